Background: an optimization exercise with open tools, aiming at small area, a short achievable clock period and few clock cycles per item. Do not read the settings as production practice.
At most, simulation tests tie the RTL to the original design; equivalence was not proved.
Runs are listed by start time; runs that overlapped did not see each other's results, and the first one shown may already differ from the original design.
Not every run is shown, and edits may drop behaviour that the tests do not exercise.
The RTL of runs 2 to 7, 9 to 11 and 14 to 16 was laid out without a check of its function.

==> design.v <==
package cordic_pkg;
    typedef enum logic [1:0] {
        IDLE,
        ITER,
        SCALE,
        DONE
    } state_e;
    localparam logic signed [31:0] PI     = 32'sh0003_243F;
    localparam logic signed [31:0] TWO_PI = 32'sh0006_487F;
    localparam logic        [31:0] K_INV  = 32'h0000_9B75;
    function automatic logic [31:0] atan_lut(input logic [3:0] idx);
        logic [31:0] val;
        case (idx)
            4'd0:    val = 32'h0000_C910;
            4'd1:    val = 32'h0000_76B2;
            4'd2:    val = 32'h0000_3EB7;
            4'd3:    val = 32'h0000_1FD6;
            4'd4:    val = 32'h0000_0FFB;
            4'd5:    val = 32'h0000_07FF;
            4'd6:    val = 32'h0000_0400;
            4'd7:    val = 32'h0000_0200;
            4'd8:    val = 32'h0000_0100;
            4'd9:    val = 32'h0000_0080;
            4'd10:   val = 32'h0000_0040;
            4'd11:   val = 32'h0000_0020;
            4'd12:   val = 32'h0000_0010;
            4'd13:   val = 32'h0000_0008;
            4'd14:   val = 32'h0000_0004;
            default: val = 32'h0000_0002;
        endcase
        atan_lut = val;
    endfunction
endpackage
module cordic_vec_stage #(
    parameter int IW = 34
) (
    input  logic signed [IW-1:0] x_in,
    input  logic signed [IW-1:0] y_in,
    input  logic signed [IW-1:0] z_in,
    input  logic        [3:0]    shift,
    input  logic signed [IW-1:0] atan_i,
    output logic signed [IW-1:0] x_out,
    output logic signed [IW-1:0] y_out,
    output logic signed [IW-1:0] z_out
);
    logic signed [IW-1:0] x_sh;
    logic signed [IW-1:0] y_sh;
    always_comb begin
        x_sh = x_in >>> shift;
        y_sh = y_in >>> shift;
        if (!y_in[IW-1]) begin
            x_out = x_in + y_sh;
            y_out = y_in - x_sh;
            z_out = z_in + atan_i;
        end else begin
            x_out = x_in - y_sh;
            y_out = y_in + x_sh;
            z_out = z_in - atan_i;
        end
    end
endmodule
module cordic_atan2 #(
    parameter int NITER = 16,
    parameter int IW    = 34
) (
    input  logic        clk,
    input  logic        rst,
    input  logic        in_valid,
    output logic        in_ready,
    input  logic [31:0] in_x,
    input  logic [31:0] in_y,
    output logic        out_valid,
    input  logic        out_ready,
    output logic [31:0] out_angle,
    output logic [31:0] out_mag,
    output logic        out_zero
);
    localparam int MW = IW + 18;
    localparam logic        [3:0]    LAST_ITER = 4'(NITER - 1);
    localparam logic signed [IW-1:0] PI_W      = {{(IW-32){1'b0}}, cordic_pkg::PI};
    localparam logic signed [MW-1:0] K_INV_W   = {{(MW-32){1'b0}}, cordic_pkg::K_INV};
    localparam logic signed [MW-1:0] ROUND_W   = {{(MW-16){1'b0}}, 16'h8000};
    localparam logic signed [MW-1:0] MAG_MAX_W = {{(MW-32){1'b0}}, 32'h7FFF_FFFF};
    cordic_pkg::state_e               state_q, state_d;
    logic signed [IW-1:0] x_q, x_d;
    logic signed [IW-1:0] y_q, y_d;
    logic signed [IW-1:0] z_q, z_d;
    logic        [3:0]    iter_q, iter_d;
    logic                 out_valid_q, out_valid_d;
    logic        [31:0]   out_angle_q, out_angle_d;
    logic        [31:0]   out_mag_q, out_mag_d;
    logic                 out_zero_q, out_zero_d;
    logic signed [IW-1:0] x_ext, y_ext;
    logic signed [IW-1:0] x_nxt, y_nxt, z_nxt;
    logic signed [IW-1:0] atan_i;
    logic signed [MW-1:0] x_wide, prod, mag_full;
    logic signed [31:0]   z_lo, angle_wrap;
    logic        [31:0]   mag_sat;
    logic        [31:0]   atan_val;
    assign x_ext  = {{(IW-32){in_x[31]}}, in_x};
    assign y_ext  = {{(IW-32){in_y[31]}}, in_y};
    assign atan_i = {{(IW-32){1'b0}}, atan_val};
    always_comb begin
        case (iter_q)
            4'd0:    atan_val = 32'h0000_C910;
            4'd1:    atan_val = 32'h0000_76B2;
            4'd2:    atan_val = 32'h0000_3EB7;
            4'd3:    atan_val = 32'h0000_1FD6;
            4'd4:    atan_val = 32'h0000_0FFB;
            4'd5:    atan_val = 32'h0000_07FF;
            4'd6:    atan_val = 32'h0000_0400;
            4'd7:    atan_val = 32'h0000_0200;
            4'd8:    atan_val = 32'h0000_0100;
            4'd9:    atan_val = 32'h0000_0080;
            4'd10:   atan_val = 32'h0000_0040;
            4'd11:   atan_val = 32'h0000_0020;
            4'd12:   atan_val = 32'h0000_0010;
            4'd13:   atan_val = 32'h0000_0008;
            4'd14:   atan_val = 32'h0000_0004;
            default: atan_val = 32'h0000_0002;
        endcase
    end
    cordic_vec_stage #(
        .IW(IW)
    ) u_stage (
        .x_in  (x_q),
        .y_in  (y_q),
        .z_in  (z_q),
        .shift (iter_q),
        .atan_i(atan_i),
        .x_out (x_nxt),
        .y_out (y_nxt),
        .z_out (z_nxt)
    );
    always_comb begin
        x_wide   = {{(MW-IW){x_q[IW-1]}}, x_q};
        prod     = x_wide * K_INV_W;
        mag_full = (prod + ROUND_W) >>> 16;
        if (mag_full[MW-1]) begin
            mag_sat = 32'h0;
        end else if (mag_full > MAG_MAX_W) begin
            mag_sat = 32'h7FFF_FFFF;
        end else begin
            mag_sat = mag_full[31:0];
        end
        z_lo = z_q[31:0];
        if (z_lo > cordic_pkg::PI) begin
            angle_wrap = z_lo - cordic_pkg::TWO_PI;
        end else if (z_lo <= -cordic_pkg::PI) begin
            angle_wrap = z_lo + cordic_pkg::TWO_PI;
        end else begin
            angle_wrap = z_lo;
        end
    end
    always_comb begin
        state_d     = state_q;
        x_d         = x_q;
        y_d         = y_q;
        z_d         = z_q;
        iter_d      = iter_q;
        out_valid_d = out_valid_q;
        out_angle_d = out_angle_q;
        out_mag_d   = out_mag_q;
        out_zero_d  = out_zero_q;
        case (state_q)
            cordic_pkg::IDLE: begin
                if (in_valid) begin
                    if (in_x[31]) begin
                        x_d = -x_ext;
                        y_d = -y_ext;
                        z_d = in_y[31] ? -PI_W : PI_W;
                    end else begin
                        x_d = x_ext;
                        y_d = y_ext;
                        z_d = '0;
                    end
                    out_zero_d = (in_x == 32'h0) && (in_y == 32'h0);
                    iter_d     = 4'd0;
                    state_d    = cordic_pkg::ITER;
                end
            end
            cordic_pkg::ITER: begin
                x_d    = x_nxt;
                y_d    = y_nxt;
                z_d    = z_nxt;
                iter_d = iter_q + 4'd1;
                if (iter_q == LAST_ITER) begin
                    state_d = cordic_pkg::SCALE;
                end
            end
            cordic_pkg::SCALE: begin
                out_angle_d = out_zero_q ? 32'h0 : angle_wrap;
                out_mag_d   = out_zero_q ? 32'h0 : mag_sat;
                out_valid_d = 1'b1;
                state_d     = cordic_pkg::DONE;
            end
            cordic_pkg::DONE: begin
                if (out_ready) begin
                    out_valid_d = 1'b0;
                    state_d     = cordic_pkg::IDLE;
                end
            end
            default: state_d = cordic_pkg::IDLE;
        endcase
    end
    always_ff @(posedge clk) begin
        if (rst) begin
            state_q     <= cordic_pkg::IDLE;
            x_q         <= '0;
            y_q         <= '0;
            z_q         <= '0;
            iter_q      <= 4'd0;
            out_valid_q <= 1'b0;
            out_angle_q <= 32'h0;
            out_mag_q   <= 32'h0;
            out_zero_q  <= 1'b0;
        end else begin
            state_q     <= state_d;
            x_q         <= x_d;
            y_q         <= y_d;
            z_q         <= z_d;
            iter_q      <= iter_d;
            out_valid_q <= out_valid_d;
            out_angle_q <= out_angle_d;
            out_mag_q   <= out_mag_d;
            out_zero_q  <= out_zero_d;
        end
    end
    assign in_ready  = (state_q == cordic_pkg::IDLE);
    assign out_valid = out_valid_q;
    assign out_angle = out_angle_q;
    assign out_mag   = out_mag_q;
    assign out_zero  = out_zero_q;
endmodule
==> run.sh <==
#!/bin/bash
# synth_recipe.tcl (not shown) runs the flow's synth.tcl, then flattens the netlist and writes it again
# the make line also repeats each setting of config.mk as NAME=value (left out here)
make -C /OpenROAD-flow-scripts/flow DESIGN_CONFIG=/design/flow/config.mk WORK_HOME=/design/flow/orfs CLKGATE_MAP_FILE= SYNTH_SCRIPT=/design/flow/synth_recipe.tcl finish
==> config.mk <==
export PLATFORM = sky130hd
export DESIGN_NAME = cordic_atan2
export DESIGN_NICKNAME = cordic_atan2
export VERILOG_FILES = /design/flow/design.v
export SDC_FILE = /design/flow/constraint.sdc
export NUM_CORES = 4
export LEC_CHECK = 0
export CAP_MARGIN = 20
export CORE_MARGIN = 2
export CORE_UTILIZATION = 40
export SLEW_MARGIN = 20
==> constraint.sdc <==
create_clock -name core_clock -period 10.0 [get_ports {clk}]
set_input_delay 2.0000 -clock core_clock [delete_from_list [all_inputs] [get_ports {clk}]]
set_output_delay 2.0000 -clock core_clock [all_outputs]
set_load 0.01 [all_outputs]
==> reports/metrics.cfg, run 1 <==
[outcome]
status = complete, no violations

[placement]
place.gp.congestion = 0.945
place_hpwl_um = 76700
port_buffers = 134

[yosys]
yosysUniqueCellTypes = 94
netlist_instances = 3860
synth_edf_count = 0
synth_area_leaders = fa_1, ha_1, dfxtp_1, inv_1, a21oi_1
synth_nets = 4532
synth_flop_cell = dfxtp_1
netlist.area_leader.share = 0.166
synth_area_per_cell_um2 = 8.25
synth_area_um2 = 31900
yosys.area.top_type = fa_1
synth_seq_cells = 188
synth_warnings = 2
postSynth.asyncResetShare = 0
yosysSeqAreaShare = 0.118

[critical_path]
cp.required_ps = 10400
rr_startpoint = x_q[8]$_SDFFE_PP0P_
crit_type = reg -> reg
r2r_cells = 21
reg2reg_slack_ps = 2570
endpoint_kind = flop
critPathLaunchType = flop
rr_endpoint = out_mag_q[18]$_SDFFE_PP0N_
startpoint = x_q[8]$_SDFFE_PP0P_
crit_path_max_fanout = 30
cp.arrival_ps = 7830

[min_path]
hp-start = out_mag_q[31]$_SDFFE_PP0N_
whs_path_depth = 1
min_path_type = reg -> reg
min_to = out_mag_q[31]$_SDFFE_PP0N_

[timing]
rsz0062_at_grt = no
fin_skew_ps = 22.5
finalMaxSlewViolations = 0
fin_crit_sh = 0.743
fin_crit_ps = 7430
final-setup-viol-count = 0
worst_pin_slew_ps = 1120
finalSetupTns_ps = 0
hold_violations = 0
slew-limit-headroom = 0.252
fmaxAchievable_mhz = 135

[cells_and_area]
fin_nets = 4534
syn_to_final_growth_pct = 8.75
drive_above_1_share = 0.0503
antenna_cells = 0

[drt]
drt_iter0_drc = 1871
vias = 28100
postRouteAntennaNets = 0
drc = 0
via_per_inst = 5.71
finalWirelength_um = 97400
drt_pre_antenna_iters = 5
routedWlPerCell_um = 19.8

[job]
maxCapViolCount = 0

[global_routing]
grt_max_degree = 81
top_usage_layer = met2
gr-total-overflow = 0
grtUsageMet3 = 0.0234
gr-usage-met1 = 0.306
grt_pass1_wl_um = 155000
grt_use_total = 0.238
grt_pass1_vias = 27500
grt_antenna_before_repair = 0
grt_use_met2 = 0.412

[floorplanning]
fp.dieW_um = 286
rows = 103
initial_core_util = 0.404
coreArea_um2 = 78900
dieArea_um2 = 81900
fp.dieH_um = 286
ios = 135

[clocking]
cts_tree = done
clock-sinks = 188
root_buffer = clkbuf_16
h-tree-depth = 4
clockBufferDepth = 2
worstSkewPairLatency_ps = 530
postCtsResizedCells = 0
clkTransAtPathRegs_ps = 100
post_cts_buffers = 0
cts_made_buffers = 17
hold_buffers = 0

==> cells in the mapped netlist, types with 46 or more instances <==
cell type,n
a211oi_1,46
a21o_1,67
a21oi_1,293
a31oi_1,46
clkbuf_1,135
dfxtp_1,188
fa_1,264
ha_1,340
inv_1,484
mux2i_1,73
mux4_2,61
nand2_1,301
nand3_1,64
nor2_1,303
nor3_1,96
o21ai_0,173
xnor2_1,153
xor2_1,111
==> critical path, stage by stage (launching register included) <==
cell and delay, ps:
dfxtp_1 750, ha_1 360, inv_1 80, fa_1 480, fa_1 520, inv_1 50, fa_1 460, fa_1 540
inv_1 50, fa_1 520, inv_1 40, ha_1 310, a211oi_1 220, o21ai_0 210, a2111oi_0 430, a21oi_1 210
a221o_1 420, a21oi_1 470, o21ai_0 230, a21boi_0 160, o21a_2 410, a221o_1 340
==> metrics by stage <==
step / cell area (µm²) / instances / hold slack, ps / utilization / worst slack (ps)
final: 34600 / 4925 / 471 / 0.439 / 2570
after CTS: 34600 / 4925 / 474 / 0.439 / 2000
after global placement: 34000 / 4893 / 444 / 0.431 / 2230
after global routing: 34600 / 4925 / 497 / 0.439 / 2150
after floorplan: 31900 / 3860 / 453 / - / 3740
after detailed placement: 34000 / 4893 / 447 / 0.431 / 2060
==> sequential cells by signal (all words and copies together), names as in the netlist <==
| register | count |
|---|---|
| atan_val | 16 |
| iter_q | 4 |
| out_angle_q | 32 |
| out_mag_q | 32 |
| out_valid_q | 1 |
| out_zero_q | 1 |
| state_q | 2 |
| x_q | 34 |
| y_q | 34 |
| z_q | 32 |
==> metal layers <==
| metal | up-vias | share of wire |
|---|---|---|
| met3 | 141 | 0.039 |
| met5 | - | 0 |
| met4 | 0 | 0.040 |
| met2 | 672 | 0.49 |
| met1 | 13700 | 0.43 |
| li1 | 13600 | - |
==> worst max-delay path by stage <==
| stage | end | cells past startpoint | slack [ps] |
|---|---|---|---|
| 6_report | out_mag_q[18]$_SDFFE_PP0N_ | 21 | 2570 |
| 5_1_grt | out_mag_q[18]$_SDFFE_PP0N_ | 21 | 2150 |
| 4_1_cts | out_mag_q[18]$_SDFFE_PP0N_ | 21 | 2000 |
| 3_5_place_dp | out_mag_q[1]$_SDFFE_PP0N_ | 21 | 2060 |
| 3_3_place_gp | out_mag_q[0]$_SDFFE_PP0N_ | 21 | 2230 |
| 2_1_floorplan | out_mag_q[0]$_SDFFE_PP0N_ | 22 | 3740 |
==> layout make-up <==
type,count,area [µm²]
Inverter,489,1840
Tap cell,1050,1310
Sequential cell,188,3780
Timing Repair Buffer,169,1600
Clock inverter,15,230
Fill cell,7996,44200
Multi-Input combinational cell,2997,25500
Clock buffer,17,425
==> placed cells by master (no fill, tap or decap), types with 25 or more instances in the layout <==
master,count
a21o_1,67
o31ai_1,37
o211ai_1,30
fa_1,264
nor2_1,302
mux2i_1,73
a221o_1,35
ha_1,339
nand3_1,64
inv_1,484
and3_1,27
dfxtp_1,183
a21oi_1,293
a31oi_1,46
o21ai_0,173
xor2_1,111
nand2b_1,34
nand2_1,301
nor3_1,95
clkdlybuf4s50_1,132
nor2b_1,35
o21a_1,25
nand4_1,28
buf_4,36
mux4_2,61
xnor2_1,153
a211oi_1,46
==> kinds of logic (layout without fill, tap and decap cells) <==
| logic type | after synthesis | count (layout) | synth area share |
|---|---|---|---|
| AO/OA/AOI/OAI | 958 | 958 | 0.197 |
| XOR/XNOR | 264 | 264 | 0.0726 |
| AND/OR/NAND/NOR | 1008 | 1008 | 0.148 |
| adder cells (fa/ha/maj) | 604 | 604 | 0.299 |
| buffers and inverters | 675 | 690 | 0.0835 |
| flip-flops | 188 | 188 | 0.118 |
| multiplexers | 163 | 163 | 0.0805 |
Testbench counts, summed over its fixed seeds: cycles 9,728, items 512.
Power of run 1 is not shown: default switching activity piles up to over one toggle a cycle in this logic, so the estimate is an artifact.
==> run 2: changes to the inputs <==
==> design.v (replaced) <==
package cordic_pkg;
    typedef enum logic [1:0] {
        IDLE,
        ITER,
        SCALE,
        DONE
    } state_e;
    localparam logic signed [31:0] PI     = 32'sh0003_243F;
    localparam logic signed [31:0] TWO_PI = 32'sh0006_487F;
    localparam logic        [31:0] K_INV  = 32'h0000_9B75;
    function automatic logic [31:0] atan_lut(input logic [3:0] idx);
        logic [31:0] val;
        case (idx)
            4'd0:    val = 32'h0000_C910;
            4'd1:    val = 32'h0000_76B2;
            4'd2:    val = 32'h0000_3EB7;
            4'd3:    val = 32'h0000_1FD6;
            4'd4:    val = 32'h0000_0FFB;
            4'd5:    val = 32'h0000_07FF;
            4'd6:    val = 32'h0000_0400;
            4'd7:    val = 32'h0000_0200;
            4'd8:    val = 32'h0000_0100;
            4'd9:    val = 32'h0000_0080;
            4'd10:   val = 32'h0000_0040;
            4'd11:   val = 32'h0000_0020;
            4'd12:   val = 32'h0000_0010;
            4'd13:   val = 32'h0000_0008;
            4'd14:   val = 32'h0000_0004;
            default: val = 32'h0000_0002;
        endcase
        atan_lut = val;
    endfunction
endpackage
module cordic_vec_stage #(
    parameter int IW = 34
) (
    input  logic signed [IW-1:0] x_in,
    input  logic signed [IW-1:0] y_in,
    input  logic signed [IW-1:0] z_in,
    input  logic        [3:0]    shift,
    input  logic signed [IW-1:0] atan_i,
    output logic signed [IW-1:0] x_out,
    output logic signed [IW-1:0] y_out,
    output logic signed [IW-1:0] z_out
);
    logic signed [IW-1:0] x_sh;
    logic signed [IW-1:0] y_sh;
    always_comb begin
        x_sh = x_in >>> shift;
        y_sh = y_in >>> shift;
        if (!y_in[IW-1]) begin
            x_out = x_in + y_sh;
            y_out = y_in - x_sh;
            z_out = z_in + atan_i;
        end else begin
            x_out = x_in - y_sh;
            y_out = y_in + x_sh;
            z_out = z_in - atan_i;
        end
    end
endmodule
module cordic_atan2 (
    input  logic        clk,
    input  logic        rst,
    input  logic        in_valid,
    output logic        in_ready,
    input  logic [31:0] in_x,
    input  logic [31:0] in_y,
    output logic        out_valid,
    input  logic        out_ready,
    output logic [31:0] out_angle,
    output logic [31:0] out_mag,
    output logic        out_zero
);
    logic run_q;
    logic [31:0] r0_x, r0_y;
    logic        r0_v;
    always_ff @(posedge clk) begin
        if (run_q) begin
            r0_x <= in_x;
            r0_y <= in_y;
        end
    end
    always_ff @(posedge clk) begin
        if (rst) r0_v <= 1'b0;
        else if (run_q) r0_v <= in_valid;
    end
    wire        fd_f  = r0_x[31];
    wire        fd_sy = r0_y[31];
    wire [32:0] fd_x = {1'b0, r0_x ^ {32{fd_f}}} + {32'b0, fd_f};
    wire [32:0] fd_y = {r0_y[31], r0_y} ^ {33{fd_f}};
    wire [32:0] fd_y0 = fd_y + {32'b0, fd_f};
    wire i0_d = ~fd_y0[32];   
    wire [32:0] i0_x = fd_x + (fd_y0[32:0] ^ {33{~i0_d}}) + {32'b0, ~i0_d};
    wire [33:0] i0_y = {{1{fd_y0[32]}}, fd_y0} + ({1'b0, fd_x[32:0]} ^ {34{i0_d}}) + {33'b0, i0_d};
    logic [32:0] r1_x;
    logic [0:0] r1_f;
    logic [0:0] r1_sy;
    logic [33:0] r1_y;
    logic [0:0] r1_b0;
    logic r1_v;
    always_ff @(posedge clk) begin
        if (run_q) begin
            r1_x <= i0_x;
            r1_f <= fd_f;
            r1_sy <= fd_sy;
            r1_y <= i0_y;
            r1_b0 <= i0_d;
        end
    end
    always_ff @(posedge clk) begin
        if (rst) r1_v <= 1'b0;
        else if (run_q) r1_v <= r0_v;
    end
    wire i1_d = ~r1_y[33];   
    wire [32:0] i1_ysh = r1_y[33:1];
    wire [32:0] i1_x = r1_x + (i1_ysh[32:0] ^ {33{~i1_d}}) + {32'b0, ~i1_d};
    wire [32:0] i1_y = r1_y[32:0] + ({1'b0, r1_x[32:1]} ^ {33{i1_d}}) + {32'b0, i1_d};
    logic [32:0] r2_x;
    logic [0:0] r2_f;
    logic [0:0] r2_sy;
    logic [0:0] r2_b0;
    logic [32:0] r2_y;
    logic [0:0] r2_b1;
    logic r2_v;
    always_ff @(posedge clk) begin
        if (run_q) begin
            r2_x <= i1_x;
            r2_f <= r1_f;
            r2_sy <= r1_sy;
            r2_b0 <= r1_b0;
            r2_y <= i1_y;
            r2_b1 <= i1_d;
        end
    end
    always_ff @(posedge clk) begin
        if (rst) r2_v <= 1'b0;
        else if (run_q) r2_v <= r1_v;
    end
    wire i2_d = ~r2_y[32];   
    wire [30:0] i2_ysh = r2_y[32:2];
    wire [32:0] i2_x = r2_x + ({{2{i2_ysh[30]}}, i2_ysh} ^ {33{~i2_d}}) + {32'b0, ~i2_d};
    wire [31:0] i2_y = r2_y[31:0] + ({1'b0, r2_x[32:2]} ^ {32{i2_d}}) + {31'b0, i2_d};
    logic [32:0] r3_x;
    logic [0:0] r3_f;
    logic [0:0] r3_sy;
    logic [0:0] r3_b0;
    logic [0:0] r3_b1;
    logic [31:0] r3_y;
    logic [0:0] r3_b2;
    logic r3_v;
    always_ff @(posedge clk) begin
        if (run_q) begin
            r3_x <= i2_x;
            r3_f <= r2_f;
            r3_sy <= r2_sy;
            r3_b0 <= r2_b0;
            r3_b1 <= r2_b1;
            r3_y <= i2_y;
            r3_b2 <= i2_d;
        end
    end
    always_ff @(posedge clk) begin
        if (rst) r3_v <= 1'b0;
        else if (run_q) r3_v <= r2_v;
    end
    wire i3_d = ~r3_y[31];   
    wire [28:0] i3_ysh = r3_y[31:3];
    wire [32:0] i3_x = r3_x + ({{4{i3_ysh[28]}}, i3_ysh} ^ {33{~i3_d}}) + {32'b0, ~i3_d};
    wire [30:0] i3_y = r3_y[30:0] + ({1'b0, r3_x[32:3]} ^ {31{i3_d}}) + {30'b0, i3_d};
    logic [32:0] r4_x;
    logic [0:0] r4_f;
    logic [0:0] r4_sy;
    logic [0:0] r4_b0;
    logic [0:0] r4_b1;
    logic [0:0] r4_b2;
    logic [30:0] r4_y;
    logic [0:0] r4_b3;
    logic r4_v;
    always_ff @(posedge clk) begin
        if (run_q) begin
            r4_x <= i3_x;
            r4_f <= r3_f;
            r4_sy <= r3_sy;
            r4_b0 <= r3_b0;
            r4_b1 <= r3_b1;
            r4_b2 <= r3_b2;
            r4_y <= i3_y;
            r4_b3 <= i3_d;
        end
    end
    always_ff @(posedge clk) begin
        if (rst) r4_v <= 1'b0;
        else if (run_q) r4_v <= r3_v;
    end
    wire i4_d = ~r4_y[30];   
    wire [26:0] i4_ysh = r4_y[30:4];
    wire [32:0] i4_x = r4_x + ({{6{i4_ysh[26]}}, i4_ysh} ^ {33{~i4_d}}) + {32'b0, ~i4_d};
    wire [29:0] i4_y = r4_y[29:0] + ({1'b0, r4_x[32:4]} ^ {30{i4_d}}) + {29'b0, i4_d};
    logic [32:0] r5_x;
    logic [0:0] r5_f;
    logic [0:0] r5_sy;
    logic [0:0] r5_b0;
    logic [0:0] r5_b1;
    logic [0:0] r5_b2;
    logic [0:0] r5_b3;
    logic [29:0] r5_y;
    logic [0:0] r5_b4;
    logic r5_v;
    always_ff @(posedge clk) begin
        if (run_q) begin
            r5_x <= i4_x;
            r5_f <= r4_f;
            r5_sy <= r4_sy;
            r5_b0 <= r4_b0;
            r5_b1 <= r4_b1;
            r5_b2 <= r4_b2;
            r5_b3 <= r4_b3;
            r5_y <= i4_y;
            r5_b4 <= i4_d;
        end
    end
    always_ff @(posedge clk) begin
        if (rst) r5_v <= 1'b0;
        else if (run_q) r5_v <= r4_v;
    end
    wire i5_d = ~r5_y[29];   
    wire [24:0] i5_ysh = r5_y[29:5];
    wire [32:0] i5_x = r5_x + ({{8{i5_ysh[24]}}, i5_ysh} ^ {33{~i5_d}}) + {32'b0, ~i5_d};
    wire [28:0] i5_y = r5_y[28:0] + ({1'b0, r5_x[32:5]} ^ {29{i5_d}}) + {28'b0, i5_d};
    logic [32:0] r6_x;
    logic [0:0] r6_f;
    logic [0:0] r6_sy;
    logic [0:0] r6_b0;
    logic [0:0] r6_b1;
    logic [0:0] r6_b2;
    logic [0:0] r6_b3;
    logic [0:0] r6_b4;
    logic [28:0] r6_y;
    logic [0:0] r6_b5;
    logic r6_v;
    always_ff @(posedge clk) begin
        if (run_q) begin
            r6_x <= i5_x;
            r6_f <= r5_f;
            r6_sy <= r5_sy;
            r6_b0 <= r5_b0;
            r6_b1 <= r5_b1;
            r6_b2 <= r5_b2;
            r6_b3 <= r5_b3;
            r6_b4 <= r5_b4;
            r6_y <= i5_y;
            r6_b5 <= i5_d;
        end
    end
    always_ff @(posedge clk) begin
        if (rst) r6_v <= 1'b0;
        else if (run_q) r6_v <= r5_v;
    end
    wire i6_d = ~r6_y[28];   
    wire [22:0] i6_ysh = r6_y[28:6];
    wire [32:0] i6_x = r6_x + ({{10{i6_ysh[22]}}, i6_ysh} ^ {33{~i6_d}}) + {32'b0, ~i6_d};
    wire [27:0] i6_y = r6_y[27:0] + ({1'b0, r6_x[32:6]} ^ {28{i6_d}}) + {27'b0, i6_d};
    logic [32:0] r7_x;
    logic [0:0] r7_f;
    logic [0:0] r7_sy;
    logic [0:0] r7_b0;
    logic [0:0] r7_b1;
    logic [0:0] r7_b2;
    logic [0:0] r7_b3;
    logic [0:0] r7_b4;
    logic [0:0] r7_b5;
    logic [27:0] r7_y;
    logic [0:0] r7_b6;
    logic r7_v;
    always_ff @(posedge clk) begin
        if (run_q) begin
            r7_x <= i6_x;
            r7_f <= r6_f;
            r7_sy <= r6_sy;
            r7_b0 <= r6_b0;
            r7_b1 <= r6_b1;
            r7_b2 <= r6_b2;
            r7_b3 <= r6_b3;
            r7_b4 <= r6_b4;
            r7_b5 <= r6_b5;
            r7_y <= i6_y;
            r7_b6 <= i6_d;
        end
    end
    always_ff @(posedge clk) begin
        if (rst) r7_v <= 1'b0;
        else if (run_q) r7_v <= r6_v;
    end
    wire i7_d = ~r7_y[27];   
    wire [20:0] i7_ysh = r7_y[27:7];
    wire [32:0] i7_x = r7_x + ({{12{i7_ysh[20]}}, i7_ysh} ^ {33{~i7_d}}) + {32'b0, ~i7_d};
    wire [26:0] i7_y = r7_y[26:0] + ({1'b0, r7_x[32:7]} ^ {27{i7_d}}) + {26'b0, i7_d};
    logic [32:0] r8_x;
    logic [0:0] r8_f;
    logic [0:0] r8_sy;
    logic [0:0] r8_b0;
    logic [0:0] r8_b1;
    logic [0:0] r8_b2;
    logic [0:0] r8_b3;
    logic [0:0] r8_b4;
    logic [0:0] r8_b5;
    logic [0:0] r8_b6;
    logic [26:0] r8_y;
    logic [0:0] r8_b7;
    logic r8_v;
    always_ff @(posedge clk) begin
        if (run_q) begin
            r8_x <= i7_x;
            r8_f <= r7_f;
            r8_sy <= r7_sy;
            r8_b0 <= r7_b0;
            r8_b1 <= r7_b1;
            r8_b2 <= r7_b2;
            r8_b3 <= r7_b3;
            r8_b4 <= r7_b4;
            r8_b5 <= r7_b5;
            r8_b6 <= r7_b6;
            r8_y <= i7_y;
            r8_b7 <= i7_d;
        end
    end
    always_ff @(posedge clk) begin
        if (rst) r8_v <= 1'b0;
        else if (run_q) r8_v <= r7_v;
    end
    wire i8_d = ~r8_y[26];   
    wire [18:0] i8_ysh = r8_y[26:8];
    wire [32:0] i8_x = r8_x + ({{14{i8_ysh[18]}}, i8_ysh} ^ {33{~i8_d}}) + {32'b0, ~i8_d};
    wire [25:0] i8_y = r8_y[25:0] + ({1'b0, r8_x[32:8]} ^ {26{i8_d}}) + {25'b0, i8_d};
    logic [32:0] r9_x;
    logic [0:0] r9_f;
    logic [0:0] r9_sy;
    logic [0:0] r9_b0;
    logic [0:0] r9_b1;
    logic [0:0] r9_b2;
    logic [0:0] r9_b3;
    logic [0:0] r9_b4;
    logic [0:0] r9_b5;
    logic [0:0] r9_b6;
    logic [0:0] r9_b7;
    logic [25:0] r9_y;
    logic [0:0] r9_b8;
    logic r9_v;
    always_ff @(posedge clk) begin
        if (run_q) begin
            r9_x <= i8_x;
            r9_f <= r8_f;
            r9_sy <= r8_sy;
            r9_b0 <= r8_b0;
            r9_b1 <= r8_b1;
            r9_b2 <= r8_b2;
            r9_b3 <= r8_b3;
            r9_b4 <= r8_b4;
            r9_b5 <= r8_b5;
            r9_b6 <= r8_b6;
            r9_b7 <= r8_b7;
            r9_y <= i8_y;
            r9_b8 <= i8_d;
        end
    end
    always_ff @(posedge clk) begin
        if (rst) r9_v <= 1'b0;
        else if (run_q) r9_v <= r8_v;
    end
    wire i9_d = ~r9_y[25];   
    wire [16:0] i9_ysh = r9_y[25:9];
    wire [32:0] i9_x = r9_x + ({{16{i9_ysh[16]}}, i9_ysh} ^ {33{~i9_d}}) + {32'b0, ~i9_d};
    wire [24:0] i9_y = r9_y[24:0] + ({1'b0, r9_x[32:9]} ^ {25{i9_d}}) + {24'b0, i9_d};
    logic [32:0] r10_x;
    logic [0:0] r10_f;
    logic [0:0] r10_sy;
    logic [0:0] r10_b0;
    logic [0:0] r10_b1;
    logic [0:0] r10_b2;
    logic [0:0] r10_b3;
    logic [0:0] r10_b4;
    logic [0:0] r10_b5;
    logic [0:0] r10_b6;
    logic [0:0] r10_b7;
    logic [0:0] r10_b8;
    logic [24:0] r10_y;
    logic [0:0] r10_b9;
    logic r10_v;
    always_ff @(posedge clk) begin
        if (run_q) begin
            r10_x <= i9_x;
            r10_f <= r9_f;
            r10_sy <= r9_sy;
            r10_b0 <= r9_b0;
            r10_b1 <= r9_b1;
            r10_b2 <= r9_b2;
            r10_b3 <= r9_b3;
            r10_b4 <= r9_b4;
            r10_b5 <= r9_b5;
            r10_b6 <= r9_b6;
            r10_b7 <= r9_b7;
            r10_b8 <= r9_b8;
            r10_y <= i9_y;
            r10_b9 <= i9_d;
        end
    end
    always_ff @(posedge clk) begin
        if (rst) r10_v <= 1'b0;
        else if (run_q) r10_v <= r9_v;
    end
    wire i10_d = ~r10_y[24];   
    wire [14:0] i10_ysh = r10_y[24:10];
    wire [32:0] i10_x = r10_x + ({{18{i10_ysh[14]}}, i10_ysh} ^ {33{~i10_d}}) + {32'b0, ~i10_d};
    wire [23:0] i10_y = r10_y[23:0] + ({1'b0, r10_x[32:10]} ^ {24{i10_d}}) + {23'b0, i10_d};
    logic [32:0] r11_x;
    logic [0:0] r11_f;
    logic [0:0] r11_sy;
    logic [0:0] r11_b0;
    logic [0:0] r11_b1;
    logic [0:0] r11_b2;
    logic [0:0] r11_b3;
    logic [0:0] r11_b4;
    logic [0:0] r11_b5;
    logic [0:0] r11_b6;
    logic [0:0] r11_b7;
    logic [0:0] r11_b8;
    logic [0:0] r11_b9;
    logic [23:0] r11_y;
    logic [0:0] r11_b10;
    logic r11_v;
    always_ff @(posedge clk) begin
        if (run_q) begin
            r11_x <= i10_x;
            r11_f <= r10_f;
            r11_sy <= r10_sy;
            r11_b0 <= r10_b0;
            r11_b1 <= r10_b1;
            r11_b2 <= r10_b2;
            r11_b3 <= r10_b3;
            r11_b4 <= r10_b4;
            r11_b5 <= r10_b5;
            r11_b6 <= r10_b6;
            r11_b7 <= r10_b7;
            r11_b8 <= r10_b8;
            r11_b9 <= r10_b9;
            r11_y <= i10_y;
            r11_b10 <= i10_d;
        end
    end
    always_ff @(posedge clk) begin
        if (rst) r11_v <= 1'b0;
        else if (run_q) r11_v <= r10_v;
    end
    wire i11_d = ~r11_y[23];   
    wire [12:0] i11_ysh = r11_y[23:11];
    wire [32:0] i11_x = r11_x + ({{20{i11_ysh[12]}}, i11_ysh} ^ {33{~i11_d}}) + {32'b0, ~i11_d};
    wire [22:0] i11_y = r11_y[22:0] + ({1'b0, r11_x[32:11]} ^ {23{i11_d}}) + {22'b0, i11_d};
    logic [32:0] r12_x;
    logic [0:0] r12_f;
    logic [0:0] r12_sy;
    logic [0:0] r12_b0;
    logic [0:0] r12_b1;
    logic [0:0] r12_b2;
    logic [0:0] r12_b3;
    logic [0:0] r12_b4;
    logic [0:0] r12_b5;
    logic [0:0] r12_b6;
    logic [0:0] r12_b7;
    logic [0:0] r12_b8;
    logic [0:0] r12_b9;
    logic [0:0] r12_b10;
    logic [22:0] r12_y;
    logic [0:0] r12_b11;
    logic r12_v;
    always_ff @(posedge clk) begin
        if (run_q) begin
            r12_x <= i11_x;
            r12_f <= r11_f;
            r12_sy <= r11_sy;
            r12_b0 <= r11_b0;
            r12_b1 <= r11_b1;
            r12_b2 <= r11_b2;
            r12_b3 <= r11_b3;
            r12_b4 <= r11_b4;
            r12_b5 <= r11_b5;
            r12_b6 <= r11_b6;
            r12_b7 <= r11_b7;
            r12_b8 <= r11_b8;
            r12_b9 <= r11_b9;
            r12_b10 <= r11_b10;
            r12_y <= i11_y;
            r12_b11 <= i11_d;
        end
    end
    always_ff @(posedge clk) begin
        if (rst) r12_v <= 1'b0;
        else if (run_q) r12_v <= r11_v;
    end
    wire i12_d = ~r12_y[22];   
    wire [10:0] i12_ysh = r12_y[22:12];
    wire [32:0] i12_x = r12_x + ({{22{i12_ysh[10]}}, i12_ysh} ^ {33{~i12_d}}) + {32'b0, ~i12_d};
    wire [21:0] i12_y = r12_y[21:0] + ({1'b0, r12_x[32:12]} ^ {22{i12_d}}) + {21'b0, i12_d};
    logic [32:0] r13_x;
    logic [0:0] r13_f;
    logic [0:0] r13_sy;
    logic [0:0] r13_b0;
    logic [0:0] r13_b1;
    logic [0:0] r13_b2;
    logic [0:0] r13_b3;
    logic [0:0] r13_b4;
    logic [0:0] r13_b5;
    logic [0:0] r13_b6;
    logic [0:0] r13_b7;
    logic [0:0] r13_b8;
    logic [0:0] r13_b9;
    logic [0:0] r13_b10;
    logic [0:0] r13_b11;
    logic [21:0] r13_y;
    logic [0:0] r13_b12;
    logic r13_v;
    always_ff @(posedge clk) begin
        if (run_q) begin
            r13_x <= i12_x;
            r13_f <= r12_f;
            r13_sy <= r12_sy;
            r13_b0 <= r12_b0;
            r13_b1 <= r12_b1;
            r13_b2 <= r12_b2;
            r13_b3 <= r12_b3;
            r13_b4 <= r12_b4;
            r13_b5 <= r12_b5;
            r13_b6 <= r12_b6;
            r13_b7 <= r12_b7;
            r13_b8 <= r12_b8;
            r13_b9 <= r12_b9;
            r13_b10 <= r12_b10;
            r13_b11 <= r12_b11;
            r13_y <= i12_y;
            r13_b12 <= i12_d;
        end
    end
    always_ff @(posedge clk) begin
        if (rst) r13_v <= 1'b0;
        else if (run_q) r13_v <= r12_v;
    end
    wire i13_d = ~r13_y[21];   
    wire [8:0] i13_ysh = r13_y[21:13];
    wire [32:0] i13_x = r13_x + ({{24{i13_ysh[8]}}, i13_ysh} ^ {33{~i13_d}}) + {32'b0, ~i13_d};
    wire [20:0] i13_y = r13_y[20:0] + ({1'b0, r13_x[32:13]} ^ {21{i13_d}}) + {20'b0, i13_d};
    logic [32:0] r14_x;
    logic [0:0] r14_f;
    logic [0:0] r14_sy;
    logic [0:0] r14_b0;
    logic [0:0] r14_b1;
    logic [0:0] r14_b2;
    logic [0:0] r14_b3;
    logic [0:0] r14_b4;
    logic [0:0] r14_b5;
    logic [0:0] r14_b6;
    logic [0:0] r14_b7;
    logic [0:0] r14_b8;
    logic [0:0] r14_b9;
    logic [0:0] r14_b10;
    logic [0:0] r14_b11;
    logic [0:0] r14_b12;
    logic [20:0] r14_y;
    logic [0:0] r14_b13;
    logic r14_v;
    always_ff @(posedge clk) begin
        if (run_q) begin
            r14_x <= i13_x;
            r14_f <= r13_f;
            r14_sy <= r13_sy;
            r14_b0 <= r13_b0;
            r14_b1 <= r13_b1;
            r14_b2 <= r13_b2;
            r14_b3 <= r13_b3;
            r14_b4 <= r13_b4;
            r14_b5 <= r13_b5;
            r14_b6 <= r13_b6;
            r14_b7 <= r13_b7;
            r14_b8 <= r13_b8;
            r14_b9 <= r13_b9;
            r14_b10 <= r13_b10;
            r14_b11 <= r13_b11;
            r14_b12 <= r13_b12;
            r14_y <= i13_y;
            r14_b13 <= i13_d;
        end
    end
    always_ff @(posedge clk) begin
        if (rst) r14_v <= 1'b0;
        else if (run_q) r14_v <= r13_v;
    end
    wire i14_d = ~r14_y[20];   
    wire [6:0] i14_ysh = r14_y[20:14];
    wire [32:0] i14_x = r14_x + ({{26{i14_ysh[6]}}, i14_ysh} ^ {33{~i14_d}}) + {32'b0, ~i14_d};
    wire [19:0] i14_y = r14_y[19:0] + ({1'b0, r14_x[32:14]} ^ {20{i14_d}}) + {19'b0, i14_d};
    logic [32:0] r15_x;
    logic [0:0] r15_f;
    logic [0:0] r15_sy;
    logic [0:0] r15_b0;
    logic [0:0] r15_b1;
    logic [0:0] r15_b2;
    logic [0:0] r15_b3;
    logic [0:0] r15_b4;
    logic [0:0] r15_b5;
    logic [0:0] r15_b6;
    logic [0:0] r15_b7;
    logic [0:0] r15_b8;
    logic [0:0] r15_b9;
    logic [0:0] r15_b10;
    logic [0:0] r15_b11;
    logic [0:0] r15_b12;
    logic [0:0] r15_b13;
    logic [19:0] r15_y;
    logic [0:0] r15_b14;
    logic r15_v;
    always_ff @(posedge clk) begin
        if (run_q) begin
            r15_x <= i14_x;
            r15_f <= r14_f;
            r15_sy <= r14_sy;
            r15_b0 <= r14_b0;
            r15_b1 <= r14_b1;
            r15_b2 <= r14_b2;
            r15_b3 <= r14_b3;
            r15_b4 <= r14_b4;
            r15_b5 <= r14_b5;
            r15_b6 <= r14_b6;
            r15_b7 <= r14_b7;
            r15_b8 <= r14_b8;
            r15_b9 <= r14_b9;
            r15_b10 <= r14_b10;
            r15_b11 <= r14_b11;
            r15_b12 <= r14_b12;
            r15_b13 <= r14_b13;
            r15_y <= i14_y;
            r15_b14 <= i14_d;
        end
    end
    always_ff @(posedge clk) begin
        if (rst) r15_v <= 1'b0;
        else if (run_q) r15_v <= r14_v;
    end
    wire i15_d = ~r15_y[19];   
    wire [4:0] i15_ysh = r15_y[19:15];
    wire [32:0] i15_x = r15_x + ({{28{i15_ysh[4]}}, i15_ysh} ^ {33{~i15_d}}) + {32'b0, ~i15_d};
    logic [32:0] r16_x;
    logic [0:0] r16_f;
    logic [0:0] r16_sy;
    logic [0:0] r16_b0;
    logic [0:0] r16_b1;
    logic [0:0] r16_b2;
    logic [0:0] r16_b3;
    logic [0:0] r16_b4;
    logic [0:0] r16_b5;
    logic [0:0] r16_b6;
    logic [0:0] r16_b7;
    logic [0:0] r16_b8;
    logic [0:0] r16_b9;
    logic [0:0] r16_b10;
    logic [0:0] r16_b11;
    logic [0:0] r16_b12;
    logic [0:0] r16_b13;
    logic [0:0] r16_b14;
    logic [0:0] r16_b15;
    logic r16_v;
    always_ff @(posedge clk) begin
        if (run_q) begin
            r16_x <= i15_x;
            r16_f <= r15_f;
            r16_sy <= r15_sy;
            r16_b0 <= r15_b0;
            r16_b1 <= r15_b1;
            r16_b2 <= r15_b2;
            r16_b3 <= r15_b3;
            r16_b4 <= r15_b4;
            r16_b5 <= r15_b5;
            r16_b6 <= r15_b6;
            r16_b7 <= r15_b7;
            r16_b8 <= r15_b8;
            r16_b9 <= r15_b9;
            r16_b10 <= r15_b10;
            r16_b11 <= r15_b11;
            r16_b12 <= r15_b12;
            r16_b13 <= r15_b13;
            r16_b14 <= r15_b14;
            r16_b15 <= i15_d;
        end
    end
    always_ff @(posedge clk) begin
        if (rst) r16_v <= 1'b0;
        else if (run_q) r16_v <= r15_v;
    end
    wire m1_zero = (r16_x == 33'd0);
    wire [48:0] m1_t15_u = {16'b0, r16_x};
    wire [48:0] m1_t15 = {m1_t15_u[33:0], 15'b0};
    wire [48:0] m1_t13_u = {16'b0, r16_x};
    wire [48:0] m1_t13 = {m1_t13_u[35:0], 13'b0};
    wire [48:0] m1_t10_u = {16'b0, ~r16_x};
    wire [48:0] m1_t10 = {m1_t10_u[38:0], 10'b0};
    wire [48:0] m1_t7_u = {16'b0, ~r16_x};
    wire [48:0] m1_t7 = {m1_t7_u[41:0], 7'b0};
    wire [48:0] m1_t4_u = {16'b0, ~r16_x};
    wire [48:0] m1_t4 = {m1_t4_u[44:0], 4'b0};
    wire [48:0] m1_t2_u = {16'b0, r16_x};
    wire [48:0] m1_t2 = {m1_t2_u[46:0], 2'b0};
    wire [48:0] m1_t0_u = {16'b0, r16_x};
    wire [48:0] m1_t0 = m1_t0_u;
    wire [48:0] m1_mc_l0_0_s = m1_t15 ^ m1_t13 ^ m1_t10;
    wire [48:0] m1_mc_l0_0_m = (m1_t15 & m1_t13) | (m1_t15 & m1_t10) | (m1_t13 & m1_t10);
    wire [48:0] m1_mc_l0_0_c = {m1_mc_l0_0_m[47:0], 1'b0};
    wire [48:0] m1_mc_l0_1_s = m1_t7 ^ m1_t4 ^ m1_t2;
    wire [48:0] m1_mc_l0_1_m = (m1_t7 & m1_t4) | (m1_t7 & m1_t2) | (m1_t4 & m1_t2);
    wire [48:0] m1_mc_l0_1_c = {m1_mc_l0_1_m[47:0], 1'b0};
    wire [48:0] m1_mc_l1_0_s = m1_mc_l0_0_s ^ m1_mc_l0_0_c ^ m1_mc_l0_1_s;
    wire [48:0] m1_mc_l1_0_m = (m1_mc_l0_0_s & m1_mc_l0_0_c) | (m1_mc_l0_0_s & m1_mc_l0_1_s) | (m1_mc_l0_0_c & m1_mc_l0_1_s);
    wire [48:0] m1_mc_l1_0_c = {m1_mc_l1_0_m[47:0], 1'b0};
    wire [48:0] m1_mc_l1_1_s = m1_mc_l0_1_c ^ m1_t0 ^ 49'h1f6e000008490;
    wire [48:0] m1_mc_l1_1_m = (m1_mc_l0_1_c & m1_t0) | (m1_mc_l0_1_c & 49'h1f6e000008490) | (m1_t0 & 49'h1f6e000008490);
    wire [48:0] m1_mc_l1_1_c = {m1_mc_l1_1_m[47:0], 1'b0};
    wire [48:0] m1_mc_l2_0_s = m1_mc_l1_0_s ^ m1_mc_l1_0_c ^ m1_mc_l1_1_s;
    wire [48:0] m1_mc_l2_0_m = (m1_mc_l1_0_s & m1_mc_l1_0_c) | (m1_mc_l1_0_s & m1_mc_l1_1_s) | (m1_mc_l1_0_c & m1_mc_l1_1_s);
    wire [48:0] m1_mc_l2_0_c = {m1_mc_l2_0_m[47:0], 1'b0};
    wire [48:0] m1_mc_l3_0_s = m1_mc_l2_0_s ^ m1_mc_l2_0_c ^ m1_mc_l1_1_c;
    wire [48:0] m1_mc_l3_0_m = (m1_mc_l2_0_s & m1_mc_l2_0_c) | (m1_mc_l2_0_s & m1_mc_l1_1_c) | (m1_mc_l2_0_c & m1_mc_l1_1_c);
    wire [48:0] m1_mc_l3_0_c = {m1_mc_l3_0_m[47:0], 1'b0};
    wire [19:0] m1_zlo = {8'b0, r16_b6, r16_b7, r16_b8, r16_b9, r16_b10, r16_b11, r16_b12, r16_b13, r16_b14, r16_b15, 2'b00};
    wire [19:0] m1_zc_l0_0_s = 20'he41b9 ^ ({20{r16_b0}} & 20'h19220) ^ ({20{r16_b1}} & 20'hed64);
    wire [19:0] m1_zc_l0_0_m = (20'he41b9 & ({20{r16_b0}} & 20'h19220)) | (20'he41b9 & ({20{r16_b1}} & 20'hed64)) | (({20{r16_b0}} & 20'h19220) & ({20{r16_b1}} & 20'hed64));
    wire [19:0] m1_zc_l0_0_c = {m1_zc_l0_0_m[18:0], 1'b0};
    wire [19:0] m1_zc_l0_1_s = ({20{r16_b2}} & 20'h7d6e) ^ ({20{r16_b3}} & 20'h3fac) ^ ({20{r16_b4}} & 20'h1ff6);
    wire [19:0] m1_zc_l0_1_m = (({20{r16_b2}} & 20'h7d6e) & ({20{r16_b3}} & 20'h3fac)) | (({20{r16_b2}} & 20'h7d6e) & ({20{r16_b4}} & 20'h1ff6)) | (({20{r16_b3}} & 20'h3fac) & ({20{r16_b4}} & 20'h1ff6));
    wire [19:0] m1_zc_l0_1_c = {m1_zc_l0_1_m[18:0], 1'b0};
    wire [19:0] m1_zc_l1_0_s = m1_zc_l0_0_s ^ m1_zc_l0_0_c ^ m1_zc_l0_1_s;
    wire [19:0] m1_zc_l1_0_m = (m1_zc_l0_0_s & m1_zc_l0_0_c) | (m1_zc_l0_0_s & m1_zc_l0_1_s) | (m1_zc_l0_0_c & m1_zc_l0_1_s);
    wire [19:0] m1_zc_l1_0_c = {m1_zc_l1_0_m[18:0], 1'b0};
    wire [19:0] m1_zc_l1_1_s = m1_zc_l0_1_c ^ ({20{r16_b5}} & 20'hffe) ^ m1_zlo;
    wire [19:0] m1_zc_l1_1_m = (m1_zc_l0_1_c & ({20{r16_b5}} & 20'hffe)) | (m1_zc_l0_1_c & m1_zlo) | (({20{r16_b5}} & 20'hffe) & m1_zlo);
    wire [19:0] m1_zc_l1_1_c = {m1_zc_l1_1_m[18:0], 1'b0};
    wire [19:0] m1_zc_l2_0_s = m1_zc_l1_0_s ^ m1_zc_l1_0_c ^ m1_zc_l1_1_s;
    wire [19:0] m1_zc_l2_0_m = (m1_zc_l1_0_s & m1_zc_l1_0_c) | (m1_zc_l1_0_s & m1_zc_l1_1_s) | (m1_zc_l1_0_c & m1_zc_l1_1_s);
    wire [19:0] m1_zc_l2_0_c = {m1_zc_l2_0_m[18:0], 1'b0};
    wire [19:0] m1_zc_l3_0_s = m1_zc_l2_0_s ^ m1_zc_l2_0_c ^ m1_zc_l1_1_c;
    wire [19:0] m1_zc_l3_0_m = (m1_zc_l2_0_s & m1_zc_l2_0_c) | (m1_zc_l2_0_s & m1_zc_l1_1_c) | (m1_zc_l2_0_c & m1_zc_l1_1_c);
    wire [19:0] m1_zc_l3_0_c = {m1_zc_l3_0_m[18:0], 1'b0};
    wire [19:0] m1_theta = m1_zc_l3_0_s + m1_zc_l3_0_c;
    logic [48:0] r17_ms;
    logic [48:0] r17_mc;
    logic [19:0] r17_theta;
    logic [0:0] r17_zero;
    logic [0:0] r17_f;
    logic [0:0] r17_sy;
    logic r17_v;
    always_ff @(posedge clk) begin
        if (run_q) begin
            r17_ms <= m1_mc_l3_0_s;
            r17_mc <= m1_mc_l3_0_c;
            r17_theta <= m1_theta;
            r17_zero <= m1_zero;
            r17_f <= r16_f;
            r17_sy <= r16_sy;
        end
    end
    always_ff @(posedge clk) begin
        if (rst) r17_v <= 1'b0;
        else if (run_q) r17_v <= r16_v;
    end
    wire [48:0] m2_s = r17_ms + r17_mc;
    wire        m2_sat = m2_s[48] | m2_s[47];
    wire [30:0] m2_mag = m2_sat ? 31'h7FFF_FFFF : m2_s[46:16];
    wire        m2_pos = ~r17_theta[19] & (|r17_theta);
    logic [19:0] m2_off;
    always_comb begin
        if (!r17_f)            m2_off = 20'h0;
        else if (r17_sy) m2_off = m2_pos ? 20'hcdbc1 : 20'h32440;
        else              m2_off = m2_pos ? 20'hcdbc0 : 20'h3243f;
    end
    wire [19:0] m2_ang = r17_theta + m2_off;
    wire [31:0] m2_angle = r17_zero ? 32'h0 : {{12{m2_ang[19]}}, m2_ang};
    logic        ov_q, sv_q;
    logic [31:0] oa_q, om_q, sa_q, sm_q;
    logic        oz_q, sz_q;
    wire push = run_q & r17_v;
    wire pop  = ov_q & out_ready;
    logic ov_d, sv_d;
    always_comb begin
        if (ov_q & ~pop) begin
            ov_d = 1'b1;
            sv_d = sv_q | push;
        end else begin
            ov_d = sv_q | push;
            sv_d = 1'b0;
        end
    end
    always_ff @(posedge clk) begin
        if (rst) begin
            ov_q  <= 1'b0;
            sv_q  <= 1'b0;
            run_q <= 1'b1;
        end else begin
            ov_q  <= ov_d;
            sv_q  <= sv_d;
            run_q <= ~sv_d;
        end
    end
    always_ff @(posedge clk) begin
        if (~sv_q) begin
            sa_q <= m2_angle;
            sm_q <= {1'b0, m2_mag};
            sz_q <= r17_zero;
        end
    end
    always_ff @(posedge clk) begin
        if (out_ready | ~ov_q) begin
            oa_q <= sv_q ? sa_q : m2_angle;
            om_q <= sv_q ? sm_q : {1'b0, m2_mag};
            oz_q <= sv_q ? sz_q : r17_zero;
        end
    end
    assign in_ready  = run_q;
    assign out_valid = ov_q;
    assign out_angle = oa_q;
    assign out_mag   = om_q;
    assign out_zero  = oz_q;
endmodule
==> run 2 against run 1 <==
Highest routed layer unchanged; critical path type unchanged; via count rose by 120%; sequential share of layout area increased by 28 points; flip-flop and latch count increased by 1225; clock skew increased by 35 ps; final cell count grew 140%.
==> reports/metrics.cfg, run 2 <==
[yosys]
netlist.area_leader.share = 0.420  ; +0.254
synth_area_per_cell_um2 = 11.2  ; +36%
synth_area_um2 = 94900  ; +200%
synth_commonest_cells = edfxtp_1, xnor2_1, ha_1
postSynth.asyncResetShare = 0  ; unchanged
yosys.area.top_type = edfxtp_1
yosysUniqueCellTypes = 98  ; +4.3%
synth_seq_cells = 1413  ; +650%
yosysSeqAreaShare = 0.438  ; +0.320
synth_edf_count = 1327  ; +1,327
synth_flop_cell = edfxtp_1
synth_area_leaders = edfxtp_1, ha_1, xnor2_1, xor2_1, fa_1
netlist_instances = 8453  ; +120%
synth_most_common_cell = edfxtp_1
synth_warnings = 1  ; -1
synth_nets = 9577  ; +110%

[global_routing]
gr-usage-met1 = 0.216  ; -0.0901
grt_pass1_vias = 63000  ; +130%
top_usage_layer = met2
grt_use_met2 = 0.310  ; -0.102
gr-total-overflow = 0  ; unchanged
grt_pass1_wl_um = 341000  ; +120%
grt_max_degree = 141  ; +74%
grt_use_total = 0.174  ; -0.0640
grt_antenna_before_repair = 5  ; +5
grtUsageMet3 = 0.0226  ; -0.000847

[timing]
final-setup-viol-count = 0  ; unchanged
hold_violations = 0  ; unchanged
rsz0062_at_grt = no
finalMaxSlewViolations = 0  ; unchanged
fin_crit_ps = 6840  ; -587 ps
fin_skew_ps = 57.6  ; +35.2 ps
worst_pin_slew_ps = 1060  ; -51.4 ps
fin_crit_sh = 0.684  ; -0.0587
slew-limit-headroom = 0.290  ; +0.0377
fmaxAchievable_mhz = 146  ; +8.6%

[job]
maxCapViolCount = 0  ; unchanged

[clocking]
hold_buffers = 0  ; unchanged
post_cts_buffers = 0  ; unchanged
clockBufferDepth = 3  ; +1
cts_tree = done
cts_made_buffers = 165  ; +148
postCtsResizedCells = 0  ; unchanged
root_buffer = clkbuf_16
clock-sinks = 1413  ; +650%
h-tree-depth = 4  ; unchanged
worstSkewPairLatency_ps = 850  ; +320 ps
clkTransAtPathRegs_ps = 60  ; -40 ps

[critical_path]
endpoint_kind = flop
r2r_cells = 20  ; -4.8%
rr_endpoint = r1_y[32]$_DFFE_PP_
max_stage_delay_ps = 990  ; +240 ps
rr_startpoint = r0_x[31]$_DFFE_PP_
worstPathCellList = buf_12 > or4b_1 > o22a_1 > nor4_4 > a21oi_4 > inv_2 > a21o_1 > o21ai_0 > fa_1 > nor2b_1 > o21ai_0 > a21boi_0 > o21a_1 > a2bb2oi_1 > a221o_1 > a41oi_1 > o311ai_0 > a21oi_1 > nor2_1 > a211oi_1
critPathLaunchType = flop
cp.required_ps = 10540  ; +140 ps
crit_path_max_fanout = 48  ; +60%
cp.arrival_ps = 7380  ; -450 ps
path_common_cell = o21ai_0
reg2reg_slack_ps = 3160  ; +590 ps
crit_type = reg -> reg
slowest_stage = edfxtp_1
startpoint = r0_x[31]$_DFFE_PP_

[placement]
place_inst = 11600  ; +140%
place_hpwl_um = 167000  ; +120%
port_buffers = 134  ; unchanged
place.gp.congestion = 0.867  ; -8.2%

[min_path]
whs_path_depth = 0  ; -1
hp-start = r11_f$_DFFE_PP_
min_to = r12_f$_DFFE_PP_
min_path_type = reg -> reg

[cells_and_area]
syn_to_final_growth_pct = 11.5
drive_above_1_share = 0.0465  ; -0.00381
layout_common_cells = edfxtp_1, xnor2_1, ha_1, xor2_1, a21oi_1
top_regs = r17_mc x45, r17_ms x45, r1_y x34
fin_nets = 9758  ; +120%
seq_area_um2 = 41600  ; +1000%
multi_input_area_um2 = 51000  ; +100%
final_common_cell = edfxtp_1
stdcell_count = 11900  ; +140%
nFillCells = 21900  ; +170%

[drt]
drt_iter0_drc = 3631  ; +94%
vias = 62700  ; +120%
drt_pre_antenna_iters = 6  ; +1
routedWlPerCell_um = 18.0  ; -9.1%
postRouteAntennaNets = 0  ; unchanged
finalWirelength_um = 215000  ; +120%
drc = 0  ; unchanged
via_per_inst = 5.26  ; -7.8%

[floorplanning]
initial_core_util = 0.403  ; -0.00132
rows = 178  ; +73%
fp.dieH_um = 491  ; +72%
coreArea_um2 = 236000  ; +200%
dieArea_um2 = 241000  ; +190%
fp.dieW_um = 491  ; +72%
ios = 135  ; unchanged

[outcome]
status = complete, no violations

==> run 2: through the flow <==
| step | utilization | area [µm²] | worst slack, ps | setup TNS, ps | hold slack [ps] |
|---|---|---|---|---|---|
| CTS | 0.449 | 106000 | 3140 | 0 | 399 |
| global route | 0.449 | 106000 | 2620 | 0 | 396 |
| global placement | 0.424 | 99900 | 3180 | 0 | 401 |
| finish | 0.449 | 106000 | 3160 | 0 | 394 |
| floorplan | - | 94900 | -626 | -626 | 400 |
| detailed placement | 0.424 | 99900 | 3150 | 0 | 405 |
==> run 2: final cells by class <==
class | instances | share of cell area
antenna | 7 | 0.000166
inverter | 463 | 0.0164
clock inverter | 113 | 0.0140
multi-input combinational | 6410 | 0.482
tap | 3150 | 0.0372
clock buffer | 191 | 0.0415
timing repair buffer | 181 | 0.0164
sequential | 1413 | 0.393
==> run 2: cell families (layout without fill, tap and decap cells) <==
family,count (synthesis),after routing,synth area share
AND/OR/NAND/NOR,1821,1821,0.0965
buffers and inverters,630,948,0.0251
adder cells (fa/ha/maj),1058,1058,0.155
other,0,7,0
AO/OA/AOI/OAI,1868,1868,0.130
multiplexers,58,58,0.00634
flip-flops,1413,1413,0.438
XOR/XNOR,1605,1605,0.148
==> run 2: worst max path at each step <==
stage	cells after the start	endpoint	slack (ps)
2_1_floorplan	0	in_ready	-630
3_3_place_gp	20	r1_y[32]$_DFFE_PP_	3180
3_5_place_dp	20	r1_y[32]$_DFFE_PP_	3150
4_1_cts	20	r1_y[32]$_DFFE_PP_	3140
5_1_grt	20	r1_y[32]$_DFFE_PP_	2620
6_report	20	r1_y[32]$_DFFE_PP_	3160
==> run 2: worst max-delay path: cells and delay by family (launching register included) <==
family          cells  cell delay, ps
compound gates     13            3050
simple gates        4            1130
flops               1             990
buf+inv             2             850
fa+ha+maj           1             510
==> run 2: layer usage <==
| metal | vias up | wire length (µm) |
|---|---|---|
| met4 | 0 | 7740 |
| met5 | - | 0 |
| met2 | 1149 | 107000 |
| li1 | 31100 | - |
| met1 | 30100 | 92500 |
| met3 | 363 | 7590 |
Power of run 2 is left out for the same reason.
==> run 3: changes to the inputs <==
==> design.v (replaced) <==
package cordic_pkg;
    typedef enum logic [1:0] {
        IDLE,
        ITER,
        SCALE,
        DONE
    } state_e;
    localparam logic signed [31:0] PI     = 32'sh0003_243F;
    localparam logic signed [31:0] TWO_PI = 32'sh0006_487F;
    localparam logic        [31:0] K_INV  = 32'h0000_9B75;
    function automatic logic [31:0] atan_lut(input logic [3:0] idx);
        logic [31:0] val;
        case (idx)
            4'd0:    val = 32'h0000_C910;
            4'd1:    val = 32'h0000_76B2;
            4'd2:    val = 32'h0000_3EB7;
            4'd3:    val = 32'h0000_1FD6;
            4'd4:    val = 32'h0000_0FFB;
            4'd5:    val = 32'h0000_07FF;
            4'd6:    val = 32'h0000_0400;
            4'd7:    val = 32'h0000_0200;
            4'd8:    val = 32'h0000_0100;
            4'd9:    val = 32'h0000_0080;
            4'd10:   val = 32'h0000_0040;
            4'd11:   val = 32'h0000_0020;
            4'd12:   val = 32'h0000_0010;
            4'd13:   val = 32'h0000_0008;
            4'd14:   val = 32'h0000_0004;
            default: val = 32'h0000_0002;
        endcase
        atan_lut = val;
    endfunction
endpackage
module cordic_vec_stage #(
    parameter int IW = 34
) (
    input  logic signed [IW-1:0] x_in,
    input  logic signed [IW-1:0] y_in,
    input  logic signed [IW-1:0] z_in,
    input  logic        [3:0]    shift,
    input  logic signed [IW-1:0] atan_i,
    output logic signed [IW-1:0] x_out,
    output logic signed [IW-1:0] y_out,
    output logic signed [IW-1:0] z_out
);
    logic signed [IW-1:0] x_sh;
    logic signed [IW-1:0] y_sh;
    always_comb begin
        x_sh = x_in >>> shift;
        y_sh = y_in >>> shift;
        if (!y_in[IW-1]) begin
            x_out = x_in + y_sh;
            y_out = y_in - x_sh;
            z_out = z_in + atan_i;
        end else begin
            x_out = x_in - y_sh;
            y_out = y_in + x_sh;
            z_out = z_in - atan_i;
        end
    end
endmodule
module cordic_atan2 (
    input  logic        clk,
    input  logic        rst,
    input  logic        in_valid,
    output logic        in_ready,
    input  logic [31:0] in_x,
    input  logic [31:0] in_y,
    output logic        out_valid,
    input  logic        out_ready,
    output logic [31:0] out_angle,
    output logic [31:0] out_mag,
    output logic        out_zero
);
    logic run_q;
    logic [31:0] r0_x, r0_y;
    logic        r0_v;
    always_ff @(posedge clk) begin
        if (run_q) begin
            r0_x <= in_x;
            r0_y <= in_y;
        end
    end
    always_ff @(posedge clk) begin
        if (rst) r0_v <= 1'b0;
        else if (run_q) r0_v <= in_valid;
    end
    wire        fd_f  = r0_x[31];
    wire        fd_sy = r0_y[31];
    wire [32:0] fd_x = {1'b0, r0_x ^ {32{fd_f}}} + {32'b0, fd_f};
    wire [32:0] fd_y = {r0_y[31], r0_y} ^ {33{fd_f}};
    wire [32:0] fd_y0 = fd_y + {32'b0, fd_f};
    logic [32:0] r1_x;
    logic [32:0] r1_y;
    logic [0:0] r1_f;
    logic [0:0] r1_sy;
    logic r1_v;
    always_ff @(posedge clk) begin
        if (run_q) begin
            r1_x <= fd_x;
            r1_y <= fd_y0;
            r1_f <= fd_f;
            r1_sy <= fd_sy;
        end
    end
    always_ff @(posedge clk) begin
        if (rst) r1_v <= 1'b0;
        else if (run_q) r1_v <= r0_v;
    end
    wire i0_d = ~r1_y[32];   
    wire [32:0] i0_x = r1_x + (r1_y[32:0] ^ {33{~i0_d}}) + {32'b0, ~i0_d};
    wire [33:0] i0_y = {{1{r1_y[32]}}, r1_y} + ({1'b0, r1_x[32:0]} ^ {34{i0_d}}) + {33'b0, i0_d};
    logic [32:0] r2_x;
    logic [0:0] r2_f;
    logic [0:0] r2_sy;
    logic [33:0] r2_y;
    logic [0:0] r2_b0;
    logic r2_v;
    always_ff @(posedge clk) begin
        if (run_q) begin
            r2_x <= i0_x;
            r2_f <= r1_f;
            r2_sy <= r1_sy;
            r2_y <= i0_y;
            r2_b0 <= i0_d;
        end
    end
    always_ff @(posedge clk) begin
        if (rst) r2_v <= 1'b0;
        else if (run_q) r2_v <= r1_v;
    end
    wire i1_d = ~r2_y[33];   
    wire [32:0] i1_ysh = r2_y[33:1];
    wire [32:0] i1_x = r2_x + (i1_ysh[32:0] ^ {33{~i1_d}}) + {32'b0, ~i1_d};
    wire [32:0] i1_y = r2_y[32:0] + ({1'b0, r2_x[32:1]} ^ {33{i1_d}}) + {32'b0, i1_d};
    logic [32:0] r3_x;
    logic [0:0] r3_f;
    logic [0:0] r3_sy;
    logic [0:0] r3_b0;
    logic [32:0] r3_y;
    logic [0:0] r3_b1;
    logic r3_v;
    always_ff @(posedge clk) begin
        if (run_q) begin
            r3_x <= i1_x;
            r3_f <= r2_f;
            r3_sy <= r2_sy;
            r3_b0 <= r2_b0;
            r3_y <= i1_y;
            r3_b1 <= i1_d;
        end
    end
    always_ff @(posedge clk) begin
        if (rst) r3_v <= 1'b0;
        else if (run_q) r3_v <= r2_v;
    end
    wire i2_d = ~r3_y[32];   
    wire [30:0] i2_ysh = r3_y[32:2];
    wire [32:0] i2_x = r3_x + ({{2{i2_ysh[30]}}, i2_ysh} ^ {33{~i2_d}}) + {32'b0, ~i2_d};
    wire [31:0] i2_y = r3_y[31:0] + ({1'b0, r3_x[32:2]} ^ {32{i2_d}}) + {31'b0, i2_d};
    logic [32:0] r4_x;
    logic [0:0] r4_f;
    logic [0:0] r4_sy;
    logic [0:0] r4_b0;
    logic [0:0] r4_b1;
    logic [31:0] r4_y;
    logic [0:0] r4_b2;
    logic r4_v;
    always_ff @(posedge clk) begin
        if (run_q) begin
            r4_x <= i2_x;
            r4_f <= r3_f;
            r4_sy <= r3_sy;
            r4_b0 <= r3_b0;
            r4_b1 <= r3_b1;
            r4_y <= i2_y;
            r4_b2 <= i2_d;
        end
    end
    always_ff @(posedge clk) begin
        if (rst) r4_v <= 1'b0;
        else if (run_q) r4_v <= r3_v;
    end
    wire i3_d = ~r4_y[31];   
    wire [28:0] i3_ysh = r4_y[31:3];
    wire [32:0] i3_x = r4_x + ({{4{i3_ysh[28]}}, i3_ysh} ^ {33{~i3_d}}) + {32'b0, ~i3_d};
    wire [30:0] i3_y = r4_y[30:0] + ({1'b0, r4_x[32:3]} ^ {31{i3_d}}) + {30'b0, i3_d};
    logic [32:0] r5_x;
    logic [0:0] r5_f;
    logic [0:0] r5_sy;
    logic [0:0] r5_b0;
    logic [0:0] r5_b1;
    logic [0:0] r5_b2;
    logic [30:0] r5_y;
    logic [0:0] r5_b3;
    logic r5_v;
    always_ff @(posedge clk) begin
        if (run_q) begin
            r5_x <= i3_x;
            r5_f <= r4_f;
            r5_sy <= r4_sy;
            r5_b0 <= r4_b0;
            r5_b1 <= r4_b1;
            r5_b2 <= r4_b2;
            r5_y <= i3_y;
            r5_b3 <= i3_d;
        end
    end
    always_ff @(posedge clk) begin
        if (rst) r5_v <= 1'b0;
        else if (run_q) r5_v <= r4_v;
    end
    wire i4_d = ~r5_y[30];   
    wire [26:0] i4_ysh = r5_y[30:4];
    wire [32:0] i4_x = r5_x + ({{6{i4_ysh[26]}}, i4_ysh} ^ {33{~i4_d}}) + {32'b0, ~i4_d};
    wire [29:0] i4_y = r5_y[29:0] + ({1'b0, r5_x[32:4]} ^ {30{i4_d}}) + {29'b0, i4_d};
    logic [32:0] r6_x;
    logic [0:0] r6_f;
    logic [0:0] r6_sy;
    logic [0:0] r6_b0;
    logic [0:0] r6_b1;
    logic [0:0] r6_b2;
    logic [0:0] r6_b3;
    logic [29:0] r6_y;
    logic [0:0] r6_b4;
    logic r6_v;
    always_ff @(posedge clk) begin
        if (run_q) begin
            r6_x <= i4_x;
            r6_f <= r5_f;
            r6_sy <= r5_sy;
            r6_b0 <= r5_b0;
            r6_b1 <= r5_b1;
            r6_b2 <= r5_b2;
            r6_b3 <= r5_b3;
            r6_y <= i4_y;
            r6_b4 <= i4_d;
        end
    end
    always_ff @(posedge clk) begin
        if (rst) r6_v <= 1'b0;
        else if (run_q) r6_v <= r5_v;
    end
    wire i5_d = ~r6_y[29];   
    wire [24:0] i5_ysh = r6_y[29:5];
    wire [32:0] i5_x = r6_x + ({{8{i5_ysh[24]}}, i5_ysh} ^ {33{~i5_d}}) + {32'b0, ~i5_d};
    wire [28:0] i5_y = r6_y[28:0] + ({1'b0, r6_x[32:5]} ^ {29{i5_d}}) + {28'b0, i5_d};
    logic [32:0] r7_x;
    logic [0:0] r7_f;
    logic [0:0] r7_sy;
    logic [0:0] r7_b0;
    logic [0:0] r7_b1;
    logic [0:0] r7_b2;
    logic [0:0] r7_b3;
    logic [0:0] r7_b4;
    logic [28:0] r7_y;
    logic [0:0] r7_b5;
    logic r7_v;
    always_ff @(posedge clk) begin
        if (run_q) begin
            r7_x <= i5_x;
            r7_f <= r6_f;
            r7_sy <= r6_sy;
            r7_b0 <= r6_b0;
            r7_b1 <= r6_b1;
            r7_b2 <= r6_b2;
            r7_b3 <= r6_b3;
            r7_b4 <= r6_b4;
            r7_y <= i5_y;
            r7_b5 <= i5_d;
        end
    end
    always_ff @(posedge clk) begin
        if (rst) r7_v <= 1'b0;
        else if (run_q) r7_v <= r6_v;
    end
    wire i6_d = ~r7_y[28];   
    wire [22:0] i6_ysh = r7_y[28:6];
    wire [32:0] i6_x = r7_x + ({{10{i6_ysh[22]}}, i6_ysh} ^ {33{~i6_d}}) + {32'b0, ~i6_d};
    wire [27:0] i6_y = r7_y[27:0] + ({1'b0, r7_x[32:6]} ^ {28{i6_d}}) + {27'b0, i6_d};
    logic [32:0] r8_x;
    logic [0:0] r8_f;
    logic [0:0] r8_sy;
    logic [0:0] r8_b0;
    logic [0:0] r8_b1;
    logic [0:0] r8_b2;
    logic [0:0] r8_b3;
    logic [0:0] r8_b4;
    logic [0:0] r8_b5;
    logic [27:0] r8_y;
    logic [0:0] r8_b6;
    logic r8_v;
    always_ff @(posedge clk) begin
        if (run_q) begin
            r8_x <= i6_x;
            r8_f <= r7_f;
            r8_sy <= r7_sy;
            r8_b0 <= r7_b0;
            r8_b1 <= r7_b1;
            r8_b2 <= r7_b2;
            r8_b3 <= r7_b3;
            r8_b4 <= r7_b4;
            r8_b5 <= r7_b5;
            r8_y <= i6_y;
            r8_b6 <= i6_d;
        end
    end
    always_ff @(posedge clk) begin
        if (rst) r8_v <= 1'b0;
        else if (run_q) r8_v <= r7_v;
    end
    wire i7_d = ~r8_y[27];   
    wire [20:0] i7_ysh = r8_y[27:7];
    wire [32:0] i7_x = r8_x + ({{12{i7_ysh[20]}}, i7_ysh} ^ {33{~i7_d}}) + {32'b0, ~i7_d};
    wire [26:0] i7_y = r8_y[26:0] + ({1'b0, r8_x[32:7]} ^ {27{i7_d}}) + {26'b0, i7_d};
    logic [32:0] r9_x;
    logic [0:0] r9_f;
    logic [0:0] r9_sy;
    logic [0:0] r9_b0;
    logic [0:0] r9_b1;
    logic [0:0] r9_b2;
    logic [0:0] r9_b3;
    logic [0:0] r9_b4;
    logic [0:0] r9_b5;
    logic [0:0] r9_b6;
    logic [26:0] r9_y;
    logic [0:0] r9_b7;
    logic r9_v;
    always_ff @(posedge clk) begin
        if (run_q) begin
            r9_x <= i7_x;
            r9_f <= r8_f;
            r9_sy <= r8_sy;
            r9_b0 <= r8_b0;
            r9_b1 <= r8_b1;
            r9_b2 <= r8_b2;
            r9_b3 <= r8_b3;
            r9_b4 <= r8_b4;
            r9_b5 <= r8_b5;
            r9_b6 <= r8_b6;
            r9_y <= i7_y;
            r9_b7 <= i7_d;
        end
    end
    always_ff @(posedge clk) begin
        if (rst) r9_v <= 1'b0;
        else if (run_q) r9_v <= r8_v;
    end
    wire i8_d = ~r9_y[26];   
    wire [18:0] i8_ysh = r9_y[26:8];
    wire [32:0] i8_x = r9_x + ({{14{i8_ysh[18]}}, i8_ysh} ^ {33{~i8_d}}) + {32'b0, ~i8_d};
    wire [25:0] i8_y = r9_y[25:0] + ({1'b0, r9_x[32:8]} ^ {26{i8_d}}) + {25'b0, i8_d};
    logic [32:0] r10_x;
    logic [0:0] r10_f;
    logic [0:0] r10_sy;
    logic [0:0] r10_b0;
    logic [0:0] r10_b1;
    logic [0:0] r10_b2;
    logic [0:0] r10_b3;
    logic [0:0] r10_b4;
    logic [0:0] r10_b5;
    logic [0:0] r10_b6;
    logic [0:0] r10_b7;
    logic [25:0] r10_y;
    logic [0:0] r10_b8;
    logic r10_v;
    always_ff @(posedge clk) begin
        if (run_q) begin
            r10_x <= i8_x;
            r10_f <= r9_f;
            r10_sy <= r9_sy;
            r10_b0 <= r9_b0;
            r10_b1 <= r9_b1;
            r10_b2 <= r9_b2;
            r10_b3 <= r9_b3;
            r10_b4 <= r9_b4;
            r10_b5 <= r9_b5;
            r10_b6 <= r9_b6;
            r10_b7 <= r9_b7;
            r10_y <= i8_y;
            r10_b8 <= i8_d;
        end
    end
    always_ff @(posedge clk) begin
        if (rst) r10_v <= 1'b0;
        else if (run_q) r10_v <= r9_v;
    end
    wire i9_d = ~r10_y[25];   
    wire [16:0] i9_ysh = r10_y[25:9];
    wire [32:0] i9_x = r10_x + ({{16{i9_ysh[16]}}, i9_ysh} ^ {33{~i9_d}}) + {32'b0, ~i9_d};
    wire [24:0] i9_y = r10_y[24:0] + ({1'b0, r10_x[32:9]} ^ {25{i9_d}}) + {24'b0, i9_d};
    logic [32:0] r11_x;
    logic [0:0] r11_f;
    logic [0:0] r11_sy;
    logic [0:0] r11_b0;
    logic [0:0] r11_b1;
    logic [0:0] r11_b2;
    logic [0:0] r11_b3;
    logic [0:0] r11_b4;
    logic [0:0] r11_b5;
    logic [0:0] r11_b6;
    logic [0:0] r11_b7;
    logic [0:0] r11_b8;
    logic [24:0] r11_y;
    logic [0:0] r11_b9;
    logic r11_v;
    always_ff @(posedge clk) begin
        if (run_q) begin
            r11_x <= i9_x;
            r11_f <= r10_f;
            r11_sy <= r10_sy;
            r11_b0 <= r10_b0;
            r11_b1 <= r10_b1;
            r11_b2 <= r10_b2;
            r11_b3 <= r10_b3;
            r11_b4 <= r10_b4;
            r11_b5 <= r10_b5;
            r11_b6 <= r10_b6;
            r11_b7 <= r10_b7;
            r11_b8 <= r10_b8;
            r11_y <= i9_y;
            r11_b9 <= i9_d;
        end
    end
    always_ff @(posedge clk) begin
        if (rst) r11_v <= 1'b0;
        else if (run_q) r11_v <= r10_v;
    end
    wire i10_d = ~r11_y[24];   
    wire [14:0] i10_ysh = r11_y[24:10];
    wire [32:0] i10_x = r11_x + ({{18{i10_ysh[14]}}, i10_ysh} ^ {33{~i10_d}}) + {32'b0, ~i10_d};
    wire [23:0] i10_y = r11_y[23:0] + ({1'b0, r11_x[32:10]} ^ {24{i10_d}}) + {23'b0, i10_d};
    logic [32:0] r12_x;
    logic [0:0] r12_f;
    logic [0:0] r12_sy;
    logic [0:0] r12_b0;
    logic [0:0] r12_b1;
    logic [0:0] r12_b2;
    logic [0:0] r12_b3;
    logic [0:0] r12_b4;
    logic [0:0] r12_b5;
    logic [0:0] r12_b6;
    logic [0:0] r12_b7;
    logic [0:0] r12_b8;
    logic [0:0] r12_b9;
    logic [23:0] r12_y;
    logic [0:0] r12_b10;
    logic r12_v;
    always_ff @(posedge clk) begin
        if (run_q) begin
            r12_x <= i10_x;
            r12_f <= r11_f;
            r12_sy <= r11_sy;
            r12_b0 <= r11_b0;
            r12_b1 <= r11_b1;
            r12_b2 <= r11_b2;
            r12_b3 <= r11_b3;
            r12_b4 <= r11_b4;
            r12_b5 <= r11_b5;
            r12_b6 <= r11_b6;
            r12_b7 <= r11_b7;
            r12_b8 <= r11_b8;
            r12_b9 <= r11_b9;
            r12_y <= i10_y;
            r12_b10 <= i10_d;
        end
    end
    always_ff @(posedge clk) begin
        if (rst) r12_v <= 1'b0;
        else if (run_q) r12_v <= r11_v;
    end
    wire i11_d = ~r12_y[23];   
    wire [12:0] i11_ysh = r12_y[23:11];
    wire [32:0] i11_x = r12_x + ({{20{i11_ysh[12]}}, i11_ysh} ^ {33{~i11_d}}) + {32'b0, ~i11_d};
    wire [22:0] i11_y = r12_y[22:0] + ({1'b0, r12_x[32:11]} ^ {23{i11_d}}) + {22'b0, i11_d};
    logic [32:0] r13_x;
    logic [0:0] r13_f;
    logic [0:0] r13_sy;
    logic [0:0] r13_b0;
    logic [0:0] r13_b1;
    logic [0:0] r13_b2;
    logic [0:0] r13_b3;
    logic [0:0] r13_b4;
    logic [0:0] r13_b5;
    logic [0:0] r13_b6;
    logic [0:0] r13_b7;
    logic [0:0] r13_b8;
    logic [0:0] r13_b9;
    logic [0:0] r13_b10;
    logic [22:0] r13_y;
    logic [0:0] r13_b11;
    logic r13_v;
    always_ff @(posedge clk) begin
        if (run_q) begin
            r13_x <= i11_x;
            r13_f <= r12_f;
            r13_sy <= r12_sy;
            r13_b0 <= r12_b0;
            r13_b1 <= r12_b1;
            r13_b2 <= r12_b2;
            r13_b3 <= r12_b3;
            r13_b4 <= r12_b4;
            r13_b5 <= r12_b5;
            r13_b6 <= r12_b6;
            r13_b7 <= r12_b7;
            r13_b8 <= r12_b8;
            r13_b9 <= r12_b9;
            r13_b10 <= r12_b10;
            r13_y <= i11_y;
            r13_b11 <= i11_d;
        end
    end
    always_ff @(posedge clk) begin
        if (rst) r13_v <= 1'b0;
        else if (run_q) r13_v <= r12_v;
    end
    wire i12_d = ~r13_y[22];   
    wire [10:0] i12_ysh = r13_y[22:12];
    wire [32:0] i12_x = r13_x + ({{22{i12_ysh[10]}}, i12_ysh} ^ {33{~i12_d}}) + {32'b0, ~i12_d};
    wire [21:0] i12_y = r13_y[21:0] + ({1'b0, r13_x[32:12]} ^ {22{i12_d}}) + {21'b0, i12_d};
    logic [32:0] r14_x;
    logic [0:0] r14_f;
    logic [0:0] r14_sy;
    logic [0:0] r14_b0;
    logic [0:0] r14_b1;
    logic [0:0] r14_b2;
    logic [0:0] r14_b3;
    logic [0:0] r14_b4;
    logic [0:0] r14_b5;
    logic [0:0] r14_b6;
    logic [0:0] r14_b7;
    logic [0:0] r14_b8;
    logic [0:0] r14_b9;
    logic [0:0] r14_b10;
    logic [0:0] r14_b11;
    logic [21:0] r14_y;
    logic [0:0] r14_b12;
    logic r14_v;
    always_ff @(posedge clk) begin
        if (run_q) begin
            r14_x <= i12_x;
            r14_f <= r13_f;
            r14_sy <= r13_sy;
            r14_b0 <= r13_b0;
            r14_b1 <= r13_b1;
            r14_b2 <= r13_b2;
            r14_b3 <= r13_b3;
            r14_b4 <= r13_b4;
            r14_b5 <= r13_b5;
            r14_b6 <= r13_b6;
            r14_b7 <= r13_b7;
            r14_b8 <= r13_b8;
            r14_b9 <= r13_b9;
            r14_b10 <= r13_b10;
            r14_b11 <= r13_b11;
            r14_y <= i12_y;
            r14_b12 <= i12_d;
        end
    end
    always_ff @(posedge clk) begin
        if (rst) r14_v <= 1'b0;
        else if (run_q) r14_v <= r13_v;
    end
    wire i13_d = ~r14_y[21];   
    wire [8:0] i13_ysh = r14_y[21:13];
    wire [32:0] i13_x = r14_x + ({{24{i13_ysh[8]}}, i13_ysh} ^ {33{~i13_d}}) + {32'b0, ~i13_d};
    wire [20:0] i13_y = r14_y[20:0] + ({1'b0, r14_x[32:13]} ^ {21{i13_d}}) + {20'b0, i13_d};
    logic [32:0] r15_x;
    logic [0:0] r15_f;
    logic [0:0] r15_sy;
    logic [0:0] r15_b0;
    logic [0:0] r15_b1;
    logic [0:0] r15_b2;
    logic [0:0] r15_b3;
    logic [0:0] r15_b4;
    logic [0:0] r15_b5;
    logic [0:0] r15_b6;
    logic [0:0] r15_b7;
    logic [0:0] r15_b8;
    logic [0:0] r15_b9;
    logic [0:0] r15_b10;
    logic [0:0] r15_b11;
    logic [0:0] r15_b12;
    logic [20:0] r15_y;
    logic [0:0] r15_b13;
    logic r15_v;
    always_ff @(posedge clk) begin
        if (run_q) begin
            r15_x <= i13_x;
            r15_f <= r14_f;
            r15_sy <= r14_sy;
            r15_b0 <= r14_b0;
            r15_b1 <= r14_b1;
            r15_b2 <= r14_b2;
            r15_b3 <= r14_b3;
            r15_b4 <= r14_b4;
            r15_b5 <= r14_b5;
            r15_b6 <= r14_b6;
            r15_b7 <= r14_b7;
            r15_b8 <= r14_b8;
            r15_b9 <= r14_b9;
            r15_b10 <= r14_b10;
            r15_b11 <= r14_b11;
            r15_b12 <= r14_b12;
            r15_y <= i13_y;
            r15_b13 <= i13_d;
        end
    end
    always_ff @(posedge clk) begin
        if (rst) r15_v <= 1'b0;
        else if (run_q) r15_v <= r14_v;
    end
    wire i14_d = ~r15_y[20];   
    wire [6:0] i14_ysh = r15_y[20:14];
    wire [32:0] i14_x = r15_x + ({{26{i14_ysh[6]}}, i14_ysh} ^ {33{~i14_d}}) + {32'b0, ~i14_d};
    wire [19:0] i14_y = r15_y[19:0] + ({1'b0, r15_x[32:14]} ^ {20{i14_d}}) + {19'b0, i14_d};
    logic [32:0] r16_x;
    logic [0:0] r16_f;
    logic [0:0] r16_sy;
    logic [0:0] r16_b0;
    logic [0:0] r16_b1;
    logic [0:0] r16_b2;
    logic [0:0] r16_b3;
    logic [0:0] r16_b4;
    logic [0:0] r16_b5;
    logic [0:0] r16_b6;
    logic [0:0] r16_b7;
    logic [0:0] r16_b8;
    logic [0:0] r16_b9;
    logic [0:0] r16_b10;
    logic [0:0] r16_b11;
    logic [0:0] r16_b12;
    logic [0:0] r16_b13;
    logic [19:0] r16_y;
    logic [0:0] r16_b14;
    logic r16_v;
    always_ff @(posedge clk) begin
        if (run_q) begin
            r16_x <= i14_x;
            r16_f <= r15_f;
            r16_sy <= r15_sy;
            r16_b0 <= r15_b0;
            r16_b1 <= r15_b1;
            r16_b2 <= r15_b2;
            r16_b3 <= r15_b3;
            r16_b4 <= r15_b4;
            r16_b5 <= r15_b5;
            r16_b6 <= r15_b6;
            r16_b7 <= r15_b7;
            r16_b8 <= r15_b8;
            r16_b9 <= r15_b9;
            r16_b10 <= r15_b10;
            r16_b11 <= r15_b11;
            r16_b12 <= r15_b12;
            r16_b13 <= r15_b13;
            r16_y <= i14_y;
            r16_b14 <= i14_d;
        end
    end
    always_ff @(posedge clk) begin
        if (rst) r16_v <= 1'b0;
        else if (run_q) r16_v <= r15_v;
    end
    wire i15_d = ~r16_y[19];   
    wire [4:0] i15_ysh = r16_y[19:15];
    wire [32:0] i15_x = r16_x + ({{28{i15_ysh[4]}}, i15_ysh} ^ {33{~i15_d}}) + {32'b0, ~i15_d};
    logic [32:0] r17_x;
    logic [0:0] r17_f;
    logic [0:0] r17_sy;
    logic [0:0] r17_b0;
    logic [0:0] r17_b1;
    logic [0:0] r17_b2;
    logic [0:0] r17_b3;
    logic [0:0] r17_b4;
    logic [0:0] r17_b5;
    logic [0:0] r17_b6;
    logic [0:0] r17_b7;
    logic [0:0] r17_b8;
    logic [0:0] r17_b9;
    logic [0:0] r17_b10;
    logic [0:0] r17_b11;
    logic [0:0] r17_b12;
    logic [0:0] r17_b13;
    logic [0:0] r17_b14;
    logic [0:0] r17_b15;
    logic r17_v;
    always_ff @(posedge clk) begin
        if (run_q) begin
            r17_x <= i15_x;
            r17_f <= r16_f;
            r17_sy <= r16_sy;
            r17_b0 <= r16_b0;
            r17_b1 <= r16_b1;
            r17_b2 <= r16_b2;
            r17_b3 <= r16_b3;
            r17_b4 <= r16_b4;
            r17_b5 <= r16_b5;
            r17_b6 <= r16_b6;
            r17_b7 <= r16_b7;
            r17_b8 <= r16_b8;
            r17_b9 <= r16_b9;
            r17_b10 <= r16_b10;
            r17_b11 <= r16_b11;
            r17_b12 <= r16_b12;
            r17_b13 <= r16_b13;
            r17_b14 <= r16_b14;
            r17_b15 <= i15_d;
        end
    end
    always_ff @(posedge clk) begin
        if (rst) r17_v <= 1'b0;
        else if (run_q) r17_v <= r16_v;
    end
    wire m1_zero = (r17_x == 33'd0);
    wire [48:0] m1_t15_u = {16'b0, r17_x};
    wire [48:0] m1_t15 = {m1_t15_u[33:0], 15'b0};
    wire [48:0] m1_t13_u = {16'b0, r17_x};
    wire [48:0] m1_t13 = {m1_t13_u[35:0], 13'b0};
    wire [48:0] m1_t10_u = {16'b0, ~r17_x};
    wire [48:0] m1_t10 = {m1_t10_u[38:0], 10'b0};
    wire [48:0] m1_t7_u = {16'b0, ~r17_x};
    wire [48:0] m1_t7 = {m1_t7_u[41:0], 7'b0};
    wire [48:0] m1_t4_u = {16'b0, ~r17_x};
    wire [48:0] m1_t4 = {m1_t4_u[44:0], 4'b0};
    wire [48:0] m1_t2_u = {16'b0, r17_x};
    wire [48:0] m1_t2 = {m1_t2_u[46:0], 2'b0};
    wire [48:0] m1_t0_u = {16'b0, r17_x};
    wire [48:0] m1_t0 = m1_t0_u;
    wire [48:0] m1_mc_l0_0_s = m1_t15 ^ m1_t13 ^ m1_t10;
    wire [48:0] m1_mc_l0_0_m = (m1_t15 & m1_t13) | (m1_t15 & m1_t10) | (m1_t13 & m1_t10);
    wire [48:0] m1_mc_l0_0_c = {m1_mc_l0_0_m[47:0], 1'b0};
    wire [48:0] m1_mc_l0_1_s = m1_t7 ^ m1_t4 ^ m1_t2;
    wire [48:0] m1_mc_l0_1_m = (m1_t7 & m1_t4) | (m1_t7 & m1_t2) | (m1_t4 & m1_t2);
    wire [48:0] m1_mc_l0_1_c = {m1_mc_l0_1_m[47:0], 1'b0};
    wire [48:0] m1_mc_l1_0_s = m1_mc_l0_0_s ^ m1_mc_l0_0_c ^ m1_mc_l0_1_s;
    wire [48:0] m1_mc_l1_0_m = (m1_mc_l0_0_s & m1_mc_l0_0_c) | (m1_mc_l0_0_s & m1_mc_l0_1_s) | (m1_mc_l0_0_c & m1_mc_l0_1_s);
    wire [48:0] m1_mc_l1_0_c = {m1_mc_l1_0_m[47:0], 1'b0};
    wire [48:0] m1_mc_l1_1_s = m1_mc_l0_1_c ^ m1_t0 ^ 49'h1f6e000008490;
    wire [48:0] m1_mc_l1_1_m = (m1_mc_l0_1_c & m1_t0) | (m1_mc_l0_1_c & 49'h1f6e000008490) | (m1_t0 & 49'h1f6e000008490);
    wire [48:0] m1_mc_l1_1_c = {m1_mc_l1_1_m[47:0], 1'b0};
    wire [48:0] m1_mc_l2_0_s = m1_mc_l1_0_s ^ m1_mc_l1_0_c ^ m1_mc_l1_1_s;
    wire [48:0] m1_mc_l2_0_m = (m1_mc_l1_0_s & m1_mc_l1_0_c) | (m1_mc_l1_0_s & m1_mc_l1_1_s) | (m1_mc_l1_0_c & m1_mc_l1_1_s);
    wire [48:0] m1_mc_l2_0_c = {m1_mc_l2_0_m[47:0], 1'b0};
    wire [48:0] m1_mc_l3_0_s = m1_mc_l2_0_s ^ m1_mc_l2_0_c ^ m1_mc_l1_1_c;
    wire [48:0] m1_mc_l3_0_m = (m1_mc_l2_0_s & m1_mc_l2_0_c) | (m1_mc_l2_0_s & m1_mc_l1_1_c) | (m1_mc_l2_0_c & m1_mc_l1_1_c);
    wire [48:0] m1_mc_l3_0_c = {m1_mc_l3_0_m[47:0], 1'b0};
    wire [19:0] m1_zlo = {8'b0, r17_b6, r17_b7, r17_b8, r17_b9, r17_b10, r17_b11, r17_b12, r17_b13, r17_b14, r17_b15, 2'b00};
    wire [19:0] m1_zc_l0_0_s = 20'he41b9 ^ ({20{r17_b0}} & 20'h19220) ^ ({20{r17_b1}} & 20'hed64);
    wire [19:0] m1_zc_l0_0_m = (20'he41b9 & ({20{r17_b0}} & 20'h19220)) | (20'he41b9 & ({20{r17_b1}} & 20'hed64)) | (({20{r17_b0}} & 20'h19220) & ({20{r17_b1}} & 20'hed64));
    wire [19:0] m1_zc_l0_0_c = {m1_zc_l0_0_m[18:0], 1'b0};
    wire [19:0] m1_zc_l0_1_s = ({20{r17_b2}} & 20'h7d6e) ^ ({20{r17_b3}} & 20'h3fac) ^ ({20{r17_b4}} & 20'h1ff6);
    wire [19:0] m1_zc_l0_1_m = (({20{r17_b2}} & 20'h7d6e) & ({20{r17_b3}} & 20'h3fac)) | (({20{r17_b2}} & 20'h7d6e) & ({20{r17_b4}} & 20'h1ff6)) | (({20{r17_b3}} & 20'h3fac) & ({20{r17_b4}} & 20'h1ff6));
    wire [19:0] m1_zc_l0_1_c = {m1_zc_l0_1_m[18:0], 1'b0};
    wire [19:0] m1_zc_l1_0_s = m1_zc_l0_0_s ^ m1_zc_l0_0_c ^ m1_zc_l0_1_s;
    wire [19:0] m1_zc_l1_0_m = (m1_zc_l0_0_s & m1_zc_l0_0_c) | (m1_zc_l0_0_s & m1_zc_l0_1_s) | (m1_zc_l0_0_c & m1_zc_l0_1_s);
    wire [19:0] m1_zc_l1_0_c = {m1_zc_l1_0_m[18:0], 1'b0};
    wire [19:0] m1_zc_l1_1_s = m1_zc_l0_1_c ^ ({20{r17_b5}} & 20'hffe) ^ m1_zlo;
    wire [19:0] m1_zc_l1_1_m = (m1_zc_l0_1_c & ({20{r17_b5}} & 20'hffe)) | (m1_zc_l0_1_c & m1_zlo) | (({20{r17_b5}} & 20'hffe) & m1_zlo);
    wire [19:0] m1_zc_l1_1_c = {m1_zc_l1_1_m[18:0], 1'b0};
    wire [19:0] m1_zc_l2_0_s = m1_zc_l1_0_s ^ m1_zc_l1_0_c ^ m1_zc_l1_1_s;
    wire [19:0] m1_zc_l2_0_m = (m1_zc_l1_0_s & m1_zc_l1_0_c) | (m1_zc_l1_0_s & m1_zc_l1_1_s) | (m1_zc_l1_0_c & m1_zc_l1_1_s);
    wire [19:0] m1_zc_l2_0_c = {m1_zc_l2_0_m[18:0], 1'b0};
    wire [19:0] m1_zc_l3_0_s = m1_zc_l2_0_s ^ m1_zc_l2_0_c ^ m1_zc_l1_1_c;
    wire [19:0] m1_zc_l3_0_m = (m1_zc_l2_0_s & m1_zc_l2_0_c) | (m1_zc_l2_0_s & m1_zc_l1_1_c) | (m1_zc_l2_0_c & m1_zc_l1_1_c);
    wire [19:0] m1_zc_l3_0_c = {m1_zc_l3_0_m[18:0], 1'b0};
    wire [19:0] m1_theta = m1_zc_l3_0_s + m1_zc_l3_0_c;
    logic [48:0] r18_ms;
    logic [48:0] r18_mc;
    logic [19:0] r18_theta;
    logic [0:0] r18_zero;
    logic [0:0] r18_f;
    logic [0:0] r18_sy;
    logic r18_v;
    always_ff @(posedge clk) begin
        if (run_q) begin
            r18_ms <= m1_mc_l3_0_s;
            r18_mc <= m1_mc_l3_0_c;
            r18_theta <= m1_theta;
            r18_zero <= m1_zero;
            r18_f <= r17_f;
            r18_sy <= r17_sy;
        end
    end
    always_ff @(posedge clk) begin
        if (rst) r18_v <= 1'b0;
        else if (run_q) r18_v <= r17_v;
    end
    wire [48:0] m2_s = r18_ms + r18_mc;
    wire        m2_sat = m2_s[48] | m2_s[47];
    wire [30:0] m2_mag = m2_sat ? 31'h7FFF_FFFF : m2_s[46:16];
    wire        m2_pos = ~r18_theta[19] & (|r18_theta);
    logic [19:0] m2_off;
    always_comb begin
        if (!r18_f)            m2_off = 20'h0;
        else if (r18_sy) m2_off = m2_pos ? 20'hcdbc1 : 20'h32440;
        else              m2_off = m2_pos ? 20'hcdbc0 : 20'h3243f;
    end
    wire [19:0] m2_ang = r18_theta + m2_off;
    wire [31:0] m2_angle = r18_zero ? 32'h0 : {{12{m2_ang[19]}}, m2_ang};
    logic        ov_q, sv_q;
    logic [31:0] oa_q, om_q, sa_q, sm_q;
    logic        oz_q, sz_q;
    wire push = run_q & r18_v;
    wire pop  = ov_q & out_ready;
    logic ov_d, sv_d;
    always_comb begin
        if (ov_q & ~pop) begin
            ov_d = 1'b1;
            sv_d = sv_q | push;
        end else begin
            ov_d = sv_q | push;
            sv_d = 1'b0;
        end
    end
    always_ff @(posedge clk) begin
        if (rst) begin
            ov_q  <= 1'b0;
            sv_q  <= 1'b0;
            run_q <= 1'b1;
        end else begin
            ov_q  <= ov_d;
            sv_q  <= sv_d;
            run_q <= ~sv_d;
        end
    end
    always_ff @(posedge clk) begin
        if (~sv_q) begin
            sa_q <= m2_angle;
            sm_q <= {1'b0, m2_mag};
            sz_q <= r18_zero;
        end
    end
    always_ff @(posedge clk) begin
        if (out_ready | ~ov_q) begin
            oa_q <= sv_q ? sa_q : m2_angle;
            om_q <= sv_q ? sm_q : {1'b0, m2_mag};
            oz_q <= sv_q ? sz_q : r18_zero;
        end
    end
    assign in_ready  = run_q;
    assign out_valid = ov_q;
    assign out_angle = oa_q;
    assign out_mag   = om_q;
    assign out_zero  = oz_q;
endmodule
--- a/config.mk
+++ b/config.mk
@@ -8,4 +8,5 @@
 export CAP_MARGIN = 20
 export CORE_MARGIN = 2
 export CORE_UTILIZATION = 40
+export SETUP_SLACK_MARGIN = 5
 export SLEW_MARGIN = 20
==> run 3 against run 2 <==
Final cell count rose by 0.52%; register-to-register slack gained 2000 ps; largest cell class unchanged; critical endpoint is now r4_x[32]$_DFFE_PP_; maximum frequency is 43% higher; flip-flop and latch count increased by 67; critical path depth decreased by 6; setup slack gained 2000 ps; routed wire length grew 2.9%; highest routed layer unchanged; core utilization hardly changed.
==> reports/metrics.cfg, run 3 <==
[outcome]
status = complete, no violations

[yosys]
synth_area_um2 = 96600  ; +1.8%
synth_comb_area_leader = adder cells
yosys.area.top_type = edfxtp_1
synth_adder_area_share = 0.153  ; -0.00272
netlist.area_leader.share = 0.433  ; +0.0132
synth_area_per_cell_um2 = 11.5  ; +2.1%
synth_edf_count = 1393  ; +5.0%
synth-xor-area-share = 0.145  ; -0.00332
yosysUniqueCellTypes = 110  ; +12%
yosysSeqAreaShare = 0.451  ; +0.0131
synth_mux_area_frac = 0.00586  ; -0.000487
synth_warnings = 1  ; unchanged
synth_area_leaders = edfxtp_1, ha_1, xnor2_1, xor2_1, fa_1
synth_compound_area_frac = 0.130  ; -0.000207
netlist_instances = 8429  ; -0.28%
synth_commonest_cells = edfxtp_1, xnor2_1, ha_1
postSynth.asyncResetShare = 0  ; unchanged
synth_most_common_cell = edfxtp_1
synth_seq_cells = 1480  ; +4.7%
synth_nets = 9553  ; -0.25%
synth-simple-area-share = 0.0933  ; -0.00321
synth_flop_cell = edfxtp_1

[clocking]
worstSkewPairLatency_ps = 830  ; -20 ps
cts_made_buffers = 179  ; +8.5%
clockBufferDepth = 3  ; unchanged
hold_buffers = 0  ; unchanged
cts_tree = done
h-tree-depth = 4  ; unchanged
root_buffer = clkbuf_16
clock-sinks = 1480  ; +4.7%
clkTransAtPathRegs_ps = 60  ; about the same

[floorplanning]
fp.dieH_um = 495  ; +0.88%
dieArea_um2 = 245000  ; +1.8%
initial_core_util = 0.402  ; -0.000798
rows = 180  ; +1.1%
ios = 135  ; unchanged
fp.dieW_um = 495  ; +0.88%
coreArea_um2 = 240000  ; +2.0%

[global_routing]
grt_antenna_before_repair = 3  ; -2
grt_max_degree = 192  ; +36%
grt_pass1_vias = 64900  ; +3.0%
grt_use_total = 0.177  ; +0.00299
grt_pass1_wl_um = 346000  ; +1.6%
gr-total-overflow = 0  ; unchanged

[timing]
slew-limit-headroom = 0.0590  ; -0.231
fin_skew_ps = 64.9  ; +7.28 ps
finalMaxSlewViolations = 0  ; unchanged
fin_crit_sh = 0.479  ; -0.205
fmaxAchievable_mhz = 209  ; +43%
fin_crit_ps = 4790  ; -2050 ps
rsz0062_at_grt = yes
final-setup-viol-count = 0  ; unchanged
fin_hold_ws_ps = 391  ; -2.75 ps
hold_violations = 0  ; unchanged
setup_slack_ps = 5210  ; +2050 ps
finalSetupTns_ps = 0  ; unchanged
worst_pin_slew_ps = 1410  ; +347 ps

[critical_path]
path_depth = 14  ; -30%
crit_type = reg -> reg
r2r_cells = 14  ; -30%
crit_path_max_fanout = 35  ; -27%
crit_family = compound AO/OA/AOI/OAI gates
max_stage_delay_ps = 630  ; -360 ps
cp.arrival_ps = 5350  ; -2030 ps
cp.required_ps = 10560  ; +20 ps
crit_buf_inv = 2  ; unchanged
critPathLaunchType = flop
endpoint_kind = flop
worstPathCellList = buf_4 > buf_4 > xor2_1 > fa_1 > a21o_1 > a21oi_1 > o21ai_0 > a21oi_1 > nor3_1 > o21ai_1 > o311ai_2 > a211o_1 > o2111ai_1 > xnor2_1
slowest_stage = nor3_1

[drt]
drc = 0  ; unchanged
vias = 63100  ; +0.64%
postRouteAntennaNets = 0  ; unchanged
drt_pre_antenna_iters = 8  ; +2
via_per_inst = 5.27  ; +0.12%
routedWlPerCell_um = 18.4  ; +2.3%
drt_iter0_drc = 2994  ; -18%
finalWirelength_um = 221000  ; +2.9%

[placement]
pre_cts_ws_ps = 4600  ; +1450 ps
place_hpwl_um = 173000  ; +3.8%
port_buffers = 134  ; unchanged
place.gp.congestion = 0.905  ; +4.3%

[min_path]
min_path_type = reg -> reg
whs_path_depth = 0  ; unchanged

[cells_and_area]
fin_util = 0.450  ; about the same
seq_area_um2 = 43600  ; +4.8%
final_common_cell = edfxtp_1
multi_input_area_um2 = 51000  ; about the same
top_regs = r18_mc x45, r18_ms x45
drive_above_1_share = 0.0524  ; +0.00585
nFillCells = 22000  ; +0.43%
layout_common_cells = edfxtp_1, xnor2_1, ha_1, xor2_1, a21oi_1
syn_to_final_growth_pct = 11.9
fin_nets = 9780  ; +0.23%

[job]
maxCapViolCount = 0  ; unchanged

## run 3: worst reg2reg max path, stage by stage (launching register included)
cell,delay (ps)
edfxtp_1,320
buf_4,450
buf_4,520
xor2_1,310
fa_1,280
a21o_1,130
a21oi_1,120
o21ai_0,260
a21oi_1,180
nor3_1,630
o21ai_1,290
o311ai_2,540
a211o_1,200
o2111ai_1,130
xnor2_1,160
## run 3: cells by family after synthesis
kind of cell / Yosys count
multiplexers: 54
XOR/XNOR: 1597
buffers and inverters: 554
flip-flops: 1480
AO/OA/AOI/OAI: 1897
adder cells (fa/ha/maj): 1058
AND/OR/NAND/NOR: 1789
## run 3: path summary, 6_finish.rpt
path / from / to / slack, ps
setup / recovery: r3_y[32]$_DFFE_PP_ / r4_x[32]$_DFFE_PP_ / 5210
hold / removal: r13_b5$_DFFE_PP_ / r14_b5$_DFFE_PP_ / 390
setup reg to reg: r3_y[32]$_DFFE_PP_ / r4_x[32]$_DFFE_PP_ / 5210
hold reg to reg: r13_b5$_DFFE_PP_ / r14_b5$_DFFE_PP_ / 390
## run 3: layout make-up
| class | count | share of cell area |
|---|---|---|
| multi-input cells | 6395 | 0.472 |
| flip-flops and latches | 1480 | 0.403 |
| clock buffers | 222 | 0.0446 |
| well taps | 3185 | 0.0369 |
| repair buffers | 195 | 0.0172 |
| inverters | 405 | 0.0141 |
| clock inverters | 107 | 0.0119 |
| diodes | 1 | 0.0000232 |
## run 3: per-layer routing
metal  vias to the layer above  GRT usage  routed length, µm
met5                         -          0                  0
met2                      1064      0.340             118000
li1                      31300          -                  -
met3                       528     0.0235               6240
met1                     30300      0.185              84000
met4                         0     0.0972              12900
## run 3: timing repair
| item | in CTS | in global routing |
|---|---|---|
| setup endpoints to repair | 3 | 11 |
| hold endpoints to repair | 0 | 0 |
| pin swaps | 2 | 8 |
| resized for setup | 6 | 12 |
| setup buffers | 2 | 9 |
## run 3: through the flow
| stage | instance area [µm²] | instances |
|---|---|---|
| 2_1_floorplan | 96600 | 8429 |
| 3_3_place_gp | 102000 | 11600 |
| 3_5_place_dp | 102000 | 11600 |
| 4_1_cts | 108000 | 12000 |
| 5_1_grt | 108000 | 12000 |
| 6_report | 108000 | 12000 |
Power of run 3 is left out for the same reason.
==> run 4: changes to the inputs <==
==> design.v: back to that of run 2 <==
==> run 4 against run 3 <==
Via count barely moved; worst hold slack got worse by 11 ps; non-clock buffer count rose by 62; routed wire length shrank 1.9%; still clean on timing, DRC and antenna; final cell count is essentially flat; critical path depth rose by 5; critical path type unchanged; global-route usage is 0.28 points lower; flip-flop and latch count shrank 67; setup slack worse by 340 ps.
==> reports/metrics.cfg, run 4 <==
[clocking]
root_buffer = clkbuf_16
worstSkewPairLatency_ps = 830  ; about the same
clock-sinks = 1413  ; -4.5%
clockBufferDepth = 3  ; unchanged
hold_buffers = 0  ; unchanged
h-tree-depth = 4  ; unchanged
clkTransAtPathRegs_ps = 60  ; about the same
cts_tree = done
cts_made_buffers = 162  ; -9.5%

[timing]
fin_skew_ps = 66.7  ; +1.84 ps
fin_hold_ws_ps = 380  ; -10.7 ps
fin_crit_sh = 0.513  ; +0.0340
fin_crit_ps = 5130  ; +340 ps
final-setup-viol-count = 0  ; unchanged
worst_pin_slew_ps = 1280  ; -128 ps
hold_violations = 0  ; unchanged
finalSetupTns_ps = 0  ; unchanged
fmaxAchievable_mhz = 195  ; -6.6%
rsz0062_at_grt = yes
finalMaxSlewViolations = 0  ; unchanged
slew-limit-headroom = 0.144  ; +0.0851

[critical_path]
crit_path_max_fanout = 3  ; -91%
endpoint_kind = flop
cp.required_ps = 10550  ; about the same
slowest_stage = fa_1
crit_family = adder cells
cp.arrival_ps = 5680  ; +330 ps
reg2reg_slack_ps = 4870  ; -340 ps
crit_type = reg -> reg
r2r_cells = 19  ; +5
crit_buf_inv = 2  ; unchanged
max_stage_delay_ps = 540  ; -90 ps
rr_endpoint = r17_theta[19]$_DFFE_PP_
critPathLaunchType = flop
rr_startpoint = r16_b3$_DFFE_PP_
path_common_cell = a21oi_2
worstPathCellList = inv_2 > fa_2 > fa_1 > xor2_1 > fa_1 > inv_2 > ha_4 > fa_2 > a21o_1 > a21oi_2 > o21bai_1 > a21oi_2 > o21bai_1 > a21oi_2 > nor2b_1 > o311a_1 > o41a_1 > a311oi_2 > mux2_4

[cells_and_area]
fin_nets = 9831  ; +0.52%
stdcell_count = 12000  ; +0.025%
drive_above_1_share = 0.0661  ; +0.0137
layout_common_cells = edfxtp_1, xnor2_1, ha_1, xor2_1, a21oi_1
fin_util = 0.454  ; +0.00493
final_common_cell = edfxtp_1
syn_to_final_growth_pct = 12.9
top_regs = r17_mc x45, r17_ms x45, r1_y x34

[drt]
via_per_inst = 5.26  ; about the same
vias = 63100  ; -0.054%
met2_length_um = 109000  ; -7.4%
top_layer = met4
met3_length_um = 7440  ; +19%
drt_pre_antenna_iters = 6  ; -2
wl_met1_um = 92400  ; +9.9%
drc = 0  ; unchanged
drt_iter0_drc = 3529  ; +18%
routedWlPerCell_um = 18.0  ; -1.9%
postRouteAntennaNets = 0  ; unchanged
finalWirelength_um = 216000  ; -1.9%

[job]
maxCapViolCount = 0  ; unchanged

[placement]
port_buffers = 134  ; unchanged
place_inst = 11600  ; -0.27%
place.gp.congestion = 0.875  ; -3.2%
place_hpwl_um = 165000  ; -4.5%

[yosys]
synth_nets = 9577  ; +0.25%
synth_commonest_cells = edfxtp_1, xnor2_1, ha_1
yosysSeqAreaShare = 0.438  ; -0.0131
synth_area_um2 = 94900  ; -1.8%
synth_most_common_cell = edfxtp_1
synth_edf_count = 1327  ; -4.7%
yosys.area.top_type = edfxtp_1
postSynth.asyncResetShare = 0  ; unchanged
netlist.area_leader.share = 0.420  ; -0.0132
synth_area_leaders = edfxtp_1, ha_1, xnor2_1, xor2_1, fa_1
yosysUniqueCellTypes = 98  ; -11%
synth_seq_cells = 1413  ; -4.5%
synth_flop_cell = edfxtp_1
netlist_instances = 8453  ; +0.28%
synth_warnings = 1  ; unchanged
synth_area_per_cell_um2 = 11.2  ; -2.0%

[floorplanning]
fp.dieH_um = 491  ; -0.87%
ios = 135  ; unchanged
rows = 178  ; -1.1%
initial_core_util = 0.403  ; +0.000798
fp.dieW_um = 491  ; -0.87%
coreArea_um2 = 236000  ; -1.9%
dieArea_um2 = 241000  ; -1.7%

[global_routing]
grt_pass1_wl_um = 341000  ; -1.6%
grt_use_total = 0.175  ; -0.00275
gr-total-overflow = 0  ; unchanged
grt_antenna_before_repair = 2  ; -1
grt_pass1_vias = 63500  ; -2.2%
grt_max_degree = 179  ; -6.8%

[min_path]
min_to = r4_b2$_DFFE_PP_
hp-start = r3_b2$_DFFE_PP_
whs_path_depth = 0  ; unchanged
min_path_type = reg -> reg

[outcome]
status = complete, no violations

[run 4: changes by cell type after synthesis, sizes merged, moves of 18 or more]
cell / delta
a21o: -25
nand2: +42
a31oi: -20
nor3b: +25
nor2: +30
o21bai: +28
edfxtp: -66
o21ai: -32
nor3: -20
or2: -18
clkbuf: +29
nand3: -28
and3: -32
inv: +58
[run 4: worst max path at each step]
stage,end,start,slack (ps),cells after the start
3_5_place_dp,r1_y[32]$_DFFE_PP_,r0_x[31]$_DFFE_PP_,3340,21
3_3_place_gp,r1_y[32]$_DFFE_PP_,r0_x[31]$_DFFE_PP_,3370,21
4_1_cts,r17_theta[19]$_DFFE_PP_,r16_b3$_DFFE_PP_,4830,19
5_1_grt,r17_theta[19]$_DFFE_PP_,r16_b2$_DFFE_PP_,4630,19
6_report,r17_theta[19]$_DFFE_PP_,r16_b3$_DFFE_PP_,4870,19
2_1_floorplan,in_ready,run_q$_SDFF_PP1_,-630,0
[run 4: cell type report]
cell class                 instances  area, µm²
fill                           21800     129000
multi-input combinational       6410      51700
sequential                      1413      41600
clock buffer                     192       4280
tap                             3150       3940
timing repair buffer             257       2540
inverter                         463       1770
clock inverter                   105       1300
antenna                            3       7.51
[run 4: layer usage]
| layer | track usage | up-vias |
|---|---|---|
| li1 | - | 31300 |
| met1 | 0.213 | 30300 |
| met2 | 0.313 | 1152 |
| met3 | 0.0231 | 377 |
| met4 | 0.0654 | 0 |
| met5 | 0 | - |
[run 4: cells by family after synthesis]
family,count (synthesis),share of synthesized area
XOR/XNOR,1605,0.148
buffers and inverters,630,0.0251
AO/OA/AOI/OAI,1868,0.130
flip-flops,1413,0.438
AND/OR/NAND/NOR,1821,0.0965
adder cells (fa/ha/maj),1058,0.155
multiplexers,58,0.00634
[run 4: what timing repair did]
action / 4_1_cts / 5_1_grt
pin swaps: 21 / 59
cloned: 3 / 3
gates resized for setup: 69 / 127
setup buffers: 33 / 38
setup endpoints to repair: 60 / 51
[run 4: per-stage QoR]
stage                     worst slack [ps]  cell area, µm²
after global placement                3370          100000
after detailed placement              3340          100000
final                                 4870          107000
after floorplan                       -626           94900
after global routing                  4630          107000
after CTS                             4830          106000
Power of run 4 is left out for the same reason.
==> run 5: changes to the inputs <==
==> design.v: back to that of run 3 <==
==> flow/run.sh (new file) <==
#!/bin/bash
# Standard ORFS layout, with timing repair aimed at a tighter setup margin.
set -euo pipefail
bash standard.sh SETUP_SLACK_MARGIN=6.5 finish > make_finish.log 2>&1
==> standard.sh (new file) <==
#!/bin/bash
# synth_recipe.tcl (not shown) runs the flow's synth.tcl, then flattens the netlist and writes it again
# the make line also repeats each setting of config.mk as NAME=value (left out here)
make -C /OpenROAD-flow-scripts/flow DESIGN_CONFIG=/design/flow/config.mk WORK_HOME=/design/flow/orfs CLKGATE_MAP_FILE= SYNTH_SCRIPT=/design/flow/synth_recipe.tcl "${@:-finish}"
--- a/config.mk
+++ b/config.mk
@@ -8,5 +8,4 @@
 export CAP_MARGIN = 20
 export CORE_MARGIN = 2
 export CORE_UTILIZATION = 40
-export SETUP_SLACK_MARGIN = 5
 export SLEW_MARGIN = 20
removed: run.sh
==> run 5 against run 4 <==
Clock skew is 5.2 ps lower; critical endpoint is now r18_theta[19]$_DFFE_PP_; largest cell class unchanged; non-clock buffer count grew 464; still clean on timing, DRC and antenna; critical path depth up 1; highest routed layer is now met5; die area increased by 1.8%.
==> reports/metrics.cfg, run 5 <==
[clocking]
root_buffer = clkbuf_16
cts_made_buffers = 179  ; +10%
cts_tree = done
clock-sinks = 1480  ; +4.7%
clockBufferDepth = 3  ; unchanged
clkTransAtPathRegs_ps = 60  ; about the same
hold_buffers = 0  ; unchanged
h-tree-depth = 4  ; unchanged
worstSkewPairLatency_ps = 840  ; about the same

[floorplanning]
rows = 180  ; +1.1%
dieArea_um2 = 245000  ; +1.8%
initial_core_util = 0.402  ; -0.000798
coreArea_um2 = 240000  ; +2.0%
ios = 135  ; unchanged
fp.dieH_um = 495  ; +0.88%
fp.dieW_um = 495  ; +0.88%

[placement]
port_buffers = 134  ; unchanged
place_hpwl_um = 173000  ; +4.7%
place.gp.congestion = 0.905  ; +3.3%

[yosys]
synth_flop_cell = edfxtp_1
yosys.area.top_type = edfxtp_1
synth_nets = 9553  ; -0.25%
synth_edf_count = 1393  ; +5.0%
synth_area_leaders = edfxtp_1, ha_1, xnor2_1, xor2_1, fa_1
postSynth.asyncResetShare = 0  ; unchanged
synth_commonest_cells = edfxtp_1, xnor2_1, ha_1
synth_most_common_cell = edfxtp_1
synth_area_um2 = 96600  ; +1.8%
synth_warnings = 1  ; unchanged
netlist.area_leader.share = 0.433  ; +0.0132
synth_area_per_cell_um2 = 11.5  ; +2.1%
yosysUniqueCellTypes = 110  ; +12%
netlist_instances = 8429  ; -0.28%
yosysSeqAreaShare = 0.451  ; +0.0131
synth_seq_cells = 1480  ; +4.7%

[cells_and_area]
final_common_cell = edfxtp_1
fin_util = 0.495  ; +0.0405
top_regs = r18_mc x45, r18_ms x45
syn_to_final_growth_pct = 23.2
drive_above_1_share = 0.191  ; +0.125
nFillCells = 20900  ; -4.2%
fin_nets = 10300  ; +4.9%
layout_common_cells = edfxtp_1, xnor2_1, ha_1, xor2_1, a21oi_1

[drt]
vias = 66600  ; +5.5%
drt_pre_antenna_iters = 6  ; unchanged
postRouteAntennaNets = 0  ; unchanged
drc = 0  ; unchanged
via_per_inst = 5.32  ; +1.1%
finalWirelength_um = 246000  ; +14%
routedWlPerCell_um = 19.6  ; +8.7%
drt_iter0_drc = 3251  ; -7.9%

[timing]
fmaxAchievable_mhz = 216  ; +11%
fin_skew_ps = 61.6  ; -5.19 ps
finalMaxSlewViolations = 0  ; unchanged
final-setup-viol-count = 0  ; unchanged
finalSetupTns_ps = 0  ; unchanged
fin_crit_ps = 4620  ; -510 ps
slew-limit-headroom = 0.147  ; +0.00335
fin_crit_sh = 0.462  ; -0.0510
worst_pin_slew_ps = 1280  ; -5.03 ps
rsz0062_at_grt = yes
hold_violations = 0  ; unchanged

[critical_path]
crit_path_max_fanout = 4  ; +1
cp.required_ps = 10590  ; +40 ps
cp.arrival_ps = 5210  ; -470 ps
crit_family = adder cells
worstPathCellList = buf_6 > inv_4 > fa_2 > inv_4 > ha_4 > inv_2 > fa_1 > inv_2 > fa_1 > ha_4 > a21o_1 > a21oi_2 > o21bai_1 > a21oi_2 > o21bai_1 > a21oi_2 > o2111ai_2 > a31oi_2 > o21bai_1 > mux2_2
crit_buf_inv = 5  ; +3
crit_type = reg -> reg
endpoint_kind = flop
critPathLaunchType = flop
slowest_stage = fa_2
max_stage_delay_ps = 570  ; +30 ps

[min_path]
min_path_type = reg -> reg

[global_routing]
grt_pass1_vias = 67400  ; +6.2%
grt_use_total = 0.190  ; +0.0148
grt_pass1_wl_um = 367000  ; +7.6%
grt_antenna_before_repair = 4  ; +2
grt_max_degree = 192  ; +7.3%
gr-total-overflow = 0  ; unchanged

[outcome]
status = complete, no violations

[job]
maxCapViolCount = 0  ; unchanged

-- run 5: area by class of cell --
class	instances	area [µm²]	area share
Antenna cell	3	7.51	0.0000631
Clock buffer	222	4820	0.0405
Clock inverter	107	1290	0.0108
Inverter	405	1530	0.0129
Multi-Input combinational cell	6400	56600	0.476
Sequential cell	1480	43600	0.366
Tap cell	3185	3990	0.0335
Timing Repair Buffer	721	7110	0.0597
-- run 5: timing repair --
item / 4_1_cts / 5_1_grt
setup endpoints to repair: 812 / 432
gates resized for setup: 824 / 686
cloned: 31 / 13
setup buffers: 241 / 257
pin swaps: 250 / 477
-- run 5: through the flow --
| step | hold WS (ps) | instances | instance area [µm²] | setup slack, ps |
|---|---|---|---|---|
| after CTS | 386 | 12200 | 113000 | 5350 |
| final | 385 | 12500 | 119000 | 5380 |
| after global placement | 400 | 11600 | 102000 | 4510 |
| after floorplan | 400 | 8429 | 96600 | -1060 |
| after global routing | 392 | 12500 | 119000 | 5200 |
| after detailed placement | 405 | 11600 | 102000 | 4600 |
-- run 5: kinds of logic (layout without fill, tap and decap cells) --
logic type      count (synthesis)  after routing  synth area share
flops                        1480           1480             0.451
other cells                     0              3                 0
compound gates               1897           1901             0.130
mux                            54             54           0.00586
buf+inv                       554           1455            0.0220
simple gates                 1789           1790            0.0933
xor+xnor                     1597           1597             0.145
fa+ha+maj                    1058           1058             0.153
-- run 5: metal layers --
layer | vias to the layer above | global-route usage | wire length (µm)
met2 | 1247 | 0.371 | 134000
met5 | - | 0 | 15
met1 | 32400 | 0.193 | 89400
met4 | 2 | 0.100 | 15400
met3 | 635 | 0.0241 | 6960
li1 | 32300 | - | -
-- run 5: path summary, 6_finish.rpt --
path,startpoint,end,slack (ps),depth (start not counted)
max,r17_b2$_DFFE_PP_,r18_theta[19]$_DFFE_PP_,5380,20
min,r13_b5$_DFFE_PP_,r14_b5$_DFFE_PP_,390,0
max reg2reg,r17_b2$_DFFE_PP_,r18_theta[19]$_DFFE_PP_,5380,20
min reg2reg,r13_b5$_DFFE_PP_,r14_b5$_DFFE_PP_,390,0
-- run 5: worst register-to-register path, delay by kind of cell (launching register included) --
kind                     cells  cell delay (ps)
AO/OA/AOI/OAI                9             1320
adder cells (fa/ha/maj)      5             2100
buffers and inverters        5              290
flip-flops                   1              390
multiplexers                 1              280
Power of run 5 is left out for the same reason.
==> run 6: changes to the inputs <==
==> flow/run.sh (replaced) <==
#!/bin/bash
# Standard ORFS layout, with timing repair aimed at a tighter setup margin.
set -euo pipefail
bash standard.sh SETUP_SLACK_MARGIN=7 finish > make_finish.log 2>&1
==> run 6 against run 5 <==
Still clean; sequential share of layout area shrank 3.1 points; synthesized cell count did not move; maximum frequency rose by 0.32%; first-iteration DRC count grew 5.9%; register-to-register slack about the same; routed wire length grew 8.8%; flip-flop and latch count unchanged; critical path type unchanged; largest cell class unchanged.
==> reports/metrics.cfg, run 6 <==
[global_routing]
grt_pass1_vias = 71700  ; +6.4%
top_usage_layer = met2
grt_max_degree = 97  ; -49%
gr-usage-met1 = 0.206  ; +0.0126
grtUsageMet3 = 0.0270  ; +0.00287
grt_use_total = 0.206  ; +0.0166
grt_pass1_wl_um = 396000  ; +8.1%
gr-total-overflow = 0  ; unchanged
grt_antenna_before_repair = 3  ; -1
grt_use_met2 = 0.402  ; +0.0311

[min_path]
min_path_type = reg -> reg

[timing]
hold_violations = 0  ; unchanged
fin_skew_ps = 63.3  ; +1.80 ps
final-setup-viol-count = 0  ; unchanged
worst_pin_slew_ps = 1420  ; +139 ps
fin_hold_ws_ps = 392  ; +6.70 ps
fin_crit_ps = 4610  ; -14.9 ps
fmaxAchievable_mhz = 217  ; +0.32%
finalMaxSlewViolations = 0  ; unchanged
fin_crit_sh = 0.461  ; -0.00149
finalSetupTns_ps = 0  ; unchanged
rsz0062_at_grt = yes
slew-limit-headroom = 0.0478  ; -0.0997

[clocking]
cts_made_buffers = 179  ; unchanged
root_buffer = clkbuf_16
cts_tree = done
clockBufferDepth = 3  ; unchanged
clock-sinks = 1480  ; unchanged
worstSkewPairLatency_ps = 840  ; about the same
h-tree-depth = 4  ; unchanged
clkTransAtPathRegs_ps = 60  ; about the same

[cells_and_area]
fin_nets = 10900  ; +6.0%
multi_input_area_um2 = 61400  ; +8.5%
layout_common_cells = edfxtp_1, xnor2_1, buf_4, ha_1, xor2_1
syn_to_final_growth_pct = 34.6
final_common_cell = edfxtp_1
nFillCells = 19600  ; -6.2%
seq_area_um2 = 43600  ; unchanged
fin_util = 0.541  ; +0.0459
drive_above_1_share = 0.312  ; +0.121
top_regs = r18_mc x45, r18_ms x45
fin_area_um2 = 130000  ; +9.3%

[critical_path]
cp.arrival_ps = 5190  ; -20 ps
cp.required_ps = 10580  ; about the same
crit_path_max_fanout = 4  ; unchanged
reg2reg_slack_ps = 5390  ; about the same
endpoint_kind = flop
crit_type = reg -> reg
max_stage_delay_ps = 570  ; about the same
critPathLaunchType = flop
worstPathCellList = buf_6 > inv_4 > fa_2 > inv_4 > ha_4 > inv_2 > fa_1 > inv_2 > fa_1 > ha_4 > a21o_1 > a21oi_2 > o21bai_1 > a21oi_2 > o21bai_1 > a21oi_2 > o2111ai_2 > a31oi_2 > o21bai_1 > mux2_2
slowest_stage = fa_2

[floorplanning]
fp.dieH_um = 495  ; unchanged
rows = 180  ; unchanged
initial_core_util = 0.402  ; unchanged
ios = 135  ; unchanged
dieArea_um2 = 245000  ; unchanged
coreArea_um2 = 240000  ; unchanged
fp.dieW_um = 495  ; unchanged

[drt]
routedWlPerCell_um = 20.3  ; +3.7%
via_per_inst = 5.34  ; +0.42%
finalWirelength_um = 267000  ; +8.8%
postRouteAntennaNets = 0  ; unchanged
drc = 0  ; unchanged
vias = 70200  ; +5.4%
drt_pre_antenna_iters = 7  ; +1
drt_iter0_drc = 3442  ; +5.9%

[yosys]
yosysUniqueCellTypes = 110  ; unchanged
synth_commonest_cells = edfxtp_1, xnor2_1, ha_1
netlist_instances = 8429  ; unchanged
synth_warnings = 1  ; unchanged
synth_edf_count = 1393  ; unchanged
netlist.area_leader.share = 0.433  ; unchanged
yosysSeqAreaShare = 0.451  ; unchanged
synth_nets = 9553  ; unchanged
postSynth.asyncResetShare = 0  ; unchanged
synth_area_per_cell_um2 = 11.5  ; unchanged
yosys.area.top_type = edfxtp_1
synth_seq_cells = 1480  ; unchanged
synth_most_common_cell = edfxtp_1
synth_area_um2 = 96600  ; unchanged
synth_area_leaders = edfxtp_1, ha_1, xnor2_1, xor2_1, fa_1
synth_flop_cell = edfxtp_1

[placement]
placed_cell_area_um2 = 102000  ; unchanged
port_buffers = 134  ; unchanged
place.gp.congestion = 0.905  ; unchanged
place_hpwl_um = 173000  ; unchanged

[outcome]
status = complete, no violations

[job]
maxCapViolCount = 0  ; unchanged

[run 6: cell counts after synthesis]
Identical to the previous run, type by type.
[run 6: final cells by class]
| cell class | count | share of cell area |
|---|---|---|
| Multi-Input combinational cell | 6403 | 0.473 |
| Clock inverter | 107 | 0.00993 |
| Antenna cell | 4 | 0.0000770 |
| Clock buffer | 222 | 0.0371 |
| Tap cell | 3185 | 0.0307 |
| Inverter | 405 | 0.0122 |
| Timing Repair Buffer | 1340 | 0.102 |
| Sequential cell | 1480 | 0.335 |
[run 6: through the flow]
stage | setup slack [ps] | cells
final | 5390 | 13100
after detailed placement | 4600 | 11600
after global placement | 4510 | 11600
after floorplan | -1060 | 8429
after CTS | 5350 | 12800
after global routing | 5210 | 13100
[run 6: logic make-up (layout without fill, tap and decap cells)]
family | Yosys count | count (layout) | share of synthesized area
buffers and inverters | 554 | 2074 | 0.0220
other | 0 | 4 | 0
adders and majority gates | 1058 | 1058 | 0.153
muxes | 54 | 54 | 0.00586
DFF | 1480 | 1480 | 0.451
and+or+nand+nor | 1789 | 1790 | 0.0933
AOI/OAI and AO/OA | 1897 | 1904 | 0.130
xor gates and xnor gates | 1597 | 1597 | 0.145
[run 6: repair_timing]
action / in CTS / in global routing
cloned: 49 / 2
pin swaps: 810 / 793
endpoints found under the setup margin: 1730 / 951
hold buffers: 0 / 0
resized for setup: 1893 / 985
endpoints found under the hold margin: 0 / 0
setup buffers: 746 / 368
[run 6: routing by layer]
layer | vias to the layer above | wire [µm]
li1 | 33600 | -
met1 | 34300 | 95000
met2 | 1575 | 146000
met3 | 747 | 8420
met4 | 0 | 18000
met5 | - | 0
[run 6: path summary, 6_finish.rpt]
check              startpoint                       to  cells after the start
max          r17_b2$_DFFE_PP_  r18_theta[19]$_DFFE_PP_                     20
min          r13_b5$_DFFE_PP_         r14_b5$_DFFE_PP_                      0
max reg2reg  r17_b2$_DFFE_PP_  r18_theta[19]$_DFFE_PP_                     20
min reg2reg  r13_b5$_DFFE_PP_         r14_b5$_DFFE_PP_                      0
[run 6: worst max-delay path, delay by kind of cell (launching register included)]
kind / cells / cell delay [ps]
AOI/OAI and AO/OA: 9 / 1310
adders and majority gates: 5 / 2090
buffers and inverters: 5 / 290
DFF: 1 / 390
muxes: 1 / 280
Power of run 6 is left out for the same reason.
==> run 7: changes to the inputs <==
==> design.v (replaced) <==
package cordic_pkg;
    typedef enum logic [1:0] {
        IDLE,
        ITER,
        SCALE,
        DONE
    } state_e;
    localparam logic signed [31:0] PI     = 32'sh0003_243F;
    localparam logic signed [31:0] TWO_PI = 32'sh0006_487F;
    localparam logic        [31:0] K_INV  = 32'h0000_9B75;
    function automatic logic [31:0] atan_lut(input logic [3:0] idx);
        logic [31:0] val;
        case (idx)
            4'd0:    val = 32'h0000_C910;
            4'd1:    val = 32'h0000_76B2;
            4'd2:    val = 32'h0000_3EB7;
            4'd3:    val = 32'h0000_1FD6;
            4'd4:    val = 32'h0000_0FFB;
            4'd5:    val = 32'h0000_07FF;
            4'd6:    val = 32'h0000_0400;
            4'd7:    val = 32'h0000_0200;
            4'd8:    val = 32'h0000_0100;
            4'd9:    val = 32'h0000_0080;
            4'd10:   val = 32'h0000_0040;
            4'd11:   val = 32'h0000_0020;
            4'd12:   val = 32'h0000_0010;
            4'd13:   val = 32'h0000_0008;
            4'd14:   val = 32'h0000_0004;
            default: val = 32'h0000_0002;
        endcase
        atan_lut = val;
    endfunction
endpackage
module cordic_vec_stage #(
    parameter int IW = 34
) (
    input  logic signed [IW-1:0] x_in,
    input  logic signed [IW-1:0] y_in,
    input  logic signed [IW-1:0] z_in,
    input  logic        [3:0]    shift,
    input  logic signed [IW-1:0] atan_i,
    output logic signed [IW-1:0] x_out,
    output logic signed [IW-1:0] y_out,
    output logic signed [IW-1:0] z_out
);
    logic signed [IW-1:0] x_sh;
    logic signed [IW-1:0] y_sh;
    always_comb begin
        x_sh = x_in >>> shift;
        y_sh = y_in >>> shift;
        if (!y_in[IW-1]) begin
            x_out = x_in + y_sh;
            y_out = y_in - x_sh;
            z_out = z_in + atan_i;
        end else begin
            x_out = x_in - y_sh;
            y_out = y_in + x_sh;
            z_out = z_in - atan_i;
        end
    end
endmodule
module cordic_atan2 (
    input  logic        clk,
    input  logic        rst,
    input  logic        in_valid,
    output logic        in_ready,
    input  logic [31:0] in_x,
    input  logic [31:0] in_y,
    output logic        out_valid,
    input  logic        out_ready,
    output logic [31:0] out_angle,
    output logic [31:0] out_mag,
    output logic        out_zero
);
    logic run_q;
    wire        fd_f  = in_x[31];
    wire        fd_sy = in_y[31];
    wire [32:0] fd_x = {1'b0, in_x ^ {32{fd_f}}} + {32'b0, fd_f};
    wire [32:0] fd_y = {in_y[31], in_y} ^ {33{fd_f}};
    wire [32:0] fd_y0 = fd_y + {32'b0, fd_f};
    logic [32:0] r0_x;
    logic [32:0] r0_y;
    logic [0:0] r0_f;
    logic [0:0] r0_sy;
    logic r0_v;
    always_ff @(posedge clk) begin
        if (run_q) begin
            r0_x <= fd_x;
            r0_y <= fd_y0;
            r0_f <= fd_f;
            r0_sy <= fd_sy;
        end
    end
    always_ff @(posedge clk) begin
        if (rst) r0_v <= 1'b0;
        else if (run_q) r0_v <= in_valid;
    end
    wire i0_d = ~r0_y[32];   
    wire [32:0] i0_x = r0_x + (r0_y[32:0] ^ {33{~i0_d}}) + {32'b0, ~i0_d};
    wire [33:0] i0_y = {{1{r0_y[32]}}, r0_y} + ({1'b0, r0_x[32:0]} ^ {34{i0_d}}) + {33'b0, i0_d};
    logic [32:0] r1_x;
    logic [0:0] r1_f;
    logic [0:0] r1_sy;
    logic [33:0] r1_y;
    logic [0:0] r1_b0;
    logic r1_v;
    always_ff @(posedge clk) begin
        if (run_q) begin
            r1_x <= i0_x;
            r1_f <= r0_f;
            r1_sy <= r0_sy;
            r1_y <= i0_y;
            r1_b0 <= i0_d;
        end
    end
    always_ff @(posedge clk) begin
        if (rst) r1_v <= 1'b0;
        else if (run_q) r1_v <= r0_v;
    end
    wire i1_d = ~r1_y[33];   
    wire [32:0] i1_ysh = r1_y[33:1];
    wire [32:0] i1_x = r1_x + (i1_ysh[32:0] ^ {33{~i1_d}}) + {32'b0, ~i1_d};
    wire [32:0] i1_y = r1_y[32:0] + ({1'b0, r1_x[32:1]} ^ {33{i1_d}}) + {32'b0, i1_d};
    logic [32:0] r2_x;
    logic [0:0] r2_f;
    logic [0:0] r2_sy;
    logic [0:0] r2_b0;
    logic [32:0] r2_y;
    logic [0:0] r2_b1;
    logic r2_v;
    always_ff @(posedge clk) begin
        if (run_q) begin
            r2_x <= i1_x;
            r2_f <= r1_f;
            r2_sy <= r1_sy;
            r2_b0 <= r1_b0;
            r2_y <= i1_y;
            r2_b1 <= i1_d;
        end
    end
    always_ff @(posedge clk) begin
        if (rst) r2_v <= 1'b0;
        else if (run_q) r2_v <= r1_v;
    end
    wire i2_d = ~r2_y[32];   
    wire [30:0] i2_ysh = r2_y[32:2];
    wire [32:0] i2_x = r2_x + ({{2{i2_ysh[30]}}, i2_ysh} ^ {33{~i2_d}}) + {32'b0, ~i2_d};
    wire [31:0] i2_y = r2_y[31:0] + ({1'b0, r2_x[32:2]} ^ {32{i2_d}}) + {31'b0, i2_d};
    logic [32:0] r3_x;
    logic [0:0] r3_f;
    logic [0:0] r3_sy;
    logic [0:0] r3_b0;
    logic [0:0] r3_b1;
    logic [31:0] r3_y;
    logic [0:0] r3_b2;
    logic r3_v;
    always_ff @(posedge clk) begin
        if (run_q) begin
            r3_x <= i2_x;
            r3_f <= r2_f;
            r3_sy <= r2_sy;
            r3_b0 <= r2_b0;
            r3_b1 <= r2_b1;
            r3_y <= i2_y;
            r3_b2 <= i2_d;
        end
    end
    always_ff @(posedge clk) begin
        if (rst) r3_v <= 1'b0;
        else if (run_q) r3_v <= r2_v;
    end
    wire i3_d = ~r3_y[31];   
    wire [28:0] i3_ysh = r3_y[31:3];
    wire [32:0] i3_x = r3_x + ({{4{i3_ysh[28]}}, i3_ysh} ^ {33{~i3_d}}) + {32'b0, ~i3_d};
    wire [30:0] i3_y = r3_y[30:0] + ({1'b0, r3_x[32:3]} ^ {31{i3_d}}) + {30'b0, i3_d};
    logic [32:0] r4_x;
    logic [0:0] r4_f;
    logic [0:0] r4_sy;
    logic [0:0] r4_b0;
    logic [0:0] r4_b1;
    logic [0:0] r4_b2;
    logic [30:0] r4_y;
    logic [0:0] r4_b3;
    logic r4_v;
    always_ff @(posedge clk) begin
        if (run_q) begin
            r4_x <= i3_x;
            r4_f <= r3_f;
            r4_sy <= r3_sy;
            r4_b0 <= r3_b0;
            r4_b1 <= r3_b1;
            r4_b2 <= r3_b2;
            r4_y <= i3_y;
            r4_b3 <= i3_d;
        end
    end
    always_ff @(posedge clk) begin
        if (rst) r4_v <= 1'b0;
        else if (run_q) r4_v <= r3_v;
    end
    wire i4_d = ~r4_y[30];   
    wire [26:0] i4_ysh = r4_y[30:4];
    wire [32:0] i4_x = r4_x + ({{6{i4_ysh[26]}}, i4_ysh} ^ {33{~i4_d}}) + {32'b0, ~i4_d};
    wire [29:0] i4_y = r4_y[29:0] + ({1'b0, r4_x[32:4]} ^ {30{i4_d}}) + {29'b0, i4_d};
    logic [32:0] r5_x;
    logic [0:0] r5_f;
    logic [0:0] r5_sy;
    logic [0:0] r5_b0;
    logic [0:0] r5_b1;
    logic [0:0] r5_b2;
    logic [0:0] r5_b3;
    logic [29:0] r5_y;
    logic [0:0] r5_b4;
    logic r5_v;
    always_ff @(posedge clk) begin
        if (run_q) begin
            r5_x <= i4_x;
            r5_f <= r4_f;
            r5_sy <= r4_sy;
            r5_b0 <= r4_b0;
            r5_b1 <= r4_b1;
            r5_b2 <= r4_b2;
            r5_b3 <= r4_b3;
            r5_y <= i4_y;
            r5_b4 <= i4_d;
        end
    end
    always_ff @(posedge clk) begin
        if (rst) r5_v <= 1'b0;
        else if (run_q) r5_v <= r4_v;
    end
    wire i5_d = ~r5_y[29];   
    wire [24:0] i5_ysh = r5_y[29:5];
    wire [32:0] i5_x = r5_x + ({{8{i5_ysh[24]}}, i5_ysh} ^ {33{~i5_d}}) + {32'b0, ~i5_d};
    wire [28:0] i5_y = r5_y[28:0] + ({1'b0, r5_x[32:5]} ^ {29{i5_d}}) + {28'b0, i5_d};
    logic [32:0] r6_x;
    logic [0:0] r6_f;
    logic [0:0] r6_sy;
    logic [0:0] r6_b0;
    logic [0:0] r6_b1;
    logic [0:0] r6_b2;
    logic [0:0] r6_b3;
    logic [0:0] r6_b4;
    logic [28:0] r6_y;
    logic [0:0] r6_b5;
    logic r6_v;
    always_ff @(posedge clk) begin
        if (run_q) begin
            r6_x <= i5_x;
            r6_f <= r5_f;
            r6_sy <= r5_sy;
            r6_b0 <= r5_b0;
            r6_b1 <= r5_b1;
            r6_b2 <= r5_b2;
            r6_b3 <= r5_b3;
            r6_b4 <= r5_b4;
            r6_y <= i5_y;
            r6_b5 <= i5_d;
        end
    end
    always_ff @(posedge clk) begin
        if (rst) r6_v <= 1'b0;
        else if (run_q) r6_v <= r5_v;
    end
    wire i6_d = ~r6_y[28];   
    wire [22:0] i6_ysh = r6_y[28:6];
    wire [32:0] i6_x = r6_x + ({{10{i6_ysh[22]}}, i6_ysh} ^ {33{~i6_d}}) + {32'b0, ~i6_d};
    wire [27:0] i6_y = r6_y[27:0] + ({1'b0, r6_x[32:6]} ^ {28{i6_d}}) + {27'b0, i6_d};
    logic [32:0] r7_x;
    logic [0:0] r7_f;
    logic [0:0] r7_sy;
    logic [0:0] r7_b0;
    logic [0:0] r7_b1;
    logic [0:0] r7_b2;
    logic [0:0] r7_b3;
    logic [0:0] r7_b4;
    logic [0:0] r7_b5;
    logic [27:0] r7_y;
    logic [0:0] r7_b6;
    logic r7_v;
    always_ff @(posedge clk) begin
        if (run_q) begin
            r7_x <= i6_x;
            r7_f <= r6_f;
            r7_sy <= r6_sy;
            r7_b0 <= r6_b0;
            r7_b1 <= r6_b1;
            r7_b2 <= r6_b2;
            r7_b3 <= r6_b3;
            r7_b4 <= r6_b4;
            r7_b5 <= r6_b5;
            r7_y <= i6_y;
            r7_b6 <= i6_d;
        end
    end
    always_ff @(posedge clk) begin
        if (rst) r7_v <= 1'b0;
        else if (run_q) r7_v <= r6_v;
    end
    wire i7_d = ~r7_y[27];   
    wire [20:0] i7_ysh = r7_y[27:7];
    wire [32:0] i7_x = r7_x + ({{12{i7_ysh[20]}}, i7_ysh} ^ {33{~i7_d}}) + {32'b0, ~i7_d};
    wire [26:0] i7_y = r7_y[26:0] + ({1'b0, r7_x[32:7]} ^ {27{i7_d}}) + {26'b0, i7_d};
    logic [32:0] r8_x;
    logic [0:0] r8_f;
    logic [0:0] r8_sy;
    logic [0:0] r8_b0;
    logic [0:0] r8_b1;
    logic [0:0] r8_b2;
    logic [0:0] r8_b3;
    logic [0:0] r8_b4;
    logic [0:0] r8_b5;
    logic [0:0] r8_b6;
    logic [26:0] r8_y;
    logic [0:0] r8_b7;
    logic r8_v;
    always_ff @(posedge clk) begin
        if (run_q) begin
            r8_x <= i7_x;
            r8_f <= r7_f;
            r8_sy <= r7_sy;
            r8_b0 <= r7_b0;
            r8_b1 <= r7_b1;
            r8_b2 <= r7_b2;
            r8_b3 <= r7_b3;
            r8_b4 <= r7_b4;
            r8_b5 <= r7_b5;
            r8_b6 <= r7_b6;
            r8_y <= i7_y;
            r8_b7 <= i7_d;
        end
    end
    always_ff @(posedge clk) begin
        if (rst) r8_v <= 1'b0;
        else if (run_q) r8_v <= r7_v;
    end
    wire i8_d = ~r8_y[26];   
    wire [18:0] i8_ysh = r8_y[26:8];
    wire [32:0] i8_x = r8_x + ({{14{i8_ysh[18]}}, i8_ysh} ^ {33{~i8_d}}) + {32'b0, ~i8_d};
    wire [25:0] i8_y = r8_y[25:0] + ({1'b0, r8_x[32:8]} ^ {26{i8_d}}) + {25'b0, i8_d};
    logic [32:0] r9_x;
    logic [0:0] r9_f;
    logic [0:0] r9_sy;
    logic [0:0] r9_b0;
    logic [0:0] r9_b1;
    logic [0:0] r9_b2;
    logic [0:0] r9_b3;
    logic [0:0] r9_b4;
    logic [0:0] r9_b5;
    logic [0:0] r9_b6;
    logic [0:0] r9_b7;
    logic [25:0] r9_y;
    logic [0:0] r9_b8;
    logic r9_v;
    always_ff @(posedge clk) begin
        if (run_q) begin
            r9_x <= i8_x;
            r9_f <= r8_f;
            r9_sy <= r8_sy;
            r9_b0 <= r8_b0;
            r9_b1 <= r8_b1;
            r9_b2 <= r8_b2;
            r9_b3 <= r8_b3;
            r9_b4 <= r8_b4;
            r9_b5 <= r8_b5;
            r9_b6 <= r8_b6;
            r9_b7 <= r8_b7;
            r9_y <= i8_y;
            r9_b8 <= i8_d;
        end
    end
    always_ff @(posedge clk) begin
        if (rst) r9_v <= 1'b0;
        else if (run_q) r9_v <= r8_v;
    end
    wire i9_d = ~r9_y[25];   
    wire [16:0] i9_ysh = r9_y[25:9];
    wire [32:0] i9_x = r9_x + ({{16{i9_ysh[16]}}, i9_ysh} ^ {33{~i9_d}}) + {32'b0, ~i9_d};
    wire [24:0] i9_y = r9_y[24:0] + ({1'b0, r9_x[32:9]} ^ {25{i9_d}}) + {24'b0, i9_d};
    logic [32:0] r10_x;
    logic [0:0] r10_f;
    logic [0:0] r10_sy;
    logic [0:0] r10_b0;
    logic [0:0] r10_b1;
    logic [0:0] r10_b2;
    logic [0:0] r10_b3;
    logic [0:0] r10_b4;
    logic [0:0] r10_b5;
    logic [0:0] r10_b6;
    logic [0:0] r10_b7;
    logic [0:0] r10_b8;
    logic [24:0] r10_y;
    logic [0:0] r10_b9;
    logic r10_v;
    always_ff @(posedge clk) begin
        if (run_q) begin
            r10_x <= i9_x;
            r10_f <= r9_f;
            r10_sy <= r9_sy;
            r10_b0 <= r9_b0;
            r10_b1 <= r9_b1;
            r10_b2 <= r9_b2;
            r10_b3 <= r9_b3;
            r10_b4 <= r9_b4;
            r10_b5 <= r9_b5;
            r10_b6 <= r9_b6;
            r10_b7 <= r9_b7;
            r10_b8 <= r9_b8;
            r10_y <= i9_y;
            r10_b9 <= i9_d;
        end
    end
    always_ff @(posedge clk) begin
        if (rst) r10_v <= 1'b0;
        else if (run_q) r10_v <= r9_v;
    end
    wire i10_d = ~r10_y[24];   
    wire [14:0] i10_ysh = r10_y[24:10];
    wire [32:0] i10_x = r10_x + ({{18{i10_ysh[14]}}, i10_ysh} ^ {33{~i10_d}}) + {32'b0, ~i10_d};
    wire [23:0] i10_y = r10_y[23:0] + ({1'b0, r10_x[32:10]} ^ {24{i10_d}}) + {23'b0, i10_d};
    logic [32:0] r11_x;
    logic [0:0] r11_f;
    logic [0:0] r11_sy;
    logic [0:0] r11_b0;
    logic [0:0] r11_b1;
    logic [0:0] r11_b2;
    logic [0:0] r11_b3;
    logic [0:0] r11_b4;
    logic [0:0] r11_b5;
    logic [0:0] r11_b6;
    logic [0:0] r11_b7;
    logic [0:0] r11_b8;
    logic [0:0] r11_b9;
    logic [23:0] r11_y;
    logic [0:0] r11_b10;
    logic r11_v;
    always_ff @(posedge clk) begin
        if (run_q) begin
            r11_x <= i10_x;
            r11_f <= r10_f;
            r11_sy <= r10_sy;
            r11_b0 <= r10_b0;
            r11_b1 <= r10_b1;
            r11_b2 <= r10_b2;
            r11_b3 <= r10_b3;
            r11_b4 <= r10_b4;
            r11_b5 <= r10_b5;
            r11_b6 <= r10_b6;
            r11_b7 <= r10_b7;
            r11_b8 <= r10_b8;
            r11_b9 <= r10_b9;
            r11_y <= i10_y;
            r11_b10 <= i10_d;
        end
    end
    always_ff @(posedge clk) begin
        if (rst) r11_v <= 1'b0;
        else if (run_q) r11_v <= r10_v;
    end
    wire i11_d = ~r11_y[23];   
    wire [12:0] i11_ysh = r11_y[23:11];
    wire [32:0] i11_x = r11_x + ({{20{i11_ysh[12]}}, i11_ysh} ^ {33{~i11_d}}) + {32'b0, ~i11_d};
    wire [22:0] i11_y = r11_y[22:0] + ({1'b0, r11_x[32:11]} ^ {23{i11_d}}) + {22'b0, i11_d};
    logic [32:0] r12_x;
    logic [0:0] r12_f;
    logic [0:0] r12_sy;
    logic [0:0] r12_b0;
    logic [0:0] r12_b1;
    logic [0:0] r12_b2;
    logic [0:0] r12_b3;
    logic [0:0] r12_b4;
    logic [0:0] r12_b5;
    logic [0:0] r12_b6;
    logic [0:0] r12_b7;
    logic [0:0] r12_b8;
    logic [0:0] r12_b9;
    logic [0:0] r12_b10;
    logic [22:0] r12_y;
    logic [0:0] r12_b11;
    logic r12_v;
    always_ff @(posedge clk) begin
        if (run_q) begin
            r12_x <= i11_x;
            r12_f <= r11_f;
            r12_sy <= r11_sy;
            r12_b0 <= r11_b0;
            r12_b1 <= r11_b1;
            r12_b2 <= r11_b2;
            r12_b3 <= r11_b3;
            r12_b4 <= r11_b4;
            r12_b5 <= r11_b5;
            r12_b6 <= r11_b6;
            r12_b7 <= r11_b7;
            r12_b8 <= r11_b8;
            r12_b9 <= r11_b9;
            r12_b10 <= r11_b10;
            r12_y <= i11_y;
            r12_b11 <= i11_d;
        end
    end
    always_ff @(posedge clk) begin
        if (rst) r12_v <= 1'b0;
        else if (run_q) r12_v <= r11_v;
    end
    wire i12_d = ~r12_y[22];   
    wire [10:0] i12_ysh = r12_y[22:12];
    wire [32:0] i12_x = r12_x + ({{22{i12_ysh[10]}}, i12_ysh} ^ {33{~i12_d}}) + {32'b0, ~i12_d};
    wire [21:0] i12_y = r12_y[21:0] + ({1'b0, r12_x[32:12]} ^ {22{i12_d}}) + {21'b0, i12_d};
    logic [32:0] r13_x;
    logic [0:0] r13_f;
    logic [0:0] r13_sy;
    logic [0:0] r13_b0;
    logic [0:0] r13_b1;
    logic [0:0] r13_b2;
    logic [0:0] r13_b3;
    logic [0:0] r13_b4;
    logic [0:0] r13_b5;
    logic [0:0] r13_b6;
    logic [0:0] r13_b7;
    logic [0:0] r13_b8;
    logic [0:0] r13_b9;
    logic [0:0] r13_b10;
    logic [0:0] r13_b11;
    logic [21:0] r13_y;
    logic [0:0] r13_b12;
    logic r13_v;
    always_ff @(posedge clk) begin
        if (run_q) begin
            r13_x <= i12_x;
            r13_f <= r12_f;
            r13_sy <= r12_sy;
            r13_b0 <= r12_b0;
            r13_b1 <= r12_b1;
            r13_b2 <= r12_b2;
            r13_b3 <= r12_b3;
            r13_b4 <= r12_b4;
            r13_b5 <= r12_b5;
            r13_b6 <= r12_b6;
            r13_b7 <= r12_b7;
            r13_b8 <= r12_b8;
            r13_b9 <= r12_b9;
            r13_b10 <= r12_b10;
            r13_b11 <= r12_b11;
            r13_y <= i12_y;
            r13_b12 <= i12_d;
        end
    end
    always_ff @(posedge clk) begin
        if (rst) r13_v <= 1'b0;
        else if (run_q) r13_v <= r12_v;
    end
    wire i13_d = ~r13_y[21];   
    wire [8:0] i13_ysh = r13_y[21:13];
    wire [32:0] i13_x = r13_x + ({{24{i13_ysh[8]}}, i13_ysh} ^ {33{~i13_d}}) + {32'b0, ~i13_d};
    wire [20:0] i13_y = r13_y[20:0] + ({1'b0, r13_x[32:13]} ^ {21{i13_d}}) + {20'b0, i13_d};
    logic [32:0] r14_x;
    logic [0:0] r14_f;
    logic [0:0] r14_sy;
    logic [0:0] r14_b0;
    logic [0:0] r14_b1;
    logic [0:0] r14_b2;
    logic [0:0] r14_b3;
    logic [0:0] r14_b4;
    logic [0:0] r14_b5;
    logic [0:0] r14_b6;
    logic [0:0] r14_b7;
    logic [0:0] r14_b8;
    logic [0:0] r14_b9;
    logic [0:0] r14_b10;
    logic [0:0] r14_b11;
    logic [0:0] r14_b12;
    logic [20:0] r14_y;
    logic [0:0] r14_b13;
    logic r14_v;
    always_ff @(posedge clk) begin
        if (run_q) begin
            r14_x <= i13_x;
            r14_f <= r13_f;
            r14_sy <= r13_sy;
            r14_b0 <= r13_b0;
            r14_b1 <= r13_b1;
            r14_b2 <= r13_b2;
            r14_b3 <= r13_b3;
            r14_b4 <= r13_b4;
            r14_b5 <= r13_b5;
            r14_b6 <= r13_b6;
            r14_b7 <= r13_b7;
            r14_b8 <= r13_b8;
            r14_b9 <= r13_b9;
            r14_b10 <= r13_b10;
            r14_b11 <= r13_b11;
            r14_b12 <= r13_b12;
            r14_y <= i13_y;
            r14_b13 <= i13_d;
        end
    end
    always_ff @(posedge clk) begin
        if (rst) r14_v <= 1'b0;
        else if (run_q) r14_v <= r13_v;
    end
    wire i14_d = ~r14_y[20];   
    wire [6:0] i14_ysh = r14_y[20:14];
    wire [32:0] i14_x = r14_x + ({{26{i14_ysh[6]}}, i14_ysh} ^ {33{~i14_d}}) + {32'b0, ~i14_d};
    wire [19:0] i14_y = r14_y[19:0] + ({1'b0, r14_x[32:14]} ^ {20{i14_d}}) + {19'b0, i14_d};
    logic [32:0] r15_x;
    logic [0:0] r15_f;
    logic [0:0] r15_sy;
    logic [0:0] r15_b0;
    logic [0:0] r15_b1;
    logic [0:0] r15_b2;
    logic [0:0] r15_b3;
    logic [0:0] r15_b4;
    logic [0:0] r15_b5;
    logic [0:0] r15_b6;
    logic [0:0] r15_b7;
    logic [0:0] r15_b8;
    logic [0:0] r15_b9;
    logic [0:0] r15_b10;
    logic [0:0] r15_b11;
    logic [0:0] r15_b12;
    logic [0:0] r15_b13;
    logic [19:0] r15_y;
    logic [0:0] r15_b14;
    logic r15_v;
    always_ff @(posedge clk) begin
        if (run_q) begin
            r15_x <= i14_x;
            r15_f <= r14_f;
            r15_sy <= r14_sy;
            r15_b0 <= r14_b0;
            r15_b1 <= r14_b1;
            r15_b2 <= r14_b2;
            r15_b3 <= r14_b3;
            r15_b4 <= r14_b4;
            r15_b5 <= r14_b5;
            r15_b6 <= r14_b6;
            r15_b7 <= r14_b7;
            r15_b8 <= r14_b8;
            r15_b9 <= r14_b9;
            r15_b10 <= r14_b10;
            r15_b11 <= r14_b11;
            r15_b12 <= r14_b12;
            r15_b13 <= r14_b13;
            r15_y <= i14_y;
            r15_b14 <= i14_d;
        end
    end
    always_ff @(posedge clk) begin
        if (rst) r15_v <= 1'b0;
        else if (run_q) r15_v <= r14_v;
    end
    wire i15_d = ~r15_y[19];   
    wire [4:0] i15_ysh = r15_y[19:15];
    wire [32:0] i15_x = r15_x + ({{28{i15_ysh[4]}}, i15_ysh} ^ {33{~i15_d}}) + {32'b0, ~i15_d};
    logic [32:0] r16_x;
    logic [0:0] r16_f;
    logic [0:0] r16_sy;
    logic [0:0] r16_b0;
    logic [0:0] r16_b1;
    logic [0:0] r16_b2;
    logic [0:0] r16_b3;
    logic [0:0] r16_b4;
    logic [0:0] r16_b5;
    logic [0:0] r16_b6;
    logic [0:0] r16_b7;
    logic [0:0] r16_b8;
    logic [0:0] r16_b9;
    logic [0:0] r16_b10;
    logic [0:0] r16_b11;
    logic [0:0] r16_b12;
    logic [0:0] r16_b13;
    logic [0:0] r16_b14;
    logic [0:0] r16_b15;
    logic r16_v;
    always_ff @(posedge clk) begin
        if (run_q) begin
            r16_x <= i15_x;
            r16_f <= r15_f;
            r16_sy <= r15_sy;
            r16_b0 <= r15_b0;
            r16_b1 <= r15_b1;
            r16_b2 <= r15_b2;
            r16_b3 <= r15_b3;
            r16_b4 <= r15_b4;
            r16_b5 <= r15_b5;
            r16_b6 <= r15_b6;
            r16_b7 <= r15_b7;
            r16_b8 <= r15_b8;
            r16_b9 <= r15_b9;
            r16_b10 <= r15_b10;
            r16_b11 <= r15_b11;
            r16_b12 <= r15_b12;
            r16_b13 <= r15_b13;
            r16_b14 <= r15_b14;
            r16_b15 <= i15_d;
        end
    end
    always_ff @(posedge clk) begin
        if (rst) r16_v <= 1'b0;
        else if (run_q) r16_v <= r15_v;
    end
    wire m1_zero = (r16_x == 33'd0);
    wire [48:0] m1_t15_u = {16'b0, r16_x};
    wire [48:0] m1_t15 = {m1_t15_u[33:0], 15'b0};
    wire [48:0] m1_t13_u = {16'b0, r16_x};
    wire [48:0] m1_t13 = {m1_t13_u[35:0], 13'b0};
    wire [48:0] m1_t10_u = {16'b0, ~r16_x};
    wire [48:0] m1_t10 = {m1_t10_u[38:0], 10'b0};
    wire [48:0] m1_t7_u = {16'b0, ~r16_x};
    wire [48:0] m1_t7 = {m1_t7_u[41:0], 7'b0};
    wire [48:0] m1_t4_u = {16'b0, ~r16_x};
    wire [48:0] m1_t4 = {m1_t4_u[44:0], 4'b0};
    wire [48:0] m1_t2_u = {16'b0, r16_x};
    wire [48:0] m1_t2 = {m1_t2_u[46:0], 2'b0};
    wire [48:0] m1_t0_u = {16'b0, r16_x};
    wire [48:0] m1_t0 = m1_t0_u;
    wire [48:0] m1_mc_l0_0_s = m1_t15 ^ m1_t13 ^ m1_t10;
    wire [48:0] m1_mc_l0_0_m = (m1_t15 & m1_t13) | (m1_t15 & m1_t10) | (m1_t13 & m1_t10);
    wire [48:0] m1_mc_l0_0_c = {m1_mc_l0_0_m[47:0], 1'b0};
    wire [48:0] m1_mc_l0_1_s = m1_t7 ^ m1_t4 ^ m1_t2;
    wire [48:0] m1_mc_l0_1_m = (m1_t7 & m1_t4) | (m1_t7 & m1_t2) | (m1_t4 & m1_t2);
    wire [48:0] m1_mc_l0_1_c = {m1_mc_l0_1_m[47:0], 1'b0};
    wire [48:0] m1_mc_l1_0_s = m1_mc_l0_0_s ^ m1_mc_l0_0_c ^ m1_mc_l0_1_s;
    wire [48:0] m1_mc_l1_0_m = (m1_mc_l0_0_s & m1_mc_l0_0_c) | (m1_mc_l0_0_s & m1_mc_l0_1_s) | (m1_mc_l0_0_c & m1_mc_l0_1_s);
    wire [48:0] m1_mc_l1_0_c = {m1_mc_l1_0_m[47:0], 1'b0};
    wire [48:0] m1_mc_l1_1_s = m1_mc_l0_1_c ^ m1_t0 ^ 49'h1f6e000008490;
    wire [48:0] m1_mc_l1_1_m = (m1_mc_l0_1_c & m1_t0) | (m1_mc_l0_1_c & 49'h1f6e000008490) | (m1_t0 & 49'h1f6e000008490);
    wire [48:0] m1_mc_l1_1_c = {m1_mc_l1_1_m[47:0], 1'b0};
    wire [48:0] m1_mc_l2_0_s = m1_mc_l1_0_s ^ m1_mc_l1_0_c ^ m1_mc_l1_1_s;
    wire [48:0] m1_mc_l2_0_m = (m1_mc_l1_0_s & m1_mc_l1_0_c) | (m1_mc_l1_0_s & m1_mc_l1_1_s) | (m1_mc_l1_0_c & m1_mc_l1_1_s);
    wire [48:0] m1_mc_l2_0_c = {m1_mc_l2_0_m[47:0], 1'b0};
    wire [48:0] m1_mc_l3_0_s = m1_mc_l2_0_s ^ m1_mc_l2_0_c ^ m1_mc_l1_1_c;
    wire [48:0] m1_mc_l3_0_m = (m1_mc_l2_0_s & m1_mc_l2_0_c) | (m1_mc_l2_0_s & m1_mc_l1_1_c) | (m1_mc_l2_0_c & m1_mc_l1_1_c);
    wire [48:0] m1_mc_l3_0_c = {m1_mc_l3_0_m[47:0], 1'b0};
    wire [16:0] m1_lo = {1'b0, m1_mc_l3_0_s[15:0]} + {1'b0, m1_mc_l3_0_c[15:0]};
    logic [19:0] m1_ta;
    always_comb begin
        case ({r16_b2, r16_b1, r16_b0})
            3'd0: m1_ta = 20'he41b9;
            3'd1: m1_ta = 20'hfd3d9;
            3'd2: m1_ta = 20'hf2f1d;
            3'd3: m1_ta = 20'hc13d;
            3'd4: m1_ta = 20'hebf27;
            3'd5: m1_ta = 20'h5147;
            3'd6: m1_ta = 20'hfac8b;
            3'd7: m1_ta = 20'h13eab;
            default: m1_ta = '0;
        endcase
    end
    logic [19:0] m1_tb;
    always_comb begin
        case ({r16_b5, r16_b4, r16_b3})
            3'd0: m1_tb = 20'h0;
            3'd1: m1_tb = 20'h3fac;
            3'd2: m1_tb = 20'h1ff6;
            3'd3: m1_tb = 20'h5fa2;
            3'd4: m1_tb = 20'hffe;
            3'd5: m1_tb = 20'h4faa;
            3'd6: m1_tb = 20'h2ff4;
            3'd7: m1_tb = 20'h6fa0;
            default: m1_tb = '0;
        endcase
    end
    wire [19:0] m1_zlo = {8'b0, r16_b6, r16_b7, r16_b8, r16_b9, r16_b10, r16_b11, r16_b12, r16_b13, r16_b14, r16_b15, 2'b00};
    wire [19:0] m1_zc_l0_0_s = m1_ta ^ m1_tb ^ m1_zlo;
    wire [19:0] m1_zc_l0_0_m = (m1_ta & m1_tb) | (m1_ta & m1_zlo) | (m1_tb & m1_zlo);
    wire [19:0] m1_zc_l0_0_c = {m1_zc_l0_0_m[18:0], 1'b0};
    wire [19:0] m1_theta = m1_zc_l0_0_s + m1_zc_l0_0_c;
    logic [32:0] r17_ms;
    logic [32:0] r17_mc;
    logic [0:0] r17_mci;
    logic [19:0] r17_theta;
    logic [0:0] r17_zero;
    logic [0:0] r17_f;
    logic [0:0] r17_sy;
    logic r17_v;
    always_ff @(posedge clk) begin
        if (run_q) begin
            r17_ms <= m1_mc_l3_0_s[48:16];
            r17_mc <= m1_mc_l3_0_c[48:16];
            r17_mci <= m1_lo[16];
            r17_theta <= m1_theta;
            r17_zero <= m1_zero;
            r17_f <= r16_f;
            r17_sy <= r16_sy;
        end
    end
    always_ff @(posedge clk) begin
        if (rst) r17_v <= 1'b0;
        else if (run_q) r17_v <= r16_v;
    end
    wire [32:0] m2_s = r17_ms + r17_mc + {32'b0, r17_mci};
    wire        m2_sat = m2_s[32] | m2_s[31];
    wire [30:0] m2_mag = m2_sat ? 31'h7FFF_FFFF : m2_s[30:0];
    wire        m2_pos = ~r17_theta[19] & (|r17_theta);
    logic [19:0] m2_off;
    always_comb begin
        if (!r17_f)            m2_off = 20'h0;
        else if (r17_sy) m2_off = m2_pos ? 20'hcdbc1 : 20'h32440;
        else              m2_off = m2_pos ? 20'hcdbc0 : 20'h3243f;
    end
    wire [19:0] m2_ang = r17_theta + m2_off;
    wire [31:0] m2_angle = r17_zero ? 32'h0 : {{12{m2_ang[19]}}, m2_ang};
    logic        ov_q, sv_q;
    logic [31:0] oa_q, om_q, sa_q, sm_q;
    logic        oz_q, sz_q;
    wire push = run_q & r17_v;
    wire pop  = ov_q & out_ready;
    logic ov_d, sv_d;
    always_comb begin
        if (ov_q & ~pop) begin
            ov_d = 1'b1;
            sv_d = sv_q | push;
        end else begin
            ov_d = sv_q | push;
            sv_d = 1'b0;
        end
    end
    always_ff @(posedge clk) begin
        if (rst) begin
            ov_q  <= 1'b0;
            sv_q  <= 1'b0;
            run_q <= 1'b1;
        end else begin
            ov_q  <= ov_d;
            sv_q  <= sv_d;
            run_q <= ~sv_d;
        end
    end
    always_ff @(posedge clk) begin
        if (~sv_q) begin
            sa_q <= m2_angle;
            sm_q <= {1'b0, m2_mag};
            sz_q <= r17_zero;
        end
    end
    always_ff @(posedge clk) begin
        if (out_ready | ~ov_q) begin
            oa_q <= sv_q ? sa_q : m2_angle;
            om_q <= sv_q ? sm_q : {1'b0, m2_mag};
            oz_q <= sv_q ? sz_q : r17_zero;
        end
    end
    assign in_ready  = run_q;
    assign out_valid = ov_q;
    assign out_angle = oa_q;
    assign out_mag   = om_q;
    assign out_zero  = oz_q;
endmodule
==> flow/run.sh (replaced) <==
#!/bin/bash
# Standard ORFS layout, with timing repair aimed at a tighter setup margin.
set -euo pipefail
bash standard.sh SETUP_SLACK_MARGIN=6.5 finish > make_finish.log 2>&1
==> run 7 against run 6 <==
First-iteration DRC count is 11% lower; maximum frequency is 17% higher; highest routed layer unchanged; non-clock buffer count decreased by 576; synthesized cell count grew 0.42%; routed wire length fell by 8.1%; final cell count fell by 4.6%; still clean on timing, DRC and antenna.
==> reports/metrics.cfg, run 7 <==
[outcome]
status = complete, no violations

[yosys]
synth_area_leaders = edfxtp_1, ha_1, xnor2_1, xor2_1, fa_1
netlist_instances = 8464  ; +0.42%
synth_commonest_cells = edfxtp_1, xnor2_1, ha_1
netlist.area_leader.share = 0.416  ; -0.0176
synth_area_per_cell_um2 = 11.2  ; -2.6%
synth_warnings = 1  ; unchanged
yosysUniqueCellTypes = 109  ; -0.91%
yosysSeqAreaShare = 0.439  ; -0.0125
synth_edf_count = 1307  ; -6.2%
synth_most_common_cell = edfxtp_1
synth_seq_cells = 1416  ; -4.3%
synth_nets = 9555  ; +0.021%
postSynth.asyncResetShare = 0  ; unchanged
synth_area_um2 = 94400  ; -2.2%
yosys.area.top_type = edfxtp_1
synth_flop_cell = edfxtp_1

[global_routing]
grt_antenna_before_repair = 1  ; -2
gr-total-overflow = 0  ; unchanged
grt_max_degree = 163  ; +68%
grt_pass1_wl_um = 369000  ; -6.8%
grt_pass1_vias = 68000  ; -5.2%
grt_use_total = 0.193  ; -0.0132

[clocking]
root_buffer = clkbuf_16
clkTransAtPathRegs_ps = 60  ; about the same
clockBufferDepth = 3  ; unchanged
clock-sinks = 1416  ; -4.3%
cts_made_buffers = 170  ; -5.0%
h-tree-depth = 4  ; unchanged
hold_buffers = 0  ; unchanged
worstSkewPairLatency_ps = 840  ; about the same
cts_tree = done

[drt]
via_per_inst = 5.30  ; -0.81%
postRouteAntennaNets = 0  ; unchanged
drt_pre_antenna_iters = 5  ; -2
drt_iter0_drc = 3064  ; -11%
finalWirelength_um = 246000  ; -8.1%
drc = 0  ; unchanged
routedWlPerCell_um = 19.6  ; -3.6%
vias = 66400  ; -5.4%

[cells_and_area]
drive_above_1_share = 0.197  ; -0.115
largest_reg_flops = 34
stdcell_count = 12500  ; -4.6%
syn_to_final_growth_pct = 24.0
layout_common_cells = edfxtp_1, xnor2_1, ha_1, xor2_1, nor2_1
fin_area_um2 = 117000  ; -9.9%
final_common_cell = edfxtp_1
fin_nets = 10300  ; -5.5%
top_register = r1_y

[placement]
place_hpwl_um = 172000  ; -0.57%
place_inst = 11600  ; -0.077%
placed_cell_area_um2 = 99600  ; -2.1%
place.gp.congestion = 0.949  ; +4.9%
port_buffers = 134  ; unchanged

[timing]
fin_hold_ws_ps = 396  ; +3.56 ps
fin_crit_sh = 0.392  ; -0.0685
worst_pin_slew_ps = 1060  ; -357 ps
fin_crit_ps = 3920  ; -685 ps
final-setup-viol-count = 0  ; unchanged
slew-limit-headroom = 0.293  ; +0.246
rsz0062_at_grt = yes
hold_violations = 0  ; unchanged
fmaxAchievable_mhz = 255  ; +17%
fin_skew_ps = 47.1  ; -16.2 ps
finalMaxSlewViolations = 0  ; unchanged

[job]
maxCapViolCount = 0  ; unchanged

[floorplanning]
dieArea_um2 = 240000  ; -2.2%
fp.dieW_um = 490  ; -1.1%
ios = 135  ; unchanged
rows = 178  ; -1.1%
fp.dieH_um = 490  ; -1.1%
coreArea_um2 = 235000  ; -2.2%
initial_core_util = 0.402  ; about the same

[critical_path]
crit_type = reg -> reg
startpoint = r2_y[32]$_DFFE_PP_
r2r_cells = 18  ; -10%
critPathLaunchType = flop
path_common_cell = a21oi_2
cp.arrival_ps = 4480  ; -710 ps
endpoint_kind = flop
crit_family = compound AO/OA/AOI/OAI gates
max_stage_delay_ps = 490  ; -80 ps
crit_end = r3_x[32]$_DFFE_PP_
rr_startpoint = r2_y[32]$_DFFE_PP_
worstPathCellList = buf_6 > buf_6 > buf_8 > buf_16 > buf_8 > buf_4 > xor2_1 > ha_1 > a21oi_1 > o21ai_1 > nand2b_1 > o31a_1 > a21oi_2 > a21oi_4 > a21oi_2 > a21oi_2 > nand3_1 > xnor2_1
crit_path_max_fanout = 7  ; +3
cp.required_ps = 10560  ; -20 ps
rr_endpoint = r3_x[32]$_DFFE_PP_
path_depth = 18  ; -10%
crit_buf_inv = 6  ; +1
slowest_stage = o21ai_1
reg2reg_slack_ps = 6080  ; +680 ps

[min_path]
min_path_type = reg -> reg

==> run 7: cell types whose count changed after synthesis, sizes merged, moves of 28 or more <==
cell,change
nor3,-28
o22a,-29
nor2,+95
edfxtp,-86
nand3,-35
xor2,+33
nand2,+52
and3,-35
a41oi,+42
xnor2,-34
a21o,-43
inv,+43
==> run 7: cell type report <==
type	count	area, µm²
multi-input cells	6440	56300
repair buffers	764	7880
fillers	20500	118000
clock buffers	207	4530
clock inverters	109	1340
well taps	3150	3940
diodes	1	2.50
inverters	448	1690
flip-flops and latches	1416	41400
==> run 7: what timing repair did <==
action                                  4_1_cts  5_1_grt
resized for setup                           950      645
setup buffers                               247      286
endpoints found under the setup margin     1118      643
pin swaps                                   313      454
gates cloned                                 35       11
==> run 7: how the worst min path moves through the flow <==
stage,start,end,depth (start not counted)
3_5_place_dp,r11_b4$_DFFE_PP_,r12_b4$_DFFE_PP_,0
4_1_cts,r10_b2$_DFFE_PP_,r11_b2$_DFFE_PP_,0
5_1_grt,r12_sy$_DFFE_PP_,r13_sy$_DFFE_PP_,0
6_report,r10_b5$_DFFE_PP_,r11_b5$_DFFE_PP_,0
3_3_place_gp,r3_f$_DFFE_PP_,r4_f$_DFFE_PP_,0
2_1_floorplan,r9_b0$_DFFE_PP_,r10_b0$_DFFE_PP_,0
==> run 7: layer usage <==
metal | global-route usage | part of all wire | wire length [µm]
met5 | 0 | 0 | 0
met2 | 0.381 | 0.55 | 136000
met4 | 0.109 | 0.064 | 15800
met3 | 0.0234 | 0.027 | 6560
met1 | 0.191 | 0.35 | 87000
==> run 7: per-stage QoR <==
| step | setup TNS (ps) | setup slack (ps) | utilization |
|---|---|---|---|
| finish | 0 | 6080 | 0.498 |
| global route | 0 | 6000 | 0.498 |
| CTS | 0 | 6090 | 0.475 |
| detailed placement | 0 | 4400 | 0.424 |
| global placement | 0 | 4420 | 0.424 |
| floorplan | -2020 | -495 | - |
==> run 7: kinds of logic (layout without fill, tap and decap cells) <==
group | Yosys count | in the layout | synth area share
AO/OA/AOI/OAI | 1886 | 1886 | 0.134
XOR/XNOR | 1596 | 1596 | 0.148
adder cells (fa/ha/maj) | 1023 | 1023 | 0.150
buffers and inverters | 609 | 1528 | 0.0247
flip-flops | 1416 | 1416 | 0.439
multiplexers | 62 | 63 | 0.00686
other | 0 | 1 | 0
AND/OR/NAND/NOR | 1872 | 1872 | 0.0973
Power of run 7 is left out for the same reason.
==> run 8: changes to the inputs <==
==> design.v (replaced) <==
package cordic_pkg;
    typedef enum logic [1:0] {
        IDLE,
        ITER,
        SCALE,
        DONE
    } state_e;
    localparam logic signed [31:0] PI     = 32'sh0003_243F;
    localparam logic signed [31:0] TWO_PI = 32'sh0006_487F;
    localparam logic        [31:0] K_INV  = 32'h0000_9B75;
    function automatic logic [31:0] atan_lut(input logic [3:0] idx);
        logic [31:0] val;
        case (idx)
            4'd0:    val = 32'h0000_C910;
            4'd1:    val = 32'h0000_76B2;
            4'd2:    val = 32'h0000_3EB7;
            4'd3:    val = 32'h0000_1FD6;
            4'd4:    val = 32'h0000_0FFB;
            4'd5:    val = 32'h0000_07FF;
            4'd6:    val = 32'h0000_0400;
            4'd7:    val = 32'h0000_0200;
            4'd8:    val = 32'h0000_0100;
            4'd9:    val = 32'h0000_0080;
            4'd10:   val = 32'h0000_0040;
            4'd11:   val = 32'h0000_0020;
            4'd12:   val = 32'h0000_0010;
            4'd13:   val = 32'h0000_0008;
            4'd14:   val = 32'h0000_0004;
            default: val = 32'h0000_0002;
        endcase
        atan_lut = val;
    endfunction
endpackage
module cordic_vec_stage #(
    parameter int IW = 34
) (
    input  logic signed [IW-1:0] x_in,
    input  logic signed [IW-1:0] y_in,
    input  logic signed [IW-1:0] z_in,
    input  logic        [3:0]    shift,
    input  logic signed [IW-1:0] atan_i,
    output logic signed [IW-1:0] x_out,
    output logic signed [IW-1:0] y_out,
    output logic signed [IW-1:0] z_out
);
    logic signed [IW-1:0] x_sh;
    logic signed [IW-1:0] y_sh;
    always_comb begin
        x_sh = x_in >>> shift;
        y_sh = y_in >>> shift;
        if (!y_in[IW-1]) begin
            x_out = x_in + y_sh;
            y_out = y_in - x_sh;
            z_out = z_in + atan_i;
        end else begin
            x_out = x_in - y_sh;
            y_out = y_in + x_sh;
            z_out = z_in - atan_i;
        end
    end
endmodule
module cordic_atan2 (
    input  logic        clk,
    input  logic        rst,
    input  logic        in_valid,
    output logic        in_ready,
    input  logic [31:0] in_x,
    input  logic [31:0] in_y,
    output logic        out_valid,
    input  logic        out_ready,
    output logic [31:0] out_angle,
    output logic [31:0] out_mag,
    output logic        out_zero
);
    logic run_q;
    logic [31:0] r0_x, r0_y;
    logic        r0_v;
    always_ff @(posedge clk) begin
        if (run_q) begin
            r0_x <= in_x;
            r0_y <= in_y;
        end
    end
    always_ff @(posedge clk) begin
        if (rst) r0_v <= 1'b0;
        else if (run_q) r0_v <= in_valid;
    end
    wire        fd_f  = r0_x[31];
    wire        fd_sy = r0_y[31];
    wire [32:0] fd_x = {1'b0, r0_x ^ {32{fd_f}}} + {32'b0, fd_f};
    wire [32:0] fd_y = {r0_y[31], r0_y} ^ {33{fd_f}};
    wire [32:0] fd_y0 = fd_y + {32'b0, fd_f};
    logic [32:0] r1_x;
    logic [32:0] r1_y;
    logic [0:0] r1_f;
    logic [0:0] r1_sy;
    logic r1_v;
    always_ff @(posedge clk) begin
        if (run_q) begin
            r1_x <= fd_x;
            r1_y <= fd_y0;
            r1_f <= fd_f;
            r1_sy <= fd_sy;
        end
    end
    always_ff @(posedge clk) begin
        if (rst) r1_v <= 1'b0;
        else if (run_q) r1_v <= r0_v;
    end
    wire i0_d = ~r1_y[32];   
    wire [32:0] i0_x = r1_x + (r1_y[32:0] ^ {33{~i0_d}}) + {32'b0, ~i0_d};
    wire [33:0] i0_y = {{1{r1_y[32]}}, r1_y} + ({1'b0, r1_x[32:0]} ^ {34{i0_d}}) + {33'b0, i0_d};
    logic [32:0] r2_x;
    logic [0:0] r2_f;
    logic [0:0] r2_sy;
    logic [33:0] r2_y;
    logic [0:0] r2_b0;
    logic r2_v;
    always_ff @(posedge clk) begin
        if (run_q) begin
            r2_x <= i0_x;
            r2_f <= r1_f;
            r2_sy <= r1_sy;
            r2_y <= i0_y;
            r2_b0 <= i0_d;
        end
    end
    always_ff @(posedge clk) begin
        if (rst) r2_v <= 1'b0;
        else if (run_q) r2_v <= r1_v;
    end
    wire i1_d = ~r2_y[33];   
    wire [32:0] i1_ysh = r2_y[33:1];
    wire [32:0] i1_x = r2_x + (i1_ysh[32:0] ^ {33{~i1_d}}) + {32'b0, ~i1_d};
    wire [32:0] i1_y = r2_y[32:0] + ({1'b0, r2_x[32:1]} ^ {33{i1_d}}) + {32'b0, i1_d};
    logic [32:0] r3_x;
    logic [0:0] r3_f;
    logic [0:0] r3_sy;
    logic [0:0] r3_b0;
    logic [32:0] r3_y;
    logic [0:0] r3_b1;
    logic r3_v;
    always_ff @(posedge clk) begin
        if (run_q) begin
            r3_x <= i1_x;
            r3_f <= r2_f;
            r3_sy <= r2_sy;
            r3_b0 <= r2_b0;
            r3_y <= i1_y;
            r3_b1 <= i1_d;
        end
    end
    always_ff @(posedge clk) begin
        if (rst) r3_v <= 1'b0;
        else if (run_q) r3_v <= r2_v;
    end
    wire i2_d = ~r3_y[32];   
    wire [30:0] i2_ysh = r3_y[32:2];
    wire [32:0] i2_x = r3_x + ({{2{i2_ysh[30]}}, i2_ysh} ^ {33{~i2_d}}) + {32'b0, ~i2_d};
    wire [31:0] i2_y = r3_y[31:0] + ({1'b0, r3_x[32:2]} ^ {32{i2_d}}) + {31'b0, i2_d};
    logic [32:0] r4_x;
    logic [0:0] r4_f;
    logic [0:0] r4_sy;
    logic [0:0] r4_b0;
    logic [0:0] r4_b1;
    logic [31:0] r4_y;
    logic [0:0] r4_b2;
    logic r4_v;
    always_ff @(posedge clk) begin
        if (run_q) begin
            r4_x <= i2_x;
            r4_f <= r3_f;
            r4_sy <= r3_sy;
            r4_b0 <= r3_b0;
            r4_b1 <= r3_b1;
            r4_y <= i2_y;
            r4_b2 <= i2_d;
        end
    end
    always_ff @(posedge clk) begin
        if (rst) r4_v <= 1'b0;
        else if (run_q) r4_v <= r3_v;
    end
    wire i3_d = ~r4_y[31];   
    wire [28:0] i3_ysh = r4_y[31:3];
    wire [32:0] i3_x = r4_x + ({{4{i3_ysh[28]}}, i3_ysh} ^ {33{~i3_d}}) + {32'b0, ~i3_d};
    wire [30:0] i3_y = r4_y[30:0] + ({1'b0, r4_x[32:3]} ^ {31{i3_d}}) + {30'b0, i3_d};
    logic [32:0] r5_x;
    logic [0:0] r5_f;
    logic [0:0] r5_sy;
    logic [0:0] r5_b0;
    logic [0:0] r5_b1;
    logic [0:0] r5_b2;
    logic [30:0] r5_y;
    logic [0:0] r5_b3;
    logic r5_v;
    always_ff @(posedge clk) begin
        if (run_q) begin
            r5_x <= i3_x;
            r5_f <= r4_f;
            r5_sy <= r4_sy;
            r5_b0 <= r4_b0;
            r5_b1 <= r4_b1;
            r5_b2 <= r4_b2;
            r5_y <= i3_y;
            r5_b3 <= i3_d;
        end
    end
    always_ff @(posedge clk) begin
        if (rst) r5_v <= 1'b0;
        else if (run_q) r5_v <= r4_v;
    end
    wire i4_d = ~r5_y[30];   
    wire [26:0] i4_ysh = r5_y[30:4];
    wire [32:0] i4_x = r5_x + ({{6{i4_ysh[26]}}, i4_ysh} ^ {33{~i4_d}}) + {32'b0, ~i4_d};
    wire [29:0] i4_y = r5_y[29:0] + ({1'b0, r5_x[32:4]} ^ {30{i4_d}}) + {29'b0, i4_d};
    logic [32:0] r6_x;
    logic [0:0] r6_f;
    logic [0:0] r6_sy;
    logic [0:0] r6_b0;
    logic [0:0] r6_b1;
    logic [0:0] r6_b2;
    logic [0:0] r6_b3;
    logic [29:0] r6_y;
    logic [0:0] r6_b4;
    logic r6_v;
    always_ff @(posedge clk) begin
        if (run_q) begin
            r6_x <= i4_x;
            r6_f <= r5_f;
            r6_sy <= r5_sy;
            r6_b0 <= r5_b0;
            r6_b1 <= r5_b1;
            r6_b2 <= r5_b2;
            r6_b3 <= r5_b3;
            r6_y <= i4_y;
            r6_b4 <= i4_d;
        end
    end
    always_ff @(posedge clk) begin
        if (rst) r6_v <= 1'b0;
        else if (run_q) r6_v <= r5_v;
    end
    wire i5_d = ~r6_y[29];   
    wire [24:0] i5_ysh = r6_y[29:5];
    wire [32:0] i5_x = r6_x + ({{8{i5_ysh[24]}}, i5_ysh} ^ {33{~i5_d}}) + {32'b0, ~i5_d};
    wire [28:0] i5_y = r6_y[28:0] + ({1'b0, r6_x[32:5]} ^ {29{i5_d}}) + {28'b0, i5_d};
    logic [32:0] r7_x;
    logic [0:0] r7_f;
    logic [0:0] r7_sy;
    logic [0:0] r7_b0;
    logic [0:0] r7_b1;
    logic [0:0] r7_b2;
    logic [0:0] r7_b3;
    logic [0:0] r7_b4;
    logic [28:0] r7_y;
    logic [0:0] r7_b5;
    logic r7_v;
    always_ff @(posedge clk) begin
        if (run_q) begin
            r7_x <= i5_x;
            r7_f <= r6_f;
            r7_sy <= r6_sy;
            r7_b0 <= r6_b0;
            r7_b1 <= r6_b1;
            r7_b2 <= r6_b2;
            r7_b3 <= r6_b3;
            r7_b4 <= r6_b4;
            r7_y <= i5_y;
            r7_b5 <= i5_d;
        end
    end
    always_ff @(posedge clk) begin
        if (rst) r7_v <= 1'b0;
        else if (run_q) r7_v <= r6_v;
    end
    wire i6_d = ~r7_y[28];   
    wire [22:0] i6_ysh = r7_y[28:6];
    wire [32:0] i6_x = r7_x + ({{10{i6_ysh[22]}}, i6_ysh} ^ {33{~i6_d}}) + {32'b0, ~i6_d};
    wire [27:0] i6_y = r7_y[27:0] + ({1'b0, r7_x[32:6]} ^ {28{i6_d}}) + {27'b0, i6_d};
    logic [32:0] r8_x;
    logic [0:0] r8_f;
    logic [0:0] r8_sy;
    logic [0:0] r8_b0;
    logic [0:0] r8_b1;
    logic [0:0] r8_b2;
    logic [0:0] r8_b3;
    logic [0:0] r8_b4;
    logic [0:0] r8_b5;
    logic [27:0] r8_y;
    logic [0:0] r8_b6;
    logic r8_v;
    always_ff @(posedge clk) begin
        if (run_q) begin
            r8_x <= i6_x;
            r8_f <= r7_f;
            r8_sy <= r7_sy;
            r8_b0 <= r7_b0;
            r8_b1 <= r7_b1;
            r8_b2 <= r7_b2;
            r8_b3 <= r7_b3;
            r8_b4 <= r7_b4;
            r8_b5 <= r7_b5;
            r8_y <= i6_y;
            r8_b6 <= i6_d;
        end
    end
    always_ff @(posedge clk) begin
        if (rst) r8_v <= 1'b0;
        else if (run_q) r8_v <= r7_v;
    end
    wire i7_d = ~r8_y[27];   
    wire [20:0] i7_ysh = r8_y[27:7];
    wire [32:0] i7_x = r8_x + ({{12{i7_ysh[20]}}, i7_ysh} ^ {33{~i7_d}}) + {32'b0, ~i7_d};
    wire [26:0] i7_y = r8_y[26:0] + ({1'b0, r8_x[32:7]} ^ {27{i7_d}}) + {26'b0, i7_d};
    logic [32:0] r9_x;
    logic [0:0] r9_f;
    logic [0:0] r9_sy;
    logic [0:0] r9_b0;
    logic [0:0] r9_b1;
    logic [0:0] r9_b2;
    logic [0:0] r9_b3;
    logic [0:0] r9_b4;
    logic [0:0] r9_b5;
    logic [0:0] r9_b6;
    logic [26:0] r9_y;
    logic [0:0] r9_b7;
    logic r9_v;
    always_ff @(posedge clk) begin
        if (run_q) begin
            r9_x <= i7_x;
            r9_f <= r8_f;
            r9_sy <= r8_sy;
            r9_b0 <= r8_b0;
            r9_b1 <= r8_b1;
            r9_b2 <= r8_b2;
            r9_b3 <= r8_b3;
            r9_b4 <= r8_b4;
            r9_b5 <= r8_b5;
            r9_b6 <= r8_b6;
            r9_y <= i7_y;
            r9_b7 <= i7_d;
        end
    end
    always_ff @(posedge clk) begin
        if (rst) r9_v <= 1'b0;
        else if (run_q) r9_v <= r8_v;
    end
    wire i8_d = ~r9_y[26];   
    wire [18:0] i8_ysh = r9_y[26:8];
    wire [32:0] i8_x = r9_x + ({{14{i8_ysh[18]}}, i8_ysh} ^ {33{~i8_d}}) + {32'b0, ~i8_d};
    wire [25:0] i8_y = r9_y[25:0] + ({1'b0, r9_x[32:8]} ^ {26{i8_d}}) + {25'b0, i8_d};
    logic [32:0] r10_x;
    logic [0:0] r10_f;
    logic [0:0] r10_sy;
    logic [0:0] r10_b0;
    logic [0:0] r10_b1;
    logic [0:0] r10_b2;
    logic [0:0] r10_b3;
    logic [0:0] r10_b4;
    logic [0:0] r10_b5;
    logic [0:0] r10_b6;
    logic [0:0] r10_b7;
    logic [25:0] r10_y;
    logic [0:0] r10_b8;
    logic r10_v;
    always_ff @(posedge clk) begin
        if (run_q) begin
            r10_x <= i8_x;
            r10_f <= r9_f;
            r10_sy <= r9_sy;
            r10_b0 <= r9_b0;
            r10_b1 <= r9_b1;
            r10_b2 <= r9_b2;
            r10_b3 <= r9_b3;
            r10_b4 <= r9_b4;
            r10_b5 <= r9_b5;
            r10_b6 <= r9_b6;
            r10_b7 <= r9_b7;
            r10_y <= i8_y;
            r10_b8 <= i8_d;
        end
    end
    always_ff @(posedge clk) begin
        if (rst) r10_v <= 1'b0;
        else if (run_q) r10_v <= r9_v;
    end
    wire i9_d = ~r10_y[25];   
    wire [16:0] i9_ysh = r10_y[25:9];
    wire [32:0] i9_x = r10_x + ({{16{i9_ysh[16]}}, i9_ysh} ^ {33{~i9_d}}) + {32'b0, ~i9_d};
    wire [24:0] i9_y = r10_y[24:0] + ({1'b0, r10_x[32:9]} ^ {25{i9_d}}) + {24'b0, i9_d};
    logic [32:0] r11_x;
    logic [0:0] r11_f;
    logic [0:0] r11_sy;
    logic [0:0] r11_b0;
    logic [0:0] r11_b1;
    logic [0:0] r11_b2;
    logic [0:0] r11_b3;
    logic [0:0] r11_b4;
    logic [0:0] r11_b5;
    logic [0:0] r11_b6;
    logic [0:0] r11_b7;
    logic [0:0] r11_b8;
    logic [24:0] r11_y;
    logic [0:0] r11_b9;
    logic r11_v;
    always_ff @(posedge clk) begin
        if (run_q) begin
            r11_x <= i9_x;
            r11_f <= r10_f;
            r11_sy <= r10_sy;
            r11_b0 <= r10_b0;
            r11_b1 <= r10_b1;
            r11_b2 <= r10_b2;
            r11_b3 <= r10_b3;
            r11_b4 <= r10_b4;
            r11_b5 <= r10_b5;
            r11_b6 <= r10_b6;
            r11_b7 <= r10_b7;
            r11_b8 <= r10_b8;
            r11_y <= i9_y;
            r11_b9 <= i9_d;
        end
    end
    always_ff @(posedge clk) begin
        if (rst) r11_v <= 1'b0;
        else if (run_q) r11_v <= r10_v;
    end
    wire i10_d = ~r11_y[24];   
    wire [14:0] i10_ysh = r11_y[24:10];
    wire [32:0] i10_x = r11_x + ({{18{i10_ysh[14]}}, i10_ysh} ^ {33{~i10_d}}) + {32'b0, ~i10_d};
    wire [23:0] i10_y = r11_y[23:0] + ({1'b0, r11_x[32:10]} ^ {24{i10_d}}) + {23'b0, i10_d};
    logic [32:0] r12_x;
    logic [0:0] r12_f;
    logic [0:0] r12_sy;
    logic [0:0] r12_b0;
    logic [0:0] r12_b1;
    logic [0:0] r12_b2;
    logic [0:0] r12_b3;
    logic [0:0] r12_b4;
    logic [0:0] r12_b5;
    logic [0:0] r12_b6;
    logic [0:0] r12_b7;
    logic [0:0] r12_b8;
    logic [0:0] r12_b9;
    logic [23:0] r12_y;
    logic [0:0] r12_b10;
    logic r12_v;
    always_ff @(posedge clk) begin
        if (run_q) begin
            r12_x <= i10_x;
            r12_f <= r11_f;
            r12_sy <= r11_sy;
            r12_b0 <= r11_b0;
            r12_b1 <= r11_b1;
            r12_b2 <= r11_b2;
            r12_b3 <= r11_b3;
            r12_b4 <= r11_b4;
            r12_b5 <= r11_b5;
            r12_b6 <= r11_b6;
            r12_b7 <= r11_b7;
            r12_b8 <= r11_b8;
            r12_b9 <= r11_b9;
            r12_y <= i10_y;
            r12_b10 <= i10_d;
        end
    end
    always_ff @(posedge clk) begin
        if (rst) r12_v <= 1'b0;
        else if (run_q) r12_v <= r11_v;
    end
    wire i11_d = ~r12_y[23];   
    wire [12:0] i11_ysh = r12_y[23:11];
    wire [32:0] i11_x = r12_x + ({{20{i11_ysh[12]}}, i11_ysh} ^ {33{~i11_d}}) + {32'b0, ~i11_d};
    wire [22:0] i11_y = r12_y[22:0] + ({1'b0, r12_x[32:11]} ^ {23{i11_d}}) + {22'b0, i11_d};
    logic [32:0] r13_x;
    logic [0:0] r13_f;
    logic [0:0] r13_sy;
    logic [0:0] r13_b0;
    logic [0:0] r13_b1;
    logic [0:0] r13_b2;
    logic [0:0] r13_b3;
    logic [0:0] r13_b4;
    logic [0:0] r13_b5;
    logic [0:0] r13_b6;
    logic [0:0] r13_b7;
    logic [0:0] r13_b8;
    logic [0:0] r13_b9;
    logic [0:0] r13_b10;
    logic [22:0] r13_y;
    logic [0:0] r13_b11;
    logic r13_v;
    always_ff @(posedge clk) begin
        if (run_q) begin
            r13_x <= i11_x;
            r13_f <= r12_f;
            r13_sy <= r12_sy;
            r13_b0 <= r12_b0;
            r13_b1 <= r12_b1;
            r13_b2 <= r12_b2;
            r13_b3 <= r12_b3;
            r13_b4 <= r12_b4;
            r13_b5 <= r12_b5;
            r13_b6 <= r12_b6;
            r13_b7 <= r12_b7;
            r13_b8 <= r12_b8;
            r13_b9 <= r12_b9;
            r13_b10 <= r12_b10;
            r13_y <= i11_y;
            r13_b11 <= i11_d;
        end
    end
    always_ff @(posedge clk) begin
        if (rst) r13_v <= 1'b0;
        else if (run_q) r13_v <= r12_v;
    end
    wire i12_d = ~r13_y[22];   
    wire [10:0] i12_ysh = r13_y[22:12];
    wire [32:0] i12_x = r13_x + ({{22{i12_ysh[10]}}, i12_ysh} ^ {33{~i12_d}}) + {32'b0, ~i12_d};
    wire [21:0] i12_y = r13_y[21:0] + ({1'b0, r13_x[32:12]} ^ {22{i12_d}}) + {21'b0, i12_d};
    logic [32:0] r14_x;
    logic [0:0] r14_f;
    logic [0:0] r14_sy;
    logic [0:0] r14_b0;
    logic [0:0] r14_b1;
    logic [0:0] r14_b2;
    logic [0:0] r14_b3;
    logic [0:0] r14_b4;
    logic [0:0] r14_b5;
    logic [0:0] r14_b6;
    logic [0:0] r14_b7;
    logic [0:0] r14_b8;
    logic [0:0] r14_b9;
    logic [0:0] r14_b10;
    logic [0:0] r14_b11;
    logic [21:0] r14_y;
    logic [0:0] r14_b12;
    logic r14_v;
    always_ff @(posedge clk) begin
        if (run_q) begin
            r14_x <= i12_x;
            r14_f <= r13_f;
            r14_sy <= r13_sy;
            r14_b0 <= r13_b0;
            r14_b1 <= r13_b1;
            r14_b2 <= r13_b2;
            r14_b3 <= r13_b3;
            r14_b4 <= r13_b4;
            r14_b5 <= r13_b5;
            r14_b6 <= r13_b6;
            r14_b7 <= r13_b7;
            r14_b8 <= r13_b8;
            r14_b9 <= r13_b9;
            r14_b10 <= r13_b10;
            r14_b11 <= r13_b11;
            r14_y <= i12_y;
            r14_b12 <= i12_d;
        end
    end
    always_ff @(posedge clk) begin
        if (rst) r14_v <= 1'b0;
        else if (run_q) r14_v <= r13_v;
    end
    wire i13_d = ~r14_y[21];   
    wire [8:0] i13_ysh = r14_y[21:13];
    wire [32:0] i13_x = r14_x + ({{24{i13_ysh[8]}}, i13_ysh} ^ {33{~i13_d}}) + {32'b0, ~i13_d};
    wire [20:0] i13_y = r14_y[20:0] + ({1'b0, r14_x[32:13]} ^ {21{i13_d}}) + {20'b0, i13_d};
    logic [32:0] r15_x;
    logic [0:0] r15_f;
    logic [0:0] r15_sy;
    logic [0:0] r15_b0;
    logic [0:0] r15_b1;
    logic [0:0] r15_b2;
    logic [0:0] r15_b3;
    logic [0:0] r15_b4;
    logic [0:0] r15_b5;
    logic [0:0] r15_b6;
    logic [0:0] r15_b7;
    logic [0:0] r15_b8;
    logic [0:0] r15_b9;
    logic [0:0] r15_b10;
    logic [0:0] r15_b11;
    logic [0:0] r15_b12;
    logic [20:0] r15_y;
    logic [0:0] r15_b13;
    logic r15_v;
    always_ff @(posedge clk) begin
        if (run_q) begin
            r15_x <= i13_x;
            r15_f <= r14_f;
            r15_sy <= r14_sy;
            r15_b0 <= r14_b0;
            r15_b1 <= r14_b1;
            r15_b2 <= r14_b2;
            r15_b3 <= r14_b3;
            r15_b4 <= r14_b4;
            r15_b5 <= r14_b5;
            r15_b6 <= r14_b6;
            r15_b7 <= r14_b7;
            r15_b8 <= r14_b8;
            r15_b9 <= r14_b9;
            r15_b10 <= r14_b10;
            r15_b11 <= r14_b11;
            r15_b12 <= r14_b12;
            r15_y <= i13_y;
            r15_b13 <= i13_d;
        end
    end
    always_ff @(posedge clk) begin
        if (rst) r15_v <= 1'b0;
        else if (run_q) r15_v <= r14_v;
    end
    wire i14_d = ~r15_y[20];   
    wire [6:0] i14_ysh = r15_y[20:14];
    wire [32:0] i14_x = r15_x + ({{26{i14_ysh[6]}}, i14_ysh} ^ {33{~i14_d}}) + {32'b0, ~i14_d};
    wire [19:0] i14_y = r15_y[19:0] + ({1'b0, r15_x[32:14]} ^ {20{i14_d}}) + {19'b0, i14_d};
    logic [32:0] r16_x;
    logic [0:0] r16_f;
    logic [0:0] r16_sy;
    logic [0:0] r16_b0;
    logic [0:0] r16_b1;
    logic [0:0] r16_b2;
    logic [0:0] r16_b3;
    logic [0:0] r16_b4;
    logic [0:0] r16_b5;
    logic [0:0] r16_b6;
    logic [0:0] r16_b7;
    logic [0:0] r16_b8;
    logic [0:0] r16_b9;
    logic [0:0] r16_b10;
    logic [0:0] r16_b11;
    logic [0:0] r16_b12;
    logic [0:0] r16_b13;
    logic [19:0] r16_y;
    logic [0:0] r16_b14;
    logic r16_v;
    always_ff @(posedge clk) begin
        if (run_q) begin
            r16_x <= i14_x;
            r16_f <= r15_f;
            r16_sy <= r15_sy;
            r16_b0 <= r15_b0;
            r16_b1 <= r15_b1;
            r16_b2 <= r15_b2;
            r16_b3 <= r15_b3;
            r16_b4 <= r15_b4;
            r16_b5 <= r15_b5;
            r16_b6 <= r15_b6;
            r16_b7 <= r15_b7;
            r16_b8 <= r15_b8;
            r16_b9 <= r15_b9;
            r16_b10 <= r15_b10;
            r16_b11 <= r15_b11;
            r16_b12 <= r15_b12;
            r16_b13 <= r15_b13;
            r16_y <= i14_y;
            r16_b14 <= i14_d;
        end
    end
    always_ff @(posedge clk) begin
        if (rst) r16_v <= 1'b0;
        else if (run_q) r16_v <= r15_v;
    end
    wire i15_d = ~r16_y[19];   
    wire [4:0] i15_ysh = r16_y[19:15];
    wire [32:0] i15_x = r16_x + ({{28{i15_ysh[4]}}, i15_ysh} ^ {33{~i15_d}}) + {32'b0, ~i15_d};
    logic [32:0] r17_x;
    logic [0:0] r17_f;
    logic [0:0] r17_sy;
    logic [0:0] r17_b0;
    logic [0:0] r17_b1;
    logic [0:0] r17_b2;
    logic [0:0] r17_b3;
    logic [0:0] r17_b4;
    logic [0:0] r17_b5;
    logic [0:0] r17_b6;
    logic [0:0] r17_b7;
    logic [0:0] r17_b8;
    logic [0:0] r17_b9;
    logic [0:0] r17_b10;
    logic [0:0] r17_b11;
    logic [0:0] r17_b12;
    logic [0:0] r17_b13;
    logic [0:0] r17_b14;
    logic [0:0] r17_b15;
    logic r17_v;
    always_ff @(posedge clk) begin
        if (run_q) begin
            r17_x <= i15_x;
            r17_f <= r16_f;
            r17_sy <= r16_sy;
            r17_b0 <= r16_b0;
            r17_b1 <= r16_b1;
            r17_b2 <= r16_b2;
            r17_b3 <= r16_b3;
            r17_b4 <= r16_b4;
            r17_b5 <= r16_b5;
            r17_b6 <= r16_b6;
            r17_b7 <= r16_b7;
            r17_b8 <= r16_b8;
            r17_b9 <= r16_b9;
            r17_b10 <= r16_b10;
            r17_b11 <= r16_b11;
            r17_b12 <= r16_b12;
            r17_b13 <= r16_b13;
            r17_b14 <= r16_b14;
            r17_b15 <= i15_d;
        end
    end
    always_ff @(posedge clk) begin
        if (rst) r17_v <= 1'b0;
        else if (run_q) r17_v <= r16_v;
    end
    wire m1_zero = (r17_x == 33'd0);
    wire [48:0] m1_t15_u = {16'b0, r17_x};
    wire [48:0] m1_t15 = {m1_t15_u[33:0], 15'b0};
    wire [48:0] m1_t13_u = {16'b0, r17_x};
    wire [48:0] m1_t13 = {m1_t13_u[35:0], 13'b0};
    wire [48:0] m1_t10_u = {16'b0, ~r17_x};
    wire [48:0] m1_t10 = {m1_t10_u[38:0], 10'b0};
    wire [48:0] m1_t7_u = {16'b0, ~r17_x};
    wire [48:0] m1_t7 = {m1_t7_u[41:0], 7'b0};
    wire [48:0] m1_t4_u = {16'b0, ~r17_x};
    wire [48:0] m1_t4 = {m1_t4_u[44:0], 4'b0};
    wire [48:0] m1_t2_u = {16'b0, r17_x};
    wire [48:0] m1_t2 = {m1_t2_u[46:0], 2'b0};
    wire [48:0] m1_t0_u = {16'b0, r17_x};
    wire [48:0] m1_t0 = m1_t0_u;
    wire [48:0] m1_mc_l0_0_s = m1_t15 ^ m1_t13 ^ m1_t10;
    wire [48:0] m1_mc_l0_0_m = (m1_t15 & m1_t13) | (m1_t15 & m1_t10) | (m1_t13 & m1_t10);
    wire [48:0] m1_mc_l0_0_c = {m1_mc_l0_0_m[47:0], 1'b0};
    wire [48:0] m1_mc_l0_1_s = m1_t7 ^ m1_t4 ^ m1_t2;
    wire [48:0] m1_mc_l0_1_m = (m1_t7 & m1_t4) | (m1_t7 & m1_t2) | (m1_t4 & m1_t2);
    wire [48:0] m1_mc_l0_1_c = {m1_mc_l0_1_m[47:0], 1'b0};
    wire [48:0] m1_mc_l1_0_s = m1_mc_l0_0_s ^ m1_mc_l0_0_c ^ m1_mc_l0_1_s;
    wire [48:0] m1_mc_l1_0_m = (m1_mc_l0_0_s & m1_mc_l0_0_c) | (m1_mc_l0_0_s & m1_mc_l0_1_s) | (m1_mc_l0_0_c & m1_mc_l0_1_s);
    wire [48:0] m1_mc_l1_0_c = {m1_mc_l1_0_m[47:0], 1'b0};
    wire [48:0] m1_mc_l1_1_s = m1_mc_l0_1_c ^ m1_t0 ^ 49'h1f6e000008490;
    wire [48:0] m1_mc_l1_1_m = (m1_mc_l0_1_c & m1_t0) | (m1_mc_l0_1_c & 49'h1f6e000008490) | (m1_t0 & 49'h1f6e000008490);
    wire [48:0] m1_mc_l1_1_c = {m1_mc_l1_1_m[47:0], 1'b0};
    wire [48:0] m1_mc_l2_0_s = m1_mc_l1_0_s ^ m1_mc_l1_0_c ^ m1_mc_l1_1_s;
    wire [48:0] m1_mc_l2_0_m = (m1_mc_l1_0_s & m1_mc_l1_0_c) | (m1_mc_l1_0_s & m1_mc_l1_1_s) | (m1_mc_l1_0_c & m1_mc_l1_1_s);
    wire [48:0] m1_mc_l2_0_c = {m1_mc_l2_0_m[47:0], 1'b0};
    wire [48:0] m1_mc_l3_0_s = m1_mc_l2_0_s ^ m1_mc_l2_0_c ^ m1_mc_l1_1_c;
    wire [48:0] m1_mc_l3_0_m = (m1_mc_l2_0_s & m1_mc_l2_0_c) | (m1_mc_l2_0_s & m1_mc_l1_1_c) | (m1_mc_l2_0_c & m1_mc_l1_1_c);
    wire [48:0] m1_mc_l3_0_c = {m1_mc_l3_0_m[47:0], 1'b0};
    logic [19:0] m1_ta;
    always_comb begin
        case ({r17_b2, r17_b1, r17_b0})
            3'd0: m1_ta = 20'he41b9;
            3'd1: m1_ta = 20'hfd3d9;
            3'd2: m1_ta = 20'hf2f1d;
            3'd3: m1_ta = 20'hc13d;
            3'd4: m1_ta = 20'hebf27;
            3'd5: m1_ta = 20'h5147;
            3'd6: m1_ta = 20'hfac8b;
            3'd7: m1_ta = 20'h13eab;
            default: m1_ta = '0;
        endcase
    end
    logic [19:0] m1_tb;
    always_comb begin
        case ({r17_b5, r17_b4, r17_b3})
            3'd0: m1_tb = 20'h0;
            3'd1: m1_tb = 20'h3fac;
            3'd2: m1_tb = 20'h1ff6;
            3'd3: m1_tb = 20'h5fa2;
            3'd4: m1_tb = 20'hffe;
            3'd5: m1_tb = 20'h4faa;
            3'd6: m1_tb = 20'h2ff4;
            3'd7: m1_tb = 20'h6fa0;
            default: m1_tb = '0;
        endcase
    end
    wire [19:0] m1_zlo = {8'b0, r17_b6, r17_b7, r17_b8, r17_b9, r17_b10, r17_b11, r17_b12, r17_b13, r17_b14, r17_b15, 2'b00};
    wire [19:0] m1_zc_l0_0_s = m1_ta ^ m1_tb ^ m1_zlo;
    wire [19:0] m1_zc_l0_0_m = (m1_ta & m1_tb) | (m1_ta & m1_zlo) | (m1_tb & m1_zlo);
    wire [19:0] m1_zc_l0_0_c = {m1_zc_l0_0_m[18:0], 1'b0};
    wire [19:0] m1_theta = m1_zc_l0_0_s + m1_zc_l0_0_c;
    logic [48:0] r18_ms;
    logic [48:0] r18_mc;
    logic [19:0] r18_theta;
    logic [0:0] r18_zero;
    logic [0:0] r18_f;
    logic [0:0] r18_sy;
    logic r18_v;
    always_ff @(posedge clk) begin
        if (run_q) begin
            r18_ms <= m1_mc_l3_0_s;
            r18_mc <= m1_mc_l3_0_c;
            r18_theta <= m1_theta;
            r18_zero <= m1_zero;
            r18_f <= r17_f;
            r18_sy <= r17_sy;
        end
    end
    always_ff @(posedge clk) begin
        if (rst) r18_v <= 1'b0;
        else if (run_q) r18_v <= r17_v;
    end
    wire [48:0] m2_s = r18_ms + r18_mc;
    wire        m2_sat = m2_s[48] | m2_s[47];
    wire [30:0] m2_mag = m2_sat ? 31'h7FFF_FFFF : m2_s[46:16];
    wire        m2_pos = ~r18_theta[19] & (|r18_theta);
    logic [19:0] m2_off;
    always_comb begin
        if (!r18_f)            m2_off = 20'h0;
        else if (r18_sy) m2_off = m2_pos ? 20'hcdbc1 : 20'h32440;
        else              m2_off = m2_pos ? 20'hcdbc0 : 20'h3243f;
    end
    wire [19:0] m2_ang = r18_theta + m2_off;
    wire [31:0] m2_angle = r18_zero ? 32'h0 : {{12{m2_ang[19]}}, m2_ang};
    logic        ov_q, sv_q;
    logic [31:0] oa_q, om_q, sa_q, sm_q;
    logic        oz_q, sz_q;
    wire push = run_q & r18_v;
    wire pop  = ov_q & out_ready;
    logic ov_d, sv_d;
    always_comb begin
        if (ov_q & ~pop) begin
            ov_d = 1'b1;
            sv_d = sv_q | push;
        end else begin
            ov_d = sv_q | push;
            sv_d = 1'b0;
        end
    end
    always_ff @(posedge clk) begin
        if (rst) begin
            ov_q  <= 1'b0;
            sv_q  <= 1'b0;
            run_q <= 1'b1;
        end else begin
            ov_q  <= ov_d;
            sv_q  <= sv_d;
            run_q <= ~sv_d;
        end
    end
    always_ff @(posedge clk) begin
        if (~sv_q) begin
            sa_q <= m2_angle;
            sm_q <= {1'b0, m2_mag};
            sz_q <= r18_zero;
        end
    end
    always_ff @(posedge clk) begin
        if (out_ready | ~ov_q) begin
            oa_q <= sv_q ? sa_q : m2_angle;
            om_q <= sv_q ? sm_q : {1'b0, m2_mag};
            oz_q <= sv_q ? sz_q : r18_zero;
        end
    end
    assign in_ready  = run_q;
    assign out_valid = ov_q;
    assign out_angle = oa_q;
    assign out_mag   = om_q;
    assign out_zero  = oz_q;
endmodule
==> run 8 against run 7 <==
First-iteration DRC count increased by 21%; final cell count barely moved; sequential share of layout area rose by 1.9 points; maximum frequency up 2.3%; non-clock buffer count down 43; core utilization fell by 0.59 points; setup slack better by 89 ps; die area up 1.9%; register-to-register slack better by 90 ps; routed wire length decreased by 4.5%; design area increased by 0.87%; clock skew increased by 29 ps; critical endpoint is now r3_y[32]$_DFFE_PP_; highest routed layer is now met5.
==> reports/metrics.cfg, run 8 <==
[outcome]
status = complete, no violations

[global_routing]
grt_pass1_vias = 65800  ; -3.2%
grt_pass1_wl_um = 353000  ; -4.4%
grt_antenna_before_repair = 3  ; +2
gr-total-overflow = 0  ; unchanged
grt_max_degree = 158  ; -3.1%
grt_use_total = 0.180  ; -0.0128

[yosys]
yosysSeqAreaShare = 0.458  ; +0.0189
synth_area_leaders = edfxtp_1, ha_1, xnor2_1, xor2_1, fa_1
synth_seq_cells = 1504  ; +6.2%
yosysUniqueCellTypes = 99  ; -9.2%
synth_warnings = 1  ; unchanged
synth_most_common_cell = edfxtp_1
synth_area_per_cell_um2 = 11.4  ; +2.1%
netlist.area_leader.share = 0.435  ; +0.0192
postSynth.asyncResetShare = 0  ; unchanged
yosys.area.top_type = edfxtp_1
synth_edf_count = 1394  ; +6.7%
netlist_instances = 8450  ; -0.17%
synth_flop_cell = edfxtp_1
synth_commonest_cells = edfxtp_1, xnor2_1, ha_1
synth_nets = 9535  ; -0.21%
synth_area_um2 = 96300  ; +2.0%

[floorplanning]
rows = 180  ; +1.1%
fp.dieW_um = 495  ; +0.96%
dieArea_um2 = 245000  ; +1.9%
coreArea_um2 = 240000  ; +2.1%
fp.dieH_um = 495  ; +0.96%
initial_core_util = 0.401  ; -0.000520
ios = 135  ; unchanged

[clocking]
clockBufferDepth = 3  ; unchanged
hold_buffers = 0  ; unchanged
clkTransAtPathRegs_ps = 60  ; about the same
worstSkewPairLatency_ps = 840  ; about the same
root_buffer = clkbuf_16
cts_tree = done
clock-sinks = 1504  ; +6.2%
h-tree-depth = 4  ; unchanged
cts_made_buffers = 174  ; +2.4%

[placement]
place_inst = 11700  ; +0.27%
port_buffers = 134  ; unchanged
place.gp.congestion = 0.890  ; -6.3%
place_hpwl_um = 163000  ; -5.3%
pre_cts_ws_ps = 5180  ; +775 ps

[drt]
drt_pre_antenna_iters = 6  ; +1
finalWirelength_um = 235000  ; -4.5%
drt_iter0_drc = 3701  ; +21%
routedWlPerCell_um = 18.7  ; -4.5%
vias = 66400  ; +0.0090%
postRouteAntennaNets = 0  ; unchanged
via_per_inst = 5.29  ; about the same
drc = 0  ; unchanged

[critical_path]
endpoint_kind = flop
cp.arrival_ps = 4350  ; -130 ps
crit_path_max_fanout = 6  ; -1
crit_type = reg -> reg
critPathLaunchType = flop
cp.required_ps = 10510  ; -50 ps

[timing]
slew-limit-headroom = 0.271  ; -0.0224
fmaxAchievable_mhz = 261  ; +2.3%
final-setup-viol-count = 0  ; unchanged
finalSetupTns_ps = 0  ; unchanged
worst_pin_slew_ps = 1090  ; +27.7 ps
setup_slack_ps = 6170  ; +89.1 ps
fin_skew_ps = 75.9  ; +28.8 ps
fin_crit_ps = 3830  ; -89.1 ps
finalMaxSlewViolations = 0  ; unchanged
fin_crit_sh = 0.383  ; -0.00891
hold_violations = 0  ; unchanged
rsz0062_at_grt = yes

[cells_and_area]
fin_nets = 10300  ; -0.42%
final_common_cell = edfxtp_1
layout_common_cells = edfxtp_1, xnor2_1, ha_1, xor2_1, nor2_1
syn_to_final_growth_pct = 22.7
drive_above_1_share = 0.184  ; -0.0132
top_regs = r18_mc x45, r18_ms x45, r2_y x34
nFillCells = 20900  ; +1.8%
stdcell_count = 12500  ; +0.032%

[job]
maxCapViolCount = 0  ; unchanged

[min_path]
min_path_type = reg -> reg

## run 8: cell families after synthesis
logic type      after synthesis  synth area share
xor+xnor                   1604             0.146
simple gates               1879            0.0965
compound gates             1852             0.126
buf+inv                     526            0.0207
flops                      1504             0.458
fa+ha+maj                  1017             0.146
mux                          68           0.00728
## run 8: final timing paths
kind	start	to	slack (ps)	cells after the start
setup / recovery	r2_y[33]$_DFFE_PP_	r3_y[32]$_DFFE_PP_	6170	14
hold / removal	r7_b2$_DFFE_PP_	r8_b2$_DFFE_PP_	380	0
setup reg to reg	r2_y[33]$_DFFE_PP_	r3_y[32]$_DFFE_PP_	6170	14
hold reg to reg	r7_b2$_DFFE_PP_	r8_b2$_DFFE_PP_	380	0
## run 8: stage by stage
step / util / cell area (µm²) / hold slack [ps]
after floorplan: - / 96400 / 400
after global placement: 0.423 / 102000 / 400
after detailed placement: 0.423 / 102000 / 405
after CTS: 0.470 / 113000 / 379
after global routing: 0.492 / 118000 / 394
final: 0.492 / 118000 / 383
## run 8: cell type report
class | instances | area (µm²) | share of cell area
Antenna cell | 7 | 17.5 | 0.000148
Clock buffer | 216 | 4680 | 0.0396
Clock inverter | 104 | 1310 | 0.0111
Inverter | 380 | 1430 | 0.0121
Multi-Input combinational cell | 6421 | 55600 | 0.471
Sequential cell | 1504 | 44100 | 0.373
Tap cell | 3185 | 3990 | 0.0337
Timing Repair Buffer | 721 | 6990 | 0.0592
Timing Repair inverter | 1 | 5.00 | 0.0000424
## run 8: worst max-delay path: stages (launching register included)
cell	delay [ps]
edfxtp_1	430
buf_12	180
buf_16	160
xnor2_2	130
ha_1	330
o21a_1	220
o2111ai_1	180
a41o_1	170
a31oi_4	110
a221o_1	390
a41o_1	260
o41a_1	400
a41oi_2	250
a31oi_1	150
xnor2_1	150
## run 8: layer usage
| metal | wire, µm | vias up | track usage |
|---|---|---|---|
| met3 | 9240 | 533 | 0.0269 |
| met4 | 11800 | 2 | 0.0860 |
| met2 | 118000 | 1431 | 0.317 |
| li1 | - | 32400 | - |
| met1 | 95500 | 32000 | 0.215 |
| met5 | 7 | - | 0 |
## run 8: repair_timing
action / 4_1_cts / 5_1_grt
endpoints found under the setup margin: 1213 / 659
pin swaps: 256 / 403
cloned: 29 / 12
resized for setup: 796 / 641
setup buffers: 234 / 267
Testbench counts for the RTL of run 8, summed over its fixed seeds: cycles 672, items 512.
Power of run 8 is left out for the same reason.
==> run 9: changes to the inputs <==
==> design.v (replaced) <==
package cordic_pkg;
    typedef enum logic [1:0] {
        IDLE,
        ITER,
        SCALE,
        DONE
    } state_e;
    localparam logic signed [31:0] PI     = 32'sh0003_243F;
    localparam logic signed [31:0] TWO_PI = 32'sh0006_487F;
    localparam logic        [31:0] K_INV  = 32'h0000_9B75;
    function automatic logic [31:0] atan_lut(input logic [3:0] idx);
        logic [31:0] val;
        case (idx)
            4'd0:    val = 32'h0000_C910;
            4'd1:    val = 32'h0000_76B2;
            4'd2:    val = 32'h0000_3EB7;
            4'd3:    val = 32'h0000_1FD6;
            4'd4:    val = 32'h0000_0FFB;
            4'd5:    val = 32'h0000_07FF;
            4'd6:    val = 32'h0000_0400;
            4'd7:    val = 32'h0000_0200;
            4'd8:    val = 32'h0000_0100;
            4'd9:    val = 32'h0000_0080;
            4'd10:   val = 32'h0000_0040;
            4'd11:   val = 32'h0000_0020;
            4'd12:   val = 32'h0000_0010;
            4'd13:   val = 32'h0000_0008;
            4'd14:   val = 32'h0000_0004;
            default: val = 32'h0000_0002;
        endcase
        atan_lut = val;
    endfunction
endpackage
module cordic_vec_stage #(
    parameter int IW = 34
) (
    input  logic signed [IW-1:0] x_in,
    input  logic signed [IW-1:0] y_in,
    input  logic signed [IW-1:0] z_in,
    input  logic        [3:0]    shift,
    input  logic signed [IW-1:0] atan_i,
    output logic signed [IW-1:0] x_out,
    output logic signed [IW-1:0] y_out,
    output logic signed [IW-1:0] z_out
);
    logic signed [IW-1:0] x_sh;
    logic signed [IW-1:0] y_sh;
    always_comb begin
        x_sh = x_in >>> shift;
        y_sh = y_in >>> shift;
        if (!y_in[IW-1]) begin
            x_out = x_in + y_sh;
            y_out = y_in - x_sh;
            z_out = z_in + atan_i;
        end else begin
            x_out = x_in - y_sh;
            y_out = y_in + x_sh;
            z_out = z_in - atan_i;
        end
    end
endmodule
module cordic_atan2 (
    input  logic        clk,
    input  logic        rst,
    input  logic        in_valid,
    output logic        in_ready,
    input  logic [31:0] in_x,
    input  logic [31:0] in_y,
    output logic        out_valid,
    input  logic        out_ready,
    output logic [31:0] out_angle,
    output logic [31:0] out_mag,
    output logic        out_zero
);
    logic run_q;
    wire        fd_f  = in_x[31];
    wire        fd_sy = in_y[31];
    wire [32:0] fd_x = {1'b0, in_x ^ {32{fd_f}}} + {32'b0, fd_f};
    wire [32:0] fd_y = {in_y[31], in_y} ^ {33{fd_f}};
    wire [32:0] fd_y0 = fd_y + {32'b0, fd_f};
    logic [32:0] r0_x;
    logic [32:0] r0_y;
    logic [0:0] r0_f;
    logic [0:0] r0_sy;
    logic r0_v;
    always_ff @(posedge clk) begin
        if (run_q) begin
            r0_x <= fd_x;
            r0_y <= fd_y0;
            r0_f <= fd_f;
            r0_sy <= fd_sy;
        end
    end
    always_ff @(posedge clk) begin
        if (rst) r0_v <= 1'b0;
        else if (run_q) r0_v <= in_valid;
    end
    wire i0_d = ~r0_y[32];   
    wire [32:0] i0_x = r0_x + (r0_y[32:0] ^ {33{~i0_d}}) + {32'b0, ~i0_d};
    wire [33:0] i0_y = {{1{r0_y[32]}}, r0_y} + ({1'b0, r0_x[32:0]} ^ {34{i0_d}}) + {33'b0, i0_d};
    logic [32:0] r1_x;
    logic [0:0] r1_f;
    logic [0:0] r1_sy;
    logic [33:0] r1_y;
    logic [0:0] r1_b0;
    logic r1_v;
    always_ff @(posedge clk) begin
        if (run_q) begin
            r1_x <= i0_x;
            r1_f <= r0_f;
            r1_sy <= r0_sy;
            r1_y <= i0_y;
            r1_b0 <= i0_d;
        end
    end
    always_ff @(posedge clk) begin
        if (rst) r1_v <= 1'b0;
        else if (run_q) r1_v <= r0_v;
    end
    wire i1_d = ~r1_y[33];   
    wire [32:0] i1_ysh = r1_y[33:1];
    wire [32:0] i1_x = r1_x + (i1_ysh[32:0] ^ {33{~i1_d}}) + {32'b0, ~i1_d};
    wire [32:0] i1_y = r1_y[32:0] + ({1'b0, r1_x[32:1]} ^ {33{i1_d}}) + {32'b0, i1_d};
    logic [32:0] r2_x;
    logic [0:0] r2_f;
    logic [0:0] r2_sy;
    logic [0:0] r2_b0;
    logic [32:0] r2_y;
    logic [0:0] r2_b1;
    logic r2_v;
    always_ff @(posedge clk) begin
        if (run_q) begin
            r2_x <= i1_x;
            r2_f <= r1_f;
            r2_sy <= r1_sy;
            r2_b0 <= r1_b0;
            r2_y <= i1_y;
            r2_b1 <= i1_d;
        end
    end
    always_ff @(posedge clk) begin
        if (rst) r2_v <= 1'b0;
        else if (run_q) r2_v <= r1_v;
    end
    wire i2_d = ~r2_y[32];   
    wire [30:0] i2_ysh = r2_y[32:2];
    wire [32:0] i2_x = r2_x + ({{2{i2_ysh[30]}}, i2_ysh} ^ {33{~i2_d}}) + {32'b0, ~i2_d};
    wire [31:0] i2_y = r2_y[31:0] + ({1'b0, r2_x[32:2]} ^ {32{i2_d}}) + {31'b0, i2_d};
    logic [32:0] r3_x;
    logic [0:0] r3_f;
    logic [0:0] r3_sy;
    logic [0:0] r3_b0;
    logic [0:0] r3_b1;
    logic [31:0] r3_y;
    logic [0:0] r3_b2;
    logic r3_v;
    always_ff @(posedge clk) begin
        if (run_q) begin
            r3_x <= i2_x;
            r3_f <= r2_f;
            r3_sy <= r2_sy;
            r3_b0 <= r2_b0;
            r3_b1 <= r2_b1;
            r3_y <= i2_y;
            r3_b2 <= i2_d;
        end
    end
    always_ff @(posedge clk) begin
        if (rst) r3_v <= 1'b0;
        else if (run_q) r3_v <= r2_v;
    end
    wire i3_d = ~r3_y[31];   
    wire [28:0] i3_ysh = r3_y[31:3];
    wire [32:0] i3_x = r3_x + ({{4{i3_ysh[28]}}, i3_ysh} ^ {33{~i3_d}}) + {32'b0, ~i3_d};
    wire [30:0] i3_y = r3_y[30:0] + ({1'b0, r3_x[32:3]} ^ {31{i3_d}}) + {30'b0, i3_d};
    logic [32:0] r4_x;
    logic [0:0] r4_f;
    logic [0:0] r4_sy;
    logic [0:0] r4_b0;
    logic [0:0] r4_b1;
    logic [0:0] r4_b2;
    logic [30:0] r4_y;
    logic [0:0] r4_b3;
    logic r4_v;
    always_ff @(posedge clk) begin
        if (run_q) begin
            r4_x <= i3_x;
            r4_f <= r3_f;
            r4_sy <= r3_sy;
            r4_b0 <= r3_b0;
            r4_b1 <= r3_b1;
            r4_b2 <= r3_b2;
            r4_y <= i3_y;
            r4_b3 <= i3_d;
        end
    end
    always_ff @(posedge clk) begin
        if (rst) r4_v <= 1'b0;
        else if (run_q) r4_v <= r3_v;
    end
    wire i4_d = ~r4_y[30];   
    wire [26:0] i4_ysh = r4_y[30:4];
    wire [32:0] i4_x = r4_x + ({{6{i4_ysh[26]}}, i4_ysh} ^ {33{~i4_d}}) + {32'b0, ~i4_d};
    wire [29:0] i4_y = r4_y[29:0] + ({1'b0, r4_x[32:4]} ^ {30{i4_d}}) + {29'b0, i4_d};
    logic [32:0] r5_x;
    logic [0:0] r5_f;
    logic [0:0] r5_sy;
    logic [0:0] r5_b0;
    logic [0:0] r5_b1;
    logic [0:0] r5_b2;
    logic [0:0] r5_b3;
    logic [29:0] r5_y;
    logic [0:0] r5_b4;
    logic r5_v;
    always_ff @(posedge clk) begin
        if (run_q) begin
            r5_x <= i4_x;
            r5_f <= r4_f;
            r5_sy <= r4_sy;
            r5_b0 <= r4_b0;
            r5_b1 <= r4_b1;
            r5_b2 <= r4_b2;
            r5_b3 <= r4_b3;
            r5_y <= i4_y;
            r5_b4 <= i4_d;
        end
    end
    always_ff @(posedge clk) begin
        if (rst) r5_v <= 1'b0;
        else if (run_q) r5_v <= r4_v;
    end
    wire i5_d = ~r5_y[29];   
    wire [24:0] i5_ysh = r5_y[29:5];
    wire [32:0] i5_x = r5_x + ({{8{i5_ysh[24]}}, i5_ysh} ^ {33{~i5_d}}) + {32'b0, ~i5_d};
    wire [28:0] i5_y = r5_y[28:0] + ({1'b0, r5_x[32:5]} ^ {29{i5_d}}) + {28'b0, i5_d};
    logic [32:0] r6_x;
    logic [0:0] r6_f;
    logic [0:0] r6_sy;
    logic [0:0] r6_b0;
    logic [0:0] r6_b1;
    logic [0:0] r6_b2;
    logic [0:0] r6_b3;
    logic [0:0] r6_b4;
    logic [28:0] r6_y;
    logic [0:0] r6_b5;
    logic r6_v;
    always_ff @(posedge clk) begin
        if (run_q) begin
            r6_x <= i5_x;
            r6_f <= r5_f;
            r6_sy <= r5_sy;
            r6_b0 <= r5_b0;
            r6_b1 <= r5_b1;
            r6_b2 <= r5_b2;
            r6_b3 <= r5_b3;
            r6_b4 <= r5_b4;
            r6_y <= i5_y;
            r6_b5 <= i5_d;
        end
    end
    always_ff @(posedge clk) begin
        if (rst) r6_v <= 1'b0;
        else if (run_q) r6_v <= r5_v;
    end
    wire i6_d = ~r6_y[28];   
    wire [22:0] i6_ysh = r6_y[28:6];
    wire [32:0] i6_x = r6_x + ({{10{i6_ysh[22]}}, i6_ysh} ^ {33{~i6_d}}) + {32'b0, ~i6_d};
    wire [27:0] i6_y = r6_y[27:0] + ({1'b0, r6_x[32:6]} ^ {28{i6_d}}) + {27'b0, i6_d};
    logic [32:0] r7_x;
    logic [0:0] r7_f;
    logic [0:0] r7_sy;
    logic [0:0] r7_b0;
    logic [0:0] r7_b1;
    logic [0:0] r7_b2;
    logic [0:0] r7_b3;
    logic [0:0] r7_b4;
    logic [0:0] r7_b5;
    logic [27:0] r7_y;
    logic [0:0] r7_b6;
    logic r7_v;
    always_ff @(posedge clk) begin
        if (run_q) begin
            r7_x <= i6_x;
            r7_f <= r6_f;
            r7_sy <= r6_sy;
            r7_b0 <= r6_b0;
            r7_b1 <= r6_b1;
            r7_b2 <= r6_b2;
            r7_b3 <= r6_b3;
            r7_b4 <= r6_b4;
            r7_b5 <= r6_b5;
            r7_y <= i6_y;
            r7_b6 <= i6_d;
        end
    end
    always_ff @(posedge clk) begin
        if (rst) r7_v <= 1'b0;
        else if (run_q) r7_v <= r6_v;
    end
    wire i7_d = ~r7_y[27];   
    wire [20:0] i7_ysh = r7_y[27:7];
    wire [32:0] i7_x = r7_x + ({{12{i7_ysh[20]}}, i7_ysh} ^ {33{~i7_d}}) + {32'b0, ~i7_d};
    wire [26:0] i7_y = r7_y[26:0] + ({1'b0, r7_x[32:7]} ^ {27{i7_d}}) + {26'b0, i7_d};
    logic [32:0] r8_x;
    logic [0:0] r8_f;
    logic [0:0] r8_sy;
    logic [0:0] r8_b0;
    logic [0:0] r8_b1;
    logic [0:0] r8_b2;
    logic [0:0] r8_b3;
    logic [0:0] r8_b4;
    logic [0:0] r8_b5;
    logic [0:0] r8_b6;
    logic [26:0] r8_y;
    logic [0:0] r8_b7;
    logic r8_v;
    always_ff @(posedge clk) begin
        if (run_q) begin
            r8_x <= i7_x;
            r8_f <= r7_f;
            r8_sy <= r7_sy;
            r8_b0 <= r7_b0;
            r8_b1 <= r7_b1;
            r8_b2 <= r7_b2;
            r8_b3 <= r7_b3;
            r8_b4 <= r7_b4;
            r8_b5 <= r7_b5;
            r8_b6 <= r7_b6;
            r8_y <= i7_y;
            r8_b7 <= i7_d;
        end
    end
    always_ff @(posedge clk) begin
        if (rst) r8_v <= 1'b0;
        else if (run_q) r8_v <= r7_v;
    end
    wire i8_d = ~r8_y[26];   
    wire [18:0] i8_ysh = r8_y[26:8];
    wire [32:0] i8_x = r8_x + ({{14{i8_ysh[18]}}, i8_ysh} ^ {33{~i8_d}}) + {32'b0, ~i8_d};
    wire [25:0] i8_y = r8_y[25:0] + ({1'b0, r8_x[32:8]} ^ {26{i8_d}}) + {25'b0, i8_d};
    logic [32:0] r9_x;
    logic [0:0] r9_f;
    logic [0:0] r9_sy;
    logic [0:0] r9_b0;
    logic [0:0] r9_b1;
    logic [0:0] r9_b2;
    logic [0:0] r9_b3;
    logic [0:0] r9_b4;
    logic [0:0] r9_b5;
    logic [0:0] r9_b6;
    logic [0:0] r9_b7;
    logic [25:0] r9_y;
    logic [0:0] r9_b8;
    logic r9_v;
    always_ff @(posedge clk) begin
        if (run_q) begin
            r9_x <= i8_x;
            r9_f <= r8_f;
            r9_sy <= r8_sy;
            r9_b0 <= r8_b0;
            r9_b1 <= r8_b1;
            r9_b2 <= r8_b2;
            r9_b3 <= r8_b3;
            r9_b4 <= r8_b4;
            r9_b5 <= r8_b5;
            r9_b6 <= r8_b6;
            r9_b7 <= r8_b7;
            r9_y <= i8_y;
            r9_b8 <= i8_d;
        end
    end
    always_ff @(posedge clk) begin
        if (rst) r9_v <= 1'b0;
        else if (run_q) r9_v <= r8_v;
    end
    wire i9_d = ~r9_y[25];   
    wire [16:0] i9_ysh = r9_y[25:9];
    wire [32:0] i9_x = r9_x + ({{16{i9_ysh[16]}}, i9_ysh} ^ {33{~i9_d}}) + {32'b0, ~i9_d};
    wire [24:0] i9_y = r9_y[24:0] + ({1'b0, r9_x[32:9]} ^ {25{i9_d}}) + {24'b0, i9_d};
    logic [32:0] r10_x;
    logic [0:0] r10_f;
    logic [0:0] r10_sy;
    logic [0:0] r10_b0;
    logic [0:0] r10_b1;
    logic [0:0] r10_b2;
    logic [0:0] r10_b3;
    logic [0:0] r10_b4;
    logic [0:0] r10_b5;
    logic [0:0] r10_b6;
    logic [0:0] r10_b7;
    logic [0:0] r10_b8;
    logic [24:0] r10_y;
    logic [0:0] r10_b9;
    logic r10_v;
    always_ff @(posedge clk) begin
        if (run_q) begin
            r10_x <= i9_x;
            r10_f <= r9_f;
            r10_sy <= r9_sy;
            r10_b0 <= r9_b0;
            r10_b1 <= r9_b1;
            r10_b2 <= r9_b2;
            r10_b3 <= r9_b3;
            r10_b4 <= r9_b4;
            r10_b5 <= r9_b5;
            r10_b6 <= r9_b6;
            r10_b7 <= r9_b7;
            r10_b8 <= r9_b8;
            r10_y <= i9_y;
            r10_b9 <= i9_d;
        end
    end
    always_ff @(posedge clk) begin
        if (rst) r10_v <= 1'b0;
        else if (run_q) r10_v <= r9_v;
    end
    wire i10_d = ~r10_y[24];   
    wire [14:0] i10_ysh = r10_y[24:10];
    wire [32:0] i10_x = r10_x + ({{18{i10_ysh[14]}}, i10_ysh} ^ {33{~i10_d}}) + {32'b0, ~i10_d};
    wire [23:0] i10_y = r10_y[23:0] + ({1'b0, r10_x[32:10]} ^ {24{i10_d}}) + {23'b0, i10_d};
    logic [32:0] r11_x;
    logic [0:0] r11_f;
    logic [0:0] r11_sy;
    logic [0:0] r11_b0;
    logic [0:0] r11_b1;
    logic [0:0] r11_b2;
    logic [0:0] r11_b3;
    logic [0:0] r11_b4;
    logic [0:0] r11_b5;
    logic [0:0] r11_b6;
    logic [0:0] r11_b7;
    logic [0:0] r11_b8;
    logic [0:0] r11_b9;
    logic [23:0] r11_y;
    logic [0:0] r11_b10;
    logic r11_v;
    always_ff @(posedge clk) begin
        if (run_q) begin
            r11_x <= i10_x;
            r11_f <= r10_f;
            r11_sy <= r10_sy;
            r11_b0 <= r10_b0;
            r11_b1 <= r10_b1;
            r11_b2 <= r10_b2;
            r11_b3 <= r10_b3;
            r11_b4 <= r10_b4;
            r11_b5 <= r10_b5;
            r11_b6 <= r10_b6;
            r11_b7 <= r10_b7;
            r11_b8 <= r10_b8;
            r11_b9 <= r10_b9;
            r11_y <= i10_y;
            r11_b10 <= i10_d;
        end
    end
    always_ff @(posedge clk) begin
        if (rst) r11_v <= 1'b0;
        else if (run_q) r11_v <= r10_v;
    end
    wire i11_d = ~r11_y[23];   
    wire [12:0] i11_ysh = r11_y[23:11];
    wire [32:0] i11_x = r11_x + ({{20{i11_ysh[12]}}, i11_ysh} ^ {33{~i11_d}}) + {32'b0, ~i11_d};
    wire [22:0] i11_y = r11_y[22:0] + ({1'b0, r11_x[32:11]} ^ {23{i11_d}}) + {22'b0, i11_d};
    logic [32:0] r12_x;
    logic [0:0] r12_f;
    logic [0:0] r12_sy;
    logic [0:0] r12_b0;
    logic [0:0] r12_b1;
    logic [0:0] r12_b2;
    logic [0:0] r12_b3;
    logic [0:0] r12_b4;
    logic [0:0] r12_b5;
    logic [0:0] r12_b6;
    logic [0:0] r12_b7;
    logic [0:0] r12_b8;
    logic [0:0] r12_b9;
    logic [0:0] r12_b10;
    logic [22:0] r12_y;
    logic [0:0] r12_b11;
    logic r12_v;
    always_ff @(posedge clk) begin
        if (run_q) begin
            r12_x <= i11_x;
            r12_f <= r11_f;
            r12_sy <= r11_sy;
            r12_b0 <= r11_b0;
            r12_b1 <= r11_b1;
            r12_b2 <= r11_b2;
            r12_b3 <= r11_b3;
            r12_b4 <= r11_b4;
            r12_b5 <= r11_b5;
            r12_b6 <= r11_b6;
            r12_b7 <= r11_b7;
            r12_b8 <= r11_b8;
            r12_b9 <= r11_b9;
            r12_b10 <= r11_b10;
            r12_y <= i11_y;
            r12_b11 <= i11_d;
        end
    end
    always_ff @(posedge clk) begin
        if (rst) r12_v <= 1'b0;
        else if (run_q) r12_v <= r11_v;
    end
    wire i12_d = ~r12_y[22];   
    wire [10:0] i12_ysh = r12_y[22:12];
    wire [32:0] i12_x = r12_x + ({{22{i12_ysh[10]}}, i12_ysh} ^ {33{~i12_d}}) + {32'b0, ~i12_d};
    wire [21:0] i12_y = r12_y[21:0] + ({1'b0, r12_x[32:12]} ^ {22{i12_d}}) + {21'b0, i12_d};
    logic [32:0] r13_x;
    logic [0:0] r13_f;
    logic [0:0] r13_sy;
    logic [0:0] r13_b0;
    logic [0:0] r13_b1;
    logic [0:0] r13_b2;
    logic [0:0] r13_b3;
    logic [0:0] r13_b4;
    logic [0:0] r13_b5;
    logic [0:0] r13_b6;
    logic [0:0] r13_b7;
    logic [0:0] r13_b8;
    logic [0:0] r13_b9;
    logic [0:0] r13_b10;
    logic [0:0] r13_b11;
    logic [21:0] r13_y;
    logic [0:0] r13_b12;
    logic r13_v;
    always_ff @(posedge clk) begin
        if (run_q) begin
            r13_x <= i12_x;
            r13_f <= r12_f;
            r13_sy <= r12_sy;
            r13_b0 <= r12_b0;
            r13_b1 <= r12_b1;
            r13_b2 <= r12_b2;
            r13_b3 <= r12_b3;
            r13_b4 <= r12_b4;
            r13_b5 <= r12_b5;
            r13_b6 <= r12_b6;
            r13_b7 <= r12_b7;
            r13_b8 <= r12_b8;
            r13_b9 <= r12_b9;
            r13_b10 <= r12_b10;
            r13_b11 <= r12_b11;
            r13_y <= i12_y;
            r13_b12 <= i12_d;
        end
    end
    always_ff @(posedge clk) begin
        if (rst) r13_v <= 1'b0;
        else if (run_q) r13_v <= r12_v;
    end
    wire i13_d = ~r13_y[21];   
    wire [8:0] i13_ysh = r13_y[21:13];
    wire [32:0] i13_x = r13_x + ({{24{i13_ysh[8]}}, i13_ysh} ^ {33{~i13_d}}) + {32'b0, ~i13_d};
    wire [20:0] i13_y = r13_y[20:0] + ({1'b0, r13_x[32:13]} ^ {21{i13_d}}) + {20'b0, i13_d};
    logic [32:0] r14_x;
    logic [0:0] r14_f;
    logic [0:0] r14_sy;
    logic [0:0] r14_b0;
    logic [0:0] r14_b1;
    logic [0:0] r14_b2;
    logic [0:0] r14_b3;
    logic [0:0] r14_b4;
    logic [0:0] r14_b5;
    logic [0:0] r14_b6;
    logic [0:0] r14_b7;
    logic [0:0] r14_b8;
    logic [0:0] r14_b9;
    logic [0:0] r14_b10;
    logic [0:0] r14_b11;
    logic [0:0] r14_b12;
    logic [20:0] r14_y;
    logic [0:0] r14_b13;
    logic r14_v;
    always_ff @(posedge clk) begin
        if (run_q) begin
            r14_x <= i13_x;
            r14_f <= r13_f;
            r14_sy <= r13_sy;
            r14_b0 <= r13_b0;
            r14_b1 <= r13_b1;
            r14_b2 <= r13_b2;
            r14_b3 <= r13_b3;
            r14_b4 <= r13_b4;
            r14_b5 <= r13_b5;
            r14_b6 <= r13_b6;
            r14_b7 <= r13_b7;
            r14_b8 <= r13_b8;
            r14_b9 <= r13_b9;
            r14_b10 <= r13_b10;
            r14_b11 <= r13_b11;
            r14_b12 <= r13_b12;
            r14_y <= i13_y;
            r14_b13 <= i13_d;
        end
    end
    always_ff @(posedge clk) begin
        if (rst) r14_v <= 1'b0;
        else if (run_q) r14_v <= r13_v;
    end
    wire i14_d = ~r14_y[20];   
    wire [6:0] i14_ysh = r14_y[20:14];
    wire [32:0] i14_x = r14_x + ({{26{i14_ysh[6]}}, i14_ysh} ^ {33{~i14_d}}) + {32'b0, ~i14_d};
    wire [19:0] i14_y = r14_y[19:0] + ({1'b0, r14_x[32:14]} ^ {20{i14_d}}) + {19'b0, i14_d};
    logic [32:0] r15_x;
    logic [0:0] r15_f;
    logic [0:0] r15_sy;
    logic [0:0] r15_b0;
    logic [0:0] r15_b1;
    logic [0:0] r15_b2;
    logic [0:0] r15_b3;
    logic [0:0] r15_b4;
    logic [0:0] r15_b5;
    logic [0:0] r15_b6;
    logic [0:0] r15_b7;
    logic [0:0] r15_b8;
    logic [0:0] r15_b9;
    logic [0:0] r15_b10;
    logic [0:0] r15_b11;
    logic [0:0] r15_b12;
    logic [0:0] r15_b13;
    logic [19:0] r15_y;
    logic [0:0] r15_b14;
    logic r15_v;
    always_ff @(posedge clk) begin
        if (run_q) begin
            r15_x <= i14_x;
            r15_f <= r14_f;
            r15_sy <= r14_sy;
            r15_b0 <= r14_b0;
            r15_b1 <= r14_b1;
            r15_b2 <= r14_b2;
            r15_b3 <= r14_b3;
            r15_b4 <= r14_b4;
            r15_b5 <= r14_b5;
            r15_b6 <= r14_b6;
            r15_b7 <= r14_b7;
            r15_b8 <= r14_b8;
            r15_b9 <= r14_b9;
            r15_b10 <= r14_b10;
            r15_b11 <= r14_b11;
            r15_b12 <= r14_b12;
            r15_b13 <= r14_b13;
            r15_y <= i14_y;
            r15_b14 <= i14_d;
        end
    end
    always_ff @(posedge clk) begin
        if (rst) r15_v <= 1'b0;
        else if (run_q) r15_v <= r14_v;
    end
    wire i15_d = ~r15_y[19];   
    wire [4:0] i15_ysh = r15_y[19:15];
    wire [32:0] i15_x = r15_x + ({{28{i15_ysh[4]}}, i15_ysh} ^ {33{~i15_d}}) + {32'b0, ~i15_d};
    logic [32:0] r16_x;
    logic [0:0] r16_f;
    logic [0:0] r16_sy;
    logic [0:0] r16_b0;
    logic [0:0] r16_b1;
    logic [0:0] r16_b2;
    logic [0:0] r16_b3;
    logic [0:0] r16_b4;
    logic [0:0] r16_b5;
    logic [0:0] r16_b6;
    logic [0:0] r16_b7;
    logic [0:0] r16_b8;
    logic [0:0] r16_b9;
    logic [0:0] r16_b10;
    logic [0:0] r16_b11;
    logic [0:0] r16_b12;
    logic [0:0] r16_b13;
    logic [0:0] r16_b14;
    logic [0:0] r16_b15;
    logic r16_v;
    always_ff @(posedge clk) begin
        if (run_q) begin
            r16_x <= i15_x;
            r16_f <= r15_f;
            r16_sy <= r15_sy;
            r16_b0 <= r15_b0;
            r16_b1 <= r15_b1;
            r16_b2 <= r15_b2;
            r16_b3 <= r15_b3;
            r16_b4 <= r15_b4;
            r16_b5 <= r15_b5;
            r16_b6 <= r15_b6;
            r16_b7 <= r15_b7;
            r16_b8 <= r15_b8;
            r16_b9 <= r15_b9;
            r16_b10 <= r15_b10;
            r16_b11 <= r15_b11;
            r16_b12 <= r15_b12;
            r16_b13 <= r15_b13;
            r16_b14 <= r15_b14;
            r16_b15 <= i15_d;
        end
    end
    always_ff @(posedge clk) begin
        if (rst) r16_v <= 1'b0;
        else if (run_q) r16_v <= r15_v;
    end
    wire m1_zero = (r16_x == 33'd0);
    wire [48:0] m1_t15_u = {16'b0, r16_x};
    wire [48:0] m1_t15 = {m1_t15_u[33:0], 15'b0};
    wire [48:0] m1_t13_u = {16'b0, r16_x};
    wire [48:0] m1_t13 = {m1_t13_u[35:0], 13'b0};
    wire [48:0] m1_t10_u = {16'b0, ~r16_x};
    wire [48:0] m1_t10 = {m1_t10_u[38:0], 10'b0};
    wire [48:0] m1_t7_u = {16'b0, ~r16_x};
    wire [48:0] m1_t7 = {m1_t7_u[41:0], 7'b0};
    wire [48:0] m1_t4_u = {16'b0, ~r16_x};
    wire [48:0] m1_t4 = {m1_t4_u[44:0], 4'b0};
    wire [48:0] m1_t2_u = {16'b0, r16_x};
    wire [48:0] m1_t2 = {m1_t2_u[46:0], 2'b0};
    wire [48:0] m1_t0_u = {16'b0, r16_x};
    wire [48:0] m1_t0 = m1_t0_u;
    wire [48:0] m1_mc_l0_0_s = m1_t15 ^ m1_t13 ^ m1_t10;
    wire [48:0] m1_mc_l0_0_m = (m1_t15 & m1_t13) | (m1_t15 & m1_t10) | (m1_t13 & m1_t10);
    wire [48:0] m1_mc_l0_0_c = {m1_mc_l0_0_m[47:0], 1'b0};
    wire [48:0] m1_mc_l0_1_s = m1_t7 ^ m1_t4 ^ m1_t2;
    wire [48:0] m1_mc_l0_1_m = (m1_t7 & m1_t4) | (m1_t7 & m1_t2) | (m1_t4 & m1_t2);
    wire [48:0] m1_mc_l0_1_c = {m1_mc_l0_1_m[47:0], 1'b0};
    wire [48:0] m1_mc_l1_0_s = m1_mc_l0_0_s ^ m1_mc_l0_0_c ^ m1_mc_l0_1_s;
    wire [48:0] m1_mc_l1_0_m = (m1_mc_l0_0_s & m1_mc_l0_0_c) | (m1_mc_l0_0_s & m1_mc_l0_1_s) | (m1_mc_l0_0_c & m1_mc_l0_1_s);
    wire [48:0] m1_mc_l1_0_c = {m1_mc_l1_0_m[47:0], 1'b0};
    wire [48:0] m1_mc_l1_1_s = m1_mc_l0_1_c ^ m1_t0 ^ 49'h1f6e000008490;
    wire [48:0] m1_mc_l1_1_m = (m1_mc_l0_1_c & m1_t0) | (m1_mc_l0_1_c & 49'h1f6e000008490) | (m1_t0 & 49'h1f6e000008490);
    wire [48:0] m1_mc_l1_1_c = {m1_mc_l1_1_m[47:0], 1'b0};
    wire [48:0] m1_mc_l2_0_s = m1_mc_l1_0_s ^ m1_mc_l1_0_c ^ m1_mc_l1_1_s;
    wire [48:0] m1_mc_l2_0_m = (m1_mc_l1_0_s & m1_mc_l1_0_c) | (m1_mc_l1_0_s & m1_mc_l1_1_s) | (m1_mc_l1_0_c & m1_mc_l1_1_s);
    wire [48:0] m1_mc_l2_0_c = {m1_mc_l2_0_m[47:0], 1'b0};
    wire [48:0] m1_mc_l3_0_s = m1_mc_l2_0_s ^ m1_mc_l2_0_c ^ m1_mc_l1_1_c;
    wire [48:0] m1_mc_l3_0_m = (m1_mc_l2_0_s & m1_mc_l2_0_c) | (m1_mc_l2_0_s & m1_mc_l1_1_c) | (m1_mc_l2_0_c & m1_mc_l1_1_c);
    wire [48:0] m1_mc_l3_0_c = {m1_mc_l3_0_m[47:0], 1'b0};
    wire [16:0] m1_lo = {1'b0, m1_mc_l3_0_s[15:0]} + {1'b0, m1_mc_l3_0_c[15:0]};
    wire [2:0] m1_ta_s = {r16_b2, r16_b1, r16_b0};
    wire [19:0] m1_ta =
        ({20{m1_ta_s == 3'd0}} & 20'he41b9) |
        ({20{m1_ta_s == 3'd1}} & 20'hfd3d9) |
        ({20{m1_ta_s == 3'd2}} & 20'hf2f1d) |
        ({20{m1_ta_s == 3'd3}} & 20'hc13d) |
        ({20{m1_ta_s == 3'd4}} & 20'hebf27) |
        ({20{m1_ta_s == 3'd5}} & 20'h5147) |
        ({20{m1_ta_s == 3'd6}} & 20'hfac8b) |
        ({20{m1_ta_s == 3'd7}} & 20'h13eab);
    wire [2:0] m1_tb_s = {r16_b5, r16_b4, r16_b3};
    wire [19:0] m1_tb =
        ({20{m1_tb_s == 3'd0}} & 20'h0) |
        ({20{m1_tb_s == 3'd1}} & 20'h3fac) |
        ({20{m1_tb_s == 3'd2}} & 20'h1ff6) |
        ({20{m1_tb_s == 3'd3}} & 20'h5fa2) |
        ({20{m1_tb_s == 3'd4}} & 20'hffe) |
        ({20{m1_tb_s == 3'd5}} & 20'h4faa) |
        ({20{m1_tb_s == 3'd6}} & 20'h2ff4) |
        ({20{m1_tb_s == 3'd7}} & 20'h6fa0);
    wire [19:0] m1_zlo = {8'b0, r16_b6, r16_b7, r16_b8, r16_b9, r16_b10, r16_b11, r16_b12, r16_b13, r16_b14, r16_b15, 2'b00};
    wire [19:0] m1_zc_l0_0_s = m1_ta ^ m1_tb ^ m1_zlo;
    wire [19:0] m1_zc_l0_0_m = (m1_ta & m1_tb) | (m1_ta & m1_zlo) | (m1_tb & m1_zlo);
    wire [19:0] m1_zc_l0_0_c = {m1_zc_l0_0_m[18:0], 1'b0};
    wire [19:0] m1_theta = m1_zc_l0_0_s + m1_zc_l0_0_c;
    logic [32:0] r17_ms;
    logic [32:0] r17_mc;
    logic [0:0] r17_mci;
    logic [19:0] r17_theta;
    logic [0:0] r17_zero;
    logic [0:0] r17_f;
    logic [0:0] r17_sy;
    logic r17_v;
    always_ff @(posedge clk) begin
        if (run_q) begin
            r17_ms <= m1_mc_l3_0_s[48:16];
            r17_mc <= m1_mc_l3_0_c[48:16];
            r17_mci <= m1_lo[16];
            r17_theta <= m1_theta;
            r17_zero <= m1_zero;
            r17_f <= r16_f;
            r17_sy <= r16_sy;
        end
    end
    always_ff @(posedge clk) begin
        if (rst) r17_v <= 1'b0;
        else if (run_q) r17_v <= r16_v;
    end
    wire [32:0] m2_s = r17_ms + r17_mc + {32'b0, r17_mci};
    wire        m2_sat = m2_s[32] | m2_s[31];
    wire [30:0] m2_mag = m2_sat ? 31'h7FFF_FFFF : m2_s[30:0];
    wire        m2_pos = ~r17_theta[19] & (|r17_theta);
    logic [19:0] m2_off;
    always_comb begin
        if (!r17_f)            m2_off = 20'h0;
        else if (r17_sy) m2_off = m2_pos ? 20'hcdbc1 : 20'h32440;
        else              m2_off = m2_pos ? 20'hcdbc0 : 20'h3243f;
    end
    wire [19:0] m2_ang = r17_theta + m2_off;
    wire [31:0] m2_angle = r17_zero ? 32'h0 : {{12{m2_ang[19]}}, m2_ang};
    logic        ov_q, sv_q;
    logic [31:0] oa_q, om_q, sa_q, sm_q;
    logic        oz_q, sz_q;
    wire push = run_q & r17_v;
    wire pop  = ov_q & out_ready;
    logic ov_d, sv_d;
    always_comb begin
        if (ov_q & ~pop) begin
            ov_d = 1'b1;
            sv_d = sv_q | push;
        end else begin
            ov_d = sv_q | push;
            sv_d = 1'b0;
        end
    end
    always_ff @(posedge clk) begin
        if (rst) begin
            ov_q  <= 1'b0;
            sv_q  <= 1'b0;
            run_q <= 1'b1;
        end else begin
            ov_q  <= ov_d;
            sv_q  <= sv_d;
            run_q <= ~sv_d;
        end
    end
    always_ff @(posedge clk) begin
        if (~sv_q) begin
            sa_q <= m2_angle;
            sm_q <= {1'b0, m2_mag};
            sz_q <= r17_zero;
        end
    end
    always_ff @(posedge clk) begin
        if (out_ready | ~ov_q) begin
            oa_q <= sv_q ? sa_q : m2_angle;
            om_q <= sv_q ? sm_q : {1'b0, m2_mag};
            oz_q <= sv_q ? sz_q : r17_zero;
        end
    end
    assign in_ready  = run_q;
    assign out_valid = ov_q;
    assign out_angle = oa_q;
    assign out_mag   = om_q;
    assign out_zero  = oz_q;
endmodule
--- a/config.mk
+++ b/config.mk
@@ -5,6 +5,7 @@
 export SDC_FILE = /design/flow/constraint.sdc
 export NUM_CORES = 4
 export LEC_CHECK = 0
+export ABC_AREA = 1
 export CAP_MARGIN = 20
 export CORE_MARGIN = 2
 export CORE_UTILIZATION = 40
==> run 9 against run 8 <==
Still clean on timing, DRC and antenna; via count is 20% higher; routed wire length up 25%; first-iteration DRC count up 73%; die area rose by 7.2%; maximum frequency grew 10%; global-route usage grew 4.0 points; area after synthesis rose by 7.2%; design area down 2.9%; flip-flop and latch count fell by 110; register-to-register slack improved by 420 ps; critical path depth fell by 13; critical path type is now reg -> out; critical endpoint is now out_angle[16]; largest cell class unchanged.
==> reports/metrics.cfg, run 9 <==
[floorplanning]
initial_core_util = 0.402  ; +0.000744
dieArea_um2 = 262000  ; +7.2%
coreArea_um2 = 257000  ; +7.0%
fp.dieW_um = 512  ; +3.5%
rows = 186  ; +3.3%
ios = 135  ; unchanged
fp.dieH_um = 512  ; +3.5%

[cells_and_area]
largest_reg_flops = 34
fin_area_um2 = 115000  ; -2.9%
layout_common_cells = nand2_1, edfxtp_1, inv_1, nor2_1, xor2_1
top_register = r1_y
drive_above_1_share = 0.0431  ; -0.141
syn_to_final_growth_pct = 11.1
fin_nets = 13000  ; +27%
final_common_cell = nand2_1

[min_path]
hp-start = r15_b12$_DFFE_PP_
min_path_type = reg -> reg
min_to = r16_b12$_DFFE_PP_
whs_path_depth = 0  ; unchanged

[drt]
drc = 0  ; unchanged
met2_length_um = 145000  ; +23%
met3_length_um = 13100  ; +41%
routedWlPerCell_um = 19.0  ; +1.5%
finalWirelength_um = 294000  ; +25%
drt_iter0_drc = 6393  ; +73%
postRouteAntennaNets = 0  ; unchanged
top_layer = met5
wl_met1_um = 127000  ; +33%
via_per_inst = 5.16  ; -2.5%
drt_pre_antenna_iters = 8  ; +2
vias = 79800  ; +20%

[critical_path]
crit_buf_inv = 1  ; -1
rr_endpoint = r17_mci$_DFFE_PP_
reg2reg_slack_ps = 6590  ; +420 ps
slowest_stage = edfxtp_1
critPathLaunchType = flop
cp.required_ps = 8000  ; -2510 ps
endpoint_kind = primary output
startpoint = oa_q[16]$_DFFE_PP_
worstPathCellList = buf_2
crit_type = reg -> out
cp.arrival_ps = 1480  ; -2870 ps
r2r_cells = 13  ; -1
crit_family = flip-flops
crit_path_max_fanout = 1  ; -5
rr_startpoint = r16_x[5]$_DFFE_PP_
max_stage_delay_ps = 460  ; +30 ps

[timing]
slew-limit-headroom = 0.285  ; +0.0142
rsz0062_at_grt = yes
finalSetupTns_ps = 0  ; unchanged
fin_crit_ps = 3480  ; -351 ps
worst_pin_slew_ps = 1070  ; -15.4 ps
fin_skew_ps = 75.2  ; -0.754 ps
fin_hold_ws_ps = 406  ; +23.6 ps
finalMaxSlewViolations = 0  ; unchanged
setup_slack_ps = 6520  ; +351 ps
fmaxAchievable_mhz = 287  ; +10%
fin_crit_sh = 0.348  ; -0.0351
final-setup-viol-count = 0  ; unchanged
hold_violations = 0  ; unchanged

[yosys]
synth_area_leaders = edfxtp_1, ha_1, nand2_1, xor2_1, xnor2_1
yosysUniqueCellTypes = 64  ; -35%
synth_nets = 12800  ; +34%
synth_area_per_cell_um2 = 8.84  ; -22%
yosys.area.top_type = edfxtp_1
yosysSeqAreaShare = 0.397  ; -0.0605
postSynth.asyncResetShare = 0  ; unchanged
synth_commonest_cells = nand2_1, edfxtp_1, inv_1
synth_flop_cell = edfxtp_1
netlist.area_leader.share = 0.380  ; -0.0543
synth_area_um2 = 103000  ; +7.2%
synth_edf_count = 1308  ; -6.2%
netlist_instances = 11700  ; +38%
synth_most_common_cell = nand2_1
synth_seq_cells = 1394  ; -7.3%
synth_warnings = 1  ; unchanged

[placement]
pre_cts_ws_ps = 4960  ; -221 ps
port_buffers = 134  ; unchanged
placed_cell_area_um2 = 109000  ; +7.0%
place.gp.congestion = 0.984  ; +11%
place_hpwl_um = 238000  ; +46%

[global_routing]
grt_pass1_wl_um = 453000  ; +28%
gr-total-overflow = 0  ; unchanged
grt_max_degree = 177  ; +12%
grt_pass1_vias = 78300  ; +19%
grt_use_total = 0.220  ; +0.0398
grt_antenna_before_repair = 2  ; -1

[clocking]
clockBufferDepth = 3  ; unchanged
root_buffer = clkbuf_16
clock-sinks = 1394  ; -7.3%
h-tree-depth = 4  ; unchanged
cts_made_buffers = 157  ; -9.8%
clkTransAtPathRegs_ps = 60  ; about the same
cts_tree = done
worstSkewPairLatency_ps = 850  ; about the same

[outcome]
status = complete, no violations

[job]
maxCapViolCount = 0  ; unchanged

run 9: cells by family (layout without fill, tap and decap cells):
group / Yosys count / after routing / synth area share
XOR/XNOR: 1591 / 1591 / 0.136
AO/OA/AOI/OAI: 1846 / 1846 / 0.0999
flip-flops: 1394 / 1394 / 0.397
adder cells (fa/ha/maj): 1018 / 1018 / 0.137
AND/OR/NAND/NOR: 4413 / 4414 / 0.177
other: 0 / 2 / 0
buffers and inverters: 1420 / 1813 / 0.0528
run 9: final cells by class:
type,instances,area [µm²]
fill,25200,142000
multi-input combinational,8869,57000
sequential,1394,41000
inverter,1306,4920
tap,3384,4230
clock buffer,189,4110
timing repair buffer,218,1920
clock inverter,100,1460
antenna,2,5.00
run 9: worst max path at each step:
stage | end | cells after the start
after floorplan | in_ready | 0
after global placement | r0_x[28]$_DFFE_PP_ | 12
after detailed placement | r0_x[28]$_DFFE_PP_ | 12
after CTS | in_ready | 1
after global routing | out_angle[16] | 1
final | out_angle[16] | 1
run 9: timing repair:
item | CTS | global route
pin swaps | 8 | 20
resized for setup | 284 | 97
gates cloned | 1 | 1
endpoints found under the setup margin | 438 | 363
setup buffers | 23 | 24
endpoints found under the hold margin | 0 | 0
hold buffers | 0 | 0
run 9: layer usage:
metal / vias to the layer above / track usage
met5: - / 0
met4: 2 / 0.0612
met3: 401 / 0.0228
met2: 2009 / 0.389
met1: 37400 / 0.283
li1: 40000 / -
run 9: metrics by stage:
stage | instances | util
floorplan | 11700 | -
global placement | 15100 | 0.423
detailed placement | 15100 | 0.423
CTS | 15400 | 0.445
global route | 15500 | 0.447
finish | 15500 | 0.447
Power of run 9 is left out for the same reason.
==> run 10: changes to the inputs <==
--- a/design.v
+++ b/design.v
@@ -826,12 +826,21 @@
             sz_q <= r17_zero;
         end
     end
+    logic [31:0] ha_q, hm_q;
+    logic        hz_q;
+    wire         load = out_ready | ~ov_q;
+    wire [31:0]  na = sv_q ? sa_q : m2_angle;
+    wire [31:0]  nm = sv_q ? sm_q : {1'b0, m2_mag};
+    wire         nz = sv_q ? sz_q : r17_zero;
     always_ff @(posedge clk) begin
-        if (out_ready | ~ov_q) begin
-            oa_q <= sv_q ? sa_q : m2_angle;
-            om_q <= sv_q ? sm_q : {1'b0, m2_mag};
-            oz_q <= sv_q ? sz_q : r17_zero;
-        end
+        ha_q <= load ? na : oa_q;
+        hm_q <= load ? nm : om_q;
+        hz_q <= load ? nz : oz_q;
+    end
+    always_ff @(posedge clk) begin
+        oa_q <= load ? na : ha_q;
+        om_q <= load ? nm : hm_q;
+        oz_q <= load ? nz : hz_q;
     end
     assign in_ready  = run_q;
     assign out_valid = ov_q;
==> flow/run.sh (replaced) <==
#!/bin/bash
# Standard ORFS layout, with timing repair aimed at a tighter setup margin.
set -euo pipefail
bash standard.sh SETUP_SLACK_MARGIN=6.8 finish > make_finish.log 2>&1
==> run 10 against run 9 <==
Still clean; first-iteration DRC count up 1.2%; non-clock buffer count up 126; routed wire length up 6.6%; final cell count up 0.14%; core utilization up 1.2 points; via count up 1.8%; maximum frequency about the same.
==> reports/metrics.cfg, run 10 <==
[timing]
final-setup-viol-count = 0  ; unchanged
fin_crit_ps = 3480  ; -1.07 ps
fmaxAchievable_mhz = 287  ; about the same
fin_skew_ps = 67.2  ; -8.00 ps
finalMaxSlewViolations = 0  ; unchanged
rsz0062_at_grt = yes
finalSetupTns_ps = 0  ; unchanged
fin_crit_sh = 0.348  ; about the same
worst_pin_slew_ps = 999  ; -73.3 ps
slew-limit-headroom = 0.333  ; +0.0481
hold_violations = 0  ; unchanged

[global_routing]
grt_antenna_before_repair = 5  ; +3
grt_max_degree = 178  ; +0.56%
grt_pass1_vias = 79400  ; +1.3%
grt_pass1_wl_um = 473000  ; +4.3%
gr-total-overflow = 0  ; unchanged
grt_use_total = 0.231  ; +0.0110

[drt]
finalWirelength_um = 313000  ; +6.6%
drt_pre_antenna_iters = 7  ; -1
via_per_inst = 5.25  ; +1.7%
wl_met1_um = 142000  ; +11%
postRouteAntennaNets = 0  ; unchanged
routedWlPerCell_um = 20.2  ; +6.5%
drc = 0  ; unchanged
top_layer = met5
met3_length_um = 13500  ; +3.6%
met2_length_um = 148000  ; +2.3%
vias = 81200  ; +1.8%
drt_iter0_drc = 6467  ; +1.2%

[cells_and_area]
fin_util = 0.459  ; +0.0119
top_register = r1_y
largest_reg_flops = 34  ; unchanged
syn_to_final_growth_pct = 14.0
final_common_cell = nand2_1
layout_common_cells = nand2_1, edfxtp_1, inv_1, nor2_1, xor2_1
fin_nets = 13000  ; +0.092%
drive_above_1_share = 0.0800  ; +0.0369

[yosys]
yosysUniqueCellTypes = 62  ; -3.1%
synth_edf_count = 1243  ; -5.0%
synth_seq_cells = 1459  ; +4.7%
synth_area_per_cell_um2 = 8.93  ; +1.0%
synth_nets = 12700  ; -0.91%
synth_commonest_cells = nand2_1, edfxtp_1, inv_1
synth_flop_cell = edfxtp_1
synth_most_common_cell = nand2_1
yosys.area.top_type = edfxtp_1
netlist.area_leader.share = 0.361  ; -0.0190
yosysSeqAreaShare = 0.403  ; +0.00620
netlist_instances = 11600  ; -0.99%
synth_area_leaders = edfxtp_1, ha_1, nand2_1, xor2_1, xnor2_1
postSynth.asyncResetShare = 0  ; unchanged
synth_warnings = 1  ; unchanged
synth_area_um2 = 103000  ; about the same

[critical_path]
rr_startpoint = r16_x[11]$_DFFE_PP_
crit_family = flip-flops
worstPathCellList = buf_12
r2r_cells = 10  ; -3
rr_endpoint = r17_mci$_DFFE_PP_
endpoint_kind = primary output
cp.required_ps = 8000  ; about the same
max_stage_delay_ps = 430  ; -30 ps
slowest_stage = dfxtp_4
crit_type = reg -> out
path_depth = 1  ; unchanged
cp.arrival_ps = 1480  ; about the same
reg2reg_slack_ps = 6590  ; about the same
crit_buf_inv = 1  ; unchanged
crit_path_max_fanout = 2  ; +1
critPathLaunchType = flop

[clocking]
cts_tree = done
clock-sinks = 1459  ; +4.7%
clkTransAtPathRegs_ps = 60  ; about the same
worstSkewPairLatency_ps = 870  ; +20 ps
clockBufferDepth = 4  ; +1
hold_buffers = 0  ; unchanged
h-tree-depth = 4  ; unchanged
cts_made_buffers = 179  ; +14%
root_buffer = clkbuf_16

[floorplanning]
rows = 186  ; unchanged
fp.dieW_um = 512  ; about the same
dieArea_um2 = 262000  ; about the same
ios = 135  ; unchanged
fp.dieH_um = 512  ; about the same
coreArea_um2 = 257000  ; unchanged
initial_core_util = 0.402  ; about the same

[placement]
port_buffers = 134  ; unchanged
place_hpwl_um = 248000  ; +4.0%
place.gp.congestion = 0.935  ; -4.9%

[min_path]
hp-start = r5_sy$_DFFE_PP_
min_path_type = reg -> reg
min_to = r6_sy$_DFFE_PP_
whs_path_depth = 0  ; unchanged

[outcome]
status = complete, no violations

[job]
maxCapViolCount = 0  ; unchanged

-- run 10: cell types whose count changed in the layout (fill, tap and decap cells not counted), moves of 65 or more --
cell,previous run,this run
buf_6,9,81
dfxtp_1,83,148
edfxtp_1,1308,1243
a21oi_1,906,834
nor2_1,1051,935
buf_4,62,160
inv_1,1284,1120
nand2_1,2349,2415
-- run 10: repair_timing --
action | CTS | global route
gates resized for setup | 611 | 272
pin swaps | 62 | 85
setup endpoints to repair | 951 | 700
setup buffers | 92 | 76
gates cloned | 2 | 8
-- run 10: per-stage QoR --
step | instance area [µm²] | hold WS [ps] | worst slack [ps] | cells
final | 118000 | 356 | 6520 | 15500
after global routing | 118000 | 377 | 6460 | 15500
after CTS | 116000 | 353 | 6440 | 15400
after detailed placement | 109000 | 405 | 5160 | 15000
after global placement | 109000 | 401 | 5120 | 15000
after floorplan | 103000 | 400 | -506 | 11600
-- run 10: layout make-up --
cell class	count	area, µm²
inverter	1161	4390
fill	24700	139000
multi-input combinational	8813	57900
tap	3384	4230
antenna	1	2.50
timing repair buffer	344	3590
clock buffer	217	4740
clock inverter	104	1130
sequential	1459	41700
-- run 10: metal layers --
metal / vias to the layer above / global-route usage
li1: 39900 / -
met1: 38900 / 0.312
met2: 2015 / 0.392
met3: 437 / 0.0228
met4: 2 / 0.0648
met5: - / 0
-- run 10: worst max path at each step --
stage / to / slack, ps / start
after detailed placement: r0_x[26]$_DFFE_PP_ / 5160 / in_x[31]
after floorplan: in_ready / -510 / run_q$_SDFF_PP1_
after CTS: in_ready / 6440 / run_q$_SDFF_PP1_
after global routing: in_ready / 6460 / run_q$_SDFF_PP1_
final: in_ready / 6520 / run_q$_SDFF_PP1_
after global placement: r0_y[30]$_DFFE_PP_ / 5120 / in_x[31]
-- run 10: cells by family after synthesis --
kind of cell             after synthesis  share of synthesized area
adder cells (fa/ha/maj)             1018                      0.137
AO/OA/AOI/OAI                       1738                     0.0942
buffers and inverters               1296                     0.0482
XOR/XNOR                            1646                      0.140
AND/OR/NAND/NOR                     4409                      0.177
flip-flops                          1459                      0.403
Power of run 10 is left out for the same reason.
==> run 11: changes to the inputs <==
==> flow/run.sh (replaced) <==
#!/bin/bash
# Standard ORFS layout, with timing repair aimed at a tighter setup margin.
set -euo pipefail
bash standard.sh SETUP_SLACK_MARGIN=7.2 finish > make_finish.log 2>&1
==> run 11 against run 10 <==
Via count is 4.9% higher; global-route usage is 0.86 points higher; maximum frequency hardly changed; core utilization is 5.4 points higher; design area is 12% higher; non-clock buffer count is 634 higher; critical path depth stayed put; worst hold slack hardly changed; sequential share of layout area is 3.7 points lower; final cell count is 4.1% higher; clock-buffer cell count stayed put; die area stayed put; critical endpoint unchanged; largest cell class unchanged; highest routed layer unchanged.
==> reports/metrics.cfg, run 11 <==
[global_routing]
grt_pass1_wl_um = 490000  ; +3.7%
grt_max_degree = 161  ; -9.6%
gr-total-overflow = 0  ; unchanged
grt_pass1_vias = 82300  ; +3.7%
grt_antenna_before_repair = 9  ; +4
grt_use_total = 0.239  ; +0.00856

[cells_and_area]
top_register = r1_y
fin_nets = 13700  ; +4.9%
largest_reg_flops = 34  ; unchanged
layout_common_cells = nand2_1, edfxtp_1, inv_1, xor2_1, nor2_1
fin_area_um2 = 132000  ; +12%
syn_to_final_growth_pct = 27.5
fin_util = 0.513  ; +0.0540
nFillCells = 23500  ; -4.8%
final_common_cell = nand2_1
drive_above_1_share = 0.241  ; +0.161

[yosys]
synth_most_common_cell = nand2_1
synth_nets = 12700  ; unchanged
yosysUniqueCellTypes = 62  ; unchanged
synth_area_um2 = 103000  ; unchanged
synth_seq_cells = 1459  ; unchanged
synth_area_per_cell_um2 = 8.93  ; unchanged
synth_edf_count = 1243  ; unchanged
netlist_instances = 11600  ; unchanged
synth_area_leaders = edfxtp_1, ha_1, nand2_1, xor2_1, xnor2_1
postSynth.asyncResetShare = 0  ; unchanged
synth_warnings = 1  ; unchanged
synth_commonest_cells = nand2_1, edfxtp_1, inv_1
yosysSeqAreaShare = 0.403  ; unchanged
yosys.area.top_type = edfxtp_1
synth_flop_cell = edfxtp_1
netlist.area_leader.share = 0.361  ; unchanged

[clocking]
clock-sinks = 1459  ; unchanged
clockBufferDepth = 4  ; unchanged
root_buffer = clkbuf_16
hold_buffers = 0  ; unchanged
worstSkewPairLatency_ps = 870  ; about the same
cts_made_buffers = 179  ; unchanged
cts_tree = done
h-tree-depth = 4  ; unchanged
clkTransAtPathRegs_ps = 60  ; about the same

[critical_path]
slowest_stage = dfxtp_4
max_stage_delay_ps = 430  ; about the same
critPathLaunchType = flop
crit_path_max_fanout = 2  ; unchanged
endpoint_kind = primary output
worstPathCellList = buf_12
crit_buf_inv = 1  ; unchanged
cp.required_ps = 8000  ; about the same
crit_family = flip-flops
crit_type = reg -> out
cp.arrival_ps = 1480  ; about the same

[placement]
placed_cell_area_um2 = 109000  ; unchanged
port_buffers = 134  ; unchanged
place_hpwl_um = 248000  ; unchanged
place.gp.congestion = 0.935  ; unchanged

[drt]
drt_pre_antenna_iters = 8  ; +1
drt_iter0_drc = 6329  ; -2.1%
drc = 0  ; unchanged
postRouteAntennaNets = 0  ; unchanged
finalWirelength_um = 334000  ; +6.8%
routedWlPerCell_um = 20.7  ; +2.6%
via_per_inst = 5.29  ; +0.81%
vias = 85200  ; +4.9%

[job]
maxCapViolCount = 0  ; unchanged

[timing]
final-setup-viol-count = 0  ; unchanged
rsz0062_at_grt = yes
fin_crit_ps = 3480  ; +3.34 ps
hold_violations = 0  ; unchanged
slew-limit-headroom = 0.333  ; -0.000710
fin_skew_ps = 68.9  ; +1.70 ps
worst_pin_slew_ps = 1000  ; +2.17 ps
fin_hold_ws_ps = 356  ; -0.305 ps
finalSetupTns_ps = 0  ; unchanged
fin_crit_sh = 0.348  ; about the same
finalMaxSlewViolations = 0  ; unchanged
fmaxAchievable_mhz = 287  ; about the same

[floorplanning]
coreArea_um2 = 257000  ; unchanged
initial_core_util = 0.402  ; unchanged
rows = 186  ; unchanged
fp.dieW_um = 512  ; unchanged
dieArea_um2 = 262000  ; unchanged
fp.dieH_um = 512  ; unchanged
ios = 135  ; unchanged

[outcome]
status = complete, no violations

[min_path]
min_path_type = reg -> reg

## run 11: cell count changes in the layout (fill, tap and decap cells not counted), moves of 143 or more
cell / previous run / this run
nand2_1: 2415 / 2109
o21ai_0: 407 / 260
ha_1: 809 / 666
a21oi_1: 834 / 559
buf_4: 160 / 654
a21oi_2: 27 / 255
nand2_2: 36 / 306
## run 11: routing by layer
layer / GRT usage / share of wire / up-vias
li1: - / - / 41100
met1: 0.320 / 0.44 / 41300
met2: 0.408 / 0.48 / 2273
met3: 0.0243 / 0.047 / 584
met4: 0.0721 / 0.034 / 4
met5: 0 / 0.000057 / -
## run 11: area by class of cell
class                      count  area [µm²]  share of cell area
antenna                        3        7.51           0.0000570
clock buffer                 217        4740              0.0360
clock inverter               104        1130             0.00861
inverter                    1161        4420              0.0336
multi-input combinational   8813       65800               0.500
sequential                  1459       41700               0.317
tap                         3384        4230              0.0322
timing repair buffer         978        9540              0.0725
## run 11: what timing repair did
action,in CTS,in global routing
endpoints found under the setup margin,1502,750
cloned,24,27
pin swaps,333,707
gates resized for setup,1505,1509
setup buffers,372,389
## run 11: final timing paths
kind / start / to / slack [ps] / depth (start not counted)
worst min register to register: r5_sy$_DFFE_PP_ / r6_sy$_DFFE_PP_ / 360 / 0
worst max register to register: r16_x[5]$_DFFE_PP_ / r17_mci$_DFFE_PP_ / 6590 / 15
worst max-delay path: run_q$_SDFF_PP1_ / in_ready / 6520 / 1
worst min-delay path: r5_sy$_DFFE_PP_ / r6_sy$_DFFE_PP_ / 360 / 0
## run 11: per-stage QoR
stage	worst slack, ps	instances
finish	6520	16100
global route	6430	16100
CTS	6440	15700
detailed placement	5160	15000
global placement	5120	15000
floorplan	-506	11600
## run 11: logic make-up (layout without fill, tap and decap cells)
| family | count (synthesis) | after routing | synth area share |
|---|---|---|---|
| xor gates and xnor gates | 1646 | 1646 | 0.140 |
| buffers and inverters | 1296 | 2460 | 0.0482 |
| DFF | 1459 | 1459 | 0.403 |
| and+or+nand+nor | 4409 | 4411 | 0.177 |
| adders and majority gates | 1018 | 1018 | 0.137 |
| other | 0 | 3 | 0 |
| AOI/OAI and AO/OA | 1738 | 1738 | 0.0942 |
Power of run 11 is left out for the same reason.
==> run 12: changes to the inputs <==
--- a/design.v
+++ b/design.v
@@ -72,7 +72,8 @@
     output logic [31:0] out_mag,
     output logic        out_zero
 );
-    logic run_q;
+    logic run_q, sv_q;
+    wire  adv = ~sv_q;
     wire        fd_f  = in_x[31];
     wire        fd_sy = in_y[31];
     wire [32:0] fd_x = {1'b0, in_x ^ {32{fd_f}}} + {32'b0, fd_f};
@@ -84,7 +85,7 @@
     logic [0:0] r0_sy;
     logic r0_v;
     always_ff @(posedge clk) begin
-        if (run_q) begin
+        if (adv) begin
             r0_x <= fd_x;
             r0_y <= fd_y0;
             r0_f <= fd_f;
@@ -93,7 +94,7 @@
     end
     always_ff @(posedge clk) begin
         if (rst) r0_v <= 1'b0;
-        else if (run_q) r0_v <= in_valid;
+        else if (adv) r0_v <= in_valid;
     end
     wire i0_d = ~r0_y[32];   
     wire [32:0] i0_x = r0_x + (r0_y[32:0] ^ {33{~i0_d}}) + {32'b0, ~i0_d};
@@ -105,7 +106,7 @@
     logic [0:0] r1_b0;
     logic r1_v;
     always_ff @(posedge clk) begin
-        if (run_q) begin
+        if (adv) begin
             r1_x <= i0_x;
             r1_f <= r0_f;
             r1_sy <= r0_sy;
@@ -115,7 +116,7 @@
     end
     always_ff @(posedge clk) begin
         if (rst) r1_v <= 1'b0;
-        else if (run_q) r1_v <= r0_v;
+        else if (adv) r1_v <= r0_v;
     end
     wire i1_d = ~r1_y[33];   
     wire [32:0] i1_ysh = r1_y[33:1];
@@ -129,7 +130,7 @@
     logic [0:0] r2_b1;
     logic r2_v;
     always_ff @(posedge clk) begin
-        if (run_q) begin
+        if (adv) begin
             r2_x <= i1_x;
             r2_f <= r1_f;
             r2_sy <= r1_sy;
@@ -140,7 +141,7 @@
     end
     always_ff @(posedge clk) begin
         if (rst) r2_v <= 1'b0;
-        else if (run_q) r2_v <= r1_v;
+        else if (adv) r2_v <= r1_v;
     end
     wire i2_d = ~r2_y[32];   
     wire [30:0] i2_ysh = r2_y[32:2];
@@ -155,7 +156,7 @@
     logic [0:0] r3_b2;
     logic r3_v;
     always_ff @(posedge clk) begin
-        if (run_q) begin
+        if (adv) begin
             r3_x <= i2_x;
             r3_f <= r2_f;
             r3_sy <= r2_sy;
@@ -167,7 +168,7 @@
     end
     always_ff @(posedge clk) begin
         if (rst) r3_v <= 1'b0;
-        else if (run_q) r3_v <= r2_v;
+        else if (adv) r3_v <= r2_v;
     end
     wire i3_d = ~r3_y[31];   
     wire [28:0] i3_ysh = r3_y[31:3];
@@ -183,7 +184,7 @@
     logic [0:0] r4_b3;
     logic r4_v;
     always_ff @(posedge clk) begin
-        if (run_q) begin
+        if (adv) begin
             r4_x <= i3_x;
             r4_f <= r3_f;
             r4_sy <= r3_sy;
@@ -196,7 +197,7 @@
     end
     always_ff @(posedge clk) begin
         if (rst) r4_v <= 1'b0;
-        else if (run_q) r4_v <= r3_v;
+        else if (adv) r4_v <= r3_v;
     end
     wire i4_d = ~r4_y[30];   
     wire [26:0] i4_ysh = r4_y[30:4];
@@ -213,7 +214,7 @@
     logic [0:0] r5_b4;
     logic r5_v;
     always_ff @(posedge clk) begin
-        if (run_q) begin
+        if (adv) begin
             r5_x <= i4_x;
             r5_f <= r4_f;
             r5_sy <= r4_sy;
@@ -227,7 +228,7 @@
     end
     always_ff @(posedge clk) begin
         if (rst) r5_v <= 1'b0;
-        else if (run_q) r5_v <= r4_v;
+        else if (adv) r5_v <= r4_v;
     end
     wire i5_d = ~r5_y[29];   
     wire [24:0] i5_ysh = r5_y[29:5];
@@ -245,7 +246,7 @@
     logic [0:0] r6_b5;
     logic r6_v;
     always_ff @(posedge clk) begin
-        if (run_q) begin
+        if (adv) begin
             r6_x <= i5_x;
             r6_f <= r5_f;
             r6_sy <= r5_sy;
@@ -260,7 +261,7 @@
     end
     always_ff @(posedge clk) begin
         if (rst) r6_v <= 1'b0;
-        else if (run_q) r6_v <= r5_v;
+        else if (adv) r6_v <= r5_v;
     end
     wire i6_d = ~r6_y[28];   
     wire [22:0] i6_ysh = r6_y[28:6];
@@ -279,7 +280,7 @@
     logic [0:0] r7_b6;
     logic r7_v;
     always_ff @(posedge clk) begin
-        if (run_q) begin
+        if (adv) begin
             r7_x <= i6_x;
             r7_f <= r6_f;
             r7_sy <= r6_sy;
@@ -295,7 +296,7 @@
     end
     always_ff @(posedge clk) begin
         if (rst) r7_v <= 1'b0;
-        else if (run_q) r7_v <= r6_v;
+        else if (adv) r7_v <= r6_v;
     end
     wire i7_d = ~r7_y[27];   
     wire [20:0] i7_ysh = r7_y[27:7];
@@ -315,7 +316,7 @@
     logic [0:0] r8_b7;
     logic r8_v;
     always_ff @(posedge clk) begin
-        if (run_q) begin
+        if (adv) begin
             r8_x <= i7_x;
             r8_f <= r7_f;
             r8_sy <= r7_sy;
@@ -332,7 +333,7 @@
     end
     always_ff @(posedge clk) begin
         if (rst) r8_v <= 1'b0;
-        else if (run_q) r8_v <= r7_v;
+        else if (adv) r8_v <= r7_v;
     end
     wire i8_d = ~r8_y[26];   
     wire [18:0] i8_ysh = r8_y[26:8];
@@ -353,7 +354,7 @@
     logic [0:0] r9_b8;
     logic r9_v;
     always_ff @(posedge clk) begin
-        if (run_q) begin
+        if (adv) begin
             r9_x <= i8_x;
             r9_f <= r8_f;
             r9_sy <= r8_sy;
@@ -371,7 +372,7 @@
     end
     always_ff @(posedge clk) begin
         if (rst) r9_v <= 1'b0;
-        else if (run_q) r9_v <= r8_v;
+        else if (adv) r9_v <= r8_v;
     end
     wire i9_d = ~r9_y[25];   
     wire [16:0] i9_ysh = r9_y[25:9];
@@ -393,7 +394,7 @@
     logic [0:0] r10_b9;
     logic r10_v;
     always_ff @(posedge clk) begin
-        if (run_q) begin
+        if (adv) begin
             r10_x <= i9_x;
             r10_f <= r9_f;
             r10_sy <= r9_sy;
@@ -412,7 +413,7 @@
     end
     always_ff @(posedge clk) begin
         if (rst) r10_v <= 1'b0;
-        else if (run_q) r10_v <= r9_v;
+        else if (adv) r10_v <= r9_v;
     end
     wire i10_d = ~r10_y[24];   
     wire [14:0] i10_ysh = r10_y[24:10];
@@ -435,7 +436,7 @@
     logic [0:0] r11_b10;
     logic r11_v;
     always_ff @(posedge clk) begin
-        if (run_q) begin
+        if (adv) begin
             r11_x <= i10_x;
             r11_f <= r10_f;
             r11_sy <= r10_sy;
@@ -455,7 +456,7 @@
     end
     always_ff @(posedge clk) begin
         if (rst) r11_v <= 1'b0;
-        else if (run_q) r11_v <= r10_v;
+        else if (adv) r11_v <= r10_v;
     end
     wire i11_d = ~r11_y[23];   
     wire [12:0] i11_ysh = r11_y[23:11];
@@ -479,7 +480,7 @@
     logic [0:0] r12_b11;
     logic r12_v;
     always_ff @(posedge clk) begin
-        if (run_q) begin
+        if (adv) begin
             r12_x <= i11_x;
             r12_f <= r11_f;
             r12_sy <= r11_sy;
@@ -500,7 +501,7 @@
     end
     always_ff @(posedge clk) begin
         if (rst) r12_v <= 1'b0;
-        else if (run_q) r12_v <= r11_v;
+        else if (adv) r12_v <= r11_v;
     end
     wire i12_d = ~r12_y[22];   
     wire [10:0] i12_ysh = r12_y[22:12];
@@ -525,7 +526,7 @@
     logic [0:0] r13_b12;
     logic r13_v;
     always_ff @(posedge clk) begin
-        if (run_q) begin
+        if (adv) begin
             r13_x <= i12_x;
             r13_f <= r12_f;
             r13_sy <= r12_sy;
@@ -547,7 +548,7 @@
     end
     always_ff @(posedge clk) begin
         if (rst) r13_v <= 1'b0;
-        else if (run_q) r13_v <= r12_v;
+        else if (adv) r13_v <= r12_v;
     end
     wire i13_d = ~r13_y[21];   
     wire [8:0] i13_ysh = r13_y[21:13];
@@ -573,7 +574,7 @@
     logic [0:0] r14_b13;
     logic r14_v;
     always_ff @(posedge clk) begin
-        if (run_q) begin
+        if (adv) begin
             r14_x <= i13_x;
             r14_f <= r13_f;
             r14_sy <= r13_sy;
@@ -596,7 +597,7 @@
     end
     always_ff @(posedge clk) begin
         if (rst) r14_v <= 1'b0;
-        else if (run_q) r14_v <= r13_v;
+        else if (adv) r14_v <= r13_v;
     end
     wire i14_d = ~r14_y[20];   
     wire [6:0] i14_ysh = r14_y[20:14];
@@ -623,7 +624,7 @@
     logic [0:0] r15_b14;
     logic r15_v;
     always_ff @(posedge clk) begin
-        if (run_q) begin
+        if (adv) begin
             r15_x <= i14_x;
             r15_f <= r14_f;
             r15_sy <= r14_sy;
@@ -647,7 +648,7 @@
     end
     always_ff @(posedge clk) begin
         if (rst) r15_v <= 1'b0;
-        else if (run_q) r15_v <= r14_v;
+        else if (adv) r15_v <= r14_v;
     end
     wire i15_d = ~r15_y[19];   
     wire [4:0] i15_ysh = r15_y[19:15];
@@ -673,7 +674,7 @@
     logic [0:0] r16_b15;
     logic r16_v;
     always_ff @(posedge clk) begin
-        if (run_q) begin
+        if (adv) begin
             r16_x <= i15_x;
             r16_f <= r15_f;
             r16_sy <= r15_sy;
@@ -697,7 +698,7 @@
     end
     always_ff @(posedge clk) begin
         if (rst) r16_v <= 1'b0;
-        else if (run_q) r16_v <= r15_v;
+        else if (adv) r16_v <= r15_v;
     end
     wire m1_zero = (r16_x == 33'd0);
     wire [48:0] m1_t15_u = {16'b0, r16_x};
@@ -732,7 +733,6 @@
     wire [48:0] m1_mc_l3_0_s = m1_mc_l2_0_s ^ m1_mc_l2_0_c ^ m1_mc_l1_1_c;
     wire [48:0] m1_mc_l3_0_m = (m1_mc_l2_0_s & m1_mc_l2_0_c) | (m1_mc_l2_0_s & m1_mc_l1_1_c) | (m1_mc_l2_0_c & m1_mc_l1_1_c);
     wire [48:0] m1_mc_l3_0_c = {m1_mc_l3_0_m[47:0], 1'b0};
-    wire [16:0] m1_lo = {1'b0, m1_mc_l3_0_s[15:0]} + {1'b0, m1_mc_l3_0_c[15:0]};
     wire [2:0] m1_ta_s = {r16_b2, r16_b1, r16_b0};
     wire [19:0] m1_ta =
         ({20{m1_ta_s == 3'd0}} & 20'he41b9) |
@@ -758,19 +758,17 @@
     wire [19:0] m1_zc_l0_0_m = (m1_ta & m1_tb) | (m1_ta & m1_zlo) | (m1_tb & m1_zlo);
     wire [19:0] m1_zc_l0_0_c = {m1_zc_l0_0_m[18:0], 1'b0};
     wire [19:0] m1_theta = m1_zc_l0_0_s + m1_zc_l0_0_c;
-    logic [32:0] r17_ms;
-    logic [32:0] r17_mc;
-    logic [0:0] r17_mci;
+    logic [48:0] r17_ms;
+    logic [48:0] r17_mc;
     logic [19:0] r17_theta;
     logic [0:0] r17_zero;
     logic [0:0] r17_f;
     logic [0:0] r17_sy;
     logic r17_v;
     always_ff @(posedge clk) begin
-        if (run_q) begin
-            r17_ms <= m1_mc_l3_0_s[48:16];
-            r17_mc <= m1_mc_l3_0_c[48:16];
-            r17_mci <= m1_lo[16];
+        if (adv) begin
+            r17_ms <= m1_mc_l3_0_s;
+            r17_mc <= m1_mc_l3_0_c;
             r17_theta <= m1_theta;
             r17_zero <= m1_zero;
             r17_f <= r16_f;
@@ -779,11 +777,11 @@
     end
     always_ff @(posedge clk) begin
         if (rst) r17_v <= 1'b0;
-        else if (run_q) r17_v <= r16_v;
+        else if (adv) r17_v <= r16_v;
     end
-    wire [32:0] m2_s = r17_ms + r17_mc + {32'b0, r17_mci};
-    wire        m2_sat = m2_s[32] | m2_s[31];
-    wire [30:0] m2_mag = m2_sat ? 31'h7FFF_FFFF : m2_s[30:0];
+    wire [48:0] m2_s = r17_ms + r17_mc;
+    wire        m2_sat = m2_s[48] | m2_s[47];
+    wire [30:0] m2_mag = m2_sat ? 31'h7FFF_FFFF : m2_s[46:16];
     wire        m2_pos = ~r17_theta[19] & (|r17_theta);
     logic [19:0] m2_off;
     always_comb begin
@@ -793,10 +791,10 @@
     end
     wire [19:0] m2_ang = r17_theta + m2_off;
     wire [31:0] m2_angle = r17_zero ? 32'h0 : {{12{m2_ang[19]}}, m2_ang};
-    logic        ov_q, sv_q;
+    logic        ov_q;
     logic [31:0] oa_q, om_q, sa_q, sm_q;
     logic        oz_q, sz_q;
-    wire push = run_q & r17_v;
+    wire push = adv & r17_v;
     wire pop  = ov_q & out_ready;
     logic ov_d, sv_d;
     always_comb begin
==> flow/run.sh (replaced) <==
#!/bin/bash
# Standard ORFS layout, with timing repair aimed at a tighter setup margin.
set -euo pipefail
bash standard.sh SETUP_SLACK_MARGIN=6.8 finish > make_finish.log 2>&1
==> run 12 against run 11 <==
Still clean; core utilization fell by 5.3 points; clock skew fell by 7.7 ps; maximum frequency rose by 4.1%; clock-buffer cell count did not move; register-to-register slack improved by 150 ps; critical endpoint is now out_mag[24].
==> reports/metrics.cfg, run 12 <==
[yosys]
postSynth.asyncResetShare = 0  ; unchanged
yosysSeqAreaShare = 0.411  ; +0.00784
synth_warnings = 1  ; unchanged
synth-simple-area-share = 0.170  ; -0.00758
synth_seq_cells = 1482  ; +1.6%
yosys.area.top_type = edfxtp_1
synth_area_um2 = 103000  ; -0.28%
synth_adder_area_share = 0.137  ; about the same
synth_commonest_cells = nand2_1, edfxtp_1, inv_1
netlist_instances = 11400  ; -1.5%
synth_comb_area_leader = simple AND/OR/NAND/NOR gates
synth_flop_cell = edfxtp_1
synth_compound_area_frac = 0.0933  ; -0.000866
netlist.area_leader.share = 0.369  ; +0.00772
synth_mux_area_frac = 0  ; unchanged
synth_edf_count = 1266  ; +1.9%
synth-xor-area-share = 0.142  ; +0.00177
synth_area_per_cell_um2 = 9.04  ; +1.3%
synth_nets = 12500  ; -1.4%
synth_area_leaders = edfxtp_1, ha_1, nand2_1, xor2_1, xnor2_1
yosysUniqueCellTypes = 59  ; -4.8%
synth_most_common_cell = nand2_1

[cells_and_area]
final_common_cell = nand2_1
drive_above_1_share = 0.0838  ; -0.157
nFillCells = 24400  ; +4.0%
fin_nets = 12900  ; -5.8%
layout_common_cells = nand2_1, edfxtp_1, inv_1, xor2_1, nor2_1
syn_to_final_growth_pct = 14.5
top_regs = r17_mc x45, r17_ms x45, r1_y x34

[job]
maxCapViolCount = 0  ; unchanged

[timing]
worst_pin_slew_ps = 1080  ; +79.3 ps
finalMaxSlewViolations = 0  ; unchanged
slew-limit-headroom = 0.280  ; -0.0529
finalSetupTns_ps = 0  ; unchanged
fin_skew_ps = 61.2  ; -7.66 ps
final-setup-viol-count = 0  ; unchanged
fin_crit_sh = 0.335  ; -0.0136
fin_crit_ps = 3350  ; -136 ps
rsz0062_at_grt = yes
hold_violations = 0  ; unchanged
fmaxAchievable_mhz = 299  ; +4.1%

[global_routing]
grt_pass1_vias = 79700  ; -3.2%
grt_antenna_before_repair = 4  ; -5
grt_use_total = 0.231  ; -0.00816
grt_pass1_wl_um = 474000  ; -3.3%
gr-total-overflow = 0  ; unchanged
grt_max_degree = 186  ; +16%

[drt]
routedWlPerCell_um = 20.3  ; -2.3%
drt_iter0_drc = 5933  ; -6.3%
postRouteAntennaNets = 0  ; unchanged
via_per_inst = 5.25  ; -0.76%
drc = 0  ; unchanged
drt_pre_antenna_iters = 7  ; -1
vias = 80400  ; -5.7%
finalWirelength_um = 311000  ; -7.1%

[floorplanning]
coreArea_um2 = 256000  ; about the same
fp.dieW_um = 511  ; -0.14%
dieArea_um2 = 262000  ; -0.28%
initial_core_util = 0.402  ; -0.000762
ios = 135  ; unchanged
fp.dieH_um = 511  ; -0.14%
rows = 186  ; unchanged

[critical_path]
cp.required_ps = 8000  ; about the same
crit_path_max_fanout = 2  ; unchanged
worstPathCellList = buf_6
endpoint_kind = primary output
slowest_stage = dfxtp_4
crit_type = reg -> out
crit_buf_inv = 1  ; unchanged
cp.arrival_ps = 1350  ; -130 ps
max_stage_delay_ps = 360  ; -70 ps
crit_family = flip-flops
critPathLaunchType = flop

[clocking]
clkTransAtPathRegs_ps = 60  ; about the same
worstSkewPairLatency_ps = 860  ; about the same
root_buffer = clkbuf_16
clock-sinks = 1482  ; +1.6%
cts_made_buffers = 181  ; +1.1%
h-tree-depth = 4  ; unchanged
clockBufferDepth = 4  ; unchanged
cts_tree = done

[outcome]
status = complete, no violations

[placement]
port_buffers = 134  ; unchanged
place_hpwl_um = 245000  ; -1.3%
place.gp.congestion = 0.971  ; +3.9%

[min_path]
min_path_type = reg -> reg

run 12: metrics by stage:
stage / std cells / area (µm²) / setup WS (ps) / hold slack (ps) / utilization
finish: 15300 / 118000 / 6650 / 379 / 0.460
global route: 15300 / 118000 / 6590 / 386 / 0.460
CTS: 15200 / 116000 / 6580 / 376 / 0.452
detailed placement: 14800 / 108000 / 4890 / 405 / 0.422
global placement: 14800 / 108000 / 4900 / 401 / 0.422
floorplan: 11400 / 103000 / 5840 / 400 / -
run 12: per-layer routing:
layer	vias to the layer above	GRT usage	routed length, µm
met2	1986	0.386	145000
li1	39300	-	-
met3	446	0.0258	14300
met4	0	0.0649	9280
met1	38700	0.316	142000
met5	-	0	0
run 12: cells by family (layout without fill, tap and decap cells):
kind of cell,after synthesis,count (layout)
xor gates and xnor gates,1666,1666
and+or+nand+nor,4243,4245
adders and majority gates,1017,1017
buffers and inverters,1269,1813
other,0,4
AOI/OAI and AO/OA,1713,1713
DFF,1482,1482
run 12: path summary, 6_finish.rpt:
check / cells after the start / slack (ps) / end / from
hold reg to reg: 0 / 380 / r15_b9$_DFFE_PN_ / r14_b9$_DFFE_PN_
hold / removal: 0 / 380 / r15_b9$_DFFE_PN_ / r14_b9$_DFFE_PN_
setup / recovery: 1 / 6650 / out_mag[24] / om_q[24]$_DFF_P_
setup reg to reg: 20 / 6740 / r17_theta[14]$_DFFE_PN_ / r16_b0$_DFFE_PN_
run 12: area by class of cell:
type                    count  area [µm²]  area share
clock inverters           102        1010     0.00861
clock buffers             217        4800      0.0408
diodes                      4        10.0   0.0000849
repair buffers            368        3730      0.0317
flip-flops and latches   1482       42400       0.360
well taps                3384        4230      0.0359
inverters                1126        4280      0.0363
multi-input cells        8641       57400       0.487
run 12: repair_timing:
action | in CTS | in global routing
gates resized for setup | 649 | 310
pin swaps | 53 | 80
setup endpoints to repair | 688 | 513
setup buffers | 100 | 81
hold buffers | 0 | 0
cloned | 5 | 8
Testbench counts for the RTL of run 12, summed over its fixed seeds: cycles 664, items 512.
Power of run 12 is left out for the same reason.
==> run 13: changes to the inputs <==
--- a/config.mk
+++ b/config.mk
@@ -8,5 +8,8 @@
 export ABC_AREA = 1
 export CAP_MARGIN = 20
 export CORE_MARGIN = 2
-export CORE_UTILIZATION = 40
+export CORE_UTILIZATION = 50
+export CTS_CLUSTER_DIAMETER = 60
+export CTS_CLUSTER_SIZE = 24
+export PLACE_DENSITY = 0.7
 export SLEW_MARGIN = 20
==> run 13 against run 12 <==
Setup slack got worse by 66 ps; via count up 1.5%; synthesized cell count did not move; maximum frequency fell by 1.9%; routed wire length fell by 3.9%; area after synthesis unchanged; worst hold slack gained 34 ps; die area shrank 20%; design area shrank 0.96%.
==> reports/metrics.cfg, run 13 <==
[outcome]
status = complete, no violations

[floorplanning]
fp.dieW_um = 458  ; -10%
initial_core_util = 0.503  ; +0.102
ios = 135  ; unchanged
rows = 166  ; -11%
coreArea_um2 = 205000  ; -20%
dieArea_um2 = 210000  ; -20%
fp.dieH_um = 458  ; -10%

[critical_path]
crit_family = adder cells
crit_buf_inv = 5  ; +4
path_common_cell = inv_2
max_stage_delay_ps = 580  ; +220 ps
crit_type = reg -> reg
crit_path_max_fanout = 3  ; +1
slowest_stage = fa_1
worstPathCellList = buf_6 > buf_6 > ha_4 > nor2_4 > inv_2 > nand2_2 > nand2_2 > fa_1 > inv_2 > fa_2 > inv_2 > nand3_2 > nand2_4 > a21oi_4 > o21bai_1 > a21oi_2 > o21ai_2 > nand2_1 > nand3_1 > nand2_1
cp.required_ps = 10580  ; +2580 ps
critPathLaunchType = flop
endpoint_kind = flop
cp.arrival_ps = 3990  ; +2640 ps

[yosys]
yosysUniqueCellTypes = 59  ; unchanged
synth_comb_area_leader = simple AND/OR/NAND/NOR gates
synth_area_um2 = 103000  ; unchanged
synth-xor-area-share = 0.142  ; unchanged
synth_area_leaders = edfxtp_1, ha_1, nand2_1, xor2_1, xnor2_1
synth_edf_count = 1266  ; unchanged
synth_most_common_cell = nand2_1
yosys.area.top_type = edfxtp_1
yosysSeqAreaShare = 0.411  ; unchanged
synth_warnings = 1  ; unchanged
synth-simple-area-share = 0.170  ; unchanged
synth_flop_cell = edfxtp_1
postSynth.asyncResetShare = 0  ; unchanged
netlist_instances = 11400  ; unchanged
netlist.area_leader.share = 0.369  ; unchanged
synth_seq_cells = 1482  ; unchanged
synth_mux_area_frac = 0  ; unchanged
synth_area_per_cell_um2 = 9.04  ; unchanged
synth_compound_area_frac = 0.0933  ; unchanged
synth_commonest_cells = nand2_1, edfxtp_1, inv_1
synth_adder_area_share = 0.137  ; unchanged
synth_nets = 12500  ; unchanged

[placement]
place_hpwl_um = 232000  ; -5.1%
port_buffers = 134  ; unchanged
placed_cell_area_um2 = 107000  ; -0.82%
place.gp.congestion = 0.984  ; +1.3%

[timing]
rsz0062_at_grt = yes
fin_crit_sh = 0.341  ; +0.00655
fin_crit_ps = 3410  ; +65.5 ps
finalMaxSlewViolations = 0  ; unchanged
slew-limit-headroom = 0.315  ; +0.0349
final-setup-viol-count = 0  ; unchanged
hold_violations = 0  ; unchanged
worst_pin_slew_ps = 1030  ; -52.3 ps
fmaxAchievable_mhz = 293  ; -1.9%
fin_skew_ps = 54.9  ; -6.34 ps
finalSetupTns_ps = 0  ; unchanged

[clocking]
worstSkewPairLatency_ps = 830  ; -30 ps
cts_tree = done
clkTransAtPathRegs_ps = 80  ; +20 ps
clockBufferDepth = 3  ; -1
root_buffer = clkbuf_16
h-tree-depth = 4  ; unchanged
cts_made_buffers = 131  ; -28%
hold_buffers = 0  ; unchanged
clock-sinks = 1482  ; unchanged

[cells_and_area]
fin_util = 0.571  ; +0.111
syn_to_final_growth_pct = 13.4
layout_common_cells = nand2_1, edfxtp_1, inv_1, xor2_1, nor2_1
drive_above_1_share = 0.0899  ; +0.00617
top_regs = r17_mc x45, r17_ms x45, r1_y x34
fin_nets = 12900  ; +0.070%
final_common_cell = nand2_1
fin_area_um2 = 117000  ; -0.96%

[drt]
drt_iter0_drc = 6815  ; +15%
routedWlPerCell_um = 20.4  ; +0.78%
finalWirelength_um = 298000  ; -3.9%
vias = 81600  ; +1.5%
drc = 0  ; unchanged
via_per_inst = 5.59  ; +6.4%
drt_pre_antenna_iters = 6  ; -1
postRouteAntennaNets = 0  ; unchanged

[global_routing]
grt_use_total = 0.277  ; +0.0452
gr-total-overflow = 0  ; unchanged
grt_pass1_wl_um = 454000  ; -4.2%
grt_pass1_vias = 79200  ; -0.54%
grt_max_degree = 183  ; -1.6%
grt_antenna_before_repair = 6  ; +2

[job]
maxCapViolCount = 0  ; unchanged

[min_path]
min_path_type = reg -> reg

run 13: what timing repair did:
action                                  CTS  global route
setup buffers                           128           115
resized for setup                       657           380
endpoints found under the setup margin  631           474
pin swaps                                72           124
cloned                                    5            10
run 13: stage by stage:
stage                     instances  hold slack (ps)  setup WS, ps
final                         14600              414          6590
after detailed placement      14100              405          4840
after global routing          14600              424          6440
after global placement        14100              401          4860
after floorplan               11400              400          5840
after CTS                     14500              417          6560
run 13: per-layer routing:
layer / routed length, µm / up-vias / global-route usage
met5: 0 / - / 0
met4: 9910 / 0 / 0.0840
met3: 18800 / 494 / 0.0382
met2: 135000 / 2657 / 0.448
met1: 134000 / 39200 / 0.385
li1: - / 39300 / -
run 13: area by class of cell:
type	instances	area (µm²)
clock inverters	101	1290
diodes	4	10.0
multi-input cells	8642	57700
inverters	1126	4280
flip-flops and latches	1482	42400
fillers	17800	87800
well taps	2688	3360
repair buffers	426	4210
clock buffers	141	3440
run 13: path summary, 6_finish.rpt:
kind	start	slack (ps)	end	cells after the start
worst max-delay path	r16_b0$_DFFE_PN_	6590	r17_theta[14]$_DFFE_PN_	20
worst min-delay path	r14_b6$_DFFE_PN_	410	r15_b6$_DFFE_PN_	0
worst max register to register	r16_b0$_DFFE_PN_	6590	r17_theta[14]$_DFFE_PN_	20
worst min register to register	r14_b6$_DFFE_PN_	410	r15_b6$_DFFE_PN_	0
run 13: logic make-up (layout without fill, tap and decap cells):
| family | count (synthesis) | in the layout |
|---|---|---|
| simple gates | 4243 | 4246 |
| flops | 1482 | 1482 |
| xor+xnor | 1666 | 1666 |
| compound gates | 1713 | 1713 |
| buf+inv | 1269 | 1794 |
| fa+ha+maj | 1017 | 1017 |
| other cells | 0 | 4 |
run 13: worst reg2reg max path, stage by stage, from the launching register on:
cell      delay, ps
edfxtp_1        460
buf_6           150
buf_6           110
ha_4            160
nor2_4          110
inv_2            70
nand2_2          80
nand2_2          80
fa_1            580
inv_2            50
fa_2            370
inv_2            60
nand3_2          70
nand2_4         100
a21oi_4          70
o21bai_1        160
a21oi_2          90
o21ai_2         160
nand2_1          90
nand3_1          70
nand2_1          60
Power of run 13 is left out for the same reason.
==> run 14: changes to the inputs <==
--- a/design.v
+++ b/design.v
@@ -76,9 +76,16 @@
     wire  adv = ~sv_q;
     wire        fd_f  = in_x[31];
     wire        fd_sy = in_y[31];
-    wire [32:0] fd_x = {1'b0, in_x ^ {32{fd_f}}} + {32'b0, fd_f};
-    wire [32:0] fd_y = {in_y[31], in_y} ^ {33{fd_f}};
-    wire [32:0] fd_y0 = fd_y + {32'b0, fd_f};
+    wire [31:0] fd_xo, fd_yo;   
+    assign fd_xo[0] = 1'b0;
+    assign fd_yo[0] = 1'b0;
+    for (genvar k = 1; k < 32; k++) begin : g_fold
+        assign fd_xo[k] = |in_x[k-1:0];
+        assign fd_yo[k] = |in_y[k-1:0];
+    end
+    wire [32:0] fd_x = {1'b0, in_x ^ (fd_xo & {32{fd_f}})};
+    wire        fd_ynz = fd_yo[31] | in_y[31];
+    wire [32:0] fd_y0 = {in_y[31] ^ (fd_f & fd_ynz), in_y ^ (fd_yo & {32{fd_f}})};
     logic [32:0] r0_x;
     logic [32:0] r0_y;
     logic [0:0] r0_f;
@@ -651,70 +658,53 @@
         else if (adv) r15_v <= r14_v;
     end
     wire i15_d = ~r15_y[19];   
-    wire [4:0] i15_ysh = r15_y[19:15];
-    wire [32:0] i15_x = r15_x + ({{28{i15_ysh[4]}}, i15_ysh} ^ {33{~i15_d}}) + {32'b0, ~i15_d};
-    logic [32:0] r16_x;
-    logic [0:0] r16_f;
-    logic [0:0] r16_sy;
-    logic [0:0] r16_b0;
-    logic [0:0] r16_b1;
-    logic [0:0] r16_b2;
-    logic [0:0] r16_b3;
-    logic [0:0] r16_b4;
-    logic [0:0] r16_b5;
-    logic [0:0] r16_b6;
-    logic [0:0] r16_b7;
-    logic [0:0] r16_b8;
-    logic [0:0] r16_b9;
-    logic [0:0] r16_b10;
-    logic [0:0] r16_b11;
-    logic [0:0] r16_b12;
-    logic [0:0] r16_b13;
-    logic [0:0] r16_b14;
-    logic [0:0] r16_b15;
-    logic r16_v;
-    always_ff @(posedge clk) begin
-        if (adv) begin
-            r16_x <= i15_x;
-            r16_f <= r15_f;
-            r16_sy <= r15_sy;
-            r16_b0 <= r15_b0;
-            r16_b1 <= r15_b1;
-            r16_b2 <= r15_b2;
-            r16_b3 <= r15_b3;
-            r16_b4 <= r15_b4;
-            r16_b5 <= r15_b5;
-            r16_b6 <= r15_b6;
-            r16_b7 <= r15_b7;
-            r16_b8 <= r15_b8;
-            r16_b9 <= r15_b9;
-            r16_b10 <= r15_b10;
-            r16_b11 <= r15_b11;
-            r16_b12 <= r15_b12;
-            r16_b13 <= r15_b13;
-            r16_b14 <= r15_b14;
-            r16_b15 <= i15_d;
-        end
-    end
-    always_ff @(posedge clk) begin
-        if (rst) r16_v <= 1'b0;
-        else if (adv) r16_v <= r15_v;
-    end
-    wire m1_zero = (r16_x == 33'd0);
-    wire [48:0] m1_t15_u = {16'b0, r16_x};
-    wire [48:0] m1_t15 = {m1_t15_u[33:0], 15'b0};
-    wire [48:0] m1_t13_u = {16'b0, r16_x};
-    wire [48:0] m1_t13 = {m1_t13_u[35:0], 13'b0};
-    wire [48:0] m1_t10_u = {16'b0, ~r16_x};
-    wire [48:0] m1_t10 = {m1_t10_u[38:0], 10'b0};
-    wire [48:0] m1_t7_u = {16'b0, ~r16_x};
-    wire [48:0] m1_t7 = {m1_t7_u[41:0], 7'b0};
-    wire [48:0] m1_t4_u = {16'b0, ~r16_x};
-    wire [48:0] m1_t4 = {m1_t4_u[44:0], 4'b0};
-    wire [48:0] m1_t2_u = {16'b0, r16_x};
-    wire [48:0] m1_t2 = {m1_t2_u[46:0], 2'b0};
-    wire [48:0] m1_t0_u = {16'b0, r16_x};
+    wire m1_zero = (r15_x == 33'd0);
+    wire [48:0] m1_t15_u = {16'b0, r15_x};
+    wire [48:0] m1_t15 = {m1_t15_u[33:0], 15'd32767};
+    wire [48:0] m1_t13_u = {16'b0, r15_x};
+    wire [48:0] m1_t13 = {m1_t13_u[35:0], 13'd1169};
+    wire [48:0] m1_t10_u = {{16{1'b1}}, ~r15_x};
+    wire [48:0] m1_t10 = {m1_t10_u[38:0], 10'd0};
+    wire [48:0] m1_t7_u = {{16{1'b1}}, ~r15_x};
+    wire [48:0] m1_t7 = {m1_t7_u[41:0], 7'd0};
+    wire [48:0] m1_t4_u = {{16{1'b1}}, ~r15_x};
+    wire [48:0] m1_t4 = {m1_t4_u[44:0], 4'd0};
+    wire [48:0] m1_t2_u = {16'b0, r15_x};
+    wire [48:0] m1_t2 = {m1_t2_u[46:0], 2'd0};
+    wire [48:0] m1_t0_u = {16'b0, r15_x};
     wire [48:0] m1_t0 = m1_t0_u;
+    wire [48:0] m1_dk =
+        ({49{r15_y[19:15] == 5'd1}} & 49'd39797) |
+        ({49{r15_y[19:15] == 5'd2}} & 49'd79594) |
+        ({49{r15_y[19:15] == 5'd3}} & 49'd119391) |
+        ({49{r15_y[19:15] == 5'd4}} & 49'd159188) |
+        ({49{r15_y[19:15] == 5'd5}} & 49'd198985) |
+        ({49{r15_y[19:15] == 5'd6}} & 49'd238782) |
+        ({49{r15_y[19:15] == 5'd7}} & 49'd278579) |
+        ({49{r15_y[19:15] == 5'd8}} & 49'd318376) |
+        ({49{r15_y[19:15] == 5'd9}} & 49'd358173) |
+        ({49{r15_y[19:15] == 5'd10}} & 49'd397970) |
+        ({49{r15_y[19:15] == 5'd11}} & 49'd437767) |
+        ({49{r15_y[19:15] == 5'd12}} & 49'd477564) |
+        ({49{r15_y[19:15] == 5'd13}} & 49'd517361) |
+        ({49{r15_y[19:15] == 5'd14}} & 49'd557158) |
+        ({49{r15_y[19:15] == 5'd15}} & 49'd596955) |
+        ({49{r15_y[19:15] == 5'd16}} & 49'd636752) |
+        ({49{r15_y[19:15] == 5'd17}} & 49'd596955) |
+        ({49{r15_y[19:15] == 5'd18}} & 49'd557158) |
+        ({49{r15_y[19:15] == 5'd19}} & 49'd517361) |
+        ({49{r15_y[19:15] == 5'd20}} & 49'd477564) |
+        ({49{r15_y[19:15] == 5'd21}} & 49'd437767) |
+        ({49{r15_y[19:15] == 5'd22}} & 49'd397970) |
+        ({49{r15_y[19:15] == 5'd23}} & 49'd358173) |
+        ({49{r15_y[19:15] == 5'd24}} & 49'd318376) |
+        ({49{r15_y[19:15] == 5'd25}} & 49'd278579) |
+        ({49{r15_y[19:15] == 5'd26}} & 49'd238782) |
+        ({49{r15_y[19:15] == 5'd27}} & 49'd198985) |
+        ({49{r15_y[19:15] == 5'd28}} & 49'd159188) |
+        ({49{r15_y[19:15] == 5'd29}} & 49'd119391) |
+        ({49{r15_y[19:15] == 5'd30}} & 49'd79594) |
+        ({49{r15_y[19:15] == 5'd31}} & 49'd39797);
     wire [48:0] m1_mc_l0_0_s = m1_t15 ^ m1_t13 ^ m1_t10;
     wire [48:0] m1_mc_l0_0_m = (m1_t15 & m1_t13) | (m1_t15 & m1_t10) | (m1_t13 & m1_t10);
     wire [48:0] m1_mc_l0_0_c = {m1_mc_l0_0_m[47:0], 1'b0};
@@ -724,8 +714,8 @@
     wire [48:0] m1_mc_l1_0_s = m1_mc_l0_0_s ^ m1_mc_l0_0_c ^ m1_mc_l0_1_s;
     wire [48:0] m1_mc_l1_0_m = (m1_mc_l0_0_s & m1_mc_l0_0_c) | (m1_mc_l0_0_s & m1_mc_l0_1_s) | (m1_mc_l0_0_c & m1_mc_l0_1_s);
     wire [48:0] m1_mc_l1_0_c = {m1_mc_l1_0_m[47:0], 1'b0};
-    wire [48:0] m1_mc_l1_1_s = m1_mc_l0_1_c ^ m1_t0 ^ 49'h1f6e000008490;
-    wire [48:0] m1_mc_l1_1_m = (m1_mc_l0_1_c & m1_t0) | (m1_mc_l0_1_c & 49'h1f6e000008490) | (m1_t0 & 49'h1f6e000008490);
+    wire [48:0] m1_mc_l1_1_s = m1_mc_l0_1_c ^ m1_t0 ^ m1_dk;
+    wire [48:0] m1_mc_l1_1_m = (m1_mc_l0_1_c & m1_t0) | (m1_mc_l0_1_c & m1_dk) | (m1_t0 & m1_dk);
     wire [48:0] m1_mc_l1_1_c = {m1_mc_l1_1_m[47:0], 1'b0};
     wire [48:0] m1_mc_l2_0_s = m1_mc_l1_0_s ^ m1_mc_l1_0_c ^ m1_mc_l1_1_s;
     wire [48:0] m1_mc_l2_0_m = (m1_mc_l1_0_s & m1_mc_l1_0_c) | (m1_mc_l1_0_s & m1_mc_l1_1_s) | (m1_mc_l1_0_c & m1_mc_l1_1_s);
@@ -733,7 +723,7 @@
     wire [48:0] m1_mc_l3_0_s = m1_mc_l2_0_s ^ m1_mc_l2_0_c ^ m1_mc_l1_1_c;
     wire [48:0] m1_mc_l3_0_m = (m1_mc_l2_0_s & m1_mc_l2_0_c) | (m1_mc_l2_0_s & m1_mc_l1_1_c) | (m1_mc_l2_0_c & m1_mc_l1_1_c);
     wire [48:0] m1_mc_l3_0_c = {m1_mc_l3_0_m[47:0], 1'b0};
-    wire [2:0] m1_ta_s = {r16_b2, r16_b1, r16_b0};
+    wire [2:0] m1_ta_s = {r15_b2, r15_b1, r15_b0};
     wire [19:0] m1_ta =
         ({20{m1_ta_s == 3'd0}} & 20'he41b9) |
         ({20{m1_ta_s == 3'd1}} & 20'hfd3d9) |
@@ -743,7 +733,7 @@
         ({20{m1_ta_s == 3'd5}} & 20'h5147) |
         ({20{m1_ta_s == 3'd6}} & 20'hfac8b) |
         ({20{m1_ta_s == 3'd7}} & 20'h13eab);
-    wire [2:0] m1_tb_s = {r16_b5, r16_b4, r16_b3};
+    wire [2:0] m1_tb_s = {r15_b5, r15_b4, r15_b3};
     wire [19:0] m1_tb =
         ({20{m1_tb_s == 3'd0}} & 20'h0) |
         ({20{m1_tb_s == 3'd1}} & 20'h3fac) |
@@ -753,48 +743,48 @@
         ({20{m1_tb_s == 3'd5}} & 20'h4faa) |
         ({20{m1_tb_s == 3'd6}} & 20'h2ff4) |
         ({20{m1_tb_s == 3'd7}} & 20'h6fa0);
-    wire [19:0] m1_zlo = {8'b0, r16_b6, r16_b7, r16_b8, r16_b9, r16_b10, r16_b11, r16_b12, r16_b13, r16_b14, r16_b15, 2'b00};
+    wire [19:0] m1_zlo = {8'b0, r15_b6, r15_b7, r15_b8, r15_b9, r15_b10, r15_b11, r15_b12, r15_b13, r15_b14, i15_d, 2'b00};
     wire [19:0] m1_zc_l0_0_s = m1_ta ^ m1_tb ^ m1_zlo;
     wire [19:0] m1_zc_l0_0_m = (m1_ta & m1_tb) | (m1_ta & m1_zlo) | (m1_tb & m1_zlo);
     wire [19:0] m1_zc_l0_0_c = {m1_zc_l0_0_m[18:0], 1'b0};
     wire [19:0] m1_theta = m1_zc_l0_0_s + m1_zc_l0_0_c;
-    logic [48:0] r17_ms;
-    logic [48:0] r17_mc;
-    logic [19:0] r17_theta;
-    logic [0:0] r17_zero;
-    logic [0:0] r17_f;
-    logic [0:0] r17_sy;
-    logic r17_v;
+    logic [48:0] r16_ms;
+    logic [48:0] r16_mc;
+    logic [19:0] r16_theta;
+    logic [0:0] r16_zero;
+    logic [0:0] r16_f;
+    logic [0:0] r16_sy;
+    logic r16_v;
     always_ff @(posedge clk) begin
         if (adv) begin
-            r17_ms <= m1_mc_l3_0_s;
-            r17_mc <= m1_mc_l3_0_c;
-            r17_theta <= m1_theta;
-            r17_zero <= m1_zero;
-            r17_f <= r16_f;
-            r17_sy <= r16_sy;
+            r16_ms <= m1_mc_l3_0_s;
+            r16_mc <= m1_mc_l3_0_c;
+            r16_theta <= m1_theta;
+            r16_zero <= m1_zero;
+            r16_f <= r15_f;
+            r16_sy <= r15_sy;
         end
     end
     always_ff @(posedge clk) begin
-        if (rst) r17_v <= 1'b0;
-        else if (adv) r17_v <= r16_v;
+        if (rst) r16_v <= 1'b0;
+        else if (adv) r16_v <= r15_v;
     end
-    wire [48:0] m2_s = r17_ms + r17_mc;
+    wire [48:0] m2_s = r16_ms + r16_mc;
     wire        m2_sat = m2_s[48] | m2_s[47];
     wire [30:0] m2_mag = m2_sat ? 31'h7FFF_FFFF : m2_s[46:16];
-    wire        m2_pos = ~r17_theta[19] & (|r17_theta);
+    wire        m2_pos = ~r16_theta[19] & (|r16_theta);
     logic [19:0] m2_off;
     always_comb begin
-        if (!r17_f)            m2_off = 20'h0;
-        else if (r17_sy) m2_off = m2_pos ? 20'hcdbc1 : 20'h32440;
+        if (!r16_f)            m2_off = 20'h0;
+        else if (r16_sy) m2_off = m2_pos ? 20'hcdbc1 : 20'h32440;
         else              m2_off = m2_pos ? 20'hcdbc0 : 20'h3243f;
     end
-    wire [19:0] m2_ang = r17_theta + m2_off;
-    wire [31:0] m2_angle = r17_zero ? 32'h0 : {{12{m2_ang[19]}}, m2_ang};
+    wire [19:0] m2_ang = r16_theta + m2_off;
+    wire [31:0] m2_angle = r16_zero ? 32'h0 : {{12{m2_ang[19]}}, m2_ang};
     logic        ov_q;
     logic [31:0] oa_q, om_q, sa_q, sm_q;
     logic        oz_q, sz_q;
-    wire push = adv & r17_v;
+    wire push = adv & r16_v;
     wire pop  = ov_q & out_ready;
     logic ov_d, sv_d;
     always_comb begin
@@ -821,7 +811,7 @@
         if (~sv_q) begin
             sa_q <= m2_angle;
             sm_q <= {1'b0, m2_mag};
-            sz_q <= r17_zero;
+            sz_q <= r16_zero;
         end
     end
     logic [31:0] ha_q, hm_q;
@@ -829,7 +819,7 @@
     wire         load = out_ready | ~ov_q;
     wire [31:0]  na = sv_q ? sa_q : m2_angle;
     wire [31:0]  nm = sv_q ? sm_q : {1'b0, m2_mag};
-    wire         nz = sv_q ? sz_q : r17_zero;
+    wire         nz = sv_q ? sz_q : r16_zero;
     always_ff @(posedge clk) begin
         ha_q <= load ? na : oa_q;
         hm_q <= load ? nm : om_q;
--- a/config.mk
+++ b/config.mk
@@ -8,8 +8,5 @@
 export ABC_AREA = 1
 export CAP_MARGIN = 20
 export CORE_MARGIN = 2
-export CORE_UTILIZATION = 50
-export CTS_CLUSTER_DIAMETER = 60
-export CTS_CLUSTER_SIZE = 24
-export PLACE_DENSITY = 0.7
+export CORE_UTILIZATION = 40
 export SLEW_MARGIN = 20
==> run 14 against run 13 <==
Still clean on timing, DRC and antenna; synthesized cell count up 0.77%; flip-flop and latch count is 48 lower; first-iteration DRC count shrank 9.3%; clock-buffer cell count is 54 higher; die area increased by 24%; routed wire length grew 5.9%; non-clock buffer count decreased by 5; core utilization shrank 10 points; final cell count increased by 5.7%; maximum frequency is 5.5% lower; largest cell class unchanged.
==> reports/metrics.cfg, run 14 <==
[drt]
routedWlPerCell_um = 20.5  ; +0.25%
drt_pre_antenna_iters = 6  ; unchanged
drc = 0  ; unchanged
postRouteAntennaNets = 0  ; unchanged
vias = 81300  ; -0.37%
via_per_inst = 5.27  ; -5.7%
drt_iter0_drc = 6180  ; -9.3%
finalWirelength_um = 316000  ; +5.9%

[floorplanning]
coreArea_um2 = 254000  ; +24%
fp.dieW_um = 510  ; +11%
fp.dieH_um = 510  ; +11%
initial_core_util = 0.403  ; -0.101
dieArea_um2 = 260000  ; +24%
ios = 135  ; unchanged
rows = 185  ; +11%

[critical_path]
cp.arrival_ps = 4180  ; +190 ps
critPathLaunchType = flop
crit_path_max_fanout = 3  ; unchanged
crit_family = adder cells
rr_endpoint = r16_ms[18]$_DFFE_PN_
slowest_stage = fa_1
path_common_cell = inv_2
rr_startpoint = r15_y[15]$_DFFE_PN_
worstPathCellList = buf_6 > nor2_4 > inv_2 > buf_6 > nor2_4 > inv_2 > nor2_4 > or2_4 > nor4_4 > nand4_1 > fa_1 > inv_2 > fa_2 > inv_2 > fa_2
reg2reg_slack_ps = 6390  ; -200 ps
r2r_cells = 15  ; -25%
crit_type = reg -> reg
endpoint_kind = flop
crit_buf_inv = 6  ; +1
max_stage_delay_ps = 630  ; +50 ps
cp.required_ps = 10570  ; about the same

[placement]
place_inst = 14900  ; +5.5%
port_buffers = 134  ; unchanged
place.gp.congestion = 0.962  ; -2.2%
place_hpwl_um = 249000  ; +7.2%
pre_cts_ws_ps = 5510  ; +673 ps

[yosys]
yosysUniqueCellTypes = 64  ; +8.5%
yosysSeqAreaShare = 0.400  ; -0.0115
synth_area_per_cell_um2 = 8.92  ; -1.4%
netlist_instances = 11500  ; +0.77%
synth_area_leaders = edfxtp_1, ha_1, nand2_1, xor2_1, xnor2_1
synth_nets = 12600  ; +0.73%
synth_most_common_cell = nand2_1
postSynth.asyncResetShare = 0  ; unchanged
synth_commonest_cells = nand2_1, inv_1, edfxtp_1
synth_seq_cells = 1434  ; -3.2%
synth_edf_count = 1219  ; -3.7%
yosys.area.top_type = edfxtp_1
netlist.area_leader.share = 0.358  ; -0.0115
synth_flop_cell = edfxtp_1
synth_area_um2 = 102000  ; -0.61%
synth_warnings = 1  ; unchanged

[clocking]
root_buffer = clkbuf_16
worstSkewPairLatency_ps = 850  ; +20 ps
clock-sinks = 1434  ; -3.2%
cts_tree = done
clockBufferDepth = 3  ; unchanged
cts_made_buffers = 164  ; +25%
h-tree-depth = 4  ; unchanged
clkTransAtPathRegs_ps = 60  ; -20 ps

[cells_and_area]
fin_nets = 13000  ; +0.98%
drive_above_1_share = 0.107  ; +0.0169
top_regs = r16_mc x47, r16_ms x47, r1_y x34
final_common_cell = nand2_1
syn_to_final_growth_pct = 15.7
stdcell_count = 15400  ; +5.7%
layout_common_cells = nand2_1, inv_1, edfxtp_1, xor2_1, a21oi_1

[timing]
fin_skew_ps = 65.3  ; +10.4 ps
rsz0062_at_grt = yes
setup_slack_ps = 6390  ; -197 ps
hold_violations = 0  ; unchanged
worst_pin_slew_ps = 1150  ; +119 ps
fin_crit_ps = 3610  ; +197 ps
slew-limit-headroom = 0.235  ; -0.0792
final-setup-viol-count = 0  ; unchanged
fin_crit_sh = 0.361  ; +0.0197
fmaxAchievable_mhz = 277  ; -5.5%
finalMaxSlewViolations = 0  ; unchanged
finalSetupTns_ps = 0  ; unchanged

[global_routing]
grt_antenna_before_repair = 4  ; -2
grt_use_total = 0.237  ; -0.0399
grt_pass1_wl_um = 475000  ; +4.7%
grt_max_degree = 190  ; +3.8%
grt_pass1_vias = 80300  ; +1.3%
gr-total-overflow = 0  ; unchanged

[min_path]
whs_path_depth = 0  ; unchanged
min_path_type = reg -> reg
hp-start = r12_b10$_DFFE_PN_
min_to = r13_b10$_DFFE_PN_

[job]
maxCapViolCount = 0  ; unchanged

[outcome]
status = complete, no violations

-- run 14: worst max-delay path by stage --
stage | start | endpoint | slack, ps | cells past startpoint
2_1_floorplan | sv_q$_SDFF_PP0_ | r0_f$_DFFE_PN_ | 5940 | 4
3_3_place_gp | in_x[1] | r0_x[29]$_DFFE_PN_ | 5530 | 12
3_5_place_dp | in_y[1] | r0_y[31]$_DFFE_PN_ | 5510 | 12
4_1_cts | r15_y[18]$_DFFE_PN_ | r16_ms[18]$_DFFE_PN_ | 6480 | 13
5_1_grt | r15_y[15]$_DFFE_PN_ | r16_ms[18]$_DFFE_PN_ | 6300 | 15
6_report | r15_y[15]$_DFFE_PN_ | r16_ms[18]$_DFFE_PN_ | 6390 | 15
-- run 14: cells by family after synthesis --
kind of cell | synth area share
compound gates | 0.101
simple gates | 0.175
xor+xnor | 0.131
buf+inv | 0.0540
fa+ha+maj | 0.140
flops | 0.400
-- run 14: cell type report --
class	count	area (µm²)
Fill cell	24100	136000
Sequential cell	1434	41000
Antenna cell	3	7.51
Clock inverter	107	1240
Multi-Input combinational cell	8600	58400
Inverter	1308	4990
Tap cell	3366	4210
Timing Repair inverter	3	26.3
Clock buffer	195	4290
Timing Repair Buffer	421	4320
-- run 14: layer usage --
metal,routed length (µm),track usage
met1,142000,0.322
met2,149000,0.399
met3,15800,0.0247
met4,9310,0.0666
met5,0,0
-- run 14: worst register-to-register path: stages (launching register included) --
cell and delay (ps):
edfxtp_1 400, buf_6 150, nor2_4 50, inv_2 60, buf_6 100, nor2_4 30, inv_2 80, nor2_4 40
or2_4 250, nor4_4 230, nand4_1 290, fa_1 630, inv_2 40, fa_2 530, inv_2 40, fa_2 420
-- run 14: repair_timing --
action,CTS,global route
pin swaps,87,144
setup endpoints to repair,984,811
setup buffers,144,95
gates cloned,5,12
hold buffers,0,0
resized for setup,767,424
-- run 14: stage by stage --
stage,area [µm²],utilization,hold slack (ps)
final,118000,0.466,406
after global routing,118000,0.466,410
after CTS,116000,0.456,401
after detailed placement,108000,0.424,405
after global placement,108000,0.424,401
after floorplan,102000,-,400
Power of run 14 is left out for the same reason.
==> run 15: changes to the inputs <==
--- a/design.v
+++ b/design.v
@@ -152,7 +152,14 @@
     end
     wire i2_d = ~r2_y[32];   
     wire [30:0] i2_ysh = r2_y[32:2];
-    wire [32:0] i2_x = r2_x + ({{2{i2_ysh[30]}}, i2_ysh} ^ {33{~i2_d}}) + {32'b0, ~i2_d};
+    wire [31:0] i2_l = {1'b0, r2_x[30:0]} + ({i2_ysh[30], i2_ysh} ^ {32{~i2_d}}) + {31'b0, ~i2_d};
+    wire [1:0] i2_h = r2_x[32:31];
+    wire [1:0] i2_im;   
+    assign i2_im[0] = 1'b1;
+    for (genvar k = 1; k < 2; k++) begin : g_i2_hm
+        assign i2_im[k] = &i2_h[k-1:0];
+    end
+    wire [32:0] i2_x = {i2_h ^ (i2_im & {2{i2_l[31]}}), i2_l[30:0]};
     wire [31:0] i2_y = r2_y[31:0] + ({1'b0, r2_x[32:2]} ^ {32{i2_d}}) + {31'b0, i2_d};
     logic [32:0] r3_x;
     logic [0:0] r3_f;
@@ -179,7 +186,14 @@
     end
     wire i3_d = ~r3_y[31];   
     wire [28:0] i3_ysh = r3_y[31:3];
-    wire [32:0] i3_x = r3_x + ({{4{i3_ysh[28]}}, i3_ysh} ^ {33{~i3_d}}) + {32'b0, ~i3_d};
+    wire [29:0] i3_l = {1'b0, r3_x[28:0]} + ({i3_ysh[28], i3_ysh} ^ {30{~i3_d}}) + {29'b0, ~i3_d};
+    wire [3:0] i3_h = r3_x[32:29];
+    wire [3:0] i3_im;   
+    assign i3_im[0] = 1'b1;
+    for (genvar k = 1; k < 4; k++) begin : g_i3_hm
+        assign i3_im[k] = &i3_h[k-1:0];
+    end
+    wire [32:0] i3_x = {i3_h ^ (i3_im & {4{i3_l[29]}}), i3_l[28:0]};
     wire [30:0] i3_y = r3_y[30:0] + ({1'b0, r3_x[32:3]} ^ {31{i3_d}}) + {30'b0, i3_d};
     logic [32:0] r4_x;
     logic [0:0] r4_f;
@@ -208,7 +222,14 @@
     end
     wire i4_d = ~r4_y[30];   
     wire [26:0] i4_ysh = r4_y[30:4];
-    wire [32:0] i4_x = r4_x + ({{6{i4_ysh[26]}}, i4_ysh} ^ {33{~i4_d}}) + {32'b0, ~i4_d};
+    wire [27:0] i4_l = {1'b0, r4_x[26:0]} + ({i4_ysh[26], i4_ysh} ^ {28{~i4_d}}) + {27'b0, ~i4_d};
+    wire [5:0] i4_h = r4_x[32:27];
+    wire [5:0] i4_im;   
+    assign i4_im[0] = 1'b1;
+    for (genvar k = 1; k < 6; k++) begin : g_i4_hm
+        assign i4_im[k] = &i4_h[k-1:0];
+    end
+    wire [32:0] i4_x = {i4_h ^ (i4_im & {6{i4_l[27]}}), i4_l[26:0]};
     wire [29:0] i4_y = r4_y[29:0] + ({1'b0, r4_x[32:4]} ^ {30{i4_d}}) + {29'b0, i4_d};
     logic [32:0] r5_x;
     logic [0:0] r5_f;
@@ -239,7 +260,14 @@
     end
     wire i5_d = ~r5_y[29];   
     wire [24:0] i5_ysh = r5_y[29:5];
-    wire [32:0] i5_x = r5_x + ({{8{i5_ysh[24]}}, i5_ysh} ^ {33{~i5_d}}) + {32'b0, ~i5_d};
+    wire [25:0] i5_l = {1'b0, r5_x[24:0]} + ({i5_ysh[24], i5_ysh} ^ {26{~i5_d}}) + {25'b0, ~i5_d};
+    wire [7:0] i5_h = r5_x[32:25];
+    wire [7:0] i5_im;   
+    assign i5_im[0] = 1'b1;
+    for (genvar k = 1; k < 8; k++) begin : g_i5_hm
+        assign i5_im[k] = &i5_h[k-1:0];
+    end
+    wire [32:0] i5_x = {i5_h ^ (i5_im & {8{i5_l[25]}}), i5_l[24:0]};
     wire [28:0] i5_y = r5_y[28:0] + ({1'b0, r5_x[32:5]} ^ {29{i5_d}}) + {28'b0, i5_d};
     logic [32:0] r6_x;
     logic [0:0] r6_f;
@@ -272,7 +300,14 @@
     end
     wire i6_d = ~r6_y[28];   
     wire [22:0] i6_ysh = r6_y[28:6];
-    wire [32:0] i6_x = r6_x + ({{10{i6_ysh[22]}}, i6_ysh} ^ {33{~i6_d}}) + {32'b0, ~i6_d};
+    wire [23:0] i6_l = {1'b0, r6_x[22:0]} + ({i6_ysh[22], i6_ysh} ^ {24{~i6_d}}) + {23'b0, ~i6_d};
+    wire [9:0] i6_h = r6_x[32:23];
+    wire [9:0] i6_im;   
+    assign i6_im[0] = 1'b1;
+    for (genvar k = 1; k < 10; k++) begin : g_i6_hm
+        assign i6_im[k] = &i6_h[k-1:0];
+    end
+    wire [32:0] i6_x = {i6_h ^ (i6_im & {10{i6_l[23]}}), i6_l[22:0]};
     wire [27:0] i6_y = r6_y[27:0] + ({1'b0, r6_x[32:6]} ^ {28{i6_d}}) + {27'b0, i6_d};
     logic [32:0] r7_x;
     logic [0:0] r7_f;
@@ -307,7 +342,14 @@
     end
     wire i7_d = ~r7_y[27];   
     wire [20:0] i7_ysh = r7_y[27:7];
-    wire [32:0] i7_x = r7_x + ({{12{i7_ysh[20]}}, i7_ysh} ^ {33{~i7_d}}) + {32'b0, ~i7_d};
+    wire [21:0] i7_l = {1'b0, r7_x[20:0]} + ({i7_ysh[20], i7_ysh} ^ {22{~i7_d}}) + {21'b0, ~i7_d};
+    wire [11:0] i7_h = r7_x[32:21];
+    wire [11:0] i7_im;   
+    assign i7_im[0] = 1'b1;
+    for (genvar k = 1; k < 12; k++) begin : g_i7_hm
+        assign i7_im[k] = &i7_h[k-1:0];
+    end
+    wire [32:0] i7_x = {i7_h ^ (i7_im & {12{i7_l[21]}}), i7_l[20:0]};
     wire [26:0] i7_y = r7_y[26:0] + ({1'b0, r7_x[32:7]} ^ {27{i7_d}}) + {26'b0, i7_d};
     logic [32:0] r8_x;
     logic [0:0] r8_f;
@@ -344,7 +386,14 @@
     end
     wire i8_d = ~r8_y[26];   
     wire [18:0] i8_ysh = r8_y[26:8];
-    wire [32:0] i8_x = r8_x + ({{14{i8_ysh[18]}}, i8_ysh} ^ {33{~i8_d}}) + {32'b0, ~i8_d};
+    wire [19:0] i8_l = {1'b0, r8_x[18:0]} + ({i8_ysh[18], i8_ysh} ^ {20{~i8_d}}) + {19'b0, ~i8_d};
+    wire [13:0] i8_h = r8_x[32:19];
+    wire [13:0] i8_im;   
+    assign i8_im[0] = 1'b1;
+    for (genvar k = 1; k < 14; k++) begin : g_i8_hm
+        assign i8_im[k] = &i8_h[k-1:0];
+    end
+    wire [32:0] i8_x = {i8_h ^ (i8_im & {14{i8_l[19]}}), i8_l[18:0]};
     wire [25:0] i8_y = r8_y[25:0] + ({1'b0, r8_x[32:8]} ^ {26{i8_d}}) + {25'b0, i8_d};
     logic [32:0] r9_x;
     logic [0:0] r9_f;
@@ -383,7 +432,14 @@
     end
     wire i9_d = ~r9_y[25];   
     wire [16:0] i9_ysh = r9_y[25:9];
-    wire [32:0] i9_x = r9_x + ({{16{i9_ysh[16]}}, i9_ysh} ^ {33{~i9_d}}) + {32'b0, ~i9_d};
+    wire [17:0] i9_l = {1'b0, r9_x[16:0]} + ({i9_ysh[16], i9_ysh} ^ {18{~i9_d}}) + {17'b0, ~i9_d};
+    wire [15:0] i9_h = r9_x[32:17];
+    wire [15:0] i9_im;   
+    assign i9_im[0] = 1'b1;
+    for (genvar k = 1; k < 16; k++) begin : g_i9_hm
+        assign i9_im[k] = &i9_h[k-1:0];
+    end
+    wire [32:0] i9_x = {i9_h ^ (i9_im & {16{i9_l[17]}}), i9_l[16:0]};
     wire [24:0] i9_y = r9_y[24:0] + ({1'b0, r9_x[32:9]} ^ {25{i9_d}}) + {24'b0, i9_d};
     logic [32:0] r10_x;
     logic [0:0] r10_f;
@@ -424,7 +480,14 @@
     end
     wire i10_d = ~r10_y[24];   
     wire [14:0] i10_ysh = r10_y[24:10];
-    wire [32:0] i10_x = r10_x + ({{18{i10_ysh[14]}}, i10_ysh} ^ {33{~i10_d}}) + {32'b0, ~i10_d};
+    wire [15:0] i10_l = {1'b0, r10_x[14:0]} + ({i10_ysh[14], i10_ysh} ^ {16{~i10_d}}) + {15'b0, ~i10_d};
+    wire [17:0] i10_h = r10_x[32:15];
+    wire [17:0] i10_im;   
+    assign i10_im[0] = 1'b1;
+    for (genvar k = 1; k < 18; k++) begin : g_i10_hm
+        assign i10_im[k] = &i10_h[k-1:0];
+    end
+    wire [32:0] i10_x = {i10_h ^ (i10_im & {18{i10_l[15]}}), i10_l[14:0]};
     wire [23:0] i10_y = r10_y[23:0] + ({1'b0, r10_x[32:10]} ^ {24{i10_d}}) + {23'b0, i10_d};
     logic [32:0] r11_x;
     logic [0:0] r11_f;
@@ -467,7 +530,14 @@
     end
     wire i11_d = ~r11_y[23];   
     wire [12:0] i11_ysh = r11_y[23:11];
-    wire [32:0] i11_x = r11_x + ({{20{i11_ysh[12]}}, i11_ysh} ^ {33{~i11_d}}) + {32'b0, ~i11_d};
+    wire [13:0] i11_l = {1'b0, r11_x[12:0]} + ({i11_ysh[12], i11_ysh} ^ {14{~i11_d}}) + {13'b0, ~i11_d};
+    wire [19:0] i11_h = r11_x[32:13];
+    wire [19:0] i11_im;   
+    assign i11_im[0] = 1'b1;
+    for (genvar k = 1; k < 20; k++) begin : g_i11_hm
+        assign i11_im[k] = &i11_h[k-1:0];
+    end
+    wire [32:0] i11_x = {i11_h ^ (i11_im & {20{i11_l[13]}}), i11_l[12:0]};
     wire [22:0] i11_y = r11_y[22:0] + ({1'b0, r11_x[32:11]} ^ {23{i11_d}}) + {22'b0, i11_d};
     logic [32:0] r12_x;
     logic [0:0] r12_f;
@@ -512,7 +582,14 @@
     end
     wire i12_d = ~r12_y[22];   
     wire [10:0] i12_ysh = r12_y[22:12];
-    wire [32:0] i12_x = r12_x + ({{22{i12_ysh[10]}}, i12_ysh} ^ {33{~i12_d}}) + {32'b0, ~i12_d};
+    wire [11:0] i12_l = {1'b0, r12_x[10:0]} + ({i12_ysh[10], i12_ysh} ^ {12{~i12_d}}) + {11'b0, ~i12_d};
+    wire [21:0] i12_h = r12_x[32:11];
+    wire [21:0] i12_im;   
+    assign i12_im[0] = 1'b1;
+    for (genvar k = 1; k < 22; k++) begin : g_i12_hm
+        assign i12_im[k] = &i12_h[k-1:0];
+    end
+    wire [32:0] i12_x = {i12_h ^ (i12_im & {22{i12_l[11]}}), i12_l[10:0]};
     wire [21:0] i12_y = r12_y[21:0] + ({1'b0, r12_x[32:12]} ^ {22{i12_d}}) + {21'b0, i12_d};
     logic [32:0] r13_x;
     logic [0:0] r13_f;
@@ -559,7 +636,14 @@
     end
     wire i13_d = ~r13_y[21];   
     wire [8:0] i13_ysh = r13_y[21:13];
-    wire [32:0] i13_x = r13_x + ({{24{i13_ysh[8]}}, i13_ysh} ^ {33{~i13_d}}) + {32'b0, ~i13_d};
+    wire [9:0] i13_l = {1'b0, r13_x[8:0]} + ({i13_ysh[8], i13_ysh} ^ {10{~i13_d}}) + {9'b0, ~i13_d};
+    wire [23:0] i13_h = r13_x[32:9];
+    wire [23:0] i13_im;   
+    assign i13_im[0] = 1'b1;
+    for (genvar k = 1; k < 24; k++) begin : g_i13_hm
+        assign i13_im[k] = &i13_h[k-1:0];
+    end
+    wire [32:0] i13_x = {i13_h ^ (i13_im & {24{i13_l[9]}}), i13_l[8:0]};
     wire [20:0] i13_y = r13_y[20:0] + ({1'b0, r13_x[32:13]} ^ {21{i13_d}}) + {20'b0, i13_d};
     logic [32:0] r14_x;
     logic [0:0] r14_f;
@@ -608,7 +692,14 @@
     end
     wire i14_d = ~r14_y[20];   
     wire [6:0] i14_ysh = r14_y[20:14];
-    wire [32:0] i14_x = r14_x + ({{26{i14_ysh[6]}}, i14_ysh} ^ {33{~i14_d}}) + {32'b0, ~i14_d};
+    wire [7:0] i14_l = {1'b0, r14_x[6:0]} + ({i14_ysh[6], i14_ysh} ^ {8{~i14_d}}) + {7'b0, ~i14_d};
+    wire [25:0] i14_h = r14_x[32:7];
+    wire [25:0] i14_im;   
+    assign i14_im[0] = 1'b1;
+    for (genvar k = 1; k < 26; k++) begin : g_i14_hm
+        assign i14_im[k] = &i14_h[k-1:0];
+    end
+    wire [32:0] i14_x = {i14_h ^ (i14_im & {26{i14_l[7]}}), i14_l[6:0]};
     wire [19:0] i14_y = r14_y[19:0] + ({1'b0, r14_x[32:14]} ^ {20{i14_d}}) + {19'b0, i14_d};
     logic [32:0] r15_x;
     logic [0:0] r15_f;
@@ -658,53 +749,88 @@
         else if (adv) r15_v <= r14_v;
     end
     wire i15_d = ~r15_y[19];   
-    wire m1_zero = (r15_x == 33'd0);
-    wire [48:0] m1_t15_u = {16'b0, r15_x};
+    wire [4:0] i15_ysh = r15_y[19:15];
+    wire [5:0] i15_l = {1'b0, r15_x[4:0]} + ({i15_ysh[4], i15_ysh} ^ {6{~i15_d}}) + {5'b0, ~i15_d};
+    wire [27:0] i15_h = r15_x[32:5];
+    wire [27:0] i15_im;   
+    assign i15_im[0] = 1'b1;
+    for (genvar k = 1; k < 28; k++) begin : g_i15_hm
+        assign i15_im[k] = &i15_h[k-1:0];
+    end
+    wire [32:0] i15_x = {i15_h ^ (i15_im & {28{i15_l[5]}}), i15_l[4:0]};
+    wire [2:0] ts_ta_s = {r15_b2, r15_b1, r15_b0};
+    wire [19:0] ts_ta =
+        ({20{ts_ta_s == 3'd0}} & 20'he41b9) |
+        ({20{ts_ta_s == 3'd1}} & 20'hfd3d9) |
+        ({20{ts_ta_s == 3'd2}} & 20'hf2f1d) |
+        ({20{ts_ta_s == 3'd3}} & 20'hc13d) |
+        ({20{ts_ta_s == 3'd4}} & 20'hebf27) |
+        ({20{ts_ta_s == 3'd5}} & 20'h5147) |
+        ({20{ts_ta_s == 3'd6}} & 20'hfac8b) |
+        ({20{ts_ta_s == 3'd7}} & 20'h13eab);
+    wire [2:0] ts_tb_s = {r15_b5, r15_b4, r15_b3};
+    wire [19:0] ts_tb =
+        ({20{ts_tb_s == 3'd0}} & 20'h0) |
+        ({20{ts_tb_s == 3'd1}} & 20'h3fac) |
+        ({20{ts_tb_s == 3'd2}} & 20'h1ff6) |
+        ({20{ts_tb_s == 3'd3}} & 20'h5fa2) |
+        ({20{ts_tb_s == 3'd4}} & 20'hffe) |
+        ({20{ts_tb_s == 3'd5}} & 20'h4faa) |
+        ({20{ts_tb_s == 3'd6}} & 20'h2ff4) |
+        ({20{ts_tb_s == 3'd7}} & 20'h6fa0);
+    wire [19:0] ts_sum = ts_ta + ts_tb;
+    logic [32:0] r16_x;
+    logic [0:0] r16_f;
+    logic [0:0] r16_sy;
+    logic [0:0] r16_b6;
+    logic [0:0] r16_b7;
+    logic [0:0] r16_b8;
+    logic [0:0] r16_b9;
+    logic [0:0] r16_b10;
+    logic [0:0] r16_b11;
+    logic [0:0] r16_b12;
+    logic [0:0] r16_b13;
+    logic [0:0] r16_b14;
+    logic [0:0] r16_b15;
+    logic [19:0] r16_tsum;
+    logic r16_v;
+    always_ff @(posedge clk) begin
+        if (adv) begin
+            r16_x <= i15_x;
+            r16_f <= r15_f;
+            r16_sy <= r15_sy;
+            r16_b6 <= r15_b6;
+            r16_b7 <= r15_b7;
+            r16_b8 <= r15_b8;
+            r16_b9 <= r15_b9;
+            r16_b10 <= r15_b10;
+            r16_b11 <= r15_b11;
+            r16_b12 <= r15_b12;
+            r16_b13 <= r15_b13;
+            r16_b14 <= r15_b14;
+            r16_b15 <= i15_d;
+            r16_tsum <= ts_sum;
+        end
+    end
+    always_ff @(posedge clk) begin
+        if (rst) r16_v <= 1'b0;
+        else if (adv) r16_v <= r15_v;
+    end
+    wire m1_zero = (r16_x == 33'd0);
+    wire [48:0] m1_t15_u = {16'b0, r16_x};
     wire [48:0] m1_t15 = {m1_t15_u[33:0], 15'd32767};
-    wire [48:0] m1_t13_u = {16'b0, r15_x};
+    wire [48:0] m1_t13_u = {16'b0, r16_x};
     wire [48:0] m1_t13 = {m1_t13_u[35:0], 13'd1169};
-    wire [48:0] m1_t10_u = {{16{1'b1}}, ~r15_x};
+    wire [48:0] m1_t10_u = {{16{1'b1}}, ~r16_x};
     wire [48:0] m1_t10 = {m1_t10_u[38:0], 10'd0};
-    wire [48:0] m1_t7_u = {{16{1'b1}}, ~r15_x};
+    wire [48:0] m1_t7_u = {{16{1'b1}}, ~r16_x};
     wire [48:0] m1_t7 = {m1_t7_u[41:0], 7'd0};
-    wire [48:0] m1_t4_u = {{16{1'b1}}, ~r15_x};
+    wire [48:0] m1_t4_u = {{16{1'b1}}, ~r16_x};
     wire [48:0] m1_t4 = {m1_t4_u[44:0], 4'd0};
-    wire [48:0] m1_t2_u = {16'b0, r15_x};
+    wire [48:0] m1_t2_u = {16'b0, r16_x};
     wire [48:0] m1_t2 = {m1_t2_u[46:0], 2'd0};
-    wire [48:0] m1_t0_u = {16'b0, r15_x};
+    wire [48:0] m1_t0_u = {16'b0, r16_x};
     wire [48:0] m1_t0 = m1_t0_u;
-    wire [48:0] m1_dk =
-        ({49{r15_y[19:15] == 5'd1}} & 49'd39797) |
-        ({49{r15_y[19:15] == 5'd2}} & 49'd79594) |
-        ({49{r15_y[19:15] == 5'd3}} & 49'd119391) |
-        ({49{r15_y[19:15] == 5'd4}} & 49'd159188) |
-        ({49{r15_y[19:15] == 5'd5}} & 49'd198985) |
-        ({49{r15_y[19:15] == 5'd6}} & 49'd238782) |
-        ({49{r15_y[19:15] == 5'd7}} & 49'd278579) |
-        ({49{r15_y[19:15] == 5'd8}} & 49'd318376) |
-        ({49{r15_y[19:15] == 5'd9}} & 49'd358173) |
-        ({49{r15_y[19:15] == 5'd10}} & 49'd397970) |
-        ({49{r15_y[19:15] == 5'd11}} & 49'd437767) |
-        ({49{r15_y[19:15] == 5'd12}} & 49'd477564) |
-        ({49{r15_y[19:15] == 5'd13}} & 49'd517361) |
-        ({49{r15_y[19:15] == 5'd14}} & 49'd557158) |
-        ({49{r15_y[19:15] == 5'd15}} & 49'd596955) |
-        ({49{r15_y[19:15] == 5'd16}} & 49'd636752) |
-        ({49{r15_y[19:15] == 5'd17}} & 49'd596955) |
-        ({49{r15_y[19:15] == 5'd18}} & 49'd557158) |
-        ({49{r15_y[19:15] == 5'd19}} & 49'd517361) |
-        ({49{r15_y[19:15] == 5'd20}} & 49'd477564) |
-        ({49{r15_y[19:15] == 5'd21}} & 49'd437767) |
-        ({49{r15_y[19:15] == 5'd22}} & 49'd397970) |
-        ({49{r15_y[19:15] == 5'd23}} & 49'd358173) |
-        ({49{r15_y[19:15] == 5'd24}} & 49'd318376) |
-        ({49{r15_y[19:15] == 5'd25}} & 49'd278579) |
-        ({49{r15_y[19:15] == 5'd26}} & 49'd238782) |
-        ({49{r15_y[19:15] == 5'd27}} & 49'd198985) |
-        ({49{r15_y[19:15] == 5'd28}} & 49'd159188) |
-        ({49{r15_y[19:15] == 5'd29}} & 49'd119391) |
-        ({49{r15_y[19:15] == 5'd30}} & 49'd79594) |
-        ({49{r15_y[19:15] == 5'd31}} & 49'd39797);
     wire [48:0] m1_mc_l0_0_s = m1_t15 ^ m1_t13 ^ m1_t10;
     wire [48:0] m1_mc_l0_0_m = (m1_t15 & m1_t13) | (m1_t15 & m1_t10) | (m1_t13 & m1_t10);
     wire [48:0] m1_mc_l0_0_c = {m1_mc_l0_0_m[47:0], 1'b0};
@@ -714,77 +840,51 @@
     wire [48:0] m1_mc_l1_0_s = m1_mc_l0_0_s ^ m1_mc_l0_0_c ^ m1_mc_l0_1_s;
     wire [48:0] m1_mc_l1_0_m = (m1_mc_l0_0_s & m1_mc_l0_0_c) | (m1_mc_l0_0_s & m1_mc_l0_1_s) | (m1_mc_l0_0_c & m1_mc_l0_1_s);
     wire [48:0] m1_mc_l1_0_c = {m1_mc_l1_0_m[47:0], 1'b0};
-    wire [48:0] m1_mc_l1_1_s = m1_mc_l0_1_c ^ m1_t0 ^ m1_dk;
-    wire [48:0] m1_mc_l1_1_m = (m1_mc_l0_1_c & m1_t0) | (m1_mc_l0_1_c & m1_dk) | (m1_t0 & m1_dk);
-    wire [48:0] m1_mc_l1_1_c = {m1_mc_l1_1_m[47:0], 1'b0};
-    wire [48:0] m1_mc_l2_0_s = m1_mc_l1_0_s ^ m1_mc_l1_0_c ^ m1_mc_l1_1_s;
-    wire [48:0] m1_mc_l2_0_m = (m1_mc_l1_0_s & m1_mc_l1_0_c) | (m1_mc_l1_0_s & m1_mc_l1_1_s) | (m1_mc_l1_0_c & m1_mc_l1_1_s);
+    wire [48:0] m1_mc_l2_0_s = m1_mc_l1_0_s ^ m1_mc_l1_0_c ^ m1_mc_l0_1_c;
+    wire [48:0] m1_mc_l2_0_m = (m1_mc_l1_0_s & m1_mc_l1_0_c) | (m1_mc_l1_0_s & m1_mc_l0_1_c) | (m1_mc_l1_0_c & m1_mc_l0_1_c);
     wire [48:0] m1_mc_l2_0_c = {m1_mc_l2_0_m[47:0], 1'b0};
-    wire [48:0] m1_mc_l3_0_s = m1_mc_l2_0_s ^ m1_mc_l2_0_c ^ m1_mc_l1_1_c;
-    wire [48:0] m1_mc_l3_0_m = (m1_mc_l2_0_s & m1_mc_l2_0_c) | (m1_mc_l2_0_s & m1_mc_l1_1_c) | (m1_mc_l2_0_c & m1_mc_l1_1_c);
+    wire [48:0] m1_mc_l3_0_s = m1_mc_l2_0_s ^ m1_mc_l2_0_c ^ m1_t0;
+    wire [48:0] m1_mc_l3_0_m = (m1_mc_l2_0_s & m1_mc_l2_0_c) | (m1_mc_l2_0_s & m1_t0) | (m1_mc_l2_0_c & m1_t0);
     wire [48:0] m1_mc_l3_0_c = {m1_mc_l3_0_m[47:0], 1'b0};
-    wire [2:0] m1_ta_s = {r15_b2, r15_b1, r15_b0};
-    wire [19:0] m1_ta =
-        ({20{m1_ta_s == 3'd0}} & 20'he41b9) |
-        ({20{m1_ta_s == 3'd1}} & 20'hfd3d9) |
-        ({20{m1_ta_s == 3'd2}} & 20'hf2f1d) |
-        ({20{m1_ta_s == 3'd3}} & 20'hc13d) |
-        ({20{m1_ta_s == 3'd4}} & 20'hebf27) |
-        ({20{m1_ta_s == 3'd5}} & 20'h5147) |
-        ({20{m1_ta_s == 3'd6}} & 20'hfac8b) |
-        ({20{m1_ta_s == 3'd7}} & 20'h13eab);
-    wire [2:0] m1_tb_s = {r15_b5, r15_b4, r15_b3};
-    wire [19:0] m1_tb =
-        ({20{m1_tb_s == 3'd0}} & 20'h0) |
-        ({20{m1_tb_s == 3'd1}} & 20'h3fac) |
-        ({20{m1_tb_s == 3'd2}} & 20'h1ff6) |
-        ({20{m1_tb_s == 3'd3}} & 20'h5fa2) |
-        ({20{m1_tb_s == 3'd4}} & 20'hffe) |
-        ({20{m1_tb_s == 3'd5}} & 20'h4faa) |
-        ({20{m1_tb_s == 3'd6}} & 20'h2ff4) |
-        ({20{m1_tb_s == 3'd7}} & 20'h6fa0);
-    wire [19:0] m1_zlo = {8'b0, r15_b6, r15_b7, r15_b8, r15_b9, r15_b10, r15_b11, r15_b12, r15_b13, r15_b14, i15_d, 2'b00};
-    wire [19:0] m1_zc_l0_0_s = m1_ta ^ m1_tb ^ m1_zlo;
-    wire [19:0] m1_zc_l0_0_m = (m1_ta & m1_tb) | (m1_ta & m1_zlo) | (m1_tb & m1_zlo);
-    wire [19:0] m1_zc_l0_0_c = {m1_zc_l0_0_m[18:0], 1'b0};
-    wire [19:0] m1_theta = m1_zc_l0_0_s + m1_zc_l0_0_c;
-    logic [48:0] r16_ms;
-    logic [48:0] r16_mc;
-    logic [19:0] r16_theta;
-    logic [0:0] r16_zero;
-    logic [0:0] r16_f;
-    logic [0:0] r16_sy;
-    logic r16_v;
-    always_ff @(posedge clk) begin
-        if (adv) begin
-            r16_ms <= m1_mc_l3_0_s;
-            r16_mc <= m1_mc_l3_0_c;
-            r16_theta <= m1_theta;
-            r16_zero <= m1_zero;
-            r16_f <= r15_f;
-            r16_sy <= r15_sy;
+    wire [19:0] m1_zlo = {8'b0, r16_b6, r16_b7, r16_b8, r16_b9, r16_b10, r16_b11, r16_b12, r16_b13, r16_b14, r16_b15, 2'b00};
+    wire [19:0] m1_theta = r16_tsum + m1_zlo;
+    logic [48:0] r17_ms;
+    logic [48:0] r17_mc;
+    logic [19:0] r17_theta;
+    logic [0:0] r17_zero;
+    logic [0:0] r17_f;
+    logic [0:0] r17_sy;
+    logic r17_v;
+    always_ff @(posedge clk) begin
+        if (adv) begin
+            r17_ms <= m1_mc_l3_0_s;
+            r17_mc <= m1_mc_l3_0_c;
+            r17_theta <= m1_theta;
+            r17_zero <= m1_zero;
+            r17_f <= r16_f;
+            r17_sy <= r16_sy;
         end
     end
     always_ff @(posedge clk) begin
-        if (rst) r16_v <= 1'b0;
-        else if (adv) r16_v <= r15_v;
+        if (rst) r17_v <= 1'b0;
+        else if (adv) r17_v <= r16_v;
     end
-    wire [48:0] m2_s = r16_ms + r16_mc;
+    wire [48:0] m2_s = r17_ms + r17_mc;
     wire        m2_sat = m2_s[48] | m2_s[47];
     wire [30:0] m2_mag = m2_sat ? 31'h7FFF_FFFF : m2_s[46:16];
-    wire        m2_pos = ~r16_theta[19] & (|r16_theta);
+    wire        m2_pos = ~r17_theta[19] & (|r17_theta);
     logic [19:0] m2_off;
     always_comb begin
-        if (!r16_f)            m2_off = 20'h0;
-        else if (r16_sy) m2_off = m2_pos ? 20'hcdbc1 : 20'h32440;
+        if (!r17_f)            m2_off = 20'h0;
+        else if (r17_sy) m2_off = m2_pos ? 20'hcdbc1 : 20'h32440;
         else              m2_off = m2_pos ? 20'hcdbc0 : 20'h3243f;
     end
-    wire [19:0] m2_ang = r16_theta + m2_off;
-    wire [31:0] m2_angle = r16_zero ? 32'h0 : {{12{m2_ang[19]}}, m2_ang};
+    wire [19:0] m2_ang = r17_theta + m2_off;
+    wire [31:0] m2_angle = r17_zero ? 32'h0 : {{12{m2_ang[19]}}, m2_ang};
     logic        ov_q;
     logic [31:0] oa_q, om_q, sa_q, sm_q;
     logic        oz_q, sz_q;
-    wire push = adv & r16_v;
+    wire push = adv & r17_v;
     wire pop  = ov_q & out_ready;
     logic ov_d, sv_d;
     always_comb begin
@@ -811,7 +911,7 @@
         if (~sv_q) begin
             sa_q <= m2_angle;
             sm_q <= {1'b0, m2_mag};
-            sz_q <= r16_zero;
+            sz_q <= r17_zero;
         end
     end
     logic [31:0] ha_q, hm_q;
@@ -819,7 +919,7 @@
     wire         load = out_ready | ~ov_q;
     wire [31:0]  na = sv_q ? sa_q : m2_angle;
     wire [31:0]  nm = sv_q ? sm_q : {1'b0, m2_mag};
-    wire         nz = sv_q ? sz_q : r16_zero;
+    wire         nz = sv_q ? sz_q : r17_zero;
     always_ff @(posedge clk) begin
         ha_q <= load ? na : oa_q;
         hm_q <= load ? nm : om_q;
==> run 15 against run 14 <==
Still clean on timing, DRC and antenna; clock skew up 13 ps; flip-flop and latch count rose by 64; non-clock buffer count decreased by 82; global-route usage decreased by 2.1 points; worst hold slack worse by 12 ps; die area decreased by 0.52%; design area shrank 2.1%; final cell count shrank 3.0%; core utilization fell by 0.90 points; synthesized cell count shrank 3.4%.
==> reports/metrics.cfg, run 15 <==
[critical_path]
crit_type = reg -> out
slowest_stage = dfxtp_4
crit_family = flip-flops
reg2reg_slack_ps = 6700  ; +310 ps
rr_startpoint = r17_theta[17]$_DFFE_PN_
path_depth = 1  ; -14
max_stage_delay_ps = 360  ; -270 ps
crit_path_max_fanout = 2  ; -1
crit_end = out_mag[19]
cp.arrival_ps = 1310  ; -2870 ps
endpoint_kind = primary output
cp.required_ps = 8000  ; -2570 ps
r2r_cells = 23  ; +8
critPathLaunchType = flop
crit_buf_inv = 1  ; -5
worstPathCellList = buf_6
rr_endpoint = oa_q[22]$_DFF_P_
startpoint = om_q[19]$_DFF_P_

[clocking]
hold_buffers = 0  ; unchanged
cts_made_buffers = 173  ; +5.5%
cts_tree = done
clkTransAtPathRegs_ps = 60  ; about the same
clock-sinks = 1498  ; +4.5%
h-tree-depth = 4  ; unchanged
worstSkewPairLatency_ps = 830  ; -20 ps
clockBufferDepth = 3  ; unchanged
root_buffer = clkbuf_16

[timing]
fin_skew_ps = 78.0  ; +12.7 ps
finalMaxSlewViolations = 0  ; unchanged
fin_crit_ps = 3310  ; -299 ps
fin_crit_sh = 0.331  ; -0.0299
slew-limit-headroom = 0.276  ; +0.0402
fmaxAchievable_mhz = 302  ; +9.0%
finalSetupTns_ps = 0  ; unchanged
rsz0062_at_grt = yes
final-setup-viol-count = 0  ; unchanged
worst_pin_slew_ps = 1080  ; -71.6 ps
hold_violations = 0  ; unchanged

[cells_and_area]
layout_common_cells = nand2_1, edfxtp_1, inv_1, xor2_1, a21oi_1
syn_to_final_growth_pct = 13.9
final_common_cell = nand2_1
drive_above_1_share = 0.0806  ; -0.0262
multi_input_area_um2 = 55200  ; -5.4%
nFillCells = 24100  ; +0.28%
seq_area_um2 = 42900  ; +4.7%
top_regs = r17_mc x46, r17_ms x46, r1_y x34
fin_nets = 12500  ; -3.8%

[yosys]
synth_seq_cells = 1498  ; +4.5%
synth-xor-area-share = 0.135  ; +0.00394
synth_compound_area_frac = 0.0958  ; -0.00488
synth_comb_area_leader = simple AND/OR/NAND/NOR gates
yosys.area.top_type = edfxtp_1
synth_flop_cell = edfxtp_1
synth_area_um2 = 102000  ; -0.52%
synth_nets = 12100  ; -3.4%
netlist_instances = 11100  ; -3.4%
synth_area_per_cell_um2 = 9.18  ; +3.0%
synth_area_leaders = edfxtp_1, ha_1, nand2_1, xor2_1, xnor2_1
synth_most_common_cell = nand2_1
yosysUniqueCellTypes = 63  ; -1.6%
synth_warnings = 1  ; unchanged
synth-simple-area-share = 0.166  ; -0.00897
netlist.area_leader.share = 0.378  ; +0.0205
synth_edf_count = 1282  ; +5.2%
synth_commonest_cells = nand2_1, edfxtp_1, inv_1
yosysSeqAreaShare = 0.421  ; +0.0209
synth_mux_area_frac = 0  ; unchanged
postSynth.asyncResetShare = 0  ; unchanged
synth_adder_area_share = 0.135  ; -0.00477

[placement]
place.gp.congestion = 0.940  ; -2.2%
port_buffers = 134  ; unchanged
place_hpwl_um = 225000  ; -9.7%

[global_routing]
grt_pass1_wl_um = 439000  ; -7.6%
grt_max_degree = 180  ; -5.3%
grt_use_met2 = 0.370  ; -0.0292
gr-usage-met1 = 0.283  ; -0.0385
grt_use_total = 0.215  ; -0.0214
grt_pass1_vias = 76900  ; -4.2%
grtUsageMet3 = 0.0261  ; +0.00133
top_usage_layer = met2
grt_antenna_before_repair = 2  ; -2
gr-total-overflow = 0  ; unchanged

[drt]
routedWlPerCell_um = 19.1  ; -6.9%
finalWirelength_um = 286000  ; -9.6%
postRouteAntennaNets = 0  ; unchanged
vias = 78100  ; -4.0%
drt_iter0_drc = 5786  ; -6.4%
via_per_inst = 5.21  ; -1.0%
drt_pre_antenna_iters = 6  ; unchanged
drc = 0  ; unchanged

[floorplanning]
dieArea_um2 = 259000  ; -0.52%
fp.dieH_um = 508  ; -0.26%
fp.dieW_um = 508  ; -0.26%
initial_core_util = 0.401  ; -0.00138
rows = 185  ; unchanged
ios = 135  ; unchanged
coreArea_um2 = 254000  ; -0.18%

[job]
maxCapViolCount = 0  ; unchanged

[min_path]
min_path_type = reg -> reg

[outcome]
status = complete, no violations

==> run 15: kinds of logic (layout without fill, tap and decap cells) <==
kind of cell	Yosys count	in the layout
other cells	0	4
xor+xnor	1567	1567
compound gates	1731	1734
flops	1498	1498
buf+inv	1254	1773
simple gates	4043	4044
fa+ha+maj	992	992
==> run 15: worst min-delay path by stage <==
stage                                start                to  depth (start not counted)
after floorplan            r9_b0$_DFFE_PN_  r10_b0$_DFFE_PN_                          0
after global placement    r13_b1$_DFFE_PN_  r14_b1$_DFFE_PN_                          0
after detailed placement   r9_b2$_DFFE_PN_  r10_b2$_DFFE_PN_                          0
after CTS                  r9_b2$_DFFE_PN_  r10_b2$_DFFE_PN_                          0
after global routing       r9_b2$_DFFE_PN_  r10_b2$_DFFE_PN_                          0
final                      r11_f$_DFFE_PN_   r12_f$_DFFE_PN_                          0
==> run 15: cell type report <==
class	count	share of cell area
multi-input combinational	8337	0.476
sequential	1498	0.370
clock buffer	196	0.0386
inverter	1114	0.0366
tap	3366	0.0363
timing repair buffer	339	0.0300
clock inverter	124	0.0119
antenna	4	0.0000863
==> run 15: what timing repair did <==
| action | 4_1_cts | 5_1_grt |
|---|---|---|
| resized for setup | 551 | 233 |
| setup buffers | 90 | 70 |
| gates cloned | 2 | 11 |
| hold endpoints to repair | 0 | 0 |
| endpoints found under the setup margin | 850 | 685 |
| pin swaps | 36 | 88 |
==> run 15: layer usage <==
layer	wire length (µm)	up-vias
met2	137000	1851
li1	-	38300
met4	8790	0
met1	127000	37500
met3	12900	457
met5	0	-
==> run 15: per-stage QoR <==
stage	area, µm²	worst slack, ps	util	hold slack, ps	cells
floorplan	102000	5800	-	400	11100
global placement	107000	5480	0.422	400	14500
detailed placement	107000	5500	0.422	405	14500
CTS	114000	6610	0.451	396	14900
global route	116000	6500	0.457	410	15000
finish	116000	6690	0.457	394	15000
==> run 15: worst reg2reg max path, stage by stage, from the launching register on <==
cell	delay, ps
edfxtp_1	390
or2_4	260
nor3_2	160
nand3_1	130
nand2_2	110
buf_6	90
buf_6	100
ha_4	130
nand2_4	60
nand2_8	100
buf_6	100
ha_4	190
a21o_1	180
a21oi_2	130
o21bai_1	110
a21oi_2	150
nand3_1	110
nand2_2	90
nand3_4	130
buf_12	170
buf_16	130
nand2_4	60
nand2_2	60
nand2_1	70
Power of run 15 is left out for the same reason.
==> run 16: changes to the inputs <==
--- a/config.mk
+++ b/config.mk
@@ -8,5 +8,7 @@
 export ABC_AREA = 1
 export CAP_MARGIN = 20
 export CORE_MARGIN = 2
-export CORE_UTILIZATION = 40
+export CORE_UTILIZATION = 55
+export CTS_CLUSTER_DIAMETER = 50
+export CTS_CLUSTER_SIZE = 20
 export SLEW_MARGIN = 20
==> run 16 against run 15 <==
Still clean; design area fell by 0.78%; first-iteration DRC count rose by 23%; setup slack got worse by 37 ps; critical path type unchanged; critical endpoint is now out_mag[18]; highest routed layer is now met5.
==> reports/metrics.cfg, run 16 <==
[critical_path]
endpoint_kind = primary output
cp.arrival_ps = 1350  ; +40 ps
crit_type = reg -> out
worstPathCellList = buf_6
max_stage_delay_ps = 400  ; +40 ps
crit_family = flip-flops
crit_path_max_fanout = 2  ; unchanged
critPathLaunchType = flop
crit_buf_inv = 1  ; unchanged
slowest_stage = dfxtp_4
cp.required_ps = 8000  ; about the same

[yosys]
yosysSeqAreaShare = 0.421  ; unchanged
synth_edf_count = 1282  ; unchanged
postSynth.asyncResetShare = 0  ; unchanged
yosys.area.top_type = edfxtp_1
synth_area_leaders = edfxtp_1, ha_1, nand2_1, xor2_1, xnor2_1
netlist_instances = 11100  ; unchanged
synth_warnings = 1  ; unchanged
synth_commonest_cells = nand2_1, edfxtp_1, inv_1
synth_area_per_cell_um2 = 9.18  ; unchanged
yosysUniqueCellTypes = 63  ; unchanged
synth_flop_cell = edfxtp_1
synth_area_um2 = 102000  ; unchanged
synth_nets = 12100  ; unchanged
synth_seq_cells = 1498  ; unchanged
synth_most_common_cell = nand2_1
netlist.area_leader.share = 0.378  ; unchanged

[cells_and_area]
fin_util = 0.627  ; +0.170
drive_above_1_share = 0.0866  ; +0.00593
stdcell_count = 14000  ; -6.3%
syn_to_final_growth_pct = 13.0
final_common_cell = nand2_1
nFillCells = 15400  ; -36%
top_regs = r17_mc x46, r17_ms x46, r1_y x34
fin_nets = 12500  ; -0.25%
layout_common_cells = nand2_1, edfxtp_1, inv_1, xor2_1, a21oi_1

[global_routing]
grt_pass1_wl_um = 453000  ; +3.2%
grt_use_total = 0.317  ; +0.102
grt_max_degree = 172  ; -4.4%
gr-total-overflow = 0  ; unchanged
grt_pass1_vias = 75500  ; -1.8%
grt_antenna_before_repair = 2  ; unchanged

[floorplanning]
dieArea_um2 = 189000  ; -27%
coreArea_um2 = 183000  ; -28%
ios = 135  ; unchanged
rows = 157  ; -15%
initial_core_util = 0.555  ; +0.154
fp.dieW_um = 434  ; -15%
fp.dieH_um = 434  ; -15%

[drt]
routedWlPerCell_um = 21.9  ; +15%
postRouteAntennaNets = 0  ; unchanged
vias = 79800  ; +2.2%
finalWirelength_um = 307000  ; +7.4%
drc = 0  ; unchanged
top_layer = met5
met2_length_um = 136000  ; -1.1%
wl_met1_um = 133000  ; +4.8%
drt_iter0_drc = 7118  ; +23%
via_per_inst = 5.69  ; +9.1%
drt_pre_antenna_iters = 8  ; +2
met3_length_um = 26500  ; +110%

[timing]
fin_crit_ps = 3350  ; +37.5 ps
finalMaxSlewViolations = 0  ; unchanged
fin_crit_sh = 0.335  ; +0.00375
final-setup-viol-count = 0  ; unchanged
rsz0062_at_grt = yes
fin_hold_ws_ps = 408  ; +13.5 ps
fin_skew_ps = 41.0  ; -37.0 ps
worst_pin_slew_ps = 1170  ; +97.7 ps
slew-limit-headroom = 0.212  ; -0.0632
hold_violations = 0  ; unchanged
fmaxAchievable_mhz = 299  ; -1.1%
finalSetupTns_ps = 0  ; unchanged

[clocking]
clkTransAtPathRegs_ps = 80  ; +20 ps
clock-sinks = 1498  ; unchanged
h-tree-depth = 4  ; unchanged
worstSkewPairLatency_ps = 840  ; about the same
root_buffer = clkbuf_16
hold_buffers = 0  ; unchanged
cts_made_buffers = 156  ; -9.8%
cts_tree = done
clockBufferDepth = 3  ; unchanged

[min_path]
min_path_type = reg -> reg

[placement]
place_inst = 13600  ; -6.2%
port_buffers = 134  ; unchanged
place.gp.congestion = 1.00  ; +6.6%
place_hpwl_um = 242000  ; +7.4%

[outcome]
status = complete, no violations

[job]
maxCapViolCount = 0  ; unchanged

## run 16: cell counts after synthesis
No cell type changed its count.
## run 16: timing repair
item | 4_1_cts | 5_1_grt
setup buffers | 42 | 95
gates cloned | 7 | 11
resized for setup | 589 | 331
pin swaps | 26 | 81
setup endpoints to repair | 742 | 661
## run 16: final cells by class
cell class	count	area, µm²	share of cell area
diodes	2	5.00	0.0000435
flip-flops and latches	1498	42900	0.373
multi-input cells	8340	55700	0.484
inverters	1114	4250	0.0369
clock inverters	122	1640	0.0142
repair buffers	322	3400	0.0295
well taps	2464	3080	0.0268
clock buffers	168	4020	0.0350
## run 16: kinds of logic (layout without fill, tap and decap cells)
| logic type | after synthesis | count (layout) | share of synthesized area |
|---|---|---|---|
| AND/OR/NAND/NOR | 4043 | 4046 | 0.166 |
| AO/OA/AOI/OAI | 1731 | 1735 | 0.0958 |
| XOR/XNOR | 1567 | 1567 | 0.135 |
| flip-flops | 1498 | 1498 | 0.421 |
| buffers and inverters | 1254 | 1726 | 0.0477 |
| adder cells (fa/ha/maj) | 992 | 992 | 0.135 |
| other | 0 | 2 | 0 |
## run 16: per-stage QoR
stage / cell area (µm²) / setup slack [ps]
floorplan: 102000 / 5800
global placement: 106000 / 5570
detailed placement: 106000 / 5460
CTS: 113000 / 6590
global route: 115000 / 6570
finish: 115000 / 6650
## run 16: final timing paths
| path | to | start | depth (start not counted) | slack [ps] |
|---|---|---|---|---|
| max | out_mag[18] | om_q[18]$_DFF_P_ | 1 | 6650 |
| min | r9_b1$_DFFE_PN_ | r8_b1$_DFFE_PN_ | 0 | 410 |
| max reg2reg | oa_q[31]$_DFF_P_ | r17_theta[18]$_DFFE_PN_ | 20 | 6760 |
| min reg2reg | r9_b1$_DFFE_PN_ | r8_b1$_DFFE_PN_ | 0 | 410 |
## run 16: routing by layer
metal,vias up,track usage
met5,-,0
met4,2,0.111
met3,489,0.0760
met2,2819,0.491
met1,38300,0.434
li1,38200,-
Power of run 16 is left out for the same reason.
==> run 17: changes to the inputs <==
--- a/design.v
+++ b/design.v
@@ -848,9 +848,11 @@
     wire [48:0] m1_mc_l3_0_c = {m1_mc_l3_0_m[47:0], 1'b0};
     wire [19:0] m1_zlo = {8'b0, r16_b6, r16_b7, r16_b8, r16_b9, r16_b10, r16_b11, r16_b12, r16_b13, r16_b14, r16_b15, 2'b00};
     wire [19:0] m1_theta = r16_tsum + m1_zlo;
+    wire m1_pos = ~m1_theta[19] & (|m1_theta);   
     logic [48:0] r17_ms;
     logic [48:0] r17_mc;
     logic [19:0] r17_theta;
+    logic [0:0] r17_pos;
     logic [0:0] r17_zero;
     logic [0:0] r17_f;
     logic [0:0] r17_sy;
@@ -860,6 +862,7 @@
             r17_ms <= m1_mc_l3_0_s;
             r17_mc <= m1_mc_l3_0_c;
             r17_theta <= m1_theta;
+            r17_pos <= m1_pos;
             r17_zero <= m1_zero;
             r17_f <= r16_f;
             r17_sy <= r16_sy;
@@ -872,7 +875,7 @@
     wire [48:0] m2_s = r17_ms + r17_mc;
     wire        m2_sat = m2_s[48] | m2_s[47];
     wire [30:0] m2_mag = m2_sat ? 31'h7FFF_FFFF : m2_s[46:16];
-    wire        m2_pos = ~r17_theta[19] & (|r17_theta);
+    wire        m2_pos = r17_pos;
     logic [19:0] m2_off;
     always_comb begin
         if (!r17_f)            m2_off = 20'h0;
--- a/config.mk
+++ b/config.mk
@@ -8,7 +8,5 @@
 export ABC_AREA = 1
 export CAP_MARGIN = 20
 export CORE_MARGIN = 2
-export CORE_UTILIZATION = 55
-export CTS_CLUSTER_DIAMETER = 50
-export CTS_CLUSTER_SIZE = 20
+export CORE_UTILIZATION = 40
 export SLEW_MARGIN = 20
==> run 17 against run 16 <==
Still clean; register-to-register slack better by 30 ps; core utilization is 17 points lower; final cell count is 6.7% higher; routed wire length is 0.65% lower; global-route usage is 8.6 points lower; first-iteration DRC count is 29% lower; worst hold slack worse by 2.1 ps; synthesized cell count is 0.21% higher; die area is 37% higher; via count is 2.3% lower; sequential share of layout area is 0.14 points lower; critical path type unchanged.
==> reports/metrics.cfg, run 17 <==
[clocking]
clockBufferDepth = 3  ; unchanged
worstSkewPairLatency_ps = 840  ; about the same
hold_buffers = 0  ; unchanged
cts_made_buffers = 174  ; +12%
clkTransAtPathRegs_ps = 60  ; -20 ps
h-tree-depth = 4  ; unchanged
cts_tree = done
root_buffer = clkbuf_16
clock-sinks = 1499  ; +0.067%

[min_path]
whs_path_depth = 0  ; unchanged
hp-start = r6_b5$_DFFE_PN_
min_to = r7_b5$_DFFE_PN_
min_path_type = reg -> reg

[drt]
postRouteAntennaNets = 0  ; unchanged
via_per_inst = 5.21  ; -8.4%
drt_pre_antenna_iters = 5  ; -3
drc = 0  ; unchanged
finalWirelength_um = 305000  ; -0.65%
vias = 78000  ; -2.3%
routedWlPerCell_um = 20.4  ; -6.8%
drt_iter0_drc = 5073  ; -29%

[critical_path]
endpoint_kind = primary output
critPathLaunchType = flop
reg2reg_slack_ps = 6790  ; +30 ps
rr_endpoint = r17_ms[15]$_DFFE_PN_
crit_family = flip-flops
max_stage_delay_ps = 360  ; -40 ps
cp.arrival_ps = 1310  ; -40 ps
crit_type = reg -> out
slowest_stage = dfxtp_4
r2r_cells = 6  ; -70%
worstPathCellList = buf_6
cp.required_ps = 8000  ; about the same
rr_startpoint = r16_x[5]$_DFFE_PN_
crit_buf_inv = 1  ; unchanged
crit_path_max_fanout = 2  ; unchanged

[global_routing]
gr-usage-met1 = 0.285  ; -0.149
grt_use_total = 0.231  ; -0.0859
gr-total-overflow = 0  ; unchanged
grt_use_met2 = 0.409  ; -0.0814
grt_pass1_wl_um = 461000  ; +1.8%
top_usage_layer = met2
grt_antenna_before_repair = 6  ; +4
grtUsageMet3 = 0.0250  ; -0.0510
grt_pass1_vias = 77900  ; +3.1%
grt_max_degree = 156  ; -9.3%

[yosys]
synth_most_common_cell = nand2_1
synth_flop_cell = edfxtp_1
postSynth.asyncResetShare = 0  ; unchanged
synth_area_per_cell_um2 = 9.17  ; -0.13%
yosysUniqueCellTypes = 63  ; unchanged
synth_nets = 12200  ; +0.22%
netlist_instances = 11100  ; +0.21%
yosysSeqAreaShare = 0.421  ; about the same
synth_seq_cells = 1499  ; +0.067%
synth_area_um2 = 102000  ; about the same
netlist.area_leader.share = 0.378  ; about the same
synth_commonest_cells = nand2_1, edfxtp_1, inv_1
synth_warnings = 1  ; unchanged
synth_edf_count = 1283  ; +0.078%
synth_area_leaders = edfxtp_1, ha_1, nand2_1, xor2_1, xnor2_1
yosys.area.top_type = edfxtp_1

[cells_and_area]
layout_common_cells = nand2_1, edfxtp_1, inv_1, xor2_1, a21oi_1
nFillCells = 24300  ; +57%
syn_to_final_growth_pct = 13.3
fin_nets = 12500  ; +0.13%
final_common_cell = nand2_1
stdcell_count = 15000  ; +6.7%
drive_above_1_share = 0.0745  ; -0.0120
top_regs = r17_mc x46, r17_ms x46, r1_y x34

[timing]
hold_violations = 0  ; unchanged
fin_hold_ws_ps = 406  ; -2.13 ps
rsz0062_at_grt = yes
fmaxAchievable_mhz = 302  ; +1.1%
worst_pin_slew_ps = 1050  ; -121 ps
slew-limit-headroom = 0.299  ; +0.0863
finalMaxSlewViolations = 0  ; unchanged
final-setup-viol-count = 0  ; unchanged
finalSetupTns_ps = 0  ; unchanged
fin_crit_ps = 3310  ; -36.2 ps
fin_skew_ps = 33.9  ; -7.04 ps
fin_crit_sh = 0.331  ; -0.00362

[job]
maxCapViolCount = 0  ; unchanged

[placement]
place.gp.congestion = 0.968  ; -3.4%
place_hpwl_um = 243000  ; +0.38%
port_buffers = 134  ; unchanged
place_inst = 14500  ; +6.8%

[floorplanning]
fp.dieH_um = 509  ; +17%
dieArea_um2 = 259000  ; +37%
rows = 185  ; +18%
fp.dieW_um = 509  ; +17%
coreArea_um2 = 254000  ; +38%
initial_core_util = 0.402  ; -0.153
ios = 135  ; unchanged

[outcome]
status = complete, no violations

## run 17: changes by cell type after synthesis, sizes merged, moves of 5 or more
| cell | previous run | this run |
|---|---|---|
| nand2 | 2346 | 2384 |
| xnor2 | 664 | 642 |
| nand3 | 454 | 441 |
| a21o | 87 | 99 |
| a31oi | 72 | 84 |
| o21a | 32 | 42 |
| a21boi | 52 | 45 |
| nor4 | 57 | 50 |
| nand3b | 27 | 21 |
| nor2 | 841 | 835 |
| o21ai | 478 | 484 |
| o21bai | 64 | 70 |
| xor2 | 903 | 898 |
## run 17: what timing repair did
item,CTS,global route
pin swaps,8,41
gates resized for setup,489,198
setup buffers,45,69
gates cloned,7,10
endpoints found under the setup margin,1071,627
## run 17: worst max path at each step
stage          slack [ps]             from  depth (start not counted)            endpoint
6_report             6690  oa_q[1]$_DFF_P_                          1        out_angle[1]
5_1_grt              6630  oa_q[1]$_DFF_P_                          1        out_angle[1]
4_1_cts              6610  oa_q[1]$_DFF_P_                          1        out_angle[1]
3_5_place_dp         5240          in_x[1]                         11  r0_x[29]$_DFFE_PN_
3_3_place_gp         5230          in_x[1]                         11  r0_x[29]$_DFFE_PN_
2_1_floorplan        5780  sv_q$_SDFF_PP0_                          4      r0_f$_DFFE_PN_
## run 17: final cells by class
class                   instances  area (µm²)  share of cell area
clock buffers                 207        4630              0.0401
repair buffers                292        3070              0.0266
diodes                          6        15.0            0.000130
repair inverters                1        16.3            0.000141
inverters                    1117        4260              0.0369
flip-flops and latches       1499       42900               0.372
well taps                    3366        4210              0.0365
clock inverters               116        1350              0.0117
multi-input cells            8359       55000               0.476
## run 17: stage by stage
step	area (µm²)	setup WS, ps	utilization
finish	115000	6690	0.455
CTS	114000	6610	0.450
detailed placement	107000	5240	0.422
floorplan	102000	5780	-
global placement	107000	5230	0.422
global route	115000	6630	0.455
## run 17: metal layers
metal / vias up / part of all wire
li1: 38300 / -
met1: 37300 / 0.42
met2: 1767 / 0.49
met3: 555 / 0.037
met4: 2 / 0.046
met5: - / 0.000043
## run 17: logic make-up after synthesis
kind of cell | share of synthesized area
buffers and inverters | 0.0477
xor gates and xnor gates | 0.132
AOI/OAI and AO/OA | 0.0979
adders and majority gates | 0.136
and+or+nand+nor | 0.166
DFF | 0.421
Testbench counts for the RTL of run 17, summed over its fixed seeds: cycles 664, items 512.
Power of run 17 is left out for the same reason.
==> run 18: changes to the inputs <==
==> flow/run.sh (replaced) <==
#!/bin/bash
# Standard ORFS layout, with timing repair aimed at a tighter setup margin.
set -euo pipefail
bash standard.sh SETUP_SLACK_MARGIN=6.7 finish > make_finish.log 2>&1
--- a/config.mk
+++ b/config.mk
@@ -9,4 +9,6 @@
 export CAP_MARGIN = 20
 export CORE_MARGIN = 2
 export CORE_UTILIZATION = 40
+export CTS_CLUSTER_DIAMETER = 60
+export CTS_CLUSTER_SIZE = 30
 export SLEW_MARGIN = 20
==> run 18 against run 17 <==
Routed wire length is 0.92% lower; sequential share of layout area rose by 0.46 points; register-to-register slack lost 100 ps; final cell count is 0.61% lower; die area is the same; worst hold slack worse by 15 ps; global-route usage is 0.16 points lower; setup slack got worse by 12 ps.
==> reports/metrics.cfg, run 18 <==
[outcome]
status = complete, no violations

[min_path]
whs_path_depth = 0  ; unchanged
hp-start = r9_b4$_DFFE_PN_
min_path_type = reg -> reg
min_to = r10_b4$_DFFE_PN_

[yosys]
netlist_instances = 11100  ; unchanged
yosysSeqAreaShare = 0.421  ; unchanged
synth_most_common_cell = nand2_1
yosys.area.top_type = edfxtp_1
synth_area_per_cell_um2 = 9.17  ; unchanged
postSynth.asyncResetShare = 0  ; unchanged
synth_nets = 12200  ; unchanged
synth_seq_cells = 1499  ; unchanged
synth_area_um2 = 102000  ; unchanged
synth_commonest_cells = nand2_1, edfxtp_1, inv_1
synth_flop_cell = edfxtp_1
synth_edf_count = 1283  ; unchanged
yosysUniqueCellTypes = 63  ; unchanged
netlist.area_leader.share = 0.378  ; unchanged
synth_area_leaders = edfxtp_1, ha_1, nand2_1, xor2_1, xnor2_1
synth_warnings = 1  ; unchanged

[clocking]
hold_buffers = 0  ; unchanged
clkTransAtPathRegs_ps = 100  ; +40 ps
clockBufferDepth = 3  ; unchanged
clock-sinks = 1499  ; unchanged
h-tree-depth = 4  ; unchanged
cts_tree = done
cts_made_buffers = 146  ; -16%
worstSkewPairLatency_ps = 830  ; about the same
root_buffer = clkbuf_16

[critical_path]
cp.required_ps = 8000  ; about the same
crit_path_max_fanout = 2  ; unchanged
worstPathCellList = buf_6
crit_type = reg -> out
slowest_stage = dfxtp_4
reg2reg_slack_ps = 6690  ; -100 ps
startpoint = oa_q[1]$_DFF_P_
rr_endpoint = r10_x[18]$_DFFE_PN_
endpoint_kind = primary output
max_stage_delay_ps = 370  ; about the same
crit_family = flip-flops
rr_startpoint = r9_y[25]$_DFFE_PN_
cp.arrival_ps = 1320  ; about the same
critPathLaunchType = flop
crit_buf_inv = 1  ; unchanged
r2r_cells = 10  ; +4
path_depth = 1  ; unchanged

[floorplanning]
fp.dieH_um = 509  ; unchanged
rows = 185  ; unchanged
initial_core_util = 0.402  ; unchanged
ios = 135  ; unchanged
fp.dieW_um = 509  ; unchanged
dieArea_um2 = 259000  ; unchanged
coreArea_um2 = 254000  ; unchanged

[timing]
fin_crit_ps = 3320  ; +11.9 ps
worst_pin_slew_ps = 1060  ; +7.98 ps
final-setup-viol-count = 0  ; unchanged
hold_violations = 0  ; unchanged
slew-limit-headroom = 0.293  ; -0.00532
fin_crit_sh = 0.332  ; +0.00119
rsz0062_at_grt = yes
fmaxAchievable_mhz = 301  ; -0.36%
finalMaxSlewViolations = 0  ; unchanged
fin_skew_ps = 51.2  ; +17.2 ps
finalSetupTns_ps = 0  ; unchanged

[drt]
drc = 0  ; unchanged
routedWlPerCell_um = 20.3  ; -0.31%
finalWirelength_um = 302000  ; -0.92%
vias = 77500  ; -0.63%
drt_iter0_drc = 5210  ; +2.7%
postRouteAntennaNets = 0  ; unchanged
via_per_inst = 5.21  ; about the same
drt_pre_antenna_iters = 5  ; unchanged

[global_routing]
grt_antenna_before_repair = 4  ; -2
grt_pass1_vias = 77400  ; -0.65%
grt_max_degree = 156  ; unchanged
grt_use_total = 0.229  ; -0.00163
grt_pass1_wl_um = 458000  ; -0.68%
gr-total-overflow = 0  ; unchanged

[placement]
port_buffers = 134  ; unchanged
place.gp.congestion = 0.968  ; unchanged
place_hpwl_um = 243000  ; unchanged
placed_cell_area_um2 = 107000  ; unchanged

[cells_and_area]
nFillCells = 24400  ; +0.51%
multi_input_area_um2 = 54600  ; -0.60%
final_common_cell = nand2_1
drive_above_1_share = 0.0642  ; -0.0103
fin_util = 0.450  ; -0.00551
top_regs = r17_mc x46, r17_ms x46, r1_y x34
fin_nets = 12400  ; -0.52%
syn_to_final_growth_pct = 11.9
fin_area_um2 = 114000  ; -1.2%
seq_area_um2 = 42900  ; unchanged
layout_common_cells = nand2_1, edfxtp_1, inv_1, xor2_1, a21oi_1

[job]
maxCapViolCount = 0  ; unchanged

-- run 18: area by class of cell --
type,count,share of cell area
Clock buffer,157,0.0340
Inverter,1117,0.0373
Sequential cell,1499,0.377
Clock inverter,114,0.0126
Timing Repair Buffer,258,0.0235
Antenna cell,4,0.0000878
Tap cell,3366,0.0369
Timing Repair inverter,1,0.000143
Multi-Input combinational cell,8356,0.479
-- run 18: worst max-delay path by stage --
stage                          to
5_1_grt              out_angle[1]
6_report             out_angle[1]
2_1_floorplan      r0_f$_DFFE_PN_
3_3_place_gp   r0_x[29]$_DFFE_PN_
3_5_place_dp   r0_x[29]$_DFFE_PN_
4_1_cts              out_angle[1]
-- run 18: layer usage --
layer,global-route usage,part of all wire,vias to the layer above
met3,0.0245,0.037,493
met1,0.283,0.42,37100
met2,0.407,0.50,1719
met4,0.0902,0.043,0
li1,-,-,38200
met5,0,0,-
-- run 18: what timing repair did --
item / in CTS / in global routing
endpoints found under the setup margin: 886 / 566
hold endpoints to repair: 0 / 0
gates cloned: 5 / 6
setup buffers: 35 / 48
resized for setup: 463 / 121
pin swaps: 8 / 16
-- run 18: cells by family (layout without fill, tap and decap cells) --
logic type	count (synthesis)	count (layout)	share of synthesized area
flops	1499	1499	0.421
simple gates	4050	4052	0.166
xor+xnor	1540	1540	0.132
buf+inv	1259	1647	0.0477
other cells	0	4	0
fa+ha+maj	996	996	0.136
compound gates	1764	1768	0.0979
-- run 18: stage by stage --
stage	setup slack, ps	std cells	hold slack [ps]
finish	6680	14900	391
global route	6600	14900	404
CTS	6600	14800	388
detailed placement	5240	14500	405
global placement	5230	14500	401
floorplan	5780	11100	400
Power of run 18 is left out for the same reason.
==> run 19: changes to the inputs <==
==> flow/run.sh (replaced) <==
#!/bin/bash
# Standard ORFS layout, with timing repair aimed at a tighter setup margin
# and faster buffers on the ports.
set -euo pipefail
bash standard.sh SETUP_SLACK_MARGIN=6.8 "BUFFER_PORTS_ARGS=-buffer_cell sky130_fd_sc_hd__buf_4" finish > make_finish.log 2>&1
--- a/config.mk
+++ b/config.mk
@@ -9,6 +9,6 @@
 export CAP_MARGIN = 20
 export CORE_MARGIN = 2
 export CORE_UTILIZATION = 40
-export CTS_CLUSTER_DIAMETER = 60
-export CTS_CLUSTER_SIZE = 30
+export CTS_CLUSTER_DIAMETER = 100
+export CTS_CLUSTER_SIZE = 24
 export SLEW_MARGIN = 20
==> run 19 against run 18 <==
Clock-buffer cell count shrank 53; global-route usage is 0.25 points lower; critical path depth unchanged; worst hold slack worse by 11 ps; routed wire length fell by 0.89%; final cell count decreased by 0.61%; area after synthesis unchanged; still clean on timing, DRC and antenna; register-to-register slack improved by 190 ps; sequential share of layout area rose by 0.66 points.
==> reports/metrics.cfg, run 19 <==
[outcome]
status = complete, no violations

[floorplanning]
dieArea_um2 = 259000  ; unchanged
fp.dieH_um = 509  ; unchanged
ios = 135  ; unchanged
coreArea_um2 = 254000  ; unchanged
fp.dieW_um = 509  ; unchanged
initial_core_util = 0.402  ; unchanged
rows = 185  ; unchanged

[drt]
via_per_inst = 5.24  ; +0.64%
vias = 77500  ; +0.035%
postRouteAntennaNets = 0  ; unchanged
finalWirelength_um = 299000  ; -0.89%
drt_pre_antenna_iters = 6  ; +1
drt_iter0_drc = 5332  ; +2.3%
drc = 0  ; unchanged
routedWlPerCell_um = 20.2  ; -0.29%

[timing]
fmaxAchievable_mhz = 304  ; +0.89%
hold_violations = 0  ; unchanged
finalMaxSlewViolations = 0  ; unchanged
worst_pin_slew_ps = 1020  ; -37.8 ps
setup_slack_ps = 6710  ; +29.4 ps
fin_crit_ps = 3290  ; -29.4 ps
rsz0062_at_grt = yes
slew-limit-headroom = 0.319  ; +0.0252
fin_crit_sh = 0.329  ; -0.00294
final-setup-viol-count = 0  ; unchanged
fin_skew_ps = 73.3  ; +22.2 ps
finalSetupTns_ps = 0  ; unchanged

[clocking]
clkTransAtPathRegs_ps = 100  ; about the same
cts_made_buffers = 91  ; -38%
h-tree-depth = 3  ; -1
hold_buffers = 0  ; unchanged
cts_tree = done
clock-sinks = 1499  ; unchanged
clockBufferDepth = 3  ; unchanged
worstSkewPairLatency_ps = 800  ; -30 ps
root_buffer = clkbuf_16

[yosys]
synth_adder_area_share = 0.136  ; unchanged
netlist_instances = 11100  ; unchanged
synth_mux_area_frac = 0  ; unchanged
netlist.area_leader.share = 0.378  ; unchanged
synth_flop_cell = edfxtp_1
synth_compound_area_frac = 0.0979  ; unchanged
synth_warnings = 1  ; unchanged
synth-simple-area-share = 0.166  ; unchanged
yosys.area.top_type = edfxtp_1
synth_commonest_cells = nand2_1, edfxtp_1, inv_1
synth-xor-area-share = 0.132  ; unchanged
yosysSeqAreaShare = 0.421  ; unchanged
postSynth.asyncResetShare = 0  ; unchanged
synth_area_leaders = edfxtp_1, ha_1, nand2_1, xor2_1, xnor2_1
synth_area_um2 = 102000  ; unchanged
yosysUniqueCellTypes = 63  ; unchanged
synth_seq_cells = 1499  ; unchanged
synth_edf_count = 1283  ; unchanged
synth_comb_area_leader = simple AND/OR/NAND/NOR gates
synth_area_per_cell_um2 = 9.17  ; unchanged
synth_nets = 12200  ; unchanged
synth_most_common_cell = nand2_1

[cells_and_area]
stdcell_count = 14800  ; -0.61%
layout_common_cells = nand2_1, edfxtp_1, inv_1, xor2_1, a21oi_1
final_common_cell = nand2_1
drive_above_1_share = 0.0648  ; +0.000524
nFillCells = 24600  ; +0.74%
top_regs = r17_mc x46, r17_ms x46, r1_y x34
fin_area_um2 = 112000  ; -1.7%
fin_nets = 12400  ; -0.31%
syn_to_final_growth_pct = 10.0

[critical_path]
max_stage_delay_ps = 370  ; about the same
crit_buf_inv = 1  ; unchanged
slowest_stage = dfxtp_4
cp.required_ps = 8000  ; about the same
crit_type = reg -> out
crit_path_max_fanout = 2  ; unchanged
cp.arrival_ps = 1290  ; -30 ps
endpoint_kind = primary output
worstPathCellList = buf_6
critPathLaunchType = flop
crit_family = flip-flops

[placement]
port_buffers = 134  ; unchanged
placed_cell_area_um2 = 107000  ; -0.31%
place_hpwl_um = 241000  ; -0.61%
place_inst = 14500  ; unchanged
place.gp.congestion = 0.963  ; -0.50%
pre_cts_ws_ps = 5580  ; +340 ps

[global_routing]
grt_antenna_before_repair = 6  ; +2
grt_pass1_wl_um = 455000  ; -0.70%
grt_pass1_vias = 77500  ; +0.25%
grt_use_total = 0.227  ; -0.00252
gr-total-overflow = 0  ; unchanged
grt_max_degree = 169  ; +8.3%

[min_path]
min_path_type = reg -> reg

[job]
maxCapViolCount = 0  ; unchanged

## run 19: cell count changes in the layout (fill, tap and decap cells not counted), moves of 13 or more
| cell | change |
|---|---|
| clkbuf_16 | -60 |
| clkdlybuf4s50_1 | -65 |
| clkinv_8 | -13 |
| inv_6 | -22 |
| a21oi_1 | -13 |
| buf_4 | +83 |
## run 19: layer usage
layer	vias up	share of wire	GRT usage
met5	-	0	0
met4	0	0.047	0.0927
met3	501	0.038	0.0216
met2	1788	0.50	0.406
met1	37200	0.42	0.278
li1	38000	-	-
## run 19: final timing paths
path	startpoint	to	slack, ps	cells past startpoint
worst max-delay path	om_q[22]$_DFF_P_	out_mag[22]	6710	1
worst min-delay path	r8_sy$_DFFE_PN_	r9_sy$_DFFE_PN_	380	0
worst max register to register	r11_y[23]$_DFFE_PN_	r12_x[29]$_DFFE_PN_	6880	8
worst min register to register	r8_sy$_DFFE_PN_	r9_sy$_DFFE_PN_	380	0
## run 19: metrics by stage
step | util | hold slack (ps)
after floorplan | - | 400
after global placement | 0.421 | 403
after detailed placement | 0.421 | 405
after CTS | 0.438 | 377
after global routing | 0.442 | 395
final | 0.442 | 380
## run 19: kinds of logic (layout without fill, tap and decap cells)
| family | Yosys count | after routing |
|---|---|---|
| compound gates | 1764 | 1769 |
| flops | 1499 | 1499 |
| buf+inv | 1259 | 1554 |
| simple gates | 4050 | 4051 |
| fa+ha+maj | 996 | 996 |
| xor+xnor | 1540 | 1540 |
| other cells | 0 | 7 |
## run 19: cell type report
cell class	count	area [µm²]	area share
clock inverter	57	848	0.00757
sequential	1499	43000	0.383
inverter	1117	4260	0.0380
tap	3366	4210	0.0376
clock buffer	104	2390	0.0213
timing repair inverter	1	16.3	0.000145
timing repair buffer	275	2710	0.0242
multi-input combinational	8356	54700	0.488
antenna	7	17.5	0.000156
## run 19: timing repair
item / CTS / global route
gates cloned: 3 / 10
setup buffers: 43 / 55
gates resized for setup: 206 / 145
pin swaps: 3 / 35
setup endpoints to repair: 1111 / 728
Power of run 19 is left out for the same reason.
==> run 20: changes to the inputs <==
==> flow/run.sh (replaced) <==
#!/bin/bash
# Standard ORFS layout, with timing repair aimed at a tighter setup margin
# and faster buffers on the ports.
set -euo pipefail
bash standard.sh SETUP_SLACK_MARGIN=6.74 "BUFFER_PORTS_ARGS=-buffer_cell sky130_fd_sc_hd__buf_4" finish > make_finish.log 2>&1
--- a/config.mk
+++ b/config.mk
@@ -9,6 +9,6 @@
 export CAP_MARGIN = 20
 export CORE_MARGIN = 2
 export CORE_UTILIZATION = 40
-export CTS_CLUSTER_DIAMETER = 100
-export CTS_CLUSTER_SIZE = 24
+export CTS_CLUSTER_DIAMETER = 110
+export CTS_CLUSTER_SIZE = 28
 export SLEW_MARGIN = 20
==> run 20 against run 19 <==
Sequential share of layout area is 0.21 points higher; design area is 0.53% lower; first-iteration DRC count hardly changed; area after synthesis stayed put; highest routed layer is now met5; final cell count is 0.22% lower; via count is 0.16% lower; die area stayed put.
==> reports/metrics.cfg, run 20 <==
[drt]
finalWirelength_um = 299000  ; about the same
routedWlPerCell_um = 20.3  ; +0.13%
drc = 0  ; unchanged
via_per_inst = 5.25  ; about the same
postRouteAntennaNets = 0  ; unchanged
drt_pre_antenna_iters = 7  ; +1
vias = 77400  ; -0.16%
drt_iter0_drc = 5331  ; -0.019%

[yosys]
synth_nets = 12200  ; unchanged
synth_seq_cells = 1499  ; unchanged
synth_mux_area_frac = 0  ; unchanged
yosys.area.top_type = edfxtp_1
synth_area_per_cell_um2 = 9.17  ; unchanged
synth_adder_area_share = 0.136  ; unchanged
synth_compound_area_frac = 0.0979  ; unchanged
synth_edf_count = 1283  ; unchanged
netlist.area_leader.share = 0.378  ; unchanged
synth-xor-area-share = 0.132  ; unchanged
synth_area_leaders = edfxtp_1, ha_1, nand2_1, xor2_1, xnor2_1
synth_commonest_cells = nand2_1, edfxtp_1, inv_1
synth_area_um2 = 102000  ; unchanged
synth-simple-area-share = 0.166  ; unchanged
yosysSeqAreaShare = 0.421  ; unchanged
yosysUniqueCellTypes = 63  ; unchanged
postSynth.asyncResetShare = 0  ; unchanged
synth_flop_cell = edfxtp_1
synth_comb_area_leader = simple AND/OR/NAND/NOR gates
synth_warnings = 1  ; unchanged
netlist_instances = 11100  ; unchanged
synth_most_common_cell = nand2_1

[clocking]
cts_made_buffers = 80  ; -12%
h-tree-depth = 3  ; unchanged
clock-sinks = 1499  ; unchanged
clkTransAtPathRegs_ps = 100  ; about the same
hold_buffers = 0  ; unchanged
root_buffer = clkbuf_16
worstSkewPairLatency_ps = 810  ; about the same
cts_tree = done
clockBufferDepth = 3  ; unchanged

[floorplanning]
initial_core_util = 0.402  ; unchanged
fp.dieH_um = 509  ; unchanged
ios = 135  ; unchanged
dieArea_um2 = 259000  ; unchanged
rows = 185  ; unchanged
fp.dieW_um = 509  ; unchanged
coreArea_um2 = 254000  ; unchanged

[critical_path]
critPathLaunchType = flop
crit_type = reg -> out
cp.required_ps = 8000  ; about the same
max_stage_delay_ps = 380  ; about the same
rr_endpoint = r10_x[18]$_DFFE_PN_
worstPathCellList = buf_6
crit_path_max_fanout = 2  ; unchanged
crit_family = flip-flops
path_depth = 1  ; unchanged
reg2reg_slack_ps = 6780  ; -100 ps
endpoint_kind = primary output
rr_startpoint = r9_y[25]$_DFFE_PN_
crit_buf_inv = 1  ; unchanged
slowest_stage = dfxtp_4
cp.arrival_ps = 1280  ; about the same
r2r_cells = 10  ; +2

[cells_and_area]
layout_common_cells = nand2_1, edfxtp_1, inv_1, xor2_1, a21oi_1
drive_above_1_share = 0.0592  ; -0.00554
fin_nets = 12400  ; -0.16%
syn_to_final_growth_pct = 9.45
top_regs = r17_mc x46, r17_ms x46, r1_y x34
final_common_cell = nand2_1

[global_routing]
grt_pass1_vias = 77400  ; -0.21%
grt_max_degree = 169  ; unchanged
grt_antenna_before_repair = 2  ; -4
gr-total-overflow = 0  ; unchanged
grt_use_total = 0.227  ; about the same
grt_pass1_wl_um = 455000  ; about the same

[min_path]
min_path_type = reg -> reg
whs_path_depth = 0  ; unchanged
hp-start = r5_f$_DFFE_PN_
min_to = r6_f$_DFFE_PN_

[placement]
port_buffers = 134  ; unchanged
place.gp.congestion = 0.963  ; unchanged
place_hpwl_um = 241000  ; unchanged

[timing]
fin_skew_ps = 63.8  ; -9.55 ps
fin_crit_sh = 0.328  ; -0.00106
fin_crit_ps = 3280  ; -10.6 ps
rsz0062_at_grt = yes
finalMaxSlewViolations = 0  ; unchanged
finalSetupTns_ps = 0  ; unchanged
fmaxAchievable_mhz = 305  ; +0.32%
slew-limit-headroom = 0.335  ; +0.0168
hold_violations = 0  ; unchanged
worst_pin_slew_ps = 989  ; -33.4 ps
final-setup-viol-count = 0  ; unchanged

[outcome]
status = complete, no violations

[job]
maxCapViolCount = 0  ; unchanged

[run 20: cell count changes in the layout (fill, tap and decap cells not counted), moves of 5 or more]
cell	delta
a21oi_1	+9
a21oi_2	-8
buf_4	-5
clkbuf_16	-12
inv_1	+7
[run 20: final cells by class]
type	instances	area, µm²
multi-input cells	8356	54600
flip-flops and latches	1499	43000
repair inverters	1	16.3
fillers	24600	142000
inverters	1117	4250
repair buffers	266	2600
diodes	5	12.5
clock inverters	49	805
clock buffers	91	2060
well taps	3366	4210
[run 20: per-layer routing]
metal	share of wire	global-route usage	up-vias	routed length [µm]
met1	0.42	0.277	37100	125000
met4	0.049	0.0955	2	14600
met2	0.50	0.405	1809	149000
met5	0.000043	0	-	13
li1	-	-	38000	-
met3	0.037	0.0211	499	11100
[run 20: repair_timing]
item | CTS | global route
setup endpoints to repair | 842 | 436
cloned | 3 | 9
pin swaps | 3 | 22
setup buffers | 34 | 56
endpoints found under the hold margin | 0 | 0
gates resized for setup | 188 | 117
[run 20: stage by stage]
step | hold slack [ps] | area [µm²] | std cells | util | setup WS, ps
final | 390 | 112000 | 14800 | 0.440 | 6720
after global routing | 411 | 111000 | 14700 | 0.440 | 6650
after CTS | 392 | 110000 | 14700 | 0.436 | 6640
after detailed placement | 405 | 107000 | 14500 | 0.421 | 5580
after global placement | 403 | 107000 | 14500 | 0.421 | 5580
after floorplan | 400 | 102000 | 11100 | - | 5780
[run 20: worst max path at each step]
stage	end	startpoint	slack, ps
2_1_floorplan	r0_f$_DFFE_PN_	sv_q$_SDFF_PP0_	5780
3_3_place_gp	r0_x[29]$_DFFE_PN_	in_x[1]	5580
3_5_place_dp	r0_x[29]$_DFFE_PN_	in_x[1]	5580
4_1_cts	out_mag[22]	om_q[22]$_DFF_P_	6640
5_1_grt	out_mag[22]	om_q[22]$_DFF_P_	6650
6_report	out_mag[30]	om_q[30]$_DFF_P_	6720
[run 20: logic make-up (layout without fill, tap and decap cells)]
group,Yosys count,after routing
AND/OR/NAND/NOR,4050,4051
other,0,5
buffers and inverters,1259,1524
AO/OA/AOI/OAI,1764,1769
XOR/XNOR,1540,1540
flip-flops,1499,1499
adder cells (fa/ha/maj),996,996
Power of run 20 is left out for the same reason.
==> run 21: changes to the inputs <==
==> flow/run.sh (replaced) <==
#!/bin/bash
# Standard ORFS layout, with timing repair aimed at a tighter setup margin
# and faster buffers on the ports.
set -euo pipefail
bash standard.sh SETUP_SLACK_MARGIN=6.8 "BUFFER_PORTS_ARGS=-buffer_cell sky130_fd_sc_hd__buf_4" finish > make_finish.log 2>&1
--- a/config.mk
+++ b/config.mk
@@ -9,6 +9,7 @@
 export CAP_MARGIN = 20
 export CORE_MARGIN = 2
 export CORE_UTILIZATION = 40
-export CTS_CLUSTER_DIAMETER = 110
-export CTS_CLUSTER_SIZE = 28
+export CTS_CLUSTER_DIAMETER = 100
+export CTS_CLUSTER_SIZE = 24
+export PLACE_DENSITY = 0.72
 export SLEW_MARGIN = 20
==> run 21 against run 20 <==
Clock skew is 13 ps higher; first-iteration DRC count is 20% higher; routed wire length is 11% lower; setup slack worse by 4.2 ps; via count is 0.27% lower; die area stayed put; maximum frequency is 0.13% lower; area after synthesis stayed put; critical path depth stayed put; sequential share of layout area is 0.17 points lower; final cell count is 0.33% higher; critical path type unchanged; critical endpoint is now out_mag[0].
==> reports/metrics.cfg, run 21 <==
[critical_path]
crit_path_max_fanout = 2  ; unchanged
rr_startpoint = r16_x[14]$_DFFE_PN_
worstPathCellList = buf_6
crit_type = reg -> out
reg2reg_slack_ps = 6720  ; -60 ps
startpoint = om_q[0]$_DFF_P_
crit_buf_inv = 1  ; unchanged
max_stage_delay_ps = 360  ; -20 ps
endpoint_kind = primary output
r2r_cells = 6  ; -4
cp.arrival_ps = 1290  ; about the same
rr_endpoint = r17_ms[27]$_DFFE_PN_
cp.required_ps = 8000  ; about the same
slowest_stage = dfxtp_2
critPathLaunchType = flop
crit_family = flip-flops

[timing]
fin_skew_ps = 76.3  ; +12.5 ps
fin_crit_sh = 0.329  ; +0.000424
hold_violations = 0  ; unchanged
slew-limit-headroom = 0.327  ; -0.00799
fmaxAchievable_mhz = 304  ; -0.13%
final-setup-viol-count = 0  ; unchanged
fin_crit_ps = 3290  ; +4.24 ps
finalSetupTns_ps = 0  ; unchanged
rsz0062_at_grt = yes
worst_pin_slew_ps = 1000  ; +12.5 ps
finalMaxSlewViolations = 0  ; unchanged

[min_path]
hp-start = r3_sy$_DFFE_PN_
min_path_type = reg -> reg
whs_path_depth = 0  ; unchanged
min_to = r4_sy$_DFFE_PN_

[yosys]
synth_seq_cells = 1499  ; unchanged
synth_flop_cell = edfxtp_1
synth_most_common_cell = nand2_1
postSynth.asyncResetShare = 0  ; unchanged
netlist_instances = 11100  ; unchanged
synth_area_per_cell_um2 = 9.17  ; unchanged
synth_commonest_cells = nand2_1, edfxtp_1, inv_1
synth_area_um2 = 102000  ; unchanged
yosys.area.top_type = edfxtp_1
yosysSeqAreaShare = 0.421  ; unchanged
synth_area_leaders = edfxtp_1, ha_1, nand2_1, xor2_1, xnor2_1
yosysUniqueCellTypes = 63  ; unchanged
synth_nets = 12200  ; unchanged
netlist.area_leader.share = 0.378  ; unchanged
synth_edf_count = 1283  ; unchanged
synth_warnings = 1  ; unchanged

[drt]
postRouteAntennaNets = 0  ; unchanged
via_per_inst = 5.22  ; -0.60%
drc = 0  ; unchanged
vias = 77200  ; -0.27%
drt_pre_antenna_iters = 7  ; unchanged
drt_iter0_drc = 6404  ; +20%
finalWirelength_um = 267000  ; -11%
routedWlPerCell_um = 18.1  ; -11%

[clocking]
clock-sinks = 1499  ; unchanged
worstSkewPairLatency_ps = 800  ; about the same
h-tree-depth = 3  ; unchanged
root_buffer = clkbuf_16
clockBufferDepth = 3  ; unchanged
cts_made_buffers = 86  ; +7.5%
cts_tree = done
clkTransAtPathRegs_ps = 110  ; about the same

[outcome]
status = complete, no violations

[floorplanning]
initial_core_util = 0.402  ; unchanged
dieArea_um2 = 259000  ; unchanged
rows = 185  ; unchanged
fp.dieW_um = 509  ; unchanged
fp.dieH_um = 509  ; unchanged
coreArea_um2 = 254000  ; unchanged
ios = 135  ; unchanged

[cells_and_area]
syn_to_final_growth_pct = 9.90
fin_nets = 12400  ; +0.34%
top_regs = r17_mc x46, r17_ms x46, r1_y x34
stdcell_count = 14800  ; +0.33%
final_common_cell = nand2_1
layout_common_cells = nand2_1, edfxtp_1, inv_1, xor2_1, a21oi_1
drive_above_1_share = 0.0643  ; +0.00508

[placement]
place_inst = 14500  ; +0.021%
port_buffers = 134  ; unchanged
place_hpwl_um = 209000  ; -13%
place.gp.congestion = 0.962  ; about the same

[global_routing]
gr-total-overflow = 0  ; unchanged
grt_max_degree = 272  ; +61%
grt_antenna_before_repair = 9  ; +7
grt_use_total = 0.200  ; -0.0268
grt_pass1_wl_um = 410000  ; -9.8%
grt_pass1_vias = 73700  ; -4.7%

[job]
maxCapViolCount = 0  ; unchanged

## run 21: cell counts after synthesis
No cell type changed its count.
## run 21: cell families (layout without fill, tap and decap cells)
logic type / after synthesis / after routing / share of synthesized area
flip-flops: 1499 / 1499 / 0.421
AO/OA/AOI/OAI: 1764 / 1770 / 0.0979
buffers and inverters: 1259 / 1573 / 0.0477
adder cells (fa/ha/maj): 996 / 996 / 0.136
other: 0 / 4 / 0
XOR/XNOR: 1540 / 1540 / 0.132
AND/OR/NAND/NOR: 4050 / 4051 / 0.166
## run 21: final cells by class
cell class	count	area [µm²]
Antenna cell	4	10.0
Clock buffer	107	2300
Clock inverter	47	686
Fill cell	24300	142000
Inverter	1117	4280
Multi-Input combinational cell	8357	54600
Sequential cell	1499	42900
Tap cell	3366	4210
Timing Repair Buffer	301	2890
Timing Repair inverter	1	11.3
## run 21: what timing repair did
item	4_1_cts	5_1_grt
setup endpoints to repair	572	824
gates resized for setup	199	135
setup buffers	63	60
hold buffers	0	0
gates cloned	1	11
pin swaps	6	53
## run 21: stage by stage
step                      hold WS [ps]  instance area (µm²)  setup WS (ps)  utilization
after floorplan                    400               102000           5780            -
after global placement             400               107000           5880        0.421
after detailed placement           405               107000           5920        0.421
after CTS                          404               111000           6630        0.437
after global routing               412               112000           6640        0.441
final                              394               112000           6710        0.441
## run 21: how the worst max path moves through the flow
| stage | to | cells past startpoint | slack, ps |
|---|---|---|---|
| 2_1_floorplan | r0_f$_DFFE_PN_ | 4 | 5780 |
| 4_1_cts | out_mag[0] | 1 | 6630 |
| 6_report | out_mag[0] | 1 | 6710 |
| 3_3_place_gp | r0_y[30]$_DFFE_PN_ | 12 | 5880 |
| 5_1_grt | out_mag[0] | 1 | 6640 |
| 3_5_place_dp | r0_y[30]$_DFFE_PN_ | 12 | 5920 |
## run 21: routing by layer
| metal | global-route usage | part of all wire | up-vias |
|---|---|---|---|
| met5 | 0.00315 | 0.00074 | - |
| met4 | 0.0667 | 0.036 | 4 |
| met1 | 0.268 | 0.44 | 36300 |
| met3 | 0.0336 | 0.068 | 436 |
| li1 | - | - | 38100 |
| met2 | 0.326 | 0.46 | 2327 |
Power of run 21 is left out for the same reason.
==> run 22: changes to the inputs <==
--- a/config.mk
+++ b/config.mk
@@ -9,7 +9,7 @@
 export CAP_MARGIN = 20
 export CORE_MARGIN = 2
 export CORE_UTILIZATION = 40
+export CTS_BUF_LIST = sky130_fd_sc_hd__clkbuf_4 sky130_fd_sc_hd__clkbuf_8 sky130_fd_sc_hd__clkbuf_16
 export CTS_CLUSTER_DIAMETER = 100
 export CTS_CLUSTER_SIZE = 24
-export PLACE_DENSITY = 0.72
 export SLEW_MARGIN = 20
==> run 22 against run 21 <==
Core utilization is 0.066 points higher; global-route usage is 2.7 points higher; synthesized cell count stayed put; worst hold slack worse by 14 ps; setup slack worse by 7.3 ps; die area stayed put; first-iteration DRC count is 16% lower; clock skew is 3.3 ps lower; via count is 0.48% higher; area after synthesis stayed put; sequential share of layout area hardly changed; critical endpoint is now out_mag[26].
==> reports/metrics.cfg, run 22 <==
[outcome]
status = complete, no violations

[yosys]
yosysUniqueCellTypes = 63  ; unchanged
synth_edf_count = 1283  ; unchanged
synth_area_per_cell_um2 = 9.17  ; unchanged
synth_flop_cell = edfxtp_1
postSynth.asyncResetShare = 0  ; unchanged
synth_nets = 12200  ; unchanged
synth_commonest_cells = nand2_1, edfxtp_1, inv_1
yosysSeqAreaShare = 0.421  ; unchanged
synth_warnings = 1  ; unchanged
synth_area_um2 = 102000  ; unchanged
yosys.area.top_type = edfxtp_1
synth_most_common_cell = nand2_1
synth_area_leaders = edfxtp_1, ha_1, nand2_1, xor2_1, xnor2_1
synth_seq_cells = 1499  ; unchanged
netlist_instances = 11100  ; unchanged
netlist.area_leader.share = 0.378  ; unchanged

[floorplanning]
initial_core_util = 0.402  ; unchanged
coreArea_um2 = 254000  ; unchanged
dieArea_um2 = 259000  ; unchanged
rows = 185  ; unchanged
fp.dieH_um = 509  ; unchanged
fp.dieW_um = 509  ; unchanged
ios = 135  ; unchanged

[clocking]
worstSkewPairLatency_ps = 800  ; about the same
h-tree-depth = 3  ; unchanged
cts_made_buffers = 91  ; +5.8%
cts_tree = done
hold_buffers = 0  ; unchanged
root_buffer = clkbuf_16
clockBufferDepth = 3  ; unchanged
clock-sinks = 1499  ; unchanged
clkTransAtPathRegs_ps = 100  ; about the same

[timing]
slew-limit-headroom = 0.321  ; -0.00672
fin_skew_ps = 73.0  ; -3.31 ps
hold_violations = 0  ; unchanged
fin_crit_ps = 3290  ; +7.28 ps
worst_pin_slew_ps = 1020  ; +17.8 ps
rsz0062_at_grt = yes
fin_hold_ws_ps = 380  ; -14.0 ps
finalMaxSlewViolations = 0  ; unchanged
fin_crit_sh = 0.329  ; +0.000728
finalSetupTns_ps = 0  ; unchanged
fmaxAchievable_mhz = 303  ; -0.22%
final-setup-viol-count = 0  ; unchanged

[global_routing]
gr-total-overflow = 0  ; unchanged
grt_use_total = 0.227  ; +0.0270
grt_antenna_before_repair = 6  ; -3
grt_max_degree = 169  ; -38%
grt_pass1_vias = 77500  ; +5.2%
grt_pass1_wl_um = 455000  ; +11%

[min_path]
whs_path_depth = 0  ; unchanged
hp-start = r8_sy$_DFFE_PN_
min_path_type = reg -> reg

[critical_path]
crit_type = reg -> out
startpoint = om_q[26]$_DFF_P_
endpoint_kind = primary output
r2r_cells = 8  ; +2
path_depth = 1  ; unchanged
crit_buf_inv = 1  ; unchanged
cp.arrival_ps = 1290  ; about the same
crit_path_max_fanout = 2  ; unchanged
rr_startpoint = r11_y[23]$_DFFE_PN_
slowest_stage = dfxtp_4
worstPathCellList = buf_6
crit_family = flip-flops
critPathLaunchType = flop
cp.required_ps = 8000  ; about the same
max_stage_delay_ps = 370  ; about the same

[cells_and_area]
nFillCells = 24600  ; +0.88%
drive_above_1_share = 0.0656  ; +0.00125
syn_to_final_growth_pct = 10.1
top_regs = r17_mc x46, r17_ms x46, r1_y x34
fin_nets = 12400  ; -0.18%
layout_common_cells = nand2_1, edfxtp_1, inv_1, xor2_1, a21oi_1
final_common_cell = nand2_1

[placement]
place_hpwl_um = 241000  ; +15%
port_buffers = 134  ; unchanged
place.gp.congestion = 0.963  ; about the same

[drt]
finalWirelength_um = 299000  ; +12%
drt_iter0_drc = 5377  ; -16%
drc = 0  ; unchanged
via_per_inst = 5.25  ; +0.59%
postRouteAntennaNets = 0  ; unchanged
vias = 77500  ; +0.48%
drt_pre_antenna_iters = 5  ; -2
routedWlPerCell_um = 20.2  ; +12%

[job]
maxCapViolCount = 0  ; unchanged

-- run 22: final timing paths --
check	end	slack, ps
setup / recovery	out_mag[26]	6710
hold / removal	r9_sy$_DFFE_PN_	380
setup reg to reg	r12_x[29]$_DFFE_PN_	6860
hold reg to reg	r9_sy$_DFFE_PN_	380
-- run 22: what timing repair did --
action                                   CTS  global route
endpoints found under the setup margin  1111           728
cloned                                     3            10
resized for setup                        206           145
setup buffers                             43            55
pin swaps                                  3            35
-- run 22: through the flow --
stage / setup WS, ps / instance area (µm²) / cells / utilization
2_1_floorplan: 5780 / 102000 / 11100 / -
3_3_place_gp: 5580 / 107000 / 14500 / 0.421
3_5_place_dp: 5580 / 107000 / 14500 / 0.421
4_1_cts: 6630 / 111000 / 14700 / 0.438
5_1_grt: 6640 / 112000 / 14800 / 0.442
6_report: 6710 / 112000 / 14800 / 0.442
-- run 22: per-layer routing --
metal	share of wire	up-vias	global-route usage
li1	-	38000	-
met1	0.42	37200	0.278
met2	0.50	1836	0.406
met3	0.038	486	0.0216
met4	0.047	0	0.0927
met5	0	-	0
-- run 22: cell type report --
| cell class | count | area (µm²) | share of cell area |
|---|---|---|---|
| repair inverters | 1 | 16.3 | 0.000145 |
| diodes | 7 | 17.5 | 0.000156 |
| multi-input cells | 8356 | 54700 | 0.488 |
| flip-flops and latches | 1499 | 43000 | 0.383 |
| repair buffers | 275 | 2710 | 0.0241 |
| clock buffers | 104 | 2420 | 0.0216 |
| inverters | 1117 | 4260 | 0.0379 |
| clock inverters | 57 | 848 | 0.00757 |
| well taps | 3366 | 4210 | 0.0376 |
-- run 22: kinds of logic (layout without fill, tap and decap cells) --
| family | Yosys count | count (layout) | synth area share |
|---|---|---|---|
| adder cells (fa/ha/maj) | 996 | 996 | 0.136 |
| XOR/XNOR | 1540 | 1540 | 0.132 |
| other | 0 | 7 | 0 |
| buffers and inverters | 1259 | 1554 | 0.0477 |
| AND/OR/NAND/NOR | 4050 | 4051 | 0.166 |
| AO/OA/AOI/OAI | 1764 | 1769 | 0.0979 |
| flip-flops | 1499 | 1499 | 0.421 |
Power of run 22 is left out for the same reason.
==> run 23: changes to the inputs <==
--- a/design.v
+++ b/design.v
@@ -103,9 +103,11 @@
         if (rst) r0_v <= 1'b0;
         else if (adv) r0_v <= in_valid;
     end
-    wire i0_d = ~r0_y[32];   
-    wire [32:0] i0_x = r0_x + (r0_y[32:0] ^ {33{~i0_d}}) + {32'b0, ~i0_d};
-    wire [33:0] i0_y = {{1{r0_y[32]}}, r0_y} + ({1'b0, r0_x[32:0]} ^ {34{i0_d}}) + {33'b0, i0_d};
+    wire i0_m = r0_y[32];
+    wire i0_d = i0_m ^ 1'b1;   
+    wire [31:0] i0_u = r0_y[31:0] ^ {32{i0_m}};
+    wire [32:0] i0_x = r0_x + {1'b0, i0_u[31:0]} + {32'b0, ~i0_d};
+    wire [33:0] i0_y = {2'b0, i0_u} - {1'b0, r0_x[32:0]};
     logic [32:0] r1_x;
     logic [0:0] r1_f;
     logic [0:0] r1_sy;
@@ -125,10 +127,11 @@
         if (rst) r1_v <= 1'b0;
         else if (adv) r1_v <= r0_v;
     end
-    wire i1_d = ~r1_y[33];   
-    wire [32:0] i1_ysh = r1_y[33:1];
-    wire [32:0] i1_x = r1_x + (i1_ysh[32:0] ^ {33{~i1_d}}) + {32'b0, ~i1_d};
-    wire [32:0] i1_y = r1_y[32:0] + ({1'b0, r1_x[32:1]} ^ {33{i1_d}}) + {32'b0, i1_d};
+    wire i1_m = r1_y[33];
+    wire i1_d = i1_m ^ r1_b0;   
+    wire [32:0] i1_u = r1_y[32:0] ^ {33{i1_m}};
+    wire [32:0] i1_x = r1_x + {1'b0, i1_u[32:1]} + {32'b0, ~i1_d};
+    wire [32:0] i1_y = i1_u - {1'b0, r1_x[32:1]};
     logic [32:0] r2_x;
     logic [0:0] r2_f;
     logic [0:0] r2_sy;
@@ -150,17 +153,18 @@
         if (rst) r2_v <= 1'b0;
         else if (adv) r2_v <= r1_v;
     end
-    wire i2_d = ~r2_y[32];   
-    wire [30:0] i2_ysh = r2_y[32:2];
-    wire [31:0] i2_l = {1'b0, r2_x[30:0]} + ({i2_ysh[30], i2_ysh} ^ {32{~i2_d}}) + {31'b0, ~i2_d};
-    wire [1:0] i2_h = r2_x[32:31];
-    wire [1:0] i2_im;   
+    wire i2_m = r2_y[32];
+    wire i2_d = i2_m ^ r2_b1;   
+    wire [31:0] i2_u = r2_y[31:0] ^ {32{i2_m}};
+    wire [30:0] i2_l = {1'b0, r2_x[29:0]} + {1'b0, i2_u[31:2]} + {30'b0, ~i2_d};
+    wire [2:0] i2_h = r2_x[32:30];
+    wire [2:0] i2_im;   
     assign i2_im[0] = 1'b1;
-    for (genvar k = 1; k < 2; k++) begin : g_i2_hm
+    for (genvar k = 1; k < 3; k++) begin : g_i2_hm
         assign i2_im[k] = &i2_h[k-1:0];
     end
-    wire [32:0] i2_x = {i2_h ^ (i2_im & {2{i2_l[31]}}), i2_l[30:0]};
-    wire [31:0] i2_y = r2_y[31:0] + ({1'b0, r2_x[32:2]} ^ {32{i2_d}}) + {31'b0, i2_d};
+    wire [32:0] i2_x = {i2_h ^ (i2_im & {3{i2_l[30]}}), i2_l[29:0]};
+    wire [31:0] i2_y = i2_u - {1'b0, r2_x[32:2]};
     logic [32:0] r3_x;
     logic [0:0] r3_f;
     logic [0:0] r3_sy;
@@ -184,17 +188,18 @@
         if (rst) r3_v <= 1'b0;
         else if (adv) r3_v <= r2_v;
     end
-    wire i3_d = ~r3_y[31];   
-    wire [28:0] i3_ysh = r3_y[31:3];
-    wire [29:0] i3_l = {1'b0, r3_x[28:0]} + ({i3_ysh[28], i3_ysh} ^ {30{~i3_d}}) + {29'b0, ~i3_d};
-    wire [3:0] i3_h = r3_x[32:29];
-    wire [3:0] i3_im;   
+    wire i3_m = r3_y[31];
+    wire i3_d = i3_m ^ r3_b2;   
+    wire [30:0] i3_u = r3_y[30:0] ^ {31{i3_m}};
+    wire [28:0] i3_l = {1'b0, r3_x[27:0]} + {1'b0, i3_u[30:3]} + {28'b0, ~i3_d};
+    wire [4:0] i3_h = r3_x[32:28];
+    wire [4:0] i3_im;   
     assign i3_im[0] = 1'b1;
-    for (genvar k = 1; k < 4; k++) begin : g_i3_hm
+    for (genvar k = 1; k < 5; k++) begin : g_i3_hm
         assign i3_im[k] = &i3_h[k-1:0];
     end
-    wire [32:0] i3_x = {i3_h ^ (i3_im & {4{i3_l[29]}}), i3_l[28:0]};
-    wire [30:0] i3_y = r3_y[30:0] + ({1'b0, r3_x[32:3]} ^ {31{i3_d}}) + {30'b0, i3_d};
+    wire [32:0] i3_x = {i3_h ^ (i3_im & {5{i3_l[28]}}), i3_l[27:0]};
+    wire [30:0] i3_y = i3_u - {1'b0, r3_x[32:3]};
     logic [32:0] r4_x;
     logic [0:0] r4_f;
     logic [0:0] r4_sy;
@@ -220,17 +225,18 @@
         if (rst) r4_v <= 1'b0;
         else if (adv) r4_v <= r3_v;
     end
-    wire i4_d = ~r4_y[30];   
-    wire [26:0] i4_ysh = r4_y[30:4];
-    wire [27:0] i4_l = {1'b0, r4_x[26:0]} + ({i4_ysh[26], i4_ysh} ^ {28{~i4_d}}) + {27'b0, ~i4_d};
-    wire [5:0] i4_h = r4_x[32:27];
-    wire [5:0] i4_im;   
+    wire i4_m = r4_y[30];
+    wire i4_d = i4_m ^ r4_b3;   
+    wire [29:0] i4_u = r4_y[29:0] ^ {30{i4_m}};
+    wire [26:0] i4_l = {1'b0, r4_x[25:0]} + {1'b0, i4_u[29:4]} + {26'b0, ~i4_d};
+    wire [6:0] i4_h = r4_x[32:26];
+    wire [6:0] i4_im;   
     assign i4_im[0] = 1'b1;
-    for (genvar k = 1; k < 6; k++) begin : g_i4_hm
+    for (genvar k = 1; k < 7; k++) begin : g_i4_hm
         assign i4_im[k] = &i4_h[k-1:0];
     end
-    wire [32:0] i4_x = {i4_h ^ (i4_im & {6{i4_l[27]}}), i4_l[26:0]};
-    wire [29:0] i4_y = r4_y[29:0] + ({1'b0, r4_x[32:4]} ^ {30{i4_d}}) + {29'b0, i4_d};
+    wire [32:0] i4_x = {i4_h ^ (i4_im & {7{i4_l[26]}}), i4_l[25:0]};
+    wire [29:0] i4_y = i4_u - {1'b0, r4_x[32:4]};
     logic [32:0] r5_x;
     logic [0:0] r5_f;
     logic [0:0] r5_sy;
@@ -258,17 +264,18 @@
         if (rst) r5_v <= 1'b0;
         else if (adv) r5_v <= r4_v;
     end
-    wire i5_d = ~r5_y[29];   
-    wire [24:0] i5_ysh = r5_y[29:5];
-    wire [25:0] i5_l = {1'b0, r5_x[24:0]} + ({i5_ysh[24], i5_ysh} ^ {26{~i5_d}}) + {25'b0, ~i5_d};
-    wire [7:0] i5_h = r5_x[32:25];
-    wire [7:0] i5_im;   
+    wire i5_m = r5_y[29];
+    wire i5_d = i5_m ^ r5_b4;   
+    wire [28:0] i5_u = r5_y[28:0] ^ {29{i5_m}};
+    wire [24:0] i5_l = {1'b0, r5_x[23:0]} + {1'b0, i5_u[28:5]} + {24'b0, ~i5_d};
+    wire [8:0] i5_h = r5_x[32:24];
+    wire [8:0] i5_im;   
     assign i5_im[0] = 1'b1;
-    for (genvar k = 1; k < 8; k++) begin : g_i5_hm
+    for (genvar k = 1; k < 9; k++) begin : g_i5_hm
         assign i5_im[k] = &i5_h[k-1:0];
     end
-    wire [32:0] i5_x = {i5_h ^ (i5_im & {8{i5_l[25]}}), i5_l[24:0]};
-    wire [28:0] i5_y = r5_y[28:0] + ({1'b0, r5_x[32:5]} ^ {29{i5_d}}) + {28'b0, i5_d};
+    wire [32:0] i5_x = {i5_h ^ (i5_im & {9{i5_l[24]}}), i5_l[23:0]};
+    wire [28:0] i5_y = i5_u - {1'b0, r5_x[32:5]};
     logic [32:0] r6_x;
     logic [0:0] r6_f;
     logic [0:0] r6_sy;
@@ -298,17 +305,18 @@
         if (rst) r6_v <= 1'b0;
         else if (adv) r6_v <= r5_v;
     end
-    wire i6_d = ~r6_y[28];   
-    wire [22:0] i6_ysh = r6_y[28:6];
-    wire [23:0] i6_l = {1'b0, r6_x[22:0]} + ({i6_ysh[22], i6_ysh} ^ {24{~i6_d}}) + {23'b0, ~i6_d};
-    wire [9:0] i6_h = r6_x[32:23];
-    wire [9:0] i6_im;   
+    wire i6_m = r6_y[28];
+    wire i6_d = i6_m ^ r6_b5;   
+    wire [27:0] i6_u = r6_y[27:0] ^ {28{i6_m}};
+    wire [22:0] i6_l = {1'b0, r6_x[21:0]} + {1'b0, i6_u[27:6]} + {22'b0, ~i6_d};
+    wire [10:0] i6_h = r6_x[32:22];
+    wire [10:0] i6_im;   
     assign i6_im[0] = 1'b1;
-    for (genvar k = 1; k < 10; k++) begin : g_i6_hm
+    for (genvar k = 1; k < 11; k++) begin : g_i6_hm
         assign i6_im[k] = &i6_h[k-1:0];
     end
-    wire [32:0] i6_x = {i6_h ^ (i6_im & {10{i6_l[23]}}), i6_l[22:0]};
-    wire [27:0] i6_y = r6_y[27:0] + ({1'b0, r6_x[32:6]} ^ {28{i6_d}}) + {27'b0, i6_d};
+    wire [32:0] i6_x = {i6_h ^ (i6_im & {11{i6_l[22]}}), i6_l[21:0]};
+    wire [27:0] i6_y = i6_u - {1'b0, r6_x[32:6]};
     logic [32:0] r7_x;
     logic [0:0] r7_f;
     logic [0:0] r7_sy;
@@ -340,17 +348,18 @@
         if (rst) r7_v <= 1'b0;
         else if (adv) r7_v <= r6_v;
     end
-    wire i7_d = ~r7_y[27];   
-    wire [20:0] i7_ysh = r7_y[27:7];
-    wire [21:0] i7_l = {1'b0, r7_x[20:0]} + ({i7_ysh[20], i7_ysh} ^ {22{~i7_d}}) + {21'b0, ~i7_d};
-    wire [11:0] i7_h = r7_x[32:21];
-    wire [11:0] i7_im;   
+    wire i7_m = r7_y[27];
+    wire i7_d = i7_m ^ r7_b6;   
+    wire [26:0] i7_u = r7_y[26:0] ^ {27{i7_m}};
+    wire [20:0] i7_l = {1'b0, r7_x[19:0]} + {1'b0, i7_u[26:7]} + {20'b0, ~i7_d};
+    wire [12:0] i7_h = r7_x[32:20];
+    wire [12:0] i7_im;   
     assign i7_im[0] = 1'b1;
-    for (genvar k = 1; k < 12; k++) begin : g_i7_hm
+    for (genvar k = 1; k < 13; k++) begin : g_i7_hm
         assign i7_im[k] = &i7_h[k-1:0];
     end
-    wire [32:0] i7_x = {i7_h ^ (i7_im & {12{i7_l[21]}}), i7_l[20:0]};
-    wire [26:0] i7_y = r7_y[26:0] + ({1'b0, r7_x[32:7]} ^ {27{i7_d}}) + {26'b0, i7_d};
+    wire [32:0] i7_x = {i7_h ^ (i7_im & {13{i7_l[20]}}), i7_l[19:0]};
+    wire [26:0] i7_y = i7_u - {1'b0, r7_x[32:7]};
     logic [32:0] r8_x;
     logic [0:0] r8_f;
     logic [0:0] r8_sy;
@@ -384,17 +393,18 @@
         if (rst) r8_v <= 1'b0;
         else if (adv) r8_v <= r7_v;
     end
-    wire i8_d = ~r8_y[26];   
-    wire [18:0] i8_ysh = r8_y[26:8];
-    wire [19:0] i8_l = {1'b0, r8_x[18:0]} + ({i8_ysh[18], i8_ysh} ^ {20{~i8_d}}) + {19'b0, ~i8_d};
-    wire [13:0] i8_h = r8_x[32:19];
-    wire [13:0] i8_im;   
+    wire i8_m = r8_y[26];
+    wire i8_d = i8_m ^ r8_b7;   
+    wire [25:0] i8_u = r8_y[25:0] ^ {26{i8_m}};
+    wire [18:0] i8_l = {1'b0, r8_x[17:0]} + {1'b0, i8_u[25:8]} + {18'b0, ~i8_d};
+    wire [14:0] i8_h = r8_x[32:18];
+    wire [14:0] i8_im;   
     assign i8_im[0] = 1'b1;
-    for (genvar k = 1; k < 14; k++) begin : g_i8_hm
+    for (genvar k = 1; k < 15; k++) begin : g_i8_hm
         assign i8_im[k] = &i8_h[k-1:0];
     end
-    wire [32:0] i8_x = {i8_h ^ (i8_im & {14{i8_l[19]}}), i8_l[18:0]};
-    wire [25:0] i8_y = r8_y[25:0] + ({1'b0, r8_x[32:8]} ^ {26{i8_d}}) + {25'b0, i8_d};
+    wire [32:0] i8_x = {i8_h ^ (i8_im & {15{i8_l[18]}}), i8_l[17:0]};
+    wire [25:0] i8_y = i8_u - {1'b0, r8_x[32:8]};
     logic [32:0] r9_x;
     logic [0:0] r9_f;
     logic [0:0] r9_sy;
@@ -430,17 +440,18 @@
         if (rst) r9_v <= 1'b0;
         else if (adv) r9_v <= r8_v;
     end
-    wire i9_d = ~r9_y[25];   
-    wire [16:0] i9_ysh = r9_y[25:9];
-    wire [17:0] i9_l = {1'b0, r9_x[16:0]} + ({i9_ysh[16], i9_ysh} ^ {18{~i9_d}}) + {17'b0, ~i9_d};
-    wire [15:0] i9_h = r9_x[32:17];
-    wire [15:0] i9_im;   
+    wire i9_m = r9_y[25];
+    wire i9_d = i9_m ^ r9_b8;   
+    wire [24:0] i9_u = r9_y[24:0] ^ {25{i9_m}};
+    wire [16:0] i9_l = {1'b0, r9_x[15:0]} + {1'b0, i9_u[24:9]} + {16'b0, ~i9_d};
+    wire [16:0] i9_h = r9_x[32:16];
+    wire [16:0] i9_im;   
     assign i9_im[0] = 1'b1;
-    for (genvar k = 1; k < 16; k++) begin : g_i9_hm
+    for (genvar k = 1; k < 17; k++) begin : g_i9_hm
         assign i9_im[k] = &i9_h[k-1:0];
     end
-    wire [32:0] i9_x = {i9_h ^ (i9_im & {16{i9_l[17]}}), i9_l[16:0]};
-    wire [24:0] i9_y = r9_y[24:0] + ({1'b0, r9_x[32:9]} ^ {25{i9_d}}) + {24'b0, i9_d};
+    wire [32:0] i9_x = {i9_h ^ (i9_im & {17{i9_l[16]}}), i9_l[15:0]};
+    wire [24:0] i9_y = i9_u - {1'b0, r9_x[32:9]};
     logic [32:0] r10_x;
     logic [0:0] r10_f;
     logic [0:0] r10_sy;
@@ -478,17 +489,18 @@
         if (rst) r10_v <= 1'b0;
         else if (adv) r10_v <= r9_v;
     end
-    wire i10_d = ~r10_y[24];   
-    wire [14:0] i10_ysh = r10_y[24:10];
-    wire [15:0] i10_l = {1'b0, r10_x[14:0]} + ({i10_ysh[14], i10_ysh} ^ {16{~i10_d}}) + {15'b0, ~i10_d};
-    wire [17:0] i10_h = r10_x[32:15];
-    wire [17:0] i10_im;   
+    wire i10_m = r10_y[24];
+    wire i10_d = i10_m ^ r10_b9;   
+    wire [23:0] i10_u = r10_y[23:0] ^ {24{i10_m}};
+    wire [14:0] i10_l = {1'b0, r10_x[13:0]} + {1'b0, i10_u[23:10]} + {14'b0, ~i10_d};
+    wire [18:0] i10_h = r10_x[32:14];
+    wire [18:0] i10_im;   
     assign i10_im[0] = 1'b1;
-    for (genvar k = 1; k < 18; k++) begin : g_i10_hm
+    for (genvar k = 1; k < 19; k++) begin : g_i10_hm
         assign i10_im[k] = &i10_h[k-1:0];
     end
-    wire [32:0] i10_x = {i10_h ^ (i10_im & {18{i10_l[15]}}), i10_l[14:0]};
-    wire [23:0] i10_y = r10_y[23:0] + ({1'b0, r10_x[32:10]} ^ {24{i10_d}}) + {23'b0, i10_d};
+    wire [32:0] i10_x = {i10_h ^ (i10_im & {19{i10_l[14]}}), i10_l[13:0]};
+    wire [23:0] i10_y = i10_u - {1'b0, r10_x[32:10]};
     logic [32:0] r11_x;
     logic [0:0] r11_f;
     logic [0:0] r11_sy;
@@ -528,17 +540,18 @@
         if (rst) r11_v <= 1'b0;
         else if (adv) r11_v <= r10_v;
     end
-    wire i11_d = ~r11_y[23];   
-    wire [12:0] i11_ysh = r11_y[23:11];
-    wire [13:0] i11_l = {1'b0, r11_x[12:0]} + ({i11_ysh[12], i11_ysh} ^ {14{~i11_d}}) + {13'b0, ~i11_d};
-    wire [19:0] i11_h = r11_x[32:13];
-    wire [19:0] i11_im;   
+    wire i11_m = r11_y[23];
+    wire i11_d = i11_m ^ r11_b10;   
+    wire [22:0] i11_u = r11_y[22:0] ^ {23{i11_m}};
+    wire [12:0] i11_l = {1'b0, r11_x[11:0]} + {1'b0, i11_u[22:11]} + {12'b0, ~i11_d};
+    wire [20:0] i11_h = r11_x[32:12];
+    wire [20:0] i11_im;   
     assign i11_im[0] = 1'b1;
-    for (genvar k = 1; k < 20; k++) begin : g_i11_hm
+    for (genvar k = 1; k < 21; k++) begin : g_i11_hm
         assign i11_im[k] = &i11_h[k-1:0];
     end
-    wire [32:0] i11_x = {i11_h ^ (i11_im & {20{i11_l[13]}}), i11_l[12:0]};
-    wire [22:0] i11_y = r11_y[22:0] + ({1'b0, r11_x[32:11]} ^ {23{i11_d}}) + {22'b0, i11_d};
+    wire [32:0] i11_x = {i11_h ^ (i11_im & {21{i11_l[12]}}), i11_l[11:0]};
+    wire [22:0] i11_y = i11_u - {1'b0, r11_x[32:11]};
     logic [32:0] r12_x;
     logic [0:0] r12_f;
     logic [0:0] r12_sy;
@@ -580,17 +593,18 @@
         if (rst) r12_v <= 1'b0;
         else if (adv) r12_v <= r11_v;
     end
-    wire i12_d = ~r12_y[22];   
-    wire [10:0] i12_ysh = r12_y[22:12];
-    wire [11:0] i12_l = {1'b0, r12_x[10:0]} + ({i12_ysh[10], i12_ysh} ^ {12{~i12_d}}) + {11'b0, ~i12_d};
-    wire [21:0] i12_h = r12_x[32:11];
-    wire [21:0] i12_im;   
+    wire i12_m = r12_y[22];
+    wire i12_d = i12_m ^ r12_b11;   
+    wire [21:0] i12_u = r12_y[21:0] ^ {22{i12_m}};
+    wire [10:0] i12_l = {1'b0, r12_x[9:0]} + {1'b0, i12_u[21:12]} + {10'b0, ~i12_d};
+    wire [22:0] i12_h = r12_x[32:10];
+    wire [22:0] i12_im;   
     assign i12_im[0] = 1'b1;
-    for (genvar k = 1; k < 22; k++) begin : g_i12_hm
+    for (genvar k = 1; k < 23; k++) begin : g_i12_hm
         assign i12_im[k] = &i12_h[k-1:0];
     end
-    wire [32:0] i12_x = {i12_h ^ (i12_im & {22{i12_l[11]}}), i12_l[10:0]};
-    wire [21:0] i12_y = r12_y[21:0] + ({1'b0, r12_x[32:12]} ^ {22{i12_d}}) + {21'b0, i12_d};
+    wire [32:0] i12_x = {i12_h ^ (i12_im & {23{i12_l[10]}}), i12_l[9:0]};
+    wire [21:0] i12_y = i12_u - {1'b0, r12_x[32:12]};
     logic [32:0] r13_x;
     logic [0:0] r13_f;
     logic [0:0] r13_sy;
@@ -634,17 +648,18 @@
         if (rst) r13_v <= 1'b0;
         else if (adv) r13_v <= r12_v;
     end
-    wire i13_d = ~r13_y[21];   
-    wire [8:0] i13_ysh = r13_y[21:13];
-    wire [9:0] i13_l = {1'b0, r13_x[8:0]} + ({i13_ysh[8], i13_ysh} ^ {10{~i13_d}}) + {9'b0, ~i13_d};
-    wire [23:0] i13_h = r13_x[32:9];
-    wire [23:0] i13_im;   
+    wire i13_m = r13_y[21];
+    wire i13_d = i13_m ^ r13_b12;   
+    wire [20:0] i13_u = r13_y[20:0] ^ {21{i13_m}};
+    wire [8:0] i13_l = {1'b0, r13_x[7:0]} + {1'b0, i13_u[20:13]} + {8'b0, ~i13_d};
+    wire [24:0] i13_h = r13_x[32:8];
+    wire [24:0] i13_im;   
     assign i13_im[0] = 1'b1;
-    for (genvar k = 1; k < 24; k++) begin : g_i13_hm
+    for (genvar k = 1; k < 25; k++) begin : g_i13_hm
         assign i13_im[k] = &i13_h[k-1:0];
     end
-    wire [32:0] i13_x = {i13_h ^ (i13_im & {24{i13_l[9]}}), i13_l[8:0]};
-    wire [20:0] i13_y = r13_y[20:0] + ({1'b0, r13_x[32:13]} ^ {21{i13_d}}) + {20'b0, i13_d};
+    wire [32:0] i13_x = {i13_h ^ (i13_im & {25{i13_l[8]}}), i13_l[7:0]};
+    wire [20:0] i13_y = i13_u - {1'b0, r13_x[32:13]};
     logic [32:0] r14_x;
     logic [0:0] r14_f;
     logic [0:0] r14_sy;
@@ -690,17 +705,18 @@
         if (rst) r14_v <= 1'b0;
         else if (adv) r14_v <= r13_v;
     end
-    wire i14_d = ~r14_y[20];   
-    wire [6:0] i14_ysh = r14_y[20:14];
-    wire [7:0] i14_l = {1'b0, r14_x[6:0]} + ({i14_ysh[6], i14_ysh} ^ {8{~i14_d}}) + {7'b0, ~i14_d};
-    wire [25:0] i14_h = r14_x[32:7];
-    wire [25:0] i14_im;   
+    wire i14_m = r14_y[20];
+    wire i14_d = i14_m ^ r14_b13;   
+    wire [19:0] i14_u = r14_y[19:0] ^ {20{i14_m}};
+    wire [6:0] i14_l = {1'b0, r14_x[5:0]} + {1'b0, i14_u[19:14]} + {6'b0, ~i14_d};
+    wire [26:0] i14_h = r14_x[32:6];
+    wire [26:0] i14_im;   
     assign i14_im[0] = 1'b1;
-    for (genvar k = 1; k < 26; k++) begin : g_i14_hm
+    for (genvar k = 1; k < 27; k++) begin : g_i14_hm
         assign i14_im[k] = &i14_h[k-1:0];
     end
-    wire [32:0] i14_x = {i14_h ^ (i14_im & {26{i14_l[7]}}), i14_l[6:0]};
-    wire [19:0] i14_y = r14_y[19:0] + ({1'b0, r14_x[32:14]} ^ {20{i14_d}}) + {19'b0, i14_d};
+    wire [32:0] i14_x = {i14_h ^ (i14_im & {27{i14_l[6]}}), i14_l[5:0]};
+    wire [19:0] i14_y = i14_u - {1'b0, r14_x[32:14]};
     logic [32:0] r15_x;
     logic [0:0] r15_f;
     logic [0:0] r15_sy;
@@ -748,16 +764,17 @@
         if (rst) r15_v <= 1'b0;
         else if (adv) r15_v <= r14_v;
     end
-    wire i15_d = ~r15_y[19];   
-    wire [4:0] i15_ysh = r15_y[19:15];
-    wire [5:0] i15_l = {1'b0, r15_x[4:0]} + ({i15_ysh[4], i15_ysh} ^ {6{~i15_d}}) + {5'b0, ~i15_d};
-    wire [27:0] i15_h = r15_x[32:5];
-    wire [27:0] i15_im;   
+    wire i15_m = r15_y[19];
+    wire i15_d = i15_m ^ r15_b14;   
+    wire [18:0] i15_u = r15_y[18:0] ^ {19{i15_m}};
+    wire [4:0] i15_l = {1'b0, r15_x[3:0]} + {1'b0, i15_u[18:15]} + {4'b0, ~i15_d};
+    wire [28:0] i15_h = r15_x[32:4];
+    wire [28:0] i15_im;   
     assign i15_im[0] = 1'b1;
-    for (genvar k = 1; k < 28; k++) begin : g_i15_hm
+    for (genvar k = 1; k < 29; k++) begin : g_i15_hm
         assign i15_im[k] = &i15_h[k-1:0];
     end
-    wire [32:0] i15_x = {i15_h ^ (i15_im & {28{i15_l[5]}}), i15_l[4:0]};
+    wire [32:0] i15_x = {i15_h ^ (i15_im & {29{i15_l[4]}}), i15_l[3:0]};
     wire [2:0] ts_ta_s = {r15_b2, r15_b1, r15_b0};
     wire [19:0] ts_ta =
         ({20{ts_ta_s == 3'd0}} & 20'he41b9) |
==> flow/run.sh (replaced) <==
#!/bin/bash
# Standard ORFS layout, with timing repair aimed at a tighter setup margin
# and faster buffers on the ports.
set -euo pipefail
bash standard.sh SETUP_SLACK_MARGIN=6.74 "BUFFER_PORTS_ARGS=-buffer_cell sky130_fd_sc_hd__buf_4" finish > make_finish.log 2>&1
--- a/config.mk
+++ b/config.mk
@@ -9,7 +9,6 @@
 export CAP_MARGIN = 20
 export CORE_MARGIN = 2
 export CORE_UTILIZATION = 40
-export CTS_BUF_LIST = sky130_fd_sc_hd__clkbuf_4 sky130_fd_sc_hd__clkbuf_8 sky130_fd_sc_hd__clkbuf_16
-export CTS_CLUSTER_DIAMETER = 100
-export CTS_CLUSTER_SIZE = 24
+export CTS_CLUSTER_DIAMETER = 110
+export CTS_CLUSTER_SIZE = 28
 export SLEW_MARGIN = 20
==> run 23 against run 22 <==
Still clean on timing, DRC and antenna; area after synthesis is 1.4% lower; setup slack improved by 16 ps; flip-flop and latch count is 1 lower; sequential share of layout area is 0.47 points higher; core utilization rose by 0.22 points; synthesized cell count decreased by 0.53%; register-to-register slack got worse by 140 ps; critical path depth up 12; via count down 2.7%; clock-buffer cell count fell by 13; die area decreased by 1.4%.
==> reports/metrics.cfg, run 23 <==
[outcome]
status = complete, no violations

[drt]
vias = 75400  ; -2.7%
drc = 0  ; unchanged
finalWirelength_um = 283000  ; -5.2%
routedWlPerCell_um = 19.3  ; -4.5%
postRouteAntennaNets = 0  ; unchanged
drt_iter0_drc = 5776  ; +7.4%
drt_pre_antenna_iters = 6  ; +1
via_per_inst = 5.14  ; -2.0%

[cells_and_area]
final_common_cell = nand2_1
top_regs = r17_mc x46, r17_ms x46
layout_common_cells = nand2_1, inv_1, edfxtp_1, xor2_1, ha_1
syn_to_final_growth_pct = 10.2
drive_above_1_share = 0.0668  ; +0.00122
fin_nets = 12400  ; -0.19%
stdcell_count = 14700  ; -0.75%

[clocking]
cts_tree = done
clkTransAtPathRegs_ps = 110  ; about the same
clockBufferDepth = 3  ; unchanged
worstSkewPairLatency_ps = 770  ; -30 ps
h-tree-depth = 3  ; unchanged
cts_made_buffers = 72  ; -21%
hold_buffers = 0  ; unchanged
clock-sinks = 1498  ; -0.067%
root_buffer = clkbuf_16

[timing]
hold_violations = 0  ; unchanged
finalMaxSlewViolations = 0  ; unchanged
rsz0062_at_grt = yes
final-setup-viol-count = 0  ; unchanged
fin_skew_ps = 42.8  ; -30.1 ps
fmaxAchievable_mhz = 305  ; +0.50%
fin_crit_sh = 0.328  ; -0.00163
finalSetupTns_ps = 0  ; unchanged
fin_crit_ps = 3280  ; -16.3 ps
fin_hold_ws_ps = 415  ; +34.2 ps
slew-limit-headroom = 0.241  ; -0.0802
worst_pin_slew_ps = 1140  ; +120 ps

[global_routing]
grt_pass1_vias = 75200  ; -3.0%
grt_use_total = 0.217  ; -0.00990
grt_pass1_wl_um = 434000  ; -4.7%
gr-total-overflow = 0  ; unchanged
grt_antenna_before_repair = 2  ; -4
grt_max_degree = 180  ; +6.5%

[yosys]
yosys.area.top_type = edfxtp_1
synth_flop_cell = edfxtp_1
synth_nets = 12100  ; -0.25%
postSynth.asyncResetShare = 0  ; unchanged
netlist_instances = 11000  ; -0.53%
synth_edf_count = 1282  ; -0.078%
yosysSeqAreaShare = 0.426  ; +0.00581
synth_area_um2 = 100000  ; -1.4%
synth_commonest_cells = nand2_1, inv_1, edfxtp_1
yosysUniqueCellTypes = 60  ; -4.8%
synth_area_leaders = edfxtp_1, ha_1, xor2_1, nand2_1, inv_1
synth_seq_cells = 1498  ; -0.067%
synth_area_per_cell_um2 = 9.09  ; -0.91%
synth_warnings = 1  ; unchanged
synth_most_common_cell = nand2_1
netlist.area_leader.share = 0.383  ; +0.00519

[critical_path]
endpoint_kind = flop
cp.required_ps = 10520  ; +2520 ps
critPathLaunchType = flop
cp.arrival_ps = 3800  ; +2510 ps
crit_type = reg -> reg
crit_path_max_fanout = 8  ; +6

[placement]
port_buffers = 134  ; unchanged
place_hpwl_um = 229000  ; -4.9%
place.gp.congestion = 0.968  ; +0.57%
place_inst = 14400  ; -0.61%

[floorplanning]
fp.dieW_um = 505  ; -0.71%
rows = 183  ; -1.1%
initial_core_util = 0.403  ; +0.00152
ios = 135  ; unchanged
coreArea_um2 = 249000  ; -1.8%
fp.dieH_um = 505  ; -0.71%
dieArea_um2 = 255000  ; -1.4%

[min_path]
min_path_type = reg -> reg

[job]
maxCapViolCount = 0  ; unchanged

-- run 23: cell types whose count changed in the layout (fill, tap and decap cells not counted), moves of 19 or more --
cell,delta
nand3_1,+26
nand2_1,-155
xor2_2,+25
nor2_1,-22
xnor2_1,-386
a21oi_1,-19
inv_1,+431
xor2_1,+53
o21ai_0,-37
-- run 23: through the flow --
stage / area (µm²) / worst slack, ps / util
2_1_floorplan: 100000 / 5780 / -
3_3_place_gp: 105000 / 5790 / 0.423
3_5_place_dp: 105000 / 5760 / 0.423
4_1_cts: 109000 / 6650 / 0.438
5_1_grt: 111000 / 6560 / 0.444
6_report: 111000 / 6720 / 0.444
-- run 23: cell families after synthesis --
group | Yosys count | share of synthesized area
AOI/OAI and AO/OA | 1721 | 0.0969
buffers and inverters | 1666 | 0.0630
and+or+nand+nor | 3882 | 0.162
DFF | 1498 | 0.426
adders and majority gates | 1025 | 0.142
xor gates and xnor gates | 1257 | 0.110
-- run 23: path summary, 6_finish.rpt --
check,startpoint,to,slack [ps],cells past startpoint
hold / removal,r6_b4$_DFFE_PN_,r7_b4$_DFFE_PN_,410,0
setup reg to reg,r13_y[21]$_DFFE_PN_,r14_y[18]$_DFFE_PN_,6720,13
hold reg to reg,r6_b4$_DFFE_PN_,r7_b4$_DFFE_PN_,410,0
setup / recovery,r13_y[21]$_DFFE_PN_,r14_y[18]$_DFFE_PN_,6720,13
-- run 23: layout make-up --
class,instances,area (µm²)
Antenna cell,5,12.5
Tap cell,3330,4170
Timing Repair inverter,1,16.3
Inverter,1530,5800
Clock inverter,30,430
Sequential cell,1498,42900
Multi-Input combinational cell,7888,52500
Fill cell,24100,138000
Timing Repair Buffer,298,2930
Clock buffer,91,1920
-- run 23: critical path, stage by stage (launching register included) --
cell	delay, ps
edfxtp_1	530
buf_4	190
buf_4	170
xnor2_1	260
ha_1	200
inv_1	60
fa_1	440
nand3_1	100
nand3_1	210
a31oi_1	390
o21bai_1	170
nand3_1	90
nand2_1	70
xor2_1	160
-- run 23: per-layer routing --
metal	share of wire	track usage
met5	0.000046	0
met4	0.039	0.0720
met3	0.038	0.0208
met2	0.49	0.384
met1	0.43	0.276
-- run 23: what timing repair did --
action	in CTS	in global routing
setup endpoints to repair	1328	853
pin swaps	13	31
setup buffers	49	68
gates resized for setup	279	197
hold endpoints to repair	0	0
gates cloned	5	8
Testbench counts for the RTL of run 23, summed over its fixed seeds: cycles 664, items 512.
Power of run 23 is left out for the same reason.
==> run 24: changes to the inputs <==
==> flow/run.sh (replaced) <==
#!/bin/bash
# Standard ORFS layout, with timing repair aimed at a tighter setup margin
# and faster buffers on the ports.
set -euo pipefail
bash standard.sh SETUP_SLACK_MARGIN=6.8 "BUFFER_PORTS_ARGS=-buffer_cell sky130_fd_sc_hd__buf_4" finish > make_finish.log 2>&1
--- a/config.mk
+++ b/config.mk
@@ -9,6 +9,6 @@
 export CAP_MARGIN = 20
 export CORE_MARGIN = 2
 export CORE_UTILIZATION = 40
-export CTS_CLUSTER_DIAMETER = 110
-export CTS_CLUSTER_SIZE = 28
+export CTS_CLUSTER_DIAMETER = 100
+export CTS_CLUSTER_SIZE = 24
 export SLEW_MARGIN = 20
==> run 24 against run 23 <==
Still clean; sequential share of layout area shrank 0.36 points; critical path depth shrank 12; clock-buffer cell count grew 17; worst hold slack gained 9.8 ps; design area grew 0.93%; setup slack gained 20 ps; register-to-register slack gained 110 ps; via count grew 0.37%; core utilization grew 0.41 points.
==> reports/metrics.cfg, run 24 <==
[placement]
place.gp.congestion = 0.968  ; unchanged
place_hpwl_um = 229000  ; unchanged
port_buffers = 134  ; unchanged

[floorplanning]
coreArea_um2 = 249000  ; unchanged
initial_core_util = 0.403  ; unchanged
fp.dieW_um = 505  ; unchanged
fp.dieH_um = 505  ; unchanged
dieArea_um2 = 255000  ; unchanged
rows = 183  ; unchanged
ios = 135  ; unchanged

[drt]
routedWlPerCell_um = 19.3  ; +0.11%
postRouteAntennaNets = 0  ; unchanged
drt_pre_antenna_iters = 6  ; unchanged
drc = 0  ; unchanged
via_per_inst = 5.15  ; about the same
drt_iter0_drc = 5696  ; -1.4%
finalWirelength_um = 285000  ; +0.42%
vias = 75700  ; +0.37%

[global_routing]
grt_max_degree = 180  ; unchanged
gr-total-overflow = 0  ; unchanged
grt_use_total = 0.218  ; +0.000783
grt_pass1_vias = 75700  ; +0.59%
grt_antenna_before_repair = 2  ; unchanged
grt_pass1_wl_um = 435000  ; +0.35%

[job]
maxCapViolCount = 0  ; unchanged

[yosys]
yosysSeqAreaShare = 0.426  ; unchanged
postSynth.asyncResetShare = 0  ; unchanged
synth_edf_count = 1282  ; unchanged
synth_warnings = 1  ; unchanged
netlist.area_leader.share = 0.383  ; unchanged
synth_most_common_cell = nand2_1
synth_seq_cells = 1498  ; unchanged
synth_area_um2 = 100000  ; unchanged
yosysUniqueCellTypes = 60  ; unchanged
synth_commonest_cells = nand2_1, inv_1, edfxtp_1
synth_area_per_cell_um2 = 9.09  ; unchanged
yosys.area.top_type = edfxtp_1
synth_flop_cell = edfxtp_1
synth_area_leaders = edfxtp_1, ha_1, xor2_1, nand2_1, inv_1
synth_nets = 12100  ; unchanged
netlist_instances = 11000  ; unchanged

[critical_path]
crit_family = flip-flops
rr_endpoint = r5_x[27]$_DFFE_PN_
worstPathCellList = buf_6
cp.arrival_ps = 1260  ; -2540 ps
max_stage_delay_ps = 370  ; -160 ps
endpoint_kind = primary output
cp.required_ps = 8000  ; -2520 ps
r2r_cells = 13  ; unchanged
path_depth = 1  ; -12
crit_type = reg -> out
rr_startpoint = r4_y[30]$_DFFE_PN_
startpoint = om_q[23]$_DFF_P_
crit_path_max_fanout = 2  ; -6
critPathLaunchType = flop
crit_buf_inv = 1  ; -2
reg2reg_slack_ps = 6830  ; +110 ps
slowest_stage = dfxtp_4

[clocking]
hold_buffers = 0  ; unchanged
cts_made_buffers = 82  ; +14%
worstSkewPairLatency_ps = 770  ; about the same
clkTransAtPathRegs_ps = 90  ; -20 ps
h-tree-depth = 3  ; unchanged
clockBufferDepth = 3  ; unchanged
root_buffer = clkbuf_16
cts_tree = done
clock-sinks = 1498  ; unchanged

[min_path]
min_to = r14_sy$_DFFE_PN_
whs_path_depth = 0  ; unchanged
min_path_type = reg -> reg
hp-start = r13_sy$_DFFE_PN_

[timing]
worst_pin_slew_ps = 1080  ; -57.8 ps
finalMaxSlewViolations = 0  ; unchanged
fin_crit_ps = 3260  ; -20.1 ps
fin_skew_ps = 48.4  ; +5.55 ps
finalSetupTns_ps = 0  ; unchanged
fmaxAchievable_mhz = 307  ; +0.62%
final-setup-viol-count = 0  ; unchanged
slew-limit-headroom = 0.279  ; +0.0385
hold_violations = 0  ; unchanged
fin_crit_sh = 0.326  ; -0.00201
rsz0062_at_grt = yes

[cells_and_area]
drive_above_1_share = 0.0765  ; +0.00973
syn_to_final_growth_pct = 11.2
top_regs = r17_mc x46, r17_ms x46
layout_common_cells = nand2_1, inv_1, edfxtp_1, xor2_1, ha_1
final_common_cell = nand2_1
fin_nets = 12400  ; +0.32%

[outcome]
status = complete, no violations

## run 24: layer usage
layer / GRT usage / vias to the layer above / wire length, µm
met4: 0.0798 / 2 / 11900
met1: 0.276 / 36100 / 122000
met5: 0 / - / 13
met2: 0.384 / 1731 / 140000
li1: - / 37400 / -
met3: 0.0207 / 450 / 10500
## run 24: how the worst max path moves through the flow
| stage | endpoint |
|---|---|
| after global routing | out_mag[0] |
| final | out_mag[23] |
| after floorplan | r0_f$_DFFE_PN_ |
| after CTS | out_mag[0] |
| after detailed placement | r14_x[14]$_DFFE_PN_ |
| after global placement | r14_x[14]$_DFFE_PN_ |
## run 24: kinds of logic (layout without fill, tap and decap cells)
family          after synthesis  in the layout  synth area share
simple gates               3882           3884             0.162
compound gates             1721           1724            0.0969
buf+inv                    1666           1996            0.0630
flops                      1498           1498             0.426
xor+xnor                   1257           1257             0.110
fa+ha+maj                  1025           1025             0.142
other cells                   0              2                 0
## run 24: final cells by class
class | count | area, µm²
Timing Repair inverter | 1 | 16.3
Timing Repair Buffer | 326 | 3200
Inverter | 1530 | 5820
Clock inverter | 31 | 425
Sequential cell | 1498 | 42900
Antenna cell | 2 | 5.00
Clock buffer | 108 | 2280
Fill cell | 24000 | 137000
Multi-Input combinational cell | 7890 | 52900
Tap cell | 3330 | 4170
## run 24: worst reg2reg max path, delay by kind of cell (launching register included)
kind,cells,cell delay (ps)
fa+ha+maj,2,610
flops,1,440
simple gates,1,110
buf+inv,4,560
xor+xnor,2,530
compound gates,4,730
## run 24: metrics by stage
stage,area [µm²],utilization,instances,setup slack [ps],hold slack [ps]
finish,112000,0.448,14700,6740,424
global route,112000,0.448,14700,6670,432
CTS,110000,0.441,14600,6660,419
detailed placement,105000,0.423,14400,5760,405
global placement,105000,0.423,14400,5790,400
floorplan,100000,-,11000,5780,400
## run 24: timing repair
item | in CTS | in global routing
resized for setup | 329 | 238
endpoints found under the setup margin | 1394 | 911
setup buffers | 57 | 86
gates cloned | 11 | 6
hold endpoints to repair | 0 | 0
pin swaps | 18 | 61
Power of run 24 is left out for the same reason.

## what the ideal ports hide
How much do the figures lean on ideal ports? The routed layouts below were timed once more, with nothing changed but the port constraints. Step 1 assumes that a clkbuf_16 drives the clock port and a buf_2 every other input. Step 2 moves the port delays by t, midway between the first and last clock arrival at a register: inputs arrive t later, outputs are due t later. That takes back most of the time a late clock gives input paths. Three values: ideal ports, drivers, drivers and shift; two values: the first two.
| run | shift t [ns] | slack for setup (ns) | hold slack, ns | worst setup path at the end | worst register clock-pin slew, ns |
|---|---|---|---|---|---|
| run 1 | 0.587 | 2.574 / 2.574 / 2.574 | 0.471 / 0.471 / 0.471 | register to register | 0.11 / 0.11 |
| run 2 | 0.911 | 3.161 / 3.161 / 3.161 | 0.394 / 0.394 / 0.394 | register to register | 0.07 / 0.07 |
| run 3 | 0.901 | 5.210 / 5.210 / 5.210 | 0.391 / 0.391 / 0.391 | register to register | 0.06 / 0.06 |
| run 4 | 0.892 | 4.870 / 4.870 / 4.870 | 0.380 / 0.380 / 0.380 | register to register | 0.06 / 0.06 |
| run 5 | 0.909 | 5.380 / 5.380 / 5.380 | 0.385 / 0.385 / 0.385 | register to register | 0.06 / 0.06 |
| run 6 | 0.910 | 5.395 / 5.395 / 5.395 | 0.392 / 0.392 / 0.392 | register to register | 0.06 / 0.06 |
| run 7 | 0.914 | 6.079 / 6.079 / 5.504 | 0.396 / 0.396 / 0.396 | input to register | 0.07 / 0.07 |
| run 8 | 0.887 | 6.169 / 6.169 / 6.080 | 0.383 / 0.383 / 0.383 | input to register | 0.07 / 0.07 |
| run 9 | 0.910 | 6.520 / 6.424 / 5.773 | 0.406 / 0.406 / 0.406 | input to register | 0.07 / 0.07 |
| run 10 | 0.919 | 6.521 / 6.429 / 5.833 | 0.356 / 0.356 / 0.356 | input to register | 0.07 / 0.07 |
| run 11 | 0.926 | 6.518 / 6.425 / 5.798 | 0.356 / 0.356 / 0.356 | input to register | 0.07 / 0.07 |
| run 12 | 0.926 | 6.653 / 6.562 / 5.882 | 0.379 / 0.379 / 0.379 | input to register | 0.07 / 0.07 |
| run 13 | 0.879 | 6.588 / 6.588 / 5.851 | 0.414 / 0.414 / 0.414 | input to register | 0.09 / 0.09 |
| run 14 | 0.918 | 6.391 / 6.391 / 5.935 | 0.406 / 0.406 / 0.406 | input to register | 0.07 / 0.07 |
| run 15 | 0.885 | 6.690 / 6.599 / 6.093 | 0.394 / 0.394 / 0.394 | input to register | 0.07 / 0.07 |
| run 16 | 0.903 | 6.652 / 6.567 / 5.981 | 0.408 / 0.408 / 0.408 | input to register | 0.08 / 0.08 |
| run 17 | 0.919 | 6.688 / 6.594 / 5.965 | 0.406 / 0.406 / 0.406 | input to register | 0.07 / 0.07 |
| run 18 | 0.901 | 6.677 / 6.579 / 5.976 | 0.391 / 0.391 / 0.391 | input to register | 0.10 / 0.10 |
| run 19 | 0.869 | 6.706 / 6.607 / 6.140 | 0.380 / 0.380 / 0.380 | input to register | 0.10 / 0.10 |
| run 20 | 0.889 | 6.717 / 6.610 / 6.047 | 0.390 / 0.390 / 0.390 | input to register | 0.11 / 0.11 |
| run 21 | 0.865 | 6.712 / 6.607 / 6.137 | 0.394 / 0.394 / 0.394 | input to register | 0.11 / 0.11 |
| run 22 | 0.869 | 6.705 / 6.606 / 6.140 | 0.380 / 0.380 / 0.380 | input to register | 0.10 / 0.10 |
| run 23 | 0.846 | 6.721 / 6.654 / 6.089 | 0.415 / 0.415 / 0.415 | input to register | 0.12 / 0.12 |
| run 24 | 0.848 | 6.741 / 6.642 / 6.145 | 0.424 / 0.424 / 0.424 | input to register | 0.10 / 0.10 |
After both steps setup and hold are still met in every run listed. For run 12, which loses most, drivers alone change the setup slack by -0.091 ns; drivers and shift together by -0.771 ns.
